Source: an optimization exercise on an open RTL-to-GDS flow (aim: small area and a short achievable clock period). Production flows keep margins and buffers that such runs may drop.
RTL that was checked went through simulation tests only; none was proved equivalent to the original.
The runs stand in the order in which they began. Some may have run side by side, so a run need not build on the results above it, and the first need not be the original design.
Some runs may be left out. An edit can pass the tests and still lose a function that they never use.
Function not checked in runs 5 to 7, 13, 14, 19, 20, 25 and 29: the RTL went through the layout flow alone.
Power is estimated from default activity; no workload was simulated.

==> flow/design.v <==
package multi_speed_ctrl_pkg;
    localparam logic [7:0] ASCII_LBRACK = 8'h5B;
    localparam logic [7:0] ASCII_RBRACK = 8'h5D;
    function automatic logic [4:0] hexDecode(input logic [7:0] ch);
        logic [4:0] r;
        r = 5'd0;
        if (ch >= 8'h30 && ch <= 8'h39) begin
            r = {1'b1, 4'(ch - 8'h30)};
        end else if (ch >= 8'h61 && ch <= 8'h66) begin
            r = {1'b1, 4'(ch - 8'h57)};
        end else if (ch >= 8'h41 && ch <= 8'h46) begin
            r = {1'b1, 4'(ch - 8'h37)};
        end
        hexDecode = r;
    endfunction
    function automatic logic [7:0] deadband(input logic [7:0] c);
        logic [7:0] r;
        if (!c[7] && c > 8'd4) begin
            r = c - 8'd4;
        end else if (c[7] && c < 8'hFC) begin
            r = c + 8'd4;
        end else begin
            r = 8'd0;
        end
        deadband = r;
    endfunction
endpackage
module speed_ramp (
    input  logic        clk,
    input  logic        zero_i,      
    input  logic [7:0]  mult_i,
    input  logic [31:0] max_spd_i,
    output logic [31:0] tgt_spd_o
);
    logic [3:0]  one, two, neg;
    logic [32:0] pp0, pp1, pp2, pp3;
    logic [32:0] s_d, c_d, s_q, c_q;
    logic        lc_d, lc_q;
    logic [31:0] tgt_q, tgt_nx, cmd, up, dn;
    logic [32:0] e;             
    logic        over, under;
    logic s1;
    logic c2;
    logic s3;
    logic c4;
    logic s5;
    logic c6;
    logic s7;
    logic c8;
    logic s9;
    logic c10;
    logic s11;
    logic c12;
    logic s13;
    logic c14;
    logic s15;
    logic c16;
    logic s17;
    logic c18;
    logic s19;
    logic c20;
    logic s21;
    logic c22;
    logic s23;
    logic c24;
    logic s25;
    logic c26;
    logic s27;
    logic c28;
    logic s29;
    logic c30;
    logic s31;
    logic c32;
    logic s33;
    logic c34;
    logic s35;
    logic c36;
    logic s37;
    logic c38;
    logic s39;
    logic c40;
    logic s41;
    logic c42;
    logic s43;
    logic c44;
    logic s45;
    logic c46;
    logic s47;
    logic c48;
    logic s49;
    logic c50;
    logic s51;
    logic c52;
    logic s53;
    logic c54;
    logic s55;
    logic c56;
    logic s57;
    logic c58;
    logic s59;
    logic c60;
    logic s61;
    logic c62;
    logic s63;
    logic c64;
    logic s65;
    logic c66;
    logic s67;
    logic c68;
    logic s69;
    logic c70;
    logic s71;
    logic c72;
    logic s73;
    logic c74;
    logic s75;
    logic c76;
    logic s77;
    logic c78;
    logic s79;
    logic c80;
    logic s81;
    logic c82;
    logic s83;
    logic c84;
    logic s85;
    logic c86;
    logic s87;
    logic c88;
    logic s89;
    logic c90;
    logic s91;
    logic c92;
    logic s93;
    logic c94;
    logic s95;
    logic c96;
    logic s97;
    logic c98;
    logic s99;
    logic c100;
    logic s101;
    logic c102;
    logic s103;
    logic c104;
    logic s105;
    logic c106;
    logic s107;
    logic c108;
    logic s109;
    logic c110;
    logic s111;
    logic c112;
    logic s113;
    logic c114;
    logic s115;
    logic c116;
    logic s117;
    logic c118;
    logic s119;
    logic c120;
    logic s121;
    logic c122;
    logic s123;
    logic c124;
    logic s125;
    logic c126;
    logic s127;
    logic c128;
    logic s129;
    logic c130;
    logic s131;
    logic c132;
    logic s133;
    logic c134;
    logic s135;
    logic c136;
    logic s137;
    logic c138;
    logic s139;
    logic c140;
    logic s141;
    logic c142;
    logic s143;
    logic c144;
    logic s145;
    logic c146;
    logic s147;
    logic c148;
    logic s149;
    logic c150;
    logic s151;
    logic c152;
    logic s153;
    logic c154;
    logic s155;
    logic c156;
    logic s157;
    logic c158;
    logic s159;
    logic c160;
    logic s161;
    logic c162;
    logic s163;
    logic c164;
    logic s165;
    logic c166;
    logic s167;
    logic c168;
    logic s169;
    logic c170;
    logic s171;
    logic c172;
    logic s173;
    logic c174;
    logic s175;
    logic c176;
    logic s177;
    logic c178;
    logic s179;
    logic c180;
    logic s181;
    logic c182;
    logic s183;
    logic c184;
    logic s185;
    logic c186;
    logic s187;
    logic c188;
    logic s189;
    logic c190;
    logic s191;
    logic c192;
    logic s193;
    logic c194;
    logic s195;
    logic c196;
    logic s197;
    logic c198;
    logic s199;
    logic c200;
    logic s201;
    logic c202;
    logic s203;
    logic c204;
    logic g205;
    logic p206;
    logic g207;
    logic p208;
    logic g209;
    logic p210;
    logic g211;
    logic p212;
    logic g213;
    logic p214;
    logic g215;
    logic p216;
    logic g217;
    logic p218;
    logic g219;
    logic p220;
    logic g221;
    logic p222;
    logic s223;
    logic c224;
    logic s225;
    logic c226;
    logic s227;
    logic c228;
    logic s229;
    logic c230;
    logic s231;
    logic c232;
    logic s233;
    logic c234;
    logic s235;
    logic c236;
    logic s237;
    logic c238;
    logic s239;
    logic c240;
    logic s241;
    logic c242;
    logic s243;
    logic c244;
    logic s245;
    logic c246;
    logic s247;
    logic c248;
    logic s249;
    logic c250;
    logic s251;
    logic c252;
    logic s253;
    logic c254;
    logic s255;
    logic c256;
    logic s257;
    logic c258;
    logic s259;
    logic c260;
    logic s261;
    logic c262;
    logic s263;
    logic c264;
    logic s265;
    logic c266;
    logic s267;
    logic c268;
    logic s269;
    logic c270;
    logic s271;
    logic c272;
    logic s273;
    logic c274;
    logic s275;
    logic c276;
    logic s277;
    logic c278;
    logic s279;
    logic c280;
    logic s281;
    logic c282;
    logic s283;
    logic c284;
    logic s285;
    logic c286;
    logic g287;
    logic g288;
    logic p289;
    logic g290;
    logic p291;
    logic g292;
    logic p293;
    logic g294;
    logic p295;
    logic g296;
    logic p297;
    logic g298;
    logic p299;
    logic g300;
    logic p301;
    logic g302;
    logic p303;
    logic g304;
    logic p305;
    logic g306;
    logic p307;
    logic g308;
    logic p309;
    logic g310;
    logic p311;
    logic g312;
    logic p313;
    logic g314;
    logic p315;
    logic g316;
    logic p317;
    logic g318;
    logic p319;
    logic g320;
    logic p321;
    logic g322;
    logic p323;
    logic g324;
    logic p325;
    logic g326;
    logic p327;
    logic g328;
    logic p329;
    logic g330;
    logic p331;
    logic g332;
    logic p333;
    logic g334;
    logic p335;
    logic g336;
    logic p337;
    logic g338;
    logic p339;
    logic g340;
    logic p341;
    logic g342;
    logic p343;
    logic g344;
    logic p345;
    logic g346;
    logic p347;
    logic g348;
    logic p349;
    logic g350;
    logic p351;
    logic g352;
    logic p353;
    logic g354;
    logic p355;
    logic g356;
    logic p357;
    logic g358;
    logic p359;
    logic g360;
    logic p361;
    logic g362;
    logic p363;
    logic g364;
    logic p365;
    logic g366;
    logic p367;
    logic g368;
    logic p369;
    logic g370;
    logic p371;
    logic g372;
    logic p373;
    logic g374;
    logic p375;
    logic g376;
    logic p377;
    logic g378;
    logic p379;
    logic g380;
    logic p381;
    logic g382;
    logic p383;
    logic g384;
    logic p385;
    logic g386;
    logic p387;
    logic g388;
    logic p389;
    logic g390;
    logic p391;
    logic g392;
    logic p393;
    logic g394;
    logic p395;
    logic g396;
    logic p397;
    logic g398;
    logic p399;
    logic g400;
    logic p401;
    logic g402;
    logic p403;
    logic g404;
    logic p405;
    logic g406;
    logic p407;
    logic g408;
    logic p409;
    logic g410;
    logic p411;
    logic g412;
    logic p413;
    logic g414;
    logic p415;
    logic g416;
    logic p417;
    logic g418;
    logic p419;
    logic g420;
    logic p421;
    logic g422;
    logic p423;
    logic g424;
    logic p425;
    logic g426;
    logic p427;
    logic g428;
    logic p429;
    logic g430;
    logic p431;
    logic g432;
    logic p433;
    logic g434;
    logic p435;
    logic g436;
    logic p437;
    logic g438;
    logic p439;
    logic g440;
    logic p441;
    logic g442;
    logic p443;
    logic g444;
    logic p445;
    logic g446;
    logic p447;
    logic y448;
    logic y449;
    logic y450;
    logic y451;
    logic y452;
    logic y453;
    logic y454;
    logic y455;
    logic y456;
    logic y457;
    logic y458;
    logic y459;
    logic y460;
    logic y461;
    logic y462;
    logic y463;
    logic y464;
    logic y465;
    logic y466;
    logic y467;
    logic y468;
    logic y469;
    logic y470;
    logic y471;
    logic y472;
    logic y473;
    logic y474;
    logic y475;
    logic y476;
    logic y477;
    logic y478;
    logic y479;
    logic s480;
    logic c481;
    logic s482;
    logic c483;
    logic s484;
    logic c485;
    logic s486;
    logic c487;
    logic s488;
    logic c489;
    logic s490;
    logic c491;
    logic s492;
    logic c493;
    logic s494;
    logic c495;
    logic s496;
    logic c497;
    logic s498;
    logic c499;
    logic s500;
    logic c501;
    logic s502;
    logic c503;
    logic s504;
    logic c505;
    logic s506;
    logic c507;
    logic s508;
    logic c509;
    logic s510;
    logic c511;
    logic s512;
    logic c513;
    logic s514;
    logic c515;
    logic s516;
    logic c517;
    logic s518;
    logic c519;
    logic s520;
    logic c521;
    logic s522;
    logic c523;
    logic s524;
    logic c525;
    logic s526;
    logic c527;
    logic s528;
    logic c529;
    logic s530;
    logic c531;
    logic s532;
    logic c533;
    logic s534;
    logic c535;
    logic s536;
    logic c537;
    logic s538;
    logic c539;
    logic s540;
    logic c541;
    logic s542;
    logic c543;
    logic s544;
    logic c545;
    logic s546;
    logic c547;
    logic s548;
    logic c549;
    logic s550;
    logic c551;
    logic s552;
    logic c553;
    logic s554;
    logic c555;
    logic s556;
    logic c557;
    logic s558;
    logic c559;
    logic s560;
    logic c561;
    logic s562;
    logic c563;
    logic s564;
    logic c565;
    logic s566;
    logic c567;
    logic s568;
    logic c569;
    logic s570;
    logic c571;
    logic s572;
    logic c573;
    logic s574;
    logic c575;
    logic s576;
    logic c577;
    logic s578;
    logic c579;
    logic s580;
    logic c581;
    logic s582;
    logic c583;
    logic s584;
    logic c585;
    logic s586;
    logic c587;
    logic s588;
    logic c589;
    logic s590;
    logic c591;
    logic s592;
    logic c593;
    logic s594;
    logic c595;
    logic s596;
    logic c597;
    logic s598;
    logic c599;
    logic s600;
    logic c601;
    logic s602;
    logic c603;
    logic s604;
    logic c605;
    logic s606;
    logic c607;
    logic s608;
    logic c609;
    logic g610;
    logic g611;
    logic p612;
    logic g613;
    logic p614;
    logic g615;
    logic p616;
    logic g617;
    logic p618;
    logic g619;
    logic p620;
    logic g621;
    logic p622;
    logic g623;
    logic p624;
    logic g625;
    logic p626;
    logic g627;
    logic p628;
    logic g629;
    logic p630;
    logic g631;
    logic p632;
    logic g633;
    logic p634;
    logic g635;
    logic p636;
    logic g637;
    logic p638;
    logic g639;
    logic p640;
    logic g641;
    logic p642;
    logic g643;
    logic p644;
    logic g645;
    logic p646;
    logic g647;
    logic p648;
    logic g649;
    logic p650;
    logic g651;
    logic p652;
    logic g653;
    logic p654;
    logic g655;
    logic p656;
    logic g657;
    logic p658;
    logic g659;
    logic p660;
    logic g661;
    logic p662;
    logic g663;
    logic p664;
    logic g665;
    logic p666;
    logic g667;
    logic p668;
    logic g669;
    logic p670;
    logic g671;
    logic p672;
    logic g673;
    logic p674;
    logic g675;
    logic p676;
    logic g677;
    logic p678;
    logic g679;
    logic p680;
    logic g681;
    logic p682;
    logic g683;
    logic p684;
    logic g685;
    logic p686;
    logic g687;
    logic p688;
    logic g689;
    logic p690;
    logic g691;
    logic p692;
    logic g693;
    logic p694;
    logic g695;
    logic p696;
    logic g697;
    logic p698;
    logic g699;
    logic p700;
    logic g701;
    logic p702;
    logic g703;
    logic p704;
    logic g705;
    logic p706;
    logic g707;
    logic p708;
    logic g709;
    logic p710;
    logic g711;
    logic p712;
    logic g713;
    logic p714;
    logic g715;
    logic p716;
    logic g717;
    logic p718;
    logic g719;
    logic p720;
    logic g721;
    logic p722;
    logic g723;
    logic p724;
    logic g725;
    logic p726;
    logic g727;
    logic p728;
    logic g729;
    logic p730;
    logic g731;
    logic p732;
    logic g733;
    logic p734;
    logic g735;
    logic p736;
    logic g737;
    logic p738;
    logic g739;
    logic p740;
    logic g741;
    logic p742;
    logic g743;
    logic p744;
    logic g745;
    logic p746;
    logic g747;
    logic p748;
    logic g749;
    logic p750;
    logic g751;
    logic p752;
    logic g753;
    logic p754;
    logic g755;
    logic p756;
    logic g757;
    logic p758;
    logic g759;
    logic p760;
    logic g761;
    logic p762;
    logic g763;
    logic p764;
    logic g765;
    logic p766;
    logic g767;
    logic p768;
    logic g769;
    logic p770;
    logic g771;
    logic p772;
    logic y773;
    logic y774;
    logic y775;
    logic y776;
    logic y777;
    logic y778;
    logic y779;
    logic y780;
    logic y781;
    logic y782;
    logic y783;
    logic y784;
    logic y785;
    logic y786;
    logic y787;
    logic y788;
    logic y789;
    logic y790;
    logic y791;
    logic y792;
    logic y793;
    logic y794;
    logic y795;
    logic y796;
    logic y797;
    logic y798;
    logic y799;
    logic y800;
    logic y801;
    logic y802;
    logic y803;
    logic y804;
    logic y805;
    logic s806;
    logic c807;
    logic s808;
    logic c809;
    logic s810;
    logic c811;
    logic s812;
    logic c813;
    logic s814;
    logic c815;
    logic s816;
    logic c817;
    logic g818;
    logic p819;
    logic g820;
    logic p821;
    logic g822;
    logic p823;
    logic g824;
    logic p825;
    logic g826;
    logic p827;
    logic g828;
    logic p829;
    logic g830;
    logic p831;
    logic g832;
    logic p833;
    logic g834;
    logic p835;
    logic g836;
    logic p837;
    logic g838;
    logic p839;
    logic g840;
    logic p841;
    logic g842;
    logic p843;
    logic g844;
    logic p845;
    logic g846;
    logic p847;
    logic g848;
    logic p849;
    logic g850;
    logic p851;
    logic g852;
    logic p853;
    logic g854;
    logic p855;
    logic g856;
    logic p857;
    logic g858;
    logic p859;
    logic g860;
    logic p861;
    logic g862;
    logic p863;
    logic g864;
    logic p865;
    logic g866;
    logic p867;
    logic g868;
    logic p869;
    logic g870;
    logic p871;
    logic g872;
    logic p873;
    logic g874;
    logic p875;
    logic g876;
    logic p877;
    logic g878;
    logic p879;
    logic g880;
    logic p881;
    logic g882;
    logic p883;
    logic g884;
    logic p885;
    logic g886;
    logic p887;
    logic g888;
    logic p889;
    logic g890;
    logic p891;
    logic g892;
    logic p893;
    logic g894;
    logic p895;
    logic g896;
    logic p897;
    logic g898;
    logic p899;
    logic g900;
    logic p901;
    logic g902;
    logic p903;
    logic g904;
    logic p905;
    logic g906;
    logic p907;
    logic g908;
    logic p909;
    logic g910;
    logic p911;
    logic g912;
    logic p913;
    logic g914;
    logic p915;
    logic g916;
    logic p917;
    logic g918;
    logic p919;
    logic g920;
    logic p921;
    logic g922;
    logic p923;
    logic g924;
    logic p925;
    logic g926;
    logic p927;
    logic g928;
    logic p929;
    logic g930;
    logic p931;
    logic g932;
    logic p933;
    logic g934;
    logic p935;
    logic g936;
    logic p937;
    logic g938;
    logic p939;
    logic g940;
    logic p941;
    logic g942;
    logic p943;
    logic g944;
    logic p945;
    logic g946;
    logic p947;
    logic g948;
    logic p949;
    logic g950;
    logic p951;
    logic g952;
    logic p953;
    logic g954;
    logic p955;
    logic g956;
    logic p957;
    logic g958;
    logic p959;
    logic g960;
    logic p961;
    logic g962;
    logic p963;
    logic g964;
    logic p965;
    logic g966;
    logic p967;
    logic g968;
    logic p969;
    logic g970;
    logic p971;
    logic g972;
    logic p973;
    logic g974;
    logic p975;
    logic g976;
    logic p977;
    logic y978;
    logic y979;
    logic y980;
    logic y981;
    logic y982;
    logic y983;
    logic y984;
    logic y985;
    logic y986;
    logic y987;
    logic y988;
    logic y989;
    logic y990;
    logic y991;
    logic y992;
    logic y993;
    logic y994;
    logic y995;
    logic y996;
    logic y997;
    logic y998;
    logic y999;
    logic y1000;
    logic y1001;
    logic y1002;
    logic y1003;
    logic y1004;
    logic y1005;
    logic y1006;
    logic y1007;
    logic y1008;
    logic s1009;
    logic c1010;
    logic s1011;
    logic c1012;
    logic s1013;
    logic c1014;
    logic s1015;
    logic c1016;
    logic s1017;
    logic c1018;
    logic s1019;
    logic c1020;
    logic s1021;
    logic c1022;
    logic s1023;
    logic c1024;
    logic s1025;
    logic c1026;
    logic s1027;
    logic c1028;
    logic s1029;
    logic c1030;
    logic s1031;
    logic c1032;
    logic s1033;
    logic c1034;
    logic s1035;
    logic c1036;
    logic s1037;
    logic c1038;
    logic s1039;
    logic c1040;
    logic s1041;
    logic c1042;
    logic s1043;
    logic c1044;
    logic s1045;
    logic c1046;
    logic s1047;
    logic c1048;
    logic s1049;
    logic c1050;
    logic s1051;
    logic c1052;
    logic s1053;
    logic c1054;
    logic s1055;
    logic c1056;
    logic g1057;
    logic p1058;
    logic g1059;
    logic p1060;
    logic g1061;
    logic p1062;
    logic g1063;
    logic p1064;
    logic g1065;
    logic p1066;
    logic g1067;
    logic p1068;
    logic g1069;
    logic p1070;
    logic g1071;
    logic p1072;
    logic g1073;
    logic p1074;
    logic g1075;
    logic p1076;
    logic g1077;
    logic p1078;
    logic g1079;
    logic p1080;
    logic g1081;
    logic p1082;
    logic g1083;
    logic p1084;
    logic g1085;
    logic p1086;
    logic g1087;
    logic p1088;
    logic g1089;
    logic p1090;
    logic g1091;
    logic p1092;
    logic g1093;
    logic p1094;
    logic g1095;
    logic p1096;
    logic g1097;
    logic p1098;
    logic g1099;
    logic p1100;
    logic g1101;
    logic p1102;
    logic g1103;
    logic p1104;
    logic g1105;
    logic p1106;
    logic g1107;
    logic p1108;
    logic g1109;
    logic p1110;
    logic g1111;
    logic p1112;
    logic g1113;
    logic p1114;
    logic g1115;
    logic p1116;
    logic g1117;
    logic p1118;
    logic g1119;
    logic p1120;
    logic g1121;
    logic p1122;
    logic g1123;
    logic p1124;
    logic g1125;
    logic p1126;
    logic g1127;
    logic p1128;
    logic g1129;
    logic p1130;
    logic g1131;
    logic p1132;
    logic g1133;
    logic p1134;
    logic g1135;
    logic p1136;
    logic g1137;
    logic p1138;
    logic g1139;
    logic p1140;
    logic g1141;
    logic p1142;
    logic g1143;
    logic p1144;
    logic g1145;
    logic p1146;
    logic g1147;
    logic p1148;
    logic g1149;
    logic p1150;
    logic g1151;
    logic p1152;
    logic g1153;
    logic p1154;
    logic g1155;
    logic p1156;
    logic g1157;
    logic p1158;
    logic g1159;
    logic p1160;
    logic g1161;
    logic p1162;
    logic g1163;
    logic p1164;
    logic g1165;
    logic p1166;
    logic g1167;
    logic p1168;
    logic g1169;
    logic p1170;
    logic g1171;
    logic p1172;
    logic g1173;
    logic p1174;
    logic g1175;
    logic p1176;
    logic g1177;
    logic p1178;
    logic g1179;
    logic p1180;
    logic g1181;
    logic p1182;
    logic g1183;
    logic p1184;
    logic g1185;
    logic p1186;
    logic g1187;
    logic p1188;
    logic g1189;
    logic p1190;
    logic g1191;
    logic p1192;
    logic g1193;
    logic p1194;
    logic g1195;
    logic p1196;
    logic g1197;
    logic p1198;
    logic g1199;
    logic p1200;
    logic g1201;
    logic p1202;
    logic g1203;
    logic p1204;
    logic g1205;
    logic p1206;
    logic g1207;
    logic p1208;
    logic g1209;
    logic p1210;
    logic g1211;
    logic p1212;
    logic g1213;
    logic p1214;
    logic g1215;
    logic p1216;
    logic y1217;
    logic y1218;
    logic y1219;
    logic y1220;
    logic y1221;
    logic y1222;
    logic y1223;
    logic y1224;
    logic y1225;
    logic y1226;
    logic y1227;
    logic y1228;
    logic y1229;
    logic y1230;
    logic y1231;
    logic y1232;
    logic y1233;
    logic y1234;
    logic y1235;
    logic y1236;
    logic y1237;
    logic y1238;
    logic y1239;
    logic y1240;
    logic y1241;
    logic y1242;
    logic y1243;
    logic y1244;
    logic y1245;
    logic y1246;
    logic y1247;
    assign one[0] = mult_i[0] ^ 1'b0;
    assign two[0] = (mult_i[1] & ~mult_i[0] & ~1'b0) | (~mult_i[1] & mult_i[0] & 1'b0);
    assign neg[0] = mult_i[1];
    assign pp0[0] = ((one[0] & max_spd_i[0])) ^ neg[0];
    assign pp0[1] = ((one[0] & max_spd_i[1]) | (two[0] & max_spd_i[0])) ^ neg[0];
    assign pp0[2] = ((one[0] & max_spd_i[2]) | (two[0] & max_spd_i[1])) ^ neg[0];
    assign pp0[3] = ((one[0] & max_spd_i[3]) | (two[0] & max_spd_i[2])) ^ neg[0];
    assign pp0[4] = ((one[0] & max_spd_i[4]) | (two[0] & max_spd_i[3])) ^ neg[0];
    assign pp0[5] = ((one[0] & max_spd_i[5]) | (two[0] & max_spd_i[4])) ^ neg[0];
    assign pp0[6] = ((one[0] & max_spd_i[6]) | (two[0] & max_spd_i[5])) ^ neg[0];
    assign pp0[7] = ((one[0] & max_spd_i[7]) | (two[0] & max_spd_i[6])) ^ neg[0];
    assign pp0[8] = ((one[0] & max_spd_i[8]) | (two[0] & max_spd_i[7])) ^ neg[0];
    assign pp0[9] = ((one[0] & max_spd_i[9]) | (two[0] & max_spd_i[8])) ^ neg[0];
    assign pp0[10] = ((one[0] & max_spd_i[10]) | (two[0] & max_spd_i[9])) ^ neg[0];
    assign pp0[11] = ((one[0] & max_spd_i[11]) | (two[0] & max_spd_i[10])) ^ neg[0];
    assign pp0[12] = ((one[0] & max_spd_i[12]) | (two[0] & max_spd_i[11])) ^ neg[0];
    assign pp0[13] = ((one[0] & max_spd_i[13]) | (two[0] & max_spd_i[12])) ^ neg[0];
    assign pp0[14] = ((one[0] & max_spd_i[14]) | (two[0] & max_spd_i[13])) ^ neg[0];
    assign pp0[15] = ((one[0] & max_spd_i[15]) | (two[0] & max_spd_i[14])) ^ neg[0];
    assign pp0[16] = ((one[0] & max_spd_i[16]) | (two[0] & max_spd_i[15])) ^ neg[0];
    assign pp0[17] = ((one[0] & max_spd_i[17]) | (two[0] & max_spd_i[16])) ^ neg[0];
    assign pp0[18] = ((one[0] & max_spd_i[18]) | (two[0] & max_spd_i[17])) ^ neg[0];
    assign pp0[19] = ((one[0] & max_spd_i[19]) | (two[0] & max_spd_i[18])) ^ neg[0];
    assign pp0[20] = ((one[0] & max_spd_i[20]) | (two[0] & max_spd_i[19])) ^ neg[0];
    assign pp0[21] = ((one[0] & max_spd_i[21]) | (two[0] & max_spd_i[20])) ^ neg[0];
    assign pp0[22] = ((one[0] & max_spd_i[22]) | (two[0] & max_spd_i[21])) ^ neg[0];
    assign pp0[23] = ((one[0] & max_spd_i[23]) | (two[0] & max_spd_i[22])) ^ neg[0];
    assign pp0[24] = ((one[0] & max_spd_i[24]) | (two[0] & max_spd_i[23])) ^ neg[0];
    assign pp0[25] = ((one[0] & max_spd_i[25]) | (two[0] & max_spd_i[24])) ^ neg[0];
    assign pp0[26] = ((one[0] & max_spd_i[26]) | (two[0] & max_spd_i[25])) ^ neg[0];
    assign pp0[27] = ((one[0] & max_spd_i[27]) | (two[0] & max_spd_i[26])) ^ neg[0];
    assign pp0[28] = ((one[0] & max_spd_i[28]) | (two[0] & max_spd_i[27])) ^ neg[0];
    assign pp0[29] = ((one[0] & max_spd_i[29]) | (two[0] & max_spd_i[28])) ^ neg[0];
    assign pp0[30] = ((one[0] & max_spd_i[30]) | (two[0] & max_spd_i[29])) ^ neg[0];
    assign pp0[31] = ((one[0] & max_spd_i[31]) | (two[0] & max_spd_i[30])) ^ neg[0];
    assign pp0[32] = ((one[0] & max_spd_i[31]) | (two[0] & max_spd_i[31])) ^ neg[0];
    assign one[1] = mult_i[2] ^ mult_i[1];
    assign two[1] = (mult_i[3] & ~mult_i[2] & ~mult_i[1]) | (~mult_i[3] & mult_i[2] & mult_i[1]);
    assign neg[1] = mult_i[3];
    assign pp1[0] = ((one[1] & max_spd_i[0])) ^ neg[1];
    assign pp1[1] = ((one[1] & max_spd_i[1]) | (two[1] & max_spd_i[0])) ^ neg[1];
    assign pp1[2] = ((one[1] & max_spd_i[2]) | (two[1] & max_spd_i[1])) ^ neg[1];
    assign pp1[3] = ((one[1] & max_spd_i[3]) | (two[1] & max_spd_i[2])) ^ neg[1];
    assign pp1[4] = ((one[1] & max_spd_i[4]) | (two[1] & max_spd_i[3])) ^ neg[1];
    assign pp1[5] = ((one[1] & max_spd_i[5]) | (two[1] & max_spd_i[4])) ^ neg[1];
    assign pp1[6] = ((one[1] & max_spd_i[6]) | (two[1] & max_spd_i[5])) ^ neg[1];
    assign pp1[7] = ((one[1] & max_spd_i[7]) | (two[1] & max_spd_i[6])) ^ neg[1];
    assign pp1[8] = ((one[1] & max_spd_i[8]) | (two[1] & max_spd_i[7])) ^ neg[1];
    assign pp1[9] = ((one[1] & max_spd_i[9]) | (two[1] & max_spd_i[8])) ^ neg[1];
    assign pp1[10] = ((one[1] & max_spd_i[10]) | (two[1] & max_spd_i[9])) ^ neg[1];
    assign pp1[11] = ((one[1] & max_spd_i[11]) | (two[1] & max_spd_i[10])) ^ neg[1];
    assign pp1[12] = ((one[1] & max_spd_i[12]) | (two[1] & max_spd_i[11])) ^ neg[1];
    assign pp1[13] = ((one[1] & max_spd_i[13]) | (two[1] & max_spd_i[12])) ^ neg[1];
    assign pp1[14] = ((one[1] & max_spd_i[14]) | (two[1] & max_spd_i[13])) ^ neg[1];
    assign pp1[15] = ((one[1] & max_spd_i[15]) | (two[1] & max_spd_i[14])) ^ neg[1];
    assign pp1[16] = ((one[1] & max_spd_i[16]) | (two[1] & max_spd_i[15])) ^ neg[1];
    assign pp1[17] = ((one[1] & max_spd_i[17]) | (two[1] & max_spd_i[16])) ^ neg[1];
    assign pp1[18] = ((one[1] & max_spd_i[18]) | (two[1] & max_spd_i[17])) ^ neg[1];
    assign pp1[19] = ((one[1] & max_spd_i[19]) | (two[1] & max_spd_i[18])) ^ neg[1];
    assign pp1[20] = ((one[1] & max_spd_i[20]) | (two[1] & max_spd_i[19])) ^ neg[1];
    assign pp1[21] = ((one[1] & max_spd_i[21]) | (two[1] & max_spd_i[20])) ^ neg[1];
    assign pp1[22] = ((one[1] & max_spd_i[22]) | (two[1] & max_spd_i[21])) ^ neg[1];
    assign pp1[23] = ((one[1] & max_spd_i[23]) | (two[1] & max_spd_i[22])) ^ neg[1];
    assign pp1[24] = ((one[1] & max_spd_i[24]) | (two[1] & max_spd_i[23])) ^ neg[1];
    assign pp1[25] = ((one[1] & max_spd_i[25]) | (two[1] & max_spd_i[24])) ^ neg[1];
    assign pp1[26] = ((one[1] & max_spd_i[26]) | (two[1] & max_spd_i[25])) ^ neg[1];
    assign pp1[27] = ((one[1] & max_spd_i[27]) | (two[1] & max_spd_i[26])) ^ neg[1];
    assign pp1[28] = ((one[1] & max_spd_i[28]) | (two[1] & max_spd_i[27])) ^ neg[1];
    assign pp1[29] = ((one[1] & max_spd_i[29]) | (two[1] & max_spd_i[28])) ^ neg[1];
    assign pp1[30] = ((one[1] & max_spd_i[30]) | (two[1] & max_spd_i[29])) ^ neg[1];
    assign pp1[31] = ((one[1] & max_spd_i[31]) | (two[1] & max_spd_i[30])) ^ neg[1];
    assign pp1[32] = ((one[1] & max_spd_i[31]) | (two[1] & max_spd_i[31])) ^ neg[1];
    assign one[2] = mult_i[4] ^ mult_i[3];
    assign two[2] = (mult_i[5] & ~mult_i[4] & ~mult_i[3]) | (~mult_i[5] & mult_i[4] & mult_i[3]);
    assign neg[2] = mult_i[5];
    assign pp2[0] = ((one[2] & max_spd_i[0])) ^ neg[2];
    assign pp2[1] = ((one[2] & max_spd_i[1]) | (two[2] & max_spd_i[0])) ^ neg[2];
    assign pp2[2] = ((one[2] & max_spd_i[2]) | (two[2] & max_spd_i[1])) ^ neg[2];
    assign pp2[3] = ((one[2] & max_spd_i[3]) | (two[2] & max_spd_i[2])) ^ neg[2];
    assign pp2[4] = ((one[2] & max_spd_i[4]) | (two[2] & max_spd_i[3])) ^ neg[2];
    assign pp2[5] = ((one[2] & max_spd_i[5]) | (two[2] & max_spd_i[4])) ^ neg[2];
    assign pp2[6] = ((one[2] & max_spd_i[6]) | (two[2] & max_spd_i[5])) ^ neg[2];
    assign pp2[7] = ((one[2] & max_spd_i[7]) | (two[2] & max_spd_i[6])) ^ neg[2];
    assign pp2[8] = ((one[2] & max_spd_i[8]) | (two[2] & max_spd_i[7])) ^ neg[2];
    assign pp2[9] = ((one[2] & max_spd_i[9]) | (two[2] & max_spd_i[8])) ^ neg[2];
    assign pp2[10] = ((one[2] & max_spd_i[10]) | (two[2] & max_spd_i[9])) ^ neg[2];
    assign pp2[11] = ((one[2] & max_spd_i[11]) | (two[2] & max_spd_i[10])) ^ neg[2];
    assign pp2[12] = ((one[2] & max_spd_i[12]) | (two[2] & max_spd_i[11])) ^ neg[2];
    assign pp2[13] = ((one[2] & max_spd_i[13]) | (two[2] & max_spd_i[12])) ^ neg[2];
    assign pp2[14] = ((one[2] & max_spd_i[14]) | (two[2] & max_spd_i[13])) ^ neg[2];
    assign pp2[15] = ((one[2] & max_spd_i[15]) | (two[2] & max_spd_i[14])) ^ neg[2];
    assign pp2[16] = ((one[2] & max_spd_i[16]) | (two[2] & max_spd_i[15])) ^ neg[2];
    assign pp2[17] = ((one[2] & max_spd_i[17]) | (two[2] & max_spd_i[16])) ^ neg[2];
    assign pp2[18] = ((one[2] & max_spd_i[18]) | (two[2] & max_spd_i[17])) ^ neg[2];
    assign pp2[19] = ((one[2] & max_spd_i[19]) | (two[2] & max_spd_i[18])) ^ neg[2];
    assign pp2[20] = ((one[2] & max_spd_i[20]) | (two[2] & max_spd_i[19])) ^ neg[2];
    assign pp2[21] = ((one[2] & max_spd_i[21]) | (two[2] & max_spd_i[20])) ^ neg[2];
    assign pp2[22] = ((one[2] & max_spd_i[22]) | (two[2] & max_spd_i[21])) ^ neg[2];
    assign pp2[23] = ((one[2] & max_spd_i[23]) | (two[2] & max_spd_i[22])) ^ neg[2];
    assign pp2[24] = ((one[2] & max_spd_i[24]) | (two[2] & max_spd_i[23])) ^ neg[2];
    assign pp2[25] = ((one[2] & max_spd_i[25]) | (two[2] & max_spd_i[24])) ^ neg[2];
    assign pp2[26] = ((one[2] & max_spd_i[26]) | (two[2] & max_spd_i[25])) ^ neg[2];
    assign pp2[27] = ((one[2] & max_spd_i[27]) | (two[2] & max_spd_i[26])) ^ neg[2];
    assign pp2[28] = ((one[2] & max_spd_i[28]) | (two[2] & max_spd_i[27])) ^ neg[2];
    assign pp2[29] = ((one[2] & max_spd_i[29]) | (two[2] & max_spd_i[28])) ^ neg[2];
    assign pp2[30] = ((one[2] & max_spd_i[30]) | (two[2] & max_spd_i[29])) ^ neg[2];
    assign pp2[31] = ((one[2] & max_spd_i[31]) | (two[2] & max_spd_i[30])) ^ neg[2];
    assign pp2[32] = ((one[2] & max_spd_i[31]) | (two[2] & max_spd_i[31])) ^ neg[2];
    assign one[3] = mult_i[6] ^ mult_i[5];
    assign two[3] = (mult_i[7] & ~mult_i[6] & ~mult_i[5]) | (~mult_i[7] & mult_i[6] & mult_i[5]);
    assign neg[3] = mult_i[7];
    assign pp3[0] = ((one[3] & max_spd_i[0])) ^ neg[3];
    assign pp3[1] = ((one[3] & max_spd_i[1]) | (two[3] & max_spd_i[0])) ^ neg[3];
    assign pp3[2] = ((one[3] & max_spd_i[2]) | (two[3] & max_spd_i[1])) ^ neg[3];
    assign pp3[3] = ((one[3] & max_spd_i[3]) | (two[3] & max_spd_i[2])) ^ neg[3];
    assign pp3[4] = ((one[3] & max_spd_i[4]) | (two[3] & max_spd_i[3])) ^ neg[3];
    assign pp3[5] = ((one[3] & max_spd_i[5]) | (two[3] & max_spd_i[4])) ^ neg[3];
    assign pp3[6] = ((one[3] & max_spd_i[6]) | (two[3] & max_spd_i[5])) ^ neg[3];
    assign pp3[7] = ((one[3] & max_spd_i[7]) | (two[3] & max_spd_i[6])) ^ neg[3];
    assign pp3[8] = ((one[3] & max_spd_i[8]) | (two[3] & max_spd_i[7])) ^ neg[3];
    assign pp3[9] = ((one[3] & max_spd_i[9]) | (two[3] & max_spd_i[8])) ^ neg[3];
    assign pp3[10] = ((one[3] & max_spd_i[10]) | (two[3] & max_spd_i[9])) ^ neg[3];
    assign pp3[11] = ((one[3] & max_spd_i[11]) | (two[3] & max_spd_i[10])) ^ neg[3];
    assign pp3[12] = ((one[3] & max_spd_i[12]) | (two[3] & max_spd_i[11])) ^ neg[3];
    assign pp3[13] = ((one[3] & max_spd_i[13]) | (two[3] & max_spd_i[12])) ^ neg[3];
    assign pp3[14] = ((one[3] & max_spd_i[14]) | (two[3] & max_spd_i[13])) ^ neg[3];
    assign pp3[15] = ((one[3] & max_spd_i[15]) | (two[3] & max_spd_i[14])) ^ neg[3];
    assign pp3[16] = ((one[3] & max_spd_i[16]) | (two[3] & max_spd_i[15])) ^ neg[3];
    assign pp3[17] = ((one[3] & max_spd_i[17]) | (two[3] & max_spd_i[16])) ^ neg[3];
    assign pp3[18] = ((one[3] & max_spd_i[18]) | (two[3] & max_spd_i[17])) ^ neg[3];
    assign pp3[19] = ((one[3] & max_spd_i[19]) | (two[3] & max_spd_i[18])) ^ neg[3];
    assign pp3[20] = ((one[3] & max_spd_i[20]) | (two[3] & max_spd_i[19])) ^ neg[3];
    assign pp3[21] = ((one[3] & max_spd_i[21]) | (two[3] & max_spd_i[20])) ^ neg[3];
    assign pp3[22] = ((one[3] & max_spd_i[22]) | (two[3] & max_spd_i[21])) ^ neg[3];
    assign pp3[23] = ((one[3] & max_spd_i[23]) | (two[3] & max_spd_i[22])) ^ neg[3];
    assign pp3[24] = ((one[3] & max_spd_i[24]) | (two[3] & max_spd_i[23])) ^ neg[3];
    assign pp3[25] = ((one[3] & max_spd_i[25]) | (two[3] & max_spd_i[24])) ^ neg[3];
    assign pp3[26] = ((one[3] & max_spd_i[26]) | (two[3] & max_spd_i[25])) ^ neg[3];
    assign pp3[27] = ((one[3] & max_spd_i[27]) | (two[3] & max_spd_i[26])) ^ neg[3];
    assign pp3[28] = ((one[3] & max_spd_i[28]) | (two[3] & max_spd_i[27])) ^ neg[3];
    assign pp3[29] = ((one[3] & max_spd_i[29]) | (two[3] & max_spd_i[28])) ^ neg[3];
    assign pp3[30] = ((one[3] & max_spd_i[30]) | (two[3] & max_spd_i[29])) ^ neg[3];
    assign pp3[31] = ((one[3] & max_spd_i[31]) | (two[3] & max_spd_i[30])) ^ neg[3];
    assign pp3[32] = ((one[3] & max_spd_i[31]) | (two[3] & max_spd_i[31])) ^ neg[3];
    assign s1 = neg[3] ^ pp0[6];
    assign c2 = neg[3] & pp0[6];
    assign s3 = pp0[7] ^ pp1[5];
    assign c4 = pp0[7] & pp1[5];
    assign s5 = pp0[8] ^ pp1[6];
    assign c6 = pp0[8] & pp1[6];
    assign s7 = pp0[9] ^ pp1[7];
    assign c8 = pp0[9] & pp1[7];
    assign s9 = pp0[10] ^ pp1[8];
    assign c10 = pp0[10] & pp1[8];
    assign s11 = pp0[11] ^ pp1[9];
    assign c12 = pp0[11] & pp1[9];
    assign s13 = pp0[12] ^ pp1[10];
    assign c14 = pp0[12] & pp1[10];
    assign s15 = pp0[13] ^ pp1[11];
    assign c16 = pp0[13] & pp1[11];
    assign s17 = pp0[14] ^ pp1[12];
    assign c18 = pp0[14] & pp1[12];
    assign s19 = pp0[15] ^ pp1[13];
    assign c20 = pp0[15] & pp1[13];
    assign s21 = pp0[16] ^ pp1[14];
    assign c22 = pp0[16] & pp1[14];
    assign s23 = pp0[17] ^ pp1[15];
    assign c24 = pp0[17] & pp1[15];
    assign s25 = pp0[18] ^ pp1[16];
    assign c26 = pp0[18] & pp1[16];
    assign s27 = pp0[19] ^ pp1[17];
    assign c28 = pp0[19] & pp1[17];
    assign s29 = pp0[20] ^ pp1[18];
    assign c30 = pp0[20] & pp1[18];
    assign s31 = pp0[21] ^ pp1[19];
    assign c32 = pp0[21] & pp1[19];
    assign s33 = pp0[22] ^ pp1[20];
    assign c34 = pp0[22] & pp1[20];
    assign s35 = pp0[23] ^ pp1[21];
    assign c36 = pp0[23] & pp1[21];
    assign s37 = pp0[24] ^ pp1[22];
    assign c38 = pp0[24] & pp1[22];
    assign s39 = pp0[25] ^ pp1[23];
    assign c40 = pp0[25] & pp1[23];
    assign s41 = pp0[26] ^ pp1[24];
    assign c42 = pp0[26] & pp1[24];
    assign s43 = pp0[27] ^ pp1[25];
    assign c44 = pp0[27] & pp1[25];
    assign s45 = pp0[28] ^ pp1[26];
    assign c46 = pp0[28] & pp1[26];
    assign s47 = pp0[29] ^ pp1[27];
    assign c48 = pp0[29] & pp1[27];
    assign s49 = pp0[30] ^ pp1[28];
    assign c50 = pp0[30] & pp1[28];
    assign s51 = pp0[31] ^ pp1[29];
    assign c52 = pp0[31] & pp1[29];
    assign s53 = 1'b1 ^ pp1[30] ^ pp2[28];
    assign c54 = (1'b1 & pp1[30]) | (1'b1 & pp2[28]) | (pp1[30] & pp2[28]);
    assign s55 = 1'b1 ^ pp1[31];
    assign c56 = 1'b1 & pp1[31];
    assign s57 = neg[2] ^ pp0[4];
    assign c58 = neg[2] & pp0[4];
    assign s59 = pp0[5] ^ pp1[3];
    assign c60 = pp0[5] & pp1[3];
    assign s61 = pp1[4] ^ pp2[2] ^ pp3[0];
    assign c62 = (pp1[4] & pp2[2]) | (pp1[4] & pp3[0]) | (pp2[2] & pp3[0]);
    assign s63 = pp2[3] ^ pp3[1] ^ c2;
    assign c64 = (pp2[3] & pp3[1]) | (pp2[3] & c2) | (pp3[1] & c2);
    assign s65 = pp2[4] ^ pp3[2] ^ c4;
    assign c66 = (pp2[4] & pp3[2]) | (pp2[4] & c4) | (pp3[2] & c4);
    assign s67 = pp2[5] ^ pp3[3] ^ c6;
    assign c68 = (pp2[5] & pp3[3]) | (pp2[5] & c6) | (pp3[3] & c6);
    assign s69 = pp2[6] ^ pp3[4] ^ c8;
    assign c70 = (pp2[6] & pp3[4]) | (pp2[6] & c8) | (pp3[4] & c8);
    assign s71 = pp2[7] ^ pp3[5] ^ c10;
    assign c72 = (pp2[7] & pp3[5]) | (pp2[7] & c10) | (pp3[5] & c10);
    assign s73 = pp2[8] ^ pp3[6] ^ c12;
    assign c74 = (pp2[8] & pp3[6]) | (pp2[8] & c12) | (pp3[6] & c12);
    assign s75 = pp2[9] ^ pp3[7] ^ c14;
    assign c76 = (pp2[9] & pp3[7]) | (pp2[9] & c14) | (pp3[7] & c14);
    assign s77 = pp2[10] ^ pp3[8] ^ c16;
    assign c78 = (pp2[10] & pp3[8]) | (pp2[10] & c16) | (pp3[8] & c16);
    assign s79 = pp2[11] ^ pp3[9] ^ c18;
    assign c80 = (pp2[11] & pp3[9]) | (pp2[11] & c18) | (pp3[9] & c18);
    assign s81 = pp2[12] ^ pp3[10] ^ c20;
    assign c82 = (pp2[12] & pp3[10]) | (pp2[12] & c20) | (pp3[10] & c20);
    assign s83 = pp2[13] ^ pp3[11] ^ c22;
    assign c84 = (pp2[13] & pp3[11]) | (pp2[13] & c22) | (pp3[11] & c22);
    assign s85 = pp2[14] ^ pp3[12] ^ c24;
    assign c86 = (pp2[14] & pp3[12]) | (pp2[14] & c24) | (pp3[12] & c24);
    assign s87 = pp2[15] ^ pp3[13] ^ c26;
    assign c88 = (pp2[15] & pp3[13]) | (pp2[15] & c26) | (pp3[13] & c26);
    assign s89 = pp2[16] ^ pp3[14] ^ c28;
    assign c90 = (pp2[16] & pp3[14]) | (pp2[16] & c28) | (pp3[14] & c28);
    assign s91 = pp2[17] ^ pp3[15] ^ c30;
    assign c92 = (pp2[17] & pp3[15]) | (pp2[17] & c30) | (pp3[15] & c30);
    assign s93 = pp2[18] ^ pp3[16] ^ c32;
    assign c94 = (pp2[18] & pp3[16]) | (pp2[18] & c32) | (pp3[16] & c32);
    assign s95 = pp2[19] ^ pp3[17] ^ c34;
    assign c96 = (pp2[19] & pp3[17]) | (pp2[19] & c34) | (pp3[17] & c34);
    assign s97 = pp2[20] ^ pp3[18] ^ c36;
    assign c98 = (pp2[20] & pp3[18]) | (pp2[20] & c36) | (pp3[18] & c36);
    assign s99 = pp2[21] ^ pp3[19] ^ c38;
    assign c100 = (pp2[21] & pp3[19]) | (pp2[21] & c38) | (pp3[19] & c38);
    assign s101 = pp2[22] ^ pp3[20] ^ c40;
    assign c102 = (pp2[22] & pp3[20]) | (pp2[22] & c40) | (pp3[20] & c40);
    assign s103 = pp2[23] ^ pp3[21] ^ c42;
    assign c104 = (pp2[23] & pp3[21]) | (pp2[23] & c42) | (pp3[21] & c42);
    assign s105 = pp2[24] ^ pp3[22] ^ c44;
    assign c106 = (pp2[24] & pp3[22]) | (pp2[24] & c44) | (pp3[22] & c44);
    assign s107 = pp2[25] ^ pp3[23] ^ c46;
    assign c108 = (pp2[25] & pp3[23]) | (pp2[25] & c46) | (pp3[23] & c46);
    assign s109 = pp2[26] ^ pp3[24] ^ c48;
    assign c110 = (pp2[26] & pp3[24]) | (pp2[26] & c48) | (pp3[24] & c48);
    assign s111 = pp2[27] ^ pp3[25] ^ c50;
    assign c112 = (pp2[27] & pp3[25]) | (pp2[27] & c50) | (pp3[25] & c50);
    assign s113 = pp3[26] ^ ~pp0[32] ^ c52;
    assign c114 = (pp3[26] & ~pp0[32]) | (pp3[26] & c52) | (~pp0[32] & c52);
    assign s115 = pp2[29] ^ pp3[27] ^ s55;
    assign c116 = (pp2[29] & pp3[27]) | (pp2[29] & s55) | (pp3[27] & s55);
    assign s117 = pp2[30] ^ pp3[28] ^ ~pp1[32];
    assign c118 = (pp2[30] & pp3[28]) | (pp2[30] & ~pp1[32]) | (pp3[28] & ~pp1[32]);
    assign s119 = 1'b1 ^ pp2[31];
    assign c120 = 1'b1 & pp2[31];
    assign s121 = neg[1] ^ pp0[2];
    assign c122 = neg[1] & pp0[2];
    assign s123 = pp0[3] ^ pp1[1];
    assign c124 = pp0[3] & pp1[1];
    assign s125 = pp1[2] ^ pp2[0] ^ s57;
    assign c126 = (pp1[2] & pp2[0]) | (pp1[2] & s57) | (pp2[0] & s57);
    assign s127 = pp2[1] ^ c58 ^ s59;
    assign c128 = (pp2[1] & c58) | (pp2[1] & s59) | (c58 & s59);
    assign s129 = c60 ^ s1 ^ s61;
    assign c130 = (c60 & s1) | (c60 & s61) | (s1 & s61);
    assign s131 = s3 ^ c62 ^ s63;
    assign c132 = (s3 & c62) | (s3 & s63) | (c62 & s63);
    assign s133 = s5 ^ c64 ^ s65;
    assign c134 = (s5 & c64) | (s5 & s65) | (c64 & s65);
    assign s135 = s7 ^ c66 ^ s67;
    assign c136 = (s7 & c66) | (s7 & s67) | (c66 & s67);
    assign s137 = s9 ^ c68 ^ s69;
    assign c138 = (s9 & c68) | (s9 & s69) | (c68 & s69);
    assign s139 = s11 ^ c70 ^ s71;
    assign c140 = (s11 & c70) | (s11 & s71) | (c70 & s71);
    assign s141 = s13 ^ c72 ^ s73;
    assign c142 = (s13 & c72) | (s13 & s73) | (c72 & s73);
    assign s143 = s15 ^ c74 ^ s75;
    assign c144 = (s15 & c74) | (s15 & s75) | (c74 & s75);
    assign s145 = s17 ^ c76 ^ s77;
    assign c146 = (s17 & c76) | (s17 & s77) | (c76 & s77);
    assign s147 = s19 ^ c78 ^ s79;
    assign c148 = (s19 & c78) | (s19 & s79) | (c78 & s79);
    assign s149 = s21 ^ c80 ^ s81;
    assign c150 = (s21 & c80) | (s21 & s81) | (c80 & s81);
    assign s151 = s23 ^ c82 ^ s83;
    assign c152 = (s23 & c82) | (s23 & s83) | (c82 & s83);
    assign s153 = s25 ^ c84 ^ s85;
    assign c154 = (s25 & c84) | (s25 & s85) | (c84 & s85);
    assign s155 = s27 ^ c86 ^ s87;
    assign c156 = (s27 & c86) | (s27 & s87) | (c86 & s87);
    assign s157 = s29 ^ c88 ^ s89;
    assign c158 = (s29 & c88) | (s29 & s89) | (c88 & s89);
    assign s159 = s31 ^ c90 ^ s91;
    assign c160 = (s31 & c90) | (s31 & s91) | (c90 & s91);
    assign s161 = s33 ^ c92 ^ s93;
    assign c162 = (s33 & c92) | (s33 & s93) | (c92 & s93);
    assign s163 = s35 ^ c94 ^ s95;
    assign c164 = (s35 & c94) | (s35 & s95) | (c94 & s95);
    assign s165 = s37 ^ c96 ^ s97;
    assign c166 = (s37 & c96) | (s37 & s97) | (c96 & s97);
    assign s167 = s39 ^ c98 ^ s99;
    assign c168 = (s39 & c98) | (s39 & s99) | (c98 & s99);
    assign s169 = s41 ^ c100 ^ s101;
    assign c170 = (s41 & c100) | (s41 & s101) | (c100 & s101);
    assign s171 = s43 ^ c102 ^ s103;
    assign c172 = (s43 & c102) | (s43 & s103) | (c102 & s103);
    assign s173 = s45 ^ c104 ^ s105;
    assign c174 = (s45 & c104) | (s45 & s105) | (c104 & s105);
    assign s175 = s47 ^ c106 ^ s107;
    assign c176 = (s47 & c106) | (s47 & s107) | (c106 & s107);
    assign s177 = s49 ^ c108 ^ s109;
    assign c178 = (s49 & c108) | (s49 & s109) | (c108 & s109);
    assign s179 = s51 ^ c110 ^ s111;
    assign c180 = (s51 & c110) | (s51 & s111) | (c110 & s111);
    assign s181 = s53 ^ c112 ^ s113;
    assign c182 = (s53 & c112) | (s53 & s113) | (c112 & s113);
    assign s183 = c54 ^ c114 ^ s115;
    assign c184 = (c54 & c114) | (c54 & s115) | (c114 & s115);
    assign s185 = c56 ^ s117 ^ c116;
    assign c186 = (c56 & s117) | (c56 & c116) | (s117 & c116);
    assign s187 = pp3[29] ^ s119 ^ c118;
    assign c188 = (pp3[29] & s119) | (pp3[29] & c118) | (s119 & c118);
    assign s189 = pp3[30] ^ ~pp2[32] ^ c120;
    assign c190 = (pp3[30] & ~pp2[32]) | (pp3[30] & c120) | (~pp2[32] & c120);
    assign s191 = 1'b1 ^ pp3[31];
    assign c192 = 1'b1 & pp3[31];
    assign s193 = neg[0] ^ pp0[0];
    assign c194 = neg[0] & pp0[0];
    assign s195 = s121 ^ pp1[0];
    assign c196 = s121 & pp1[0];
    assign s197 = s123 ^ c122;
    assign c198 = s123 & c122;
    assign s199 = s125 ^ c124;
    assign c200 = s125 & c124;
    assign s201 = s127 ^ c126;
    assign c202 = s127 & c126;
    assign s203 = s129 ^ c128;
    assign c204 = s129 & c128;
    assign g205 = 1'b0 | (pp0[1] & c194);
    assign p206 = pp0[1] & s193;
    assign g207 = c198 | (s197 & c196);
    assign p208 = s197 & s195;
    assign g209 = c202 | (s201 & c200);
    assign p210 = s201 & s199;
    assign g211 = c196 | (s195 & g205);
    assign p212 = s195 & p206;
    assign g213 = g207 | (p208 & g205);
    assign p214 = p208 & p206;
    assign g215 = c204 | (s203 & g209);
    assign p216 = s203 & p210;
    assign g217 = c200 | (s199 & g213);
    assign p218 = s199 & p214;
    assign g219 = g209 | (p210 & g213);
    assign p220 = p210 & p214;
    assign g221 = g215 | (p216 & g213);
    assign p222 = p216 & p214;
    assign s223 = s_q[0] ^ c_q[0];
    assign c224 = s_q[0] & c_q[0];
    assign s225 = s_q[1] ^ c_q[1];
    assign c226 = s_q[1] & c_q[1];
    assign s227 = s_q[2] ^ c_q[2];
    assign c228 = s_q[2] & c_q[2];
    assign s229 = s_q[3] ^ c_q[3];
    assign c230 = s_q[3] & c_q[3];
    assign s231 = s_q[4] ^ c_q[4];
    assign c232 = s_q[4] & c_q[4];
    assign s233 = s_q[5] ^ c_q[5];
    assign c234 = s_q[5] & c_q[5];
    assign s235 = s_q[6] ^ c_q[6];
    assign c236 = s_q[6] & c_q[6];
    assign s237 = s_q[7] ^ c_q[7];
    assign c238 = s_q[7] & c_q[7];
    assign s239 = s_q[8] ^ c_q[8];
    assign c240 = s_q[8] & c_q[8];
    assign s241 = s_q[9] ^ c_q[9];
    assign c242 = s_q[9] & c_q[9];
    assign s243 = s_q[10] ^ c_q[10];
    assign c244 = s_q[10] & c_q[10];
    assign s245 = s_q[11] ^ c_q[11];
    assign c246 = s_q[11] & c_q[11];
    assign s247 = s_q[12] ^ c_q[12];
    assign c248 = s_q[12] & c_q[12];
    assign s249 = s_q[13] ^ c_q[13];
    assign c250 = s_q[13] & c_q[13];
    assign s251 = s_q[14] ^ c_q[14];
    assign c252 = s_q[14] & c_q[14];
    assign s253 = s_q[15] ^ c_q[15];
    assign c254 = s_q[15] & c_q[15];
    assign s255 = s_q[16] ^ c_q[16];
    assign c256 = s_q[16] & c_q[16];
    assign s257 = s_q[17] ^ c_q[17];
    assign c258 = s_q[17] & c_q[17];
    assign s259 = s_q[18] ^ c_q[18];
    assign c260 = s_q[18] & c_q[18];
    assign s261 = s_q[19] ^ c_q[19];
    assign c262 = s_q[19] & c_q[19];
    assign s263 = s_q[20] ^ c_q[20];
    assign c264 = s_q[20] & c_q[20];
    assign s265 = s_q[21] ^ c_q[21];
    assign c266 = s_q[21] & c_q[21];
    assign s267 = s_q[22] ^ c_q[22];
    assign c268 = s_q[22] & c_q[22];
    assign s269 = s_q[23] ^ c_q[23];
    assign c270 = s_q[23] & c_q[23];
    assign s271 = s_q[24] ^ c_q[24];
    assign c272 = s_q[24] & c_q[24];
    assign s273 = s_q[25] ^ c_q[25];
    assign c274 = s_q[25] & c_q[25];
    assign s275 = s_q[26] ^ c_q[26];
    assign c276 = s_q[26] & c_q[26];
    assign s277 = s_q[27] ^ c_q[27];
    assign c278 = s_q[27] & c_q[27];
    assign s279 = s_q[28] ^ c_q[28];
    assign c280 = s_q[28] & c_q[28];
    assign s281 = s_q[29] ^ c_q[29];
    assign c282 = s_q[29] & c_q[29];
    assign s283 = s_q[30] ^ c_q[30];
    assign c284 = s_q[30] & c_q[30];
    assign s285 = s_q[31] ^ c_q[31];
    assign c286 = s_q[31] & c_q[31];
    assign g287 = c224 | (s223 & lc_q);
    assign g288 = c226 | (s225 & g287);
    assign p289 = s225 & s223;
    assign g290 = c230 | (s229 & c228);
    assign p291 = s229 & s227;
    assign g292 = c234 | (s233 & c232);
    assign p293 = s233 & s231;
    assign g294 = c238 | (s237 & c236);
    assign p295 = s237 & s235;
    assign g296 = c242 | (s241 & c240);
    assign p297 = s241 & s239;
    assign g298 = c246 | (s245 & c244);
    assign p299 = s245 & s243;
    assign g300 = c250 | (s249 & c248);
    assign p301 = s249 & s247;
    assign g302 = c254 | (s253 & c252);
    assign p303 = s253 & s251;
    assign g304 = c258 | (s257 & c256);
    assign p305 = s257 & s255;
    assign g306 = c262 | (s261 & c260);
    assign p307 = s261 & s259;
    assign g308 = c266 | (s265 & c264);
    assign p309 = s265 & s263;
    assign g310 = c270 | (s269 & c268);
    assign p311 = s269 & s267;
    assign g312 = c274 | (s273 & c272);
    assign p313 = s273 & s271;
    assign g314 = c278 | (s277 & c276);
    assign p315 = s277 & s275;
    assign g316 = c282 | (s281 & c280);
    assign p317 = s281 & s279;
    assign g318 = c286 | (s285 & c284);
    assign p319 = s285 & s283;
    assign g320 = c228 | (s227 & g288);
    assign p321 = s227 & p289;
    assign g322 = g290 | (p291 & g288);
    assign p323 = p291 & p289;
    assign g324 = c236 | (s235 & g292);
    assign p325 = s235 & p293;
    assign g326 = g294 | (p295 & g292);
    assign p327 = p295 & p293;
    assign g328 = c244 | (s243 & g296);
    assign p329 = s243 & p297;
    assign g330 = g298 | (p299 & g296);
    assign p331 = p299 & p297;
    assign g332 = c252 | (s251 & g300);
    assign p333 = s251 & p301;
    assign g334 = g302 | (p303 & g300);
    assign p335 = p303 & p301;
    assign g336 = c260 | (s259 & g304);
    assign p337 = s259 & p305;
    assign g338 = g306 | (p307 & g304);
    assign p339 = p307 & p305;
    assign g340 = c268 | (s267 & g308);
    assign p341 = s267 & p309;
    assign g342 = g310 | (p311 & g308);
    assign p343 = p311 & p309;
    assign g344 = c276 | (s275 & g312);
    assign p345 = s275 & p313;
    assign g346 = g314 | (p315 & g312);
    assign p347 = p315 & p313;
    assign g348 = c284 | (s283 & g316);
    assign p349 = s283 & p317;
    assign g350 = g318 | (p319 & g316);
    assign p351 = p319 & p317;
    assign g352 = c232 | (s231 & g322);
    assign p353 = s231 & p323;
    assign g354 = g292 | (p293 & g322);
    assign p355 = p293 & p323;
    assign g356 = g324 | (p325 & g322);
    assign p357 = p325 & p323;
    assign g358 = g326 | (p327 & g322);
    assign p359 = p327 & p323;
    assign g360 = c248 | (s247 & g330);
    assign p361 = s247 & p331;
    assign g362 = g300 | (p301 & g330);
    assign p363 = p301 & p331;
    assign g364 = g332 | (p333 & g330);
    assign p365 = p333 & p331;
    assign g366 = g334 | (p335 & g330);
    assign p367 = p335 & p331;
    assign g368 = c264 | (s263 & g338);
    assign p369 = s263 & p339;
    assign g370 = g308 | (p309 & g338);
    assign p371 = p309 & p339;
    assign g372 = g340 | (p341 & g338);
    assign p373 = p341 & p339;
    assign g374 = g342 | (p343 & g338);
    assign p375 = p343 & p339;
    assign g376 = c280 | (s279 & g346);
    assign p377 = s279 & p347;
    assign g378 = g316 | (p317 & g346);
    assign p379 = p317 & p347;
    assign g380 = g348 | (p349 & g346);
    assign p381 = p349 & p347;
    assign g382 = g350 | (p351 & g346);
    assign p383 = p351 & p347;
    assign g384 = c240 | (s239 & g358);
    assign p385 = s239 & p359;
    assign g386 = g296 | (p297 & g358);
    assign p387 = p297 & p359;
    assign g388 = g328 | (p329 & g358);
    assign p389 = p329 & p359;
    assign g390 = g330 | (p331 & g358);
    assign p391 = p331 & p359;
    assign g392 = g360 | (p361 & g358);
    assign p393 = p361 & p359;
    assign g394 = g362 | (p363 & g358);
    assign p395 = p363 & p359;
    assign g396 = g364 | (p365 & g358);
    assign p397 = p365 & p359;
    assign g398 = g366 | (p367 & g358);
    assign p399 = p367 & p359;
    assign g400 = c272 | (s271 & g374);
    assign p401 = s271 & p375;
    assign g402 = g312 | (p313 & g374);
    assign p403 = p313 & p375;
    assign g404 = g344 | (p345 & g374);
    assign p405 = p345 & p375;
    assign g406 = g346 | (p347 & g374);
    assign p407 = p347 & p375;
    assign g408 = g376 | (p377 & g374);
    assign p409 = p377 & p375;
    assign g410 = g378 | (p379 & g374);
    assign p411 = p379 & p375;
    assign g412 = g380 | (p381 & g374);
    assign p413 = p381 & p375;
    assign g414 = g382 | (p383 & g374);
    assign p415 = p383 & p375;
    assign g416 = c256 | (s255 & g398);
    assign p417 = s255 & p399;
    assign g418 = g304 | (p305 & g398);
    assign p419 = p305 & p399;
    assign g420 = g336 | (p337 & g398);
    assign p421 = p337 & p399;
    assign g422 = g338 | (p339 & g398);
    assign p423 = p339 & p399;
    assign g424 = g368 | (p369 & g398);
    assign p425 = p369 & p399;
    assign g426 = g370 | (p371 & g398);
    assign p427 = p371 & p399;
    assign g428 = g372 | (p373 & g398);
    assign p429 = p373 & p399;
    assign g430 = g374 | (p375 & g398);
    assign p431 = p375 & p399;
    assign g432 = g400 | (p401 & g398);
    assign p433 = p401 & p399;
    assign g434 = g402 | (p403 & g398);
    assign p435 = p403 & p399;
    assign g436 = g404 | (p405 & g398);
    assign p437 = p405 & p399;
    assign g438 = g406 | (p407 & g398);
    assign p439 = p407 & p399;
    assign g440 = g408 | (p409 & g398);
    assign p441 = p409 & p399;
    assign g442 = g410 | (p411 & g398);
    assign p443 = p411 & p399;
    assign g444 = g412 | (p413 & g398);
    assign p445 = p413 & p399;
    assign g446 = g414 | (p415 & g398);
    assign p447 = p415 & p399;
    assign y448 = s223 ^ lc_q;
    assign y449 = s225 ^ g287;
    assign y450 = s227 ^ g288;
    assign y451 = s229 ^ g320;
    assign y452 = s231 ^ g322;
    assign y453 = s233 ^ g352;
    assign y454 = s235 ^ g354;
    assign y455 = s237 ^ g356;
    assign y456 = s239 ^ g358;
    assign y457 = s241 ^ g384;
    assign y458 = s243 ^ g386;
    assign y459 = s245 ^ g388;
    assign y460 = s247 ^ g390;
    assign y461 = s249 ^ g392;
    assign y462 = s251 ^ g394;
    assign y463 = s253 ^ g396;
    assign y464 = s255 ^ g398;
    assign y465 = s257 ^ g416;
    assign y466 = s259 ^ g418;
    assign y467 = s261 ^ g420;
    assign y468 = s263 ^ g422;
    assign y469 = s265 ^ g424;
    assign y470 = s267 ^ g426;
    assign y471 = s269 ^ g428;
    assign y472 = s271 ^ g430;
    assign y473 = s273 ^ g432;
    assign y474 = s275 ^ g434;
    assign y475 = s277 ^ g436;
    assign y476 = s279 ^ g438;
    assign y477 = s281 ^ g440;
    assign y478 = s283 ^ g442;
    assign y479 = s285 ^ g444;
    assign s480 = s_q[0] ^ c_q[0] ^ ~tgt_q[0];
    assign c481 = (s_q[0] & c_q[0]) | (s_q[0] & ~tgt_q[0]) | (c_q[0] & ~tgt_q[0]);
    assign s482 = s_q[1] ^ c_q[1] ^ ~tgt_q[1];
    assign c483 = (s_q[1] & c_q[1]) | (s_q[1] & ~tgt_q[1]) | (c_q[1] & ~tgt_q[1]);
    assign s484 = s_q[2] ^ c_q[2] ^ ~tgt_q[2];
    assign c485 = (s_q[2] & c_q[2]) | (s_q[2] & ~tgt_q[2]) | (c_q[2] & ~tgt_q[2]);
    assign s486 = s_q[3] ^ c_q[3] ^ ~tgt_q[3];
    assign c487 = (s_q[3] & c_q[3]) | (s_q[3] & ~tgt_q[3]) | (c_q[3] & ~tgt_q[3]);
    assign s488 = s_q[4] ^ c_q[4] ^ ~tgt_q[4];
    assign c489 = (s_q[4] & c_q[4]) | (s_q[4] & ~tgt_q[4]) | (c_q[4] & ~tgt_q[4]);
    assign s490 = s_q[5] ^ c_q[5] ^ ~tgt_q[5];
    assign c491 = (s_q[5] & c_q[5]) | (s_q[5] & ~tgt_q[5]) | (c_q[5] & ~tgt_q[5]);
    assign s492 = s_q[6] ^ c_q[6] ^ ~tgt_q[6];
    assign c493 = (s_q[6] & c_q[6]) | (s_q[6] & ~tgt_q[6]) | (c_q[6] & ~tgt_q[6]);
    assign s494 = s_q[7] ^ c_q[7] ^ ~tgt_q[7];
    assign c495 = (s_q[7] & c_q[7]) | (s_q[7] & ~tgt_q[7]) | (c_q[7] & ~tgt_q[7]);
    assign s496 = s_q[8] ^ c_q[8] ^ ~tgt_q[8];
    assign c497 = (s_q[8] & c_q[8]) | (s_q[8] & ~tgt_q[8]) | (c_q[8] & ~tgt_q[8]);
    assign s498 = s_q[9] ^ c_q[9] ^ ~tgt_q[9];
    assign c499 = (s_q[9] & c_q[9]) | (s_q[9] & ~tgt_q[9]) | (c_q[9] & ~tgt_q[9]);
    assign s500 = s_q[10] ^ c_q[10] ^ ~tgt_q[10];
    assign c501 = (s_q[10] & c_q[10]) | (s_q[10] & ~tgt_q[10]) | (c_q[10] & ~tgt_q[10]);
    assign s502 = s_q[11] ^ c_q[11] ^ ~tgt_q[11];
    assign c503 = (s_q[11] & c_q[11]) | (s_q[11] & ~tgt_q[11]) | (c_q[11] & ~tgt_q[11]);
    assign s504 = s_q[12] ^ c_q[12] ^ ~tgt_q[12];
    assign c505 = (s_q[12] & c_q[12]) | (s_q[12] & ~tgt_q[12]) | (c_q[12] & ~tgt_q[12]);
    assign s506 = s_q[13] ^ c_q[13] ^ ~tgt_q[13];
    assign c507 = (s_q[13] & c_q[13]) | (s_q[13] & ~tgt_q[13]) | (c_q[13] & ~tgt_q[13]);
    assign s508 = s_q[14] ^ c_q[14] ^ ~tgt_q[14];
    assign c509 = (s_q[14] & c_q[14]) | (s_q[14] & ~tgt_q[14]) | (c_q[14] & ~tgt_q[14]);
    assign s510 = s_q[15] ^ c_q[15] ^ ~tgt_q[15];
    assign c511 = (s_q[15] & c_q[15]) | (s_q[15] & ~tgt_q[15]) | (c_q[15] & ~tgt_q[15]);
    assign s512 = s_q[16] ^ c_q[16] ^ ~tgt_q[16];
    assign c513 = (s_q[16] & c_q[16]) | (s_q[16] & ~tgt_q[16]) | (c_q[16] & ~tgt_q[16]);
    assign s514 = s_q[17] ^ c_q[17] ^ ~tgt_q[17];
    assign c515 = (s_q[17] & c_q[17]) | (s_q[17] & ~tgt_q[17]) | (c_q[17] & ~tgt_q[17]);
    assign s516 = s_q[18] ^ c_q[18] ^ ~tgt_q[18];
    assign c517 = (s_q[18] & c_q[18]) | (s_q[18] & ~tgt_q[18]) | (c_q[18] & ~tgt_q[18]);
    assign s518 = s_q[19] ^ c_q[19] ^ ~tgt_q[19];
    assign c519 = (s_q[19] & c_q[19]) | (s_q[19] & ~tgt_q[19]) | (c_q[19] & ~tgt_q[19]);
    assign s520 = s_q[20] ^ c_q[20] ^ ~tgt_q[20];
    assign c521 = (s_q[20] & c_q[20]) | (s_q[20] & ~tgt_q[20]) | (c_q[20] & ~tgt_q[20]);
    assign s522 = s_q[21] ^ c_q[21] ^ ~tgt_q[21];
    assign c523 = (s_q[21] & c_q[21]) | (s_q[21] & ~tgt_q[21]) | (c_q[21] & ~tgt_q[21]);
    assign s524 = s_q[22] ^ c_q[22] ^ ~tgt_q[22];
    assign c525 = (s_q[22] & c_q[22]) | (s_q[22] & ~tgt_q[22]) | (c_q[22] & ~tgt_q[22]);
    assign s526 = s_q[23] ^ c_q[23] ^ ~tgt_q[23];
    assign c527 = (s_q[23] & c_q[23]) | (s_q[23] & ~tgt_q[23]) | (c_q[23] & ~tgt_q[23]);
    assign s528 = s_q[24] ^ c_q[24] ^ ~tgt_q[24];
    assign c529 = (s_q[24] & c_q[24]) | (s_q[24] & ~tgt_q[24]) | (c_q[24] & ~tgt_q[24]);
    assign s530 = s_q[25] ^ c_q[25] ^ ~tgt_q[25];
    assign c531 = (s_q[25] & c_q[25]) | (s_q[25] & ~tgt_q[25]) | (c_q[25] & ~tgt_q[25]);
    assign s532 = s_q[26] ^ c_q[26] ^ ~tgt_q[26];
    assign c533 = (s_q[26] & c_q[26]) | (s_q[26] & ~tgt_q[26]) | (c_q[26] & ~tgt_q[26]);
    assign s534 = s_q[27] ^ c_q[27] ^ ~tgt_q[27];
    assign c535 = (s_q[27] & c_q[27]) | (s_q[27] & ~tgt_q[27]) | (c_q[27] & ~tgt_q[27]);
    assign s536 = s_q[28] ^ c_q[28] ^ ~tgt_q[28];
    assign c537 = (s_q[28] & c_q[28]) | (s_q[28] & ~tgt_q[28]) | (c_q[28] & ~tgt_q[28]);
    assign s538 = s_q[29] ^ c_q[29] ^ ~tgt_q[29];
    assign c539 = (s_q[29] & c_q[29]) | (s_q[29] & ~tgt_q[29]) | (c_q[29] & ~tgt_q[29]);
    assign s540 = s_q[30] ^ c_q[30] ^ ~tgt_q[30];
    assign c541 = (s_q[30] & c_q[30]) | (s_q[30] & ~tgt_q[30]) | (c_q[30] & ~tgt_q[30]);
    assign s542 = s_q[31] ^ c_q[31] ^ ~tgt_q[31];
    assign c543 = (s_q[31] & c_q[31]) | (s_q[31] & ~tgt_q[31]) | (c_q[31] & ~tgt_q[31]);
    assign s544 = s_q[32] ^ ~tgt_q[31];
    assign c545 = s_q[32] & ~tgt_q[31];
    assign s546 = s482 ^ c481;
    assign c547 = s482 & c481;
    assign s548 = s484 ^ c483;
    assign c549 = s484 & c483;
    assign s550 = s486 ^ c485;
    assign c551 = s486 & c485;
    assign s552 = s488 ^ c487;
    assign c553 = s488 & c487;
    assign s554 = s490 ^ c489;
    assign c555 = s490 & c489;
    assign s556 = s492 ^ c491;
    assign c557 = s492 & c491;
    assign s558 = s494 ^ c493;
    assign c559 = s494 & c493;
    assign s560 = s496 ^ c495;
    assign c561 = s496 & c495;
    assign s562 = s498 ^ c497;
    assign c563 = s498 & c497;
    assign s564 = s500 ^ c499;
    assign c565 = s500 & c499;
    assign s566 = s502 ^ c501;
    assign c567 = s502 & c501;
    assign s568 = s504 ^ c503;
    assign c569 = s504 & c503;
    assign s570 = s506 ^ c505;
    assign c571 = s506 & c505;
    assign s572 = s508 ^ c507;
    assign c573 = s508 & c507;
    assign s574 = s510 ^ c509;
    assign c575 = s510 & c509;
    assign s576 = s512 ^ c511;
    assign c577 = s512 & c511;
    assign s578 = s514 ^ c513;
    assign c579 = s514 & c513;
    assign s580 = s516 ^ c515;
    assign c581 = s516 & c515;
    assign s582 = s518 ^ c517;
    assign c583 = s518 & c517;
    assign s584 = s520 ^ c519;
    assign c585 = s520 & c519;
    assign s586 = s522 ^ c521;
    assign c587 = s522 & c521;
    assign s588 = s524 ^ c523;
    assign c589 = s524 & c523;
    assign s590 = s526 ^ c525;
    assign c591 = s526 & c525;
    assign s592 = s528 ^ c527;
    assign c593 = s528 & c527;
    assign s594 = s530 ^ c529;
    assign c595 = s530 & c529;
    assign s596 = s532 ^ c531;
    assign c597 = s532 & c531;
    assign s598 = s534 ^ c533;
    assign c599 = s534 & c533;
    assign s600 = s536 ^ c535;
    assign c601 = s536 & c535;
    assign s602 = s538 ^ c537;
    assign c603 = s538 & c537;
    assign s604 = s540 ^ c539;
    assign c605 = s540 & c539;
    assign s606 = s542 ^ c541;
    assign c607 = s542 & c541;
    assign s608 = s544 ^ c543;
    assign c609 = s544 & c543;
    assign g610 = 1'b0 | (s480 & lc_q);
    assign g611 = c547 | (s546 & g610);
    assign p612 = s546 & s480;
    assign g613 = c551 | (s550 & c549);
    assign p614 = s550 & s548;
    assign g615 = c555 | (s554 & c553);
    assign p616 = s554 & s552;
    assign g617 = c559 | (s558 & c557);
    assign p618 = s558 & s556;
    assign g619 = c563 | (s562 & c561);
    assign p620 = s562 & s560;
    assign g621 = c567 | (s566 & c565);
    assign p622 = s566 & s564;
    assign g623 = c571 | (s570 & c569);
    assign p624 = s570 & s568;
    assign g625 = c575 | (s574 & c573);
    assign p626 = s574 & s572;
    assign g627 = c579 | (s578 & c577);
    assign p628 = s578 & s576;
    assign g629 = c583 | (s582 & c581);
    assign p630 = s582 & s580;
    assign g631 = c587 | (s586 & c585);
    assign p632 = s586 & s584;
    assign g633 = c591 | (s590 & c589);
    assign p634 = s590 & s588;
    assign g635 = c595 | (s594 & c593);
    assign p636 = s594 & s592;
    assign g637 = c599 | (s598 & c597);
    assign p638 = s598 & s596;
    assign g639 = c603 | (s602 & c601);
    assign p640 = s602 & s600;
    assign g641 = c607 | (s606 & c605);
    assign p642 = s606 & s604;
    assign g643 = c549 | (s548 & g611);
    assign p644 = s548 & p612;
    assign g645 = g613 | (p614 & g611);
    assign p646 = p614 & p612;
    assign g647 = c557 | (s556 & g615);
    assign p648 = s556 & p616;
    assign g649 = g617 | (p618 & g615);
    assign p650 = p618 & p616;
    assign g651 = c565 | (s564 & g619);
    assign p652 = s564 & p620;
    assign g653 = g621 | (p622 & g619);
    assign p654 = p622 & p620;
    assign g655 = c573 | (s572 & g623);
    assign p656 = s572 & p624;
    assign g657 = g625 | (p626 & g623);
    assign p658 = p626 & p624;
    assign g659 = c581 | (s580 & g627);
    assign p660 = s580 & p628;
    assign g661 = g629 | (p630 & g627);
    assign p662 = p630 & p628;
    assign g663 = c589 | (s588 & g631);
    assign p664 = s588 & p632;
    assign g665 = g633 | (p634 & g631);
    assign p666 = p634 & p632;
    assign g667 = c597 | (s596 & g635);
    assign p668 = s596 & p636;
    assign g669 = g637 | (p638 & g635);
    assign p670 = p638 & p636;
    assign g671 = c605 | (s604 & g639);
    assign p672 = s604 & p640;
    assign g673 = g641 | (p642 & g639);
    assign p674 = p642 & p640;
    assign g675 = c553 | (s552 & g645);
    assign p676 = s552 & p646;
    assign g677 = g615 | (p616 & g645);
    assign p678 = p616 & p646;
    assign g679 = g647 | (p648 & g645);
    assign p680 = p648 & p646;
    assign g681 = g649 | (p650 & g645);
    assign p682 = p650 & p646;
    assign g683 = c569 | (s568 & g653);
    assign p684 = s568 & p654;
    assign g685 = g623 | (p624 & g653);
    assign p686 = p624 & p654;
    assign g687 = g655 | (p656 & g653);
    assign p688 = p656 & p654;
    assign g689 = g657 | (p658 & g653);
    assign p690 = p658 & p654;
    assign g691 = c585 | (s584 & g661);
    assign p692 = s584 & p662;
    assign g693 = g631 | (p632 & g661);
    assign p694 = p632 & p662;
    assign g695 = g663 | (p664 & g661);
    assign p696 = p664 & p662;
    assign g697 = g665 | (p666 & g661);
    assign p698 = p666 & p662;
    assign g699 = c601 | (s600 & g669);
    assign p700 = s600 & p670;
    assign g701 = g639 | (p640 & g669);
    assign p702 = p640 & p670;
    assign g703 = g671 | (p672 & g669);
    assign p704 = p672 & p670;
    assign g705 = g673 | (p674 & g669);
    assign p706 = p674 & p670;
    assign g707 = c561 | (s560 & g681);
    assign p708 = s560 & p682;
    assign g709 = g619 | (p620 & g681);
    assign p710 = p620 & p682;
    assign g711 = g651 | (p652 & g681);
    assign p712 = p652 & p682;
    assign g713 = g653 | (p654 & g681);
    assign p714 = p654 & p682;
    assign g715 = g683 | (p684 & g681);
    assign p716 = p684 & p682;
    assign g717 = g685 | (p686 & g681);
    assign p718 = p686 & p682;
    assign g719 = g687 | (p688 & g681);
    assign p720 = p688 & p682;
    assign g721 = g689 | (p690 & g681);
    assign p722 = p690 & p682;
    assign g723 = c593 | (s592 & g697);
    assign p724 = s592 & p698;
    assign g725 = g635 | (p636 & g697);
    assign p726 = p636 & p698;
    assign g727 = g667 | (p668 & g697);
    assign p728 = p668 & p698;
    assign g729 = g669 | (p670 & g697);
    assign p730 = p670 & p698;
    assign g731 = g699 | (p700 & g697);
    assign p732 = p700 & p698;
    assign g733 = g701 | (p702 & g697);
    assign p734 = p702 & p698;
    assign g735 = g703 | (p704 & g697);
    assign p736 = p704 & p698;
    assign g737 = g705 | (p706 & g697);
    assign p738 = p706 & p698;
    assign g739 = c577 | (s576 & g721);
    assign p740 = s576 & p722;
    assign g741 = g627 | (p628 & g721);
    assign p742 = p628 & p722;
    assign g743 = g659 | (p660 & g721);
    assign p744 = p660 & p722;
    assign g745 = g661 | (p662 & g721);
    assign p746 = p662 & p722;
    assign g747 = g691 | (p692 & g721);
    assign p748 = p692 & p722;
    assign g749 = g693 | (p694 & g721);
    assign p750 = p694 & p722;
    assign g751 = g695 | (p696 & g721);
    assign p752 = p696 & p722;
    assign g753 = g697 | (p698 & g721);
    assign p754 = p698 & p722;
    assign g755 = g723 | (p724 & g721);
    assign p756 = p724 & p722;
    assign g757 = g725 | (p726 & g721);
    assign p758 = p726 & p722;
    assign g759 = g727 | (p728 & g721);
    assign p760 = p728 & p722;
    assign g761 = g729 | (p730 & g721);
    assign p762 = p730 & p722;
    assign g763 = g731 | (p732 & g721);
    assign p764 = p732 & p722;
    assign g765 = g733 | (p734 & g721);
    assign p766 = p734 & p722;
    assign g767 = g735 | (p736 & g721);
    assign p768 = p736 & p722;
    assign g769 = g737 | (p738 & g721);
    assign p770 = p738 & p722;
    assign g771 = c609 | (s608 & g769);
    assign p772 = s608 & p770;
    assign y773 = s480 ^ lc_q;
    assign y774 = s546 ^ g610;
    assign y775 = s548 ^ g611;
    assign y776 = s550 ^ g643;
    assign y777 = s552 ^ g645;
    assign y778 = s554 ^ g675;
    assign y779 = s556 ^ g677;
    assign y780 = s558 ^ g679;
    assign y781 = s560 ^ g681;
    assign y782 = s562 ^ g707;
    assign y783 = s564 ^ g709;
    assign y784 = s566 ^ g711;
    assign y785 = s568 ^ g713;
    assign y786 = s570 ^ g715;
    assign y787 = s572 ^ g717;
    assign y788 = s574 ^ g719;
    assign y789 = s576 ^ g721;
    assign y790 = s578 ^ g739;
    assign y791 = s580 ^ g741;
    assign y792 = s582 ^ g743;
    assign y793 = s584 ^ g745;
    assign y794 = s586 ^ g747;
    assign y795 = s588 ^ g749;
    assign y796 = s590 ^ g751;
    assign y797 = s592 ^ g753;
    assign y798 = s594 ^ g755;
    assign y799 = s596 ^ g757;
    assign y800 = s598 ^ g759;
    assign y801 = s600 ^ g761;
    assign y802 = s602 ^ g763;
    assign y803 = s604 ^ g765;
    assign y804 = s606 ^ g767;
    assign y805 = s608 ^ g769;
    assign s806 = tgt_q[3] ^ 1'b1;
    assign c807 = tgt_q[3] & 1'b1;
    assign s808 = tgt_q[5] ^ 1'b1;
    assign c809 = tgt_q[5] & 1'b1;
    assign s810 = tgt_q[6] ^ 1'b1;
    assign c811 = tgt_q[6] & 1'b1;
    assign s812 = tgt_q[7] ^ 1'b1;
    assign c813 = tgt_q[7] & 1'b1;
    assign s814 = tgt_q[8] ^ 1'b1;
    assign c815 = tgt_q[8] & 1'b1;
    assign s816 = tgt_q[9] ^ 1'b1;
    assign c817 = tgt_q[9] & 1'b1;
    assign g818 = 1'b0 | (tgt_q[1] & 1'b0);
    assign p819 = tgt_q[1] & tgt_q[0];
    assign g820 = c807 | (s806 & 1'b0);
    assign p821 = s806 & tgt_q[2];
    assign g822 = c809 | (s808 & 1'b0);
    assign p823 = s808 & tgt_q[4];
    assign g824 = c813 | (s812 & c811);
    assign p825 = s812 & s810;
    assign g826 = c817 | (s816 & c815);
    assign p827 = s816 & s814;
    assign g828 = 1'b0 | (tgt_q[11] & 1'b0);
    assign p829 = tgt_q[11] & tgt_q[10];
    assign g830 = 1'b0 | (tgt_q[13] & 1'b0);
    assign p831 = tgt_q[13] & tgt_q[12];
    assign g832 = 1'b0 | (tgt_q[15] & 1'b0);
    assign p833 = tgt_q[15] & tgt_q[14];
    assign g834 = 1'b0 | (tgt_q[17] & 1'b0);
    assign p835 = tgt_q[17] & tgt_q[16];
    assign g836 = 1'b0 | (tgt_q[19] & 1'b0);
    assign p837 = tgt_q[19] & tgt_q[18];
    assign g838 = 1'b0 | (tgt_q[21] & 1'b0);
    assign p839 = tgt_q[21] & tgt_q[20];
    assign g840 = 1'b0 | (tgt_q[23] & 1'b0);
    assign p841 = tgt_q[23] & tgt_q[22];
    assign g842 = 1'b0 | (tgt_q[25] & 1'b0);
    assign p843 = tgt_q[25] & tgt_q[24];
    assign g844 = 1'b0 | (tgt_q[27] & 1'b0);
    assign p845 = tgt_q[27] & tgt_q[26];
    assign g846 = 1'b0 | (tgt_q[29] & 1'b0);
    assign p847 = tgt_q[29] & tgt_q[28];
    assign g848 = 1'b0 | (tgt_q[31] & 1'b0);
    assign p849 = tgt_q[31] & tgt_q[30];
    assign g850 = 1'b0 | (tgt_q[2] & g818);
    assign p851 = tgt_q[2] & p819;
    assign g852 = g820 | (p821 & g818);
    assign p853 = p821 & p819;
    assign g854 = c811 | (s810 & g822);
    assign p855 = s810 & p823;
    assign g856 = g824 | (p825 & g822);
    assign p857 = p825 & p823;
    assign g858 = 1'b0 | (tgt_q[10] & g826);
    assign p859 = tgt_q[10] & p827;
    assign g860 = g828 | (p829 & g826);
    assign p861 = p829 & p827;
    assign g862 = 1'b0 | (tgt_q[14] & g830);
    assign p863 = tgt_q[14] & p831;
    assign g864 = g832 | (p833 & g830);
    assign p865 = p833 & p831;
    assign g866 = 1'b0 | (tgt_q[18] & g834);
    assign p867 = tgt_q[18] & p835;
    assign g868 = g836 | (p837 & g834);
    assign p869 = p837 & p835;
    assign g870 = 1'b0 | (tgt_q[22] & g838);
    assign p871 = tgt_q[22] & p839;
    assign g872 = g840 | (p841 & g838);
    assign p873 = p841 & p839;
    assign g874 = 1'b0 | (tgt_q[26] & g842);
    assign p875 = tgt_q[26] & p843;
    assign g876 = g844 | (p845 & g842);
    assign p877 = p845 & p843;
    assign g878 = 1'b0 | (tgt_q[30] & g846);
    assign p879 = tgt_q[30] & p847;
    assign g880 = g848 | (p849 & g846);
    assign p881 = p849 & p847;
    assign g882 = 1'b0 | (tgt_q[4] & g852);
    assign p883 = tgt_q[4] & p853;
    assign g884 = g822 | (p823 & g852);
    assign p885 = p823 & p853;
    assign g886 = g854 | (p855 & g852);
    assign p887 = p855 & p853;
    assign g888 = g856 | (p857 & g852);
    assign p889 = p857 & p853;
    assign g890 = 1'b0 | (tgt_q[12] & g860);
    assign p891 = tgt_q[12] & p861;
    assign g892 = g830 | (p831 & g860);
    assign p893 = p831 & p861;
    assign g894 = g862 | (p863 & g860);
    assign p895 = p863 & p861;
    assign g896 = g864 | (p865 & g860);
    assign p897 = p865 & p861;
    assign g898 = 1'b0 | (tgt_q[20] & g868);
    assign p899 = tgt_q[20] & p869;
    assign g900 = g838 | (p839 & g868);
    assign p901 = p839 & p869;
    assign g902 = g870 | (p871 & g868);
    assign p903 = p871 & p869;
    assign g904 = g872 | (p873 & g868);
    assign p905 = p873 & p869;
    assign g906 = 1'b0 | (tgt_q[28] & g876);
    assign p907 = tgt_q[28] & p877;
    assign g908 = g846 | (p847 & g876);
    assign p909 = p847 & p877;
    assign g910 = g878 | (p879 & g876);
    assign p911 = p879 & p877;
    assign g912 = g880 | (p881 & g876);
    assign p913 = p881 & p877;
    assign g914 = c815 | (s814 & g888);
    assign p915 = s814 & p889;
    assign g916 = g826 | (p827 & g888);
    assign p917 = p827 & p889;
    assign g918 = g858 | (p859 & g888);
    assign p919 = p859 & p889;
    assign g920 = g860 | (p861 & g888);
    assign p921 = p861 & p889;
    assign g922 = g890 | (p891 & g888);
    assign p923 = p891 & p889;
    assign g924 = g892 | (p893 & g888);
    assign p925 = p893 & p889;
    assign g926 = g894 | (p895 & g888);
    assign p927 = p895 & p889;
    assign g928 = g896 | (p897 & g888);
    assign p929 = p897 & p889;
    assign g930 = 1'b0 | (tgt_q[24] & g904);
    assign p931 = tgt_q[24] & p905;
    assign g932 = g842 | (p843 & g904);
    assign p933 = p843 & p905;
    assign g934 = g874 | (p875 & g904);
    assign p935 = p875 & p905;
    assign g936 = g876 | (p877 & g904);
    assign p937 = p877 & p905;
    assign g938 = g906 | (p907 & g904);
    assign p939 = p907 & p905;
    assign g940 = g908 | (p909 & g904);
    assign p941 = p909 & p905;
    assign g942 = g910 | (p911 & g904);
    assign p943 = p911 & p905;
    assign g944 = g912 | (p913 & g904);
    assign p945 = p913 & p905;
    assign g946 = 1'b0 | (tgt_q[16] & g928);
    assign p947 = tgt_q[16] & p929;
    assign g948 = g834 | (p835 & g928);
    assign p949 = p835 & p929;
    assign g950 = g866 | (p867 & g928);
    assign p951 = p867 & p929;
    assign g952 = g868 | (p869 & g928);
    assign p953 = p869 & p929;
    assign g954 = g898 | (p899 & g928);
    assign p955 = p899 & p929;
    assign g956 = g900 | (p901 & g928);
    assign p957 = p901 & p929;
    assign g958 = g902 | (p903 & g928);
    assign p959 = p903 & p929;
    assign g960 = g904 | (p905 & g928);
    assign p961 = p905 & p929;
    assign g962 = g930 | (p931 & g928);
    assign p963 = p931 & p929;
    assign g964 = g932 | (p933 & g928);
    assign p965 = p933 & p929;
    assign g966 = g934 | (p935 & g928);
    assign p967 = p935 & p929;
    assign g968 = g936 | (p937 & g928);
    assign p969 = p937 & p929;
    assign g970 = g938 | (p939 & g928);
    assign p971 = p939 & p929;
    assign g972 = g940 | (p941 & g928);
    assign p973 = p941 & p929;
    assign g974 = g942 | (p943 & g928);
    assign p975 = p943 & p929;
    assign g976 = g944 | (p945 & g928);
    assign p977 = p945 & p929;
    assign y978 = tgt_q[1] ^ 1'b0;
    assign y979 = tgt_q[2] ^ g818;
    assign y980 = s806 ^ g850;
    assign y981 = tgt_q[4] ^ g852;
    assign y982 = s808 ^ g882;
    assign y983 = s810 ^ g884;
    assign y984 = s812 ^ g886;
    assign y985 = s814 ^ g888;
    assign y986 = s816 ^ g914;
    assign y987 = tgt_q[10] ^ g916;
    assign y988 = tgt_q[11] ^ g918;
    assign y989 = tgt_q[12] ^ g920;
    assign y990 = tgt_q[13] ^ g922;
    assign y991 = tgt_q[14] ^ g924;
    assign y992 = tgt_q[15] ^ g926;
    assign y993 = tgt_q[16] ^ g928;
    assign y994 = tgt_q[17] ^ g946;
    assign y995 = tgt_q[18] ^ g948;
    assign y996 = tgt_q[19] ^ g950;
    assign y997 = tgt_q[20] ^ g952;
    assign y998 = tgt_q[21] ^ g954;
    assign y999 = tgt_q[22] ^ g956;
    assign y1000 = tgt_q[23] ^ g958;
    assign y1001 = tgt_q[24] ^ g960;
    assign y1002 = tgt_q[25] ^ g962;
    assign y1003 = tgt_q[26] ^ g964;
    assign y1004 = tgt_q[27] ^ g966;
    assign y1005 = tgt_q[28] ^ g968;
    assign y1006 = tgt_q[29] ^ g970;
    assign y1007 = tgt_q[30] ^ g972;
    assign y1008 = tgt_q[31] ^ g974;
    assign s1009 = tgt_q[3] ^ 1'b1;
    assign c1010 = tgt_q[3] & 1'b1;
    assign s1011 = tgt_q[4] ^ 1'b1;
    assign c1012 = tgt_q[4] & 1'b1;
    assign s1013 = tgt_q[10] ^ 1'b1;
    assign c1014 = tgt_q[10] & 1'b1;
    assign s1015 = tgt_q[11] ^ 1'b1;
    assign c1016 = tgt_q[11] & 1'b1;
    assign s1017 = tgt_q[12] ^ 1'b1;
    assign c1018 = tgt_q[12] & 1'b1;
    assign s1019 = tgt_q[13] ^ 1'b1;
    assign c1020 = tgt_q[13] & 1'b1;
    assign s1021 = tgt_q[14] ^ 1'b1;
    assign c1022 = tgt_q[14] & 1'b1;
    assign s1023 = tgt_q[15] ^ 1'b1;
    assign c1024 = tgt_q[15] & 1'b1;
    assign s1025 = tgt_q[16] ^ 1'b1;
    assign c1026 = tgt_q[16] & 1'b1;
    assign s1027 = tgt_q[17] ^ 1'b1;
    assign c1028 = tgt_q[17] & 1'b1;
    assign s1029 = tgt_q[18] ^ 1'b1;
    assign c1030 = tgt_q[18] & 1'b1;
    assign s1031 = tgt_q[19] ^ 1'b1;
    assign c1032 = tgt_q[19] & 1'b1;
    assign s1033 = tgt_q[20] ^ 1'b1;
    assign c1034 = tgt_q[20] & 1'b1;
    assign s1035 = tgt_q[21] ^ 1'b1;
    assign c1036 = tgt_q[21] & 1'b1;
    assign s1037 = tgt_q[22] ^ 1'b1;
    assign c1038 = tgt_q[22] & 1'b1;
    assign s1039 = tgt_q[23] ^ 1'b1;
    assign c1040 = tgt_q[23] & 1'b1;
    assign s1041 = tgt_q[24] ^ 1'b1;
    assign c1042 = tgt_q[24] & 1'b1;
    assign s1043 = tgt_q[25] ^ 1'b1;
    assign c1044 = tgt_q[25] & 1'b1;
    assign s1045 = tgt_q[26] ^ 1'b1;
    assign c1046 = tgt_q[26] & 1'b1;
    assign s1047 = tgt_q[27] ^ 1'b1;
    assign c1048 = tgt_q[27] & 1'b1;
    assign s1049 = tgt_q[28] ^ 1'b1;
    assign c1050 = tgt_q[28] & 1'b1;
    assign s1051 = tgt_q[29] ^ 1'b1;
    assign c1052 = tgt_q[29] & 1'b1;
    assign s1053 = tgt_q[30] ^ 1'b1;
    assign c1054 = tgt_q[30] & 1'b1;
    assign s1055 = tgt_q[31] ^ 1'b1;
    assign c1056 = tgt_q[31] & 1'b1;
    assign g1057 = 1'b0 | (tgt_q[1] & 1'b0);
    assign p1058 = tgt_q[1] & tgt_q[0];
    assign g1059 = c1010 | (s1009 & 1'b0);
    assign p1060 = s1009 & tgt_q[2];
    assign g1061 = 1'b0 | (tgt_q[5] & c1012);
    assign p1062 = tgt_q[5] & s1011;
    assign g1063 = 1'b0 | (tgt_q[7] & 1'b0);
    assign p1064 = tgt_q[7] & tgt_q[6];
    assign g1065 = 1'b0 | (tgt_q[9] & 1'b0);
    assign p1066 = tgt_q[9] & tgt_q[8];
    assign g1067 = c1016 | (s1015 & c1014);
    assign p1068 = s1015 & s1013;
    assign g1069 = c1020 | (s1019 & c1018);
    assign p1070 = s1019 & s1017;
    assign g1071 = c1024 | (s1023 & c1022);
    assign p1072 = s1023 & s1021;
    assign g1073 = c1028 | (s1027 & c1026);
    assign p1074 = s1027 & s1025;
    assign g1075 = c1032 | (s1031 & c1030);
    assign p1076 = s1031 & s1029;
    assign g1077 = c1036 | (s1035 & c1034);
    assign p1078 = s1035 & s1033;
    assign g1079 = c1040 | (s1039 & c1038);
    assign p1080 = s1039 & s1037;
    assign g1081 = c1044 | (s1043 & c1042);
    assign p1082 = s1043 & s1041;
    assign g1083 = c1048 | (s1047 & c1046);
    assign p1084 = s1047 & s1045;
    assign g1085 = c1052 | (s1051 & c1050);
    assign p1086 = s1051 & s1049;
    assign g1087 = c1056 | (s1055 & c1054);
    assign p1088 = s1055 & s1053;
    assign g1089 = 1'b0 | (tgt_q[2] & g1057);
    assign p1090 = tgt_q[2] & p1058;
    assign g1091 = g1059 | (p1060 & g1057);
    assign p1092 = p1060 & p1058;
    assign g1093 = 1'b0 | (tgt_q[6] & g1061);
    assign p1094 = tgt_q[6] & p1062;
    assign g1095 = g1063 | (p1064 & g1061);
    assign p1096 = p1064 & p1062;
    assign g1097 = c1014 | (s1013 & g1065);
    assign p1098 = s1013 & p1066;
    assign g1099 = g1067 | (p1068 & g1065);
    assign p1100 = p1068 & p1066;
    assign g1101 = c1022 | (s1021 & g1069);
    assign p1102 = s1021 & p1070;
    assign g1103 = g1071 | (p1072 & g1069);
    assign p1104 = p1072 & p1070;
    assign g1105 = c1030 | (s1029 & g1073);
    assign p1106 = s1029 & p1074;
    assign g1107 = g1075 | (p1076 & g1073);
    assign p1108 = p1076 & p1074;
    assign g1109 = c1038 | (s1037 & g1077);
    assign p1110 = s1037 & p1078;
    assign g1111 = g1079 | (p1080 & g1077);
    assign p1112 = p1080 & p1078;
    assign g1113 = c1046 | (s1045 & g1081);
    assign p1114 = s1045 & p1082;
    assign g1115 = g1083 | (p1084 & g1081);
    assign p1116 = p1084 & p1082;
    assign g1117 = c1054 | (s1053 & g1085);
    assign p1118 = s1053 & p1086;
    assign g1119 = g1087 | (p1088 & g1085);
    assign p1120 = p1088 & p1086;
    assign g1121 = c1012 | (s1011 & g1091);
    assign p1122 = s1011 & p1092;
    assign g1123 = g1061 | (p1062 & g1091);
    assign p1124 = p1062 & p1092;
    assign g1125 = g1093 | (p1094 & g1091);
    assign p1126 = p1094 & p1092;
    assign g1127 = g1095 | (p1096 & g1091);
    assign p1128 = p1096 & p1092;
    assign g1129 = c1018 | (s1017 & g1099);
    assign p1130 = s1017 & p1100;
    assign g1131 = g1069 | (p1070 & g1099);
    assign p1132 = p1070 & p1100;
    assign g1133 = g1101 | (p1102 & g1099);
    assign p1134 = p1102 & p1100;
    assign g1135 = g1103 | (p1104 & g1099);
    assign p1136 = p1104 & p1100;
    assign g1137 = c1034 | (s1033 & g1107);
    assign p1138 = s1033 & p1108;
    assign g1139 = g1077 | (p1078 & g1107);
    assign p1140 = p1078 & p1108;
    assign g1141 = g1109 | (p1110 & g1107);
    assign p1142 = p1110 & p1108;
    assign g1143 = g1111 | (p1112 & g1107);
    assign p1144 = p1112 & p1108;
    assign g1145 = c1050 | (s1049 & g1115);
    assign p1146 = s1049 & p1116;
    assign g1147 = g1085 | (p1086 & g1115);
    assign p1148 = p1086 & p1116;
    assign g1149 = g1117 | (p1118 & g1115);
    assign p1150 = p1118 & p1116;
    assign g1151 = g1119 | (p1120 & g1115);
    assign p1152 = p1120 & p1116;
    assign g1153 = 1'b0 | (tgt_q[8] & g1127);
    assign p1154 = tgt_q[8] & p1128;
    assign g1155 = g1065 | (p1066 & g1127);
    assign p1156 = p1066 & p1128;
    assign g1157 = g1097 | (p1098 & g1127);
    assign p1158 = p1098 & p1128;
    assign g1159 = g1099 | (p1100 & g1127);
    assign p1160 = p1100 & p1128;
    assign g1161 = g1129 | (p1130 & g1127);
    assign p1162 = p1130 & p1128;
    assign g1163 = g1131 | (p1132 & g1127);
    assign p1164 = p1132 & p1128;
    assign g1165 = g1133 | (p1134 & g1127);
    assign p1166 = p1134 & p1128;
    assign g1167 = g1135 | (p1136 & g1127);
    assign p1168 = p1136 & p1128;
    assign g1169 = c1042 | (s1041 & g1143);
    assign p1170 = s1041 & p1144;
    assign g1171 = g1081 | (p1082 & g1143);
    assign p1172 = p1082 & p1144;
    assign g1173 = g1113 | (p1114 & g1143);
    assign p1174 = p1114 & p1144;
    assign g1175 = g1115 | (p1116 & g1143);
    assign p1176 = p1116 & p1144;
    assign g1177 = g1145 | (p1146 & g1143);
    assign p1178 = p1146 & p1144;
    assign g1179 = g1147 | (p1148 & g1143);
    assign p1180 = p1148 & p1144;
    assign g1181 = g1149 | (p1150 & g1143);
    assign p1182 = p1150 & p1144;
    assign g1183 = g1151 | (p1152 & g1143);
    assign p1184 = p1152 & p1144;
    assign g1185 = c1026 | (s1025 & g1167);
    assign p1186 = s1025 & p1168;
    assign g1187 = g1073 | (p1074 & g1167);
    assign p1188 = p1074 & p1168;
    assign g1189 = g1105 | (p1106 & g1167);
    assign p1190 = p1106 & p1168;
    assign g1191 = g1107 | (p1108 & g1167);
    assign p1192 = p1108 & p1168;
    assign g1193 = g1137 | (p1138 & g1167);
    assign p1194 = p1138 & p1168;
    assign g1195 = g1139 | (p1140 & g1167);
    assign p1196 = p1140 & p1168;
    assign g1197 = g1141 | (p1142 & g1167);
    assign p1198 = p1142 & p1168;
    assign g1199 = g1143 | (p1144 & g1167);
    assign p1200 = p1144 & p1168;
    assign g1201 = g1169 | (p1170 & g1167);
    assign p1202 = p1170 & p1168;
    assign g1203 = g1171 | (p1172 & g1167);
    assign p1204 = p1172 & p1168;
    assign g1205 = g1173 | (p1174 & g1167);
    assign p1206 = p1174 & p1168;
    assign g1207 = g1175 | (p1176 & g1167);
    assign p1208 = p1176 & p1168;
    assign g1209 = g1177 | (p1178 & g1167);
    assign p1210 = p1178 & p1168;
    assign g1211 = g1179 | (p1180 & g1167);
    assign p1212 = p1180 & p1168;
    assign g1213 = g1181 | (p1182 & g1167);
    assign p1214 = p1182 & p1168;
    assign g1215 = g1183 | (p1184 & g1167);
    assign p1216 = p1184 & p1168;
    assign y1217 = tgt_q[1] ^ 1'b0;
    assign y1218 = tgt_q[2] ^ g1057;
    assign y1219 = s1009 ^ g1089;
    assign y1220 = s1011 ^ g1091;
    assign y1221 = tgt_q[5] ^ g1121;
    assign y1222 = tgt_q[6] ^ g1123;
    assign y1223 = tgt_q[7] ^ g1125;
    assign y1224 = tgt_q[8] ^ g1127;
    assign y1225 = tgt_q[9] ^ g1153;
    assign y1226 = s1013 ^ g1155;
    assign y1227 = s1015 ^ g1157;
    assign y1228 = s1017 ^ g1159;
    assign y1229 = s1019 ^ g1161;
    assign y1230 = s1021 ^ g1163;
    assign y1231 = s1023 ^ g1165;
    assign y1232 = s1025 ^ g1167;
    assign y1233 = s1027 ^ g1185;
    assign y1234 = s1029 ^ g1187;
    assign y1235 = s1031 ^ g1189;
    assign y1236 = s1033 ^ g1191;
    assign y1237 = s1035 ^ g1193;
    assign y1238 = s1037 ^ g1195;
    assign y1239 = s1039 ^ g1197;
    assign y1240 = s1041 ^ g1199;
    assign y1241 = s1043 ^ g1201;
    assign y1242 = s1045 ^ g1203;
    assign y1243 = s1047 ^ g1205;
    assign y1244 = s1049 ^ g1207;
    assign y1245 = s1051 ^ g1209;
    assign y1246 = s1053 ^ g1211;
    assign y1247 = s1055 ^ g1213;
    assign s_d = {1'b1, ~pp3[32], s191, s189, s187, s185, s183, s181, s179, s177, s175, s173, s171, s169, s167, s165, s163, s161, s159, s157, s155, s153, s151, s149, s147, s145, s143, s141, s139, s137, s135, s133, s131};
    assign c_d = {1'b0, c192, c190, c188, c186, c184, c182, c180, c178, c176, c174, c172, c170, c168, c166, c164, c162, c160, c158, c156, c154, c152, c150, c148, c146, c144, c142, c140, c138, c136, c134, c132, c130};
    assign lc_d = g221;
    assign cmd = {y479, y478, y477, y476, y475, y474, y473, y472, y471, y470, y469, y468, y467, y466, y465, y464, y463, y462, y461, y460, y459, y458, y457, y456, y455, y454, y453, y452, y451, y450, y449, y448};
    assign e = {y805, y804, y803, y802, y801, y800, y799, y798, y797, y796, y795, y794, y793, y792, y791, y790, y789, y788, y787, y786, y785, y784, y783, y782, y781, y780, y779, y778, y777, y776, y775, y774, y773};
    assign up = {y1008, y1007, y1006, y1005, y1004, y1003, y1002, y1001, y1000, y999, y998, y997, y996, y995, y994, y993, y992, y991, y990, y989, y988, y987, y986, y985, y984, y983, y982, y981, y980, y979, y978, tgt_q[0]};
    assign dn = {y1247, y1246, y1245, y1244, y1243, y1242, y1241, y1240, y1239, y1238, y1237, y1236, y1235, y1234, y1233, y1232, y1231, y1230, y1229, y1228, y1227, y1226, y1225, y1224, y1223, y1222, y1221, y1220, y1219, y1218, y1217, tgt_q[0]};
    assign over  = ~e[32] & ((|e[31:10]) | (e[9:0] >= 10'd1000));
    assign under =  e[32] & ~((&e[31:10]) & (e[9:0] >= 10'd23));
    assign tgt_nx = over ? up : under ? dn : cmd;
    always_ff @(posedge clk) begin
        s_q   <= s_d;
        c_q   <= c_d;
        lc_q  <= lc_d;
        tgt_q <= zero_i ? 32'd0 : tgt_nx;
    end
    assign tgt_spd_o = tgt_q;
endmodule
module multi_speed_ctrl
#(
    parameter int NUM_CH      = 6,
    parameter int GP_BITS     = 16,
    parameter int DEADBAND    = 4,
    parameter int RAMP_STEP   = 1000,
    parameter int WDOG_CYCLES = 3000
) (
    input  logic                        clk,
    input  logic                        rst_n,
    input  logic                        avail,
    input  logic [7:0]                  data,
    input  logic [32*NUM_CH-1:0]        max_spd,
    output logic [32*NUM_CH-1:0]        tgt_spd,
    output logic [GP_BITS-1:0]          gp_out,
    output logic [8*NUM_CH+GP_BITS-1:0] latched_data,
    output logic                        frame_ok,
    output logic                        frame_err,
    output logic                        timeout
);
    localparam logic [1:0] IDLE    = 2'd0;
    localparam logic [1:0] PAYLOAD = 2'd1;
    localparam logic [1:0] CLOSE   = 2'd2;
    logic [1:0]  state_q, state_d;
    logic [3:0]  nibCnt_q, nibCnt_d;
    logic [63:0] shift_q;
    logic        shiftEn;
    logic [63:0] latched_q;      
    logic        frameOk_q, frameOk_d;
    logic        frameErr_q, frameErr_d;
    logic        rstd_q;         
    logic [4:0]  hex;
    logic        clearMult, clear_q;
    always_comb begin
        state_d    = state_q;
        nibCnt_d   = nibCnt_q;
        shiftEn    = 1'b0;
        frameOk_d  = 1'b0;
        frameErr_d = 1'b0;
        hex        = multi_speed_ctrl_pkg::hexDecode(data);
        if (avail) begin
            if (data == multi_speed_ctrl_pkg::ASCII_LBRACK) begin
                state_d  = PAYLOAD;
                nibCnt_d = 4'd0;
            end else begin
                case (state_q)
                    PAYLOAD: begin
                        if (hex[4]) begin
                            shiftEn  = 1'b1;
                            nibCnt_d = nibCnt_q + 4'd1;
                            if (nibCnt_q == 4'd15) state_d = CLOSE;
                        end else begin
                            state_d    = IDLE;
                            frameErr_d = 1'b1;
                        end
                    end
                    CLOSE: begin
                        state_d = IDLE;
                        if (data == multi_speed_ctrl_pkg::ASCII_RBRACK) frameOk_d = 1'b1;
                        else                                            frameErr_d = 1'b1;
                    end
                    default: state_d = IDLE;
                endcase
            end
        end
    end
    always_ff @(posedge clk) begin
        nibCnt_q <= nibCnt_d;
        if (shiftEn) shift_q <= {shift_q[59:0], hex[3:0]};
    end
    always_ff @(posedge clk) begin
        if (!rst_n) begin
            state_q    <= IDLE;
            frameOk_q  <= 1'b0;
            frameErr_q <= 1'b0;
        end else begin
            state_q    <= state_d;
            frameOk_q  <= frameOk_d;
            frameErr_q <= frameErr_d;
        end
    end
    always_ff @(posedge clk) latched_q <= latched_data;
    assign latched_data = frameOk_q ? shift_q : (rstd_q ? 64'd0 : latched_q);
    always_ff @(posedge clk) rstd_q <= !rst_n;
    logic [11:0] wdog_q;
    logic        timeout_q;
    logic        expire;
    assign expire = !timeout_q && !frameOk_d && (wdog_q == 12'd2999);
    always_ff @(posedge clk) clear_q <= clearMult;
    always_ff @(posedge clk) begin
        if (!rst_n) begin
            wdog_q    <= '0;
            timeout_q <= 1'b0;
        end else begin
            if (frameOk_d) begin
                wdog_q    <= '0;
                timeout_q <= 1'b0;
            end else if (expire) begin
                timeout_q <= 1'b1;
            end else if (!timeout_q) begin
                wdog_q <= wdog_q + 12'd1;
            end
        end
    end
    assign clearMult = expire | timeout_q;
    logic tgtZero;
    assign tgtZero = !rst_n || rstd_q;
    for (genvar ch = 0; ch < NUM_CH; ch++) begin : g_ch
        logic [7:0] mult;
        assign mult = (clear_q | rstd_q) ? 8'd0 : multi_speed_ctrl_pkg::deadband(latched_q[63-8*ch -: 8]);
        speed_ramp u_ramp (
            .clk       (clk),
            .zero_i    (tgtZero),
            .mult_i    (mult),
            .max_spd_i (max_spd[32*ch +: 32]),
            .tgt_spd_o (tgt_spd[32*ch +: 32])
        );
    end
    assign gp_out       = latched_data[GP_BITS-1:0];
    assign frame_ok     = frameOk_q;
    assign frame_err    = frameErr_q;
    assign timeout      = timeout_q;
endmodule
==> flow/run.sh <==
#!/bin/bash
# synth_recipe.tcl (not shown) runs the flow's synth.tcl, then flattens the netlist and writes it again
# the make line also repeats each setting of config.mk as NAME=value (left out here)
make -C /OpenROAD-flow-scripts/flow DESIGN_CONFIG=/design/flow/config.mk WORK_HOME=/design/flow/orfs CLKGATE_MAP_FILE= SYNTH_SCRIPT=/design/flow/synth_recipe.tcl finish
==> flow/config.mk <==
export PLATFORM = sky130hd
export DESIGN_NAME = multi_speed_ctrl
export DESIGN_NICKNAME = multi_speed_ctrl
export VERILOG_FILES = /design/flow/design.v
export SDC_FILE = /design/flow/constraint.sdc
export NUM_CORES = 4
export LEC_CHECK = 0
export ABC_AREA = 1
export CAP_MARGIN = 20
export CORE_MARGIN = 2
export CORE_UTILIZATION = 40
export SLEW_MARGIN = 20
==> flow/constraint.sdc <==
create_clock -name core_clock -period 8.5 [get_ports {clk}]
set_input_delay 1.7000 -clock core_clock [delete_from_list [all_inputs] [get_ports {clk}]]
set_output_delay 1.7000 -clock core_clock [all_outputs]
set_load 0.01 [all_outputs]
==> summary.md, run 1 <==
| Metric | Value |
|---|---|
| Initial antenna violation count | 8 |
| Clock latency on the worst-skew pair | 0.75 ns |
| Area of the core | 207000 um2 |
| Deepest clock path buffer count | 3 |
| Worst EP required | 9.12 ns |
| Gate Count Post-Synth | 11500 |
| Max frequency | 171 MHz |
| Total GRT Usage | 23.5% |
| Hold-fix buffers at CTS | 0 |
| Yosys reg bits | 733 |
| Relative slew slack | 23.2% |
| Hold crit path type | flop to flop |
| Switching part of the total | 42.9% |
| Yosys warns | 2 |
| Post-synth top cells | inv_1, nand2_1, xor2_1, nand3_1, o22ai_1 |
| LEAKAGE | 49.2 nW |
| Net switching power | 6.48 mW |
| Hold depth | 0 |
| DRT antenna net count | 0 |
| Share of layout cells above drive strength 1 | 3.79% |
| Final Skew | 0.0401 ns |
| Cell with the most instances after synthesis | inv_1 |
| Largest net degree at the start of global routing | 67 |
| Reg power frac | 26.5% |
| Worst reg2reg path depth | 22 |
| Worst Setup Path Type | flop to flop |
| Combinational power share | 43.7% |
| WHS | 0.449 ns |
| Critical Path Source Type | flop |
| Cell type with the largest total area after synthesis | dfxtp_1 |
| Power Density | 163 nW/um2 |
| Setup crit end kind | flop |
| Final hold violation count | 0 |
| Setup-failing EPs final | 0 |
| Die Span Y | 461 um |
| DRT Pass-1 Iters | 6 |
| Root Driver | clkbuf_16 |
| Worst-path clk slew | 0.06 ns |
| Synth-to-layout area growth | 11.2% |
| TritonCTS clock tree | built |
| Fin. max-slew vios | 0 |
| Mapped Area | 83600 um2 |
| Setup_tns | 0 ns |
| Fin area | 93000 um2 |
| Post-layout minimum cycle time | 5.84 ns |
| Worst slew pin tran | 1.15 ns |
| Clock power frac | 29.8% |
| Routed vias/inst | 5.12 |
| Io pins | 478 |
| Mapped Nets | 13000 |
| Status | complete, no violations |
| # DRC | 0 |
| Final period util | 68.7% |
| Setup repair after global routing missed its margin | no |
| Max_cap viols | 0 |
| Initial Util | 40.3% |
| PostCTS Resize Cnt | 0 |
| GPL Wtd Cong | 0.930 |
| Setup Buffers After CTS | 0 |
| Crit path DAT | 6.47 ns |
| Cell internal pwr | 8.63 mW |
| Nets | 13100 |
| Die area | 213000 um2 |
| Clock Sink Count | 733 |
| DP Area | 89400 um2 |
| Wire per inst | 17.5 um |
| Synth top area share | 15.9% |
| Port Buffer Count | 477 |
| Ys async rst share | 0% |
| Syn Area/Cell | 7.27 um2 |
| Post-synth EDFFs | 68 |
| Initial detailed-routing violation count | 5374 |
| # H-tree levels | 3 |
| Synth top area cells | dfxtp_1, fa_1, inv_1 |
| Wirelength, routed | 253000 um |
| CTS buffer count | 99 |
| Worst IR drop on VDD | 0.235 mV |
| Die W | 461 um |
| First-pass GRT wire length | 399000 um |
| Post-DP HPWL | 200000 um |
| Top_reg_cell synth | dfxtp_1 |
| # rows | 167 |
| Max FO, Critical Path | 21 |
| Via count | 74100 |
| Seq/Total Area, Yosys | 18.4% |
| GRT overflow | 0 |
| Distinct cell type count after synthesis | 61 |
| Vias in the first global route | 73000 |
power by group through the flow:
| stage | sequential (mW) | clock [mW] | combinational (mW) |
|---|---|---|---|
| 6_report | 4.01 | 4.51 | 6.60 |
| 5_1_grt | 4.04 | 4.77 | 7.45 |
| 4_1_cts | 4.01 | 4.64 | 6.57 |
| 3_5_place_dp | 4.08 | 0 | 6.54 |
| 3_3_place_gp | 4.07 | 0 | 6.44 |
| 2_1_floorplan | 3.95 | 0 | 5.06 |
layout make-up:
cell class	instances	area, um2
flip-flops and latches	733	15400
fillers	20900	114000
diodes	5	12.5
multi-input cells	7746	56000
clock inverters	63	729
repair buffers	550	5450
clock buffers	121	2740
inverters	2462	9240
well taps	2788	3490
layout by cell type (no fill, tap or decap), drive strengths merged, types with 28 or more instances in the layout:
| cell type | instances |
|---|---|
| ha | 643 |
| fa | 630 |
| clkinv | 46 |
| o21ai | 245 |
| nand4 | 104 |
| nand3 | 852 |
| a21oi | 484 |
| clkbuf | 121 |
| nand3b | 53 |
| edfxtp | 68 |
| inv | 2456 |
| xnor2 | 97 |
| buf | 73 |
| o21bai | 28 |
| dfxtp | 665 |
| xor2 | 965 |
| nand2 | 2056 |
| a21o | 28 |
| clkdlybuf4s50 | 477 |
| nor2 | 604 |
| nor3 | 93 |
| o22ai | 732 |
worst paths after layout:
path,slack (ns),to,from
setup / recovery,2.66,g_ch[2].u_ramp.tgt_q[1],g_ch[2].u_ramp.c_q[0]
setup reg to reg,2.66,g_ch[2].u_ramp.tgt_q[1],g_ch[2].u_ramp.c_q[0]
hold reg to reg,0.45,shift_q[61],shift_q[57]
hold / removal,0.45,shift_q[61],shift_q[57]
routing by layer:
metal	GRT usage [%]	part of all wire, %	vias up
met2	38.3	45	2229
met4	11.9	5.4	8
met1	30.0	43	35100
met3	3.58	6.3	439
met5	0	0.020	-
li1	-	-	36300
state kept, by name, summed over array words and instances (netlist names):
name,flops
g_ch.u_ramp.c_q,192
g_ch.u_ramp.s_q,192
g_ch.u_ramp.tgt_q,192
latched_q,64
shift_q,64
wdog_q,12
g_ch.u_ramp.lc_q,6
nibCnt_q,4
state_q,2
clear_q,1
frameErr_q,1
frameOk_q,1
rstd_q,1
timeout_q,1
metrics by stage:
step                std cells  util [%]  total power [mW]  setup slack, ns
floorplan               11500         -              9.01             2.79
global placement        14300      43.0              10.5             2.77
detailed placement      14300      43.1              10.6             2.64
CTS                     14500      44.8              15.2             2.54
global route            14500      44.8              16.3             2.08
finish                  14500      44.8              15.1             2.66
cell families (layout without fill, tap and decap cells):
logic type / count (synthesis) / count (layout) / share of synthesized area, %
xor+xnor: 1062 / 1062 / 11.2
compound gates: 1605 / 1605 / 11.3
simple gates: 3806 / 3806 / 19.5
buf+inv: 3020 / 3196 / 14.9
flops: 733 / 733 / 18.4
other cells: 0 / 5 / 0
fa+ha+maj: 1273 / 1273 / 24.7
worst max-delay path: stages (launching register included):
cell and delay [ns]:
dfxtp_1 0.31, inv_1 0.07, fa_1 0.50, inv_1 0.04, ha_1 0.20, fa_1 0.38, nand3_1 0.09, nand3_1 0.18
nand2_1 0.13, nand2_2 0.15, nand2_1 0.12, nand2_2 0.22, fa_1 0.46, xor2_1 0.17, nand4_1 0.10, nand3b_1 0.18
nor2_1 0.12, nand3_1 0.64, nand2_1 0.77, buf_4 0.40, nand2_1 0.19, o21ai_0 0.20, nor2_1 0.05
==> run 2: changes to the inputs <==
--- a/flow/config.mk
+++ b/flow/config.mk
@@ -5,7 +5,6 @@
 export SDC_FILE = /design/flow/constraint.sdc
 export NUM_CORES = 4
 export LEC_CHECK = 0
-export ABC_AREA = 1
 export CAP_MARGIN = 20
 export CORE_MARGIN = 2
 export CORE_UTILIZATION = 40
==> run 2 against run 1 <==
Effect of this change: via count rose by 2.8%; flip-flop and latch count did not move; routed wire length rose by 9.1%; power rose by 21%; hold slack got worse by 0.0032 ns; sequential share of layout area fell by 0.22 points; critical path depth did not move; design area rose by 1.5%; largest power group unchanged.
==> summary.md, run 2 <==
| Metric | Value |
|---|---|
| RR Startpoint | g_ch[1].u_ramp.tgt_q[4] |
| Ys async rst share | 0% |
| Post-DP HPWL | 211000 um |
| Wire per inst | 20.6 um |
| Nets | 12000 |
| DP Area | 91000 um2 |
| Worst EP required | 9.11 ns |
| Max FO, Critical Path | 45 |
| Fin worst setup slack | 0.983 ns |
| # rows | 169 |
| Routed vias/inst | 5.68 |
| Hold crit path type | flop to flop |
| Worst IR drop on VDD | 0.370 mV |
| Wirelength, routed | 276000 um |
| Clock latency on the worst-skew pair | 0.77 ns |
| Status | complete, no violations |
| CP delay by family, top | compound AO/OA/AOI/OAI gates |
| Total GRT Usage | 24.6% |
| Fin. max-slew vios | 0 |
| Worst Setup Path Type | flop to flop |
| Final period util | 88.4% |
| Vias in the first global route | 73500 |
| Setup Buffers After CTS | 0 |
| Deepest clock path buffer count | 3 |
| Yosys warns | 2 |
| Crit path DAT | 8.13 ns |
| Largest net degree at the start of global routing | 66 |
| Mapped Nets | 12200 |
| Setup crit end kind | flop |
| Hold-fix buffers at CTS | 0 |
| Critical Path Source Type | flop |
| TritonCTS clock tree | built |
| Final Skew | 0.0589 ns |
| Largest stage delay, worst path | 0.64 ns |
| Synth top area share | 15.6% |
| Gate Count Post-Synth | 10700 |
| Power Density | 193 nW/um2 |
| Die Span Y | 467 um |
| GPL Wtd Cong | 0.929 |
| Io pins | 478 |
| Clock Sink Count | 733 |
| Post-synth EDFFs | 68 |
| Commonest non-fill, non-tap cells in the layout | inv_1, nor2_1, nand2_1 |
| DRT Pass-1 Iters | 7 |
| Setup-failing EPs final | 0 |
| Worst r2r dst | g_ch[1].u_ramp.tgt_q[28] |
| Setup repair after global routing missed its margin | no |
| Cell with the most instances after synthesis | inv_1 |
| Fin area | 94400 um2 |
| First-pass GRT wire length | 429000 um |
| Cell type with the largest total area after synthesis | dfxtp_1 |
| Synth top area cells | dfxtp_1, fa_1, ha_1 |
| Via count | 76100 |
| Share of layout cells above drive strength 1 | 5.48% |
| LEAKAGE | 40.4 nW |
| Multi-input gate area | 61300 um2 |
| Die W | 467 um |
| Final hold violation count | 0 |
| DRT antenna net count | 0 |
| Max_cap viols | 0 |
| Min-delay src | shift_q[26] |
| Yosys reg bits | 733 |
| Most frequent CP cell | a2111oi_0 |
| Syn Area/Cell | 7.98 um2 |
| Distinct cell type count after synthesis | 92 |
| Seq/Total Area, Yosys | 17.9% |
| Critical-path cell list | inv_1 -> fa_1 -> ha_1 -> a2111oi_0 -> o21a_1 -> o31ai_1 -> a211o_1 -> o21a_1 -> fa_1 -> xor2_1 -> a2111oi_0 -> o2111ai_1 -> a2111oi_0 -> or4b_2 -> nor4_1 -> o211ai_1 -> nor2b_2 -> buf_4 -> nor2_1 -> buf_4 -> o21ai_0 -> nor3b_1 |
| Initial Util | 40.3% |
| PostCTS Resize Cnt | 0 |
| Util after Layout | 44.5% |
| Top_reg_cell synth | dfxtp_1 |
| Worst R2R Setup Slack | 0.98 ns |
| Root Driver | clkbuf_16 |
| Largest regs | g_ch.u_ramp.c_q: 192 flops, g_ch.u_ramp.s_q: 192 flops, g_ch.u_ramp.tgt_q: 192 flops |
| Place WS | 0.990 ns |
| GRT overflow | 0 |
| # DRC | 0 |
| WHS | 0.446 ns |
| Worst reg2reg path depth | 22 |
| CP max-delay cell | or4b_2 |
| Initial detailed-routing violation count | 6292 |
| Fillers | 20900 |
| Area of the core | 212000 um2 |
| Worst slew pin tran | 1.09 ns |
| Dpl cells | 13200 |
| Buf/Inv on CP | 3 |
| Die area | 218000 um2 |
| Worst Hold Endpoint | shift_q[30] |
| Initial antenna violation count | 25 |
| Worst-path clk slew | 0.06 ns |
| Most common cell after layout, fill and taps aside | inv_1 |
| Register area | 15400 um2 |
| # H-tree levels | 3 |
| Hold depth | 0 |
| Design Power | 18.3 mW |
| Setup_tns | 0 ns |
| Max frequency | 133 MHz |
| Synth-to-layout area growth | 10.3% |
| CTS buffer count | 93 |
| Mapped Area | 85600 um2 |
| Relative slew slack | 27.2% |
| Non-Filler Instances | 13400 |
| Post-layout minimum cycle time | 7.52 ns |
| Port Buffer Count | 477 |
| Post-synth top cells | inv_1, nor2_1, nand2_1, a21oi_1, clkbuf_1 |
-- run 2: cell types whose count changed after synthesis, sizes merged, moves of 405 or more --
cell,previous run,this run
nand2,2056,747
inv,2451,1361
xor2,965,224
nand3,852,147
o22ai,732,54
a22oi,0,515
clkbuf,163,670
nor2,604,1009
-- run 2: power breakdown --
group / internal, mW / total [mW] / switching (mW)
logic: 3.75 / 9.60 / 5.85
clock network: 2.49 / 4.27 / 1.79
registers: 3.76 / 4.39 / 0.632
total: 9.99 / 18.3 / 8.27
-- run 2: worst max-delay path by stage --
stage / to / from / depth (start not counted)
after floorplan: g_ch[1].u_ramp.tgt_q[14] / g_ch[1].u_ramp.tgt_q[0] / 23
after global placement: g_ch[1].u_ramp.tgt_q[28] / g_ch[1].u_ramp.c_q[0] / 24
after detailed placement: g_ch[1].u_ramp.tgt_q[28] / g_ch[1].u_ramp.tgt_q[4] / 22
after CTS: g_ch[1].u_ramp.tgt_q[28] / g_ch[1].u_ramp.tgt_q[4] / 22
after global routing: g_ch[1].u_ramp.tgt_q[28] / g_ch[1].u_ramp.tgt_q[4] / 21
final: g_ch[1].u_ramp.tgt_q[28] / g_ch[1].u_ramp.tgt_q[4] / 22
-- run 2: layout make-up --
type / count / share of cell area, %
Clock inverter: 46 / 0.647
Clock buffer: 127 / 2.85
Antenna cell: 13 / 0.0345
Tap cell: 2821 / 3.74
Inverter: 1366 / 5.43
Multi-Input combinational cell: 7684 / 64.9
Timing Repair Buffer: 604 / 6.10
Sequential cell: 733 / 16.3
-- run 2: cell families after synthesis --
family                   synth area share, %
AO/OA/AOI/OAI                           21.3
AND/OR/NAND/NOR                         14.2
buffers and inverters                   11.0
adder cells (fa/ha/maj)                 24.2
flip-flops                              17.9
XOR/XNOR                                6.96
multiplexers                            4.49
-- run 2: layer usage --
layer	track usage [%]	vias to the layer above	part of all wire [%]	wire length, um
met5	0	-	0.041	113
met4	10.9	18	4.7	12900
met3	4.15	484	6.6	18200
met2	39.8	2701	46	126000
met1	32.3	36800	43	119000
li1	-	36100	-	-
==> run 3: changes to the inputs <==
--- a/flow/config.mk
+++ b/flow/config.mk
@@ -5,7 +5,9 @@
 export SDC_FILE = /design/flow/constraint.sdc
 export NUM_CORES = 4
 export LEC_CHECK = 0
+export ABC_AREA = 1
 export CAP_MARGIN = 20
 export CORE_MARGIN = 2
 export CORE_UTILIZATION = 40
+export SETUP_SLACK_MARGIN = 3
 export SLEW_MARGIN = 20
==> run 3 against run 2 <==
Effect of this change: largest cell class unchanged; sequential share of layout area up 0.22 points; combinational power down 31%; critical path depth up 1; hold slack worse by 0.0073 ns; synthesized area down 2.3%; core utilization up 0.38 points; first-iteration DRC count down 14%; critical path type unchanged; clock skew down 0.029 ns; design area down 1.4%.
==> summary.md, run 3 <==
| Metric | Value |
|---|---|
| Status | complete, no violations |
| Largest regs | g_ch.u_ramp.c_q: 192 flops, g_ch.u_ramp.s_q: 192 flops, g_ch.u_ramp.tgt_q: 192 flops |
| Initial detailed-routing violation count | 5391 |
| Die W | 461 um |
| Max_cap viols | 0 |
| Mapped Nets | 13000 |
| Synth top area share | 15.9% |
| Cell with the most instances after synthesis | inv_1 |
| Hold crit path type | flop to flop |
| Wirelength, routed | 256000 um |
| Clock Sink Count | 733 |
| Synth top area cells | dfxtp_1, fa_1, inv_1 |
| Commonest non-fill, non-tap cells in the layout | inv_1, nand2_1, xor2_1 |
| Critical Path Source Type | flop |
| Via count | 73900 |
| CP endpoint | g_ch[4].u_ramp.tgt_q[15] |
| GPL Wtd Cong | 0.942 |
| Final period util | 60.5% |
| GR Util met3 | 3.25% |
| Final hold violation count | 0 |
| Root Driver | clkbuf_16 |
| Relative slew slack | 24.1% |
| Cell type with the largest total area after synthesis | dfxtp_1 |
| Critical Path Start | g_ch[4].u_ramp.tgt_q[0] |
| Total GRT Usage | 23.6% |
| Gr busiest metal | met2 |
| GRT overflow | 0 |
| Met2 GRT Util | 39.0% |
| Worst IR drop on VDD | 0.193 mV |
| Largest net degree at the start of global routing | 70 |
| Wire per inst | 17.7 um |
| Mapped Area | 83600 um2 |
| Fin area | 93000 um2 |
| Vias in the first global route | 72500 |
| Nets | 13100 |
| Top_reg_cell synth | dfxtp_1 |
| WHS | 0.439 ns |
| Hold-fix buffers at CTS | 0 |
| Port Buffer Count | 477 |
| Syn Area/Cell | 7.27 um2 |
| Final Skew | 0.0299 ns |
| Post-DP HPWL | 202000 um |
| Max frequency | 194 MHz |
| First-pass GRT wire length | 401000 um |
| Design Power | 15.0 mW |
| Setup-failing EPs final | 0 |
| Critical-path cell list | fa_1 -> inv_1 -> ha_1 -> fa_1 -> nand3_1 -> nand3_1 -> nand2_1 -> nand2_2 -> nand2_2 -> nand2_2 -> fa_1 -> xor2_1 -> nand3_1 -> nor2_1 -> nand2_1 -> nor2_1 -> nand2_1 -> nor2_1 -> nand3_1 -> nand3_1 -> nand3_1 -> nand3_1 -> inv_1 |
| CTS buffer count | 98 |
| Setup_tns | 0 ns |
| Die area | 213000 um2 |
| TritonCTS clock tree | built |
| Distinct cell type count after synthesis | 61 |
| Worst R2R Setup Slack | 3.36 ns |
| Most common cell after layout, fill and taps aside | inv_1 |
| Max FO, Critical Path | 21 |
| Fin. max-slew vios | 0 |
| Crit path DAT | 5.78 ns |
| Yosys reg bits | 733 |
| Worst r2r dst | g_ch[4].u_ramp.tgt_q[15] |
| Largest stage delay, worst path | 0.75 ns |
| RR Startpoint | g_ch[4].u_ramp.tgt_q[0] |
| Worst Setup Path Type | flop to flop |
| Die Span Y | 461 um |
| Met1 Use GR | 30.3% |
| Ys async rst share | 0% |
| Deepest clock path buffer count | 3 |
| Power Density | 161 nW/um2 |
| LEAKAGE | 49.2 nW |
| Gate Count Post-Synth | 11500 |
| Yosys warns | 2 |
| Initial Util | 40.3% |
| DRT Pass-1 Iters | 6 |
| Post-layout minimum cycle time | 5.14 ns |
| Clock latency on the worst-skew pair | 0.74 ns |
| Synth-to-layout area growth | 11.3% |
| Seq/Total Area, Yosys | 18.4% |
| Most frequent CP cell | nand3_1 |
| # H-tree levels | 3 |
| Worst reg2reg path depth | 23 |
| # rows | 167 |
| Routed vias/inst | 5.10 |
| DP Area | 89500 um2 |
| CP max-delay cell | nand3_1 |
| Initial antenna violation count | 5 |
| Post-synth EDFFs | 68 |
| Worst-path clk slew | 0.07 ns |
| Worst slew pin tran | 1.14 ns |
| Post-synth top cells | inv_1, nand2_1, xor2_1, nand3_1, o22ai_1 |
| Setup repair after global routing missed its margin | yes |
| # DRC | 0 |
| Io pins | 478 |
| Setup crit end kind | flop |
| Worst EP required | 9.14 ns |
| Share of layout cells above drive strength 1 | 3.83% |
| DRT antenna net count | 0 |
| Util after Layout | 44.8% |
| Area of the core | 207000 um2 |
-- run 3: where the power goes --
group          switching (mW)  total (mW)  internal [mW]
Clock                    1.78        4.38           2.60
Sequential              0.365        4.02           3.66
Combinational            4.32        6.59           2.27
Total                    6.47        15.0           8.53
-- run 3: stage by stage --
stage	instances	worst slack (ns)
after floorplan	11500	3.90
after global routing	14500	2.93
after CTS	14500	3.02
after detailed placement	14300	2.79
final	14500	3.36
after global placement	14300	2.34
-- run 3: cell families (layout without fill, tap and decap cells) --
group           Yosys count  count (layout)  share of synthesized area, %
compound gates         1605            1605                          11.3
xor+xnor               1062            1062                          11.2
other cells               0               2                             0
fa+ha+maj              1273            1273                          24.7
buf+inv                3020            3204                          14.9
simple gates           3806            3806                          19.5
flops                   733             733                          18.4
-- run 3: worst min-delay path by stage --
stage,from,endpoint,slack [ns],cells after the start
global route,shift_q[3],shift_q[7],0.44,0
CTS,shift_q[3],shift_q[7],0.44,0
detailed placement,shift_q[0],shift_q[4],0.44,0
floorplan,shift_q[6],shift_q[10],0.43,0
global placement,shift_q[27],shift_q[31],0.43,0
finish,shift_q[3],shift_q[7],0.44,0
-- run 3: per-layer routing --
layer | vias up | part of all wire, % | routed length (um)
met4 | 2 | 5.1 | 13000
met2 | 2211 | 46 | 117000
met5 | - | 0.0051 | 13
li1 | 36400 | - | -
met1 | 34800 | 43 | 110000
met3 | 458 | 5.9 | 15100
-- run 3: critical path: cells and delay by family, from the launching register on --
family | cells | cell delay [ns]
DFF | 1 | 0.34
xor gates and xnor gates | 1 | 0.20
adders and majority gates | 4 | 1.59
buffers and inverters | 2 | 0.09
and+or+nand+nor | 16 | 2.79
-- run 3: cell type report --
cell class                      count  area (um2)
Clock buffer                      140        2850
Tap cell                         2788        3490
Inverter                         2462        9250
Sequential cell                   733       15400
Multi-Input combinational cell   7746       56100
Clock inverter                     40         490
Fill cell                       20800      114000
Antenna cell                        2        5.00
Timing Repair Buffer              562        5540
-- run 3: repair_timing --
item / 4_1_cts / 5_1_grt
gates resized for setup: 4 / 11
endpoints found under the hold margin: 0 / 0
endpoints found under the setup margin: 66 / 150
setup buffers: 1 / 5
cloned: 0 / 0
pin swaps: 0 / 1
==> run 4: changes to the inputs <==
--- a/flow/config.mk
+++ b/flow/config.mk
@@ -9,5 +9,5 @@
 export CAP_MARGIN = 20
 export CORE_MARGIN = 2
 export CORE_UTILIZATION = 40
-export SETUP_SLACK_MARGIN = 3
+export SETUP_SLACK_MARGIN = 4.5
 export SLEW_MARGIN = 20
==> run 4 against run 3 <==
Effect of this change: critical path depth up 2; highest routed layer unchanged; sequential share of layout area is 1.8 points lower; die area is the same; still clean on timing, DRC and antenna; critical endpoint is now g_ch[3].u_ramp.tgt_q[28].
==> summary.md, run 4 <==
| Metric | Value |
|---|---|
| Dpl cells | 14300 |
| Synth top area share | 15.9% |
| Ys async rst share | 0% |
| Worst Setup Path Type | flop to flop |
| Die Span Y | 461 um |
| Seq/Total Area, Yosys | 18.4% |
| Power Density | 190 nW/um2 |
| Post-synth top cells | inv_1, nand2_1, xor2_1, nand3_1, o22ai_1 |
| Wirelength, routed | 300000 um |
| Max_cap viols | 0 |
| Critical Path Source Type | flop |
| Mapped Nets | 13000 |
| Relative slew slack | 24.3% |
| Most common cell after layout, fill and taps aside | inv_1 |
| Post-layout minimum cycle time | 4.19 ns |
| Top_reg_cell synth | dfxtp_1 |
| XOR/XNOR Fraction of Synth Area | 11.2% |
| Worst IR drop on VDD | 0.216 mV |
| Share of layout cells above drive strength 1 | 15.5% |
| Largest family of logic cells by synthesized area | adder cells |
| Synth top area cells | dfxtp_1, fa_1, inv_1 |
| Multi-input gate area | 62400 um2 |
| Register area | 15500 um2 |
| Yosys warns | 2 |
| Io pins | 478 |
| Yosys reg bits | 733 |
| Fillers | 19700 |
| Crit path DAT | 4.79 ns |
| GPL Wtd Cong | 0.912 |
| Die area | 213000 um2 |
| Clock Sink Count | 733 |
| Via count | 79300 |
| Hold-fix buffers at CTS | 0 |
| Gate Count Post-Synth | 11500 |
| Hold crit path type | flop to flop |
| Post-synth EDFFs | 68 |
| Setup_tns | 0 ns |
| Worst slew pin tran | 1.14 ns |
| Commonest non-fill, non-tap cells in the layout | inv_1, nand2_1, xor2_1 |
| Final hold violation count | 0 |
| Initial Util | 40.3% |
| Mapped Area | 83600 um2 |
| Root Driver | clkbuf_16 |
| Adder-cell share of the synthesized area | 24.7% |
| Largest regs | g_ch.u_ramp.c_q: 192 flops, g_ch.u_ramp.s_q: 192 flops, g_ch.u_ramp.tgt_q: 192 flops |
| Deepest clock path buffer count | 3 |
| Initial detailed-routing violation count | 6438 |
| Setup-failing EPs final | 0 |
| Cell with the most instances after synthesis | inv_1 |
| Max FO, Critical Path | 5 |
| Post-synthesis simple-gate area fraction | 19.5% |
| Setup crit end kind | flop |
| Syn Area/Cell | 7.27 um2 |
| Post-DP HPWL | 204000 um |
| Clock latency on the worst-skew pair | 0.78 ns |
| Final Skew | 0.0352 ns |
| Die W | 461 um |
| GRT overflow | 0 |
| Largest net degree at the start of global routing | 56 |
| Port Buffer Count | 477 |
| Non-Filler Instances | 14900 |
| Total GRT Usage | 26.8% |
| Post-synthesis mux area share | 0% |
| TritonCTS clock tree | built |
| CTS buffer count | 98 |
| Vias in the first global route | 76800 |
| LEAKAGE | 54.5 nW |
| Routed vias/inst | 5.32 |
| Fin. max-slew vios | 0 |
| Status | complete, no violations |
| Synth-to-layout area growth | 26.0% |
| Wire per inst | 20.1 um |
| # H-tree levels | 3 |
| WHS | 0.450 ns |
| DRT Pass-1 Iters | 8 |
| # DRC | 0 |
| DRT antenna net count | 0 |
| Compound-cell area share of the yosys netlist | 11.3% |
| Final period util | 49.3% |
| Area of the core | 207000 um2 |
| Max frequency | 238 MHz |
| Setup repair after global routing missed its margin | yes |
| # rows | 167 |
| Cell type with the largest total area after synthesis | dfxtp_1 |
| Nets | 13500 |
| Worst-path clk slew | 0.06 ns |
| Initial antenna violation count | 17 |
| Worst EP required | 9.10 ns |
| First-pass GRT wire length | 444000 um |
| Distinct cell type count after synthesis | 61 |
run 4: path summary, 6_finish.rpt:
check                     startpoint  cells after the start                  endpoint  slack, ns
max          g_ch[3].u_ramp.tgt_q[0]                     25  g_ch[3].u_ramp.tgt_q[28]       4.31
max reg2reg  g_ch[3].u_ramp.tgt_q[0]                     25  g_ch[3].u_ramp.tgt_q[28]       4.31
min                      shift_q[37]                      0               shift_q[41]       0.45
min reg2reg              shift_q[37]                      0               shift_q[41]       0.45
run 4: kinds of logic (layout without fill, tap and decap cells):
logic type / Yosys count / in the layout
AND/OR/NAND/NOR: 3806 / 3860
adder cells (fa/ha/maj): 1273 / 1273
flip-flops: 733 / 733
buffers and inverters: 3020 / 3591
other: 0 / 3
XOR/XNOR: 1062 / 1062
AO/OA/AOI/OAI: 1605 / 1605
run 4: stage by stage:
step / setup slack, ns / total power [mW] / cell area, um2 / utilization [%]
floorplan: 4.50 / 9.01 / 83700 / -
global placement: 2.60 / 10.5 / 89300 / 43.1
detailed placement: 2.49 / 10.6 / 89400 / 43.1
CTS: 4.22 / 17.8 / 100000 / 48.3
global route: 4.18 / 21.0 / 105000 / 50.8
finish: 4.31 / 20.0 / 105000 / 50.8
run 4: timing repair:
action | 4_1_cts | 5_1_grt
resized for setup | 1071 | 908
pin swaps | 207 | 377
setup buffers | 198 | 125
endpoints found under the setup margin | 687 | 472
gates cloned | 99 | 31
run 4: power by group:
part	switching, mW	internal (mW)	leakage (nW)
clock	1.87	2.81	1.77
sequential	0.364	3.66	6.02
combinational	6.78	4.51	46.7
run 4: area by class of cell:
type	count	area share (%)
antenna	3	0.00712
clock buffer	136	2.81
clock inverter	49	0.614
inverter	2462	9.04
multi-input combinational	7800	59.2
sequential	733	14.7
tap	2788	3.31
timing repair buffer	933	10.2
timing repair inverter	11	0.101
run 4: worst max-delay path: stages (launching register included):
cell	delay [ns]
dfxtp_2	0.33
fa_1	0.52
inv_1	0.04
ha_2	0.18
fa_2	0.36
nand3_2	0.11
nand3_4	0.11
nand3_4	0.08
nand2_4	0.08
nand2_4	0.10
nand2_8	0.05
fa_2	0.37
xor2_2	0.23
nand3_1	0.13
nor2_2	0.14
nand2_1	0.12
nor2_1	0.10
nand2_1	0.09
nor2_4	0.16
nand2_8	0.09
nand2_8	0.12
buf_12	0.15
clkbuf_16	0.18
nand2_4	0.05
nand3_2	0.05
a21oi_1	0.06
run 4: routing by layer:
layer	up-vias	track usage (%)	routed length (um)
met4	28	14.1	18700
met5	-	0	182
met1	38100	32.9	120000
li1	37500	-	-
met2	2972	44.7	141000
met3	759	4.56	20700
==> run 5: changes to the inputs <==
--- a/flow/design.v
+++ b/flow/design.v
@@ -1430,210 +1430,112 @@
     assign pp3[30] = ((one[3] & max_spd_i[30]) | (two[3] & max_spd_i[29])) ^ neg[3];
     assign pp3[31] = ((one[3] & max_spd_i[31]) | (two[3] & max_spd_i[30])) ^ neg[3];
     assign pp3[32] = ((one[3] & max_spd_i[31]) | (two[3] & max_spd_i[31])) ^ neg[3];
-    assign s1 = neg[3] ^ pp0[6];
-    assign c2 = neg[3] & pp0[6];
-    assign s3 = pp0[7] ^ pp1[5];
-    assign c4 = pp0[7] & pp1[5];
-    assign s5 = pp0[8] ^ pp1[6];
-    assign c6 = pp0[8] & pp1[6];
-    assign s7 = pp0[9] ^ pp1[7];
-    assign c8 = pp0[9] & pp1[7];
-    assign s9 = pp0[10] ^ pp1[8];
-    assign c10 = pp0[10] & pp1[8];
-    assign s11 = pp0[11] ^ pp1[9];
-    assign c12 = pp0[11] & pp1[9];
-    assign s13 = pp0[12] ^ pp1[10];
-    assign c14 = pp0[12] & pp1[10];
-    assign s15 = pp0[13] ^ pp1[11];
-    assign c16 = pp0[13] & pp1[11];
-    assign s17 = pp0[14] ^ pp1[12];
-    assign c18 = pp0[14] & pp1[12];
-    assign s19 = pp0[15] ^ pp1[13];
-    assign c20 = pp0[15] & pp1[13];
-    assign s21 = pp0[16] ^ pp1[14];
-    assign c22 = pp0[16] & pp1[14];
-    assign s23 = pp0[17] ^ pp1[15];
-    assign c24 = pp0[17] & pp1[15];
-    assign s25 = pp0[18] ^ pp1[16];
-    assign c26 = pp0[18] & pp1[16];
-    assign s27 = pp0[19] ^ pp1[17];
-    assign c28 = pp0[19] & pp1[17];
-    assign s29 = pp0[20] ^ pp1[18];
-    assign c30 = pp0[20] & pp1[18];
-    assign s31 = pp0[21] ^ pp1[19];
-    assign c32 = pp0[21] & pp1[19];
-    assign s33 = pp0[22] ^ pp1[20];
-    assign c34 = pp0[22] & pp1[20];
-    assign s35 = pp0[23] ^ pp1[21];
-    assign c36 = pp0[23] & pp1[21];
-    assign s37 = pp0[24] ^ pp1[22];
-    assign c38 = pp0[24] & pp1[22];
-    assign s39 = pp0[25] ^ pp1[23];
-    assign c40 = pp0[25] & pp1[23];
-    assign s41 = pp0[26] ^ pp1[24];
-    assign c42 = pp0[26] & pp1[24];
-    assign s43 = pp0[27] ^ pp1[25];
-    assign c44 = pp0[27] & pp1[25];
-    assign s45 = pp0[28] ^ pp1[26];
-    assign c46 = pp0[28] & pp1[26];
-    assign s47 = pp0[29] ^ pp1[27];
-    assign c48 = pp0[29] & pp1[27];
-    assign s49 = pp0[30] ^ pp1[28];
-    assign c50 = pp0[30] & pp1[28];
-    assign s51 = pp0[31] ^ pp1[29];
-    assign c52 = pp0[31] & pp1[29];
+    ha_cell u_s1 (.a(neg[3]), .b(pp0[6]), .s(s1), .co(c2));
+    ha_cell u_s3 (.a(pp0[7]), .b(pp1[5]), .s(s3), .co(c4));
+    ha_cell u_s5 (.a(pp0[8]), .b(pp1[6]), .s(s5), .co(c6));
+    ha_cell u_s7 (.a(pp0[9]), .b(pp1[7]), .s(s7), .co(c8));
+    ha_cell u_s9 (.a(pp0[10]), .b(pp1[8]), .s(s9), .co(c10));
+    ha_cell u_s11 (.a(pp0[11]), .b(pp1[9]), .s(s11), .co(c12));
+    ha_cell u_s13 (.a(pp0[12]), .b(pp1[10]), .s(s13), .co(c14));
+    ha_cell u_s15 (.a(pp0[13]), .b(pp1[11]), .s(s15), .co(c16));
+    ha_cell u_s17 (.a(pp0[14]), .b(pp1[12]), .s(s17), .co(c18));
+    ha_cell u_s19 (.a(pp0[15]), .b(pp1[13]), .s(s19), .co(c20));
+    ha_cell u_s21 (.a(pp0[16]), .b(pp1[14]), .s(s21), .co(c22));
+    ha_cell u_s23 (.a(pp0[17]), .b(pp1[15]), .s(s23), .co(c24));
+    ha_cell u_s25 (.a(pp0[18]), .b(pp1[16]), .s(s25), .co(c26));
+    ha_cell u_s27 (.a(pp0[19]), .b(pp1[17]), .s(s27), .co(c28));
+    ha_cell u_s29 (.a(pp0[20]), .b(pp1[18]), .s(s29), .co(c30));
+    ha_cell u_s31 (.a(pp0[21]), .b(pp1[19]), .s(s31), .co(c32));
+    ha_cell u_s33 (.a(pp0[22]), .b(pp1[20]), .s(s33), .co(c34));
+    ha_cell u_s35 (.a(pp0[23]), .b(pp1[21]), .s(s35), .co(c36));
+    ha_cell u_s37 (.a(pp0[24]), .b(pp1[22]), .s(s37), .co(c38));
+    ha_cell u_s39 (.a(pp0[25]), .b(pp1[23]), .s(s39), .co(c40));
+    ha_cell u_s41 (.a(pp0[26]), .b(pp1[24]), .s(s41), .co(c42));
+    ha_cell u_s43 (.a(pp0[27]), .b(pp1[25]), .s(s43), .co(c44));
+    ha_cell u_s45 (.a(pp0[28]), .b(pp1[26]), .s(s45), .co(c46));
+    ha_cell u_s47 (.a(pp0[29]), .b(pp1[27]), .s(s47), .co(c48));
+    ha_cell u_s49 (.a(pp0[30]), .b(pp1[28]), .s(s49), .co(c50));
+    ha_cell u_s51 (.a(pp0[31]), .b(pp1[29]), .s(s51), .co(c52));
     assign s53 = 1'b1 ^ pp1[30] ^ pp2[28];
     assign c54 = (1'b1 & pp1[30]) | (1'b1 & pp2[28]) | (pp1[30] & pp2[28]);
     assign s55 = 1'b1 ^ pp1[31];
     assign c56 = 1'b1 & pp1[31];
-    assign s57 = neg[2] ^ pp0[4];
-    assign c58 = neg[2] & pp0[4];
-    assign s59 = pp0[5] ^ pp1[3];
-    assign c60 = pp0[5] & pp1[3];
-    assign s61 = pp1[4] ^ pp2[2] ^ pp3[0];
-    assign c62 = (pp1[4] & pp2[2]) | (pp1[4] & pp3[0]) | (pp2[2] & pp3[0]);
-    assign s63 = pp2[3] ^ pp3[1] ^ c2;
-    assign c64 = (pp2[3] & pp3[1]) | (pp2[3] & c2) | (pp3[1] & c2);
-    assign s65 = pp2[4] ^ pp3[2] ^ c4;
-    assign c66 = (pp2[4] & pp3[2]) | (pp2[4] & c4) | (pp3[2] & c4);
-    assign s67 = pp2[5] ^ pp3[3] ^ c6;
-    assign c68 = (pp2[5] & pp3[3]) | (pp2[5] & c6) | (pp3[3] & c6);
-    assign s69 = pp2[6] ^ pp3[4] ^ c8;
-    assign c70 = (pp2[6] & pp3[4]) | (pp2[6] & c8) | (pp3[4] & c8);
-    assign s71 = pp2[7] ^ pp3[5] ^ c10;
-    assign c72 = (pp2[7] & pp3[5]) | (pp2[7] & c10) | (pp3[5] & c10);
-    assign s73 = pp2[8] ^ pp3[6] ^ c12;
-    assign c74 = (pp2[8] & pp3[6]) | (pp2[8] & c12) | (pp3[6] & c12);
-    assign s75 = pp2[9] ^ pp3[7] ^ c14;
-    assign c76 = (pp2[9] & pp3[7]) | (pp2[9] & c14) | (pp3[7] & c14);
-    assign s77 = pp2[10] ^ pp3[8] ^ c16;
-    assign c78 = (pp2[10] & pp3[8]) | (pp2[10] & c16) | (pp3[8] & c16);
-    assign s79 = pp2[11] ^ pp3[9] ^ c18;
-    assign c80 = (pp2[11] & pp3[9]) | (pp2[11] & c18) | (pp3[9] & c18);
-    assign s81 = pp2[12] ^ pp3[10] ^ c20;
-    assign c82 = (pp2[12] & pp3[10]) | (pp2[12] & c20) | (pp3[10] & c20);
-    assign s83 = pp2[13] ^ pp3[11] ^ c22;
-    assign c84 = (pp2[13] & pp3[11]) | (pp2[13] & c22) | (pp3[11] & c22);
-    assign s85 = pp2[14] ^ pp3[12] ^ c24;
-    assign c86 = (pp2[14] & pp3[12]) | (pp2[14] & c24) | (pp3[12] & c24);
-    assign s87 = pp2[15] ^ pp3[13] ^ c26;
-    assign c88 = (pp2[15] & pp3[13]) | (pp2[15] & c26) | (pp3[13] & c26);
-    assign s89 = pp2[16] ^ pp3[14] ^ c28;
-    assign c90 = (pp2[16] & pp3[14]) | (pp2[16] & c28) | (pp3[14] & c28);
-    assign s91 = pp2[17] ^ pp3[15] ^ c30;
-    assign c92 = (pp2[17] & pp3[15]) | (pp2[17] & c30) | (pp3[15] & c30);
-    assign s93 = pp2[18] ^ pp3[16] ^ c32;
-    assign c94 = (pp2[18] & pp3[16]) | (pp2[18] & c32) | (pp3[16] & c32);
-    assign s95 = pp2[19] ^ pp3[17] ^ c34;
-    assign c96 = (pp2[19] & pp3[17]) | (pp2[19] & c34) | (pp3[17] & c34);
-    assign s97 = pp2[20] ^ pp3[18] ^ c36;
-    assign c98 = (pp2[20] & pp3[18]) | (pp2[20] & c36) | (pp3[18] & c36);
-    assign s99 = pp2[21] ^ pp3[19] ^ c38;
-    assign c100 = (pp2[21] & pp3[19]) | (pp2[21] & c38) | (pp3[19] & c38);
-    assign s101 = pp2[22] ^ pp3[20] ^ c40;
-    assign c102 = (pp2[22] & pp3[20]) | (pp2[22] & c40) | (pp3[20] & c40);
-    assign s103 = pp2[23] ^ pp3[21] ^ c42;
-    assign c104 = (pp2[23] & pp3[21]) | (pp2[23] & c42) | (pp3[21] & c42);
-    assign s105 = pp2[24] ^ pp3[22] ^ c44;
-    assign c106 = (pp2[24] & pp3[22]) | (pp2[24] & c44) | (pp3[22] & c44);
-    assign s107 = pp2[25] ^ pp3[23] ^ c46;
-    assign c108 = (pp2[25] & pp3[23]) | (pp2[25] & c46) | (pp3[23] & c46);
-    assign s109 = pp2[26] ^ pp3[24] ^ c48;
-    assign c110 = (pp2[26] & pp3[24]) | (pp2[26] & c48) | (pp3[24] & c48);
-    assign s111 = pp2[27] ^ pp3[25] ^ c50;
-    assign c112 = (pp2[27] & pp3[25]) | (pp2[27] & c50) | (pp3[25] & c50);
-    assign s113 = pp3[26] ^ ~pp0[32] ^ c52;
-    assign c114 = (pp3[26] & ~pp0[32]) | (pp3[26] & c52) | (~pp0[32] & c52);
-    assign s115 = pp2[29] ^ pp3[27] ^ s55;
-    assign c116 = (pp2[29] & pp3[27]) | (pp2[29] & s55) | (pp3[27] & s55);
-    assign s117 = pp2[30] ^ pp3[28] ^ ~pp1[32];
-    assign c118 = (pp2[30] & pp3[28]) | (pp2[30] & ~pp1[32]) | (pp3[28] & ~pp1[32]);
+    ha_cell u_s57 (.a(neg[2]), .b(pp0[4]), .s(s57), .co(c58));
+    ha_cell u_s59 (.a(pp0[5]), .b(pp1[3]), .s(s59), .co(c60));
+    fa_cell u_s61 (.a(pp1[4]), .b(pp2[2]), .ci(pp3[0]), .s(s61), .co(c62));
+    fa_cell u_s63 (.a(pp2[3]), .b(pp3[1]), .ci(c2), .s(s63), .co(c64));
+    fa_cell u_s65 (.a(pp2[4]), .b(pp3[2]), .ci(c4), .s(s65), .co(c66));
+    fa_cell u_s67 (.a(pp2[5]), .b(pp3[3]), .ci(c6), .s(s67), .co(c68));
+    fa_cell u_s69 (.a(pp2[6]), .b(pp3[4]), .ci(c8), .s(s69), .co(c70));
+    fa_cell u_s71 (.a(pp2[7]), .b(pp3[5]), .ci(c10), .s(s71), .co(c72));
+    fa_cell u_s73 (.a(pp2[8]), .b(pp3[6]), .ci(c12), .s(s73), .co(c74));
+    fa_cell u_s75 (.a(pp2[9]), .b(pp3[7]), .ci(c14), .s(s75), .co(c76));
+    fa_cell u_s77 (.a(pp2[10]), .b(pp3[8]), .ci(c16), .s(s77), .co(c78));
+    fa_cell u_s79 (.a(pp2[11]), .b(pp3[9]), .ci(c18), .s(s79), .co(c80));
+    fa_cell u_s81 (.a(pp2[12]), .b(pp3[10]), .ci(c20), .s(s81), .co(c82));
+    fa_cell u_s83 (.a(pp2[13]), .b(pp3[11]), .ci(c22), .s(s83), .co(c84));
+    fa_cell u_s85 (.a(pp2[14]), .b(pp3[12]), .ci(c24), .s(s85), .co(c86));
+    fa_cell u_s87 (.a(pp2[15]), .b(pp3[13]), .ci(c26), .s(s87), .co(c88));
+    fa_cell u_s89 (.a(pp2[16]), .b(pp3[14]), .ci(c28), .s(s89), .co(c90));
+    fa_cell u_s91 (.a(pp2[17]), .b(pp3[15]), .ci(c30), .s(s91), .co(c92));
+    fa_cell u_s93 (.a(pp2[18]), .b(pp3[16]), .ci(c32), .s(s93), .co(c94));
+    fa_cell u_s95 (.a(pp2[19]), .b(pp3[17]), .ci(c34), .s(s95), .co(c96));
+    fa_cell u_s97 (.a(pp2[20]), .b(pp3[18]), .ci(c36), .s(s97), .co(c98));
+    fa_cell u_s99 (.a(pp2[21]), .b(pp3[19]), .ci(c38), .s(s99), .co(c100));
+    fa_cell u_s101 (.a(pp2[22]), .b(pp3[20]), .ci(c40), .s(s101), .co(c102));
+    fa_cell u_s103 (.a(pp2[23]), .b(pp3[21]), .ci(c42), .s(s103), .co(c104));
+    fa_cell u_s105 (.a(pp2[24]), .b(pp3[22]), .ci(c44), .s(s105), .co(c106));
+    fa_cell u_s107 (.a(pp2[25]), .b(pp3[23]), .ci(c46), .s(s107), .co(c108));
+    fa_cell u_s109 (.a(pp2[26]), .b(pp3[24]), .ci(c48), .s(s109), .co(c110));
+    fa_cell u_s111 (.a(pp2[27]), .b(pp3[25]), .ci(c50), .s(s111), .co(c112));
+    fa_cell u_s113 (.a(pp3[26]), .b(~pp0[32]), .ci(c52), .s(s113), .co(c114));
+    fa_cell u_s115 (.a(pp2[29]), .b(pp3[27]), .ci(s55), .s(s115), .co(c116));
+    fa_cell u_s117 (.a(pp2[30]), .b(pp3[28]), .ci(~pp1[32]), .s(s117), .co(c118));
     assign s119 = 1'b1 ^ pp2[31];
     assign c120 = 1'b1 & pp2[31];
-    assign s121 = neg[1] ^ pp0[2];
-    assign c122 = neg[1] & pp0[2];
-    assign s123 = pp0[3] ^ pp1[1];
-    assign c124 = pp0[3] & pp1[1];
-    assign s125 = pp1[2] ^ pp2[0] ^ s57;
-    assign c126 = (pp1[2] & pp2[0]) | (pp1[2] & s57) | (pp2[0] & s57);
-    assign s127 = pp2[1] ^ c58 ^ s59;
-    assign c128 = (pp2[1] & c58) | (pp2[1] & s59) | (c58 & s59);
-    assign s129 = c60 ^ s1 ^ s61;
-    assign c130 = (c60 & s1) | (c60 & s61) | (s1 & s61);
-    assign s131 = s3 ^ c62 ^ s63;
-    assign c132 = (s3 & c62) | (s3 & s63) | (c62 & s63);
-    assign s133 = s5 ^ c64 ^ s65;
-    assign c134 = (s5 & c64) | (s5 & s65) | (c64 & s65);
-    assign s135 = s7 ^ c66 ^ s67;
-    assign c136 = (s7 & c66) | (s7 & s67) | (c66 & s67);
-    assign s137 = s9 ^ c68 ^ s69;
-    assign c138 = (s9 & c68) | (s9 & s69) | (c68 & s69);
-    assign s139 = s11 ^ c70 ^ s71;
-    assign c140 = (s11 & c70) | (s11 & s71) | (c70 & s71);
-    assign s141 = s13 ^ c72 ^ s73;
-    assign c142 = (s13 & c72) | (s13 & s73) | (c72 & s73);
-    assign s143 = s15 ^ c74 ^ s75;
-    assign c144 = (s15 & c74) | (s15 & s75) | (c74 & s75);
-    assign s145 = s17 ^ c76 ^ s77;
-    assign c146 = (s17 & c76) | (s17 & s77) | (c76 & s77);
-    assign s147 = s19 ^ c78 ^ s79;
-    assign c148 = (s19 & c78) | (s19 & s79) | (c78 & s79);
-    assign s149 = s21 ^ c80 ^ s81;
-    assign c150 = (s21 & c80) | (s21 & s81) | (c80 & s81);
-    assign s151 = s23 ^ c82 ^ s83;
-    assign c152 = (s23 & c82) | (s23 & s83) | (c82 & s83);
-    assign s153 = s25 ^ c84 ^ s85;
-    assign c154 = (s25 & c84) | (s25 & s85) | (c84 & s85);
-    assign s155 = s27 ^ c86 ^ s87;
-    assign c156 = (s27 & c86) | (s27 & s87) | (c86 & s87);
-    assign s157 = s29 ^ c88 ^ s89;
-    assign c158 = (s29 & c88) | (s29 & s89) | (c88 & s89);
-    assign s159 = s31 ^ c90 ^ s91;
-    assign c160 = (s31 & c90) | (s31 & s91) | (c90 & s91);
-    assign s161 = s33 ^ c92 ^ s93;
-    assign c162 = (s33 & c92) | (s33 & s93) | (c92 & s93);
-    assign s163 = s35 ^ c94 ^ s95;
-    assign c164 = (s35 & c94) | (s35 & s95) | (c94 & s95);
-    assign s165 = s37 ^ c96 ^ s97;
-    assign c166 = (s37 & c96) | (s37 & s97) | (c96 & s97);
-    assign s167 = s39 ^ c98 ^ s99;
-    assign c168 = (s39 & c98) | (s39 & s99) | (c98 & s99);
-    assign s169 = s41 ^ c100 ^ s101;
-    assign c170 = (s41 & c100) | (s41 & s101) | (c100 & s101);
-    assign s171 = s43 ^ c102 ^ s103;
-    assign c172 = (s43 & c102) | (s43 & s103) | (c102 & s103);
-    assign s173 = s45 ^ c104 ^ s105;
-    assign c174 = (s45 & c104) | (s45 & s105) | (c104 & s105);
-    assign s175 = s47 ^ c106 ^ s107;
-    assign c176 = (s47 & c106) | (s47 & s107) | (c106 & s107);
-    assign s177 = s49 ^ c108 ^ s109;
-    assign c178 = (s49 & c108) | (s49 & s109) | (c108 & s109);
-    assign s179 = s51 ^ c110 ^ s111;
-    assign c180 = (s51 & c110) | (s51 & s111) | (c110 & s111);
-    assign s181 = s53 ^ c112 ^ s113;
-    assign c182 = (s53 & c112) | (s53 & s113) | (c112 & s113);
-    assign s183 = c54 ^ c114 ^ s115;
-    assign c184 = (c54 & c114) | (c54 & s115) | (c114 & s115);
-    assign s185 = c56 ^ s117 ^ c116;
-    assign c186 = (c56 & s117) | (c56 & c116) | (s117 & c116);
-    assign s187 = pp3[29] ^ s119 ^ c118;
-    assign c188 = (pp3[29] & s119) | (pp3[29] & c118) | (s119 & c118);
-    assign s189 = pp3[30] ^ ~pp2[32] ^ c120;
-    assign c190 = (pp3[30] & ~pp2[32]) | (pp3[30] & c120) | (~pp2[32] & c120);
+    ha_cell u_s121 (.a(neg[1]), .b(pp0[2]), .s(s121), .co(c122));
+    ha_cell u_s123 (.a(pp0[3]), .b(pp1[1]), .s(s123), .co(c124));
+    fa_cell u_s125 (.a(pp1[2]), .b(pp2[0]), .ci(s57), .s(s125), .co(c126));
+    fa_cell u_s127 (.a(pp2[1]), .b(c58), .ci(s59), .s(s127), .co(c128));
+    fa_cell u_s129 (.a(c60), .b(s1), .ci(s61), .s(s129), .co(c130));
+    fa_cell u_s131 (.a(s3), .b(c62), .ci(s63), .s(s131), .co(c132));
+    fa_cell u_s133 (.a(s5), .b(c64), .ci(s65), .s(s133), .co(c134));
+    fa_cell u_s135 (.a(s7), .b(c66), .ci(s67), .s(s135), .co(c136));
+    fa_cell u_s137 (.a(s9), .b(c68), .ci(s69), .s(s137), .co(c138));
+    fa_cell u_s139 (.a(s11), .b(c70), .ci(s71), .s(s139), .co(c140));
+    fa_cell u_s141 (.a(s13), .b(c72), .ci(s73), .s(s141), .co(c142));
+    fa_cell u_s143 (.a(s15), .b(c74), .ci(s75), .s(s143), .co(c144));
+    fa_cell u_s145 (.a(s17), .b(c76), .ci(s77), .s(s145), .co(c146));
+    fa_cell u_s147 (.a(s19), .b(c78), .ci(s79), .s(s147), .co(c148));
+    fa_cell u_s149 (.a(s21), .b(c80), .ci(s81), .s(s149), .co(c150));
+    fa_cell u_s151 (.a(s23), .b(c82), .ci(s83), .s(s151), .co(c152));
+    fa_cell u_s153 (.a(s25), .b(c84), .ci(s85), .s(s153), .co(c154));
+    fa_cell u_s155 (.a(s27), .b(c86), .ci(s87), .s(s155), .co(c156));
+    fa_cell u_s157 (.a(s29), .b(c88), .ci(s89), .s(s157), .co(c158));
+    fa_cell u_s159 (.a(s31), .b(c90), .ci(s91), .s(s159), .co(c160));
+    fa_cell u_s161 (.a(s33), .b(c92), .ci(s93), .s(s161), .co(c162));
+    fa_cell u_s163 (.a(s35), .b(c94), .ci(s95), .s(s163), .co(c164));
+    fa_cell u_s165 (.a(s37), .b(c96), .ci(s97), .s(s165), .co(c166));
+    fa_cell u_s167 (.a(s39), .b(c98), .ci(s99), .s(s167), .co(c168));
+    fa_cell u_s169 (.a(s41), .b(c100), .ci(s101), .s(s169), .co(c170));
+    fa_cell u_s171 (.a(s43), .b(c102), .ci(s103), .s(s171), .co(c172));
+    fa_cell u_s173 (.a(s45), .b(c104), .ci(s105), .s(s173), .co(c174));
+    fa_cell u_s175 (.a(s47), .b(c106), .ci(s107), .s(s175), .co(c176));
+    fa_cell u_s177 (.a(s49), .b(c108), .ci(s109), .s(s177), .co(c178));
+    fa_cell u_s179 (.a(s51), .b(c110), .ci(s111), .s(s179), .co(c180));
+    fa_cell u_s181 (.a(s53), .b(c112), .ci(s113), .s(s181), .co(c182));
+    fa_cell u_s183 (.a(c54), .b(c114), .ci(s115), .s(s183), .co(c184));
+    fa_cell u_s185 (.a(c56), .b(s117), .ci(c116), .s(s185), .co(c186));
+    fa_cell u_s187 (.a(pp3[29]), .b(s119), .ci(c118), .s(s187), .co(c188));
+    fa_cell u_s189 (.a(pp3[30]), .b(~pp2[32]), .ci(c120), .s(s189), .co(c190));
     assign s191 = 1'b1 ^ pp3[31];
     assign c192 = 1'b1 & pp3[31];
-    assign s193 = neg[0] ^ pp0[0];
-    assign c194 = neg[0] & pp0[0];
-    assign s195 = s121 ^ pp1[0];
-    assign c196 = s121 & pp1[0];
-    assign s197 = s123 ^ c122;
-    assign c198 = s123 & c122;
-    assign s199 = s125 ^ c124;
-    assign c200 = s125 & c124;
-    assign s201 = s127 ^ c126;
-    assign c202 = s127 & c126;
-    assign s203 = s129 ^ c128;
-    assign c204 = s129 & c128;
+    ha_cell u_s193 (.a(neg[0]), .b(pp0[0]), .s(s193), .co(c194));
+    ha_cell u_s195 (.a(s121), .b(pp1[0]), .s(s195), .co(c196));
+    ha_cell u_s197 (.a(s123), .b(c122), .s(s197), .co(c198));
+    ha_cell u_s199 (.a(s125), .b(c124), .s(s199), .co(c200));
+    ha_cell u_s201 (.a(s127), .b(c126), .s(s201), .co(c202));
+    ha_cell u_s203 (.a(s129), .b(c128), .s(s203), .co(c204));
     assign g205 = 1'b0 | (pp0[1] & c194);
     assign p206 = pp0[1] & s193;
     assign g207 = c198 | (s197 & c196);
@@ -1652,70 +1554,38 @@
     assign p220 = p210 & p214;
     assign g221 = g215 | (p216 & g213);
     assign p222 = p216 & p214;
-    assign s223 = s_q[0] ^ c_q[0];
-    assign c224 = s_q[0] & c_q[0];
-    assign s225 = s_q[1] ^ c_q[1];
-    assign c226 = s_q[1] & c_q[1];
-    assign s227 = s_q[2] ^ c_q[2];
-    assign c228 = s_q[2] & c_q[2];
-    assign s229 = s_q[3] ^ c_q[3];
-    assign c230 = s_q[3] & c_q[3];
-    assign s231 = s_q[4] ^ c_q[4];
-    assign c232 = s_q[4] & c_q[4];
-    assign s233 = s_q[5] ^ c_q[5];
-    assign c234 = s_q[5] & c_q[5];
-    assign s235 = s_q[6] ^ c_q[6];
-    assign c236 = s_q[6] & c_q[6];
-    assign s237 = s_q[7] ^ c_q[7];
-    assign c238 = s_q[7] & c_q[7];
-    assign s239 = s_q[8] ^ c_q[8];
-    assign c240 = s_q[8] & c_q[8];
-    assign s241 = s_q[9] ^ c_q[9];
-    assign c242 = s_q[9] & c_q[9];
-    assign s243 = s_q[10] ^ c_q[10];
-    assign c244 = s_q[10] & c_q[10];
-    assign s245 = s_q[11] ^ c_q[11];
-    assign c246 = s_q[11] & c_q[11];
-    assign s247 = s_q[12] ^ c_q[12];
-    assign c248 = s_q[12] & c_q[12];
-    assign s249 = s_q[13] ^ c_q[13];
-    assign c250 = s_q[13] & c_q[13];
-    assign s251 = s_q[14] ^ c_q[14];
-    assign c252 = s_q[14] & c_q[14];
-    assign s253 = s_q[15] ^ c_q[15];
-    assign c254 = s_q[15] & c_q[15];
-    assign s255 = s_q[16] ^ c_q[16];
-    assign c256 = s_q[16] & c_q[16];
-    assign s257 = s_q[17] ^ c_q[17];
-    assign c258 = s_q[17] & c_q[17];
-    assign s259 = s_q[18] ^ c_q[18];
-    assign c260 = s_q[18] & c_q[18];
-    assign s261 = s_q[19] ^ c_q[19];
-    assign c262 = s_q[19] & c_q[19];
-    assign s263 = s_q[20] ^ c_q[20];
-    assign c264 = s_q[20] & c_q[20];
-    assign s265 = s_q[21] ^ c_q[21];
-    assign c266 = s_q[21] & c_q[21];
-    assign s267 = s_q[22] ^ c_q[22];
-    assign c268 = s_q[22] & c_q[22];
-    assign s269 = s_q[23] ^ c_q[23];
-    assign c270 = s_q[23] & c_q[23];
-    assign s271 = s_q[24] ^ c_q[24];
-    assign c272 = s_q[24] & c_q[24];
-    assign s273 = s_q[25] ^ c_q[25];
-    assign c274 = s_q[25] & c_q[25];
-    assign s275 = s_q[26] ^ c_q[26];
-    assign c276 = s_q[26] & c_q[26];
-    assign s277 = s_q[27] ^ c_q[27];
-    assign c278 = s_q[27] & c_q[27];
-    assign s279 = s_q[28] ^ c_q[28];
-    assign c280 = s_q[28] & c_q[28];
-    assign s281 = s_q[29] ^ c_q[29];
-    assign c282 = s_q[29] & c_q[29];
-    assign s283 = s_q[30] ^ c_q[30];
-    assign c284 = s_q[30] & c_q[30];
-    assign s285 = s_q[31] ^ c_q[31];
-    assign c286 = s_q[31] & c_q[31];
+    ha_cell u_s223 (.a(s_q[0]), .b(c_q[0]), .s(s223), .co(c224));
+    ha_cell u_s225 (.a(s_q[1]), .b(c_q[1]), .s(s225), .co(c226));
+    ha_cell u_s227 (.a(s_q[2]), .b(c_q[2]), .s(s227), .co(c228));
+    ha_cell u_s229 (.a(s_q[3]), .b(c_q[3]), .s(s229), .co(c230));
+    ha_cell u_s231 (.a(s_q[4]), .b(c_q[4]), .s(s231), .co(c232));
+    ha_cell u_s233 (.a(s_q[5]), .b(c_q[5]), .s(s233), .co(c234));
+    ha_cell u_s235 (.a(s_q[6]), .b(c_q[6]), .s(s235), .co(c236));
+    ha_cell u_s237 (.a(s_q[7]), .b(c_q[7]), .s(s237), .co(c238));
+    ha_cell u_s239 (.a(s_q[8]), .b(c_q[8]), .s(s239), .co(c240));
+    ha_cell u_s241 (.a(s_q[9]), .b(c_q[9]), .s(s241), .co(c242));
+    ha_cell u_s243 (.a(s_q[10]), .b(c_q[10]), .s(s243), .co(c244));
+    ha_cell u_s245 (.a(s_q[11]), .b(c_q[11]), .s(s245), .co(c246));
+    ha_cell u_s247 (.a(s_q[12]), .b(c_q[12]), .s(s247), .co(c248));
+    ha_cell u_s249 (.a(s_q[13]), .b(c_q[13]), .s(s249), .co(c250));
+    ha_cell u_s251 (.a(s_q[14]), .b(c_q[14]), .s(s251), .co(c252));
+    ha_cell u_s253 (.a(s_q[15]), .b(c_q[15]), .s(s253), .co(c254));
+    ha_cell u_s255 (.a(s_q[16]), .b(c_q[16]), .s(s255), .co(c256));
+    ha_cell u_s257 (.a(s_q[17]), .b(c_q[17]), .s(s257), .co(c258));
+    ha_cell u_s259 (.a(s_q[18]), .b(c_q[18]), .s(s259), .co(c260));
+    ha_cell u_s261 (.a(s_q[19]), .b(c_q[19]), .s(s261), .co(c262));
+    ha_cell u_s263 (.a(s_q[20]), .b(c_q[20]), .s(s263), .co(c264));
+    ha_cell u_s265 (.a(s_q[21]), .b(c_q[21]), .s(s265), .co(c266));
+    ha_cell u_s267 (.a(s_q[22]), .b(c_q[22]), .s(s267), .co(c268));
+    ha_cell u_s269 (.a(s_q[23]), .b(c_q[23]), .s(s269), .co(c270));
+    ha_cell u_s271 (.a(s_q[24]), .b(c_q[24]), .s(s271), .co(c272));
+    ha_cell u_s273 (.a(s_q[25]), .b(c_q[25]), .s(s273), .co(c274));
+    ha_cell u_s275 (.a(s_q[26]), .b(c_q[26]), .s(s275), .co(c276));
+    ha_cell u_s277 (.a(s_q[27]), .b(c_q[27]), .s(s277), .co(c278));
+    ha_cell u_s279 (.a(s_q[28]), .b(c_q[28]), .s(s279), .co(c280));
+    ha_cell u_s281 (.a(s_q[29]), .b(c_q[29]), .s(s281), .co(c282));
+    ha_cell u_s283 (.a(s_q[30]), .b(c_q[30]), .s(s283), .co(c284));
+    ha_cell u_s285 (.a(s_q[31]), .b(c_q[31]), .s(s285), .co(c286));
     assign g287 = c224 | (s223 & lc_q);
     assign g288 = c226 | (s225 & g287);
     assign p289 = s225 & s223;
@@ -1909,136 +1779,71 @@
     assign y477 = s281 ^ g440;
     assign y478 = s283 ^ g442;
     assign y479 = s285 ^ g444;
-    assign s480 = s_q[0] ^ c_q[0] ^ ~tgt_q[0];
-    assign c481 = (s_q[0] & c_q[0]) | (s_q[0] & ~tgt_q[0]) | (c_q[0] & ~tgt_q[0]);
-    assign s482 = s_q[1] ^ c_q[1] ^ ~tgt_q[1];
-    assign c483 = (s_q[1] & c_q[1]) | (s_q[1] & ~tgt_q[1]) | (c_q[1] & ~tgt_q[1]);
-    assign s484 = s_q[2] ^ c_q[2] ^ ~tgt_q[2];
-    assign c485 = (s_q[2] & c_q[2]) | (s_q[2] & ~tgt_q[2]) | (c_q[2] & ~tgt_q[2]);
-    assign s486 = s_q[3] ^ c_q[3] ^ ~tgt_q[3];
-    assign c487 = (s_q[3] & c_q[3]) | (s_q[3] & ~tgt_q[3]) | (c_q[3] & ~tgt_q[3]);
-    assign s488 = s_q[4] ^ c_q[4] ^ ~tgt_q[4];
-    assign c489 = (s_q[4] & c_q[4]) | (s_q[4] & ~tgt_q[4]) | (c_q[4] & ~tgt_q[4]);
-    assign s490 = s_q[5] ^ c_q[5] ^ ~tgt_q[5];
-    assign c491 = (s_q[5] & c_q[5]) | (s_q[5] & ~tgt_q[5]) | (c_q[5] & ~tgt_q[5]);
-    assign s492 = s_q[6] ^ c_q[6] ^ ~tgt_q[6];
-    assign c493 = (s_q[6] & c_q[6]) | (s_q[6] & ~tgt_q[6]) | (c_q[6] & ~tgt_q[6]);
-    assign s494 = s_q[7] ^ c_q[7] ^ ~tgt_q[7];
-    assign c495 = (s_q[7] & c_q[7]) | (s_q[7] & ~tgt_q[7]) | (c_q[7] & ~tgt_q[7]);
-    assign s496 = s_q[8] ^ c_q[8] ^ ~tgt_q[8];
-    assign c497 = (s_q[8] & c_q[8]) | (s_q[8] & ~tgt_q[8]) | (c_q[8] & ~tgt_q[8]);
-    assign s498 = s_q[9] ^ c_q[9] ^ ~tgt_q[9];
-    assign c499 = (s_q[9] & c_q[9]) | (s_q[9] & ~tgt_q[9]) | (c_q[9] & ~tgt_q[9]);
-    assign s500 = s_q[10] ^ c_q[10] ^ ~tgt_q[10];
-    assign c501 = (s_q[10] & c_q[10]) | (s_q[10] & ~tgt_q[10]) | (c_q[10] & ~tgt_q[10]);
-    assign s502 = s_q[11] ^ c_q[11] ^ ~tgt_q[11];
-    assign c503 = (s_q[11] & c_q[11]) | (s_q[11] & ~tgt_q[11]) | (c_q[11] & ~tgt_q[11]);
-    assign s504 = s_q[12] ^ c_q[12] ^ ~tgt_q[12];
-    assign c505 = (s_q[12] & c_q[12]) | (s_q[12] & ~tgt_q[12]) | (c_q[12] & ~tgt_q[12]);
-    assign s506 = s_q[13] ^ c_q[13] ^ ~tgt_q[13];
-    assign c507 = (s_q[13] & c_q[13]) | (s_q[13] & ~tgt_q[13]) | (c_q[13] & ~tgt_q[13]);
-    assign s508 = s_q[14] ^ c_q[14] ^ ~tgt_q[14];
-    assign c509 = (s_q[14] & c_q[14]) | (s_q[14] & ~tgt_q[14]) | (c_q[14] & ~tgt_q[14]);
-    assign s510 = s_q[15] ^ c_q[15] ^ ~tgt_q[15];
-    assign c511 = (s_q[15] & c_q[15]) | (s_q[15] & ~tgt_q[15]) | (c_q[15] & ~tgt_q[15]);
-    assign s512 = s_q[16] ^ c_q[16] ^ ~tgt_q[16];
-    assign c513 = (s_q[16] & c_q[16]) | (s_q[16] & ~tgt_q[16]) | (c_q[16] & ~tgt_q[16]);
-    assign s514 = s_q[17] ^ c_q[17] ^ ~tgt_q[17];
-    assign c515 = (s_q[17] & c_q[17]) | (s_q[17] & ~tgt_q[17]) | (c_q[17] & ~tgt_q[17]);
-    assign s516 = s_q[18] ^ c_q[18] ^ ~tgt_q[18];
-    assign c517 = (s_q[18] & c_q[18]) | (s_q[18] & ~tgt_q[18]) | (c_q[18] & ~tgt_q[18]);
-    assign s518 = s_q[19] ^ c_q[19] ^ ~tgt_q[19];
-    assign c519 = (s_q[19] & c_q[19]) | (s_q[19] & ~tgt_q[19]) | (c_q[19] & ~tgt_q[19]);
-    assign s520 = s_q[20] ^ c_q[20] ^ ~tgt_q[20];
-    assign c521 = (s_q[20] & c_q[20]) | (s_q[20] & ~tgt_q[20]) | (c_q[20] & ~tgt_q[20]);
-    assign s522 = s_q[21] ^ c_q[21] ^ ~tgt_q[21];
-    assign c523 = (s_q[21] & c_q[21]) | (s_q[21] & ~tgt_q[21]) | (c_q[21] & ~tgt_q[21]);
-    assign s524 = s_q[22] ^ c_q[22] ^ ~tgt_q[22];
-    assign c525 = (s_q[22] & c_q[22]) | (s_q[22] & ~tgt_q[22]) | (c_q[22] & ~tgt_q[22]);
-    assign s526 = s_q[23] ^ c_q[23] ^ ~tgt_q[23];
-    assign c527 = (s_q[23] & c_q[23]) | (s_q[23] & ~tgt_q[23]) | (c_q[23] & ~tgt_q[23]);
-    assign s528 = s_q[24] ^ c_q[24] ^ ~tgt_q[24];
-    assign c529 = (s_q[24] & c_q[24]) | (s_q[24] & ~tgt_q[24]) | (c_q[24] & ~tgt_q[24]);
-    assign s530 = s_q[25] ^ c_q[25] ^ ~tgt_q[25];
-    assign c531 = (s_q[25] & c_q[25]) | (s_q[25] & ~tgt_q[25]) | (c_q[25] & ~tgt_q[25]);
-    assign s532 = s_q[26] ^ c_q[26] ^ ~tgt_q[26];
-    assign c533 = (s_q[26] & c_q[26]) | (s_q[26] & ~tgt_q[26]) | (c_q[26] & ~tgt_q[26]);
-    assign s534 = s_q[27] ^ c_q[27] ^ ~tgt_q[27];
-    assign c535 = (s_q[27] & c_q[27]) | (s_q[27] & ~tgt_q[27]) | (c_q[27] & ~tgt_q[27]);
-    assign s536 = s_q[28] ^ c_q[28] ^ ~tgt_q[28];
-    assign c537 = (s_q[28] & c_q[28]) | (s_q[28] & ~tgt_q[28]) | (c_q[28] & ~tgt_q[28]);
-    assign s538 = s_q[29] ^ c_q[29] ^ ~tgt_q[29];
-    assign c539 = (s_q[29] & c_q[29]) | (s_q[29] & ~tgt_q[29]) | (c_q[29] & ~tgt_q[29]);
-    assign s540 = s_q[30] ^ c_q[30] ^ ~tgt_q[30];
-    assign c541 = (s_q[30] & c_q[30]) | (s_q[30] & ~tgt_q[30]) | (c_q[30] & ~tgt_q[30]);
-    assign s542 = s_q[31] ^ c_q[31] ^ ~tgt_q[31];
-    assign c543 = (s_q[31] & c_q[31]) | (s_q[31] & ~tgt_q[31]) | (c_q[31] & ~tgt_q[31]);
-    assign s544 = s_q[32] ^ ~tgt_q[31];
-    assign c545 = s_q[32] & ~tgt_q[31];
-    assign s546 = s482 ^ c481;
-    assign c547 = s482 & c481;
-    assign s548 = s484 ^ c483;
-    assign c549 = s484 & c483;
-    assign s550 = s486 ^ c485;
-    assign c551 = s486 & c485;
-    assign s552 = s488 ^ c487;
-    assign c553 = s488 & c487;
-    assign s554 = s490 ^ c489;
-    assign c555 = s490 & c489;
-    assign s556 = s492 ^ c491;
-    assign c557 = s492 & c491;
-    assign s558 = s494 ^ c493;
-    assign c559 = s494 & c493;
-    assign s560 = s496 ^ c495;
-    assign c561 = s496 & c495;
-    assign s562 = s498 ^ c497;
-    assign c563 = s498 & c497;
-    assign s564 = s500 ^ c499;
-    assign c565 = s500 & c499;
-    assign s566 = s502 ^ c501;
-    assign c567 = s502 & c501;
-    assign s568 = s504 ^ c503;
-    assign c569 = s504 & c503;
-    assign s570 = s506 ^ c505;
-    assign c571 = s506 & c505;
-    assign s572 = s508 ^ c507;
-    assign c573 = s508 & c507;
-    assign s574 = s510 ^ c509;
-    assign c575 = s510 & c509;
-    assign s576 = s512 ^ c511;
-    assign c577 = s512 & c511;
-    assign s578 = s514 ^ c513;
-    assign c579 = s514 & c513;
-    assign s580 = s516 ^ c515;
-    assign c581 = s516 & c515;
-    assign s582 = s518 ^ c517;
-    assign c583 = s518 & c517;
-    assign s584 = s520 ^ c519;
-    assign c585 = s520 & c519;
-    assign s586 = s522 ^ c521;
-    assign c587 = s522 & c521;
-    assign s588 = s524 ^ c523;
-    assign c589 = s524 & c523;
-    assign s590 = s526 ^ c525;
-    assign c591 = s526 & c525;
-    assign s592 = s528 ^ c527;
-    assign c593 = s528 & c527;
-    assign s594 = s530 ^ c529;
-    assign c595 = s530 & c529;
-    assign s596 = s532 ^ c531;
-    assign c597 = s532 & c531;
-    assign s598 = s534 ^ c533;
-    assign c599 = s534 & c533;
-    assign s600 = s536 ^ c535;
-    assign c601 = s536 & c535;
-    assign s602 = s538 ^ c537;
-    assign c603 = s538 & c537;
-    assign s604 = s540 ^ c539;
-    assign c605 = s540 & c539;
-    assign s606 = s542 ^ c541;
-    assign c607 = s542 & c541;
-    assign s608 = s544 ^ c543;
-    assign c609 = s544 & c543;
+    fa_cell u_s480 (.a(s_q[0]), .b(c_q[0]), .ci(~tgt_q[0]), .s(s480), .co(c481));
+    fa_cell u_s482 (.a(s_q[1]), .b(c_q[1]), .ci(~tgt_q[1]), .s(s482), .co(c483));
+    fa_cell u_s484 (.a(s_q[2]), .b(c_q[2]), .ci(~tgt_q[2]), .s(s484), .co(c485));
+    fa_cell u_s486 (.a(s_q[3]), .b(c_q[3]), .ci(~tgt_q[3]), .s(s486), .co(c487));
+    fa_cell u_s488 (.a(s_q[4]), .b(c_q[4]), .ci(~tgt_q[4]), .s(s488), .co(c489));
+    fa_cell u_s490 (.a(s_q[5]), .b(c_q[5]), .ci(~tgt_q[5]), .s(s490), .co(c491));
+    fa_cell u_s492 (.a(s_q[6]), .b(c_q[6]), .ci(~tgt_q[6]), .s(s492), .co(c493));
+    fa_cell u_s494 (.a(s_q[7]), .b(c_q[7]), .ci(~tgt_q[7]), .s(s494), .co(c495));
+    fa_cell u_s496 (.a(s_q[8]), .b(c_q[8]), .ci(~tgt_q[8]), .s(s496), .co(c497));
+    fa_cell u_s498 (.a(s_q[9]), .b(c_q[9]), .ci(~tgt_q[9]), .s(s498), .co(c499));
+    fa_cell u_s500 (.a(s_q[10]), .b(c_q[10]), .ci(~tgt_q[10]), .s(s500), .co(c501));
+    fa_cell u_s502 (.a(s_q[11]), .b(c_q[11]), .ci(~tgt_q[11]), .s(s502), .co(c503));
+    fa_cell u_s504 (.a(s_q[12]), .b(c_q[12]), .ci(~tgt_q[12]), .s(s504), .co(c505));
+    fa_cell u_s506 (.a(s_q[13]), .b(c_q[13]), .ci(~tgt_q[13]), .s(s506), .co(c507));
+    fa_cell u_s508 (.a(s_q[14]), .b(c_q[14]), .ci(~tgt_q[14]), .s(s508), .co(c509));
+    fa_cell u_s510 (.a(s_q[15]), .b(c_q[15]), .ci(~tgt_q[15]), .s(s510), .co(c511));
+    fa_cell u_s512 (.a(s_q[16]), .b(c_q[16]), .ci(~tgt_q[16]), .s(s512), .co(c513));
+    fa_cell u_s514 (.a(s_q[17]), .b(c_q[17]), .ci(~tgt_q[17]), .s(s514), .co(c515));
+    fa_cell u_s516 (.a(s_q[18]), .b(c_q[18]), .ci(~tgt_q[18]), .s(s516), .co(c517));
+    fa_cell u_s518 (.a(s_q[19]), .b(c_q[19]), .ci(~tgt_q[19]), .s(s518), .co(c519));
+    fa_cell u_s520 (.a(s_q[20]), .b(c_q[20]), .ci(~tgt_q[20]), .s(s520), .co(c521));
+    fa_cell u_s522 (.a(s_q[21]), .b(c_q[21]), .ci(~tgt_q[21]), .s(s522), .co(c523));
+    fa_cell u_s524 (.a(s_q[22]), .b(c_q[22]), .ci(~tgt_q[22]), .s(s524), .co(c525));
+    fa_cell u_s526 (.a(s_q[23]), .b(c_q[23]), .ci(~tgt_q[23]), .s(s526), .co(c527));
+    fa_cell u_s528 (.a(s_q[24]), .b(c_q[24]), .ci(~tgt_q[24]), .s(s528), .co(c529));
+    fa_cell u_s530 (.a(s_q[25]), .b(c_q[25]), .ci(~tgt_q[25]), .s(s530), .co(c531));
+    fa_cell u_s532 (.a(s_q[26]), .b(c_q[26]), .ci(~tgt_q[26]), .s(s532), .co(c533));
+    fa_cell u_s534 (.a(s_q[27]), .b(c_q[27]), .ci(~tgt_q[27]), .s(s534), .co(c535));
+    fa_cell u_s536 (.a(s_q[28]), .b(c_q[28]), .ci(~tgt_q[28]), .s(s536), .co(c537));
+    fa_cell u_s538 (.a(s_q[29]), .b(c_q[29]), .ci(~tgt_q[29]), .s(s538), .co(c539));
+    fa_cell u_s540 (.a(s_q[30]), .b(c_q[30]), .ci(~tgt_q[30]), .s(s540), .co(c541));
+    fa_cell u_s542 (.a(s_q[31]), .b(c_q[31]), .ci(~tgt_q[31]), .s(s542), .co(c543));
+    ha_cell u_s544 (.a(s_q[32]), .b(~tgt_q[31]), .s(s544), .co(c545));
+    ha_cell u_s546 (.a(s482), .b(c481), .s(s546), .co(c547));
+    ha_cell u_s548 (.a(s484), .b(c483), .s(s548), .co(c549));
+    ha_cell u_s550 (.a(s486), .b(c485), .s(s550), .co(c551));
+    ha_cell u_s552 (.a(s488), .b(c487), .s(s552), .co(c553));
+    ha_cell u_s554 (.a(s490), .b(c489), .s(s554), .co(c555));
+    ha_cell u_s556 (.a(s492), .b(c491), .s(s556), .co(c557));
+    ha_cell u_s558 (.a(s494), .b(c493), .s(s558), .co(c559));
+    ha_cell u_s560 (.a(s496), .b(c495), .s(s560), .co(c561));
+    ha_cell u_s562 (.a(s498), .b(c497), .s(s562), .co(c563));
+    ha_cell u_s564 (.a(s500), .b(c499), .s(s564), .co(c565));
+    ha_cell u_s566 (.a(s502), .b(c501), .s(s566), .co(c567));
+    ha_cell u_s568 (.a(s504), .b(c503), .s(s568), .co(c569));
+    ha_cell u_s570 (.a(s506), .b(c505), .s(s570), .co(c571));
+    ha_cell u_s572 (.a(s508), .b(c507), .s(s572), .co(c573));
+    ha_cell u_s574 (.a(s510), .b(c509), .s(s574), .co(c575));
+    ha_cell u_s576 (.a(s512), .b(c511), .s(s576), .co(c577));
+    ha_cell u_s578 (.a(s514), .b(c513), .s(s578), .co(c579));
+    ha_cell u_s580 (.a(s516), .b(c515), .s(s580), .co(c581));
+    ha_cell u_s582 (.a(s518), .b(c517), .s(s582), .co(c583));
+    ha_cell u_s584 (.a(s520), .b(c519), .s(s584), .co(c585));
+    ha_cell u_s586 (.a(s522), .b(c521), .s(s586), .co(c587));
+    ha_cell u_s588 (.a(s524), .b(c523), .s(s588), .co(c589));
+    ha_cell u_s590 (.a(s526), .b(c525), .s(s590), .co(c591));
+    ha_cell u_s592 (.a(s528), .b(c527), .s(s592), .co(c593));
+    ha_cell u_s594 (.a(s530), .b(c529), .s(s594), .co(c595));
+    ha_cell u_s596 (.a(s532), .b(c531), .s(s596), .co(c597));
+    ha_cell u_s598 (.a(s534), .b(c533), .s(s598), .co(c599));
+    ha_cell u_s600 (.a(s536), .b(c535), .s(s600), .co(c601));
+    ha_cell u_s602 (.a(s538), .b(c537), .s(s602), .co(c603));
+    ha_cell u_s604 (.a(s540), .b(c539), .s(s604), .co(c605));
+    ha_cell u_s606 (.a(s542), .b(c541), .s(s606), .co(c607));
+    ha_cell u_s608 (.a(s544), .b(c543), .s(s608), .co(c609));
     assign g610 = 1'b0 | (s480 & lc_q);
     assign g611 = c547 | (s546 & g610);
     assign p612 = s546 & s480;
@@ -2695,6 +2500,20 @@
     end
     assign tgt_spd_o = tgt_q;
 endmodule
+module fa_cell (
+    input  logic a, b, ci,
+    output logic s, co
+);
+    assign s  = a ^ b ^ ci;
+    assign co = (a & b) | (a & ci) | (b & ci);
+endmodule
+module ha_cell (
+    input  logic a, b,
+    output logic s, co
+);
+    assign s  = a ^ b;
+    assign co = a & b;
+endmodule
 module multi_speed_ctrl
 #(
     parameter int NUM_CH      = 6,
--- a/flow/config.mk
+++ b/flow/config.mk
@@ -11,3 +11,5 @@
 export CORE_UTILIZATION = 40
 export SETUP_SLACK_MARGIN = 4.5
 export SLEW_MARGIN = 20
+export SYNTH_HIERARCHICAL = 1
+export SYNTH_MINIMUM_KEEP_SIZE = 0
==> run 5 against run 4 <==
Effect of this change: global-route usage fell by 1.4 points; synthesized cell count fell by 4.3%; clock power fell by 4%; via count fell by 2.5%; sequential power rose by 9.2%; critical endpoint is now g_ch[1].u_ramp.tgt_q[4]; largest cell class unchanged.
==> summary.md, run 5 <==
| Metric | Value |
|---|---|
| Distinct cell type count after synthesis | 48 |
| Relative slew slack | 26.9% |
| Setup crit end kind | flop |
| DRT antenna net count | 0 |
| Ys async rst share | 0% |
| # rows | 165 |
| Routed vias/inst | 5.42 |
| GPL Wtd Cong | 0.900 |
| CP max-delay cell | fa_1 |
| Max FO, Critical Path | 8 |
| Worst R2R Setup Slack | 4.52 ns |
| Cell with the most instances after synthesis | nand2_1 |
| Critical Path Start | g_ch[1].u_ramp.tgt_q[14] |
| Final period util | 46.8% |
| Most common cell after layout, fill and taps aside | nand2_1 |
| Initial Util | 40.3% |
| CTS buffer count | 98 |
| Critical Path Source Type | flop |
| Power Density | 331 nW/um2 |
| Wire per inst | 19.7 um |
| Area of the core | 203000 um2 |
| Nets | 13000 |
| Largest regs | g_ch.u_ramp.c_q: 192 flops, g_ch.u_ramp.s_q: 192 flops, g_ch.u_ramp.tgt_q: 192 flops |
| Post-synth top cells | nand2_1, inv_1, xor2_1, nor2_1, ha_1 |
| Commonest non-fill, non-tap cells in the layout | nand2_1, inv_1, xor2_1 |
| # H-tree levels | 3 |
| Setup repair after global routing missed its margin | yes |
| Deepest clock path buffer count | 3 |
| Fin area | 100000 um2 |
| GR Util met3 | 3.10% |
| Fin worst setup slack | 4.52 ns |
| Hold depth | 0 |
| Gate Count Post-Synth | 11000 |
| Worst Hold Endpoint | shift_q[56] |
| Initial antenna violation count | 15 |
| Met1 Use GR | 32.4% |
| Post-layout minimum cycle time | 3.98 ns |
| Largest stage delay, worst path | 0.51 ns |
| Place WS | 2.88 ns |
| Status | complete, no violations |
| Worst Setup Path Type | flop to flop |
| RR Startpoint | g_ch[1].u_ramp.tgt_q[14] |
| Util after Layout | 49.5% |
| GRT overflow | 0 |
| Hold crit path type | flop to flop |
| Die Span Y | 456 um |
| Max frequency | 251 MHz |
| DRT Pass-1 Iters | 7 |
| Crit path DAT | 4.58 ns |
| Die area | 208000 um2 |
| Most frequent CP cell | nand2_1 |
| TritonCTS clock tree | built |
| Worst slew pin tran | 1.09 ns |
| Syn Area/Cell | 7.43 um2 |
| Synth top area cells | dfxtp_1, fa_1, ha_1 |
| Multi-input gate area | 62600 um2 |
| Final hold violation count | 0 |
| Mapped Nets | 12500 |
| Worst IR drop on VDD | 0.348 mV |
| First-pass GRT wire length | 420000 um |
| Cell type with the largest total area after synthesis | dfxtp_1 |
| Synth top area share | 16.3% |
| Design Power | 33.2 mW |
| Setup-failing EPs final | 0 |
| Yosys reg bits | 733 |
| Setup_tns | 0 ns |
| Largest net degree at the start of global routing | 65 |
| Worst reg2reg path depth | 23 |
| Yosys warns | 8 |
| Synth-to-layout area growth | 22.6% |
| Critical-path cell list | inv_1 -> fa_1 -> ha_2 -> nand2_2 -> inv_1 -> nand2_1 -> nand2_1 -> a21oi_4 -> nand2_4 -> ha_4 -> nor2_4 -> xnor2_2 -> or2_4 -> a21oi_2 -> nand2_1 -> nor2_2 -> nand2_1 -> nor2_2 -> nand3_4 -> buf_12 -> nand2_8 -> buf_12 -> a21oi_2 |
| Port Buffer Count | 477 |
| Wirelength, routed | 281000 um |
| Met2 GRT Util | 41.3% |
| Gr busiest metal | met2 |
| Min-delay src | shift_q[52] |
| Io pins | 478 |
| Post-synth EDFFs | 68 |
| Initial detailed-routing violation count | 6142 |
| Clock latency on the worst-skew pair | 0.74 ns |
| Via count | 77300 |
| LEAKAGE | 52.4 nW |
| Seq/Total Area, Yosys | 18.8% |
| DP Area | 87200 um2 |
| Top_reg_cell synth | dfxtp_1 |
| Root Driver | clkbuf_16 |
| Clock Sink Count | 733 |
| Register area | 15600 um2 |
| Final Skew | 0.0378 ns |
| Vias in the first global route | 74400 |
| Mapped Area | 81700 um2 |
| Fillers | 19300 |
| Die W | 456 um |
| Post-DP HPWL | 196000 um |
| # DRC | 0 |
| Worst r2r dst | g_ch[1].u_ramp.tgt_q[4] |
| Share of layout cells above drive strength 1 | 14.3% |
| Worst EP required | 9.11 ns |
| Total GRT Usage | 25.4% |
| Fin. max-slew vios | 0 |
| Worst-path clk slew | 0.06 ns |
| Max_cap viols | 0 |
==> run 5: cell count changes in the layout (fill, tap and decap cells not counted), sizes merged, moves of 29 or more <==
cell / previous run / this run
a21oi: 484 / 525
buf: 430 / 391
clkbuf: 166 / 131
clkinvlp: 19 / 54
fa: 630 / 564
ha: 643 / 745
inv: 2457 / 1363
nand2: 2100 / 2554
nand3: 859 / 743
nand4: 104 / 53
nor2: 606 / 820
o21ai: 245 / 274
xor2: 965 / 927
==> run 5: per-layer routing <==
layer | wire length (um) | share of wire, % | up-vias
met5 | 24 | 0.0085 | -
met1 | 116000 | 41 | 37000
met4 | 17800 | 6.4 | 4
li1 | - | - | 36800
met2 | 129000 | 46 | 2929
met3 | 18000 | 6.4 | 641
==> run 5: metrics by stage <==
| step | hold slack [ns] | std cells |
|---|---|---|
| after floorplan | 0.427 | 11000 |
| after global placement | 0.434 | 13600 |
| after detailed placement | 0.436 | 13600 |
| after CTS | 0.442 | 14100 |
| after global routing | 0.457 | 14300 |
| final | 0.448 | 14300 |
==> run 5: how the worst max path moves through the flow <==
stage                          endpoint  slack (ns)  cells after the start
2_1_floorplan       g_ch[2].u_ramp.lc_q        4.50                     18
3_3_place_gp        g_ch[0].u_ramp.lc_q        2.96                     18
3_5_place_dp        g_ch[0].u_ramp.lc_q        2.88                     18
4_1_cts                latched_data[55]        4.35                      5
5_1_grt        g_ch[1].u_ramp.tgt_q[27]        4.34                     23
6_report        g_ch[1].u_ramp.tgt_q[4]        4.52                     23
==> run 5: kinds of logic after synthesis <==
group / synth area share, %
AOI/OAI and AO/OA: 12.0
xor gates and xnor gates: 11.2
adders and majority gates: 25.2
buffers and inverters: 10.4
DFF: 18.8
other: 0.0276
and+or+nand+nor: 22.4
==> run 5: worst max-delay path: cells and delay by family, from the launching register on <==
| family | cells | cell delay [ns] |
|---|---|---|
| flops | 1 | 0.39 |
| buf+inv | 4 | 0.58 |
| fa+ha+maj | 3 | 0.98 |
| simple gates | 12 | 1.50 |
| compound gates | 3 | 0.28 |
| xor+xnor | 1 | 0.09 |
==> run 5: final cells by class <==
class | count | area share, %
antenna | 7 | 0.0175
clock inverter | 69 | 0.773
timing repair buffer | 896 | 9.67
clock buffer | 114 | 2.66
tap | 2672 | 3.34
sequential | 733 | 15.5
inverter | 1383 | 5.35
timing repair inverter | 17 | 0.127
multi-input combinational | 8367 | 62.5
==> run 5: what timing repair did <==
action / 4_1_cts / 5_1_grt
gates cloned: 75 / 29
setup buffers: 215 / 113
gates resized for setup: 706 / 679
pin swaps: 148 / 341
hold buffers: 0 / 0
endpoints found under the setup margin: 649 / 567
==> run 5: report_power, final <==
part           leakage [nW]  internal (mW)  switching [mW]
logic                  44.7           8.52            15.8
registers              6.03           3.89           0.501
clock network          1.66           2.66            1.85
==> run 5: modules after synthesis, one instance, submodules excluded <==
module	cells inside	flops+latches	cell area [um2]	times used
fa_cell	1	0	20.0	564
ha_cell	1	0	12.5	606
multi_speed_ctrl	842	151	7020	1
speed_ramp	1498	97	9300	6
--- run 6: outline of the changes from run 5 ---
flow/design.v: 2639 -> 2466 lines; modules unchanged: 2
  speed_ramp: edited, 2475 -> 2299 lines, shown in part
  multi_speed_ctrl: edited, 123 -> 126 lines
==> module speed_ramp, changes in run 6, first 105 of 2640 lines <==
@@ -413,84 +413,84 @@
     logic p399;
     logic g400;
     logic p401;
-    logic g402;
-    logic p403;
-    logic g404;
-    logic p405;
-    logic g406;
-    logic p407;
-    logic g408;
-    logic p409;
-    logic g410;
-    logic p411;
-    logic g412;
-    logic p413;
-    logic g414;
-    logic p415;
-    logic g416;
-    logic p417;
-    logic g418;
-    logic p419;
-    logic g420;
-    logic p421;
-    logic g422;
-    logic p423;
-    logic g424;
-    logic p425;
-    logic g426;
-    logic p427;
-    logic g428;
-    logic p429;
-    logic g430;
-    logic p431;
-    logic g432;
-    logic p433;
-    logic g434;
-    logic p435;
-    logic g436;
-    logic p437;
-    logic g438;
-    logic p439;
-    logic g440;
-    logic p441;
-    logic g442;
-    logic p443;
-    logic g444;
-    logic p445;
-    logic g446;
-    logic p447;
-    logic y448;
-    logic y449;
-    logic y450;
-    logic y451;
-    logic y452;
-    logic y453;
-    logic y454;
-    logic y455;
-    logic y456;
-    logic y457;
-    logic y458;
-    logic y459;
-    logic y460;
-    logic y461;
-    logic y462;
-    logic y463;
-    logic y464;
-    logic y465;
-    logic y466;
-    logic y467;
-    logic y468;
-    logic y469;
-    logic y470;
-    logic y471;
-    logic y472;
-    logic y473;
-    logic y474;
-    logic y475;
-    logic y476;
-    logic y477;
-    logic y478;
-    logic y479;
+    logic y402;
+    logic y403;
+    logic y404;
+    logic y405;
+    logic y406;
+    logic y407;
+    logic y408;
+    logic y409;
+    logic y410;
+    logic y411;
+    logic y412;
+    logic y413;
+    logic y414;
+    logic y415;
+    logic y416;
+    logic y417;
+    logic y418;
+    logic y419;
+    logic y420;
+    logic y421;
+    logic y422;
+    logic y423;
+    logic y424;
==> module multi_speed_ctrl, changes in run 6 <==
@@ -82,23 +82,26 @@
     always_ff @(posedge clk) latched_q <= latched_data;
     assign latched_data = frameOk_q ? shift_q : (rstd_q ? 64'd0 : latched_q);
     always_ff @(posedge clk) rstd_q <= !rst_n;
+    localparam logic [11:0] WD_SEED = 12'hFFF;
+    localparam logic [11:0] WD_LAST = 12'h01B;
+    localparam logic [11:0] WD_TAPS = 12'hE08;
     logic [11:0] wdog_q;
     logic        timeout_q;
     logic        expire;
-    assign expire = !timeout_q && !frameOk_d && (wdog_q == 12'd2999);
+    assign expire = !timeout_q && !frameOk_d && (wdog_q == WD_LAST);
     always_ff @(posedge clk) clear_q <= clearMult;
     always_ff @(posedge clk) begin
         if (!rst_n) begin
-            wdog_q    <= '0;
+            wdog_q    <= WD_SEED;
             timeout_q <= 1'b0;
         end else begin
             if (frameOk_d) begin
-                wdog_q    <= '0;
+                wdog_q    <= WD_SEED;
                 timeout_q <= 1'b0;
             end else if (expire) begin
                 timeout_q <= 1'b1;
             end else if (!timeout_q) begin
-                wdog_q <= wdog_q + 12'd1;
+                wdog_q <= {1'b0, wdog_q[11:1]} ^ (wdog_q[0] ? WD_TAPS : 12'd0);
             end
         end
     end
==> run 6 against run 5 <==
Effect of this change: still clean; register-to-register slack lost 0.03 ns; combinational power shrank 38%; routed wire length grew 1.3%; design area grew 1.2%; synthesized cell count shrank 8.7%; critical endpoint is now g_ch[4].u_ramp.tgt_q[27].
==> summary.md, run 6 <==
| Metric | Value |
|---|---|
| Status | complete, no violations |
| Synth top area share | 16.6% |
| # DRC | 0 |
| Worst reg2reg path depth | 27 |
| Syn Area/Cell | 7.98 um2 |
| Share of layout cells above drive strength 1 | 21.9% |
| Vias in the first global route | 71300 |
| Post-synth top cells | nand2_1, inv_1, xor2_1, ha_1, o22ai_1 |
| Hold depth | 0 |
| Largest net degree at the start of global routing | 36 |
| TritonCTS clock tree | built |
| Final period util | 47.2% |
| Setup crit end kind | flop |
| Max frequency | 249 MHz |
| DRT Pass-1 Iters | 6 |
| Place WS | 2.53 ns |
| GPL Wtd Cong | 0.930 |
| Cell type with the largest total area after synthesis | dfxtp_1 |
| Via count | 72800 |
| Worst IR drop on VDD | 0.219 mV |
| Final hold violation count | 0 |
| Gate Count Post-Synth | 10000 |
| Distinct cell type count after synthesis | 61 |
| Dpl cells | 12700 |
| Setup_tns | 0 ns |
| Fin worst setup slack | 4.49 ns |
| Commonest non-fill, non-tap cells in the layout | nand2_1, inv_1, xor2_1 |
| Top_reg_cell synth | dfxtp_1 |
| Initial Util | 40.2% |
| Setup repair after global routing missed its margin | yes |
| Final Skew | 0.0301 ns |
| Cell with the most instances after synthesis | nand2_1 |
| Max FO, Critical Path | 7 |
| Die area | 204000 um2 |
| Most common cell after layout, fill and taps aside | nand2_1 |
| GRT overflow | 0 |
| Worst slew pin tran | 1.08 ns |
| Hold crit path type | flop to flop |
| Initial antenna violation count | 13 |
| Relative slew slack | 27.6% |
| Mapped Area | 80100 um2 |
| Power Density | 233 nW/um2 |
| Fin. max-slew vios | 0 |
| Synth-to-layout area growth | 26.6% |
| WHS | 0.447 ns |
| Post-DP HPWL | 199000 um |
| Nets | 12300 |
| Wire per inst | 21.1 um |
| First-pass GRT wire length | 421000 um |
| Critical Path Source Type | flop |
| Post-synth EDFFs | 68 |
| Wirelength, routed | 284000 um |
| Deepest clock path buffer count | 3 |
| Area of the core | 199000 um2 |
| DRT antenna net count | 0 |
| Die W | 452 um |
| Setup-failing EPs final | 0 |
| # H-tree levels | 3 |
| Clock latency on the worst-skew pair | 0.76 ns |
| Clock Sink Count | 733 |
| Crit path DAT | 4.69 ns |
| Io pins | 478 |
| CTS buffer count | 97 |
| Seq/Total Area, Yosys | 19.2% |
| Root Driver | clkbuf_16 |
| Mapped Nets | 11700 |
| Die Span Y | 452 um |
| Routed vias/inst | 5.41 |
| Largest regs | g_ch.u_ramp.c_q: 192 flops, g_ch.u_ramp.s_q: 192 flops, g_ch.u_ramp.tgt_q: 192 flops |
| Max_cap viols | 0 |
| Post-layout minimum cycle time | 4.01 ns |
| Hold-fix buffers at CTS | 0 |
| Non-Filler Instances | 13500 |
| Yosys warns | 8 |
| Design Power | 23.6 mW |
| Ys async rst share | 0% |
| Worst EP required | 9.18 ns |
| LEAKAGE | 52.4 nW |
| Yosys reg bits | 733 |
| # rows | 164 |
| Synth top area cells | dfxtp_1, fa_1, ha_1 |
| Total GRT Usage | 26.4% |
| Worst-path clk slew | 0.06 ns |
| Worst Setup Path Type | flop to flop |
| Port Buffer Count | 477 |
| Initial detailed-routing violation count | 5320 |
==> run 6: cells by family (layout without fill, tap and decap cells) <==
logic type / after synthesis / after routing / synth area share, %
fa+ha+maj: 1422 / 1422 / 27.5
buf+inv: 1635 / 2347 / 9.28
compound gates: 1610 / 1610 / 12.5
simple gates: 3607 / 3639 / 20.1
other cells: 6 / 18 / 0.0281
flops: 733 / 733 / 19.2
xor+xnor: 1026 / 1026 / 11.5
==> run 6: what timing repair did <==
item,CTS,global route
gates cloned,77,14
setup buffers,300,189
resized for setup,918,893
pin swaps,258,439
setup endpoints to repair,686,564
==> run 6: stage by stage <==
stage / utilization, % / cell area, um2
after floorplan: - / 80200
after global placement: 42.9 / 85600
after detailed placement: 43.0 / 85700
after CTS: 48.1 / 95900
after global routing: 50.8 / 101000
final: 50.8 / 101000
==> run 6: path summary, 6_finish.rpt <==
check / from / end / slack [ns]
max: g_ch[4].u_ramp.tgt_q[6] / g_ch[4].u_ramp.tgt_q[27] / 4.49
max reg2reg: g_ch[4].u_ramp.tgt_q[6] / g_ch[4].u_ramp.tgt_q[27] / 4.49
min reg2reg: shift_q[53] / shift_q[57] / 0.45
min: shift_q[53] / shift_q[57] / 0.45
==> run 6: metal layers <==
metal | vias up | wire, um | global-route usage [%]
li1 | 34400 | - | -
met1 | 35100 | 115000 | 32.5
met2 | 2577 | 134000 | 43.7
met3 | 665 | 15700 | 3.14
met4 | 2 | 20100 | 16.8
met5 | - | 11 | 0
==> run 6: final cells by class <==
class	count	area, um2
inverters	1082	4450
multi-input cells	7703	62900
diodes	12	30.0
repair inverters	27	250
well taps	2656	3320
fillers	18500	98100
clock inverters	58	826
flip-flops and latches	733	15600
clock buffers	123	2720
repair buffers	1057	11300
==> run 6: per-module statistics from Yosys (local to each module, per instance) <==
module / cell area (um2) / flip-flops and latches / copies in the design
fa_cell: 20.0 / 0 / 564
multi_speed_ctrl: 6900 / 151 / 1
speed_ramp: 9060 / 97 / 6
ha_cell: 12.5 / 0 / 606
==> run 6: worst max-delay path, stage by stage (launching register included) <==
cell	delay [ns]
dfxtp_1	0.36
inv_1	0.13
fa_1	0.57
ha_4	0.24
nand2_1	0.08
inv_1	0.08
a21oi_4	0.19
nand2_8	0.10
nand2_4	0.07
nand2_4	0.06
ha_4	0.17
nor2_4	0.13
xnor2_4	0.15
nand2_2	0.07
nor2_2	0.12
nand2_2	0.07
nor2_4	0.18
nand2_2	0.09
nor2_4	0.10
nand3_4	0.18
nand2_8	0.23
inv_12	0.05
buf_12	0.15
nand2_4	0.05
nand2_2	0.04
nor2_2	0.12
nor2_2	0.05
nor2_1	0.09
==> run 6: power by group <==
part / switching, mW / leakage (nW) / internal (mW)
clock: 1.83 / 1.72 / 2.80
sequential: 0.279 / 6.05 / 3.70
combinational: 9.18 / 44.6 / 5.82
==> run 7: changes to the inputs <==
--- a/flow/design.v
+++ b/flow/design.v
@@ -36,7 +36,7 @@
     logic [32:0] pp0, pp1, pp2, pp3;
     logic [32:0] s_d, c_d, s_q, c_q;
     logic        lc_d, lc_q;
-    logic [31:0] tgt_q, tgt_nx, cmd, up, dn;
+    logic [31:0] tgt_q, ntgt_q, tgt_nx, cmd, up, dn;
     logic [32:0] e;             
     logic        over, under;
     logic s1;
@@ -1645,39 +1645,39 @@
     assign y431 = s281 ^ g398;
     assign y432 = s283 ^ g370;
     assign y433 = s285 ^ g400;
-    fa_cell u_s434 (.a(s_q[0]), .b(c_q[0]), .ci(~tgt_q[0]), .s(s434), .co(c435));
-    fa_cell u_s436 (.a(s_q[1]), .b(c_q[1]), .ci(~tgt_q[1]), .s(s436), .co(c437));
-    fa_cell u_s438 (.a(s_q[2]), .b(c_q[2]), .ci(~tgt_q[2]), .s(s438), .co(c439));
-    fa_cell u_s440 (.a(s_q[3]), .b(c_q[3]), .ci(~tgt_q[3]), .s(s440), .co(c441));
-    fa_cell u_s442 (.a(s_q[4]), .b(c_q[4]), .ci(~tgt_q[4]), .s(s442), .co(c443));
-    fa_cell u_s444 (.a(s_q[5]), .b(c_q[5]), .ci(~tgt_q[5]), .s(s444), .co(c445));
-    fa_cell u_s446 (.a(s_q[6]), .b(c_q[6]), .ci(~tgt_q[6]), .s(s446), .co(c447));
-    fa_cell u_s448 (.a(s_q[7]), .b(c_q[7]), .ci(~tgt_q[7]), .s(s448), .co(c449));
-    fa_cell u_s450 (.a(s_q[8]), .b(c_q[8]), .ci(~tgt_q[8]), .s(s450), .co(c451));
-    fa_cell u_s452 (.a(s_q[9]), .b(c_q[9]), .ci(~tgt_q[9]), .s(s452), .co(c453));
-    fa_cell u_s454 (.a(s_q[10]), .b(c_q[10]), .ci(~tgt_q[10]), .s(s454), .co(c455));
-    fa_cell u_s456 (.a(s_q[11]), .b(c_q[11]), .ci(~tgt_q[11]), .s(s456), .co(c457));
-    fa_cell u_s458 (.a(s_q[12]), .b(c_q[12]), .ci(~tgt_q[12]), .s(s458), .co(c459));
-    fa_cell u_s460 (.a(s_q[13]), .b(c_q[13]), .ci(~tgt_q[13]), .s(s460), .co(c461));
-    fa_cell u_s462 (.a(s_q[14]), .b(c_q[14]), .ci(~tgt_q[14]), .s(s462), .co(c463));
-    fa_cell u_s464 (.a(s_q[15]), .b(c_q[15]), .ci(~tgt_q[15]), .s(s464), .co(c465));
-    fa_cell u_s466 (.a(s_q[16]), .b(c_q[16]), .ci(~tgt_q[16]), .s(s466), .co(c467));
-    fa_cell u_s468 (.a(s_q[17]), .b(c_q[17]), .ci(~tgt_q[17]), .s(s468), .co(c469));
-    fa_cell u_s470 (.a(s_q[18]), .b(c_q[18]), .ci(~tgt_q[18]), .s(s470), .co(c471));
-    fa_cell u_s472 (.a(s_q[19]), .b(c_q[19]), .ci(~tgt_q[19]), .s(s472), .co(c473));
-    fa_cell u_s474 (.a(s_q[20]), .b(c_q[20]), .ci(~tgt_q[20]), .s(s474), .co(c475));
-    fa_cell u_s476 (.a(s_q[21]), .b(c_q[21]), .ci(~tgt_q[21]), .s(s476), .co(c477));
-    fa_cell u_s478 (.a(s_q[22]), .b(c_q[22]), .ci(~tgt_q[22]), .s(s478), .co(c479));
-    fa_cell u_s480 (.a(s_q[23]), .b(c_q[23]), .ci(~tgt_q[23]), .s(s480), .co(c481));
-    fa_cell u_s482 (.a(s_q[24]), .b(c_q[24]), .ci(~tgt_q[24]), .s(s482), .co(c483));
-    fa_cell u_s484 (.a(s_q[25]), .b(c_q[25]), .ci(~tgt_q[25]), .s(s484), .co(c485));
-    fa_cell u_s486 (.a(s_q[26]), .b(c_q[26]), .ci(~tgt_q[26]), .s(s486), .co(c487));
-    fa_cell u_s488 (.a(s_q[27]), .b(c_q[27]), .ci(~tgt_q[27]), .s(s488), .co(c489));
-    fa_cell u_s490 (.a(s_q[28]), .b(c_q[28]), .ci(~tgt_q[28]), .s(s490), .co(c491));
-    fa_cell u_s492 (.a(s_q[29]), .b(c_q[29]), .ci(~tgt_q[29]), .s(s492), .co(c493));
-    fa_cell u_s494 (.a(s_q[30]), .b(c_q[30]), .ci(~tgt_q[30]), .s(s494), .co(c495));
-    fa_cell u_s496 (.a(s_q[31]), .b(c_q[31]), .ci(~tgt_q[31]), .s(s496), .co(c497));
-    ha_cell u_s498 (.a(s_q[32]), .b(~tgt_q[31]), .s(s498), .co(c499));
+    fa_cell u_s434 (.a(s_q[0]), .b(c_q[0]), .ci(ntgt_q[0]), .s(s434), .co(c435));
+    fa_cell u_s436 (.a(s_q[1]), .b(c_q[1]), .ci(ntgt_q[1]), .s(s436), .co(c437));
+    fa_cell u_s438 (.a(s_q[2]), .b(c_q[2]), .ci(ntgt_q[2]), .s(s438), .co(c439));
+    fa_cell u_s440 (.a(s_q[3]), .b(c_q[3]), .ci(ntgt_q[3]), .s(s440), .co(c441));
+    fa_cell u_s442 (.a(s_q[4]), .b(c_q[4]), .ci(ntgt_q[4]), .s(s442), .co(c443));
+    fa_cell u_s444 (.a(s_q[5]), .b(c_q[5]), .ci(ntgt_q[5]), .s(s444), .co(c445));
+    fa_cell u_s446 (.a(s_q[6]), .b(c_q[6]), .ci(ntgt_q[6]), .s(s446), .co(c447));
+    fa_cell u_s448 (.a(s_q[7]), .b(c_q[7]), .ci(ntgt_q[7]), .s(s448), .co(c449));
+    fa_cell u_s450 (.a(s_q[8]), .b(c_q[8]), .ci(ntgt_q[8]), .s(s450), .co(c451));
+    fa_cell u_s452 (.a(s_q[9]), .b(c_q[9]), .ci(ntgt_q[9]), .s(s452), .co(c453));
+    fa_cell u_s454 (.a(s_q[10]), .b(c_q[10]), .ci(ntgt_q[10]), .s(s454), .co(c455));
+    fa_cell u_s456 (.a(s_q[11]), .b(c_q[11]), .ci(ntgt_q[11]), .s(s456), .co(c457));
+    fa_cell u_s458 (.a(s_q[12]), .b(c_q[12]), .ci(ntgt_q[12]), .s(s458), .co(c459));
+    fa_cell u_s460 (.a(s_q[13]), .b(c_q[13]), .ci(ntgt_q[13]), .s(s460), .co(c461));
+    fa_cell u_s462 (.a(s_q[14]), .b(c_q[14]), .ci(ntgt_q[14]), .s(s462), .co(c463));
+    fa_cell u_s464 (.a(s_q[15]), .b(c_q[15]), .ci(ntgt_q[15]), .s(s464), .co(c465));
+    fa_cell u_s466 (.a(s_q[16]), .b(c_q[16]), .ci(ntgt_q[16]), .s(s466), .co(c467));
+    fa_cell u_s468 (.a(s_q[17]), .b(c_q[17]), .ci(ntgt_q[17]), .s(s468), .co(c469));
+    fa_cell u_s470 (.a(s_q[18]), .b(c_q[18]), .ci(ntgt_q[18]), .s(s470), .co(c471));
+    fa_cell u_s472 (.a(s_q[19]), .b(c_q[19]), .ci(ntgt_q[19]), .s(s472), .co(c473));
+    fa_cell u_s474 (.a(s_q[20]), .b(c_q[20]), .ci(ntgt_q[20]), .s(s474), .co(c475));
+    fa_cell u_s476 (.a(s_q[21]), .b(c_q[21]), .ci(ntgt_q[21]), .s(s476), .co(c477));
+    fa_cell u_s478 (.a(s_q[22]), .b(c_q[22]), .ci(ntgt_q[22]), .s(s478), .co(c479));
+    fa_cell u_s480 (.a(s_q[23]), .b(c_q[23]), .ci(ntgt_q[23]), .s(s480), .co(c481));
+    fa_cell u_s482 (.a(s_q[24]), .b(c_q[24]), .ci(ntgt_q[24]), .s(s482), .co(c483));
+    fa_cell u_s484 (.a(s_q[25]), .b(c_q[25]), .ci(ntgt_q[25]), .s(s484), .co(c485));
+    fa_cell u_s486 (.a(s_q[26]), .b(c_q[26]), .ci(ntgt_q[26]), .s(s486), .co(c487));
+    fa_cell u_s488 (.a(s_q[27]), .b(c_q[27]), .ci(ntgt_q[27]), .s(s488), .co(c489));
+    fa_cell u_s490 (.a(s_q[28]), .b(c_q[28]), .ci(ntgt_q[28]), .s(s490), .co(c491));
+    fa_cell u_s492 (.a(s_q[29]), .b(c_q[29]), .ci(ntgt_q[29]), .s(s492), .co(c493));
+    fa_cell u_s494 (.a(s_q[30]), .b(c_q[30]), .ci(ntgt_q[30]), .s(s494), .co(c495));
+    fa_cell u_s496 (.a(s_q[31]), .b(c_q[31]), .ci(ntgt_q[31]), .s(s496), .co(c497));
+    ha_cell u_s498 (.a(s_q[32]), .b(ntgt_q[31]), .s(s498), .co(c499));
     ha_cell u_s500 (.a(s436), .b(c435), .s(s500), .co(c501));
     ha_cell u_s502 (.a(s438), .b(c437), .s(s502), .co(c503));
     ha_cell u_s504 (.a(s440), .b(c439), .s(s504), .co(c505));
@@ -2320,8 +2320,9 @@
         s_q   <= s_d;
         c_q   <= c_d;
         lc_q  <= lc_d;
-        tgt_q <= zero_i ? 32'd0 : tgt_nx;
+        ntgt_q <= zero_i ? 32'hFFFF_FFFF : ~tgt_nx;
     end
+    assign tgt_q     = ~ntgt_q;
     assign tgt_spd_o = tgt_q;
 endmodule
 module fa_cell (
==> run 7 against run 6 <==
Effect of this change: flip-flop and latch count is the same; global-route usage shrank 0.10 points; largest power group unchanged; largest cell class unchanged; fmax shrank 1.1%; setup slack lost 0.043 ns; clock power shrank 6.9%; clock-buffer cell count shrank 5; critical path type unchanged; sequential share of layout area grew 0.11 points; core utilization shrank 0.50 points; combinational power grew 45%; power grew 29%; critical path depth grew 3; still clean on timing, DRC and antenna.
==> summary.md, run 7 <==
| Metric | Value |
|---|---|
| DP Area | 85400 um2 |
| Final hold violation count | 0 |
| Worst r2r dst | g_ch[4].u_ramp.ntgt_q[4] |
| Min-delay src | shift_q[7] |
| GPL Wtd Cong | 0.933 |
| Post-layout minimum cycle time | 4.06 ns |
| Relative slew slack | 31.4% |
| # DRC | 0 |
| Ys async rst share | 0% |
| CP delay by family, top | simple AND/OR/NAND/NOR gates |
| # rows | 164 |
| Max_cap viols | 0 |
| Critical Path Source Type | flop |
| Synth top area cells | dfxtp_1, fa_1, ha_1 |
| TritonCTS clock tree | built |
| Area of the core | 199000 um2 |
| Worst R2R Setup Slack | 4.44 ns |
| Status | complete, no violations |
| Buf/Inv on CP | 3 |
| Initial Util | 40.1% |
| Vias in the first global route | 72400 |
| Largest family of logic cells by synthesized area | adder cells |
| CP max-delay cell | fa_1 |
| Compound-cell area share of the yosys netlist | 11.8% |
| Nets | 12500 |
| Hold-fix buffers at CTS | 0 |
| Worst-path clk slew | 0.06 ns |
| DRT antenna net count | 0 |
| Post-synth top cells | nand2_1, inv_1, xor2_1, ha_1, nand3_1 |
| Worst Setup Path Type | flop to flop |
| Post-synth EDFFs | 68 |
| DRT Pass-1 Iters | 6 |
| XOR/XNOR Fraction of Synth Area | 11.0% |
| Io pins | 478 |
| Top_reg_cell synth | dfxtp_1 |
| Hold crit path type | flop to flop |
| Worst reg2reg path depth | 30 |
| Hold depth | 0 |
| Root Driver | clkbuf_16 |
| CTS buffer count | 94 |
| Fin area | 100000 um2 |
| Setup crit end kind | flop |
| Largest net degree at the start of global routing | 101 |
| Gate Count Post-Synth | 10400 |
| Via count | 74900 |
| Total GRT Usage | 26.3% |
| First-pass GRT wire length | 423000 um |
| Power Density | 304 nW/um2 |
| Util after Layout | 50.3% |
| Max FO, Critical Path | 8 |
| Port Buffer Count | 477 |
| Design Power | 30.5 mW |
| Largest stage delay, worst path | 0.47 ns |
| Fin. max-slew vios | 0 |
| Seq/Total Area, Yosys | 19.2% |
| GRT overflow | 0 |
| Worst EP required | 9.18 ns |
| Initial antenna violation count | 3 |
| Cell type with the largest total area after synthesis | dfxtp_1 |
| # H-tree levels | 3 |
| Final period util | 47.7% |
| Synth top area share | 16.6% |
| LEAKAGE | 53.7 nW |
| Commonest non-fill, non-tap cells in the layout | nand2_1, inv_1, xor2_1 |
| Post-synthesis mux area share | 0% |
| Deepest clock path buffer count | 3 |
| Mapped Area | 80000 um2 |
| Wire per inst | 20.8 um |
| Die area | 204000 um2 |
| Yosys reg bits | 733 |
| Clock latency on the worst-skew pair | 0.75 ns |
| Most frequent CP cell | nand2_2 |
| Most common cell after layout, fill and taps aside | nand2_1 |
| Cell with the most instances after synthesis | nand2_1 |
| Mapped Nets | 12000 |
| Setup_tns | 0 ns |
| Post-DP HPWL | 194000 um |
| Adder-cell share of the synthesized area | 27.5% |
| Setup-failing EPs final | 0 |
| Die Span Y | 451 um |
| Crit path DAT | 4.73 ns |
| Initial detailed-routing violation count | 6382 |
| Clock Sink Count | 733 |
| Routed vias/inst | 5.50 |
| Worst slew pin tran | 1.03 ns |
| Yosys warns | 8 |
| Max frequency | 247 MHz |
| Syn Area/Cell | 7.71 um2 |
| Wirelength, routed | 283000 um |
| Post-synthesis simple-gate area fraction | 20.8% |
| Worst Hold Endpoint | shift_q[11] |
| Distinct cell type count after synthesis | 51 |
| Share of layout cells above drive strength 1 | 17.3% |
| Die W | 451 um |
| Worst IR drop on VDD | 0.332 mV |
| Setup repair after global routing missed its margin | yes |
| Final Skew | 0.0253 ns |
| Synth-to-layout area growth | 25.4% |
## run 7: cell count changes after synthesis, sizes merged, moves of 42 or more
cell	change
nand3	+239
o21ai	-62
nand3b	-42
xor2	+46
a21oi	+97
xnor2	-65
## run 7: layout make-up
cell class              instances  area [um2]
repair buffers                981       11500
diodes                          2        5.00
fillers                     18700       98900
well taps                    2656        3320
inverters                    1099        4310
clock inverters                53         701
multi-input cells            7964       62300
repair inverters               13        97.6
clock buffers                 118        2580
flip-flops and latches        733       15600
## run 7: routing by layer
| metal | vias up | global-route usage (%) | part of all wire [%] |
|---|---|---|---|
| met5 | - | 0 | 0 |
| met4 | 0 | 13.5 | 5.9 |
| met3 | 652 | 3.61 | 7.0 |
| met2 | 3024 | 43.0 | 46 |
| met1 | 36000 | 33.8 | 41 |
| li1 | 35200 | - | - |
## run 7: per-module statistics from Yosys (local to each module, per instance)
module	times used	cells inside	cell area (um2)	flip-flops and latches
fa_cell	564	1	20.0	0
multi_speed_ctrl	1	794	6870	151
ha_cell	606	1	12.5	0
speed_ramp	6	1401	9040	97
## run 7: worst max-delay path by stage
stage               slack (ns)                  start  cells after the start                       end
CTS                       4.38              frameOk_q                      7          latched_data[59]
floorplan                 4.50          latched_q[26]                     19       g_ch[4].u_ramp.lc_q
detailed placement        2.98  g_ch[5].u_ramp.s_q[1]                     26                      flop
global placement          2.95  g_ch[5].u_ramp.s_q[1]                     26                      flop
finish                    4.44                   flop                     30  g_ch[4].u_ramp.ntgt_q[4]
global route              4.24                   flop                     32                      flop
## run 7: cell families (layout without fill, tap and decap cells)
group                    after synthesis  after routing
AND/OR/NAND/NOR                     3875           3913
adder cells (fa/ha/maj)             1422           1422
XOR/XNOR                            1007           1007
buffers and inverters               1712           2264
flip-flops                           733            733
other                                  6              8
AO/OA/AOI/OAI                       1615           1616
## run 7: power breakdown
group	total (mW)	internal, mW	switching (mW)
logic	21.7	8.79	13.0
clock network	4.31	2.54	1.78
registers	4.46	3.86	0.599
## run 7: stage by stage
step,hold slack [ns],instances,setup slack [ns]
after CTS,0.446,13500,4.38
after global placement,0.433,13000,2.95
after global routing,0.451,13600,4.24
after detailed placement,0.432,13000,2.98
after floorplan,0.427,10400,4.50
final,0.449,13600,4.44
## run 7: timing repair
item / in CTS / in global routing
endpoints found under the hold margin: 0 / 0
pin swaps: 191 / 372
gates cloned: 93 / 31
setup buffers: 239 / 113
gates resized for setup: 943 / 840
endpoints found under the setup margin: 647 / 595
==> run 8: too many edits to list; what changed since run 7 <==
flow/design.v: 2467 -> 2560 lines; modules unchanged: 3
  speed_ramp: edited, 2300 -> 2393 lines, shown in part
==> module speed_ramp, changes in run 8, first 95 of 1548 lines <==
@@ -9,9 +9,9 @@
     logic [32:0] pp0, pp1, pp2, pp3;
     logic [32:0] s_d, c_d, s_q, c_q;
     logic        lc_d, lc_q;
-    logic [31:0] tgt_q, ntgt_q, tgt_nx, cmd, up, dn;
+    logic [31:0] tgt_q, tgt_nx, cmd, up, dn;
     logic [32:0] e;             
-    logic        over, under;
+    logic        over, under, eZ, eO;
     logic s1;
     logic c2;
     logic s3;
@@ -771,68 +771,68 @@
     logic y757;
     logic y758;
     logic y759;
-    logic s760;
-    logic c761;
-    logic s762;
-    logic c763;
-    logic s764;
-    logic c765;
-    logic s766;
-    logic c767;
-    logic s768;
-    logic c769;
-    logic s770;
-    logic c771;
-    logic g772;
-    logic p773;
-    logic g774;
-    logic p775;
-    logic g776;
-    logic p777;
-    logic g778;
-    logic p779;
-    logic g780;
-    logic p781;
-    logic g782;
-    logic p783;
-    logic g784;
-    logic p785;
-    logic g786;
-    logic p787;
-    logic g788;
-    logic p789;
-    logic g790;
-    logic p791;
-    logic g792;
-    logic p793;
-    logic g794;
-    logic p795;
-    logic g796;
-    logic p797;
-    logic g798;
-    logic p799;
-    logic g800;
-    logic p801;
-    logic g802;
-    logic p803;
-    logic g804;
-    logic p805;
-    logic y806;
-    logic y807;
-    logic y808;
-    logic y809;
-    logic y810;
-    logic y811;
-    logic y812;
-    logic y813;
-    logic y814;
-    logic y815;
+    logic z760;
+    logic o761;
+    logic z762;
+    logic o763;
+    logic z764;
+    logic o765;
+    logic z766;
+    logic o767;
+    logic z768;
+    logic o769;
+    logic z770;
+    logic o771;
+    logic z772;
+    logic o773;
+    logic z774;
+    logic o775;
+    logic z776;
+    logic o777;
+    logic z778;
+    logic o779;
+    logic z780;
+    logic o781;
+    logic z782;
--- a/flow/config.mk
+++ b/flow/config.mk
@@ -9,7 +9,7 @@
 export CAP_MARGIN = 20
 export CORE_MARGIN = 2
 export CORE_UTILIZATION = 40
-export SETUP_SLACK_MARGIN = 4.5
+export SETUP_SLACK_MARGIN = 4.0
 export SLEW_MARGIN = 20
 export SYNTH_HIERARCHICAL = 1
 export SYNTH_MINIMUM_KEEP_SIZE = 0
==> run 8 against run 7 <==
Effect of this change: still clean; routed wire length shrank 8.1%; non-clock buffer count shrank 329; clock power grew 4%; setup slack lost 0.34 ns; synthesized area shrank 1.1%; global-route usage shrank 1.8 points; design area shrank 9.8%; fmax shrank 7.7%; clock-buffer cell count grew 20; register-to-register slack lost 0.34 ns; power shrank 29%; via count shrank 8.7%; largest cell class unchanged.
==> summary.md, run 8 <==
| Metric | Value |
|---|---|
| Status | complete, no violations |
| Initial antenna violation count | 9 |
| LEAKAGE | 48.6 nW |
| Wire per inst | 20.3 um |
| Cell type with the largest total area after synthesis | dfxtp_1 |
| Die area | 201000 um2 |
| Largest family of logic cells by synthesized area | adder cells |
| DRT Pass-1 Iters | 6 |
| Setup-failing EPs final | 0 |
| Synth top area cells | dfxtp_1, ha_1, fa_1 |
| Worst R2R Setup Slack | 4.11 ns |
| M1 wire length | 111000 um |
| GRT overflow | 0 |
| Fillers | 19300 |
| Worst Setup Path Type | flop to flop |
| Buf/Inv on CP | 4 |
| # H-tree levels | 3 |
| Setup_tns | 0 ns |
| GPL Wtd Cong | 0.958 |
| Top_reg_cell synth | dfxtp_1 |
| Via count | 68400 |
| Switching part of the total | 50.4% |
| Root Driver | clkbuf_16 |
| Largest regs | g_ch.u_ramp.c_q: 192 flops, g_ch.u_ramp.s_q: 192 flops, g_ch.u_ramp.tgt_q: 192 flops |
| Setup repair after global routing missed its margin | yes |
| Worst reg2reg path depth | 17 |
| Worst-path clk slew | 0.06 ns |
| Post-synthesis simple-gate area fraction | 19.2% |
| Initial Util | 40.2% |
| Crit path DAT | 4.98 ns |
| Mapped Area | 79100 um2 |
| Reg power frac | 19.5% |
| Worst slew pin tran | 1.02 ns |
| Share of layout cells above drive strength 1 | 8.05% |
| Adder-cell share of the synthesized area | 28.8% |
| Critical Path Source Type | flop |
| DR WL met2 | 121000 um |
| Routed vias/inst | 5.33 |
| Post-DP HPWL | 198000 um |
| Io pins | 478 |
| Die W | 449 um |
| Distinct cell type count after synthesis | 54 |
| Combinational power share | 59.9% |
| DRT antenna net count | 0 |
| Post-synth top cells | nand2_1, inv_1, xor2_1, ha_1, o22ai_1 |
| Most frequent CP cell | nand2_1 |
| Util after Layout | 45.9% |
| Nets | 11800 |
| Vias in the first global route | 66300 |
| Clock latency on the worst-skew pair | 0.76 ns |
| # DRC | 0 |
| Mapped Nets | 11600 |
| Synth-to-layout area growth | 14.4% |
| Clock Sink Count | 733 |
| Max FO, Critical Path | 31 |
| Port Buffer Count | 477 |
| First-pass GRT wire length | 391000 um |
| Most common cell after layout, fill and taps aside | nand2_1 |
| Met3 Routed Length | 14200 um |
| Relative slew slack | 31.6% |
| Largest net degree at the start of global routing | 66 |
| Fin. max-slew vios | 0 |
| Max frequency | 228 MHz |
| Syn Area/Cell | 8.00 um2 |
| Yosys reg bits | 733 |
| Gate Count Post-Synth | 9887 |
| Max_cap viols | 0 |
| Hold-fix buffers at CTS | 0 |
| Final period util | 51.7% |
| Cell internal pwr | 10.8 mW |
| Post-synth EDFFs | 68 |
| Critical-path cell list | inv_1 -> ha_1 -> inv_1 -> o21ai_1 -> nand2_1 -> nand2_2 -> nand2_1 -> nand2_1 -> nor2_4 -> buf_12 -> nor2_1 -> nor2_1 -> clkinvlp_4 -> o22ai_1 -> xor2_1 -> fa_1 -> fa_1 |
| CP max-delay cell | clkinvlp_4 |
| Wirelength, routed | 260000 um |
| CTS buffer count | 99 |
| Cell with the most instances after synthesis | nand2_1 |
| Worst Hold Endpoint | shift_q[13] |
| Area of the core | 197000 um2 |
| Die Span Y | 449 um |
| Commonest non-fill, non-tap cells in the layout | nand2_1, inv_1, xor2_1 |
| Synth top area share | 16.8% |
| Largest stage delay, worst path | 0.59 ns |
| Hold depth | 0 |
| Net switching power | 11.0 mW |
| Worst IR drop on VDD | 0.303 mV |
| XOR/XNOR Fraction of Synth Area | 11.9% |
| Yosys warns | 8 |
| Initial detailed-routing violation count | 5482 |
| Hold crit path type | flop to flop |
| Worst EP required | 9.09 ns |
| Ys async rst share | 0% |
| Multi-input gate area | 57200 um2 |
| Final Skew | 0.0503 ns |
| Post-layout minimum cycle time | 4.39 ns |
| Clock power frac | 20.6% |
| TritonCTS clock tree | built |
| Top sig layer | met5 |
| Power Density | 240 nW/um2 |
| Final hold violation count | 0 |
| Deepest clock path buffer count | 3 |
| Register area | 15400 um2 |
| Compound-cell area share of the yosys netlist | 11.3% |
| RR Startpoint | latched_q[43] |
| Total GRT Usage | 24.5% |
| Min-delay src | shift_q[9] |
| Seq/Total Area, Yosys | 19.4% |
| Worst r2r dst | g_ch[2].u_ramp.s_q[19] |
| Setup crit end kind | flop |
| CP delay by family, top | adder cells |
| # rows | 163 |
| Post-synthesis mux area share | 0% |
run 8: cell types whose count changed after synthesis, moves of 41 or more:
| cell | change |
|---|---|
| a21oi_1 | -274 |
| nand2_2 | -56 |
| nand4_1 | +51 |
| ha_1 | +60 |
| nand3_1 | -302 |
| a21oi_2 | +112 |
| xnor2_1 | +41 |
| clkbuf_1 | -43 |
| a31oi_1 | +41 |
| nand2_1 | -110 |
run 8: cell families after synthesis:
family,after synthesis
other,6
XOR/XNOR,1077
AND/OR/NAND/NOR,3474
adder cells (fa/ha/maj),1482
buffers and inverters,1659
flip-flops,733
AO/OA/AOI/OAI,1456
run 8: timing repair:
item,4_1_cts,5_1_grt
resized for setup,121,126
pin swaps,4,40
setup buffers,17,81
endpoints found under the setup margin,428,454
cloned,12,27
run 8: worst max path at each step:
stage	start	endpoint	slack (ns)	cells after the start
after CTS	latched_q[58]	g_ch[0].u_ramp.s_q[0]	3.98	16
after global placement	latched_q[59]	g_ch[0].u_ramp.lc_q	3.11	16
after floorplan	data[1]	shift_q[0]	4.07	8
after global routing	latched_q[19]	g_ch[5].u_ramp.lc_q	3.90	17
after detailed placement	latched_q[34]	g_ch[3].u_ramp.lc_q	3.15	20
final	latched_q[43]	g_ch[2].u_ramp.s_q[19]	4.11	17
run 8: modules after synthesis (local to each module, per instance):
module / flip-flops and latches / times used / cell area (um2) / cells
speed_ramp: 97 / 6 / 8890 / 1322
fa_cell: 0 / 564 / 20.0 / 1
multi_speed_ctrl: 151 / 1 / 6870 / 785
ha_cell: 0 / 606 / 12.5 / 1
run 8: routing by layer:
metal,GRT usage (%),up-vias
met2,40.6,2224
met3,2.54,420
met5,0,-
li1,-,32900
met4,11.5,2
met1,31.9,32800
run 8: layout make-up:
class / count / share of cell area, %
multi-input cells: 7504 / 63.2
flip-flops and latches: 733 / 17.0
repair buffers: 652 / 7.57
inverters: 1099 / 4.68
well taps: 2640 / 3.65
clock buffers: 138 / 3.15
clock inverters: 46 / 0.654
repair inverters: 12 / 0.0913
diodes: 5 / 0.0138
run 8: stage by stage:
stage                     hold WS (ns)  worst slack (ns)  total power, mW  instance area [um2]  cells
final                            0.448              4.11             21.7                90500  12800
after global routing             0.468              3.90             23.4                90500  12800
after CTS                        0.449              3.98             21.2                88800  12700
after detailed placement         0.436              3.15             16.5                84700  12500
after global placement           0.434              3.11             16.3                84700  12500
after floorplan                  0.427              4.07             13.8                79100   9887
run 8: power by group through the flow:
stage	Clock (mW)	Combinational (mW)	Sequential (mW)
global placement	0	12.0	4.28
floorplan	0	9.73	4.12
finish	4.48	13.0	4.22
CTS	4.62	12.3	4.22
detailed placement	0	12.2	4.29
global route	4.75	14.4	4.26
==> run 9: changes to the inputs <==
--- a/flow/config.mk
+++ b/flow/config.mk
@@ -9,7 +9,7 @@
 export CAP_MARGIN = 20
 export CORE_MARGIN = 2
 export CORE_UTILIZATION = 40
-export SETUP_SLACK_MARGIN = 4.0
+export SETUP_SLACK_MARGIN = 4.5
 export SLEW_MARGIN = 20
 export SYNTH_HIERARCHICAL = 1
 export SYNTH_MINIMUM_KEEP_SIZE = 0
==> run 9 against run 8 <==
Effect of this change: still clean; core utilization increased by 2.5 points; critical path depth grew 3; hold slack worse by 0.0030 ns; combinational power is 15% higher; clock power fell by 1%; die area stayed put; register-to-register slack improved by 0.36 ns; synthesized area did not move; critical path type unchanged; design area is 5.5% higher; clock-buffer cell count decreased by 14; final cell count increased by 2.1%; setup slack better by 0.36 ns; critical endpoint is now g_ch[1].u_ramp.lc_q.
==> summary.md, run 9 <==
| Metric | Value |
|---|---|
| Switching part of the total | 50.5% |
| Yosys reg bits | 733 |
| Wire per inst | 21.7 um |
| Die area | 201000 um2 |
| Max_cap viols | 0 |
| WHS | 0.445 ns |
| Deepest clock path buffer count | 3 |
| Hold depth | 0 |
| Synth-to-layout area growth | 20.7% |
| Critical-path cell list | inv_1 -> ha_1 -> nand2_1 -> nor2_1 -> o21ai_2 -> nand2_2 -> or2_4 -> a21oi_4 -> buf_12 -> inv_1 -> nand2_2 -> o21ai_4 -> buf_12 -> o22ai_1 -> xor2_1 -> fa_1 -> fa_1 -> ha_1 -> a41oi_1 -> o21ai_0 |
| CP endpoint | g_ch[1].u_ramp.lc_q |
| LEAKAGE | 51.2 nW |
| Most common cell after layout, fill and taps aside | nand2_1 |
| Share of layout cells above drive strength 1 | 13.7% |
| Design Power | 23.7 mW |
| Critical Path Start | latched_q[51] |
| Max FO, Critical Path | 16 |
| Final Skew | 0.0342 ns |
| Non-Filler Instances | 13100 |
| Root Driver | clkbuf_16 |
| Ys async rst share | 0% |
| Top_reg_cell synth | dfxtp_1 |
| Worst slew pin tran | 0.938 ns |
| Setup_tns | 0 ns |
| Largest net degree at the start of global routing | 76 |
| Worst r2r dst | g_ch[1].u_ramp.lc_q |
| Gate Count Post-Synth | 9887 |
| Worst R2R Setup Slack | 4.47 ns |
| # DRC | 0 |
| Worst reg2reg path depth | 20 |
| Largest regs | g_ch.u_ramp.c_q: 192 flops, g_ch.u_ramp.s_q: 192 flops, g_ch.u_ramp.tgt_q: 192 flops |
| Nets | 12100 |
| Routed vias/inst | 5.41 |
| Power Density | 248 nW/um2 |
| Min-delay src | shift_q[9] |
| GRT overflow | 0 |
| CTS buffer count | 98 |
| Instance count on the critical path | 20 |
| Fin area | 95500 um2 |
| Net switching power | 12.0 mW |
| Relative slew slack | 37.5% |
| # H-tree levels | 3 |
| Final hold violation count | 0 |
| Worst Setup Path Type | flop to flop |
| Max frequency | 248 MHz |
| Reg power frac | 17.9% |
| Dpl cells | 12500 |
| Worst-path clk slew | 0.07 ns |
| # rows | 163 |
| Post-DP HPWL | 204000 um |
| Crit path DAT | 4.67 ns |
| Vias in the first global route | 69600 |
| Seq/Total Area, Yosys | 19.4% |
| Worst IR drop on VDD | 0.269 mV |
| Synth top area cells | dfxtp_1, ha_1, fa_1 |
| GPL Wtd Cong | 0.956 |
| Setup-failing EPs final | 0 |
| Yosys warns | 8 |
| Distinct cell type count after synthesis | 54 |
| Post-layout minimum cycle time | 4.03 ns |
| TritonCTS clock tree | built |
| Die W | 449 um |
| Clock Sink Count | 733 |
| DRT Pass-1 Iters | 8 |
| Mapped Nets | 11600 |
| Initial antenna violation count | 5 |
| Status | complete, no violations |
| Initial Util | 40.2% |
| Setup crit end kind | flop |
| Io pins | 478 |
| Wirelength, routed | 284000 um |
| Combinational power share | 63.4% |
| DRT antenna net count | 0 |
| Post-synth EDFFs | 68 |
| Critical Path Source Type | flop |
| Commonest non-fill, non-tap cells in the layout | nand2_1, inv_1, xor2_1 |
| CP max-delay cell | fa_1 |
| Final period util | 47.5% |
| Port Buffer Count | 477 |
| Initial detailed-routing violation count | 5984 |
| Fin. max-slew vios | 0 |
| Worst EP required | 9.14 ns |
| RR Startpoint | latched_q[51] |
| Hold crit path type | flop to flop |
| Clock power frac | 18.7% |
| Synth top area share | 16.8% |
| DP Area | 84800 um2 |
| Cell internal pwr | 11.7 mW |
| Post-synth top cells | nand2_1, inv_1, xor2_1, ha_1, o22ai_1 |
| First-pass GRT wire length | 424000 um |
| Mapped Area | 79100 um2 |
| Buf/Inv on CP | 4 |
| Total GRT Usage | 27.0% |
| Largest stage delay, worst path | 0.46 ns |
| Die Span Y | 449 um |
| Setup repair after global routing missed its margin | yes |
| Clock latency on the worst-skew pair | 0.76 ns |
| Via count | 70900 |
| Syn Area/Cell | 8.00 um2 |
| Area of the core | 197000 um2 |
| Cell type with the largest total area after synthesis | dfxtp_1 |
| Cell with the most instances after synthesis | nand2_1 |
| CP delay by family, top | adder cells |
-- run 9: Yosys stat by module, one instance, submodules excluded --
module            times used  cells inside
multi_speed_ctrl           1           785
speed_ramp                 6          1322
ha_cell                  606             1
fa_cell                  564             1
-- run 9: what timing repair did --
| action | 4_1_cts | 5_1_grt |
|---|---|---|
| endpoints found under the setup margin | 622 | 566 |
| hold buffers | 0 | 0 |
| pin swaps | 103 | 134 |
| setup buffers | 197 | 123 |
| cloned | 65 | 18 |
| resized for setup | 588 | 378 |
-- run 9: area by class of cell --
type                       instances  area [um2]
fill                           19000      102000
multi-input combinational       7522       59000
sequential                       733       15500
timing repair buffer             909        9850
inverter                        1099        4310
tap                             2640        3300
clock buffer                     124        2690
clock inverter                    58         698
timing repair inverter            13        96.3
antenna                            4        10.0
-- run 9: kinds of logic after synthesis --
kind of cell | after synthesis | share of synthesized area (%)
other | 6 | 0.0285
flip-flops | 733 | 19.4
AND/OR/NAND/NOR | 3474 | 19.2
adder cells (fa/ha/maj) | 1482 | 28.8
buffers and inverters | 1659 | 9.37
XOR/XNOR | 1077 | 11.9
AO/OA/AOI/OAI | 1456 | 11.3
-- run 9: worst min-delay path by stage --
stage | slack, ns | endpoint
after floorplan | 0.43 | shift_q[10]
after global placement | 0.43 | shift_q[8]
after detailed placement | 0.43 | shift_q[57]
after CTS | 0.44 | shift_q[57]
after global routing | 0.45 | shift_q[16]
final | 0.45 | shift_q[13]
-- run 9: power groups by stage --
stage	sequential, mW	combinational, mW	clock (mW)
2_1_floorplan	4.12	9.73	0
3_3_place_gp	4.29	12.1	0
3_5_place_dp	4.29	12.3	0
4_1_cts	4.22	13.6	4.53
5_1_grt	4.27	16.4	4.64
6_report	4.23	15.0	4.43
-- run 9: through the flow --
stage                     utilization [%]  setup WS, ns
after floorplan                         -          4.50
after global placement               43.0          2.60
after detailed placement             43.0          3.16
after CTS                            47.1          4.32
after global routing                 48.5          4.28
final                                48.5          4.47
-- run 9: per-layer routing --
| layer | GRT usage [%] | share of wire, % |
|---|---|---|
| met1 | 34.4 | 41 |
| met3 | 3.16 | 5.8 |
| met2 | 44.2 | 46 |
| met4 | 15.1 | 6.5 |
| met5 | 0 | 0.0046 |
==> run 10: changes to the inputs <==
--- a/flow/design.v
+++ b/flow/design.v
@@ -2464,7 +2464,7 @@
     logic        frameErr_q, frameErr_d;
     logic        rstd_q;         
     logic [4:0]  hex;
-    logic        clearMult, clear_q;
+    logic        clearMult;
     always_comb begin
         state_d    = state_q;
         nibCnt_d   = nibCnt_q;
@@ -2523,7 +2523,6 @@
     logic        timeout_q;
     logic        expire;
     assign expire = !timeout_q && !frameOk_d && (wdog_q == WD_LAST);
-    always_ff @(posedge clk) clear_q <= clearMult;
     always_ff @(posedge clk) begin
         if (!rst_n) begin
             wdog_q    <= WD_SEED;
@@ -2543,12 +2542,15 @@
     logic tgtZero;
     assign tgtZero = !rst_n || rstd_q;
     for (genvar ch = 0; ch < NUM_CH; ch++) begin : g_ch
-        logic [7:0] mult;
-        assign mult = (clear_q | rstd_q) ? 8'd0 : multi_speed_ctrl_pkg::deadband(latched_q[63-8*ch -: 8]);
+        logic [7:0] mult_q;
+        always_ff @(posedge clk) begin
+            if (!rst_n || clearMult) mult_q <= 8'd0;
+            else                     mult_q <= multi_speed_ctrl_pkg::deadband(latched_data[63-8*ch -: 8]);
+        end
         speed_ramp u_ramp (
             .clk       (clk),
             .zero_i    (tgtZero),
-            .mult_i    (mult),
+            .mult_i    (mult_q),
             .max_spd_i (max_spd[32*ch +: 32]),
             .tgt_spd_o (tgt_spd[32*ch +: 32])
         );
==> run 10 against run 9 <==
Effect of this change: still clean on timing, DRC and antenna; power fell by 21%; core utilization decreased by 2.2 points; sequential power up 0.9%; die area grew 1.9%; hold slack got worse by 0.0059 ns; synthesized cell count is 1.4% higher; critical path type is now flop to output pin; largest cell class unchanged.
==> summary.md, run 10 <==
| Metric | Value |
|---|---|
| Seq/Total Area, Yosys | 20.2% |
| Nets | 12000 |
| Status | complete, no violations |
| Largest regs | g_ch.u_ramp.c_q: 192 flops, g_ch.u_ramp.s_q: 192 flops, g_ch.u_ramp.tgt_q: 192 flops |
| RR Startpoint | g_ch[4].u_ramp.tgt_q[15] |
| Die Span Y | 453 um |
| Post-synth EDFFs | 68 |
| Cell type with the largest total area after synthesis | dfxtp_1 |
| Wire per inst | 21.0 um |
| Post-DP HPWL | 205000 um |
| Clock Sink Count | 780 |
| Fillers | 19500 |
| Worst reg2reg path depth | 16 |
| XOR/XNOR Fraction of Synth Area | 11.7% |
| # rows | 164 |
| DP Area | 85900 um2 |
| Syn Area/Cell | 8.04 um2 |
| GPL Wtd Cong | 0.980 |
| Worst-path clk slew | 0.07 ns |
| Final period util | 47.3% |
| Post-synth top cells | nand2_1, inv_1, xor2_1, ha_1, o22ai_1 |
| Yosys warns | 8 |
| DRT Pass-1 Iters | 6 |
| Worst slew pin tran | 1.11 ns |
| Largest family of logic cells by synthesized area | adder cells |
| CTS buffer count | 103 |
| Mapped Area | 80600 um2 |
| Design Power | 18.7 mW |
| Power Density | 203 nW/um2 |
| Yosys reg bits | 780 |
| DRT antenna net count | 0 |
| Port Buffer Count | 477 |
| Hold depth | 0 |
| Post-layout minimum cycle time | 4.02 ns |
| Top_reg_cell synth | dfxtp_1 |
| Cell with the most instances after synthesis | nand2_1 |
| Wirelength, routed | 274000 um |
| # DRC | 0 |
| Max FO, Critical Path | 6 |
| Min-delay src | shift_q[29] |
| Ys async rst share | 0% |
| Worst EP required | 6.80 ns |
| Worst IR drop on VDD | 0.160 mV |
| Final hold violation count | 0 |
| Setup_tns | 0 ns |
| Hold crit path type | flop to flop |
| Synth-to-layout area growth | 14.8% |
| Met1 Use GR | 32.1% |
| Initial antenna violation count | 6 |
| Die W | 453 um |
| Post-synthesis mux area share | 0% |
| GR Util met3 | 3.22% |
| Synth top area share | 17.7% |
| Worst r2r dst | g_ch[4].u_ramp.tgt_q[4] |
| Clock latency on the worst-skew pair | 0.76 ns |
| Gate Count Post-Synth | 10000 |
| Adder-cell share of the synthesized area | 28.3% |
| Met2 GRT Util | 43.5% |
| Worst Hold Endpoint | shift_q[33] |
| Distinct cell type count after synthesis | 55 |
| Crit path DAT | 2.32 ns |
| Vias in the first global route | 68800 |
| Hold-fix buffers at CTS | 0 |
| Routed vias/inst | 5.34 |
| TritonCTS clock tree | built |
| First-pass GRT wire length | 410000 um |
| Compound-cell area share of the yosys netlist | 11.2% |
| LEAKAGE | 50.7 nW |
| Via count | 69700 |
| Die area | 205000 um2 |
| Worst Setup Path Type | flop to output pin |
| Root Driver | clkbuf_16 |
| Largest net degree at the start of global routing | 65 |
| Initial detailed-routing violation count | 5358 |
| Total GRT Usage | 25.6% |
| Setup crit end kind | output pin |
| Worst R2R Setup Slack | 4.60 ns |
| Dpl cells | 12600 |
| Initial Util | 40.3% |
| GRT overflow | 0 |
| Max frequency | 249 MHz |
| # H-tree levels | 3 |
| Non-Filler Instances | 13000 |
| Gr busiest metal | met2 |
| Final Skew | 0.0507 ns |
| Relative slew slack | 25.7% |
| Post-synthesis simple-gate area fraction | 19.3% |
| Io pins | 478 |
| Most common cell after layout, fill and taps aside | nand2_1 |
| Commonest non-fill, non-tap cells in the layout | nand2_1, inv_1, xor2_1 |
| Fin. max-slew vios | 0 |
| Share of layout cells above drive strength 1 | 9.58% |
| Setup-failing EPs final | 0 |
| Fin area | 92500 um2 |
| Mapped Nets | 11700 |
| Setup repair after global routing missed its margin | yes |
| Deepest clock path buffer count | 3 |
| Critical Path Source Type | flop |
| Synth top area cells | dfxtp_1, ha_1, fa_1 |
| Area of the core | 200000 um2 |
| Max_cap viols | 0 |
[run 10: changes by cell type in the layout (fill, tap and decap cells not counted), moves of 32 or more]
| cell | delta |
|---|---|
| buf_4 | -128 |
| a21oi_1 | +33 |
| o21ai_4 | -45 |
| bufbuf_16 | -32 |
| nor2_1 | +54 |
| buf_12 | -43 |
| dfxtp_1 | +55 |
| nand2_1 | +127 |
[run 10: layout make-up]
cell class | instances | area, um2 | share of cell area (%)
antenna | 8 | 20.0 | 0.0216
clock inverter | 55 | 697 | 0.753
timing repair buffer | 700 | 6920 | 7.48
inverter | 1084 | 4150 | 4.49
sequential | 780 | 16400 | 17.7
clock buffer | 138 | 2930 | 3.17
timing repair inverter | 3 | 17.5 | 0.0189
tap | 2656 | 3320 | 3.59
multi-input combinational | 7624 | 58100 | 62.8
[run 10: metrics by stage]
stage	hold WS [ns]	worst slack, ns	utilization, %
after floorplan	0.427	4.71	-
after global placement	0.438	3.39	42.9
after detailed placement	0.435	3.30	42.9
after CTS	0.444	4.26	45.4
after global routing	0.459	4.37	46.2
final	0.439	4.48	46.2
[run 10: Yosys stat by module, one instance, submodules excluded]
module,cells,flip-flops and latches,cell area (um2),times used
multi_speed_ctrl,922,198,8340,1
speed_ramp,1322,97,8890,6
ha_cell,1,0,12.5,606
fa_cell,1,0,20.0,564
[run 10: critical path, cell delays in order (launching register included)]
cell and delay (ns):
dfxtp_4 0.38, buf_4 0.15, buf_12 0.12, buf_4 0.13, buf_12 0.12, nand2_4 0.08, a21boi_4 0.21, inv_2 0.10
dlygate4sd2_1 0.30
[run 10: kinds of logic after synthesis]
kind of cell    Yosys count
xor+xnor               1081
fa+ha+maj              1482
simple gates           3580
compound gates         1447
flops                   780
other cells               6
buf+inv                1648
[run 10: power breakdown]
group	internal [mW]	leakage, nW	switching (mW)
Sequential	3.95	6.38	0.322
Clock	2.83	1.77	1.91
Combinational	3.51	42.5	6.22
[run 10: what timing repair did]
item | CTS | global route
gates resized for setup | 216 | 194
pin swaps | 26 | 48
cloned | 17 | 20
endpoints found under the setup margin | 263 | 312
setup buffers | 67 | 92
endpoints found under the hold margin | 0 | 0
[run 10: per-layer routing]
layer	part of all wire (%)	vias to the layer above	wire length (um)
met4	5.3	2	14500
li1	-	33500	-
met5	0.0047	-	13
met1	42	33400	114000
met2	48	2257	131000
met3	5.2	530	14300
[run 10: how the worst max path moves through the flow]
stage,startpoint,end,slack [ns],depth (start not counted)
after floorplan,max_spd[4],g_ch[0].u_ramp.lc_q,4.71,8
after CTS,rstd_q,latched_data[23],4.26,6
after global routing,frameOk_q,latched_data[2],4.37,5
final,frameOk_q,latched_data[30],4.48,8
after global placement,frameOk_q,latched_data[23],3.39,5
after detailed placement,frameOk_q,latched_data[23],3.30,5
==> run 11: changes to the inputs <==
--- a/flow/config.mk
+++ b/flow/config.mk
@@ -9,6 +9,7 @@
 export CAP_MARGIN = 20
 export CORE_MARGIN = 2
 export CORE_UTILIZATION = 40
+export PLACE_DENSITY = 0.8
 export SETUP_SLACK_MARGIN = 4.5
 export SLEW_MARGIN = 20
 export SYNTH_HIERARCHICAL = 1
==> run 11 against run 10 <==
Effect of this change: via count grew 0.76%; routed wire length down 9.8%; core utilization decreased by 0.61 points; still clean on timing, DRC and antenna; synthesized cell count did not move; highest routed layer unchanged; global-route usage shrank 2.7 points; register-to-register slack better by 0.03 ns; clock power decreased by 5.1%; design area fell by 1.3%; final cell count shrank 0.44%; power down 4.7%.
==> summary.md, run 11 <==
| Metric | Value |
|---|---|
| Design Power | 17.9 mW |
| Cell with the most instances after synthesis | nand2_1 |
| Setup-failing EPs final | 0 |
| Die W | 453 um |
| Top_reg_cell synth | dfxtp_1 |
| Via count | 70200 |
| Critical Path Source Type | flop |
| Commonest non-fill, non-tap cells in the layout | nand2_1, inv_1, xor2_1 |
| Final hold violation count | 0 |
| Setup crit end kind | output pin |
| GPL Wtd Cong | 0.997 |
| Hold crit path type | flop to flop |
| DRT antenna net count | 0 |
| # H-tree levels | 3 |
| Port Buffer Count | 477 |
| Mapped Area | 80600 um2 |
| Die area | 205000 um2 |
| Post-synth top cells | nand2_1, inv_1, xor2_1, ha_1, o22ai_1 |
| Hold depth | 0 |
| DRT Pass-1 Iters | 6 |
| Synth top area share | 17.7% |
| # DRC | 0 |
| Relative slew slack | 26.3% |
| Min-delay src | shift_q[57] |
| Critical Path Start | frameOk_q |
| Worst Hold Endpoint | shift_q[61] |
| Worst-path clk slew | 0.06 ns |
| RR Startpoint | g_ch[4].u_ramp.s_q[0] |
| Mapped Nets | 11700 |
| First-pass GRT wire length | 375000 um |
| Largest regs | g_ch.u_ramp.c_q: 192 flops, g_ch.u_ramp.s_q: 192 flops, g_ch.u_ramp.tgt_q: 192 flops |
| Setup_tns | 0 ns |
| Util after Layout | 45.6% |
| Most common cell after layout, fill and taps aside | nand2_1 |
| Post-DP HPWL | 184000 um |
| Largest net degree at the start of global routing | 66 |
| Yosys warns | 8 |
| TritonCTS clock tree | built |
| Io pins | 478 |
| Clock latency on the worst-skew pair | 0.76 ns |
| Worst R2R Setup Slack | 4.63 ns |
| Die Span Y | 453 um |
| Syn Area/Cell | 8.04 um2 |
| Worst EP required | 6.80 ns |
| Gate Count Post-Synth | 10000 |
| CTS buffer count | 97 |
| Distinct cell type count after synthesis | 55 |
| Synth-to-layout area growth | 13.3% |
| Post-layout minimum cycle time | 3.96 ns |
| LEAKAGE | 49.7 nW |
| Status | complete, no violations |
| Power Density | 196 nW/um2 |
| Worst IR drop on VDD | 0.186 mV |
| Max_cap viols | 0 |
| Fin. max-slew vios | 0 |
| Root Driver | clkbuf_16 |
| Final Skew | 0.0368 ns |
| Fillers | 18800 |
| Nets | 11900 |
| Seq/Total Area, Yosys | 20.2% |
| Setup repair after global routing missed its margin | yes |
| Post-synth EDFFs | 68 |
| Dpl cells | 12700 |
| Yosys reg bits | 780 |
| Initial antenna violation count | 19 |
| Synth top area cells | dfxtp_1, ha_1, fa_1 |
| Routed vias/inst | 5.41 |
| Wire per inst | 19.0 um |
| Wirelength, routed | 247000 um |
| Max frequency | 253 MHz |
| Ys async rst share | 0% |
| Clock Sink Count | 780 |
| GRT overflow | 0 |
| Non-Filler Instances | 13000 |
| Final period util | 46.6% |
| Area of the core | 200000 um2 |
| Worst Setup Path Type | flop to output pin |
| Initial Util | 40.3% |
| Vias in the first global route | 67100 |
| Initial detailed-routing violation count | 7029 |
| Worst slew pin tran | 1.10 ns |
| # rows | 164 |
| Worst reg2reg path depth | 26 |
| Deepest clock path buffer count | 3 |
| Crit path DAT | 2.26 ns |
| Max FO, Critical Path | 65 |
| Share of layout cells above drive strength 1 | 8.64% |
| Total GRT Usage | 22.9% |
| Worst r2r dst | g_ch[4].u_ramp.tgt_q[31] |
| Cell type with the largest total area after synthesis | dfxtp_1 |
run 11: cell count changes in the layout (fill, tap and decap cells not counted), sizes merged:
cell,before,now
diode,8,15
clkinvlp,21,24
or2,33,32
clkdlybuf4s50,398,407
nor2,717,716
nand2,2110,2109
inv,1068,1059
clkdlybuf4s15,16,21
buf,225,185
dlygate4sd2,18,27
clkbuf,151,127
a21oi,353,354
dlymetal6s2s,28,0
clkinv,40,52
run 11: logic make-up after synthesis:
| kind of cell | count (synthesis) | share of synthesized area (%) |
|---|---|---|
| DFF | 780 | 20.2 |
| and+or+nand+nor | 3580 | 19.3 |
| adders and majority gates | 1482 | 28.3 |
| other | 6 | 0.0279 |
| AOI/OAI and AO/OA | 1447 | 11.2 |
| xor gates and xnor gates | 1081 | 11.7 |
| buffers and inverters | 1648 | 9.21 |
run 11: worst max-delay path: stages, from the launching register on:
cell	delay [ns]
dfxtp_4	0.39
buf_16	0.30
nand2_1	0.14
nand2_1	0.25
clkdlybuf4s15_2	0.36
run 11: cell type report:
cell class | count | area, um2 | share of cell area, %
antenna | 15 | 37.5 | 0.0411
clock buffer | 121 | 2660 | 2.91
clock inverter | 61 | 778 | 0.853
inverter | 1084 | 4150 | 4.54
multi-input combinational | 7622 | 57700 | 63.2
sequential | 780 | 16400 | 17.9
tap | 2656 | 3320 | 3.64
timing repair buffer | 648 | 6210 | 6.81
timing repair inverter | 3 | 15.0 | 0.0165
run 11: per-module statistics from Yosys, one instance, submodules excluded:
module / copies in the design / cells inside / flops+latches
ha_cell: 606 / 1 / 0
multi_speed_ctrl: 1 / 922 / 198
speed_ramp: 6 / 1322 / 97
fa_cell: 564 / 1 / 0
run 11: timing repair:
item                       4_1_cts  5_1_grt
cloned                          10       22
resized for setup              233      115
hold buffers                     0        0
setup buffers                   31       80
pin swaps                       18       50
setup endpoints to repair      264      230
run 11: how the worst max path moves through the flow:
stage,endpoint,slack [ns],depth (start not counted)
global placement,g_ch[5].mult_q[1],3.54,9
CTS,latched_data[38],4.35,6
detailed placement,g_ch[1].mult_q[6],3.39,9
floorplan,g_ch[0].u_ramp.lc_q,4.71,8
finish,latched_data[18],4.54,4
global route,g_ch[4].u_ramp.tgt_q[31],4.37,26
run 11: metal layers:
layer | vias up | wire (um) | track usage, % | share of wire, %
met1 | 32900 | 96300 | 27.7 | 39
met5 | - | 34 | 0 | 0.014
met2 | 3244 | 111000 | 36.7 | 45
met3 | 753 | 18600 | 3.82 | 7.5
li1 | 33400 | - | - | -
met4 | 6 | 21100 | 17.1 | 8.5
run 11: through the flow:
step / worst slack, ns / instance area, um2 / hold slack [ns]
finish: 4.54 / 91300 / 0.448
global route: 4.37 / 91300 / 0.451
CTS: 4.35 / 90000 / 0.446
detailed placement: 3.39 / 85900 / 0.436
global placement: 3.54 / 85900 / 0.434
floorplan: 4.71 / 80600 / 0.427
run 11: report_power, final:
group          internal (mW)  total (mW)  switching, mW
combinational           3.25        9.09           5.84
sequential              3.95        4.27          0.321
clock                   2.63        4.50           1.86
==> run 12: changes to the inputs <==
--- a/flow/config.mk
+++ b/flow/config.mk
@@ -9,7 +9,7 @@
 export CAP_MARGIN = 20
 export CORE_MARGIN = 2
 export CORE_UTILIZATION = 40
-export PLACE_DENSITY = 0.8
+export CTS_BUF_LIST = sky130_fd_sc_hd__clkbuf_4 sky130_fd_sc_hd__clkbuf_8
 export SETUP_SLACK_MARGIN = 4.5
 export SLEW_MARGIN = 20
 export SYNTH_HIERARCHICAL = 1
==> run 12 against run 11 <==
Effect of this change: combinational power grew 6.3%; clock power grew 6.7%; critical path type unchanged; clock-buffer cell count grew 99; final cell count grew 1.5%; synthesized cell count is the same; synthesized area is the same; routed wire length grew 11%; still clean.
==> summary.md, run 12 <==
| Metric | Value |
|---|---|
| CTS buffer count | 162 |
| Setup repair after global routing missed its margin | yes |
| Max frequency | 251 MHz |
| Cell with the most instances after synthesis | nand2_1 |
| Via count | 70100 |
| Initial detailed-routing violation count | 5419 |
| Largest stage delay, worst path | 0.45 ns |
| Synth top area share | 17.7% |
| Worst IR drop on VDD | 0.175 mV |
| Setup-failing EPs final | 0 |
| Clock Sink Count | 780 |
| Final period util | 46.8% |
| Gate Count Post-Synth | 10000 |
| Routed vias/inst | 5.32 |
| Nets | 12100 |
| Mapped Area | 80600 um2 |
| # DRC | 0 |
| Root Driver | clkbuf_8 |
| Synth-to-layout area growth | 15.5% |
| Worst EP required | 6.80 ns |
| Largest net degree at the start of global routing | 65 |
| Crit path DAT | 2.28 ns |
| DRT Pass-1 Iters | 7 |
| Yosys reg bits | 780 |
| Largest regs | g_ch.u_ramp.c_q: 192 flops, g_ch.u_ramp.s_q: 192 flops, g_ch.u_ramp.tgt_q: 192 flops |
| Fin. max-slew vios | 0 |
| Post-DP HPWL | 205000 um |
| Final hold violation count | 0 |
| Setup crit end kind | output pin |
| Max_cap viols | 0 |
| Yosys warns | 8 |
| Die area | 205000 um2 |
| Most common cell after layout, fill and taps aside | nand2_1 |
| Max FO, Critical Path | 7 |
| Post-synth top cells | nand2_1, inv_1, xor2_1, ha_1, o22ai_1 |
| Wire per inst | 20.9 um |
| Synth top area cells | dfxtp_1, ha_1, fa_1 |
| Clock latency on the worst-skew pair | 0.95 ns |
| Area of the core | 200000 um2 |
| Top_reg_cell synth | dfxtp_1 |
| Vias in the first global route | 69600 |
| Mapped Nets | 11700 |
| GRT overflow | 0 |
| Share of layout cells above drive strength 1 | 11.6% |
| # rows | 164 |
| Fin area | 93100 um2 |
| Post-layout minimum cycle time | 3.98 ns |
| Commonest non-fill, non-tap cells in the layout | nand2_1, inv_1, xor2_1 |
| Critical-path cell list | nor2_4 -> buf_12 -> buf_12 -> buf_16 -> a22oi_2 -> inv_2 -> buf_6 |
| DRT antenna net count | 0 |
| Initial Util | 40.3% |
| Deepest clock path buffer count | 3 |
| Setup_tns | 0 ns |
| Syn Area/Cell | 8.04 um2 |
| Fin worst setup slack | 4.52 ns |
| Die Span Y | 453 um |
| Relative slew slack | 26.3% |
| Ys async rst share | 0% |
| Most frequent CP cell | buf_12 |
| LEAKAGE | 50.6 nW |
| Die W | 453 um |
| Power Density | 201 nW/um2 |
| TritonCTS clock tree | built |
| Wirelength, routed | 275000 um |
| Hold crit path type | flop to flop |
| Final Skew | 0.0452 ns |
| Cell type with the largest total area after synthesis | dfxtp_1 |
| Worst-path clk slew | 0.07 ns |
| Place WS | 3.30 ns |
| Io pins | 478 |
| Total GRT Usage | 25.9% |
| Port Buffer Count | 477 |
| Status | complete, no violations |
| # H-tree levels | 4 |
| Worst Setup Path Type | flop to output pin |
| Initial antenna violation count | 6 |
| First-pass GRT wire length | 413000 um |
| DP Area | 85900 um2 |
| Critical Path Source Type | flop |
| Distinct cell type count after synthesis | 55 |
| Seq/Total Area, Yosys | 20.2% |
| Worst slew pin tran | 1.11 ns |
| Post-synth EDFFs | 68 |
| CP max-delay cell | dfxtp_4 |
| GPL Wtd Cong | 0.980 |
[run 12: layer usage]
| layer | wire (um) | vias to the layer above | track usage [%] |
|---|---|---|---|
| met5 | 0 | - | 0 |
| met4 | 14300 | 0 | 13.0 |
| met3 | 15100 | 500 | 3.48 |
| met2 | 132000 | 2338 | 44.0 |
| met1 | 114000 | 33600 | 32.1 |
| li1 | - | 33700 | - |
[run 12: repair_timing]
item,in CTS,in global routing
pin swaps,52,70
hold buffers,0,0
cloned,20,15
resized for setup,524,174
endpoints found under the hold margin,0,0
setup buffers,113,83
setup endpoints to repair,263,324
[run 12: path summary, 6_finish.rpt]
check | slack, ns | from | depth (start not counted) | endpoint
max | 4.52 | frameOk_q | 7 | latched_data[31]
min | 0.43 | shift_q[29] | 0 | shift_q[33]
max reg2reg | 4.63 | g_ch[1].u_ramp.tgt_q[7] | 22 | g_ch[1].u_ramp.tgt_q[31]
min reg2reg | 0.43 | shift_q[29] | 0 | shift_q[33]
[run 12: cell type report]
cell class	instances	area, um2
diodes	8	20.0
clock buffers	220	2870
clock inverters	76	973
fillers	19600	107000
inverters	1084	4150
multi-input cells	7621	58200
flip-flops and latches	780	16400
well taps	2656	3320
repair buffers	736	7190
repair inverters	3	17.5
[run 12: logic make-up (layout without fill, tap and decap cells)]
family | after synthesis | in the layout | synth area share (%)
adder cells (fa/ha/maj) | 1482 | 1482 | 28.3
XOR/XNOR | 1081 | 1081 | 11.7
flip-flops | 780 | 780 | 20.2
AND/OR/NAND/NOR | 3580 | 3605 | 19.3
AO/OA/AOI/OAI | 1447 | 1447 | 11.2
buffers and inverters | 1648 | 2119 | 9.21
other | 6 | 14 | 0.0279
[run 12: per-stage QoR]
| stage | total power [mW] | utilization, % | hold slack [ns] | std cells |
|---|---|---|---|---|
| after floorplan | 10.6 | - | 0.427 | 10000 |
| after global placement | 12.4 | 42.9 | 0.438 | 12600 |
| after detailed placement | 12.4 | 42.9 | 0.435 | 12600 |
| after CTS | 18.0 | 45.8 | 0.432 | 13100 |
| after global routing | 20.0 | 46.5 | 0.461 | 13200 |
| final | 18.7 | 46.5 | 0.429 | 13200 |
[run 12: worst max-delay path, delay by kind of cell, from the launching register on]
family | cells | cell delay (ns)
compound gates | 1 | 0.17
buf+inv | 5 | 0.68
flops | 1 | 0.45
simple gates | 1 | 0.07
[run 12: Yosys stat by module (local to each module, per instance)]
module,copies in the design,cells inside,area [um2],flip-flops and latches
multi_speed_ctrl,1,922,8340,198
ha_cell,606,1,12.5,0
fa_cell,564,1,20.0,0
speed_ramp,6,1322,8890,97
[run 12: report_power, final]
group / switching (mW) / total (mW) / internal, mW
Combinational: 6.19 / 9.66 / 3.47
Clock: 1.95 / 4.80 / 2.85
Sequential: 0.320 / 4.27 / 3.95
Total: 8.46 / 18.7 / 10.3
==> run 13: changes to the inputs <==
--- a/flow/design.v
+++ b/flow/design.v
@@ -2407,14 +2407,23 @@
     assign eO = o761 & o763 & o765 & o767 & o769 & o771 & o773 & o775 & o777 & o779 & o781 & o783 & o785 & o787 & o789 & o791 & o793 & o795 & o797 & o799 & o801 & o803 & o805;
     assign up = {u1184, u1183, u1182, u1181, u1180, u1179, u1178, u1177, u1176, u1175, u1174, u1173, u1172, u1171, u1170, u1169, u1168, u1167, u1166, u1165, u1164, y861, y860, y859, y858, y857, y856, y855, y854, y853, y852, tgt_q[0]};
     assign dn = {d1205, d1204, d1203, d1202, d1201, d1200, d1199, d1198, d1197, d1196, d1195, d1194, d1193, d1192, d1191, d1190, d1189, d1188, d1187, d1186, d1185, y911, y910, y909, y908, y907, y906, y905, y904, y903, y902, tgt_q[0]};
-    assign over  = eZ ? (e[9:0] >= 10'd1000) : (~eO & ~e[32]);
-    assign under = eO ? (e[9:0] <= 10'd22)   : (~eZ &  e[32]);
-    assign tgt_nx = over ? up : under ? dn : cmd;
+    logic        eHi, eLo;
+    logic [31:0] tgt_d;
+    assign eHi = e[9:0] >= 10'd1000;
+    assign eLo = e[9:0] <= 10'd22;
+    slew_sel #(.W(8)) u_sel0 (.ez(eZ), .eo(eO), .es(e[32]), .hi(eHi), .lo(eLo), .zero(zero_i),
+        .up(up[7:0]), .dn(dn[7:0]), .cmd(cmd[7:0]), .d(tgt_d[7:0]));
+    slew_sel #(.W(8)) u_sel1 (.ez(eZ), .eo(eO), .es(e[32]), .hi(eHi), .lo(eLo), .zero(zero_i),
+        .up(up[15:8]), .dn(dn[15:8]), .cmd(cmd[15:8]), .d(tgt_d[15:8]));
+    slew_sel #(.W(8)) u_sel2 (.ez(eZ), .eo(eO), .es(e[32]), .hi(eHi), .lo(eLo), .zero(zero_i),
+        .up(up[23:16]), .dn(dn[23:16]), .cmd(cmd[23:16]), .d(tgt_d[23:16]));
+    slew_sel #(.W(8)) u_sel3 (.ez(eZ), .eo(eO), .es(e[32]), .hi(eHi), .lo(eLo), .zero(zero_i),
+        .up(up[31:24]), .dn(dn[31:24]), .cmd(cmd[31:24]), .d(tgt_d[31:24]));
     always_ff @(posedge clk) begin
         s_q   <= s_d;
         c_q   <= c_d;
         lc_q  <= lc_d;
-        tgt_q <= zero_i ? 32'd0 : tgt_nx;
+        tgt_q <= tgt_d;
     end
     assign tgt_spd_o = tgt_q;
 endmodule
@@ -2432,6 +2441,18 @@
     assign s  = a ^ b;
     assign co = a & b;
 endmodule
+module slew_sel #(
+    parameter int W = 8
+) (
+    input  logic         ez, eo, es, hi, lo, zero,
+    input  logic [W-1:0] up, dn, cmd,
+    output logic [W-1:0] d
+);
+    logic over, under;
+    assign over  = ez ? hi : (~eo & ~es);
+    assign under = eo ? lo : (~ez &  es);
+    assign d = zero ? '0 : over ? up : under ? dn : cmd;
+endmodule
 module multi_speed_ctrl
 #(
     parameter int NUM_CH      = 6,
--- a/flow/config.mk
+++ b/flow/config.mk
@@ -10,6 +10,7 @@
 export CORE_MARGIN = 2
 export CORE_UTILIZATION = 40
 export CTS_BUF_LIST = sky130_fd_sc_hd__clkbuf_4 sky130_fd_sc_hd__clkbuf_8
+export PLACE_DENSITY = 0.8
 export SETUP_SLACK_MARGIN = 4.5
 export SLEW_MARGIN = 20
 export SYNTH_HIERARCHICAL = 1
==> run 13 against run 12 <==
Effect of this change: die area is 3.0% higher; power is 12% higher; setup slack worse by 0.022 ns; sequential share of layout area is 0.18 points lower; critical path depth is 2 higher; synthesized area is 3.0% higher; sequential power is 4% higher; critical endpoint is now latched_data[19]; highest routed layer is now met5.
==> summary.md, run 13 <==
| Metric | Value |
|---|---|
| Setup_tns | 0 ns |
| Commonest non-fill, non-tap cells in the layout | nand2_1, inv_1, xor2_1 |
| DRT antenna net count | 0 |
| Worst R2R Setup Slack | 4.67 ns |
| Fillers | 19500 |
| Post-DP HPWL | 189000 um |
| GPL Wtd Cong | 0.983 |
| Die Span Y | 459 um |
| Worst-path clk slew | 0.06 ns |
| Deepest clock path buffer count | 3 |
| Combinational power share | 57.6% |
| Wirelength, routed | 249000 um |
| Setup-failing EPs final | 0 |
| Cell internal pwr | 10.9 mW |
| Seq/Total Area, Yosys | 19.6% |
| Hold crit path type | flop to flop |
| Nets | 12200 |
| Final period util | 47.1% |
| Port Buffer Count | 477 |
| Vias in the first global route | 69000 |
| Largest net degree at the start of global routing | 97 |
| Relative slew slack | 23.0% |
| TritonCTS clock tree | built |
| Worst reg2reg path depth | 20 |
| Final hold violation count | 0 |
| Via count | 71800 |
| Top_reg_cell synth | dfxtp_1 |
| # H-tree levels | 4 |
| Area of the core | 207000 um2 |
| Synth-to-layout area growth | 13.3% |
| Worst slew pin tran | 1.15 ns |
| Syn Area/Cell | 8.08 um2 |
| Clock power frac | 21.4% |
| Initial Util | 40.2% |
| Net switching power | 10.1 mW |
| # rows | 167 |
| Setup crit end kind | output pin |
| Critical Path Start | rstd_q |
| Mapped Nets | 12000 |
| Worst IR drop on VDD | 0.210 mV |
| Die area | 211000 um2 |
| Ys async rst share | 0% |
| Distinct cell type count after synthesis | 53 |
| Setup repair after global routing missed its margin | yes |
| Crit path DAT | 2.30 ns |
| Post-layout minimum cycle time | 4.00 ns |
| Largest regs | g_ch.u_ramp.c_q: 192 flops, g_ch.u_ramp.s_q: 192 flops, g_ch.u_ramp.tgt_q: 192 flops |
| Worst EP required | 6.80 ns |
| Share of layout cells above drive strength 1 | 10.9% |
| Reg power frac | 21.1% |
| Critical Path Source Type | flop |
| Routed vias/inst | 5.36 |
| Post-synth top cells | nand2_1, inv_1, xor2_1, ha_1, nand3_1 |
| Worst r2r dst | g_ch[2].u_ramp.tgt_q[31] |
| First-pass GRT wire length | 387000 um |
| Max_cap viols | 0 |
| Synth top area cells | dfxtp_1, ha_1, fa_1 |
| Switching part of the total | 48.0% |
| Yosys warns | 8 |
| Most common cell after layout, fill and taps aside | nand2_1 |
| Hold depth | 0 |
| Synth top area share | 17.2% |
| RR Startpoint | g_ch[2].u_ramp.tgt_q[3] |
| Wire per inst | 18.6 um |
| Cell type with the largest total area after synthesis | dfxtp_1 |
| CP endpoint | latched_data[19] |
| Mapped Area | 83000 um2 |
| Post-synth EDFFs | 68 |
| Root Driver | clkbuf_8 |
| Gate Count Post-Synth | 10300 |
| Die W | 459 um |
| Power Density | 224 nW/um2 |
| Fin. max-slew vios | 0 |
| Max FO, Critical Path | 8 |
| Initial detailed-routing violation count | 6162 |
| Max frequency | 250 MHz |
| DRT Pass-1 Iters | 6 |
| GRT overflow | 0 |
| Final Skew | 0.0643 ns |
| Worst Setup Path Type | flop to output pin |
| Hold-fix buffers at CTS | 0 |
| LEAKAGE | 51.0 nW |
| # DRC | 0 |
| Yosys reg bits | 780 |
| CTS buffer count | 149 |
| Fin worst setup slack | 4.50 ns |
| Initial antenna violation count | 29 |
| Total GRT Usage | 23.0% |
| Clock latency on the worst-skew pair | 0.95 ns |
| Cell with the most instances after synthesis | nand2_1 |
| Io pins | 478 |
| Status | complete, no violations |
| Place WS | 2.73 ns |
| Clock Sink Count | 780 |
run 13: changes by cell type in the layout (fill, tap and decap cells not counted), sizes merged, moves of 60 or more:
cell and delta:
nand2 -418, nor2 -117, inv +296, xor2 +60, nand3 +351, buf -123
run 13: power groups by stage:
stage,logic (mW),registers [mW],clock network (mW)
2_1_floorplan,9.14,4.36,0
3_3_place_gp,11.6,4.49,0
3_5_place_dp,11.7,4.50,0
4_1_cts,11.9,4.42,4.62
5_1_grt,13.5,4.47,4.76
6_report,12.1,4.43,4.49
run 13: worst min path at each step:
stage	start	slack (ns)	endpoint
detailed placement	shift_q[25]	0.43	shift_q[29]
floorplan	shift_q[35]	0.43	shift_q[39]
CTS	wdog_q[6]	0.44	wdog_q[5]
global route	shift_q[48]	0.47	shift_q[52]
global placement	shift_q[25]	0.43	shift_q[29]
finish	shift_q[48]	0.45	shift_q[52]
run 13: kinds of logic after synthesis:
family	Yosys count	synth area share, %
compound gates	1533	11.0
xor+xnor	1196	12.6
fa+ha+maj	1482	27.4
buf+inv	1876	10.3
flops	780	19.6
other cells	6	0.0271
simple gates	3398	19.0
run 13: per-layer routing:
metal	part of all wire, %	routed length [um]	GRT usage, %	vias to the layer above
met5	0.016	39	0	-
met4	5.9	14700	12.6	6
met3	7.6	19000	4.03	585
met2	45	112000	36.4	3006
met1	41	103000	29.6	33700
li1	-	-	-	34500
run 13: repair_timing:
action                                  in CTS  in global routing
pin swaps                                   16                 40
cloned                                      12                  6
endpoints found under the setup margin     334                336
setup buffers                               36                 54
gates resized for setup                    385                190
run 13: per-module statistics from Yosys (local to each module, per instance), a selection:
| module | area (um2) | copies in the design | cells inside |
|---|---|---|---|
| fa_cell | 20.0 | 564 | 1 |
| ha_cell | 12.5 | 606 | 1 |
| multi_speed_ctrl | 8500 | 1 | 935 |
| speed_ramp | 7930 | 6 | 1081 |
run 13: metrics by stage:
stage	hold WS (ns)	power, mW	cells	cell area (um2)	util (%)
5_1_grt	0.473	22.8	13400	94000	45.5
3_3_place_gp	0.430	16.1	13000	88400	42.8
6_report	0.449	21.0	13400	94000	45.5
3_5_place_dp	0.432	16.2	13000	88400	42.8
4_1_cts	0.439	20.9	13300	92800	44.9
2_1_floorplan	0.426	13.5	10300	83000	-
run 13: area by class of cell:
class | count | area [um2] | area share [%]
Inverter | 1362 | 5260 | 5.60
Timing Repair inverter | 6 | 37.5 | 0.0399
Tap cell | 2704 | 3380 | 3.60
Timing Repair Buffer | 634 | 6470 | 6.88
Clock buffer | 207 | 2670 | 2.84
Clock inverter | 66 | 881 | 0.937
Antenna cell | 27 | 67.6 | 0.0719
Multi-Input combinational cell | 7619 | 58900 | 62.6
Sequential cell | 780 | 16400 | 17.4
run 13: critical path: stages (launching register included):
cell,delay [ns]
dfxtp_4,0.35
nor2_4,0.12
buf_12,0.15
buf_6,0.11
buf_12,0.10
buf_16,0.16
buf_12,0.12
nand2_4,0.04
nand2_4,0.08
buf_8,0.13
==> run 14: too many edits to list; what changed since run 13 <==
flow/design.v: 2583 -> 2616 lines; modules unchanged: 4
  speed_ramp: edited, 2402 -> 2435 lines, shown in part
==> module speed_ramp, changes in run 14, first 97 of 2528 lines <==
@@ -7,7 +7,7 @@
 );
     logic [3:0]  one, two, neg;
     logic [32:0] pp0, pp1, pp2, pp3;
-    logic [32:0] s_d, c_d, s_q, c_q;
+    logic [35:0] s_d, c_d, s_q, c_q;
     logic        lc_d, lc_q;
     logic [31:0] tgt_q, tgt_nx, cmd, up, dn;
     logic [32:0] e;             
@@ -210,30 +210,30 @@
     logic c196;
     logic s197;
     logic c198;
-    logic s199;
-    logic c200;
-    logic s201;
-    logic c202;
-    logic s203;
-    logic c204;
+    logic g199;
+    logic p200;
+    logic g201;
+    logic p202;
+    logic g203;
+    logic p204;
     logic g205;
     logic p206;
-    logic g207;
-    logic p208;
-    logic g209;
-    logic p210;
-    logic g211;
-    logic p212;
-    logic g213;
-    logic p214;
-    logic g215;
-    logic p216;
-    logic g217;
-    logic p218;
-    logic g219;
-    logic p220;
-    logic g221;
-    logic p222;
+    logic s207;
+    logic c208;
+    logic s209;
+    logic c210;
+    logic s211;
+    logic c212;
+    logic s213;
+    logic c214;
+    logic s215;
+    logic c216;
+    logic s217;
+    logic c218;
+    logic s219;
+    logic c220;
+    logic s221;
+    logic c222;
     logic s223;
     logic c224;
     logic s225;
@@ -288,17 +288,17 @@
     logic c274;
     logic s275;
     logic c276;
-    logic s277;
-    logic c278;
-    logic s279;
-    logic c280;
-    logic s281;
-    logic c282;
-    logic s283;
-    logic c284;
-    logic s285;
-    logic c286;
-    logic g287;
+    logic g277;
+    logic g278;
+    logic p279;
+    logic g280;
+    logic p281;
+    logic g282;
+    logic p283;
+    logic g284;
+    logic p285;
+    logic g286;
+    logic p287;
     logic g288;
     logic p289;
     logic g290;
@@ -411,8 +411,8 @@
     logic p397;
     logic g398;
     logic p399;
-    logic g400;
-    logic p401;
==> run 14 against run 13 <==
Effect of this change: still clean on timing, DRC and antenna; setup slack better by 0.0035 ns; global-route usage down 0.69 points; first-iteration DRC count up 4.0%; clock-buffer cell count up 17; largest power group unchanged.
==> summary.md, run 14 <==
| Metric | Value |
|---|---|
| Final hold violation count | 0 |
| # DRC | 0 |
| Max_cap viols | 0 |
| Ys async rst share | 0% |
| CTS buffer count | 159 |
| Non-Filler Instances | 13400 |
| Top_reg_cell synth | dfxtp_1 |
| Setup_tns | 0 ns |
| Worst Setup Path Type | flop to output pin |
| Register area | 17100 um2 |
| Mapped Nets | 12000 |
| Cell type with the largest total area after synthesis | dfxtp_1 |
| Fin. max-slew vios | 0 |
| Initial antenna violation count | 10 |
| First-pass GRT wire length | 378000 um |
| Max FO, Critical Path | 6 |
| Die Span Y | 460 um |
| Clock latency on the worst-skew pair | 0.97 ns |
| Seq/Total Area, Yosys | 20.5% |
| Mapped Area | 83100 um2 |
| Post-layout minimum cycle time | 4.00 ns |
| Clock Sink Count | 816 |
| Synth top area cells | dfxtp_1, fa_1, ha_1 |
| Port Buffer Count | 477 |
| Reg power frac | 21.9% |
| Relative slew slack | 21.0% |
| Net switching power | 9.82 mW |
| Worst IR drop on VDD | 0.218 mV |
| Multi-input gate area | 58300 um2 |
| Initial detailed-routing violation count | 6407 |
| Largest net degree at the start of global routing | 65 |
| Hold crit path type | flop to flop |
| Die area | 211000 um2 |
| Post-DP HPWL | 186000 um |
| Routed vias/inst | 5.37 |
| Critical Path Source Type | flop |
| Nets | 12200 |
| Share of layout cells above drive strength 1 | 9.84% |
| Gate Count Post-Synth | 10300 |
| Max frequency | 250 MHz |
| Synth top area share | 18.0% |
| Crit path DAT | 2.30 ns |
| Io pins | 478 |
| # H-tree levels | 4 |
| Post-synth EDFFs | 68 |
| Wirelength, routed | 243000 um |
| Combinational power share | 55.4% |
| Wire per inst | 18.1 um |
| Cell internal pwr | 11.1 mW |
| Vias in the first global route | 68500 |
| Fillers | 19700 |
| Largest regs | g_ch.u_ramp.c_q: 210 flops, g_ch.u_ramp.s_q: 210 flops, g_ch.u_ramp.tgt_q: 192 flops |
| DRT Pass-1 Iters | 6 |
| Setup crit end kind | output pin |
| Switching part of the total | 47.0% |
| TritonCTS clock tree | built |
| Final period util | 47.1% |
| Dpl cells | 13000 |
| Total GRT Usage | 22.3% |
| Distinct cell type count after synthesis | 57 |
| Setup repair after global routing missed its margin | yes |
| Cell with the most instances after synthesis | nand2_1 |
| DRT antenna net count | 0 |
| Status | complete, no violations |
| Worst EP required | 6.80 ns |
| Worst-path clk slew | 0.06 ns |
| Post-synth top cells | nand2_1, inv_1, xor2_1, ha_1, nand3_1 |
| GPL Wtd Cong | 0.955 |
| Clock power frac | 22.7% |
| # rows | 167 |
| Worst slew pin tran | 1.18 ns |
| Syn Area/Cell | 8.07 um2 |
| LEAKAGE | 50.8 nW |
| Via count | 72200 |
| Power Density | 222 nW/um2 |
| Root Driver | clkbuf_8 |
| Synth-to-layout area growth | 13.2% |
| Area of the core | 207000 um2 |
| Deepest clock path buffer count | 3 |
| Yosys warns | 8 |
| Most common cell after layout, fill and taps aside | nand2_1 |
| Die W | 460 um |
| GRT overflow | 0 |
| Commonest non-fill, non-tap cells in the layout | nand2_1, inv_1, xor2_1 |
| Yosys reg bits | 816 |
| Initial Util | 40.2% |
| Setup-failing EPs final | 0 |
| Final Skew | 0.0940 ns |
## run 14: worst max-delay path: stages, from the launching register on
cell	delay, ns
dfxtp_4	0.37
nor2_4	0.15
buf_12	0.13
buf_12	0.12
buf_12	0.10
buf_16	0.14
buf_12	0.11
nand2_8	0.04
nand2_4	0.07
buf_6	0.13
## run 14: logic make-up (layout without fill, tap and decap cells)
logic type | count (synthesis) | in the layout | synth area share (%)
xor gates and xnor gates | 1166 | 1166 | 12.3
muxes | 6 | 6 | 0.0813
adders and majority gates | 1464 | 1464 | 27.1
buffers and inverters | 1884 | 2293 | 9.92
AOI/OAI and AO/OA | 1589 | 1589 | 11.5
DFF | 816 | 816 | 20.5
other | 6 | 15 | 0.0271
and+or+nand+nor | 3372 | 3373 | 18.6
## run 14: worst paths after layout
check	from	to	slack, ns	cells after the start
min	shift_q[56]	shift_q[60]	0.45	0
max	frameOk_q	latched_data[16]	4.50	9
max reg2reg	g_ch[2].mult_q[3]	g_ch[2].u_ramp.s_q[19]	4.58	8
min reg2reg	shift_q[56]	shift_q[60]	0.45	0
## run 14: power by group through the flow
stage	Clock [mW]	Combinational, mW	Sequential [mW]
2_1_floorplan	0	8.70	4.50
3_3_place_gp	0	11.1	4.63
3_5_place_dp	0	11.3	4.64
4_1_cts	4.88	11.4	4.56
5_1_grt	5.01	12.9	4.61
6_report	4.75	11.6	4.57
## run 14: routing by layer
metal	share of wire [%]	track usage [%]
met2	46	36.5
met4	4.9	10.1
met5	0	0
met3	7.2	3.53
met1	42	28.7
## run 14: per-stage QoR
stage	hold slack, ns	instance area, um2	utilization, %	setup slack (ns)	power (mW)
floorplan	0.427	83100	-	4.75	13.2
global placement	0.434	88800	42.9	3.32	15.8
detailed placement	0.436	88800	42.9	3.32	15.9
CTS	0.452	93200	45.1	4.29	20.8
global route	0.464	94000	45.5	4.36	22.6
finish	0.451	94000	45.5	4.50	20.9
## run 14: repair_timing
item / CTS / global route
gates cloned: 7 / 1
setup endpoints to repair: 177 / 438
setup buffers: 34 / 49
hold buffers: 0 / 0
pin swaps: 19 / 28
gates resized for setup: 430 / 129
## run 14: cell type report
type | instances | share of cell area (%)
Multi-Input combinational cell | 7604 | 62.0
Inverter | 1375 | 5.65
Clock inverter | 71 | 0.939
Tap cell | 2704 | 3.60
Sequential cell | 816 | 18.1
Timing Repair Buffer | 623 | 6.50
Antenna cell | 9 | 0.0240
Clock buffer | 224 | 3.11
## run 14: per-module statistics from Yosys (local to each module, per instance), excerpt
module / cells inside / copies in the design / flops+latches / cell area, um2
multi_speed_ctrl: 925 / 1 / 198 / 8340
ha_cell: 1 / 624 / 0 / 12.5
fa_cell: 1 / 564 / 0 / 20.0
speed_ramp: 1085 / 6 / 103 / 7940
--- run 15: outline of the changes from run 14 ---
flow/design.v: 2616 -> 2596 lines; modules unchanged: 2
  speed_ramp: edited, 2435 -> 2415 lines, shown in part
  multi_speed_ctrl: edited, 128 -> 129 lines
  removed: slew_sel
  code outside the modules changed too, not shown
==> module speed_ramp, changes in run 15, first 91 of 2623 lines <==
@@ -1,13 +1,13 @@
 module speed_ramp (
     input  logic        clk,
     input  logic        zero_i,      
-    input  logic [7:0]  mult_i,
+    input  logic [11:0] booth_i,     
     input  logic [31:0] max_spd_i,
     output logic [31:0] tgt_spd_o
 );
     logic [3:0]  one, two, neg;
     logic [32:0] pp0, pp1, pp2, pp3;
-    logic [35:0] s_d, c_d, s_q, c_q;
+    logic [32:0] s_d, c_d, s_q, c_q;
     logic        lc_d, lc_q;
     logic [31:0] tgt_q, tgt_nx, cmd, up, dn;
     logic [32:0] e;             
@@ -210,30 +210,30 @@
     logic c196;
     logic s197;
     logic c198;
-    logic g199;
-    logic p200;
-    logic g201;
-    logic p202;
-    logic g203;
-    logic p204;
+    logic s199;
+    logic c200;
+    logic s201;
+    logic c202;
+    logic s203;
+    logic c204;
     logic g205;
     logic p206;
-    logic s207;
-    logic c208;
-    logic s209;
-    logic c210;
-    logic s211;
-    logic c212;
-    logic s213;
-    logic c214;
-    logic s215;
-    logic c216;
-    logic s217;
-    logic c218;
-    logic s219;
-    logic c220;
-    logic s221;
-    logic c222;
+    logic g207;
+    logic p208;
+    logic g209;
+    logic p210;
+    logic g211;
+    logic p212;
+    logic g213;
+    logic p214;
+    logic g215;
+    logic p216;
+    logic g217;
+    logic p218;
+    logic g219;
+    logic p220;
+    logic g221;
+    logic p222;
     logic s223;
     logic c224;
     logic s225;
@@ -288,17 +288,17 @@
     logic c274;
     logic s275;
     logic c276;
-    logic g277;
-    logic g278;
-    logic p279;
-    logic g280;
-    logic p281;
-    logic g282;
-    logic p283;
-    logic g284;
-    logic p285;
-    logic g286;
-    logic p287;
+    logic s277;
+    logic c278;
+    logic s279;
+    logic c280;
+    logic s281;
+    logic c282;
+    logic s283;
==> module multi_speed_ctrl, changes in run 15 <==
@@ -108,15 +108,16 @@
     logic tgtZero;
     assign tgtZero = !rst_n || rstd_q;
     for (genvar ch = 0; ch < NUM_CH; ch++) begin : g_ch
-        logic [7:0] mult_q;
+        logic [11:0] booth_q;
         always_ff @(posedge clk) begin
-            if (!rst_n || clearMult) mult_q <= 8'd0;
-            else                     mult_q <= multi_speed_ctrl_pkg::deadband(latched_data[63-8*ch -: 8]);
+            if (!rst_n || clearMult) booth_q <= 12'd0;
+            else booth_q <= multi_speed_ctrl_pkg::boothEnc(
+                                multi_speed_ctrl_pkg::deadband(latched_data[63-8*ch -: 8]));
         end
         speed_ramp u_ramp (
             .clk       (clk),
             .zero_i    (tgtZero),
-            .mult_i    (mult_q),
+            .booth_i   (booth_q),
             .max_spd_i (max_spd[32*ch +: 32]),
             .tgt_spd_o (tgt_spd[32*ch +: 32])
         );
==> run 15 against run 14 <==
Effect of this change: critical path depth fell by 2; die area shrank 2.8%; clock power about the same; global-route usage up 0.47 points; largest cell class unchanged; largest power group unchanged.
==> summary.md, run 15 <==
| Metric | Value |
|---|---|
| Setup-failing EPs final | 0 |
| Synth-to-layout area growth | 14.4% |
| Initial Util | 40.3% |
| Worst-path clk slew | 0.06 ns |
| DP Area | 85700 um2 |
| DRT antenna net count | 0 |
| Place WS | 3.49 ns |
| Syn Area/Cell | 7.83 um2 |
| Mapped Nets | 12000 |
| Post-DP HPWL | 180000 um |
| Worst EP required | 6.80 ns |
| Total GRT Usage | 22.7% |
| Die area | 206000 um2 |
| # rows | 164 |
| Clock power frac | 27.1% |
| Max_cap viols | 0 |
| Post-synth EDFFs | 68 |
| Top_reg_cell synth | dfxtp_1 |
| Mapped Area | 80800 um2 |
| LEAKAGE | 50.8 nW |
| Worst R2R Setup Slack | 4.63 ns |
| Commonest non-fill, non-tap cells in the layout | nand2_1, ha_1, xor2_1 |
| Die W | 453 um |
| GRT overflow | 0 |
| Nets | 12300 |
| Gate Count Post-Synth | 10300 |
| Yosys reg bits | 804 |
| Fin area | 92400 um2 |
| Crit path DAT | 2.30 ns |
| Routed vias/inst | 5.35 |
| Deepest clock path buffer count | 3 |
| Final Skew | 0.0496 ns |
| Synth top area share | 18.2% |
| Clock Sink Count | 804 |
| Fin worst setup slack | 4.50 ns |
| Yosys warns | 8 |
| Clock latency on the worst-skew pair | 0.98 ns |
| Power Density | 190 nW/um2 |
| Relative slew slack | 22.5% |
| GPL Wtd Cong | 0.968 |
| Hold-fix buffers at CTS | 0 |
| Fin. max-slew vios | 0 |
| Largest net degree at the start of global routing | 66 |
| Area of the core | 200000 um2 |
| Final period util | 47.0% |
| Status | complete, no violations |
| First-pass GRT wire length | 374000 um |
| Largest regs | g_ch.u_ramp.c_q: 192 flops, g_ch.u_ramp.s_q: 192 flops, g_ch.u_ramp.tgt_q: 192 flops |
| Worst Setup Path Type | flop to output pin |
| Io pins | 478 |
| # DRC | 0 |
| Most common cell after layout, fill and taps aside | nand2_1 |
| Final hold violation count | 0 |
| Initial antenna violation count | 37 |
| Net switching power | 7.72 mW |
| Root Driver | clkbuf_8 |
| Cell internal pwr | 9.82 mW |
| Setup repair after global routing missed its margin | yes |
| Share of layout cells above drive strength 1 | 11.4% |
| Port Buffer Count | 477 |
| Post-layout minimum cycle time | 4.00 ns |
| Initial detailed-routing violation count | 6719 |
| CTS buffer count | 157 |
| Critical Path Source Type | flop |
| Max FO, Critical Path | 8 |
| Hold crit path type | flop to flop |
| Cell type with the largest total area after synthesis | dfxtp_1 |
| Setup crit end kind | output pin |
| Ys async rst share | 0% |
| Combinational power share | 48.4% |
| TritonCTS clock tree | built |
| Util after Layout | 46.2% |
| Setup_tns | 0 ns |
| Wire per inst | 18.4 um |
| DRT Pass-1 Iters | 6 |
| Synth top area cells | dfxtp_1, ha_1, xor2_1 |
| Max frequency | 250 MHz |
| Post-synth top cells | nand2_1, ha_1, xor2_1, inv_1, nor2_1 |
| Wirelength, routed | 246000 um |
| Reg power frac | 24.5% |
| Switching part of the total | 44.0% |
| Worst IR drop on VDD | 0.179 mV |
| Distinct cell type count after synthesis | 50 |
| # H-tree levels | 4 |
| Die Span Y | 453 um |
| Via count | 71800 |
| Vias in the first global route | 67500 |
| Worst slew pin tran | 1.16 ns |
| Cell with the most instances after synthesis | nand2_1 |
| Seq/Total Area, Yosys | 20.8% |
-- run 15: cell count changes after synthesis, sizes merged, moves of 93 or more --
cell and delta:
a21oi -93, xnor2 -118, or2 +222, nor2 +329, nand3 -305, inv -347, ha +204, fa -192
nand2 +407
-- run 15: final cells by class --
cell class / count / area [um2]
sequential: 804 / 16800
antenna: 38 / 95.1
clock buffer: 214 / 2800
clock inverter: 74 / 972
fill: 19000 / 108000
inverter: 1042 / 3940
tap: 2656 / 3320
multi-input combinational: 7925 / 57700
timing repair buffer: 669 / 6790
-- run 15: metrics by stage --
step | hold WS [ns] | cells | power, mW
4_1_cts | 0.447 | 13300 | 16.7
2_1_floorplan | 0.427 | 10300 | 10.4
3_5_place_dp | 0.434 | 12900 | 11.7
5_1_grt | 0.466 | 13400 | 18.7
3_3_place_gp | 0.432 | 12900 | 11.6
6_report | 0.449 | 13400 | 17.5
-- run 15: timing repair --
item,4_1_cts,5_1_grt
resized for setup,501,129
setup endpoints to repair,207,229
pin swaps,38,60
cloned,10,16
setup buffers,67,97
-- run 15: per-module statistics from Yosys (local to each module, per instance) --
module,cells inside,flops+latches
fa_cell,1,0
speed_ramp,1369,97
ha_cell,1,0
multi_speed_ctrl,1131,222
-- run 15: worst paths after layout --
| path | startpoint | to | cells past startpoint |
|---|---|---|---|
| worst min-delay path | shift_q[1] | shift_q[5] | 0 |
| worst max-delay path | frameOk_q | latched_data[23] | 7 |
| worst max register to register | g_ch[5].u_ramp.tgt_q[0] | g_ch[5].u_ramp.tgt_q[30] | 24 |
| worst min register to register | shift_q[1] | shift_q[5] | 0 |
-- run 15: critical path, cell delays in order, from the launching register on --
cell,delay [ns]
dfxtp_4,0.37
buf_12,0.14
buf_8,0.13
buf_12,0.15
buf_4,0.15
a22oi_4,0.19
inv_2,0.07
buf_6,0.14
-- run 15: cell families (layout without fill, tap and decap cells) --
kind of cell | after synthesis | in the layout | share of synthesized area [%]
simple gates | 3986 | 4001 | 22.2
buf+inv | 1603 | 1999 | 8.96
fa+ha+maj | 1476 | 1476 | 26.3
compound gates | 1364 | 1364 | 10.0
xor+xnor | 1084 | 1084 | 11.8
flops | 804 | 804 | 20.8
other cells | 0 | 38 | 0
-- run 15: per-layer routing --
metal	GRT usage [%]	share of wire (%)
met3	3.38	6.9
met2	36.0	45
met5	0	0.0077
met1	28.8	41
met4	14.9	7.2
-- run 15: power by group through the flow --
stage	combinational, mW	clock (mW)	sequential, mW
2_1_floorplan	6.10	0	4.26
3_3_place_gp	7.23	0	4.36
3_5_place_dp	7.36	0	4.36
4_1_cts	7.58	4.87	4.28
5_1_grt	9.40	5.02	4.32
6_report	8.49	4.76	4.29
==> run 16: changes to the inputs <==
==> flow/flow/run.sh (new file) <==
#!/bin/bash
set -o pipefail
export BUFFER_PORTS_ARGS="-buffer_cell sky130_fd_sc_hd__buf_2"
bash standard.sh > standard.log 2>&1
==> flow/standard.sh (new file) <==
#!/bin/bash
# synth_recipe.tcl (not shown) runs the flow's synth.tcl, then flattens the netlist and writes it again
# the make line also repeats each setting of config.mk as NAME=value (left out here)
make -C /OpenROAD-flow-scripts/flow DESIGN_CONFIG=/design/flow/config.mk WORK_HOME=/design/flow/orfs CLKGATE_MAP_FILE= SYNTH_SCRIPT=/design/flow/synth_recipe.tcl "${@:-finish}"
removed: flow/run.sh
==> run 16 against run 15 <==
Effect of this change: first-iteration DRC count decreased by 5.0%; design area decreased by 2.8%; highest routed layer unchanged; still clean; hold slack got worse by 0.0043 ns.
==> summary.md, run 16 <==
| Metric | Value |
|---|---|
| Largest stage delay, worst path | 0.37 ns |
| Die area | 206000 um2 |
| WHS | 0.445 ns |
| Initial antenna violation count | 40 |
| Crit path DAT | 2.23 ns |
| Min-delay src | shift_q[4] |
| Setup repair after global routing missed its margin | yes |
| Synth top area cells | dfxtp_1, ha_1, xor2_1 |
| # DRC | 0 |
| Share of layout cells above drive strength 1 | 14.7% |
| Root Driver | clkbuf_8 |
| CTS buffer count | 156 |
| Status | complete, no violations |
| Hold-fix buffers at CTS | 0 |
| Synth top area share | 18.2% |
| Non-Filler Instances | 13400 |
| TritonCTS clock tree | built |
| # rows | 164 |
| Worst-path clk slew | 0.07 ns |
| Design Power | 17.2 mW |
| Area of the core | 200000 um2 |
| Top_reg_cell synth | dfxtp_1 |
| Total GRT Usage | 22.4% |
| Worst EP required | 6.80 ns |
| Die Span Y | 453 um |
| Distinct cell type count after synthesis | 50 |
| Max FO, Critical Path | 13 |
| GRT overflow | 0 |
| Ys async rst share | 0% |
| Critical Path Source Type | flop |
| LEAKAGE | 50.9 nW |
| Worst IR drop on VDD | 0.161 mV |
| Dpl cells | 12900 |
| Largest net degree at the start of global routing | 59 |
| Yosys reg bits | 804 |
| Fin worst setup slack | 4.57 ns |
| Setup crit end kind | output pin |
| Commonest non-fill, non-tap cells in the layout | nand2_1, ha_1, xor2_1 |
| Io pins | 478 |
| Seq/Total Area, Yosys | 20.8% |
| Wirelength, routed | 242000 um |
| Post-synth top cells | nand2_1, ha_1, xor2_1, inv_1, nor2_1 |
| Most frequent CP cell | buf_12 |
| Port Buffer Count | 477 |
| Mapped Area | 80800 um2 |
| Synth-to-layout area growth | 11.2% |
| Final period util | 46.2% |
| DRT Pass-1 Iters | 8 |
| # H-tree levels | 4 |
| Worst Setup Path Type | flop to output pin |
| Yosys warns | 8 |
| Syn Area/Cell | 7.83 um2 |
| Clock latency on the worst-skew pair | 0.93 ns |
| CP max-delay cell | dfxtp_4 |
| Post-layout minimum cycle time | 3.93 ns |
| RR Startpoint | g_ch[5].u_ramp.tgt_q[22] |
| Setup-failing EPs final | 0 |
| Post-DP HPWL | 180000 um |
| Clock Sink Count | 804 |
| Setup_tns | 0 ns |
| Post-synth EDFFs | 68 |
| Largest regs | g_ch.u_ramp.c_q: 192 flops, g_ch.u_ramp.s_q: 192 flops, g_ch.u_ramp.tgt_q: 192 flops |
| Max_cap viols | 0 |
| Vias in the first global route | 66800 |
| First-pass GRT wire length | 369000 um |
| Worst slew pin tran | 1.16 ns |
| Via count | 71200 |
| Cell with the most instances after synthesis | nand2_1 |
| Critical Path Start | frameOk_q |
| Relative slew slack | 22.8% |
| Place WS | 4.04 ns |
| Wire per inst | 18.1 um |
| Final hold violation count | 0 |
| Fin. max-slew vios | 0 |
| Die W | 453 um |
| Deepest clock path buffer count | 3 |
| Initial Util | 40.3% |
| Final Skew | 0.0497 ns |
| Power Density | 191 nW/um2 |
| Cell type with the largest total area after synthesis | dfxtp_1 |
| Routed vias/inst | 5.33 |
| Critical-path cell list | nor2_4 -> buf_4 -> buf_12 -> buf_12 -> a22o_4 -> buf_2 |
| GPL Wtd Cong | 0.994 |
| Max frequency | 255 MHz |
| Nets | 12200 |
| Fillers | 19300 |
| Most common cell after layout, fill and taps aside | nand2_1 |
| Mapped Nets | 12000 |
| Gate Count Post-Synth | 10300 |
| DRT antenna net count | 0 |
| Initial detailed-routing violation count | 6386 |
| Hold crit path type | flop to flop |
run 16: final timing paths:
| check | endpoint | slack [ns] | cells after the start |
|---|---|---|---|
| worst max-delay path | gp_out[2] | 4.57 | 6 |
| worst min-delay path | shift_q[8] | 0.44 | 0 |
| worst max register to register | g_ch[5].u_ramp.tgt_q[11] | 4.71 | 18 |
| worst min register to register | shift_q[8] | 0.44 | 0 |
run 16: metrics by stage:
stage | cell area, um2 | util, %
after floorplan | 80800 | -
after global routing | 89800 | 44.8
after detailed placement | 83300 | 41.6
after global placement | 83300 | 41.6
after CTS | 88400 | 44.1
final | 89800 | 44.9
run 16: repair_timing:
action | in CTS | in global routing
setup buffers | 44 | 75
resized for setup | 183 | 121
pin swaps | 25 | 58
gates cloned | 7 | 15
setup endpoints to repair | 207 | 204
run 16: kinds of logic after synthesis:
group           after synthesis  synth area share (%)
fa+ha+maj                  1476                  26.3
flops                       804                  20.8
compound gates             1364                  10.0
simple gates               3986                  22.2
buf+inv                    1603                  8.96
xor+xnor                   1084                  11.8
run 16: where the power goes:
group          switching [mW]  internal [mW]  total (mW)
clock network            1.97           2.88        4.84
registers               0.258           4.01        4.27
logic                    5.31           2.73        8.05
run 16: metal layers:
| metal | vias up | GRT usage [%] | wire (um) |
|---|---|---|---|
| li1 | 34500 | - | - |
| met1 | 33100 | 28.1 | 100000 |
| met2 | 2926 | 35.9 | 108000 |
| met3 | 635 | 3.30 | 15800 |
| met4 | 4 | 14.3 | 17600 |
| met5 | - | 0 | 24 |
run 16: area by class of cell:
| type | instances | area [um2] | share of cell area, % |
|---|---|---|---|
| well taps | 2656 | 3320 | 3.70 |
| inverters | 1042 | 3940 | 4.38 |
| diodes | 32 | 80.1 | 0.0891 |
| flip-flops and latches | 804 | 16800 | 18.7 |
| clock buffers | 208 | 2710 | 3.02 |
| clock inverters | 79 | 1150 | 1.28 |
| repair buffers | 619 | 4080 | 4.54 |
| multi-input cells | 7925 | 57700 | 64.3 |
run 16: critical path: cells and delay by family, from the launching register on:
family          cells  cell delay (ns)
flops               1             0.37
simple gates        1             0.20
compound gates      1             0.16
buf+inv             4             0.58
run 16: per-module statistics from Yosys, one instance, submodules excluded:
module | times used | flops+latches | area (um2)
fa_cell | 372 | 0 | 20.0
ha_cell | 600 | 0 | 12.5
multi_speed_ctrl | 1 | 222 | 9670
speed_ramp | 6 | 97 | 9360
==> run 17: changes to the inputs <==
--- a/flow/config.mk
+++ b/flow/config.mk
@@ -6,12 +6,13 @@
 export NUM_CORES = 4
 export LEC_CHECK = 0
 export ABC_AREA = 1
-export CAP_MARGIN = 20
+export CAP_MARGIN = 5
 export CORE_MARGIN = 2
 export CORE_UTILIZATION = 40
 export CTS_BUF_LIST = sky130_fd_sc_hd__clkbuf_4 sky130_fd_sc_hd__clkbuf_8
 export PLACE_DENSITY = 0.8
 export SETUP_SLACK_MARGIN = 4.5
-export SLEW_MARGIN = 20
+export SLEW_MARGIN = 5
 export SYNTH_HIERARCHICAL = 1
 export SYNTH_MINIMUM_KEEP_SIZE = 0
+export TNS_END_PERCENT = 5
==> run 17 against run 16 <==
Effect of this change: sequential power about the same; register-to-register slack got worse by 0.08 ns; still clean; fmax decreased by 1.1%; non-clock buffer count decreased by 76; die area unchanged; largest cell class unchanged; routed wire length decreased by 1.1%; critical endpoint is now latched_data[63]; final cell count decreased by 0.60%; power decreased by 1.5%.
==> summary.md, run 17 <==
| Metric | Value |
|---|---|
| Largest net degree at the start of global routing | 59 |
| CTS buffer count | 156 |
| Net switching power | 7.43 mW |
| Final period util | 46.7% |
| Total GRT Usage | 22.2% |
| Fin. max-slew vios | 0 |
| Mapped Nets | 12000 |
| Clock latency on the worst-skew pair | 0.93 ns |
| Cell type with the largest total area after synthesis | dfxtp_1 |
| Hold crit path type | flop to flop |
| Area of the core | 200000 um2 |
| Synth top area cells | dfxtp_1, ha_1, xor2_1 |
| Routed vias/inst | 5.33 |
| Nets | 12100 |
| TritonCTS clock tree | built |
| DRT Pass-1 Iters | 6 |
| LEAKAGE | 50.2 nW |
| Most common cell after layout, fill and taps aside | nand2_1 |
| Combinational power share | 46.1% |
| WHS | 0.448 ns |
| GRT overflow | 0 |
| Max_cap viols | 0 |
| Deepest clock path buffer count | 3 |
| Max FO, Critical Path | 17 |
| Clock power frac | 28.6% |
| Wirelength, routed | 239000 um |
| Final hold violation count | 0 |
| Port Buffer Count | 477 |
| Setup repair after global routing missed its margin | yes |
| GPL Wtd Cong | 0.994 |
| Worst-path clk slew | 0.06 ns |
| Synth top area share | 18.2% |
| # DRC | 0 |
| Syn Area/Cell | 7.83 um2 |
| Crit path DAT | 2.27 ns |
| Top_reg_cell synth | dfxtp_1 |
| Post-DP HPWL | 180000 um |
| Commonest non-fill, non-tap cells in the layout | nand2_1, ha_1, xor2_1 |
| # H-tree levels | 4 |
| Post-layout minimum cycle time | 3.97 ns |
| Die Span Y | 453 um |
| Io pins | 478 |
| Relative slew slack | 21.2% |
| # rows | 164 |
| Setup crit end kind | output pin |
| Gate Count Post-Synth | 10300 |
| Max frequency | 252 MHz |
| Worst slew pin tran | 1.18 ns |
| Critical Path Source Type | flop |
| Worst EP required | 6.80 ns |
| Initial Util | 40.3% |
| Die area | 206000 um2 |
| Synth-to-layout area growth | 9.62% |
| Post-synth EDFFs | 68 |
| Switching part of the total | 44.0% |
| Die W | 453 um |
| Via count | 70800 |
| Reg power frac | 25.3% |
| Wire per inst | 18.0 um |
| Final Skew | 0.0479 ns |
| Setup-failing EPs final | 0 |
| Mapped Area | 80800 um2 |
| Share of layout cells above drive strength 1 | 13.7% |
| Distinct cell type count after synthesis | 50 |
| Cell internal pwr | 9.47 mW |
| Cell with the most instances after synthesis | nand2_1 |
| Vias in the first global route | 66500 |
| Hold-fix buffers at CTS | 0 |
| DRT antenna net count | 0 |
| Worst IR drop on VDD | 0.161 mV |
| Power Density | 191 nW/um2 |
| Root Driver | clkbuf_8 |
| Post-synth top cells | nand2_1, ha_1, xor2_1, inv_1, nor2_1 |
| Clock Sink Count | 804 |
| Worst Setup Path Type | flop to output pin |
| Initial detailed-routing violation count | 6242 |
| Fillers | 19400 |
| Seq/Total Area, Yosys | 20.8% |
| Yosys warns | 8 |
| Status | complete, no violations |
| Yosys reg bits | 804 |
| Worst R2R Setup Slack | 4.63 ns |
| Setup_tns | 0 ns |
| Initial antenna violation count | 41 |
| Largest regs | g_ch.u_ramp.c_q: 192 flops, g_ch.u_ramp.s_q: 192 flops, g_ch.u_ramp.tgt_q: 192 flops |
| Ys async rst share | 0% |
| First-pass GRT wire length | 366000 um |
run 17: cell families after synthesis:
kind of cell | Yosys count | synth area share, %
AOI/OAI and AO/OA | 1364 | 10.0
xor gates and xnor gates | 1084 | 11.8
adders and majority gates | 1476 | 26.3
and+or+nand+nor | 3986 | 22.2
DFF | 804 | 20.8
buffers and inverters | 1603 | 8.96
run 17: power groups by stage:
stage	Clock [mW]	Combinational [mW]	Sequential, mW
CTS	4.96	7.19	4.26
floorplan	0	6.10	4.26
detailed placement	0	7.10	4.34
finish	4.84	7.80	4.27
global placement	0	7.01	4.34
global route	5.12	8.70	4.30
run 17: final timing paths:
kind	start	endpoint	cells after the start
max	frameOk_q	latched_data[63]	5
min	shift_q[4]	shift_q[8]	0
max reg2reg	g_ch[5].u_ramp.tgt_q[0]	g_ch[5].u_ramp.tgt_q[25]	24
min reg2reg	shift_q[4]	shift_q[8]	0
run 17: through the flow:
| step | cell area, um2 | setup slack, ns | total power [mW] | cells | util (%) |
|---|---|---|---|---|---|
| 5_1_grt | 88600 | 4.40 | 18.1 | 13300 | 44.2 |
| 3_3_place_gp | 83300 | 4.08 | 11.3 | 12900 | 41.6 |
| 2_1_floorplan | 80800 | 4.69 | 10.4 | 10300 | - |
| 4_1_cts | 87600 | 4.34 | 16.4 | 13200 | 43.8 |
| 6_report | 88600 | 4.53 | 16.9 | 13300 | 44.2 |
| 3_5_place_dp | 83300 | 4.04 | 11.4 | 12900 | 41.6 |
run 17: modules after synthesis, one instance, submodules excluded:
module / cells inside / copies in the design / cell area, um2
fa_cell: 1 / 372 / 20.0
ha_cell: 1 / 600 / 12.5
multi_speed_ctrl: 1131 / 1 / 9670
speed_ramp: 1369 / 6 / 9360
run 17: routing by layer:
layer | GRT usage [%] | up-vias | routed length [um]
met1 | 27.9 | 33000 | 100000
li1 | - | 34300 | -
met5 | 0 | - | 21
met3 | 3.31 | 604 | 15300
met2 | 35.5 | 2859 | 107000
met4 | 14.3 | 4 | 16800
run 17: final cells by class:
cell class	instances	area [um2]	share of cell area, %
Tap cell	2656	3320	3.75
Inverter	1042	3920	4.43
Timing Repair Buffer	543	3210	3.63
Sequential cell	804	16800	19.0
Antenna cell	31	77.6	0.0876
Clock buffer	208	2710	3.06
Clock inverter	79	1150	1.30
Multi-Input combinational cell	7922	57400	64.8
run 17: timing repair:
action                                  4_1_cts  5_1_grt
endpoints found under the setup margin      207      222
setup buffers                                10       39
gates cloned                                  2       15
pin swaps                                     1       30
resized for setup                            84       84
run 17: worst max-delay path: stages (launching register included):
cell     delay (ns)
dfxtp_4        0.36
buf_4          0.20
buf_12         0.18
a22oi_4        0.29
inv_2          0.10
buf_4          0.18
==> run 18: changes to the inputs <==
--- a/flow/config.mk
+++ b/flow/config.mk
@@ -15,4 +15,4 @@
 export SLEW_MARGIN = 5
 export SYNTH_HIERARCHICAL = 1
 export SYNTH_MINIMUM_KEEP_SIZE = 0
-export TNS_END_PERCENT = 5
+export TNS_END_PERCENT = 25
==> run 18 against run 17 <==
Effect of this change: fmax rose by 0.53%; combinational power grew 2%; largest cell class unchanged; final cell count is 0.21% higher; flip-flop and latch count unchanged; hold slack lost 0.0033 ns; non-clock buffer count rose by 26; critical endpoint is now gp_out[14].
==> summary.md, run 18 <==
| Metric | Value |
|---|---|
| Ys async rst share | 0% |
| Worst r2r dst | g_ch[5].u_ramp.tgt_q[11] |
| Clock latency on the worst-skew pair | 0.92 ns |
| TritonCTS clock tree | built |
| Largest net degree at the start of global routing | 59 |
| Via count | 70800 |
| Mapped Nets | 12000 |
| Critical Path Source Type | flop |
| Worst R2R Setup Slack | 4.68 ns |
| Design Power | 17.0 mW |
| Max frequency | 253 MHz |
| Worst reg2reg path depth | 18 |
| Register area | 16800 um2 |
| Worst Hold Endpoint | shift_q[8] |
| Cell with the most instances after synthesis | nand2_1 |
| Initial detailed-routing violation count | 6333 |
| Synth top area cells | dfxtp_1, ha_1, xor2_1 |
| Final hold violation count | 0 |
| Top_reg_cell synth | dfxtp_1 |
| Min-delay src | shift_q[4] |
| Final period util | 46.4% |
| DRT antenna net count | 0 |
| Util after Layout | 44.5% |
| Most common cell after layout, fill and taps aside | nand2_1 |
| Hold crit path type | flop to flop |
| Distinct cell type count after synthesis | 50 |
| Fillers | 19400 |
| Max_cap viols | 0 |
| Yosys reg bits | 804 |
| Initial Util | 40.3% |
| # H-tree levels | 4 |
| Nets | 12200 |
| Synth top area share | 18.2% |
| Crit path DAT | 2.25 ns |
| Worst EP required | 6.80 ns |
| Worst IR drop on VDD | 0.161 mV |
| Syn Area/Cell | 7.83 um2 |
| Largest regs | g_ch.u_ramp.c_q: 192 flops, g_ch.u_ramp.s_q: 192 flops, g_ch.u_ramp.tgt_q: 192 flops |
| Yosys warns | 8 |
| Post-synth top cells | nand2_1, ha_1, xor2_1, inv_1, nor2_1 |
| Routed vias/inst | 5.32 |
| Clock Sink Count | 804 |
| Vias in the first global route | 66800 |
| Worst-path clk slew | 0.07 ns |
| Setup crit end kind | output pin |
| Root Driver | clkbuf_8 |
| # DRC | 0 |
| Setup_tns | 0 ns |
| Relative slew slack | 19.8% |
| GPL Wtd Cong | 0.994 |
| Max FO, Critical Path | 7 |
| Deepest clock path buffer count | 3 |
| # rows | 164 |
| Hold depth | 0 |
| Synth-to-layout area growth | 10.2% |
| RR Startpoint | g_ch[5].u_ramp.tgt_q[22] |
| Die Span Y | 453 um |
| Io pins | 478 |
| Setup-failing EPs final | 0 |
| Hold-fix buffers at CTS | 0 |
| Die W | 453 um |
| Seq/Total Area, Yosys | 20.8% |
| Total GRT Usage | 22.4% |
| GRT overflow | 0 |
| Multi-input gate area | 57500 um2 |
| Status | complete, no violations |
| CTS buffer count | 156 |
| Final Skew | 0.0470 ns |
| Fin. max-slew vios | 0 |
| LEAKAGE | 50.4 nW |
| Initial antenna violation count | 40 |
| Cell type with the largest total area after synthesis | dfxtp_1 |
| Port Buffer Count | 477 |
| Wirelength, routed | 240000 um |
| First-pass GRT wire length | 368000 um |
| Gate Count Post-Synth | 10300 |
| Post-synth EDFFs | 68 |
| Area of the core | 200000 um2 |
| Setup repair after global routing missed its margin | yes |
| DRT Pass-1 Iters | 8 |
| Die area | 206000 um2 |
| Worst Setup Path Type | flop to output pin |
| Post-layout minimum cycle time | 3.95 ns |
| Mapped Area | 80800 um2 |
| Wire per inst | 18.1 um |
| Post-DP HPWL | 180000 um |
| Commonest non-fill, non-tap cells in the layout | nand2_1, ha_1, xor2_1 |
| Share of layout cells above drive strength 1 | 14.0% |
| Worst slew pin tran | 1.20 ns |
| Power Density | 191 nW/um2 |
==> run 18: cell counts after synthesis <==
Identical to the previous run, type by type.
==> run 18: repair_timing <==
action,in CTS,in global routing
pin swaps,21,28
setup endpoints to repair,207,207
gates resized for setup,159,72
gates cloned,7,13
setup buffers,36,37
==> run 18: where the power goes <==
group | switching, mW | internal, mW
sequential | 0.257 | 4.01
clock | 1.96 | 2.88
combinational | 5.26 | 2.67
total | 7.47 | 9.56
==> run 18: cell type report <==
class	count	area share, %
flip-flops and latches	804	18.9
well taps	2656	3.73
repair buffers	569	4.00
clock buffers	208	3.05
diodes	32	0.0899
clock inverters	79	1.29
inverters	1042	4.42
multi-input cells	7923	64.5
==> run 18: cells by family after synthesis <==
family	after synthesis	synth area share [%]
DFF	804	20.8
xor gates and xnor gates	1084	11.8
AOI/OAI and AO/OA	1364	10.0
and+or+nand+nor	3986	22.2
adders and majority gates	1476	26.3
buffers and inverters	1603	8.96
==> run 18: worst max-delay path, stage by stage, from the launching register on <==
cell and delay (ns):
dfxtp_4 0.37, nor2_4 0.21, buf_6 0.18, buf_16 0.15, a22o_2 0.25, buf_2 0.16
==> run 18: worst max-delay path by stage <==
stage | start | to | slack [ns] | depth (start not counted)
after floorplan | data[1] | shift_q[0] | 4.69 | 8
after global placement | data[0] | g_ch[5].booth_q[5] | 4.08 | 15
after detailed placement | data[0] | g_ch[5].booth_q[5] | 4.04 | 15
after CTS | g_ch[0].u_ramp.tgt_q[0] | g_ch[0].u_ramp.tgt_q[18] | 4.34 | 23
after global routing | frameOk_q | latched_data[16] | 4.42 | 7
final | frameOk_q | gp_out[14] | 4.55 | 5
==> run 18: per-layer routing <==
metal | track usage [%] | routed length (um)
met3 | 3.33 | 15500
met4 | 14.4 | 16900
met2 | 35.9 | 108000
met1 | 28.1 | 100000
met5 | 0 | 24
==> run 18: modules after synthesis, one instance, submodules excluded <==
module	copies in the design	flops+latches	cells	area (um2)
fa_cell	372	0	1	20.0
multi_speed_ctrl	1	222	1131	9670
ha_cell	600	0	1	12.5
speed_ramp	6	97	1369	9360
==> run 18: stage by stage <==
step	hold slack, ns	area, um2	instances	setup WS [ns]
after floorplan	0.427	80800	10300	4.69
after detailed placement	0.436	83300	12900	4.04
after global routing	0.454	89100	13300	4.42
after global placement	0.432	83300	12900	4.08
final	0.445	89100	13300	4.55
after CTS	0.431	88200	13200	4.34
==> run 19: changes to the inputs <==
--- a/flow/design.v
+++ b/flow/design.v
@@ -2440,14 +2440,23 @@
     assign eO = o761 & o763 & o765 & o767 & o769 & o771 & o773 & o775 & o777 & o779 & o781 & o783 & o785 & o787 & o789 & o791 & o793 & o795 & o797 & o799 & o801 & o803 & o805;
     assign up = {u1184, u1183, u1182, u1181, u1180, u1179, u1178, u1177, u1176, u1175, u1174, u1173, u1172, u1171, u1170, u1169, u1168, u1167, u1166, u1165, u1164, y861, y860, y859, y858, y857, y856, y855, y854, y853, y852, tgt_q[0]};
     assign dn = {d1205, d1204, d1203, d1202, d1201, d1200, d1199, d1198, d1197, d1196, d1195, d1194, d1193, d1192, d1191, d1190, d1189, d1188, d1187, d1186, d1185, y911, y910, y909, y908, y907, y906, y905, y904, y903, y902, tgt_q[0]};
-    assign over  = eZ ? (e[9:0] >= 10'd1000) : (~eO & ~e[32]);
-    assign under = eO ? (e[9:0] <= 10'd22)   : (~eZ &  e[32]);
-    assign tgt_nx = over ? up : under ? dn : cmd;
+    logic        eHi, eLo;
+    logic [31:0] tgt_d;
+    assign eHi = e[9:0] >= 10'd1000;
+    assign eLo = e[9:0] <= 10'd22;
+    slew_sel #(.W(8)) u_sel0 (.ez(eZ), .eo(eO), .es(e[32]), .hi(eHi), .lo(eLo), .zero(zero_i),
+        .up(up[7:0]), .dn(dn[7:0]), .cmd(cmd[7:0]), .d(tgt_d[7:0]));
+    slew_sel #(.W(8)) u_sel1 (.ez(eZ), .eo(eO), .es(e[32]), .hi(eHi), .lo(eLo), .zero(zero_i),
+        .up(up[15:8]), .dn(dn[15:8]), .cmd(cmd[15:8]), .d(tgt_d[15:8]));
+    slew_sel #(.W(8)) u_sel2 (.ez(eZ), .eo(eO), .es(e[32]), .hi(eHi), .lo(eLo), .zero(zero_i),
+        .up(up[23:16]), .dn(dn[23:16]), .cmd(cmd[23:16]), .d(tgt_d[23:16]));
+    slew_sel #(.W(8)) u_sel3 (.ez(eZ), .eo(eO), .es(e[32]), .hi(eHi), .lo(eLo), .zero(zero_i),
+        .up(up[31:24]), .dn(dn[31:24]), .cmd(cmd[31:24]), .d(tgt_d[31:24]));
     always_ff @(posedge clk) begin
         s_q   <= s_d;
         c_q   <= c_d;
         lc_q  <= lc_d;
-        tgt_q <= zero_i ? 32'd0 : tgt_nx;
+        tgt_q <= tgt_d;
     end
     assign tgt_spd_o = tgt_q;
 endmodule
@@ -2465,6 +2474,18 @@
     assign s  = a ^ b;
     assign co = a & b;
 endmodule
+module slew_sel #(
+    parameter int W = 8
+) (
+    input  logic         ez, eo, es, hi, lo, zero,
+    input  logic [W-1:0] up, dn, cmd,
+    output logic [W-1:0] d
+);
+    logic over, under;
+    assign over  = ez ? hi : (~eo & ~es);
+    assign under = eo ? lo : (~ez &  es);
+    assign d = zero ? '0 : over ? up : under ? dn : cmd;
+endmodule
 module multi_speed_ctrl
 #(
     parameter int NUM_CH      = 6,
--- a/flow/config.mk
+++ b/flow/config.mk
@@ -15,4 +15,3 @@
 export SLEW_MARGIN = 5
 export SYNTH_HIERARCHICAL = 1
 export SYNTH_MINIMUM_KEEP_SIZE = 0
-export TNS_END_PERCENT = 25
==> run 19 against run 18 <==
Effect of this change: hold slack got worse by 0.010 ns; sequential power increased by 8.0%; power increased by 35%; clock-buffer cell count increased by 7; fmax increased by 0.77%; non-clock buffer count decreased by 32; die area increased by 2.3%; design area increased by 1.4%; first-iteration DRC count increased by 7.6%.
==> summary.md, run 19 <==
| Metric | Value |
|---|---|
| Status | complete, no violations |
| Top_reg_cell synth | dfxtp_1 |
| Yosys reg bits | 804 |
| Setup crit end kind | output pin |
| Distinct cell type count after synthesis | 53 |
| Fin area | 90300 um2 |
| Setup-failing EPs final | 0 |
| Syn Area/Cell | 7.90 um2 |
| Nets | 12300 |
| Gate Count Post-Synth | 10500 |
| Largest regs | g_ch.u_ramp.c_q: 192 flops, g_ch.u_ramp.s_q: 192 flops, g_ch.u_ramp.tgt_q: 192 flops |
| DRT antenna net count | 0 |
| Min-delay src | shift_q[8] |
| CP max-delay cell | dfxtp_4 |
| Clock power frac | 19.7% |
| Largest stage delay, worst path | 0.36 ns |
| Vias in the first global route | 68000 |
| Place WS | 3.96 ns |
| # rows | 166 |
| DRT Pass-1 Iters | 6 |
| Register area | 16800 um2 |
| CP delay by family, top | buffers and inverters |
| CTS buffer count | 155 |
| RR Startpoint | g_ch[0].u_ramp.tgt_q[0] |
| Synth top area share | 17.8% |
| Fillers | 19700 |
| WHS | 0.435 ns |
| Hold depth | 0 |
| Share of layout cells above drive strength 1 | 14.7% |
| Clock Sink Count | 804 |
| Yosys warns | 8 |
| Wire per inst | 17.8 um |
| Max FO, Critical Path | 8 |
| Total GRT Usage | 22.0% |
| Port Buffer Count | 477 |
| Combinational power share | 60.3% |
| Area of the core | 205000 um2 |
| Synth top area cells | dfxtp_1, ha_1, xor2_1 |
| Fin. max-slew vios | 0 |
| Initial Util | 40.3% |
| Relative slew slack | 19.6% |
| Hold crit path type | flop to flop |
| Cell with the most instances after synthesis | nand2_1 |
| Most common cell after layout, fill and taps aside | nand2_1 |
| Post-layout minimum cycle time | 3.92 ns |
| Worst Hold Endpoint | shift_q[12] |
| Buf/Inv on CP | 3 |
| Mapped Area | 82600 um2 |
| Switching part of the total | 49.7% |
| Largest net degree at the start of global routing | 106 |
| Cell internal pwr | 11.6 mW |
| Worst reg2reg path depth | 22 |
| Worst IR drop on VDD | 0.233 mV |
| Dpl cells | 13100 |
| Power Density | 255 nW/um2 |
| Synth-to-layout area growth | 9.35% |
| Deepest clock path buffer count | 3 |
| Worst slew pin tran | 1.21 ns |
| Via count | 72300 |
| Net switching power | 11.4 mW |
| Design Power | 23.0 mW |
| TritonCTS clock tree | built |
| Io pins | 478 |
| Critical-path cell list | nor2_4 -> buf_12 -> clkbuf_16 -> nand2_1 -> nand2_2 -> buf_4 |
| Max_cap viols | 0 |
| Post-synth top cells | nand2_1, inv_1, ha_1, xor2_1, nand3_1 |
| Worst r2r dst | g_ch[0].u_ramp.tgt_q[7] |
| Crit path DAT | 2.22 ns |
| Final period util | 46.1% |
| Post-DP HPWL | 183000 um |
| Worst-path clk slew | 0.06 ns |
| GRT overflow | 0 |
| Post-synth EDFFs | 68 |
| Worst R2R Setup Slack | 4.66 ns |
| Routed vias/inst | 5.36 |
| First-pass GRT wire length | 374000 um |
| Root Driver | clkbuf_8 |
| # DRC | 0 |
| GPL Wtd Cong | 0.960 |
| Util after Layout | 44.1% |
| Die Span Y | 458 um |
| Die W | 458 um |
| Final hold violation count | 0 |
| Ys async rst share | 0% |
| Non-Filler Instances | 13500 |
| Worst Setup Path Type | flop to output pin |
| # H-tree levels | 4 |
| Initial antenna violation count | 36 |
| Mapped Nets | 12100 |
| Reg power frac | 20.0% |
| Initial detailed-routing violation count | 6814 |
| Fin worst setup slack | 4.58 ns |
| Wirelength, routed | 241000 um |
| Max frequency | 255 MHz |
| Setup repair after global routing missed its margin | yes |
| Worst EP required | 6.80 ns |
| Critical Path Source Type | flop |
| Cell type with the largest total area after synthesis | dfxtp_1 |
| DP Area | 85500 um2 |
| Clock latency on the worst-skew pair | 0.95 ns |
| Setup_tns | 0 ns |
| Die area | 210000 um2 |
| Seq/Total Area, Yosys | 20.3% |
| Commonest non-fill, non-tap cells in the layout | nand2_1, inv_1, ha_1 |
| Multi-input gate area | 58100 um2 |
| Final Skew | 0.0573 ns |
| LEAKAGE | 51.5 nW |
-- run 19: cell types whose count changed in the layout (fill, tap and decap cells not counted), moves of 73 or more --
cell	before	now
nand2_1	1860	1430
inv_1	946	1218
nand3_1	538	861
xnor2_1	48	155
nor2_1	815	503
o21ai_1	78	5
nand2_2	73	175
o21ai_0	156	260
-- run 19: worst max-delay path by stage --
stage,startpoint,end,cells past startpoint
after floorplan,max_spd[4],g_ch[0].u_ramp.lc_q,9
final,frameOk_q,latched_data[61],6
after detailed placement,g_ch[1].u_ramp.tgt_q[0],g_ch[1].u_ramp.tgt_q[31],21
after CTS,rstd_q,latched_data[55],6
after global routing,g_ch[0].u_ramp.tgt_q[0],g_ch[0].u_ramp.tgt_q[7],22
after global placement,data[0],g_ch[2].booth_q[0],11
-- run 19: power groups by stage --
| stage | sequential [mW] | combinational, mW | clock [mW] |
|---|---|---|---|
| floorplan | 4.53 | 10.6 | 0 |
| global placement | 4.67 | 13.0 | 0 |
| detailed placement | 4.68 | 13.2 | 0 |
| CTS | 4.60 | 13.3 | 4.64 |
| global route | 4.65 | 15.5 | 4.81 |
| finish | 4.61 | 13.9 | 4.53 |
-- run 19: layout make-up --
| class | instances | area share [%] |
|---|---|---|
| clock buffer | 215 | 3.09 |
| multi-input combinational | 7812 | 64.4 |
| sequential | 804 | 18.6 |
| antenna | 27 | 0.0748 |
| inverter | 1339 | 5.70 |
| clock inverter | 71 | 0.915 |
| tap | 2688 | 3.72 |
| timing repair buffer | 537 | 3.53 |
-- run 19: Yosys stat by module, one instance, submodules excluded, excerpt --
module	area (um2)	flops+latches	cells	copies in the design
fa_cell	20.0	0	1	372
speed_ramp	8330	97	1118	6
ha_cell	12.5	0	1	600
multi_speed_ctrl	9670	222	1096	1
-- run 19: logic make-up after synthesis --
kind of cell | synth area share [%]
compound gates | 10.7
xor+xnor | 12.9
fa+ha+maj | 25.7
buf+inv | 9.96
flops | 20.3
simple gates | 20.4
-- run 19: routing by layer --
metal,global-route usage (%),up-vias,wire length [um]
met5,0,-,26
met4,10.9,4,11700
met3,3.31,522,16600
met2,35.0,2894,110000
met1,28.9,33700,102000
li1,-,35200,-
-- run 19: timing repair --
| item | CTS | global route |
|---|---|---|
| setup endpoints to repair | 256 | 220 |
| hold buffers | 0 | 0 |
| resized for setup | 58 | 107 |
| setup buffers | 12 | 19 |
| cloned | 3 | 15 |
| pin swaps | 5 | 28 |
==> run 20: changes to the inputs <==
--- a/flow/design.v
+++ b/flow/design.v
@@ -2444,14 +2444,10 @@
     logic [31:0] tgt_d;
     assign eHi = e[9:0] >= 10'd1000;
     assign eLo = e[9:0] <= 10'd22;
-    slew_sel #(.W(8)) u_sel0 (.ez(eZ), .eo(eO), .es(e[32]), .hi(eHi), .lo(eLo), .zero(zero_i),
-        .up(up[7:0]), .dn(dn[7:0]), .cmd(cmd[7:0]), .d(tgt_d[7:0]));
-    slew_sel #(.W(8)) u_sel1 (.ez(eZ), .eo(eO), .es(e[32]), .hi(eHi), .lo(eLo), .zero(zero_i),
-        .up(up[15:8]), .dn(dn[15:8]), .cmd(cmd[15:8]), .d(tgt_d[15:8]));
-    slew_sel #(.W(8)) u_sel2 (.ez(eZ), .eo(eO), .es(e[32]), .hi(eHi), .lo(eLo), .zero(zero_i),
-        .up(up[23:16]), .dn(dn[23:16]), .cmd(cmd[23:16]), .d(tgt_d[23:16]));
-    slew_sel #(.W(8)) u_sel3 (.ez(eZ), .eo(eO), .es(e[32]), .hi(eHi), .lo(eLo), .zero(zero_i),
-        .up(up[31:24]), .dn(dn[31:24]), .cmd(cmd[31:24]), .d(tgt_d[31:24]));
+    slew_sel #(.W(16)) u_sel0 (.ez(eZ), .eo(eO), .es(e[32]), .hi(eHi), .lo(eLo), .zero(zero_i),
+        .up(up[15:0]), .dn(dn[15:0]), .cmd(cmd[15:0]), .d(tgt_d[15:0]));
+    slew_sel #(.W(16)) u_sel1 (.ez(eZ), .eo(eO), .es(e[32]), .hi(eHi), .lo(eLo), .zero(zero_i),
+        .up(up[31:16]), .dn(dn[31:16]), .cmd(cmd[31:16]), .d(tgt_d[31:16]));
     always_ff @(posedge clk) begin
         s_q   <= s_d;
         c_q   <= c_d;
==> run 20 against run 19 <==
Effect of this change: die area is 0.77% lower; synthesized area is 0.78% lower; register-to-register slack better by 0.03 ns; power is 2.6% lower; synthesized cell count is 0.80% lower; non-clock buffer count is 85 higher; flip-flop and latch count stayed put; largest power group unchanged; clock-buffer cell count is 10 higher; routed wire length is 1.1% higher; final cell count is 0.72% lower; critical endpoint is now latched_data[11]; via count is 0.35% lower.
==> summary.md, run 20 <==
| Metric | Value |
|---|---|
| Vias in the first global route | 67400 |
| Area of the core | 204000 um2 |
| Setup_tns | 0 ns |
| # rows | 166 |
| Post-synth EDFFs | 68 |
| Routed vias/inst | 5.38 |
| # DRC | 0 |
| Initial detailed-routing violation count | 6497 |
| Worst IR drop on VDD | 0.311 mV |
| Post-synthesis simple-gate area fraction | 19.7% |
| DRT Pass-1 Iters | 8 |
| Post-synth top cells | nand2_1, inv_1, ha_1, xor2_1, nand3_1 |
| Crit path DAT | 2.28 ns |
| GPL Wtd Cong | 0.955 |
| Adder-cell share of the synthesized area | 25.9% |
| Cell type with the largest total area after synthesis | dfxtp_1 |
| Largest family of logic cells by synthesized area | adder cells |
| Hold crit path type | flop to flop |
| Fin worst setup slack | 4.52 ns |
| Worst R2R Setup Slack | 4.69 ns |
| Mapped Nets | 12100 |
| Yosys warns | 8 |
| GRT overflow | 0 |
| Setup crit end kind | output pin |
| Synth top area share | 18.0% |
| Relative slew slack | 21.1% |
| Nets | 12300 |
| Fin. max-slew vios | 0 |
| Total GRT Usage | 22.3% |
| Largest net degree at the start of global routing | 129 |
| DRT antenna net count | 0 |
| Worst r2r dst | g_ch[2].u_ramp.tgt_q[26] |
| Io pins | 478 |
| Place WS | 4.10 ns |
| Worst slew pin tran | 1.18 ns |
| Final Skew | 0.0492 ns |
| Syn Area/Cell | 7.90 um2 |
| CTS buffer count | 153 |
| Hold-fix buffers at CTS | 0 |
| RR Startpoint | g_ch[2].u_ramp.tgt_q[28] |
| Max FO, Critical Path | 7 |
| Post-synthesis mux area share | 0% |
| # H-tree levels | 4 |
| Synth-to-layout area growth | 9.83% |
| Critical Path Source Type | flop |
| Final period util | 46.8% |
| Hold depth | 0 |
| Clock latency on the worst-skew pair | 0.93 ns |
| Post-layout minimum cycle time | 3.98 ns |
| DP Area | 84500 um2 |
| Initial Util | 40.2% |
| Max_cap viols | 0 |
| Largest regs | g_ch.u_ramp.c_q: 192 flops, g_ch.u_ramp.s_q: 192 flops, g_ch.u_ramp.tgt_q: 192 flops |
| Final hold violation count | 0 |
| Fin area | 90000 um2 |
| Via count | 72100 |
| Gate Count Post-Synth | 10400 |
| Met3 Routed Length | 18700 um |
| Mapped Area | 82000 um2 |
| Worst-path clk slew | 0.06 ns |
| Root Driver | clkbuf_8 |
| Seq/Total Area, Yosys | 20.5% |
| First-pass GRT wire length | 375000 um |
| LEAKAGE | 51.5 nW |
| Power Density | 249 nW/um2 |
| Commonest non-fill, non-tap cells in the layout | nand2_1, inv_1, ha_1 |
| Worst Setup Path Type | flop to output pin |
| Worst reg2reg path depth | 16 |
| Setup-failing EPs final | 0 |
| Die area | 209000 um2 |
| Ys async rst share | 0% |
| Port Buffer Count | 477 |
| Min-delay src | shift_q[58] |
| Worst Hold Endpoint | shift_q[62] |
| TritonCTS clock tree | built |
| Yosys reg bits | 804 |
| Top_reg_cell synth | dfxtp_1 |
| Most common cell after layout, fill and taps aside | nand2_1 |
| Wirelength, routed | 243000 um |
| Deepest clock path buffer count | 3 |
| Wire per inst | 18.2 um |
| XOR/XNOR Fraction of Synth Area | 13.0% |
| Status | complete, no violations |
| Distinct cell type count after synthesis | 52 |
| M1 wire length | 99100 um |
| Setup repair after global routing missed its margin | yes |
| Compound-cell area share of the yosys netlist | 10.8% |
| Max frequency | 251 MHz |
| Die Span Y | 457 um |
| Top sig layer | met5 |
| Design Power | 22.4 mW |
| Cell with the most instances after synthesis | nand2_1 |
| Initial antenna violation count | 14 |
| Die W | 457 um |
| Clock Sink Count | 804 |
| Fillers | 19700 |
| DR WL met2 | 114000 um |
| Share of layout cells above drive strength 1 | 14.3% |
| Post-DP HPWL | 182000 um |
| Synth top area cells | dfxtp_1, ha_1, xor2_1 |
| Worst EP required | 6.80 ns |
-- run 20: layout make-up --
class | instances | area (um2) | area share (%)
multi-input combinational | 7709 | 57600 | 64.0
sequential | 804 | 16800 | 18.7
inverter | 1291 | 4860 | 5.40
timing repair buffer | 622 | 4030 | 4.48
tap | 2688 | 3360 | 3.74
clock buffer | 225 | 2830 | 3.14
clock inverter | 47 | 484 | 0.538
antenna | 10 | 25.0 | 0.0278
-- run 20: how the worst max path moves through the flow --
stage / depth (start not counted) / endpoint / start / slack, ns
3_3_place_gp: 11 / g_ch[5].booth_q[6] / data[1] / 4.20
5_1_grt: 22 / g_ch[3].u_ramp.tgt_q[1] / g_ch[3].u_ramp.tgt_q[0] / 4.38
3_5_place_dp: 11 / g_ch[5].booth_q[6] / data[1] / 4.10
4_1_cts: 7 / latched_data[29] / frameOk_q / 4.36
2_1_floorplan: 9 / g_ch[0].u_ramp.lc_q / max_spd[4] / 4.68
6_report: 7 / latched_data[11] / frameOk_q / 4.52
-- run 20: cell families after synthesis --
group / Yosys count
adder cells (fa/ha/maj): 1476
XOR/XNOR: 1217
AO/OA/AOI/OAI: 1491
AND/OR/NAND/NOR: 3508
flip-flops: 804
buffers and inverters: 1876
-- run 20: per-layer routing --
| layer | track usage [%] | vias up |
|---|---|---|
| met4 | 10.2 | 4 |
| met5 | 0 | - |
| li1 | - | 34800 |
| met2 | 36.9 | 2905 |
| met1 | 28.0 | 33800 |
| met3 | 4.20 | 516 |
-- run 20: metrics by stage --
stage                     hold slack (ns)  utilization, %  cells
after CTS                           0.449            43.4  13300
final                               0.451            44.1  13400
after detailed placement            0.434            41.4  13000
after floorplan                     0.427               -  10400
after global placement              0.433            41.4  13000
after global routing                0.456            44.1  13400
-- run 20: per-module statistics from Yosys, one instance, submodules excluded, a selection --
module / times used / cells inside / cell area (um2)
speed_ramp: 6 / 1118 / 8330
fa_cell: 372 / 1 / 20.0
ha_cell: 600 / 1 / 12.5
multi_speed_ctrl: 1 / 1096 / 9670
-- run 20: power by group --
group | internal (mW) | switching [mW]
Clock | 2.36 | 1.87
Sequential | 4.16 | 0.420
Combinational | 4.88 | 8.70
-- run 20: worst max-delay path, cell delays in order (launching register included) --
cell and delay (ns):
dfxtp_4 0.37, nor2_4 0.04, buf_12 0.13, buf_12 0.14
buf_16 0.16, buf_12 0.13, a22o_4 0.26, buf_6 0.13
-- run 20: timing repair --
item,in CTS,in global routing
gates cloned,4,19
gates resized for setup,105,128
setup buffers,36,81
hold endpoints to repair,0,0
pin swaps,20,36
endpoints found under the setup margin,273,243
==> run 21: changes to the inputs <==
--- a/flow/design.v
+++ b/flow/design.v
@@ -2440,19 +2440,14 @@
     assign eO = o761 & o763 & o765 & o767 & o769 & o771 & o773 & o775 & o777 & o779 & o781 & o783 & o785 & o787 & o789 & o791 & o793 & o795 & o797 & o799 & o801 & o803 & o805;
     assign up = {u1184, u1183, u1182, u1181, u1180, u1179, u1178, u1177, u1176, u1175, u1174, u1173, u1172, u1171, u1170, u1169, u1168, u1167, u1166, u1165, u1164, y861, y860, y859, y858, y857, y856, y855, y854, y853, y852, tgt_q[0]};
     assign dn = {d1205, d1204, d1203, d1202, d1201, d1200, d1199, d1198, d1197, d1196, d1195, d1194, d1193, d1192, d1191, d1190, d1189, d1188, d1187, d1186, d1185, y911, y910, y909, y908, y907, y906, y905, y904, y903, y902, tgt_q[0]};
-    logic        eHi, eLo;
-    logic [31:0] tgt_d;
-    assign eHi = e[9:0] >= 10'd1000;
-    assign eLo = e[9:0] <= 10'd22;
-    slew_sel #(.W(16)) u_sel0 (.ez(eZ), .eo(eO), .es(e[32]), .hi(eHi), .lo(eLo), .zero(zero_i),
-        .up(up[15:0]), .dn(dn[15:0]), .cmd(cmd[15:0]), .d(tgt_d[15:0]));
-    slew_sel #(.W(16)) u_sel1 (.ez(eZ), .eo(eO), .es(e[32]), .hi(eHi), .lo(eLo), .zero(zero_i),
-        .up(up[31:16]), .dn(dn[31:16]), .cmd(cmd[31:16]), .d(tgt_d[31:16]));
+    assign over  = eZ ? (e[9:0] >= 10'd1000) : (~eO & ~e[32]);
+    assign under = eO ? (e[9:0] <= 10'd22)   : (~eZ &  e[32]);
+    assign tgt_nx = over ? up : under ? dn : cmd;
     always_ff @(posedge clk) begin
         s_q   <= s_d;
         c_q   <= c_d;
         lc_q  <= lc_d;
-        tgt_q <= tgt_d;
+        tgt_q <= zero_i ? 32'd0 : tgt_nx;
     end
     assign tgt_spd_o = tgt_q;
 endmodule
@@ -2470,18 +2465,6 @@
     assign s  = a ^ b;
     assign co = a & b;
 endmodule
-module slew_sel #(
-    parameter int W = 8
-) (
-    input  logic         ez, eo, es, hi, lo, zero,
-    input  logic [W-1:0] up, dn, cmd,
-    output logic [W-1:0] d
-);
-    logic over, under;
-    assign over  = ez ? hi : (~eo & ~es);
-    assign under = eo ? lo : (~ez &  es);
-    assign d = zero ? '0 : over ? up : under ? dn : cmd;
-endmodule
 module multi_speed_ctrl
 #(
     parameter int NUM_CH      = 6,
==> run 21 against run 20 <==
Effect of this change: still clean on timing, DRC and antenna; sequential power shrank 6.8%; clock skew hardly changed; register-to-register slack improved by 0.03 ns; clock-buffer cell count fell by 17; die area fell by 1.4%; critical path depth down 1; core utilization increased by 0.72 points; final cell count down 0.27%; power shrank 23%; non-clock buffer count fell by 7; critical path type unchanged; largest power group unchanged.
==> summary.md, run 21 <==
| Metric | Value |
|---|---|
| Fin. max-slew vios | 0 |
| Largest net degree at the start of global routing | 59 |
| CP max-delay cell | dfxtp_4 |
| Deepest clock path buffer count | 3 |
| Yosys warns | 8 |
| Fin area | 89800 um2 |
| # rows | 164 |
| Worst IR drop on VDD | 0.161 mV |
| Ys async rst share | 0% |
| Gate Count Post-Synth | 10300 |
| Cell with the most instances after synthesis | nand2_1 |
| GPL Wtd Cong | 0.994 |
| Yosys reg bits | 804 |
| Final hold violation count | 0 |
| Hold depth | 0 |
| # H-tree levels | 4 |
| Clock latency on the worst-skew pair | 0.92 ns |
| Setup-failing EPs final | 0 |
| Die W | 453 um |
| Worst R2R Setup Slack | 4.72 ns |
| Final period util | 46.2% |
| DP Area | 83300 um2 |
| Die Span Y | 453 um |
| Wire per inst | 18.1 um |
| Via count | 71200 |
| Post-DP HPWL | 180000 um |
| Initial antenna violation count | 40 |
| Critical Path Source Type | flop |
| Distinct cell type count after synthesis | 50 |
| Worst-path clk slew | 0.07 ns |
| Clock Sink Count | 804 |
| # DRC | 0 |
| TritonCTS clock tree | built |
| DRT antenna net count | 0 |
| Wirelength, routed | 242000 um |
| Mapped Area | 80800 um2 |
| First-pass GRT wire length | 369000 um |
| Setup repair after global routing missed its margin | yes |
| Crit path DAT | 2.23 ns |
| Min-delay src | shift_q[4] |
| Place WS | 4.04 ns |
| Port Buffer Count | 477 |
| Largest regs | g_ch.u_ramp.c_q: 192 flops, g_ch.u_ramp.s_q: 192 flops, g_ch.u_ramp.tgt_q: 192 flops |
| Die area | 206000 um2 |
| Nets | 12200 |
| Post-layout minimum cycle time | 3.93 ns |
| Setup_tns | 0 ns |
| Post-synth top cells | nand2_1, ha_1, xor2_1, inv_1, nor2_1 |
| Setup crit end kind | output pin |
| Max FO, Critical Path | 13 |
| CTS buffer count | 156 |
| Vias in the first global route | 66800 |
| Non-Filler Instances | 13400 |
| Synth top area cells | dfxtp_1, ha_1, xor2_1 |
| Synth top area share | 18.2% |
| Worst EP required | 6.80 ns |
| Hold crit path type | flop to flop |
| LEAKAGE | 50.8 nW |
| Synth-to-layout area growth | 11.1% |
| Design Power | 17.2 mW |
| Worst Setup Path Type | flop to output pin |
| Dpl cells | 12900 |
| Fin worst setup slack | 4.57 ns |
| Max frequency | 255 MHz |
| Buf/Inv on CP | 4 |
| Final Skew | 0.0493 ns |
| Critical-path cell list | nor2_4 -> buf_4 -> buf_12 -> buf_12 -> a22o_4 -> buf_2 |
| Initial detailed-routing violation count | 6530 |
| Post-synth EDFFs | 68 |
| Root Driver | clkbuf_8 |
| DRT Pass-1 Iters | 8 |
| Worst r2r dst | g_ch[5].u_ramp.tgt_q[31] |
| Most common cell after layout, fill and taps aside | nand2_1 |
| Max_cap viols | 0 |
| Top_reg_cell synth | dfxtp_1 |
| Io pins | 478 |
| Worst slew pin tran | 1.19 ns |
| Total GRT Usage | 22.4% |
| GRT overflow | 0 |
| Seq/Total Area, Yosys | 20.8% |
| Cell type with the largest total area after synthesis | dfxtp_1 |
| Mapped Nets | 12000 |
| Status | complete, no violations |
| CP delay by family, top | buffers and inverters |
| RR Startpoint | g_ch[5].u_ramp.tgt_q[0] |
| Area of the core | 200000 um2 |
| Routed vias/inst | 5.33 |
| Relative slew slack | 20.6% |
| Commonest non-fill, non-tap cells in the layout | nand2_1, ha_1, xor2_1 |
| Worst reg2reg path depth | 24 |
| Worst Hold Endpoint | shift_q[8] |
| Most frequent CP cell | buf_12 |
| Power Density | 191 nW/um2 |
| Initial Util | 40.3% |
| Share of layout cells above drive strength 1 | 14.7% |
| Syn Area/Cell | 7.83 um2 |
| Instance count on the critical path | 6 |
| Largest stage delay, worst path | 0.37 ns |
run 21: cell families (layout without fill, tap and decap cells):
kind of cell / Yosys count / count (layout) / synth area share [%]
other: 0 / 31 / 0
AOI/OAI and AO/OA: 1364 / 1364 / 10.0
adders and majority gates: 1476 / 1476 / 26.3
and+or+nand+nor: 3986 / 4001 / 22.2
buffers and inverters: 1603 / 1944 / 8.96
xor gates and xnor gates: 1084 / 1084 / 11.8
DFF: 804 / 804 / 20.8
run 21: area by class of cell:
type	instances	area (um2)
fillers	19300	111000
multi-input cells	7925	57700
flip-flops and latches	804	16800
repair buffers	615	4000
inverters	1042	3940
well taps	2656	3320
clock buffers	208	2710
clock inverters	79	1150
diodes	31	77.6
run 21: worst max-delay path by stage:
stage / from / end / slack (ns)
after CTS: frameOk_q / latched_data[39] / 4.36
after global placement: data[0] / g_ch[5].booth_q[5] / 4.08
after floorplan: data[1] / shift_q[0] / 4.69
final: frameOk_q / gp_out[2] / 4.57
after detailed placement: data[0] / g_ch[5].booth_q[5] / 4.04
after global routing: frameOk_q / latched_data[21] / 4.41
run 21: per-stage QoR:
stage | util (%) | hold WS, ns
after CTS | 44.1 | 0.431
after global routing | 44.8 | 0.450
after global placement | 41.6 | 0.432
final | 44.8 | 0.445
after floorplan | - | 0.427
after detailed placement | 41.6 | 0.436
run 21: what timing repair did:
action                                  4_1_cts  5_1_grt
endpoints found under the setup margin      207      204
pin swaps                                    25       58
setup buffers                                44       75
gates cloned                                  7       15
hold buffers                                  0        0
gates resized for setup                     183      121
run 21: metal layers:
layer  vias to the layer above  routed length [um]  global-route usage, %
met5                         -                  24                      0
met2                      3030              108000                   35.9
met4                         4               17500                   14.3
met3                       627               16200                   3.30
li1                      34500                   -                      -
met1                     33100              100000                   28.1
run 21: power breakdown:
group | total [mW] | switching (mW) | internal, mW
registers | 4.27 | 0.258 | 4.01
clock network | 4.84 | 1.96 | 2.88
logic | 8.05 | 5.32 | 2.73
total | 17.2 | 7.54 | 9.62
run 21: per-module statistics from Yosys (local to each module, per instance):
module            cells  area, um2  flops+latches
fa_cell               1       20.0              0
multi_speed_ctrl   1131       9670            222
speed_ramp         1369       9360             97
ha_cell               1       12.5              0
==> run 22: changes to the inputs <==
--- a/flow/config.mk
+++ b/flow/config.mk
@@ -5,7 +5,7 @@
 export SDC_FILE = /design/flow/constraint.sdc
 export NUM_CORES = 4
 export LEC_CHECK = 0
-export ABC_AREA = 1
+export ABC_AREA = 0
 export CAP_MARGIN = 5
 export CORE_MARGIN = 2
 export CORE_UTILIZATION = 40
==> run 22 against run 21 <==
Effect of this change: synthesized cell count down 18%; die area fell by 3.7%; still clean on timing, DRC and antenna; critical endpoint is now g_ch[4].u_ramp.tgt_q[31]; clock-buffer cell count shrank 5; sequential power grew 6.1%; synthesized area down 3.7%.
==> summary.md, run 22 <==
| Metric | Value |
|---|---|
| Worst EP required | 9.35 ns |
| Synth-to-layout area growth | 19.9% |
| Share of layout cells above drive strength 1 | 27.0% |
| Deepest clock path buffer count | 3 |
| Seq/Total Area, Yosys | 21.6% |
| Most common cell after layout, fill and taps aside | ha_1 |
| Max_cap viols | 0 |
| Mapped Nets | 10200 |
| Critical-path cell list | inv_2 -> ha_4 -> or2_4 -> ha_4 -> ha_4 -> o21ai_2 -> nand2_1 -> a21o_1 -> or2_4 -> ha_4 -> nor2_4 -> xnor2_2 -> a2111o_1 -> a21oi_4 -> or4b_4 -> a22oi_2 -> o22a_4 -> buf_6 -> buf_6 -> a21oi_1 -> o221a_2 |
| Max FO, Critical Path | 5 |
| Status | complete, no violations |
| Multi-input gate area | 60400 um2 |
| Setup_tns | 0 ns |
| # DRC | 0 |
| Register area | 17100 um2 |
| Cell type with the largest total area after synthesis | dfxtp_1 |
| Io pins | 478 |
| Clock latency on the worst-skew pair | 0.96 ns |
| GPL Wtd Cong | 0.981 |
| Met2 GRT Util | 39.4% |
| # rows | 161 |
| Post-synth top cells | ha_1, xnor2_1, a22oi_1, dfxtp_1, nor2_1 |
| Area of the core | 193000 um2 |
| CP max-delay cell | or4b_4 |
| Root Driver | clkbuf_8 |
| Top_reg_cell synth | dfxtp_1 |
| Port Buffer Count | 477 |
| TritonCTS clock tree | built |
| DRT Pass-1 Iters | 9 |
| Syn Area/Cell | 9.15 um2 |
| Fin. max-slew vios | 0 |
| Worst-path clk slew | 0.07 ns |
| Post-synth EDFFs | 68 |
| Die Span Y | 445 um |
| Initial detailed-routing violation count | 7425 |
| Fillers | 16800 |
| Routed vias/inst | 6.07 |
| Nets | 10500 |
| Gate Count Post-Synth | 8499 |
| Synth top area cells | dfxtp_1, ha_1, xnor2_1 |
| Largest net degree at the start of global routing | 129 |
| Worst reg2reg path depth | 21 |
| Yosys reg bits | 804 |
| Synth top area share | 18.9% |
| Distinct cell type count after synthesis | 93 |
| Hold crit path type | flop to flop |
| Mapped Area | 77800 um2 |
| Largest stage delay, worst path | 0.49 ns |
| LEAKAGE | 40.1 nW |
| Clock Sink Count | 804 |
| GR Util met3 | 4.70% |
| Crit path DAT | 5.36 ns |
| GRT overflow | 0 |
| Die area | 198000 um2 |
| Met1 Use GR | 29.1% |
| Cell with the most instances after synthesis | ha_1 |
| Yosys warns | 8 |
| Ys async rst share | 0% |
| Gr busiest metal | met2 |
| Critical Path Source Type | flop |
| Setup crit end kind | flop |
| Fin worst setup slack | 3.99 ns |
| Setup-failing EPs final | 0 |
| First-pass GRT wire length | 388000 um |
| Place WS | 3.62 ns |
| Initial Util | 40.3% |
| Final period util | 53.0% |
| Total GRT Usage | 24.2% |
| Commonest non-fill, non-tap cells in the layout | ha_1, xnor2_1, a22oi_1 |
| Wirelength, routed | 259000 um |
| Initial antenna violation count | 113 |
| Worst slew pin tran | 1.38 ns |
| Final hold violation count | 0 |
| Final Skew | 0.0961 ns |
| # H-tree levels | 4 |
| Via count | 70500 |
| Post-DP HPWL | 174000 um |
| Power Density | 259 nW/um2 |
| CTS buffer count | 150 |
| Hold depth | 0 |
| DRT antenna net count | 0 |
| Max frequency | 222 MHz |
| Worst Setup Path Type | flop to flop |
| Die W | 445 um |
| Setup repair after global routing missed its margin | yes |
| Relative slew slack | 7.66% |
| Most frequent CP cell | ha_4 |
| Vias in the first global route | 68900 |
| Worst IR drop on VDD | 0.346 mV |
| Largest regs | g_ch.u_ramp.c_q: 192 flops, g_ch.u_ramp.s_q: 192 flops, g_ch.u_ramp.tgt_q: 192 flops |
| Wire per inst | 22.3 um |
| Post-layout minimum cycle time | 4.51 ns |
run 22: final cells by class:
class,count,area share [%]
Sequential cell,804,18.3
Clock buffer,203,2.85
Tap cell,2526,3.39
Clock inverter,68,0.956
Multi-Input combinational cell,6595,64.7
Inverter,336,1.37
Timing Repair Buffer,981,8.18
Antenna cell,97,0.260
run 22: repair_timing:
item	4_1_cts	5_1_grt
pin swaps	204	242
setup endpoints to repair	256	241
gates cloned	52	15
hold buffers	0	0
resized for setup	506	610
setup buffers	216	222
run 22: kinds of logic after synthesis:
logic type / share of synthesized area [%]
XOR/XNOR: 11.5
adder cells (fa/ha/maj): 27.3
buffers and inverters: 6.91
AND/OR/NAND/NOR: 11.3
AO/OA/AOI/OAI: 20.9
multiplexers: 0.489
flip-flops: 21.6
run 22: metrics by stage:
stage	cell area (um2)	std cells	power (mW)	util [%]	hold WS, ns
floorplan	78700	8499	12.5	-	0.426
global placement	80400	10700	13.8	41.7	0.433
detailed placement	80400	10700	14.2	41.7	0.435
CTS	88500	11300	21.3	45.9	0.443
global route	93300	11600	25.3	48.4	0.467
finish	93300	11600	24.2	48.4	0.461
run 22: worst max-delay path: cells and delay by family, from the launching register on:
| kind | cells | cell delay [ns] |
|---|---|---|
| buf+inv | 3 | 0.26 |
| simple gates | 5 | 1.22 |
| compound gates | 8 | 1.82 |
| xor+xnor | 1 | 0.10 |
| flops | 1 | 0.33 |
| fa+ha+maj | 4 | 0.69 |
run 22: modules after synthesis (local to each module, per instance):
| module | area [um2] | copies in the design | cells inside | flip-flops and latches |
|---|---|---|---|---|
| fa_cell | 20.0 | 372 | 1 | 0 |
| ha_cell | 12.5 | 600 | 1 | 0 |
| multi_speed_ctrl | 9280 | 1 | 867 | 222 |
| speed_ramp | 8920 | 6 | 1110 | 97 |
run 22: path summary, 6_finish.rpt:
| check | startpoint | end | slack (ns) |
|---|---|---|---|
| worst max-delay path | g_ch[4].u_ramp.tgt_q[0] | g_ch[4].u_ramp.tgt_q[31] | 3.99 |
| worst min-delay path | shift_q[7] | shift_q[11] | 0.46 |
| worst max register to register | g_ch[4].u_ramp.tgt_q[0] | g_ch[4].u_ramp.tgt_q[31] | 3.99 |
| worst min register to register | shift_q[7] | shift_q[11] | 0.46 |
run 22: per-layer routing:
layer | part of all wire [%] | vias to the layer above
met1 | 38 | 34000
met3 | 7.8 | 924
li1 | - | 31700
met4 | 7.3 | 28
met2 | 47 | 3774
met5 | 0.069 | -
run 22: where the power goes:
group	switching (mW)	total [mW]	leakage (nW)	internal, mW
registers	0.381	4.53	6.64	4.15
clock network	1.92	4.51	1.81	2.58
logic	8.55	15.1	31.7	6.58
==> run 23: changes to the inputs <==
--- a/flow/config.mk
+++ b/flow/config.mk
@@ -5,11 +5,12 @@
 export SDC_FILE = /design/flow/constraint.sdc
 export NUM_CORES = 4
 export LEC_CHECK = 0
-export ABC_AREA = 0
+export ABC_AREA = 1
 export CAP_MARGIN = 5
 export CORE_MARGIN = 2
 export CORE_UTILIZATION = 40
 export CTS_BUF_LIST = sky130_fd_sc_hd__clkbuf_4 sky130_fd_sc_hd__clkbuf_8
+export GPL_ROUTABILITY_DRIVEN = 0
 export PLACE_DENSITY = 0.8
 export SETUP_SLACK_MARGIN = 4.5
 export SLEW_MARGIN = 5
==> run 23 against run 22 <==
Effect of this change: final cell count is 15% higher; first-iteration DRC count is 9.3% lower; non-clock buffer count is 421 lower; setup slack better by 0.52 ns; critical path depth is 14 lower; sequential share of layout area is 0.63 points higher; sequential power is 5.7% lower; hold slack worse by 0.016 ns; global-route usage is 2.1 points lower; register-to-register slack better by 0.73 ns; critical path type is now flop to output pin.
==> summary.md, run 23 <==
| Metric | Value |
|---|---|
| Worst Setup Path Type | flop to output pin |
| DRT Pass-1 Iters | 8 |
| DRT antenna net count | 0 |
| Root Driver | clkbuf_8 |
| Dpl cells | 12900 |
| # DRC | 0 |
| Max FO, Critical Path | 7 |
| Seq/Total Area, Yosys | 20.8% |
| Clock Sink Count | 804 |
| Final period util | 46.9% |
| Post-synth EDFFs | 68 |
| Io pins | 478 |
| Worst reg2reg path depth | 24 |
| RR Startpoint | g_ch[5].u_ramp.tgt_q[0] |
| Commonest non-fill, non-tap cells in the layout | nand2_1, ha_1, xor2_1 |
| Setup crit end kind | output pin |
| Fin worst setup slack | 4.52 ns |
| Initial detailed-routing violation count | 6731 |
| Total GRT Usage | 22.1% |
| Clock latency on the worst-skew pair | 0.95 ns |
| # H-tree levels | 4 |
| Routed vias/inst | 5.34 |
| Wirelength, routed | 239000 um |
| Fillers | 19300 |
| Worst-path clk slew | 0.06 ns |
| Post-layout minimum cycle time | 3.98 ns |
| Via count | 71000 |
| Synth top area cells | dfxtp_1, ha_1, xor2_1 |
| LEAKAGE | 50.3 nW |
| Hold depth | 0 |
| Worst EP required | 6.80 ns |
| Yosys reg bits | 804 |
| Distinct cell type count after synthesis | 50 |
| CTS buffer count | 150 |
| Register area | 16800 um2 |
| Fin area | 88800 um2 |
| Crit path DAT | 2.28 ns |
| Worst Hold Endpoint | shift_q[55] |
| Post-DP HPWL | 179000 um |
| Net switching power | 7.54 mW |
| Max frequency | 251 MHz |
| Non-Filler Instances | 13300 |
| Port Buffer Count | 477 |
| Worst slew pin tran | 1.15 ns |
| Syn Area/Cell | 7.83 um2 |
| Die Span Y | 453 um |
| Multi-input gate area | 57500 um2 |
| WHS | 0.445 ns |
| Ys async rst share | 0% |
| Switching part of the total | 44.5% |
| DP Area | 83300 um2 |
| Largest regs | g_ch.u_ramp.c_q: 192 flops, g_ch.u_ramp.s_q: 192 flops, g_ch.u_ramp.tgt_q: 192 flops |
| Top_reg_cell synth | dfxtp_1 |
| Nets | 12200 |
| Initial Util | 40.3% |
| Final hold violation count | 0 |
| Mapped Nets | 12000 |
| Min-delay src | shift_q[51] |
| Place WS | 4.05 ns |
| Power Density | 191 nW/um2 |
| Die W | 453 um |
| Most common cell after layout, fill and taps aside | nand2_1 |
| Initial antenna violation count | 40 |
| Die area | 206000 um2 |
| Gate Count Post-Synth | 10300 |
| Largest net degree at the start of global routing | 38 |
| Cell internal pwr | 9.39 mW |
| Worst r2r dst | g_ch[5].u_ramp.tgt_q[13] |
| Share of layout cells above drive strength 1 | 14.0% |
| # rows | 164 |
| Critical Path Source Type | flop |
| First-pass GRT wire length | 365000 um |
| Cell type with the largest total area after synthesis | dfxtp_1 |
| GRT overflow | 0 |
| Clock power frac | 27.3% |
| Worst IR drop on VDD | 0.160 mV |
| TritonCTS clock tree | built |
| Util after Layout | 44.3% |
| Reg power frac | 25.3% |
| Synth-to-layout area growth | 9.93% |
| Synth top area share | 18.2% |
| Relative slew slack | 23.4% |
| Area of the core | 200000 um2 |
| Hold crit path type | flop to flop |
| Vias in the first global route | 66400 |
| Deepest clock path buffer count | 3 |
| Setup repair after global routing missed its margin | yes |
| Post-synth top cells | nand2_1, ha_1, xor2_1, inv_1, nor2_1 |
| Setup_tns | 0 ns |
| Design Power | 16.9 mW |
| Cell with the most instances after synthesis | nand2_1 |
| Final Skew | 0.0443 ns |
| Max_cap viols | 0 |
| Combinational power share | 47.4% |
| Yosys warns | 8 |
| Wire per inst | 18.0 um |
| Fin. max-slew vios | 0 |
| Mapped Area | 80800 um2 |
| Status | complete, no violations |
| Setup-failing EPs final | 0 |
| Worst R2R Setup Slack | 4.72 ns |
[run 23: what timing repair did]
action / CTS / global route
setup buffers: 38 / 28
pin swaps: 25 / 28
gates cloned: 2 / 18
setup endpoints to repair: 207 / 202
gates resized for setup: 143 / 79
hold buffers: 0 / 0
[run 23: kinds of logic after synthesis]
group | share of synthesized area, %
AO/OA/AOI/OAI | 10.0
AND/OR/NAND/NOR | 22.2
adder cells (fa/ha/maj) | 26.3
buffers and inverters | 8.96
XOR/XNOR | 11.8
flip-flops | 20.8
[run 23: per-layer routing]
layer	track usage [%]	vias up	wire length [um]
li1	-	34400	-
met1	27.6	32800	98700
met2	35.6	3035	108000
met3	3.19	671	15600
met4	14.3	6	16800
met5	0	-	28
[run 23: power by group through the flow]
stage,registers [mW],clock network [mW],logic (mW)
6_report,4.27,4.63,8.03
3_3_place_gp,4.34,0,6.96
4_1_cts,4.27,4.73,7.23
5_1_grt,4.30,4.88,8.86
3_5_place_dp,4.35,0,7.10
2_1_floorplan,4.26,0,6.10
[run 23: how the worst max path moves through the flow]
stage                   start                 end  slack, ns
global placement      data[0]  g_ch[3].booth_q[5]       4.09
finish              frameOk_q    latched_data[14]       4.52
detailed placement    data[0]  g_ch[5].booth_q[5]       4.05
CTS                 frameOk_q           gp_out[2]       4.39
global route        frameOk_q    latched_data[14]       4.40
floorplan             data[1]          shift_q[0]       4.69
[run 23: final cells by class]
type | instances | share of cell area, %
flip-flops and latches | 804 | 18.9
well taps | 2656 | 3.74
clock buffers | 192 | 2.84
clock inverters | 81 | 1.28
multi-input cells | 7927 | 64.8
repair buffers | 560 | 3.90
diodes | 33 | 0.0930
inverters | 1042 | 4.43
[run 23: worst max-delay path, stage by stage (launching register included)]
cell     delay [ns]
dfxtp_4        0.37
nor2_4         0.04
buf_12         0.13
buf_12         0.13
buf_16         0.14
buf_12         0.13
a22o_4         0.27
buf_6          0.14
[run 23: Yosys stat by module (local to each module, per instance)]
module	cell area [um2]	cells inside	times used
multi_speed_ctrl	9670	1131	1
speed_ramp	9360	1369	6
fa_cell	20.0	1	372
ha_cell	12.5	1	600
==> run 24: changes to the inputs <==
--- a/flow/design.v
+++ b/flow/design.v
@@ -1692,69 +1692,69 @@
     assign y432 = s_q[30] ^ g370;
     assign y433 = s_q[31] ^ g400;
     assign s434 = s_q[0] ^ ~tgt_q[0];
-    assign c435 = c_q[0] | (s_q[0] & ~tgt_q[0]);
+    assign c435 = s_q[0] ? ~tgt_q[0] : c_q[0];
     assign s436 = s_q[1] ^ ~tgt_q[1];
-    assign c437 = c_q[1] | (s_q[1] & ~tgt_q[1]);
+    assign c437 = s_q[1] ? ~tgt_q[1] : c_q[1];
     assign s438 = s_q[2] ^ ~tgt_q[2];
-    assign c439 = c_q[2] | (s_q[2] & ~tgt_q[2]);
+    assign c439 = s_q[2] ? ~tgt_q[2] : c_q[2];
     assign s440 = s_q[3] ^ ~tgt_q[3];
-    assign c441 = c_q[3] | (s_q[3] & ~tgt_q[3]);
+    assign c441 = s_q[3] ? ~tgt_q[3] : c_q[3];
     assign s442 = s_q[4] ^ ~tgt_q[4];
-    assign c443 = c_q[4] | (s_q[4] & ~tgt_q[4]);
+    assign c443 = s_q[4] ? ~tgt_q[4] : c_q[4];
     assign s444 = s_q[5] ^ ~tgt_q[5];
-    assign c445 = c_q[5] | (s_q[5] & ~tgt_q[5]);
+    assign c445 = s_q[5] ? ~tgt_q[5] : c_q[5];
     assign s446 = s_q[6] ^ ~tgt_q[6];
-    assign c447 = c_q[6] | (s_q[6] & ~tgt_q[6]);
+    assign c447 = s_q[6] ? ~tgt_q[6] : c_q[6];
     assign s448 = s_q[7] ^ ~tgt_q[7];
-    assign c449 = c_q[7] | (s_q[7] & ~tgt_q[7]);
+    assign c449 = s_q[7] ? ~tgt_q[7] : c_q[7];
     assign s450 = s_q[8] ^ ~tgt_q[8];
-    assign c451 = c_q[8] | (s_q[8] & ~tgt_q[8]);
+    assign c451 = s_q[8] ? ~tgt_q[8] : c_q[8];
     assign s452 = s_q[9] ^ ~tgt_q[9];
-    assign c453 = c_q[9] | (s_q[9] & ~tgt_q[9]);
+    assign c453 = s_q[9] ? ~tgt_q[9] : c_q[9];
     assign s454 = s_q[10] ^ ~tgt_q[10];
-    assign c455 = c_q[10] | (s_q[10] & ~tgt_q[10]);
+    assign c455 = s_q[10] ? ~tgt_q[10] : c_q[10];
     assign s456 = s_q[11] ^ ~tgt_q[11];
-    assign c457 = c_q[11] | (s_q[11] & ~tgt_q[11]);
+    assign c457 = s_q[11] ? ~tgt_q[11] : c_q[11];
     assign s458 = s_q[12] ^ ~tgt_q[12];
-    assign c459 = c_q[12] | (s_q[12] & ~tgt_q[12]);
+    assign c459 = s_q[12] ? ~tgt_q[12] : c_q[12];
     assign s460 = s_q[13] ^ ~tgt_q[13];
-    assign c461 = c_q[13] | (s_q[13] & ~tgt_q[13]);
+    assign c461 = s_q[13] ? ~tgt_q[13] : c_q[13];
     assign s462 = s_q[14] ^ ~tgt_q[14];
-    assign c463 = c_q[14] | (s_q[14] & ~tgt_q[14]);
+    assign c463 = s_q[14] ? ~tgt_q[14] : c_q[14];
     assign s464 = s_q[15] ^ ~tgt_q[15];
-    assign c465 = c_q[15] | (s_q[15] & ~tgt_q[15]);
+    assign c465 = s_q[15] ? ~tgt_q[15] : c_q[15];
     assign s466 = s_q[16] ^ ~tgt_q[16];
-    assign c467 = c_q[16] | (s_q[16] & ~tgt_q[16]);
+    assign c467 = s_q[16] ? ~tgt_q[16] : c_q[16];
     assign s468 = s_q[17] ^ ~tgt_q[17];
-    assign c469 = c_q[17] | (s_q[17] & ~tgt_q[17]);
+    assign c469 = s_q[17] ? ~tgt_q[17] : c_q[17];
     assign s470 = s_q[18] ^ ~tgt_q[18];
-    assign c471 = c_q[18] | (s_q[18] & ~tgt_q[18]);
+    assign c471 = s_q[18] ? ~tgt_q[18] : c_q[18];
     assign s472 = s_q[19] ^ ~tgt_q[19];
-    assign c473 = c_q[19] | (s_q[19] & ~tgt_q[19]);
+    assign c473 = s_q[19] ? ~tgt_q[19] : c_q[19];
     assign s474 = s_q[20] ^ ~tgt_q[20];
-    assign c475 = c_q[20] | (s_q[20] & ~tgt_q[20]);
+    assign c475 = s_q[20] ? ~tgt_q[20] : c_q[20];
     assign s476 = s_q[21] ^ ~tgt_q[21];
-    assign c477 = c_q[21] | (s_q[21] & ~tgt_q[21]);
+    assign c477 = s_q[21] ? ~tgt_q[21] : c_q[21];
     assign s478 = s_q[22] ^ ~tgt_q[22];
-    assign c479 = c_q[22] | (s_q[22] & ~tgt_q[22]);
+    assign c479 = s_q[22] ? ~tgt_q[22] : c_q[22];
     assign s480 = s_q[23] ^ ~tgt_q[23];
-    assign c481 = c_q[23] | (s_q[23] & ~tgt_q[23]);
+    assign c481 = s_q[23] ? ~tgt_q[23] : c_q[23];
     assign s482 = s_q[24] ^ ~tgt_q[24];
-    assign c483 = c_q[24] | (s_q[24] & ~tgt_q[24]);
+    assign c483 = s_q[24] ? ~tgt_q[24] : c_q[24];
     assign s484 = s_q[25] ^ ~tgt_q[25];
-    assign c485 = c_q[25] | (s_q[25] & ~tgt_q[25]);
+    assign c485 = s_q[25] ? ~tgt_q[25] : c_q[25];
     assign s486 = s_q[26] ^ ~tgt_q[26];
-    assign c487 = c_q[26] | (s_q[26] & ~tgt_q[26]);
+    assign c487 = s_q[26] ? ~tgt_q[26] : c_q[26];
     assign s488 = s_q[27] ^ ~tgt_q[27];
-    assign c489 = c_q[27] | (s_q[27] & ~tgt_q[27]);
+    assign c489 = s_q[27] ? ~tgt_q[27] : c_q[27];
     assign s490 = s_q[28] ^ ~tgt_q[28];
-    assign c491 = c_q[28] | (s_q[28] & ~tgt_q[28]);
+    assign c491 = s_q[28] ? ~tgt_q[28] : c_q[28];
     assign s492 = s_q[29] ^ ~tgt_q[29];
-    assign c493 = c_q[29] | (s_q[29] & ~tgt_q[29]);
+    assign c493 = s_q[29] ? ~tgt_q[29] : c_q[29];
     assign s494 = s_q[30] ^ ~tgt_q[30];
-    assign c495 = c_q[30] | (s_q[30] & ~tgt_q[30]);
+    assign c495 = s_q[30] ? ~tgt_q[30] : c_q[30];
     assign s496 = s_q[31] ^ ~tgt_q[31];
-    assign c497 = c_q[31] | (s_q[31] & ~tgt_q[31]);
+    assign c497 = s_q[31] ? ~tgt_q[31] : c_q[31];
     assign s498 = s_q[32] ^ ~tgt_q[31];
     assign c499 = s_q[32] & ~tgt_q[31];
     ha_cell u_s500 (.a(s436), .b(c435), .s(s500), .co(c501));
--- a/flow/config.mk
+++ b/flow/config.mk
@@ -10,7 +10,6 @@
 export CORE_MARGIN = 2
 export CORE_UTILIZATION = 40
 export CTS_BUF_LIST = sky130_fd_sc_hd__clkbuf_4 sky130_fd_sc_hd__clkbuf_8
-export GPL_ROUTABILITY_DRIVEN = 0
 export PLACE_DENSITY = 0.8
 export SETUP_SLACK_MARGIN = 4.5
 export SLEW_MARGIN = 5
==> run 24 against run 23 <==
Effect of this change: via count increased by 0.50%; clock-buffer cell count rose by 15; setup slack better by 0.089 ns; synthesized cell count is 1.6% higher; first-iteration DRC count is 6.7% lower; synthesized area decreased by 0.58%; non-clock buffer count shrank 14; global-route usage grew 0.46 points; combinational power shrank 6.8%; critical path type is now flop to flop; design area decreased by 1.1%; largest power group unchanged; largest cell class unchanged.
==> summary.md, run 24 <==
| Metric | Value |
|---|---|
| Wirelength, routed | 242000 um |
| Vias in the first global route | 67600 |
| Io pins | 478 |
| Most common cell after layout, fill and taps aside | nand2_1 |
| Setup repair after global routing missed its margin | yes |
| RR Startpoint | g_ch[3].u_ramp.s_q[26] |
| Deepest clock path buffer count | 3 |
| Post-DP HPWL | 180000 um |
| Cell type with the largest total area after synthesis | dfxtp_1 |
| Total GRT Usage | 22.6% |
| Share of layout cells above drive strength 1 | 11.1% |
| Max FO, Critical Path | 16 |
| Synth top area share | 18.3% |
| Clock latency on the worst-skew pair | 0.94 ns |
| CTS buffer count | 157 |
| Final Skew | 0.0919 ns |
| Mapped Area | 80300 um2 |
| Seq/Total Area, Yosys | 20.9% |
| DRT Pass-1 Iters | 7 |
| Post-layout minimum cycle time | 3.89 ns |
| Setup-failing EPs final | 0 |
| Top_reg_cell synth | dfxtp_1 |
| Die W | 452 um |
| Ys async rst share | 0% |
| First-pass GRT wire length | 371000 um |
| Max_cap viols | 0 |
| Worst Setup Path Type | flop to flop |
| Design Power | 16.3 mW |
| LEAKAGE | 49.7 nW |
| Worst r2r dst | g_ch[3].u_ramp.tgt_q[4] |
| Initial antenna violation count | 13 |
| Critical Path Source Type | flop |
| Root Driver | clkbuf_8 |
| Power Density | 186 nW/um2 |
| Fillers | 19400 |
| Syn Area/Cell | 7.66 um2 |
| Worst IR drop on VDD | 0.184 mV |
| Setup_tns | 0 ns |
| Die Span Y | 452 um |
| Min-delay src | shift_q[43] |
| Post-synth EDFFs | 68 |
| Area of the core | 200000 um2 |
| Post-synth top cells | nand2_1, inv_1, xor2_1, ha_1, o22ai_1 |
| # rows | 164 |
| Die area | 204000 um2 |
| Synth top area cells | dfxtp_1, ha_1, xor2_1 |
| Critical Path Start | g_ch[3].u_ramp.s_q[26] |
| Cell with the most instances after synthesis | nand2_1 |
| Yosys warns | 8 |
| Final hold violation count | 0 |
| Clock Sink Count | 804 |
| Relative slew slack | 18.4% |
| Yosys reg bits | 804 |
| Nets | 12100 |
| Worst slew pin tran | 1.22 ns |
| # DRC | 0 |
| TritonCTS clock tree | built |
| GPL Wtd Cong | 0.992 |
| Worst EP required | 9.30 ns |
| Largest regs | g_ch.u_ramp.c_q: 192 flops, g_ch.u_ramp.s_q: 192 flops, g_ch.u_ramp.tgt_q: 192 flops |
| Crit path DAT | 4.69 ns |
| CP endpoint | g_ch[3].u_ramp.tgt_q[4] |
| Status | complete, no violations |
| Worst-path clk slew | 0.06 ns |
| Via count | 71300 |
| Distinct cell type count after synthesis | 54 |
| Mapped Nets | 12000 |
| Initial detailed-routing violation count | 6282 |
| Hold-fix buffers at CTS | 0 |
| GRT overflow | 0 |
| Commonest non-fill, non-tap cells in the layout | nand2_1, inv_1, xor2_1 |
| Port Buffer Count | 477 |
| Wire per inst | 18.0 um |
| Gate Count Post-Synth | 10500 |
| Final period util | 45.8% |
| Worst R2R Setup Slack | 4.61 ns |
| Hold crit path type | flop to flop |
| Fin. max-slew vios | 0 |
| Max frequency | 257 MHz |
| # H-tree levels | 4 |
| Setup crit end kind | flop |
| Worst reg2reg path depth | 14 |
| Routed vias/inst | 5.32 |
| DRT antenna net count | 0 |
| Synth-to-layout area growth | 9.40% |
| Initial Util | 40.2% |
| Largest net degree at the start of global routing | 66 |
-- run 24: cell count changes after synthesis, sizes merged, moves of 36 or more --
cell,change
o21ai,+132
nand4,-36
nand2,+192
ha,-192
xnor2,+174
a21oi,+36
inv,+204
nor2,-174
nand3,-108
xor2,+66
or2,-216
-- run 24: cell families (layout without fill, tap and decap cells) --
kind of cell             after synthesis  count (layout)  synth area share (%)
AND/OR/NAND/NOR                     3644            3656                  19.6
buffers and inverters               1837            2082                  10.0
AO/OA/AOI/OAI                       1574            1574                  11.4
XOR/XNOR                            1324            1324                  14.4
adder cells (fa/ha/maj)             1284            1284                  23.5
flip-flops                           804             804                  20.9
multiplexers                          12              12                 0.150
other                                  0              10                     0
-- run 24: metrics by stage --
| stage | worst slack, ns | util [%] | hold WS (ns) | area (um2) | cells |
|---|---|---|---|---|---|
| floorplan | 4.69 | - | 0.427 | 80300 | 10500 |
| global placement | 4.23 | 41.5 | 0.432 | 82800 | 13000 |
| detailed placement | 4.17 | 41.5 | 0.432 | 82800 | 13000 |
| CTS | 4.42 | 43.7 | 0.436 | 87200 | 13400 |
| global route | 4.45 | 44.0 | 0.454 | 87900 | 13400 |
| finish | 4.61 | 44.0 | 0.441 | 87900 | 13400 |
-- run 24: per-module statistics from Yosys, one instance, submodules excluded --
module	area, um2	copies in the design
fa_cell	20.0	372
ha_cell	12.5	600
speed_ramp	9280	6
multi_speed_ctrl	9670	1
-- run 24: worst min-delay path by stage --
stage,endpoint,depth (start not counted)
4_1_cts,shift_q[23],0
6_report,shift_q[47],0
2_1_floorplan,shift_q[20],0
3_5_place_dp,shift_q[58],0
3_3_place_gp,shift_q[41],0
5_1_grt,shift_q[47],0
-- run 24: power breakdown --
| group | total (mW) | switching [mW] | internal (mW) |
|---|---|---|---|
| combinational | 7.48 | 5.11 | 2.36 |
| sequential | 4.35 | 0.357 | 4.00 |
| clock | 4.51 | 1.96 | 2.55 |
| total | 16.3 | 7.43 | 8.91 |
-- run 24: worst max-delay path, cell delays in order (launching register included) --
cell and delay (ns):
dfxtp_1 0.37, inv_1 0.10, o21ai_0 0.45, ha_1 0.40, ha_1 0.30, and3_1 0.13
and2_1 0.17, nand4_1 0.14, nor2_4 0.18, nand3_2 0.13, nand3_4 0.23, nand2_8 0.17
nor2_2 0.70, nand2_1 0.14, a31oi_1 0.18
-- run 24: final cells by class --
class / instances / area [um2] / share of cell area, %
Multi-Input combinational cell: 7850 / 56100 / 63.8
Sequential cell: 804 / 16800 / 19.1
Inverter: 1252 / 4720 / 5.37
Tap cell: 2656 / 3320 / 3.78
Timing Repair Buffer: 546 / 3320 / 3.77
Clock buffer: 207 / 2670 / 3.04
Clock inverter: 77 / 900 / 1.02
Antenna cell: 10 / 25.0 / 0.0285
-- run 24: timing repair --
action	CTS	global route
resized for setup	117	76
setup endpoints to repair	187	224
pin swaps	11	27
cloned	5	12
setup buffers	22	27
-- run 24: layer usage --
| metal | wire length, um | global-route usage (%) | up-vias |
|---|---|---|---|
| met5 | 38 | 0 | - |
| met4 | 18500 | 15.3 | 6 |
| met3 | 16200 | 3.30 | 706 |
| met2 | 109000 | 36.4 | 2951 |
| met1 | 97800 | 27.8 | 33200 |
| li1 | - | - | 34400 |
==> run 25: changes to the inputs <==
--- a/flow/design.v
+++ b/flow/design.v
@@ -1512,71 +1512,71 @@
     assign p220 = p210 & p214;
     assign g221 = g215 | (p216 & g213);
     assign p222 = p216 & p214;
-    ha_cell u_s223 (.a(s131), .b(c130), .s(s223), .co(c224));
-    ha_cell u_s225 (.a(s133), .b(c132), .s(s225), .co(c226));
-    ha_cell u_s227 (.a(s135), .b(c134), .s(s227), .co(c228));
-    ha_cell u_s229 (.a(s137), .b(c136), .s(s229), .co(c230));
-    ha_cell u_s231 (.a(s139), .b(c138), .s(s231), .co(c232));
-    ha_cell u_s233 (.a(s141), .b(c140), .s(s233), .co(c234));
-    ha_cell u_s235 (.a(s143), .b(c142), .s(s235), .co(c236));
-    ha_cell u_s237 (.a(s145), .b(c144), .s(s237), .co(c238));
-    ha_cell u_s239 (.a(s147), .b(c146), .s(s239), .co(c240));
-    ha_cell u_s241 (.a(s149), .b(c148), .s(s241), .co(c242));
-    ha_cell u_s243 (.a(s151), .b(c150), .s(s243), .co(c244));
-    ha_cell u_s245 (.a(s153), .b(c152), .s(s245), .co(c246));
-    ha_cell u_s247 (.a(s155), .b(c154), .s(s247), .co(c248));
-    ha_cell u_s249 (.a(s157), .b(c156), .s(s249), .co(c250));
-    ha_cell u_s251 (.a(s159), .b(c158), .s(s251), .co(c252));
-    ha_cell u_s253 (.a(s161), .b(c160), .s(s253), .co(c254));
-    ha_cell u_s255 (.a(s163), .b(c162), .s(s255), .co(c256));
-    ha_cell u_s257 (.a(s165), .b(c164), .s(s257), .co(c258));
-    ha_cell u_s259 (.a(s167), .b(c166), .s(s259), .co(c260));
-    ha_cell u_s261 (.a(s169), .b(c168), .s(s261), .co(c262));
-    ha_cell u_s263 (.a(s171), .b(c170), .s(s263), .co(c264));
-    ha_cell u_s265 (.a(s173), .b(c172), .s(s265), .co(c266));
-    ha_cell u_s267 (.a(s175), .b(c174), .s(s267), .co(c268));
-    ha_cell u_s269 (.a(s177), .b(c176), .s(s269), .co(c270));
-    ha_cell u_s271 (.a(s179), .b(c178), .s(s271), .co(c272));
-    ha_cell u_s273 (.a(s181), .b(c180), .s(s273), .co(c274));
-    ha_cell u_s275 (.a(s183), .b(c182), .s(s275), .co(c276));
-    ha_cell u_s277 (.a(s185), .b(c184), .s(s277), .co(c278));
-    ha_cell u_s279 (.a(s187), .b(c186), .s(s279), .co(c280));
-    ha_cell u_s281 (.a(s189), .b(c188), .s(s281), .co(c282));
-    ha_cell u_s283 (.a(s191), .b(c190), .s(s283), .co(c284));
-    ha_cell u_s285 (.a(~pp3[32]), .b(c192), .s(s285), .co(c286));
-    assign g287 = c_q[0] | (s_q[0] & lc_q);
-    assign g288 = c_q[1] | (s_q[1] & g287);
-    assign p289 = s_q[1] & s_q[0];
-    assign g290 = c_q[3] | (s_q[3] & c_q[2]);
-    assign p291 = s_q[3] & s_q[2];
-    assign g292 = c_q[5] | (s_q[5] & c_q[4]);
-    assign p293 = s_q[5] & s_q[4];
-    assign g294 = c_q[7] | (s_q[7] & c_q[6]);
-    assign p295 = s_q[7] & s_q[6];
-    assign g296 = c_q[9] | (s_q[9] & c_q[8]);
-    assign p297 = s_q[9] & s_q[8];
-    assign g298 = c_q[11] | (s_q[11] & c_q[10]);
-    assign p299 = s_q[11] & s_q[10];
-    assign g300 = c_q[13] | (s_q[13] & c_q[12]);
-    assign p301 = s_q[13] & s_q[12];
-    assign g302 = c_q[15] | (s_q[15] & c_q[14]);
-    assign p303 = s_q[15] & s_q[14];
-    assign g304 = c_q[17] | (s_q[17] & c_q[16]);
-    assign p305 = s_q[17] & s_q[16];
-    assign g306 = c_q[19] | (s_q[19] & c_q[18]);
-    assign p307 = s_q[19] & s_q[18];
-    assign g308 = c_q[21] | (s_q[21] & c_q[20]);
-    assign p309 = s_q[21] & s_q[20];
-    assign g310 = c_q[23] | (s_q[23] & c_q[22]);
-    assign p311 = s_q[23] & s_q[22];
-    assign g312 = c_q[25] | (s_q[25] & c_q[24]);
-    assign p313 = s_q[25] & s_q[24];
-    assign g314 = c_q[27] | (s_q[27] & c_q[26]);
-    assign p315 = s_q[27] & s_q[26];
-    assign g316 = c_q[29] | (s_q[29] & c_q[28]);
-    assign p317 = s_q[29] & s_q[28];
-    assign g318 = c_q[31] | (s_q[31] & c_q[30]);
-    assign p319 = s_q[31] & s_q[30];
+    ha_cell u_s223 (.a(s_q[0]), .b(c_q[0]), .s(s223), .co(c224));
+    ha_cell u_s225 (.a(s_q[1]), .b(c_q[1]), .s(s225), .co(c226));
+    ha_cell u_s227 (.a(s_q[2]), .b(c_q[2]), .s(s227), .co(c228));
+    ha_cell u_s229 (.a(s_q[3]), .b(c_q[3]), .s(s229), .co(c230));
+    ha_cell u_s231 (.a(s_q[4]), .b(c_q[4]), .s(s231), .co(c232));
+    ha_cell u_s233 (.a(s_q[5]), .b(c_q[5]), .s(s233), .co(c234));
+    ha_cell u_s235 (.a(s_q[6]), .b(c_q[6]), .s(s235), .co(c236));
+    ha_cell u_s237 (.a(s_q[7]), .b(c_q[7]), .s(s237), .co(c238));
+    ha_cell u_s239 (.a(s_q[8]), .b(c_q[8]), .s(s239), .co(c240));
+    ha_cell u_s241 (.a(s_q[9]), .b(c_q[9]), .s(s241), .co(c242));
+    ha_cell u_s243 (.a(s_q[10]), .b(c_q[10]), .s(s243), .co(c244));
+    ha_cell u_s245 (.a(s_q[11]), .b(c_q[11]), .s(s245), .co(c246));
+    ha_cell u_s247 (.a(s_q[12]), .b(c_q[12]), .s(s247), .co(c248));
+    ha_cell u_s249 (.a(s_q[13]), .b(c_q[13]), .s(s249), .co(c250));
+    ha_cell u_s251 (.a(s_q[14]), .b(c_q[14]), .s(s251), .co(c252));
+    ha_cell u_s253 (.a(s_q[15]), .b(c_q[15]), .s(s253), .co(c254));
+    ha_cell u_s255 (.a(s_q[16]), .b(c_q[16]), .s(s255), .co(c256));
+    ha_cell u_s257 (.a(s_q[17]), .b(c_q[17]), .s(s257), .co(c258));
+    ha_cell u_s259 (.a(s_q[18]), .b(c_q[18]), .s(s259), .co(c260));
+    ha_cell u_s261 (.a(s_q[19]), .b(c_q[19]), .s(s261), .co(c262));
+    ha_cell u_s263 (.a(s_q[20]), .b(c_q[20]), .s(s263), .co(c264));
+    ha_cell u_s265 (.a(s_q[21]), .b(c_q[21]), .s(s265), .co(c266));
+    ha_cell u_s267 (.a(s_q[22]), .b(c_q[22]), .s(s267), .co(c268));
+    ha_cell u_s269 (.a(s_q[23]), .b(c_q[23]), .s(s269), .co(c270));
+    ha_cell u_s271 (.a(s_q[24]), .b(c_q[24]), .s(s271), .co(c272));
+    ha_cell u_s273 (.a(s_q[25]), .b(c_q[25]), .s(s273), .co(c274));
+    ha_cell u_s275 (.a(s_q[26]), .b(c_q[26]), .s(s275), .co(c276));
+    ha_cell u_s277 (.a(s_q[27]), .b(c_q[27]), .s(s277), .co(c278));
+    ha_cell u_s279 (.a(s_q[28]), .b(c_q[28]), .s(s279), .co(c280));
+    ha_cell u_s281 (.a(s_q[29]), .b(c_q[29]), .s(s281), .co(c282));
+    ha_cell u_s283 (.a(s_q[30]), .b(c_q[30]), .s(s283), .co(c284));
+    ha_cell u_s285 (.a(s_q[31]), .b(c_q[31]), .s(s285), .co(c286));
+    assign g287 = c224 | (s223 & lc_q);
+    assign g288 = c226 | (s225 & g287);
+    assign p289 = s225 & s223;
+    assign g290 = c230 | (s229 & c228);
+    assign p291 = s229 & s227;
+    assign g292 = c234 | (s233 & c232);
+    assign p293 = s233 & s231;
+    assign g294 = c238 | (s237 & c236);
+    assign p295 = s237 & s235;
+    assign g296 = c242 | (s241 & c240);
+    assign p297 = s241 & s239;
+    assign g298 = c246 | (s245 & c244);
+    assign p299 = s245 & s243;
+    assign g300 = c250 | (s249 & c248);
+    assign p301 = s249 & s247;
+    assign g302 = c254 | (s253 & c252);
+    assign p303 = s253 & s251;
+    assign g304 = c258 | (s257 & c256);
+    assign p305 = s257 & s255;
+    assign g306 = c262 | (s261 & c260);
+    assign p307 = s261 & s259;
+    assign g308 = c266 | (s265 & c264);
+    assign p309 = s265 & s263;
+    assign g310 = c270 | (s269 & c268);
+    assign p311 = s269 & s267;
+    assign g312 = c274 | (s273 & c272);
+    assign p313 = s273 & s271;
+    assign g314 = c278 | (s277 & c276);
+    assign p315 = s277 & s275;
+    assign g316 = c282 | (s281 & c280);
+    assign p317 = s281 & s279;
+    assign g318 = c286 | (s285 & c284);
+    assign p319 = s285 & s283;
     assign g320 = g290 | (p291 & g288);
     assign p321 = p291 & p289;
     assign g322 = g294 | (p295 & g292);
@@ -1629,134 +1629,101 @@
     assign p369 = p313 & p351;
     assign g370 = g316 | (p317 & g356);
     assign p371 = p317 & p357;
-    assign g372 = c_q[2] | (s_q[2] & g288);
-    assign p373 = s_q[2] & p289;
-    assign g374 = c_q[4] | (s_q[4] & g320);
-    assign p375 = s_q[4] & p321;
-    assign g376 = c_q[6] | (s_q[6] & g358);
-    assign p377 = s_q[6] & p359;
-    assign g378 = c_q[8] | (s_q[8] & g336);
-    assign p379 = s_q[8] & p337;
-    assign g380 = c_q[10] | (s_q[10] & g360);
-    assign p381 = s_q[10] & p361;
-    assign g382 = c_q[12] | (s_q[12] & g352);
-    assign p383 = s_q[12] & p353;
-    assign g384 = c_q[14] | (s_q[14] & g362);
-    assign p385 = s_q[14] & p363;
-    assign g386 = c_q[16] | (s_q[16] & g344);
-    assign p387 = s_q[16] & p345;
-    assign g388 = c_q[18] | (s_q[18] & g364);
-    assign p389 = s_q[18] & p365;
-    assign g390 = c_q[20] | (s_q[20] & g354);
-    assign p391 = s_q[20] & p355;
-    assign g392 = c_q[22] | (s_q[22] & g366);
-    assign p393 = s_q[22] & p367;
-    assign g394 = c_q[24] | (s_q[24] & g350);
-    assign p395 = s_q[24] & p351;
-    assign g396 = c_q[26] | (s_q[26] & g368);
-    assign p397 = s_q[26] & p369;
-    assign g398 = c_q[28] | (s_q[28] & g356);
-    assign p399 = s_q[28] & p357;
-    assign g400 = c_q[30] | (s_q[30] & g370);
-    assign p401 = s_q[30] & p371;
-    assign y402 = s_q[0] ^ lc_q;
-    assign y403 = s_q[1] ^ g287;
-    assign y404 = s_q[2] ^ g288;
-    assign y405 = s_q[3] ^ g372;
-    assign y406 = s_q[4] ^ g320;
-    assign y407 = s_q[5] ^ g374;
-    assign y408 = s_q[6] ^ g358;
-    assign y409 = s_q[7] ^ g376;
-    assign y410 = s_q[8] ^ g336;
-    assign y411 = s_q[9] ^ g378;
-    assign y412 = s_q[10] ^ g360;
-    assign y413 = s_q[11] ^ g380;
-    assign y414 = s_q[12] ^ g352;
-    assign y415 = s_q[13] ^ g382;
-    assign y416 = s_q[14] ^ g362;
-    assign y417 = s_q[15] ^ g384;
-    assign y418 = s_q[16] ^ g344;
-    assign y419 = s_q[17] ^ g386;
-    assign y420 = s_q[18] ^ g364;
-    assign y421 = s_q[19] ^ g388;
-    assign y422 = s_q[20] ^ g354;
-    assign y423 = s_q[21] ^ g390;
-    assign y424 = s_q[22] ^ g366;
-    assign y425 = s_q[23] ^ g392;
-    assign y426 = s_q[24] ^ g350;
-    assign y427 = s_q[25] ^ g394;
-    assign y428 = s_q[26] ^ g368;
-    assign y429 = s_q[27] ^ g396;
-    assign y430 = s_q[28] ^ g356;
-    assign y431 = s_q[29] ^ g398;
-    assign y432 = s_q[30] ^ g370;
-    assign y433 = s_q[31] ^ g400;
-    assign s434 = s_q[0] ^ ~tgt_q[0];
-    assign c435 = s_q[0] ? ~tgt_q[0] : c_q[0];
-    assign s436 = s_q[1] ^ ~tgt_q[1];
-    assign c437 = s_q[1] ? ~tgt_q[1] : c_q[1];
-    assign s438 = s_q[2] ^ ~tgt_q[2];
-    assign c439 = s_q[2] ? ~tgt_q[2] : c_q[2];
-    assign s440 = s_q[3] ^ ~tgt_q[3];
-    assign c441 = s_q[3] ? ~tgt_q[3] : c_q[3];
-    assign s442 = s_q[4] ^ ~tgt_q[4];
-    assign c443 = s_q[4] ? ~tgt_q[4] : c_q[4];
-    assign s444 = s_q[5] ^ ~tgt_q[5];
-    assign c445 = s_q[5] ? ~tgt_q[5] : c_q[5];
-    assign s446 = s_q[6] ^ ~tgt_q[6];
-    assign c447 = s_q[6] ? ~tgt_q[6] : c_q[6];
-    assign s448 = s_q[7] ^ ~tgt_q[7];
-    assign c449 = s_q[7] ? ~tgt_q[7] : c_q[7];
-    assign s450 = s_q[8] ^ ~tgt_q[8];
-    assign c451 = s_q[8] ? ~tgt_q[8] : c_q[8];
-    assign s452 = s_q[9] ^ ~tgt_q[9];
-    assign c453 = s_q[9] ? ~tgt_q[9] : c_q[9];
-    assign s454 = s_q[10] ^ ~tgt_q[10];
-    assign c455 = s_q[10] ? ~tgt_q[10] : c_q[10];
-    assign s456 = s_q[11] ^ ~tgt_q[11];
-    assign c457 = s_q[11] ? ~tgt_q[11] : c_q[11];
-    assign s458 = s_q[12] ^ ~tgt_q[12];
-    assign c459 = s_q[12] ? ~tgt_q[12] : c_q[12];
-    assign s460 = s_q[13] ^ ~tgt_q[13];
-    assign c461 = s_q[13] ? ~tgt_q[13] : c_q[13];
-    assign s462 = s_q[14] ^ ~tgt_q[14];
-    assign c463 = s_q[14] ? ~tgt_q[14] : c_q[14];
-    assign s464 = s_q[15] ^ ~tgt_q[15];
-    assign c465 = s_q[15] ? ~tgt_q[15] : c_q[15];
-    assign s466 = s_q[16] ^ ~tgt_q[16];
-    assign c467 = s_q[16] ? ~tgt_q[16] : c_q[16];
-    assign s468 = s_q[17] ^ ~tgt_q[17];
-    assign c469 = s_q[17] ? ~tgt_q[17] : c_q[17];
-    assign s470 = s_q[18] ^ ~tgt_q[18];
-    assign c471 = s_q[18] ? ~tgt_q[18] : c_q[18];
-    assign s472 = s_q[19] ^ ~tgt_q[19];
-    assign c473 = s_q[19] ? ~tgt_q[19] : c_q[19];
-    assign s474 = s_q[20] ^ ~tgt_q[20];
-    assign c475 = s_q[20] ? ~tgt_q[20] : c_q[20];
-    assign s476 = s_q[21] ^ ~tgt_q[21];
-    assign c477 = s_q[21] ? ~tgt_q[21] : c_q[21];
-    assign s478 = s_q[22] ^ ~tgt_q[22];
-    assign c479 = s_q[22] ? ~tgt_q[22] : c_q[22];
-    assign s480 = s_q[23] ^ ~tgt_q[23];
-    assign c481 = s_q[23] ? ~tgt_q[23] : c_q[23];
-    assign s482 = s_q[24] ^ ~tgt_q[24];
-    assign c483 = s_q[24] ? ~tgt_q[24] : c_q[24];
-    assign s484 = s_q[25] ^ ~tgt_q[25];
-    assign c485 = s_q[25] ? ~tgt_q[25] : c_q[25];
-    assign s486 = s_q[26] ^ ~tgt_q[26];
-    assign c487 = s_q[26] ? ~tgt_q[26] : c_q[26];
-    assign s488 = s_q[27] ^ ~tgt_q[27];
-    assign c489 = s_q[27] ? ~tgt_q[27] : c_q[27];
-    assign s490 = s_q[28] ^ ~tgt_q[28];
-    assign c491 = s_q[28] ? ~tgt_q[28] : c_q[28];
-    assign s492 = s_q[29] ^ ~tgt_q[29];
-    assign c493 = s_q[29] ? ~tgt_q[29] : c_q[29];
-    assign s494 = s_q[30] ^ ~tgt_q[30];
-    assign c495 = s_q[30] ? ~tgt_q[30] : c_q[30];
-    assign s496 = s_q[31] ^ ~tgt_q[31];
-    assign c497 = s_q[31] ? ~tgt_q[31] : c_q[31];
-    assign s498 = s_q[32] ^ ~tgt_q[31];
-    assign c499 = s_q[32] & ~tgt_q[31];
+    assign g372 = c228 | (s227 & g288);
+    assign p373 = s227 & p289;
+    assign g374 = c232 | (s231 & g320);
+    assign p375 = s231 & p321;
+    assign g376 = c236 | (s235 & g358);
+    assign p377 = s235 & p359;
+    assign g378 = c240 | (s239 & g336);
+    assign p379 = s239 & p337;
+    assign g380 = c244 | (s243 & g360);
+    assign p381 = s243 & p361;
+    assign g382 = c248 | (s247 & g352);
+    assign p383 = s247 & p353;
+    assign g384 = c252 | (s251 & g362);
+    assign p385 = s251 & p363;
+    assign g386 = c256 | (s255 & g344);
+    assign p387 = s255 & p345;
+    assign g388 = c260 | (s259 & g364);
+    assign p389 = s259 & p365;
+    assign g390 = c264 | (s263 & g354);
+    assign p391 = s263 & p355;
+    assign g392 = c268 | (s267 & g366);
+    assign p393 = s267 & p367;
+    assign g394 = c272 | (s271 & g350);
+    assign p395 = s271 & p351;
+    assign g396 = c276 | (s275 & g368);
+    assign p397 = s275 & p369;
+    assign g398 = c280 | (s279 & g356);
+    assign p399 = s279 & p357;
+    assign g400 = c284 | (s283 & g370);
+    assign p401 = s283 & p371;
+    assign y402 = s223 ^ lc_q;
+    assign y403 = s225 ^ g287;
+    assign y404 = s227 ^ g288;
+    assign y405 = s229 ^ g372;
+    assign y406 = s231 ^ g320;
+    assign y407 = s233 ^ g374;
+    assign y408 = s235 ^ g358;
+    assign y409 = s237 ^ g376;
+    assign y410 = s239 ^ g336;
+    assign y411 = s241 ^ g378;
+    assign y412 = s243 ^ g360;
+    assign y413 = s245 ^ g380;
+    assign y414 = s247 ^ g352;
+    assign y415 = s249 ^ g382;
+    assign y416 = s251 ^ g362;
+    assign y417 = s253 ^ g384;
+    assign y418 = s255 ^ g344;
+    assign y419 = s257 ^ g386;
+    assign y420 = s259 ^ g364;
+    assign y421 = s261 ^ g388;
+    assign y422 = s263 ^ g354;
+    assign y423 = s265 ^ g390;
+    assign y424 = s267 ^ g366;
+    assign y425 = s269 ^ g392;
+    assign y426 = s271 ^ g350;
+    assign y427 = s273 ^ g394;
+    assign y428 = s275 ^ g368;
+    assign y429 = s277 ^ g396;
+    assign y430 = s279 ^ g356;
+    assign y431 = s281 ^ g398;
+    assign y432 = s283 ^ g370;
+    assign y433 = s285 ^ g400;
+    fa_cell u_s434 (.a(s_q[0]), .b(c_q[0]), .ci(~tgt_q[0]), .s(s434), .co(c435));
+    fa_cell u_s436 (.a(s_q[1]), .b(c_q[1]), .ci(~tgt_q[1]), .s(s436), .co(c437));
+    fa_cell u_s438 (.a(s_q[2]), .b(c_q[2]), .ci(~tgt_q[2]), .s(s438), .co(c439));
+    fa_cell u_s440 (.a(s_q[3]), .b(c_q[3]), .ci(~tgt_q[3]), .s(s440), .co(c441));
+    fa_cell u_s442 (.a(s_q[4]), .b(c_q[4]), .ci(~tgt_q[4]), .s(s442), .co(c443));
+    fa_cell u_s444 (.a(s_q[5]), .b(c_q[5]), .ci(~tgt_q[5]), .s(s444), .co(c445));
+    fa_cell u_s446 (.a(s_q[6]), .b(c_q[6]), .ci(~tgt_q[6]), .s(s446), .co(c447));
+    fa_cell u_s448 (.a(s_q[7]), .b(c_q[7]), .ci(~tgt_q[7]), .s(s448), .co(c449));
+    fa_cell u_s450 (.a(s_q[8]), .b(c_q[8]), .ci(~tgt_q[8]), .s(s450), .co(c451));
+    fa_cell u_s452 (.a(s_q[9]), .b(c_q[9]), .ci(~tgt_q[9]), .s(s452), .co(c453));
+    fa_cell u_s454 (.a(s_q[10]), .b(c_q[10]), .ci(~tgt_q[10]), .s(s454), .co(c455));
+    fa_cell u_s456 (.a(s_q[11]), .b(c_q[11]), .ci(~tgt_q[11]), .s(s456), .co(c457));
+    fa_cell u_s458 (.a(s_q[12]), .b(c_q[12]), .ci(~tgt_q[12]), .s(s458), .co(c459));
+    fa_cell u_s460 (.a(s_q[13]), .b(c_q[13]), .ci(~tgt_q[13]), .s(s460), .co(c461));
+    fa_cell u_s462 (.a(s_q[14]), .b(c_q[14]), .ci(~tgt_q[14]), .s(s462), .co(c463));
+    fa_cell u_s464 (.a(s_q[15]), .b(c_q[15]), .ci(~tgt_q[15]), .s(s464), .co(c465));
+    fa_cell u_s466 (.a(s_q[16]), .b(c_q[16]), .ci(~tgt_q[16]), .s(s466), .co(c467));
+    fa_cell u_s468 (.a(s_q[17]), .b(c_q[17]), .ci(~tgt_q[17]), .s(s468), .co(c469));
+    fa_cell u_s470 (.a(s_q[18]), .b(c_q[18]), .ci(~tgt_q[18]), .s(s470), .co(c471));
+    fa_cell u_s472 (.a(s_q[19]), .b(c_q[19]), .ci(~tgt_q[19]), .s(s472), .co(c473));
+    fa_cell u_s474 (.a(s_q[20]), .b(c_q[20]), .ci(~tgt_q[20]), .s(s474), .co(c475));
+    fa_cell u_s476 (.a(s_q[21]), .b(c_q[21]), .ci(~tgt_q[21]), .s(s476), .co(c477));
+    fa_cell u_s478 (.a(s_q[22]), .b(c_q[22]), .ci(~tgt_q[22]), .s(s478), .co(c479));
+    fa_cell u_s480 (.a(s_q[23]), .b(c_q[23]), .ci(~tgt_q[23]), .s(s480), .co(c481));
+    fa_cell u_s482 (.a(s_q[24]), .b(c_q[24]), .ci(~tgt_q[24]), .s(s482), .co(c483));
+    fa_cell u_s484 (.a(s_q[25]), .b(c_q[25]), .ci(~tgt_q[25]), .s(s484), .co(c485));
+    fa_cell u_s486 (.a(s_q[26]), .b(c_q[26]), .ci(~tgt_q[26]), .s(s486), .co(c487));
+    fa_cell u_s488 (.a(s_q[27]), .b(c_q[27]), .ci(~tgt_q[27]), .s(s488), .co(c489));
+    fa_cell u_s490 (.a(s_q[28]), .b(c_q[28]), .ci(~tgt_q[28]), .s(s490), .co(c491));
+    fa_cell u_s492 (.a(s_q[29]), .b(c_q[29]), .ci(~tgt_q[29]), .s(s492), .co(c493));
+    fa_cell u_s494 (.a(s_q[30]), .b(c_q[30]), .ci(~tgt_q[30]), .s(s494), .co(c495));
+    fa_cell u_s496 (.a(s_q[31]), .b(c_q[31]), .ci(~tgt_q[31]), .s(s496), .co(c497));
+    ha_cell u_s498 (.a(s_q[32]), .b(~tgt_q[31]), .s(s498), .co(c499));
     ha_cell u_s500 (.a(s436), .b(c435), .s(s500), .co(c501));
     ha_cell u_s502 (.a(s438), .b(c437), .s(s502), .co(c503));
     ha_cell u_s504 (.a(s440), .b(c439), .s(s504), .co(c505));
@@ -2431,8 +2398,8 @@
     assign d1203 = g900 ? tgt_q[29] : y1161;
     assign d1204 = g900 ? tgt_q[30] : y1162;
     assign d1205 = g900 ? tgt_q[31] : y1163;
-    assign s_d = {1'b1, s285, s283, s281, s279, s277, s275, s273, s271, s269, s267, s265, s263, s261, s259, s257, s255, s253, s251, s249, s247, s245, s243, s241, s239, s237, s235, s233, s231, s229, s227, s225, s223};
-    assign c_d = {1'b0, c286, c284, c282, c280, c278, c276, c274, c272, c270, c268, c266, c264, c262, c260, c258, c256, c254, c252, c250, c248, c246, c244, c242, c240, c238, c236, c234, c232, c230, c228, c226, c224};
+    assign s_d = {1'b1, ~pp3[32], s191, s189, s187, s185, s183, s181, s179, s177, s175, s173, s171, s169, s167, s165, s163, s161, s159, s157, s155, s153, s151, s149, s147, s145, s143, s141, s139, s137, s135, s133, s131};
+    assign c_d = {1'b0, c192, c190, c188, c186, c184, c182, c180, c178, c176, c174, c172, c170, c168, c166, c164, c162, c160, c158, c156, c154, c152, c150, c148, c146, c144, c142, c140, c138, c136, c134, c132, c130};
     assign lc_d = g221;
     assign cmd = {y433, y432, y431, y430, y429, y428, y427, y426, y425, y424, y423, y422, y421, y420, y419, y418, y417, y416, y415, y414, y413, y412, y411, y410, y409, y408, y407, y406, y405, y404, y403, y402};
     assign e = {y759, y758, y757, y756, y755, y754, y753, y752, y751, y750, y749, y748, y747, y746, y745, y744, y743, y742, y741, y740, y739, y738, y737, y736, y735, y734, y733, y732, y731, y730, y729, y728, y727};
==> run 25 against run 24 <==
Effect of this change: still clean on timing, DRC and antenna; final cell count decreased by 1.4%; flip-flop and latch count unchanged; design area increased by 2.6%; core utilization increased by 0.68 points; clock skew decreased by 0.023 ns; sequential power increased by 6.4%; synthesized area increased by 0.88%; global-route usage increased by 0.61 points; combinational power increased by 110%; synthesized cell count decreased by 3.4%; fmax decreased by 2.2%; via count increased by 0.43%; critical path type is now flop to output pin; largest cell class unchanged.
==> summary.md, run 25 <==
| Metric | Value |
|---|---|
| Status | complete, no violations |
| Hold depth | 0 |
| Worst R2R Setup Slack | 4.66 ns |
| Share of layout cells above drive strength 1 | 13.0% |
| Non-Filler Instances | 13200 |
| Cell type with the largest total area after synthesis | dfxtp_1 |
| Worst Setup Path Type | flop to output pin |
| Deepest clock path buffer count | 3 |
| Initial detailed-routing violation count | 6516 |
| Worst slew pin tran | 1.20 ns |
| Post-synth top cells | nand2_1, xor2_1, inv_1, nor2_1, ha_1 |
| Worst-path clk slew | 0.06 ns |
| Most common cell after layout, fill and taps aside | nand2_1 |
| Initial antenna violation count | 44 |
| Die area | 206000 um2 |
| Largest net degree at the start of global routing | 61 |
| Io pins | 478 |
| Nets | 12100 |
| Synth top area cells | dfxtp_1, ha_1, fa_1 |
| Min-delay src | shift_q[21] |
| Largest regs | g_ch.u_ramp.c_q: 192 flops, g_ch.u_ramp.s_q: 192 flops, g_ch.u_ramp.tgt_q: 192 flops |
| Critical-path cell list | nor2_4 -> buf_12 -> buf_6 -> buf_16 -> a22o_1 -> buf_2 |
| Synth top area share | 18.2% |
| M1 wire length | 99300 um |
| Final Skew | 0.0688 ns |
| First-pass GRT wire length | 379000 um |
| Max FO, Critical Path | 7 |
| Setup-failing EPs final | 0 |
| Design Power | 24.8 mW |
| Vias in the first global route | 67700 |
| Clock Sink Count | 804 |
| Die W | 454 um |
| GPL Wtd Cong | 1.01 |
| Top_reg_cell synth | dfxtp_1 |
| TritonCTS clock tree | built |
| Synth-to-layout area growth | 11.2% |
| Initial Util | 40.2% |
| Worst EP required | 6.80 ns |
| DRT antenna net count | 0 |
| Clock latency on the worst-skew pair | 0.92 ns |
| Max frequency | 251 MHz |
| Dpl cells | 12800 |
| Total GRT Usage | 23.2% |
| Distinct cell type count after synthesis | 53 |
| Worst r2r dst | g_ch[5].u_ramp.tgt_q[11] |
| Gate Count Post-Synth | 10100 |
| Mapped Area | 81000 um2 |
| Post-DP HPWL | 187000 um |
| Largest stage delay, worst path | 0.38 ns |
| # rows | 165 |
| CTS buffer count | 153 |
| Hold crit path type | flop to flop |
| Root Driver | clkbuf_8 |
| Post-layout minimum cycle time | 3.98 ns |
| Power Density | 275 nW/um2 |
| Top sig layer | met5 |
| Crit path DAT | 2.28 ns |
| Relative slew slack | 19.9% |
| Routed vias/inst | 5.42 |
| Fin. max-slew vios | 0 |
| # DRC | 0 |
| Hold-fix buffers at CTS | 0 |
| Worst Hold Endpoint | shift_q[25] |
| RR Startpoint | g_ch[5].u_ramp.tgt_q[1] |
| Setup repair after global routing missed its margin | yes |
| # H-tree levels | 4 |
| Yosys reg bits | 804 |
| Wirelength, routed | 252000 um |
| Setup_tns | 0 ns |
| Seq/Total Area, Yosys | 20.7% |
| WHS | 0.429 ns |
| Via count | 71600 |
| CP max-delay cell | dfxtp_4 |
| LEAKAGE | 49.7 nW |
| CP delay by family, top | buffers and inverters |
| Wire per inst | 19.1 um |
| Met3 Routed Length | 17800 um |
| Die Span Y | 454 um |
| Syn Area/Cell | 8.00 um2 |
| Max_cap viols | 0 |
| Ys async rst share | 0% |
| DRT Pass-1 Iters | 7 |
| Final period util | 46.8% |
| Commonest non-fill, non-tap cells in the layout | nand2_1, xor2_1, inv_1 |
| Worst reg2reg path depth | 24 |
| Port Buffer Count | 477 |
| Worst IR drop on VDD | 0.322 mV |
| Critical Path Source Type | flop |
| Final hold violation count | 0 |
| Mapped Nets | 11800 |
| GRT overflow | 0 |
| Area of the core | 202000 um2 |
| Buf/Inv on CP | 4 |
| DR WL met2 | 116000 um |
| Setup crit end kind | output pin |
| Cell with the most instances after synthesis | nand2_1 |
| Yosys warns | 8 |
| Post-synth EDFFs | 68 |
## run 25: per-module statistics from Yosys (local to each module, per instance)
module,cells,area (um2),copies in the design
ha_cell,1,12.5,606
fa_cell,1,20.0,564
multi_speed_ctrl,1130,9570,1
speed_ramp,1304,8760,6
## run 25: power breakdown
part           leakage (nW)  total, mW  switching, mW  internal (mW)
registers              6.57       4.63          0.460           4.17
clock network          1.85       4.50           1.93           2.57
logic                  41.3       15.7           10.4           5.27
## run 25: cell type report
class,instances,area (um2)
Sequential cell,804,16800
Antenna cell,36,90.1
Timing Repair Buffer,636,4240
Clock buffer,228,2890
Clock inverter,53,679
Tap cell,2672,3340
Multi-Input combinational cell,7790,58300
Fill cell,19200,112000
Inverter,997,3790
## run 25: worst max-delay path by stage
stage                                        from                       end  slack [ns]  cells past startpoint
final                                   frameOk_q           latched_data[5]        4.52                      6
after detailed placement  g_ch[3].u_ramp.tgt_q[3]  g_ch[3].u_ramp.tgt_q[13]        3.91                     21
after CTS                               frameOk_q          latched_data[36]        4.37                      6
after floorplan                           data[1]                shift_q[0]        4.67                      8
after global placement    g_ch[3].u_ramp.tgt_q[1]  g_ch[3].u_ramp.tgt_q[29]        3.96                     22
after global routing                    frameOk_q           latched_data[5]        4.37                      6
## run 25: worst reg2reg max path, cell delays in order, from the launching register on
cell      delay, ns
dfxtp_1        0.34
inv_1          0.07
fa_1           0.43
ha_1           0.30
ha_1           0.17
inv_1          0.04
nand2_1        0.07
nand2_1        0.08
nand2_2        0.07
nand2_1        0.06
nand2_1        0.10
ha_1           0.22
nor2_1         0.11
xor2_1         0.11
a211oi_2       0.25
nand2_1        0.07
nor2_1         0.11
nand3_1        0.07
nand2_1        0.10
buf_8          0.23
nand2_2        0.24
nand2_4        0.25
nand2_1        0.08
nand2_1        0.07
nor2_1         0.06
## run 25: what timing repair did
item                       4_1_cts  5_1_grt
resized for setup              107      189
setup buffers                   27       86
pin swaps                       16       75
setup endpoints to repair      197      211
cloned                           7       21
## run 25: per-layer routing
metal	GRT usage, %	up-vias
li1	-	33900
met1	28.2	33800
met2	38.0	3226
met3	3.66	715
met4	15.0	8
met5	0	-
## run 25: kinds of logic after synthesis
kind of cell,share of synthesized area (%)
buf+inv,8.59
compound gates,10.4
flops,20.7
xor+xnor,11.9
other cells,0.0278
fa+ha+maj,28.1
simple gates,20.3
## run 25: through the flow
| stage | setup slack (ns) | area [um2] | util, % |
|---|---|---|---|
| 2_1_floorplan | 4.67 | 81000 | - |
| 3_3_place_gp | 3.96 | 83900 | 41.6 |
| 3_5_place_dp | 3.91 | 83900 | 41.6 |
| 4_1_cts | 4.37 | 88300 | 43.8 |
| 5_1_grt | 4.37 | 90100 | 44.7 |
| 6_report | 4.52 | 90100 | 44.7 |
==> run 26: changes to the inputs <==
==> flow/design.v: back to that of run 15 <==
--- a/flow/config.mk
+++ b/flow/config.mk
@@ -8,7 +8,7 @@
 export ABC_AREA = 1
 export CAP_MARGIN = 5
 export CORE_MARGIN = 2
-export CORE_UTILIZATION = 40
+export CORE_UTILIZATION = 55
 export CTS_BUF_LIST = sky130_fd_sc_hd__clkbuf_4 sky130_fd_sc_hd__clkbuf_8
 export PLACE_DENSITY = 0.8
 export SETUP_SLACK_MARGIN = 4.5
==> run 26 against run 25 <==
Effect of this change: global-route usage is 7.2 points higher; largest power group unchanged; largest cell class unchanged; power down 32%; core utilization rose by 15 points; flip-flop and latch count unchanged; clock skew hardly changed; via count is 0.90% higher; register-to-register slack better by 0.02 ns; combinational power is 48% lower; sequential power down 7.8%; routed wire length shrank 4.7%; fmax rose by 0.63%; design area fell by 3.2%.
==> summary.md, run 26 <==
| Metric | Value |
|---|---|
| Status | complete, no violations |
| Crit path DAT | 2.26 ns |
| Synth top area share | 18.2% |
| Fillers | 12900 |
| Ys async rst share | 0% |
| Relative slew slack | 18.2% |
| Switching part of the total | 44.7% |
| Initial Util | 55.4% |
| Total GRT Usage | 30.4% |
| # rows | 140 |
| Post-synth top cells | nand2_1, ha_1, xor2_1, inv_1, nor2_1 |
| Initial antenna violation count | 19 |
| RR Startpoint | g_ch[2].u_ramp.tgt_q[24] |
| Die area | 150000 um2 |
| Post-layout minimum cycle time | 3.96 ns |
| Setup crit end kind | output pin |
| Mapped Area | 80800 um2 |
| Share of layout cells above drive strength 1 | 13.7% |
| Deepest clock path buffer count | 3 |
| DRT antenna net count | 0 |
| TritonCTS clock tree | built |
| Largest regs | g_ch.u_ramp.c_q: 192 flops, g_ch.u_ramp.s_q: 192 flops, g_ch.u_ramp.tgt_q: 192 flops |
| Largest net degree at the start of global routing | 61 |
| Util after Layout | 59.9% |
| Worst reg2reg path depth | 18 |
| Hold-fix buffers at CTS | 0 |
| Mapped Nets | 12000 |
| Setup repair after global routing missed its margin | yes |
| GPL Wtd Cong | 0.978 |
| Worst Setup Path Type | flop to output pin |
| Routed vias/inst | 5.77 |
| Die W | 387 um |
| Largest stage delay, worst path | 0.36 ns |
| Initial detailed-routing violation count | 6207 |
| Worst IR drop on VDD | 0.207 mV |
| LEAKAGE | 50.1 nW |
| Synth-to-layout area growth | 8.03% |
| Reg power frac | 25.1% |
| Critical Path Start | frameOk_q |
| Power Density | 195 nW/um2 |
| Net switching power | 7.59 mW |
| Worst EP required | 6.80 ns |
| CP delay by family, top | buffers and inverters |
| Wirelength, routed | 240000 um |
| Buf/Inv on CP | 2 |
| Combinational power share | 48.0% |
| CTS buffer count | 149 |
| Max_cap viols | 0 |
| # H-tree levels | 4 |
| Instance count on the critical path | 5 |
| CP max-delay cell | dfxtp_4 |
| Fin. max-slew vios | 0 |
| DRT Pass-1 Iters | 6 |
| # DRC | 0 |
| Syn Area/Cell | 7.83 um2 |
| Post-DP HPWL | 180000 um |
| Gate Count Post-Synth | 10300 |
| Final Skew | 0.0685 ns |
| Clock power frac | 26.9% |
| Worst r2r dst | g_ch[2].u_ramp.tgt_q[29] |
| Yosys warns | 8 |
| Vias in the first global route | 69400 |
| Io pins | 478 |
| Die Span Y | 387 um |
| Clock latency on the worst-skew pair | 0.93 ns |
| Distinct cell type count after synthesis | 50 |
| Most common cell after layout, fill and taps aside | nand2_1 |
| Root Driver | clkbuf_8 |
| First-pass GRT wire length | 370000 um |
| Fin area | 87300 um2 |
| Via count | 72300 |
| Nets | 12100 |
| Critical-path cell list | nor2_4 -> clkbuf_16 -> nand2_1 -> nand2_1 -> buf_2 |
| Worst slew pin tran | 1.22 ns |
| Commonest non-fill, non-tap cells in the layout | nand2_1, ha_1, xor2_1 |
| Worst-path clk slew | 0.06 ns |
| Seq/Total Area, Yosys | 20.8% |
| CP endpoint | latched_data[24] |
| Cell internal pwr | 9.39 mW |
| Setup_tns | 0 ns |
| DP Area | 82400 um2 |
| Design Power | 17.0 mW |
| Port Buffer Count | 477 |
| Wire per inst | 19.2 um |
| Cell type with the largest total area after synthesis | dfxtp_1 |
| Worst R2R Setup Slack | 4.68 ns |
| Setup-failing EPs final | 0 |
| Max FO, Critical Path | 32 |
| Critical Path Source Type | flop |
| Yosys reg bits | 804 |
| Post-synth EDFFs | 68 |
| Hold crit path type | flop to flop |
| Final hold violation count | 0 |
| Synth top area cells | dfxtp_1, ha_1, xor2_1 |
| Most frequent CP cell | nand2_1 |
| Top_reg_cell synth | dfxtp_1 |
| GRT overflow | 0 |
| Max frequency | 253 MHz |
| Final period util | 46.5% |
| Area of the core | 146000 um2 |
| Clock Sink Count | 804 |
| Cell with the most instances after synthesis | nand2_1 |
==> run 26: cell types whose count changed after synthesis, sizes merged, moves of 9 or more <==
cell / before / now
fa: 564 / 372
or2: 49 / 241
ha: 918 / 1104
nor2: 977 / 919
nand2: 1940 / 1994
inv: 978 / 1021
o21ai: 263 / 236
buf: 302 / 318
a31oi: 24 / 12
o21bai: 4 / 15
nor4: 15 / 6
==> run 26: how the worst min path moves through the flow <==
stage / startpoint / to / slack, ns / depth (start not counted)
after floorplan: shift_q[16] / shift_q[20] / 0.43 / 0
after global placement: shift_q[11] / shift_q[15] / 0.43 / 0
after detailed placement: shift_q[32] / shift_q[36] / 0.43 / 0
after CTS: shift_q[25] / shift_q[29] / 0.44 / 0
after global routing: shift_q[25] / shift_q[29] / 0.46 / 0
final: shift_q[25] / shift_q[29] / 0.45 / 0
==> run 26: final cells by class <==
type                       instances  area (um2)  share of cell area (%)
clock buffer                     205        2660                    3.05
tap                             1917        2400                    2.75
timing repair buffer             549        3100                    3.56
antenna                           11        27.5                  0.0315
inverter                        1042        3930                    4.50
clock inverter                    67         945                    1.08
sequential                       804       16800                    19.3
multi-input combinational       7923       57400                    65.8
==> run 26: logic make-up (layout without fill, tap and decap cells) <==
family,count (synthesis),count (layout),synth area share (%)
XOR/XNOR,1084,1084,11.8
flip-flops,804,804,20.8
AO/OA/AOI/OAI,1364,1364,10.0
buffers and inverters,1603,1863,8.96
other,0,11,0
adder cells (fa/ha/maj),1476,1476,26.3
AND/OR/NAND/NOR,3986,3999,22.2
==> run 26: power groups by stage <==
| stage | Clock (mW) | Combinational (mW) | Sequential (mW) |
|---|---|---|---|
| global route | 4.81 | 8.99 | 4.29 |
| CTS | 4.65 | 7.36 | 4.26 |
| global placement | 0 | 7.05 | 4.32 |
| finish | 4.56 | 8.15 | 4.27 |
| detailed placement | 0 | 7.24 | 4.34 |
| floorplan | 0 | 6.10 | 4.26 |
==> run 26: per-stage QoR <==
stage	hold slack [ns]	worst slack, ns	cells
after global routing	0.458	4.41	12500
after detailed placement	0.435	3.98	12200
after global placement	0.430	4.08	12200
final	0.446	4.54	12500
after CTS	0.436	4.35	12400
after floorplan	0.427	4.69	10300
==> run 26: layer usage <==
metal	GRT usage, %	up-vias	routed length [um]
li1	-	34300	-
met1	38.1	34200	98400
met2	49.7	3175	110000
met3	6.07	627	19100
met4	15.0	14	12500
met5	0	-	92
==> run 26: timing repair <==
| action | in CTS | in global routing |
|---|---|---|
| pin swaps | 9 | 29 |
| gates resized for setup | 71 | 81 |
| cloned | 3 | 13 |
| setup endpoints to repair | 206 | 215 |
| setup buffers | 14 | 45 |
==> run 26: modules after synthesis (local to each module, per instance) <==
module            cells inside  copies in the design  cell area (um2)  flip-flops and latches
multi_speed_ctrl          1131                     1             9670                     222
ha_cell                      1                   600             12.5                       0
fa_cell                      1                   372             20.0                       0
speed_ramp                1369                     6             9360                      97
==> run 27: changes to the inputs <==
==> flow/design.v: back to that of run 24 <==
--- a/flow/config.mk
+++ b/flow/config.mk
@@ -15,3 +15,4 @@
 export SLEW_MARGIN = 5
 export SYNTH_HIERARCHICAL = 1
 export SYNTH_MINIMUM_KEEP_SIZE = 0
+export TNS_END_PERCENT = 25
==> run 27 against run 26 <==
Effect of this change: still clean; clock skew grew 0.0034 ns; core utilization is 0.75 points lower; synthesized cell count rose by 1.6%; sequential share of layout area grew 0.29 points; clock power down 5.7%; design area decreased by 1.5%; flip-flop and latch count is the same; combinational power fell by 7.6%; clock-buffer cell count up 23; sequential power up 2%; die area decreased by 0.57%; critical path type unchanged; critical endpoint is now latched_data[49].
==> summary.md, run 27 <==
| Metric | Value |
|---|---|
| Status | complete, no violations |
| Power Density | 188 nW/um2 |
| Largest stage delay, worst path | 0.36 ns |
| DRT Pass-1 Iters | 8 |
| Hold-fix buffers at CTS | 0 |
| Initial Util | 55.2% |
| Wire per inst | 18.8 um |
| Register area | 16800 um2 |
| Die area | 149000 um2 |
| Cell type with the largest total area after synthesis | dfxtp_1 |
| Distinct cell type count after synthesis | 54 |
| Nets | 12100 |
| Setup repair after global routing missed its margin | yes |
| Relative slew slack | 21.6% |
| Setup crit end kind | output pin |
| Worst EP required | 6.80 ns |
| Fin worst setup slack | 4.59 ns |
| # H-tree levels | 4 |
| Clock Sink Count | 804 |
| Largest net degree at the start of global routing | 66 |
| GRT overflow | 0 |
| Final period util | 46.1% |
| Fillers | 13100 |
| Vias in the first global route | 68600 |
| Critical-path cell list | nor2_4 -> buf_12 -> nand2_1 -> nand2_1 -> buf_2 |
| Yosys warns | 8 |
| Mapped Nets | 12000 |
| Area of the core | 145000 um2 |
| LEAKAGE | 49.3 nW |
| Fin. max-slew vios | 0 |
| Initial antenna violation count | 13 |
| Design Power | 16.2 mW |
| Worst Setup Path Type | flop to output pin |
| Final hold violation count | 0 |
| Place WS | 4.04 ns |
| Synth-to-layout area growth | 7.03% |
| Worst slew pin tran | 1.17 ns |
| Crit path DAT | 2.21 ns |
| Worst IR drop on VDD | 0.294 mV |
| Share of layout cells above drive strength 1 | 10.4% |
| Clock latency on the worst-skew pair | 0.89 ns |
| CP delay by family, top | buffers and inverters |
| DRT antenna net count | 0 |
| Largest regs | g_ch.u_ramp.c_q: 192 flops, g_ch.u_ramp.s_q: 192 flops, g_ch.u_ramp.tgt_q: 192 flops |
| Max FO, Critical Path | 29 |
| RR Startpoint | g_ch[3].u_ramp.s_q[0] |
| Commonest non-fill, non-tap cells in the layout | nand2_1, inv_1, xor2_1 |
| Io pins | 478 |
| Ys async rst share | 0% |
| Post-layout minimum cycle time | 3.91 ns |
| Top_reg_cell synth | dfxtp_1 |
| Synth top area cells | dfxtp_1, ha_1, xor2_1 |
| Buf/Inv on CP | 2 |
| Root Driver | clkbuf_8 |
| Hold crit path type | flop to flop |
| Post-synth EDFFs | 68 |
| # DRC | 0 |
| Max frequency | 255 MHz |
| Critical Path Source Type | flop |
| Gate Count Post-Synth | 10500 |
| Die Span Y | 386 um |
| CP max-delay cell | dfxtp_4 |
| Synth top area share | 18.3% |
| Critical Path Start | frameOk_q |
| Max_cap viols | 0 |
| Via count | 71800 |
| Deepest clock path buffer count | 3 |
| First-pass GRT wire length | 367000 um |
| Wirelength, routed | 237000 um |
| Min-delay src | shift_q[40] |
| CTS buffer count | 153 |
| Worst-path clk slew | 0.06 ns |
| Total GRT Usage | 30.6% |
| Syn Area/Cell | 7.66 um2 |
| Final Skew | 0.0718 ns |
| Setup-failing EPs final | 0 |
| Yosys reg bits | 804 |
| Most common cell after layout, fill and taps aside | nand2_1 |
| Port Buffer Count | 477 |
| # rows | 140 |
| Initial detailed-routing violation count | 6962 |
| Post-DP HPWL | 178000 um |
| Seq/Total Area, Yosys | 20.9% |
| Multi-input gate area | 55800 um2 |
| Most frequent CP cell | nand2_1 |
| Die W | 386 um |
| Cell with the most instances after synthesis | nand2_1 |
| Routed vias/inst | 5.69 |
| Setup_tns | 0 ns |
| GPL Wtd Cong | 1.01 |
| Mapped Area | 80300 um2 |
| Post-synth top cells | nand2_1, inv_1, xor2_1, ha_1, o22ai_1 |
| TritonCTS clock tree | built |
[run 27: cell types whose count changed after synthesis, moves of 48 or more]
cell / before / now
inv_1: 951 / 1167
nand2_1: 1898 / 2096
or2_2: 205 / 25
ha_1: 1104 / 912
xnor2_1: 48 / 222
o21ai_0: 156 / 336
nor2_1: 817 / 709
a21oi_1: 295 / 343
nor2_2: 65 / 11
xor2_1: 1036 / 1102
o21ai_1: 78 / 30
nand3_1: 538 / 430
[run 27: worst paths after layout]
| check | endpoint | slack (ns) | cells after the start |
|---|---|---|---|
| setup reg to reg | g_ch[3].u_ramp.tgt_q[31] | 4.69 | 25 |
| setup / recovery | latched_data[49] | 4.59 | 5 |
| hold / removal | shift_q[44] | 0.45 | 0 |
| hold reg to reg | shift_q[44] | 0.45 | 0 |
[run 27: report_power, final]
part / leakage, nW / internal [mW] / switching (mW) / total, mW
Combinational: 40.9 / 2.37 / 5.16 / 7.53
Clock: 1.82 / 2.43 / 1.88 / 4.30
Sequential: 6.57 / 4.00 / 0.361 / 4.36
Total: 49.3 / 8.80 / 7.40 / 16.2
[run 27: per-stage QoR]
step	cell area (um2)	utilization, %	hold WS [ns]	std cells
after floorplan	80300	-	0.427	10500
after global placement	81900	56.3	0.434	12300
after detailed placement	81900	56.3	0.439	12300
after CTS	85600	58.9	0.453	12600
after global routing	86000	59.1	0.458	12600
final	86000	59.1	0.449	12600
[run 27: worst reg2reg max path, stage by stage, from the launching register on]
cell and delay (ns):
dfxtp_1 0.34, ha_1 0.20, or2_2 0.28, ha_1 0.19, or2_2 0.29, o21ai_0 0.17
o21bai_1 0.12, nand3_1 0.09, nand2_1 0.10, nand2_1 0.08, nand2_1 0.10, nand3_1 0.09
nand2_1 0.19, nand2_1 0.11, nand2_1 0.17, nand2_1 0.13, nand2_1 0.08, nand2_1 0.07
nand2_1 0.05, ha_1 0.20, nor2_1 0.13, xor2_1 0.23, nand3_1 0.12, nand3_1 0.10
nand2_1 0.05, a21oi_1 0.11
[run 27: cell type report]
class / count / share of cell area (%)
clock buffer: 228 / 3.38
sequential: 804 / 19.6
tap: 1917 / 2.79
antenna: 11 / 0.0320
clock inverter: 55 / 0.638
inverter: 1252 / 5.48
multi-input combinational: 7847 / 64.9
timing repair buffer: 508 / 3.19
[run 27: per-module statistics from Yosys, one instance, submodules excluded]
module	flops+latches	times used
speed_ramp	97	6
ha_cell	0	600
fa_cell	0	372
multi_speed_ctrl	222	1
[run 27: what timing repair did]
action	4_1_cts	5_1_grt
gates cloned	3	8
gates resized for setup	18	37
setup endpoints to repair	190	219
setup buffers	11	8
pin swaps	3	12
hold endpoints to repair	0	0
[run 27: logic make-up (layout without fill, tap and decap cells)]
logic type	after synthesis	after routing	share of synthesized area [%]
simple gates	3644	3653	19.6
buf+inv	1837	2043	10.0
compound gates	1574	1574	11.4
xor+xnor	1324	1324	14.4
fa+ha+maj	1284	1284	23.5
flops	804	804	20.9
mux	12	12	0.150
other cells	0	11	0
[run 27: metal layers]
metal / vias up / track usage [%] / wire, um
met1: 33700 / 39.3 / 98500
met5: - / 0 / 57
met3: 660 / 5.64 / 19000
li1: 34300 / - / -
met2: 3045 / 49.6 / 108000
met4: 10 / 14.3 / 12000
==> run 28: changes to the inputs <==
--- a/flow/config.mk
+++ b/flow/config.mk
@@ -10,7 +10,7 @@
 export CORE_MARGIN = 2
 export CORE_UTILIZATION = 55
 export CTS_BUF_LIST = sky130_fd_sc_hd__clkbuf_4 sky130_fd_sc_hd__clkbuf_8
-export PLACE_DENSITY = 0.8
+export PLACE_DENSITY = 0.9
 export SETUP_SLACK_MARGIN = 4.5
 export SLEW_MARGIN = 5
 export SYNTH_HIERARCHICAL = 1
==> run 28 against run 27 <==
Effect of this change: critical path depth is the same; power barely moved; routed wire length rose by 2.4%; sequential share of layout area about the same; flip-flop and latch count unchanged; synthesized cell count did not move.
==> summary.md, run 28 <==
| Metric | Value |
|---|---|
| Status | complete, no violations |
| Power Density | 188 nW/um2 |
| Final hold violation count | 0 |
| Total GRT Usage | 31.4% |
| Largest net degree at the start of global routing | 57 |
| Initial detailed-routing violation count | 7143 |
| Ys async rst share | 0% |
| Hold crit path type | flop to flop |
| Max FO, Critical Path | 15 |
| Largest stage delay, worst path | 0.35 ns |
| Post-DP HPWL | 182000 um |
| # DRC | 0 |
| Relative slew slack | 18.6% |
| Setup_tns | 0 ns |
| # H-tree levels | 4 |
| Largest regs | g_ch.u_ramp.c_q: 192 flops, g_ch.u_ramp.s_q: 192 flops, g_ch.u_ramp.tgt_q: 192 flops |
| Seq/Total Area, Yosys | 20.9% |
| Multi-input gate area | 55800 um2 |
| Worst Setup Path Type | flop to output pin |
| Distinct cell type count after synthesis | 54 |
| Synth-to-layout area growth | 7.04% |
| Adder-cell share of the synthesized area | 23.5% |
| TritonCTS clock tree | built |
| Clock latency on the worst-skew pair | 0.89 ns |
| CP endpoint | latched_data[55] |
| Worst slew pin tran | 1.22 ns |
| Crit path DAT | 2.31 ns |
| Worst EP required | 6.80 ns |
| Share of layout cells above drive strength 1 | 10.2% |
| Critical Path Source Type | flop |
| Cell with the most instances after synthesis | nand2_1 |
| Clock Sink Count | 804 |
| Syn Area/Cell | 7.66 um2 |
| Yosys reg bits | 804 |
| Design Power | 16.2 mW |
| GRT overflow | 0 |
| CP max-delay cell | dfxtp_4 |
| Fin. max-slew vios | 0 |
| First-pass GRT wire length | 377000 um |
| Synth top area cells | dfxtp_1, ha_1, xor2_1 |
| Wirelength, routed | 243000 um |
| Gate Count Post-Synth | 10500 |
| Critical-path cell list | buf_4 -> buf_12 -> a22oi_4 -> inv_1 -> buf_2 |
| Deepest clock path buffer count | 3 |
| Root Driver | clkbuf_8 |
| Die W | 386 um |
| Post-synthesis simple-gate area fraction | 19.6% |
| Die Span Y | 386 um |
| Max frequency | 249 MHz |
| Critical Path Start | frameOk_q |
| Setup crit end kind | output pin |
| Yosys warns | 8 |
| Largest family of logic cells by synthesized area | adder cells |
| Top_reg_cell synth | dfxtp_1 |
| Post-layout minimum cycle time | 4.01 ns |
| Commonest non-fill, non-tap cells in the layout | nand2_1, inv_1, xor2_1 |
| CTS buffer count | 150 |
| Post-synthesis mux area share | 0.150% |
| Util after Layout | 59.1% |
| Hold depth | 0 |
| DRT Pass-1 Iters | 11 |
| Vias in the first global route | 71000 |
| Post-synth EDFFs | 68 |
| Most common cell after layout, fill and taps aside | nand2_1 |
| Via count | 73000 |
| DRT antenna net count | 0 |
| Register area | 16800 um2 |
| Buf/Inv on CP | 4 |
| Mapped Nets | 12000 |
| Initial antenna violation count | 11 |
| Worst R2R Setup Slack | 4.50 ns |
| RR Startpoint | g_ch[5].u_ramp.s_q[5] |
| Setup repair after global routing missed its margin | yes |
| Io pins | 478 |
| Final Skew | 0.0481 ns |
| Area of the core | 145000 um2 |
| GPL Wtd Cong | 1.02 |
| Setup-failing EPs final | 0 |
| Initial Util | 55.2% |
| Routed vias/inst | 5.79 |
| Final period util | 47.2% |
| Mapped Area | 80300 um2 |
| XOR/XNOR Fraction of Synth Area | 14.4% |
| # rows | 140 |
| Worst reg2reg path depth | 21 |
| Fillers | 12700 |
| CP delay by family, top | buffers and inverters |
| Worst IR drop on VDD | 0.137 mV |
| Die area | 149000 um2 |
| Port Buffer Count | 477 |
| Wire per inst | 19.3 um |
| Nets | 12000 |
| LEAKAGE | 49.3 nW |
| Compound-cell area share of the yosys netlist | 11.4% |
| Post-synth top cells | nand2_1, inv_1, xor2_1, ha_1, o22ai_1 |
| Synth top area share | 18.3% |
| Instance count on the critical path | 5 |
| Worst-path clk slew | 0.06 ns |
| Worst r2r dst | g_ch[5].u_ramp.tgt_q[11] |
| Cell type with the largest total area after synthesis | dfxtp_1 |
| Max_cap viols | 0 |
==> run 28: cell counts after synthesis <==
No cell type changed its count.
==> run 28: worst min path at each step <==
| stage | slack (ns) | end | start |
|---|---|---|---|
| finish | 0.45 | shift_q[37] | shift_q[33] |
| detailed placement | 0.43 | shift_q[37] | shift_q[33] |
| global route | 0.46 | shift_q[7] | shift_q[3] |
| global placement | 0.43 | shift_q[12] | shift_q[8] |
| CTS | 0.45 | shift_q[33] | shift_q[29] |
| floorplan | 0.43 | shift_q[20] | shift_q[16] |
==> run 28: cells by family (layout without fill, tap and decap cells) <==
kind of cell	count (synthesis)	after routing
adder cells (fa/ha/maj)	1284	1284
multiplexers	12	12
flip-flops	804	804
buffers and inverters	1837	2033
AO/OA/AOI/OAI	1574	1574
XOR/XNOR	1324	1324
other	0	7
AND/OR/NAND/NOR	3644	3651
==> run 28: layout make-up <==
type	count	area share, %
tap	1917	2.79
clock inverter	68	0.889
multi-input combinational	7845	64.9
antenna	7	0.0204
sequential	804	19.5
inverter	1252	5.48
timing repair buffer	506	3.23
clock buffer	207	3.18
==> run 28: metal layers <==
layer | vias up | global-route usage, % | wire length [um]
li1 | 34300 | - | -
met1 | 34300 | 39.3 | 96600
met2 | 3664 | 51.0 | 110000
met3 | 775 | 7.30 | 23600
met4 | 8 | 15.4 | 12900
met5 | - | 0 | 48
==> run 28: what timing repair did <==
item                                    4_1_cts  5_1_grt
pin swaps                                     7        7
hold buffers                                  0        0
cloned                                        2        7
gates resized for setup                      35       28
endpoints found under the setup margin      178      226
setup buffers                                12        3
==> run 28: Yosys stat by module (local to each module, per instance) <==
module	cells	copies in the design	cell area, um2
ha_cell	1	600	12.5
fa_cell	1	372	20.0
multi_speed_ctrl	1131	1	9670
speed_ramp	1396	6	9280
==> run 28: per-stage QoR <==
step	cell area, um2	hold slack, ns	setup WS, ns	cells
final	86000	0.447	4.49	12600
after global routing	86000	0.456	4.29	12600
after CTS	85700	0.448	4.33	12600
after detailed placement	81900	0.434	4.23	12300
after global placement	81900	0.432	4.29	12300
after floorplan	80300	0.427	4.69	10500
==> run 28: power by group <==
| part | switching (mW) | total, mW | internal (mW) |
|---|---|---|---|
| logic | 5.09 | 7.44 | 2.34 |
| clock network | 1.86 | 4.39 | 2.53 |
| registers | 0.363 | 4.36 | 4.00 |
| total | 7.32 | 16.2 | 8.87 |
==> run 29: changes to the inputs <==
--- a/flow/design.v
+++ b/flow/design.v
@@ -2440,14 +2440,19 @@
     assign eO = o761 & o763 & o765 & o767 & o769 & o771 & o773 & o775 & o777 & o779 & o781 & o783 & o785 & o787 & o789 & o791 & o793 & o795 & o797 & o799 & o801 & o803 & o805;
     assign up = {u1184, u1183, u1182, u1181, u1180, u1179, u1178, u1177, u1176, u1175, u1174, u1173, u1172, u1171, u1170, u1169, u1168, u1167, u1166, u1165, u1164, y861, y860, y859, y858, y857, y856, y855, y854, y853, y852, tgt_q[0]};
     assign dn = {d1205, d1204, d1203, d1202, d1201, d1200, d1199, d1198, d1197, d1196, d1195, d1194, d1193, d1192, d1191, d1190, d1189, d1188, d1187, d1186, d1185, y911, y910, y909, y908, y907, y906, y905, y904, y903, y902, tgt_q[0]};
-    assign over  = eZ ? (e[9:0] >= 10'd1000) : (~eO & ~e[32]);
-    assign under = eO ? (e[9:0] <= 10'd22)   : (~eZ &  e[32]);
-    assign tgt_nx = over ? up : under ? dn : cmd;
+    logic        eHi, eLo;
+    logic [31:0] tgt_d;
+    assign eHi = e[9:0] >= 10'd1000;
+    assign eLo = e[9:0] <= 10'd22;
+    slew_sel #(.W(16)) u_sel0 (.ez(eZ), .eo(eO), .es(e[32]), .hi(eHi), .lo(eLo), .zero(zero_i),
+        .up(up[15:0]), .dn(dn[15:0]), .cmd(cmd[15:0]), .d(tgt_d[15:0]));
+    slew_sel #(.W(16)) u_sel1 (.ez(eZ), .eo(eO), .es(e[32]), .hi(eHi), .lo(eLo), .zero(zero_i),
+        .up(up[31:16]), .dn(dn[31:16]), .cmd(cmd[31:16]), .d(tgt_d[31:16]));
     always_ff @(posedge clk) begin
         s_q   <= s_d;
         c_q   <= c_d;
         lc_q  <= lc_d;
-        tgt_q <= zero_i ? 32'd0 : tgt_nx;
+        tgt_q <= tgt_d;
     end
     assign tgt_spd_o = tgt_q;
 endmodule
@@ -2465,6 +2470,18 @@
     assign s  = a ^ b;
     assign co = a & b;
 endmodule
+module slew_sel #(
+    parameter int W = 8
+) (
+    input  logic         ez, eo, es, hi, lo, zero,
+    input  logic [W-1:0] up, dn, cmd,
+    output logic [W-1:0] d
+);
+    logic over, under;
+    assign over  = ez ? hi : (~eo & ~es);
+    assign under = eo ? lo : (~ez &  es);
+    assign d = zero ? '0 : over ? up : under ? dn : cmd;
+endmodule
 module multi_speed_ctrl
 #(
     parameter int NUM_CH      = 6,
--- a/flow/config.mk
+++ b/flow/config.mk
@@ -10,7 +10,7 @@
 export CORE_MARGIN = 2
 export CORE_UTILIZATION = 55
 export CTS_BUF_LIST = sky130_fd_sc_hd__clkbuf_4 sky130_fd_sc_hd__clkbuf_8
-export PLACE_DENSITY = 0.9
+export PLACE_DENSITY = 0.8
 export SETUP_SLACK_MARGIN = 4.5
 export SLEW_MARGIN = 5
 export SYNTH_HIERARCHICAL = 1
==> run 29 against run 28 <==
Effect of this change: still clean; die area is 3.6% higher; critical path depth stayed put; global-route usage is 0.36 points lower; clock-buffer cell count is 2 higher; synthesized area is 3.6% higher; combinational power is 73% higher; design area is 2.9% higher; flip-flop and latch count stayed put; via count is 1.2% higher; critical endpoint is now latched_data[58]; highest routed layer unchanged.
==> summary.md, run 29 <==
| Metric | Value |
|---|---|
| DRT Pass-1 Iters | 8 |
| Worst slew pin tran | 1.19 ns |
| Root Driver | clkbuf_8 |
| Largest regs | g_ch.u_ramp.c_q: 192 flops, g_ch.u_ramp.s_q: 192 flops, g_ch.u_ramp.tgt_q: 192 flops |
| DR WL met2 | 110000 um |
| Final hold violation count | 0 |
| Dpl cells | 12500 |
| Syn Area/Cell | 7.81 um2 |
| Clock latency on the worst-skew pair | 0.90 ns |
| Cell with the most instances after synthesis | nand2_1 |
| Max FO, Critical Path | 34 |
| Largest net degree at the start of global routing | 145 |
| Ys async rst share | 0% |
| Relative slew slack | 20.9% |
| Post-layout minimum cycle time | 3.97 ns |
| Fillers | 13600 |
| Routed vias/inst | 5.75 |
| Critical Path Source Type | flop |
| Setup-failing EPs final | 0 |
| Seq/Total Area, Yosys | 20.2% |
| GPL Wtd Cong | 0.997 |
| Synth top area cells | dfxtp_1, ha_1, xor2_1 |
| Yosys reg bits | 804 |
| Initial Util | 55.5% |
| Initial detailed-routing violation count | 6608 |
| # rows | 142 |
| Post-synth EDFFs | 68 |
| Commonest non-fill, non-tap cells in the layout | nand2_1, inv_1, xor2_1 |
| Die area | 154000 um2 |
| Port Buffer Count | 477 |
| Wire per inst | 19.2 um |
| Fin. max-slew vios | 0 |
| Post-DP HPWL | 189000 um |
| Clock Sink Count | 804 |
| Die W | 393 um |
| Wirelength, routed | 246000 um |
| Mapped Nets | 12100 |
| Synth-to-layout area growth | 6.34% |
| Area of the core | 150000 um2 |
| Synth top area share | 17.7% |
| # H-tree levels | 4 |
| Gate Count Post-Synth | 10600 |
| M1 wire length | 106000 um |
| Share of layout cells above drive strength 1 | 11.9% |
| # DRC | 0 |
| Setup_tns | 0 ns |
| Non-Filler Instances | 12800 |
| Deepest clock path buffer count | 3 |
| Yosys warns | 8 |
| GRT overflow | 0 |
| Final period util | 46.7% |
| Most common cell after layout, fill and taps aside | nand2_1 |
| Top sig layer | met5 |
| Setup repair after global routing missed its margin | yes |
| Status | complete, no violations |
| Hold crit path type | flop to flop |
| LEAKAGE | 49.3 nW |
| Design Power | 22.4 mW |
| Final Skew | 0.0469 ns |
| Power Density | 253 nW/um2 |
| Die Span Y | 393 um |
| Total GRT Usage | 31.1% |
| Io pins | 478 |
| First-pass GRT wire length | 386000 um |
| TritonCTS clock tree | built |
| CTS buffer count | 153 |
| Nets | 12200 |
| Vias in the first global route | 71200 |
| Post-synth top cells | nand2_1, inv_1, xor2_1, ha_1, nand3_1 |
| Worst-path clk slew | 0.06 ns |
| Worst EP required | 6.80 ns |
| Initial antenna violation count | 20 |
| DRT antenna net count | 0 |
| Setup crit end kind | output pin |
| Cell type with the largest total area after synthesis | dfxtp_1 |
| Worst Setup Path Type | flop to output pin |
| Worst IR drop on VDD | 0.332 mV |
| Distinct cell type count after synthesis | 58 |
| Top_reg_cell synth | dfxtp_1 |
| Via count | 73900 |
| Mapped Area | 83200 um2 |
| Crit path DAT | 2.27 ns |
| Max_cap viols | 0 |
| Met3 Routed Length | 21100 um |
| Hold-fix buffers at CTS | 0 |
| Max frequency | 252 MHz |
[run 29: changes by cell type after synthesis, sizes merged, moves of 43 or more]
cell    before   now
a21oi      344   421
buf        318   421
clkbuf     267   200
inv       1225  1379
nand2     2186  1556
nand3      455   836
nand4       71   135
nor2       745   626
nor3        76   145
o21ai      368   412
o22ai      744   787
xnor2      222   269
xor2      1102  1158
[run 29: per-module statistics from Yosys (local to each module, per instance), excerpt]
| module | area, um2 | times used | flops+latches |
|---|---|---|---|
| speed_ramp | 8530 | 6 | 97 |
| multi_speed_ctrl | 9670 | 1 | 222 |
| fa_cell | 20.0 | 372 | 0 |
| ha_cell | 12.5 | 600 | 0 |
[run 29: cell families after synthesis]
logic type	after synthesis	synth area share (%)
AO/OA/AOI/OAI	1725	12.3
XOR/XNOR	1427	15.0
adder cells (fa/ha/maj)	1284	22.7
buffers and inverters	2002	10.8
flip-flops	804	20.2
multiplexers	6	0.0722
AND/OR/NAND/NOR	3400	19.0
[run 29: worst max-delay path, stage by stage, from the launching register on]
cell,delay (ns)
dfxtp_4,0.41
buf_4,0.16
buf_12,0.22
nand2_1,0.10
nand2_2,0.21
buf_2,0.26
[run 29: metal layers]
metal / GRT usage, % / up-vias
met4: 12.2 / 12
met3: 6.60 / 561
met1: 41.3 / 34900
met2: 49.2 / 3047
met5: 0 / -
li1: - / 35400
[run 29: report_power, final]
| part | switching (mW) | internal [mW] |
|---|---|---|
| Combinational | 8.48 | 4.45 |
| Sequential | 0.793 | 4.16 |
| Clock | 1.92 | 2.57 |
| Total | 11.2 | 11.2 |
[run 29: cell type report]
cell class | instances | area, um2 | share of cell area [%]
inverter | 1381 | 5180 | 5.86
tap | 2016 | 2520 | 2.85
antenna | 16 | 40.0 | 0.0453
timing repair buffer | 504 | 2720 | 3.07
multi-input combinational | 7843 | 57600 | 65.1
sequential | 804 | 16800 | 19.0
clock inverter | 72 | 861 | 0.973
clock buffer | 209 | 2720 | 3.07
[run 29: path summary, 6_finish.rpt]
check	startpoint	to	slack, ns	cells after the start
min reg2reg	shift_q[38]	shift_q[42]	0.44	0
max	frameOk_q	latched_data[58]	4.53	5
max reg2reg	g_ch[0].u_ramp.tgt_q[29]	g_ch[0].u_ramp.tgt_q[30]	4.60	13
min	shift_q[38]	shift_q[42]	0.44	0
[run 29: timing repair]
item	CTS	global route
setup buffers	10	1
gates cloned	2	0
resized for setup	36	30
endpoints found under the setup margin	113	234
pin swaps	4	1
[run 29: through the flow]
step	hold WS (ns)	area, um2	setup WS, ns	utilization [%]
finish	0.443	88500	4.53	59.0
global route	0.464	88500	4.36	59.0
CTS	0.444	88300	4.42	58.9
detailed placement	0.434	84500	3.64	56.4
global placement	0.435	84500	3.70	56.4
floorplan	0.427	83200	4.68	-

re-timing with driven ports:
The flow's constraints put no driver on any port. The routed layouts listed below were extracted and timed again, unchanged, in two steps. Step 1 (the two cells are an assumption about what drives the block):
set clk [get_ports {clk}]
set_driving_cell -lib_cell sky130_fd_sc_hd__clkbuf_16 $clk
set_driving_cell -lib_cell sky130_fd_sc_hd__buf_2 [delete_from_list [all_inputs] $clk]
Step 2, shift: input delay + t, output delay - t, t = (earliest + latest rising clock arrival at the registers) / 2. This alone moves slack from input paths to output paths. a / b / c = ideal ports / drivers / drivers and shift; a / b = the first two.
run | t (ns) | setup slack, ns | hold WS [ns] | worst slew at a driven data input, ns
run 1 | 0.809 | 2.657 / 2.657 / 2.657 | 0.449 / 0.449 / 0.449 | 0.15
run 2 | 0.825 | 0.983 / 0.983 / 0.983 | 0.446 / 0.446 / 0.446 | 0.17
run 3 | 0.812 | 3.356 / 3.291 / 3.356 | 0.439 / 0.439 / 0.439 | 0.14
run 4 | 0.845 | 4.306 / 4.306 / 3.846 | 0.450 / 0.450 / 0.450 | 0.18
run 5 | 0.810 | 4.522 / 4.481 / 3.910 | 0.448 / 0.448 / 0.448 | 0.19
run 6 | 0.830 | 4.488 / 4.443 / 3.704 | 0.447 / 0.447 / 0.447 | 0.28
run 7 | 0.822 | 4.445 / 4.445 / 3.900 | 0.449 / 0.449 / 0.449 | 0.16
run 8 | 0.835 | 4.109 / 4.020 / 3.569 | 0.448 / 0.448 / 0.448 | 0.20
run 9 | 0.836 | 4.467 / 4.464 / 3.830 | 0.445 / 0.445 / 0.445 | 0.15
run 10 | 0.822 | 4.478 / 4.395 / 3.721 | 0.439 / 0.439 / 0.439 | 0.18
run 11 | 0.815 | 4.543 / 4.464 / 3.881 | 0.448 / 0.448 / 0.448 | 0.30
run 12 | 1.010 | 4.519 / 4.437 / 3.752 | 0.429 / 0.429 / 0.429 | 0.18
run 13 | 1.000 | 4.497 / 4.410 / 3.648 | 0.449 / 0.449 / 0.449 | 0.22
run 14 | 1.010 | 4.500 / 4.414 / 3.751 | 0.451 / 0.451 / 0.451 | 0.21
run 15 | 1.038 | 4.501 / 4.419 / 3.761 | 0.449 / 0.449 / 0.449 | 0.26
run 16 | 0.986 | 4.574 / 4.495 / 4.110 | 0.445 / 0.445 / 0.445 | 0.25
run 17 | 0.987 | 4.532 / 4.451 / 4.116 | 0.448 / 0.448 / 0.448 | 0.24
run 18 | 0.988 | 4.553 / 4.472 / 4.120 | 0.445 / 0.445 / 0.445 | 0.23
run 19 | 0.994 | 4.583 / 4.498 / 3.990 | 0.435 / 0.435 / 0.435 | 0.21
run 20 | 0.996 | 4.524 / 4.429 / 4.172 | 0.451 / 0.451 / 0.451 | 0.14
run 21 | 0.982 | 4.575 / 4.495 / 4.130 | 0.445 / 0.445 / 0.445 | 0.23
run 22 | 0.986 | 3.994 / 3.994 / 3.689 | 0.461 / 0.461 / 0.461 | 0.24
run 23 | 1.000 | 4.517 / 4.437 / 4.063 | 0.445 / 0.445 / 0.445 | 0.24
run 24 | 0.974 | 4.606 / 4.533 / 3.935 | 0.441 / 0.441 / 0.441 | 0.24
run 25 | 0.988 | 4.519 / 4.435 / 4.128 | 0.429 / 0.429 / 0.429 | 0.22
run 26 | 0.971 | 4.544 / 4.470 / 4.074 | 0.446 / 0.446 / 0.446 | 0.16
run 27 | 0.932 | 4.585 / 4.507 / 4.009 | 0.449 / 0.449 / 0.449 | 0.18
run 28 | 0.943 | 4.485 / 4.411 / 4.222 | 0.447 / 0.447 / 0.447 | 0.15
run 29 | 0.969 | 4.532 / 4.445 / 3.695 | 0.443 / 0.443 / 0.443 | 0.18
After both steps setup and hold are still met in every run listed. For run 13, which loses most, drivers alone change the setup slack by -0.087 ns; drivers and shift together by -0.849 ns.
